Source: an optimization exercise on an open RTL-to-GDS flow (aim: small area, a short achievable clock period and few clock cycles per item). Production flows keep margins and buffers that such runs may drop.
RTL that was checked went through simulation tests only; none was proved equivalent to the original.
Order is by start time. A run may have started before the one above it ended, and the first run may already hold edits.
The series may have gaps, and a smaller design here may also do less where the tests do not look.
Function not checked in runs 3 and 13 to 15: the RTL went through the layout flow alone.
Power and IR drop assume default switching activity.

**config.mk**
```make
export PLATFORM = sky130hd
export DESIGN_NAME = idct_top
export DESIGN_NICKNAME = idct_top
export VERILOG_FILES = /design/flow/design.v
export SDC_FILE = /design/flow/constraint.sdc
export NUM_CORES = 4
export LEC_CHECK = 0
export CAP_MARGIN = 20
export CORE_MARGIN = 2
export CORE_UTILIZATION = 30
export PLACE_DENSITY = 0.5
export SLEW_MARGIN = 20
```
**constraint.sdc**
```tcl
create_clock -name core_clock -period 9.0 [get_ports {CLOCK_50_I}]
set_input_delay 1.8000 -clock core_clock [delete_from_list [all_inputs] [get_ports {CLOCK_50_I}]]
set_output_delay 1.8000 -clock core_clock [all_outputs]
set_load 0.01 [all_outputs]
```
**design.v**
```verilog
package idct_pkg;
	typedef logic signed [15:0] sample_t;    
	typedef logic signed [15:0] coeff_t;     
	typedef logic signed [39:0] acc_t;
	typedef logic [7:0]         pixel_t;
	typedef logic [17:0] sram_addr_t;
	typedef logic [15:0] sram_data_t;
	typedef logic [5:0] mat_idx_t;           
	typedef logic [4:0] blk_row_t;
	typedef logic [5:0] blk_col_t;
	typedef enum logic [2:0] {
		CTRL_IDLE,
		CTRL_FETCH,
		CTRL_PASS1,
		CTRL_PASS2,
		CTRL_DRAIN,
		CTRL_DONE
	} ctrl_state_t;
	typedef enum logic [1:0] {
		IO_IDLE,
		IO_READ,
		IO_WRITE
	} io_state_t;
endpackage
`timescale 1ns/1ns
module idct_tstore #(
	parameter int TAP = 0
) (
	input  logic       CLOCK_50_I,
	input  logic [7:0] we,                
	input  logic [7:0][3:0] wd,           
	input  logic [2:0] col,               
	output logic [7:0][3:0] rd            
);
	logic [7:0][7:0][3:0][3:0] ring;      
	always_ff @(posedge CLOCK_50_I) begin
		for (int r = 0; r < 8; r++) begin
			for (int c = 0; c < 8; c++) begin
				ring[r][c][0] <= ring[r][c][1];
				ring[r][c][1] <= ring[r][c][2];
				ring[r][c][2] <= ring[r][c][3];
				ring[r][c][3] <= we[r] ? wd[c] : ring[r][c][0];
			end
		end
	end
	always_comb begin
		for (int r = 0; r < 8; r++) begin
			rd[r] = ring[r][col][TAP];
		end
	end
endmodule
`timescale 1ns/1ns
module idct_ds (
	input  logic       CLOCK_50_I,
	input  logic [2:0] ph,           
	input  logic [3:0] x0,
	input  logic [3:0] x1,
	input  logic [3:0] x2,
	input  logic [3:0] x3,
	input  logic [3:0] x4,
	input  logic [3:0] x5,
	input  logic [3:0] x6,
	input  logic [3:0] x7,
	output logic [3:0] y0,
	output logic [3:0] y1,
	output logic [3:0] y2,
	output logic [3:0] y3,
	output logic [3:0] y4,
	output logic [3:0] y5,
	output logic [3:0] y6,
	output logic [3:0] y7
);
	localparam int LAT = 2;
	logic [2:0] p0;
	assign p0 = ph - 3'd6;
	logic p0_is0;
	assign p0_is0 = (p0 == 3'd0);
	logic [2:0] p1;
	assign p1 = ph - 3'd7;
	logic p1_is0;
	assign p1_is0 = (p1 == 3'd0);
	logic p0_ge1;
	assign p0_ge1 = (p0 >= 3'd1);
	logic p0_ge2;
	assign p0_ge2 = (p0 >= 3'd2);
	logic p0_ge3;
	assign p0_ge3 = (p0 >= 3'd3);
	logic p1_ge1;
	assign p1_ge1 = (p1 >= 3'd1);
	logic p1_ge2;
	assign p1_ge2 = (p1 >= 3'd2);
	logic p1_ge3;
	assign p1_ge3 = (p1 >= 3'd3);
	logic [3:0] d0_r1;
	logic [3:0] d0_r2;
	logic [3:0] d0_r3;
	logic [3:0] d1_r1;
	logic [3:0] d1_r2;
	logic [3:0] d1_r3;
	logic [3:0] d2_r1;
	logic [3:0] d2_r2;
	logic [3:0] d2_r3;
	logic [3:0] d3_r1;
	logic [3:0] d3_r2;
	logic [3:0] d3_r3;
	logic [3:0] b0_r1;
	logic [3:0] b0_r2;
	logic [3:0] b0_r3;
	logic [3:0] b1_r1;
	logic [3:0] b1_r2;
	logic [3:0] b1_r3;
	logic [3:0] u0_r1;
	logic [3:0] u0_r2;
	logic [3:0] u0_r3;
	logic [3:0] u4_r1;
	logic [3:0] u4_r2;
	logic [3:0] u4_r3;
	logic [3:0] t0_r1;
	logic [3:0] t0_r2;
	logic [3:0] t0_r3;
	logic [3:0] t4_r1;
	logic [3:0] t4_r2;
	logic [3:0] t4_r3;
	logic [3:0] t0d_r1;
	logic [3:0] t0d_r2;
	logic [3:0] t0d_r3;
	logic [3:0] t1d_r1;
	logic [3:0] t1d_r2;
	logic [3:0] t1d_r3;
	logic [3:0] t2d_r1;
	logic [3:0] t2d_r2;
	logic [3:0] t2d_r3;
	logic [3:0] t3d_r1;
	logic [3:0] t3d_r2;
	logic [3:0] t3d_r3;
	logic [3:0] y0_2_r1;
	logic [3:0] y4_4_r1;
	logic [3:0] y2_5_r1;
	logic [3:0] y2_8_r1;
	logic [3:0] y2_9_r1;
	logic [3:0] y2_11_r1;
	logic [3:0] y6_14_r1;
	logic [3:0] y6_15_r1;
	logic [3:0] y6_16_r1;
	logic [3:0] y6_18_r1;
	logic [3:0] y1_25_r1;
	logic [3:0] y1_26_r1;
	logic [3:0] y1_27_r1;
	logic [3:0] y1_28_r1;
	logic [3:0] y1_31_r1;
	logic [3:0] y3_38_r1;
	logic [3:0] y3_39_r1;
	logic [3:0] y3_40_r1;
	logic [3:0] y3_41_r1;
	logic [3:0] y3_44_r1;
	logic [3:0] y5_48_r1;
	logic [3:0] y5_50_r1;
	logic [3:0] y5_51_r1;
	logic [3:0] y5_52_r1;
	logic [3:0] y5_53_r1;
	logic [3:0] y5_57_r1;
	logic [3:0] y7_61_r1;
	logic [3:0] y7_63_r1;
	logic [3:0] y7_64_r1;
	logic [3:0] y7_65_r1;
	logic [3:0] y7_66_r1;
	logic [3:0] y7_70_r1;
	logic [3:0] u0_r1_m0_1;
	assign u0_r1_m0_1 = u0_r1 & {4{p0_ge1}};
	logic [3:0] u0_r2_m1_1;
	assign u0_r2_m1_1 = u0_r2 & {4{p1_ge1}};
	logic [3:0] u4_r1_m0_1;
	assign u4_r1_m0_1 = u4_r1 & {4{p0_ge1}};
	logic [3:0] u4_r2_m1_1;
	assign u4_r2_m1_1 = u4_r2 & {4{p1_ge1}};
	logic [3:0] d0_r1_m0_1;
	assign d0_r1_m0_1 = d0_r1 & {4{p0_ge1}};
	logic [3:0] d1_r1_m0_1;
	assign d1_r1_m0_1 = d1_r1 & {4{p0_ge1}};
	logic [3:0] d2_r1_m0_1;
	assign d2_r1_m0_1 = d2_r1 & {4{p0_ge1}};
	logic [3:0] d3_r1_m0_1;
	assign d3_r1_m0_1 = d3_r1 & {4{p0_ge1}};
	logic [3:0] t0_r2_m1_2;
	assign t0_r2_m1_2 = t0_r2 & {4{p1_ge2}};
	logic [3:0] t0_r3_m1_3;
	assign t0_r3_m1_3 = t0_r3 & {4{p1_ge3}};
	logic [3:0] u0_r3_m1_2;
	assign u0_r3_m1_2 = u0_r3 & {4{p1_ge2}};
	logic [3:0] t0_r1_m1_1;
	assign t0_r1_m1_1 = t0_r1 & {4{p1_ge1}};
	logic [3:0] t4_r2_m1_2;
	assign t4_r2_m1_2 = t4_r2 & {4{p1_ge2}};
	logic [3:0] t4_r3_m1_3;
	assign t4_r3_m1_3 = t4_r3 & {4{p1_ge3}};
	logic [3:0] u4_r3_m1_2;
	assign u4_r3_m1_2 = u4_r3 & {4{p1_ge2}};
	logic [3:0] t4_r1_m1_1;
	assign t4_r1_m1_1 = t4_r1 & {4{p1_ge1}};
	logic [3:0] b0_r2_m0_2;
	assign b0_r2_m0_2 = b0_r2 & {4{p0_ge2}};
	logic [3:0] b0_r3_m0_3;
	assign b0_r3_m0_3 = b0_r3 & {4{p0_ge3}};
	logic [3:0] b0_r1_m0_1;
	assign b0_r1_m0_1 = b0_r1 & {4{p0_ge1}};
	logic [3:0] b1_r2_m0_2;
	assign b1_r2_m0_2 = b1_r2 & {4{p0_ge2}};
	logic [3:0] b1_r3_m0_3;
	assign b1_r3_m0_3 = b1_r3 & {4{p0_ge3}};
	logic [3:0] b1_r1_m0_1;
	assign b1_r1_m0_1 = b1_r1 & {4{p0_ge1}};
	logic [3:0] d0_r2_m0_2;
	assign d0_r2_m0_2 = d0_r2 & {4{p0_ge2}};
	logic [3:0] d0_r3_m0_3;
	assign d0_r3_m0_3 = d0_r3 & {4{p0_ge3}};
	logic [3:0] d1_r2_m0_2;
	assign d1_r2_m0_2 = d1_r2 & {4{p0_ge2}};
	logic [3:0] d2_r2_m0_2;
	assign d2_r2_m0_2 = d2_r2 & {4{p0_ge2}};
	logic [3:0] d2_r3_m0_3;
	assign d2_r3_m0_3 = d2_r3 & {4{p0_ge3}};
	logic [3:0] t1d_r2_m0_2;
	assign t1d_r2_m0_2 = t1d_r2 & {4{p0_ge2}};
	logic [3:0] t1d_r3_m0_3;
	assign t1d_r3_m0_3 = t1d_r3 & {4{p0_ge3}};
	logic [3:0] t1d_r1_m0_1;
	assign t1d_r1_m0_1 = t1d_r1 & {4{p0_ge1}};
	logic [3:0] t3d_r1_m0_1;
	assign t3d_r1_m0_1 = t3d_r1 & {4{p0_ge1}};
	logic [3:0] t3d_r2_m0_2;
	assign t3d_r2_m0_2 = t3d_r2 & {4{p0_ge2}};
	logic [3:0] d3_r2_m0_2;
	assign d3_r2_m0_2 = d3_r2 & {4{p0_ge2}};
	logic [3:0] d3_r3_m0_3;
	assign d3_r3_m0_3 = d3_r3 & {4{p0_ge3}};
	logic [3:0] t0d_r2_m0_2;
	assign t0d_r2_m0_2 = t0d_r2 & {4{p0_ge2}};
	logic [3:0] t0d_r3_m0_3;
	assign t0d_r3_m0_3 = t0d_r3 & {4{p0_ge3}};
	logic [3:0] t0d_r1_m0_1;
	assign t0d_r1_m0_1 = t0d_r1 & {4{p0_ge1}};
	logic [3:0] t2d_r1_m0_1;
	assign t2d_r1_m0_1 = t2d_r1 & {4{p0_ge1}};
	logic [3:0] t2d_r2_m0_2;
	assign t2d_r2_m0_2 = t2d_r2 & {4{p0_ge2}};
	logic [3:0] d1_r3_m0_3;
	assign d1_r3_m0_3 = d1_r3 & {4{p0_ge3}};
	logic [3:0] t3d_r3_m0_3;
	assign t3d_r3_m0_3 = t3d_r3 & {4{p0_ge3}};
	logic [3:0] t2d_r3_m0_3;
	assign t2d_r3_m0_3 = t2d_r3 & {4{p0_ge3}};
	logic [3:0] e0;
	logic e0_c, e0_co;
	idct_dsadd e0_u (.a(x0), .b(x7), .ci(p0_is0 ? 1'b0 : e0_c), .s(e0), .co(e0_co));
	logic [3:0] e1;
	logic e1_c, e1_co;
	idct_dsadd e1_u (.a(x1), .b(x6), .ci(p0_is0 ? 1'b0 : e1_c), .s(e1), .co(e1_co));
	logic [3:0] e2;
	logic e2_c, e2_co;
	idct_dsadd e2_u (.a(x2), .b(x5), .ci(p0_is0 ? 1'b0 : e2_c), .s(e2), .co(e2_co));
	logic [3:0] e3;
	logic e3_c, e3_co;
	idct_dsadd e3_u (.a(x3), .b(x4), .ci(p0_is0 ? 1'b0 : e3_c), .s(e3), .co(e3_co));
	logic [3:0] d0;
	logic d0_c, d0_co;
	idct_dsadd d0_u (.a(x0), .b(~x7), .ci(p0_is0 ? 1'b1 : d0_c), .s(d0), .co(d0_co));
	logic [3:0] d1;
	logic d1_c, d1_co;
	idct_dsadd d1_u (.a(x1), .b(~x6), .ci(p0_is0 ? 1'b1 : d1_c), .s(d1), .co(d1_co));
	logic [3:0] d2;
	logic d2_c, d2_co;
	idct_dsadd d2_u (.a(x2), .b(~x5), .ci(p0_is0 ? 1'b1 : d2_c), .s(d2), .co(d2_co));
	logic [3:0] d3;
	logic d3_c, d3_co;
	idct_dsadd d3_u (.a(x3), .b(~x4), .ci(p0_is0 ? 1'b1 : d3_c), .s(d3), .co(d3_co));
	logic [3:0] a0;
	logic a0_c, a0_co;
	idct_dsadd a0_u (.a(e0), .b(e3), .ci(p0_is0 ? 1'b0 : a0_c), .s(a0), .co(a0_co));
	logic [3:0] a1;
	logic a1_c, a1_co;
	idct_dsadd a1_u (.a(e1), .b(e2), .ci(p0_is0 ? 1'b0 : a1_c), .s(a1), .co(a1_co));
	logic [3:0] b0;
	logic b0_c, b0_co;
	idct_dsadd b0_u (.a(e0), .b(~e3), .ci(p0_is0 ? 1'b1 : b0_c), .s(b0), .co(b0_co));
	logic [3:0] b1;
	logic b1_c, b1_co;
	idct_dsadd b1_u (.a(e1), .b(~e2), .ci(p0_is0 ? 1'b1 : b1_c), .s(b1), .co(b1_co));
	logic [3:0] u0;
	logic u0_c, u0_co;
	idct_dsadd u0_u (.a(a0), .b(a1), .ci(p0_is0 ? 1'b0 : u0_c), .s(u0), .co(u0_co));
	logic [3:0] u4;
	logic u4_c, u4_co;
	idct_dsadd u4_u (.a(a0), .b(~a1), .ci(p0_is0 ? 1'b1 : u4_c), .s(u4), .co(u4_co));
	logic [3:0] t0;
	logic t0_c, t0_co;
	idct_dsadd t0_u (.a(u0_r1), .b({u0_r1[2:0], u0_r2_m1_1[3:3]}), .ci(p1_is0 ? 1'b0 : t0_c), .s(t0), .co(t0_co));
	logic [3:0] t4;
	logic t4_c, t4_co;
	idct_dsadd t4_u (.a(u4_r1), .b({u4_r1[2:0], u4_r2_m1_1[3:3]}), .ci(p1_is0 ? 1'b0 : t4_c), .s(t4), .co(t4_co));
	logic [3:0] t0d;
	logic t0d_c, t0d_co;
	idct_dsadd t0d_u (.a(d0), .b({d0[2:0], d0_r1_m0_1[3:3]}), .ci(p0_is0 ? 1'b0 : t0d_c), .s(t0d), .co(t0d_co));
	logic [3:0] t1d;
	logic t1d_c, t1d_co;
	idct_dsadd t1d_u (.a(d1), .b({d1[2:0], d1_r1_m0_1[3:3]}), .ci(p0_is0 ? 1'b0 : t1d_c), .s(t1d), .co(t1d_co));
	logic [3:0] t2d;
	logic t2d_c, t2d_co;
	idct_dsadd t2d_u (.a(d2), .b({d2[2:0], d2_r1_m0_1[3:3]}), .ci(p0_is0 ? 1'b0 : t2d_c), .s(t2d), .co(t2d_co));
	logic [3:0] t3d;
	logic t3d_c, t3d_co;
	idct_dsadd t3d_u (.a(d3), .b({d3[2:0], d3_r1_m0_1[3:3]}), .ci(p0_is0 ? 1'b0 : t3d_c), .s(t3d), .co(t3d_co));
	logic [3:0] y0_1;
	logic y0_1_c, y0_1_co;
	idct_dsadd y0_1_u (.a({t0_r2_m1_2[2:0], t0_r3_m1_3[3:3]}), .b(~{u0_r2_m1_1[1:0], u0_r3_m1_2[3:2]}), .ci(p1_is0 ? 1'b1 : y0_1_c), .s(y0_1), .co(y0_1_co));
	logic [3:0] y0_2;
	logic y0_2_c, y0_2_co;
	idct_dsadd y0_2_u (.a(y0_1), .b(~{t0[0:0], t0_r1_m1_1[3:1]}), .ci(p1_is0 ? 1'b1 : y0_2_c), .s(y0_2), .co(y0_2_co));
	logic [3:0] y4_3;
	logic y4_3_c, y4_3_co;
	idct_dsadd y4_3_u (.a({t4_r2_m1_2[2:0], t4_r3_m1_3[3:3]}), .b(~{u4_r2_m1_1[1:0], u4_r3_m1_2[3:2]}), .ci(p1_is0 ? 1'b1 : y4_3_c), .s(y4_3), .co(y4_3_co));
	logic [3:0] y4_4;
	logic y4_4_c, y4_4_co;
	idct_dsadd y4_4_u (.a(y4_3), .b(~{t4[0:0], t4_r1_m1_1[3:1]}), .ci(p1_is0 ? 1'b1 : y4_4_c), .s(y4_4), .co(y4_4_co));
	logic [3:0] y2_5;
	logic y2_5_c, y2_5_co;
	idct_dsadd y2_5_u (.a({b0_r2_m0_2[0:0], b0_r3_m0_3[3:1]}), .b({b0[1:0], b0_r1_m0_1[3:2]}), .ci(p0_is0 ? 1'b0 : y2_5_c), .s(y2_5), .co(y2_5_co));
	logic [3:0] y2_6;
	logic y2_6_c, y2_6_co;
	idct_dsadd y2_6_u (.a({b1_r2_m0_2[1:0], b1_r3_m0_3[3:2]}), .b(b1_r1_m0_1), .ci(p0_is0 ? 1'b0 : y2_6_c), .s(y2_6), .co(y2_6_co));
	logic [3:0] y2_7;
	logic y2_7_c, y2_7_co;
	idct_dsadd y2_7_u (.a(y2_6), .b(~{b0_r1_m0_1[0:0], b0_r2_m0_2[3:1]}), .ci(p0_is0 ? 1'b1 : y2_7_c), .s(y2_7), .co(y2_7_co));
	logic [3:0] y2_8;
	logic y2_8_c, y2_8_co;
	idct_dsadd y2_8_u (.a(y2_7), .b(~{b0_r1_m0_1[2:0], b0_r2_m0_2[3:3]}), .ci(p0_is0 ? 1'b1 : y2_8_c), .s(y2_8), .co(y2_8_co));
	logic [3:0] y2_9;
	logic y2_9_c, y2_9_co;
	idct_dsadd y2_9_u (.a(b1_r2_m0_2), .b(b1), .ci(p0_is0 ? 1'b0 : y2_9_c), .s(y2_9), .co(y2_9_co));
	logic [3:0] y2_10;
	logic y2_10_c, y2_10_co;
	idct_dsadd y2_10_u (.a(y2_5_r1), .b(y2_8_r1), .ci(p1_is0 ? 1'b0 : y2_10_c), .s(y2_10), .co(y2_10_co));
	logic [3:0] y2_11;
	logic y2_11_c, y2_11_co;
	idct_dsadd y2_11_u (.a(y2_10), .b(~y2_9_r1), .ci(p1_is0 ? 1'b1 : y2_11_c), .s(y2_11), .co(y2_11_co));
	logic [3:0] y6_12;
	logic y6_12_c, y6_12_co;
	idct_dsadd y6_12_u (.a({b0_r2_m0_2[1:0], b0_r3_m0_3[3:2]}), .b(b0_r1_m0_1), .ci(p0_is0 ? 1'b0 : y6_12_c), .s(y6_12), .co(y6_12_co));
	logic [3:0] y6_13;
	logic y6_13_c, y6_13_co;
	idct_dsadd y6_13_u (.a(y6_12), .b({b1_r1_m0_1[0:0], b1_r2_m0_2[3:1]}), .ci(p0_is0 ? 1'b0 : y6_13_c), .s(y6_13), .co(y6_13_co));
	logic [3:0] y6_14;
	logic y6_14_c, y6_14_co;
	idct_dsadd y6_14_u (.a({b1_r1_m0_1[2:0], b1_r2_m0_2[3:3]}), .b(y6_13), .ci(p0_is0 ? 1'b0 : y6_14_c), .s(y6_14), .co(y6_14_co));
	logic [3:0] y6_15;
	logic y6_15_c, y6_15_co;
	idct_dsadd y6_15_u (.a(b0_r2_m0_2), .b(b0), .ci(p0_is0 ? 1'b0 : y6_15_c), .s(y6_15), .co(y6_15_co));
	logic [3:0] y6_16;
	logic y6_16_c, y6_16_co;
	idct_dsadd y6_16_u (.a({b1_r2_m0_2[0:0], b1_r3_m0_3[3:1]}), .b({b1[1:0], b1_r1_m0_1[3:2]}), .ci(p0_is0 ? 1'b0 : y6_16_c), .s(y6_16), .co(y6_16_co));
	logic [3:0] y6_17;
	logic y6_17_c, y6_17_co;
	idct_dsadd y6_17_u (.a(y6_14_r1), .b(~y6_15_r1), .ci(p1_is0 ? 1'b1 : y6_17_c), .s(y6_17), .co(y6_17_co));
	logic [3:0] y6_18;
	logic y6_18_c, y6_18_co;
	idct_dsadd y6_18_u (.a(y6_17), .b(~y6_16_r1), .ci(p1_is0 ? 1'b1 : y6_18_c), .s(y6_18), .co(y6_18_co));
	logic [3:0] y1_19;
	logic y1_19_c, y1_19_co;
	idct_dsadd y1_19_u (.a({d0_r2_m0_2[0:0], d0_r3_m0_3[3:1]}), .b({d1_r1_m0_1[1:0], d1_r2_m0_2[3:2]}), .ci(p0_is0 ? 1'b0 : y1_19_c), .s(y1_19), .co(y1_19_co));
	logic [3:0] y1_20;
	logic y1_20_c, y1_20_co;
	idct_dsadd y1_20_u (.a({d2_r2_m0_2[1:0], d2_r3_m0_3[3:2]}), .b({d2_r1_m0_1[0:0], d2_r2_m0_2[3:1]}), .ci(p0_is0 ? 1'b0 : y1_20_c), .s(y1_20), .co(y1_20_co));
	logic [3:0] y1_21;
	logic y1_21_c, y1_21_co;
	idct_dsadd y1_21_u (.a(d2), .b(y1_19), .ci(p0_is0 ? 1'b0 : y1_21_c), .s(y1_21), .co(y1_21_co));
	logic [3:0] y1_22;
	logic y1_22_c, y1_22_co;
	idct_dsadd y1_22_u (.a(y1_20), .b(~{d0_r1_m0_1[2:0], d0_r2_m0_2[3:3]}), .ci(p0_is0 ? 1'b1 : y1_22_c), .s(y1_22), .co(y1_22_co));
	logic [3:0] y1_23;
	logic y1_23_c, y1_23_co;
	idct_dsadd y1_23_u (.a({d0[0:0], d0_r1_m0_1[3:1]}), .b(d2_r1_m0_1), .ci(p0_is0 ? 1'b0 : y1_23_c), .s(y1_23), .co(y1_23_co));
	logic [3:0] y1_24;
	logic y1_24_c, y1_24_co;
	idct_dsadd y1_24_u (.a({t1d_r2_m0_2[2:0], t1d_r3_m0_3[3:3]}), .b({t1d_r1_m0_1[2:0], t1d_r2_m0_2[3:3]}), .ci(p0_is0 ? 1'b0 : y1_24_c), .s(y1_24), .co(y1_24_co));
	logic [3:0] y1_25;
	logic y1_25_c, y1_25_co;
	idct_dsadd y1_25_u (.a(y1_24), .b({t1d[2:0], t1d_r1_m0_1[3:3]}), .ci(p0_is0 ? 1'b0 : y1_25_c), .s(y1_25), .co(y1_25_co));
	logic [3:0] y1_26;
	logic y1_26_c, y1_26_co;
	idct_dsadd y1_26_u (.a({t3d_r1_m0_1[0:0], t3d_r2_m0_2[3:1]}), .b({t3d[1:0], t3d_r1_m0_1[3:2]}), .ci(p0_is0 ? 1'b0 : y1_26_c), .s(y1_26), .co(y1_26_co));
	logic [3:0] y1_27;
	logic y1_27_c, y1_27_co;
	idct_dsadd y1_27_u (.a(t3d), .b(y1_21), .ci(p0_is0 ? 1'b0 : y1_27_c), .s(y1_27), .co(y1_27_co));
	logic [3:0] y1_28;
	logic y1_28_c, y1_28_co;
	idct_dsadd y1_28_u (.a(y1_22), .b(~y1_23), .ci(p0_is0 ? 1'b1 : y1_28_c), .s(y1_28), .co(y1_28_co));
	logic [3:0] y1_29;
	logic y1_29_c, y1_29_co;
	idct_dsadd y1_29_u (.a(y1_25_r1), .b(y1_26_r1), .ci(p1_is0 ? 1'b0 : y1_29_c), .s(y1_29), .co(y1_29_co));
	logic [3:0] y1_30;
	logic y1_30_c, y1_30_co;
	idct_dsadd y1_30_u (.a(y1_27_r1), .b(y1_28_r1), .ci(p1_is0 ? 1'b0 : y1_30_c), .s(y1_30), .co(y1_30_co));
	logic [3:0] y1_31;
	logic y1_31_c, y1_31_co;
	idct_dsadd y1_31_u (.a(y1_29), .b(y1_30), .ci(p1_is0 ? 1'b0 : y1_31_c), .s(y1_31), .co(y1_31_co));
	logic [3:0] y3_32;
	logic y3_32_c, y3_32_co;
	idct_dsadd y3_32_u (.a({d0_r1_m0_1[1:0], d0_r2_m0_2[3:2]}), .b({d2_r1_m0_1[2:0], d2_r2_m0_2[3:3]}), .ci(p0_is0 ? 1'b0 : y3_32_c), .s(y3_32), .co(y3_32_co));
	logic [3:0] y3_33;
	logic y3_33_c, y3_33_co;
	idct_dsadd y3_33_u (.a({d2[0:0], d2_r1_m0_1[3:1]}), .b(d3_r1_m0_1), .ci(p0_is0 ? 1'b0 : y3_33_c), .s(y3_33), .co(y3_33_co));
	logic [3:0] y3_34;
	logic y3_34_c, y3_34_co;
	idct_dsadd y3_34_u (.a(y3_32), .b(~{d2_r2_m0_2[0:0], d2_r3_m0_3[3:1]}), .ci(p0_is0 ? 1'b1 : y3_34_c), .s(y3_34), .co(y3_34_co));
	logic [3:0] y3_35;
	logic y3_35_c, y3_35_co;
	idct_dsadd y3_35_u (.a({d3_r2_m0_2[1:0], d3_r3_m0_3[3:2]}), .b({d3_r1_m0_1[0:0], d3_r2_m0_2[3:1]}), .ci(p0_is0 ? 1'b0 : y3_35_c), .s(y3_35), .co(y3_35_co));
	logic [3:0] y3_36;
	logic y3_36_c, y3_36_co;
	idct_dsadd y3_36_u (.a(d3), .b(y3_35), .ci(p0_is0 ? 1'b0 : y3_36_c), .s(y3_36), .co(y3_36_co));
	logic [3:0] y3_37;
	logic y3_37_c, y3_37_co;
	idct_dsadd y3_37_u (.a({t0d_r2_m0_2[2:0], t0d_r3_m0_3[3:3]}), .b({t0d_r1_m0_1[2:0], t0d_r2_m0_2[3:3]}), .ci(p0_is0 ? 1'b0 : y3_37_c), .s(y3_37), .co(y3_37_co));
	logic [3:0] y3_38;
	logic y3_38_c, y3_38_co;
	idct_dsadd y3_38_u (.a(y3_37), .b({t0d[2:0], t0d_r1_m0_1[3:3]}), .ci(p0_is0 ? 1'b0 : y3_38_c), .s(y3_38), .co(y3_38_co));
	logic [3:0] y3_39;
	logic y3_39_c, y3_39_co;
	idct_dsadd y3_39_u (.a(y3_33), .b(y3_34), .ci(p0_is0 ? 1'b0 : y3_39_c), .s(y3_39), .co(y3_39_co));
	logic [3:0] y3_40;
	logic y3_40_c, y3_40_co;
	idct_dsadd y3_40_u (.a({t1d_r1_m0_1[0:0], t1d_r2_m0_2[3:1]}), .b({t1d[1:0], t1d_r1_m0_1[3:2]}), .ci(p0_is0 ? 1'b0 : y3_40_c), .s(y3_40), .co(y3_40_co));
	logic [3:0] y3_41;
	logic y3_41_c, y3_41_co;
	idct_dsadd y3_41_u (.a(t1d), .b(y3_36), .ci(p0_is0 ? 1'b0 : y3_41_c), .s(y3_41), .co(y3_41_co));
	logic [3:0] y3_42;
	logic y3_42_c, y3_42_co;
	idct_dsadd y3_42_u (.a(y3_38_r1), .b(y3_39_r1), .ci(p1_is0 ? 1'b0 : y3_42_c), .s(y3_42), .co(y3_42_co));
	logic [3:0] y3_43;
	logic y3_43_c, y3_43_co;
	idct_dsadd y3_43_u (.a(y3_40_r1), .b(y3_41_r1), .ci(p1_is0 ? 1'b0 : y3_43_c), .s(y3_43), .co(y3_43_co));
	logic [3:0] y3_44;
	logic y3_44_c, y3_44_co;
	idct_dsadd y3_44_u (.a(y3_42), .b(~y3_43), .ci(p1_is0 ? 1'b1 : y3_44_c), .s(y3_44), .co(y3_44_co));
	logic [3:0] y5_45;
	logic y5_45_c, y5_45_co;
	idct_dsadd y5_45_u (.a({d0_r2_m0_2[1:0], d0_r3_m0_3[3:2]}), .b({d0_r1_m0_1[0:0], d0_r2_m0_2[3:1]}), .ci(p0_is0 ? 1'b0 : y5_45_c), .s(y5_45), .co(y5_45_co));
	logic [3:0] y5_46;
	logic y5_46_c, y5_46_co;
	idct_dsadd y5_46_u (.a(d0), .b({d1_r1_m0_1[2:0], d1_r2_m0_2[3:3]}), .ci(p0_is0 ? 1'b0 : y5_46_c), .s(y5_46), .co(y5_46_co));
	logic [3:0] y5_47;
	logic y5_47_c, y5_47_co;
	idct_dsadd y5_47_u (.a({d1[0:0], d1_r1_m0_1[3:1]}), .b({d3_r1_m0_1[1:0], d3_r2_m0_2[3:2]}), .ci(p0_is0 ? 1'b0 : y5_47_c), .s(y5_47), .co(y5_47_co));
	logic [3:0] y5_48;
	logic y5_48_c, y5_48_co;
	idct_dsadd y5_48_u (.a(y5_45), .b(~d0_r1_m0_1), .ci(p0_is0 ? 1'b1 : y5_48_c), .s(y5_48), .co(y5_48_co));
	logic [3:0] y5_49;
	logic y5_49_c, y5_49_co;
	idct_dsadd y5_49_u (.a({t2d_r1_m0_1[0:0], t2d_r2_m0_2[3:1]}), .b(~{d1_r2_m0_2[0:0], d1_r3_m0_3[3:1]}), .ci(p0_is0 ? 1'b1 : y5_49_c), .s(y5_49), .co(y5_49_co));
	logic [3:0] y5_50;
	logic y5_50_c, y5_50_co;
	idct_dsadd y5_50_u (.a(y5_49), .b({t2d[1:0], t2d_r1_m0_1[3:2]}), .ci(p0_is0 ? 1'b0 : y5_50_c), .s(y5_50), .co(y5_50_co));
	logic [3:0] y5_51;
	logic y5_51_c, y5_51_co;
	idct_dsadd y5_51_u (.a(t2d), .b({t3d_r2_m0_2[2:0], t3d_r3_m0_3[3:3]}), .ci(p0_is0 ? 1'b0 : y5_51_c), .s(y5_51), .co(y5_51_co));
	logic [3:0] y5_52;
	logic y5_52_c, y5_52_co;
	idct_dsadd y5_52_u (.a({t3d_r1_m0_1[2:0], t3d_r2_m0_2[3:3]}), .b({t3d[2:0], t3d_r1_m0_1[3:3]}), .ci(p0_is0 ? 1'b0 : y5_52_c), .s(y5_52), .co(y5_52_co));
	logic [3:0] y5_53;
	logic y5_53_c, y5_53_co;
	idct_dsadd y5_53_u (.a(y5_46), .b(y5_47), .ci(p0_is0 ? 1'b0 : y5_53_c), .s(y5_53), .co(y5_53_co));
	logic [3:0] y5_54;
	logic y5_54_c, y5_54_co;
	idct_dsadd y5_54_u (.a(y5_48_r1), .b(y5_50_r1), .ci(p1_is0 ? 1'b0 : y5_54_c), .s(y5_54), .co(y5_54_co));
	logic [3:0] y5_55;
	logic y5_55_c, y5_55_co;
	idct_dsadd y5_55_u (.a(y5_51_r1), .b(y5_52_r1), .ci(p1_is0 ? 1'b0 : y5_55_c), .s(y5_55), .co(y5_55_co));
	logic [3:0] y5_56;
	logic y5_56_c, y5_56_co;
	idct_dsadd y5_56_u (.a(y5_53_r1), .b(y5_54), .ci(p1_is0 ? 1'b0 : y5_56_c), .s(y5_56), .co(y5_56_co));
	logic [3:0] y5_57;
	logic y5_57_c, y5_57_co;
	idct_dsadd y5_57_u (.a(y5_55), .b(y5_56), .ci(p1_is0 ? 1'b0 : y5_57_c), .s(y5_57), .co(y5_57_co));
	logic [3:0] y7_58;
	logic y7_58_c, y7_58_co;
	idct_dsadd y7_58_u (.a(d1_r1_m0_1), .b({d2_r1_m0_1[1:0], d2_r2_m0_2[3:2]}), .ci(p0_is0 ? 1'b0 : y7_58_c), .s(y7_58), .co(y7_58_co));
	logic [3:0] y7_59;
	logic y7_59_c, y7_59_co;
	idct_dsadd y7_59_u (.a({d3_r1_m0_1[2:0], d3_r2_m0_2[3:3]}), .b({d3[0:0], d3_r1_m0_1[3:1]}), .ci(p0_is0 ? 1'b0 : y7_59_c), .s(y7_59), .co(y7_59_co));
	logic [3:0] y7_60;
	logic y7_60_c, y7_60_co;
	idct_dsadd y7_60_u (.a(y7_58), .b(~{d1_r2_m0_2[1:0], d1_r3_m0_3[3:2]}), .ci(p0_is0 ? 1'b1 : y7_60_c), .s(y7_60), .co(y7_60_co));
	logic [3:0] y7_61;
	logic y7_61_c, y7_61_co;
	idct_dsadd y7_61_u (.a({d1_r1_m0_1[0:0], d1_r2_m0_2[3:1]}), .b(d1), .ci(p0_is0 ? 1'b0 : y7_61_c), .s(y7_61), .co(y7_61_co));
	logic [3:0] y7_62;
	logic y7_62_c, y7_62_co;
	idct_dsadd y7_62_u (.a({t0d_r1_m0_1[0:0], t0d_r2_m0_2[3:1]}), .b(~{d3_r2_m0_2[0:0], d3_r3_m0_3[3:1]}), .ci(p0_is0 ? 1'b1 : y7_62_c), .s(y7_62), .co(y7_62_co));
	logic [3:0] y7_63;
	logic y7_63_c, y7_63_co;
	idct_dsadd y7_63_u (.a(y7_62), .b({t0d[1:0], t0d_r1_m0_1[3:2]}), .ci(p0_is0 ? 1'b0 : y7_63_c), .s(y7_63), .co(y7_63_co));
	logic [3:0] y7_64;
	logic y7_64_c, y7_64_co;
	idct_dsadd y7_64_u (.a(t0d), .b({t2d_r2_m0_2[2:0], t2d_r3_m0_3[3:3]}), .ci(p0_is0 ? 1'b0 : y7_64_c), .s(y7_64), .co(y7_64_co));
	logic [3:0] y7_65;
	logic y7_65_c, y7_65_co;
	idct_dsadd y7_65_u (.a({t2d_r1_m0_1[2:0], t2d_r2_m0_2[3:3]}), .b({t2d[2:0], t2d_r1_m0_1[3:3]}), .ci(p0_is0 ? 1'b0 : y7_65_c), .s(y7_65), .co(y7_65_co));
	logic [3:0] y7_66;
	logic y7_66_c, y7_66_co;
	idct_dsadd y7_66_u (.a(y7_59), .b(y7_60), .ci(p0_is0 ? 1'b0 : y7_66_c), .s(y7_66), .co(y7_66_co));
	logic [3:0] y7_67;
	logic y7_67_c, y7_67_co;
	idct_dsadd y7_67_u (.a(y7_63_r1), .b(~y7_61_r1), .ci(p1_is0 ? 1'b1 : y7_67_c), .s(y7_67), .co(y7_67_co));
	logic [3:0] y7_68;
	logic y7_68_c, y7_68_co;
	idct_dsadd y7_68_u (.a(y7_64_r1), .b(y7_65_r1), .ci(p1_is0 ? 1'b0 : y7_68_c), .s(y7_68), .co(y7_68_co));
	logic [3:0] y7_69;
	logic y7_69_c, y7_69_co;
	idct_dsadd y7_69_u (.a(y7_66_r1), .b(y7_67), .ci(p1_is0 ? 1'b0 : y7_69_c), .s(y7_69), .co(y7_69_co));
	logic [3:0] y7_70;
	logic y7_70_c, y7_70_co;
	idct_dsadd y7_70_u (.a(y7_68), .b(y7_69), .ci(p1_is0 ? 1'b0 : y7_70_c), .s(y7_70), .co(y7_70_co));
	assign y0 = y0_2_r1;
	assign y1 = y1_31_r1;
	assign y2 = y2_11_r1;
	assign y3 = y3_44_r1;
	assign y4 = y4_4_r1;
	assign y5 = y5_57_r1;
	assign y6 = y6_18_r1;
	assign y7 = y7_70_r1;
	always_ff @(posedge CLOCK_50_I) begin
		e0_c <= e0_co;
		e1_c <= e1_co;
		e2_c <= e2_co;
		e3_c <= e3_co;
		d0_c <= d0_co;
		d1_c <= d1_co;
		d2_c <= d2_co;
		d3_c <= d3_co;
		a0_c <= a0_co;
		a1_c <= a1_co;
		b0_c <= b0_co;
		b1_c <= b1_co;
		u0_c <= u0_co;
		u4_c <= u4_co;
		t0_c <= t0_co;
		t4_c <= t4_co;
		t0d_c <= t0d_co;
		t1d_c <= t1d_co;
		t2d_c <= t2d_co;
		t3d_c <= t3d_co;
		y0_1_c <= y0_1_co;
		y0_2_c <= y0_2_co;
		y4_3_c <= y4_3_co;
		y4_4_c <= y4_4_co;
		y2_5_c <= y2_5_co;
		y2_6_c <= y2_6_co;
		y2_7_c <= y2_7_co;
		y2_8_c <= y2_8_co;
		y2_9_c <= y2_9_co;
		y2_10_c <= y2_10_co;
		y2_11_c <= y2_11_co;
		y6_12_c <= y6_12_co;
		y6_13_c <= y6_13_co;
		y6_14_c <= y6_14_co;
		y6_15_c <= y6_15_co;
		y6_16_c <= y6_16_co;
		y6_17_c <= y6_17_co;
		y6_18_c <= y6_18_co;
		y1_19_c <= y1_19_co;
		y1_20_c <= y1_20_co;
		y1_21_c <= y1_21_co;
		y1_22_c <= y1_22_co;
		y1_23_c <= y1_23_co;
		y1_24_c <= y1_24_co;
		y1_25_c <= y1_25_co;
		y1_26_c <= y1_26_co;
		y1_27_c <= y1_27_co;
		y1_28_c <= y1_28_co;
		y1_29_c <= y1_29_co;
		y1_30_c <= y1_30_co;
		y1_31_c <= y1_31_co;
		y3_32_c <= y3_32_co;
		y3_33_c <= y3_33_co;
		y3_34_c <= y3_34_co;
		y3_35_c <= y3_35_co;
		y3_36_c <= y3_36_co;
		y3_37_c <= y3_37_co;
		y3_38_c <= y3_38_co;
		y3_39_c <= y3_39_co;
		y3_40_c <= y3_40_co;
		y3_41_c <= y3_41_co;
		y3_42_c <= y3_42_co;
		y3_43_c <= y3_43_co;
		y3_44_c <= y3_44_co;
		y5_45_c <= y5_45_co;
		y5_46_c <= y5_46_co;
		y5_47_c <= y5_47_co;
		y5_48_c <= y5_48_co;
		y5_49_c <= y5_49_co;
		y5_50_c <= y5_50_co;
		y5_51_c <= y5_51_co;
		y5_52_c <= y5_52_co;
		y5_53_c <= y5_53_co;
		y5_54_c <= y5_54_co;
		y5_55_c <= y5_55_co;
		y5_56_c <= y5_56_co;
		y5_57_c <= y5_57_co;
		y7_58_c <= y7_58_co;
		y7_59_c <= y7_59_co;
		y7_60_c <= y7_60_co;
		y7_61_c <= y7_61_co;
		y7_62_c <= y7_62_co;
		y7_63_c <= y7_63_co;
		y7_64_c <= y7_64_co;
		y7_65_c <= y7_65_co;
		y7_66_c <= y7_66_co;
		y7_67_c <= y7_67_co;
		y7_68_c <= y7_68_co;
		y7_69_c <= y7_69_co;
		y7_70_c <= y7_70_co;
		d0_r1 <= d0;
		d0_r2 <= d0_r1;
		d0_r3 <= d0_r2;
		d1_r1 <= d1;
		d1_r2 <= d1_r1;
		d1_r3 <= d1_r2;
		d2_r1 <= d2;
		d2_r2 <= d2_r1;
		d2_r3 <= d2_r2;
		d3_r1 <= d3;
		d3_r2 <= d3_r1;
		d3_r3 <= d3_r2;
		b0_r1 <= b0;
		b0_r2 <= b0_r1;
		b0_r3 <= b0_r2;
		b1_r1 <= b1;
		b1_r2 <= b1_r1;
		b1_r3 <= b1_r2;
		u0_r1 <= u0;
		u0_r2 <= u0_r1;
		u0_r3 <= u0_r2;
		u4_r1 <= u4;
		u4_r2 <= u4_r1;
		u4_r3 <= u4_r2;
		t0_r1 <= t0;
		t0_r2 <= t0_r1;
		t0_r3 <= t0_r2;
		t4_r1 <= t4;
		t4_r2 <= t4_r1;
		t4_r3 <= t4_r2;
		t0d_r1 <= t0d;
		t0d_r2 <= t0d_r1;
		t0d_r3 <= t0d_r2;
		t1d_r1 <= t1d;
		t1d_r2 <= t1d_r1;
		t1d_r3 <= t1d_r2;
		t2d_r1 <= t2d;
		t2d_r2 <= t2d_r1;
		t2d_r3 <= t2d_r2;
		t3d_r1 <= t3d;
		t3d_r2 <= t3d_r1;
		t3d_r3 <= t3d_r2;
		y0_2_r1 <= y0_2;
		y4_4_r1 <= y4_4;
		y2_5_r1 <= y2_5;
		y2_8_r1 <= y2_8;
		y2_9_r1 <= y2_9;
		y2_11_r1 <= y2_11;
		y6_14_r1 <= y6_14;
		y6_15_r1 <= y6_15;
		y6_16_r1 <= y6_16;
		y6_18_r1 <= y6_18;
		y1_25_r1 <= y1_25;
		y1_26_r1 <= y1_26;
		y1_27_r1 <= y1_27;
		y1_28_r1 <= y1_28;
		y1_31_r1 <= y1_31;
		y3_38_r1 <= y3_38;
		y3_39_r1 <= y3_39;
		y3_40_r1 <= y3_40;
		y3_41_r1 <= y3_41;
		y3_44_r1 <= y3_44;
		y5_48_r1 <= y5_48;
		y5_50_r1 <= y5_50;
		y5_51_r1 <= y5_51;
		y5_52_r1 <= y5_52;
		y5_53_r1 <= y5_53;
		y5_57_r1 <= y5_57;
		y7_61_r1 <= y7_61;
		y7_63_r1 <= y7_63;
		y7_64_r1 <= y7_64;
		y7_65_r1 <= y7_65;
		y7_66_r1 <= y7_66;
		y7_70_r1 <= y7_70;
	end
endmodule
module idct_dsadd (
	input  logic [3:0] a,
	input  logic [3:0] b,
	input  logic       ci,
	output logic [3:0] s,
	output logic       co
);
	logic [4:0] c;
	assign c[0] = ci;
	for (genvar i = 0; i < 4; i++) begin : g_fa
		assign s[i]   = a[i] ^ b[i] ^ c[i];
		assign c[i+1] = (a[i] & b[i]) | (a[i] & c[i]) | (b[i] & c[i]);
	end
	assign co = c[4];
endmodule
`timescale 1ns/1ns
module idct_top (
	input  logic                 CLOCK_50_I,
	input  logic                 resetn,
	input  logic                 start,
	input  idct_pkg::blk_row_t   block_row,
	input  idct_pkg::blk_col_t   block_col,
	output logic                 busy,
	output logic                 done,
	input  idct_pkg::sram_data_t sram_read_data,
	output idct_pkg::sram_data_t sram_write_data,
	output idct_pkg::sram_addr_t sram_address,
	output logic                 sram_we_n
);
	localparam int L       = 2;               
	localparam int DONE_TC = 150 + L;
	localparam int WR0     = 93 + L;          
	localparam int PIX0    = 85 + L;          
	logic [7:0] tc;
	logic       accept;
	assign accept = start && !busy;
	always_ff @(posedge CLOCK_50_I or negedge resetn) begin
		if (!resetn) begin
			busy <= 1'b0;
			done <= 1'b0;
			tc   <= '0;
		end else begin
			if (accept) begin
				busy <= 1'b1;
				done <= 1'b0;
				tc   <= 8'd1;
			end else begin
				done <= 1'b0;
				if (busy) begin
					tc <= tc + 8'd1;
					if (tc == 8'(DONE_TC - 1)) begin
						busy <= 1'b0;
						done <= 1'b1;
					end
				end
			end
		end
	end
	logic [4:0]  rq;
	logic [5:0]  kq;
	logic [13:0] mpos;                        
	logic [7:0]  wz;                          
	logic        wr_load;                     
	logic [2:0]  wr_i;
	logic [1:0]  wr_w;
	logic        rd_step;
	logic [14:0] hi_sum;
	assign mpos    = {1'b0, rq, 8'd0} + {3'b0, rq, 6'd0} + {8'd0, kq};
	assign wz      = tc - 8'(WR0);
	assign wr_load = busy && (wz < 8'd64) && !wz[3];
	assign wr_i    = wz[2:0];
	assign wr_w    = wz[5:4];
	assign rd_step = busy && (tc >= 8'd3) && (tc <= 8'd65);
	assign hi_sum  = sram_address[17:3] + (rd_step ? 15'd40 : 15'd20);
	always_ff @(posedge CLOCK_50_I) begin
		rq <= block_row;
		kq <= block_col;
		if (tc == 8'd2) begin
			sram_address <= {15'(mpos) + 15'd9600, 3'd0};
		end else if (rd_step) begin
			if (sram_address[2:0] == 3'd7) begin
				sram_address <= {hi_sum, 3'd0};
			end else begin
				sram_address[2:0] <= sram_address[2:0] + 3'd1;
			end
		end else if (wr_load) begin
			if (wr_i == 3'd0) begin
				sram_address <= {2'b0, mpos, wr_w};
			end else begin
				sram_address[17:3] <= hi_sum;
			end
		end
	end
	logic [10:0][15:0] sr;                    
	logic [7:0]  fz;                          
	logic [2:0]  dk;
	logic        pass2_ld;
	logic [7:0][3:0] sdig;
	logic [7:0][3:0] tdig;
	logic [7:0][3:0] xr;
	logic [2:0]  rd_col;
	assign fz       = tc - 8'd5;
	assign dk       = fz[2:0];
	assign pass2_ld = (fz >= 8'd72);
	assign rd_col   = fz[5:3] - 3'd1;         
	always_comb begin
		for (int n = 0; n < 8; n++) begin
			case (dk[1:0])
				2'd0:    sdig[n] = sr[7 - n][3:0];
				2'd1:    sdig[n] = sr[8 - n][7:4];
				2'd2:    sdig[n] = sr[9 - n][11:8];
				default: sdig[n] = sr[10 - n][15:12];
			endcase
		end
	end
	always_ff @(posedge CLOCK_50_I) begin
		sr[0] <= sram_read_data;
		for (int p = 1; p < 11; p++) begin
			sr[p] <= sr[p - 1];
		end
		for (int n = 0; n < 8; n++) begin
			if (dk[2]) begin
				xr[n] <= {4{xr[n][3]}};       
			end else if (pass2_ld) begin
				xr[n] <= tdig[n];
			end else begin
				xr[n] <= sdig[n];
			end
		end
	end
	logic [7:0][3:0] y;
	idct_ds u_ds (
		.CLOCK_50_I(CLOCK_50_I), .ph(tc[2:0]),
		.x0(xr[0]), .x1(xr[1]), .x2(xr[2]), .x3(xr[3]),
		.x4(xr[4]), .x5(xr[5]), .x6(xr[6]), .x7(xr[7]),
		.y0(y[0]), .y1(y[1]), .y2(y[2]), .y3(y[3]),
		.y4(y[4]), .y5(y[5]), .y6(y[6]), .y7(y[7])
	);
	logic [7:0] tz;                           
	logic [7:0] t_we;
	assign tz = tc - 8'(16 + L);
	always_comb begin
		for (int r = 0; r < 8; r++) begin
			t_we[r] = (tz < 8'd64) && (tz[5:3] == 3'(r)) && !tz[2];
		end
	end
	idct_tstore #(.TAP((L + 3) % 4)) u_t (
		.CLOCK_50_I(CLOCK_50_I), .we(t_we), .wd(y), .col(rd_col), .rd(tdig)
	);
	logic [7:0][3:0] yd1, yd2, yd3;
	logic [7:0][7:0] pix;
	logic [7:0][7:0] pa, pb;
	logic [7:0] pz;
	assign pz = tc - 8'(PIX0);
	always_comb begin
		for (int i = 0; i < 8; i++) begin
			if (y[i][3]) begin
				pix[i] = 8'd0;
			end else if ((|y[i][2:0]) || (|yd1[i])) begin
				pix[i] = 8'd255;
			end else begin
				pix[i] = {yd2[i], yd3[i]};
			end
		end
	end
	always_ff @(posedge CLOCK_50_I) begin
		for (int i = 0; i < 8; i++) begin
			yd1[i] <= y[i];
			yd2[i] <= yd1[i];
			yd3[i] <= yd2[i];
			if (pz < 8'd64 && pz[2:0] == 3'd0) begin
				if (pz[3]) begin
					pb[i] <= pix[i];
				end else begin
					pa[i] <= pix[i];
				end
			end
		end
		if (wr_load) begin
			sram_write_data <= {pa[wr_i], (wr_i == 3'd0) ? pix[0] : pb[wr_i]};
		end
	end
	always_ff @(posedge CLOCK_50_I or negedge resetn) begin
		if (!resetn) begin
			sram_we_n <= 1'b1;
		end else begin
			sram_we_n <= !wr_load;
		end
	end
endmodule
```
**run.sh**
```bash
#!/bin/bash
# synth_recipe.tcl (not shown) runs the flow's synth.tcl, then flattens the netlist and writes it again
# the make line also repeats each setting of config.mk as NAME=value (left out here)
make -C /OpenROAD-flow-scripts/flow DESIGN_CONFIG=/design/flow/config.mk WORK_HOME=/design/flow/orfs CLKGATE_MAP_FILE= SYNTH_SCRIPT=/design/flow/synth_recipe.tcl finish
```
==> out/qor.yml, run 1 <==
setup_path:
  required_ps: 9660
  cp_top_family: "adder cells"
  crit_buf_inv: 4
  worstSetupEndpointType: "flop"
  start_kind: "flop"
  cp_max_fo: 22
  crit_top_cell: "fa_1"
  slowest_delay_ps: 730
  worst_path_max_delay_cell: "fa_1"
  criticalPathCategory: "flop to flop"
  path_cells: "inv_1 > ha_1 > nand2b_2 > buf_4 > nand2b_1 > fa_1 > inv_1 > fa_1 > inv_1 > fa_1 > fa_1 > fa_1 > fa_1"
  worstPathArrival_ps: 6540
placement:
  dp_hpwl_um: 88100
  gp_congestion: 0.813
  io_buffers: 66
drt:
  ant_nets: 0
  drt-pass1-iter-count: 7
  met3_length_um: 6330
  highest_layer: "met5"
  wl_met1_um: 60100
  wl_per_cell_um: 18.8
  route.detailed.drc: 0
  vias: 28500
  drt_iter0_drc: 1560
  wl_met2_um: 59800
  via_per_inst: 4.11
  drt_wl_total_um: 131000
synth:
  syn_inst: 4057
  yosysUniqueCellTypes: 68
  synthArstFlopShare_pct: 0.596
  synth_nets: 4462
  seq_area_frac_synth_pct: 66.0
  yosysWarningCount: 3
  synth_area_um2: 58600
  synth_ff_type: "dfxtp_1"
  avgSynthCellArea_um2: 14.4
  ys_seq_elements: 1846
  synth_edf_count: 167
clock_network:
  cts_root_buffer: "clkbuf_16"
  h-tree-depth: 4
  clockBufferDepth: 3
  clk_latency_ps: 810
  clock-sinks: 1846
  cts.repair.resized: 0
  postCtsHoldBufs: 0
  post_cts_buffers: 0
  cts_tree: "done"
  clk_pin_slew_ps: 60
  cts_made_buffers: 185
layout:
  drive_gt1_share_pct: 13.9
  fillCellCount: 18600
  final_cell_mix: "1667 x dfxtp_1, 516 x inv_1, 348 x fa_1, 205 x nand2_1, 190 x clkbuf_16"
  final_common_cell: "dfxtp_1"
  final_nets: 4628
  syn2layout_area_growth_pct: 17.4
sta:
  maxClockFrequency_ghz: 0.170
  period_needed_ps: 5890
  hold_viol_final: 0
  fin_skew_ps: 38.2
  setup_viol_count_final: 0
  maxSlewHeadroom_pct: 28.7
  rsz0062_at_grt: "false"
  final_max_slew_viol_count: 0
  period_share_pct: 65.4
  tns_ps: 0
  worstMarginPinSlew_ps: 1070
grt:
  grt_pass1_wl_um: 197000
  globalRoute.totalOverflow: 0
  grt_max_degree: 65
  grt_use_total_pct: 13.4
  grt_pass1_vias: 31000
  antenna_found_initial: 20
die:
  start_util_pct: 30.1
  ios: 67
  coreArea_um2: 194000
  die_width_um: 446
  die_area_um2: 199000
  die_h_um: 446
  std_cell_rows: 162
worst_hold_path:
  hp-class: "flop to flop"
job:
  drv_cap: 0
outcome:
  outcome: "no timing/DRC/antenna violations"
==> area by class of cell <==
cell class,instances,area (um^2),area share (%)
tap,2542,3180,4.63
sequential,1846,38700,56.3
clock inverter,79,1060,1.54
antenna,4,10.0,0.0146
multi-input combinational,1561,17400,25.3
clock buffer,267,5490,7.98
inverter,519,1950,2.83
timing repair buffer,110,1000,1.46
==> cells by family (layout without fill, tap and decap cells) <==
group | count (synthesis) | after routing | share of synthesized area, %
mux | 390 | 390 | 9.28
fa+ha+maj | 382 | 382 | 12.6
compound gates | 297 | 297 | 3.25
xor+xnor | 52 | 52 | 0.777
flops | 1846 | 1846 | 66.0
simple gates | 440 | 440 | 3.64
other cells | 0 | 4 | 0
buf+inv | 650 | 975 | 4.43
==> routing by layer <==
layer	global-route usage, %	vias up
met5	0	-
met4	4.81	4
met3	2.83	224
met2	21.4	557
met1	17.8	14200
li1	-	13500
==> stage by stage <==
| stage | std cells | cell area [um^2] | hold WS [ps] | util, % | setup WS [ps] |
|---|---|---|---|---|---|
| global route | 6925 | 68700 | 313 | 35.4 | 2670 |
| floorplan | 4057 | 58600 | 310 | - | 2280 |
| global placement | 6578 | 62200 | 310 | 32.0 | 3210 |
| finish | 6928 | 68800 | 311 | 35.4 | 3110 |
| CTS | 6924 | 68700 | 310 | 35.4 | 3040 |
| detailed placement | 6578 | 62200 | 312 | 32.0 | 3080 |
==> state kept, by name, summed over array words and instances (netlist names), 5 cells and up, named ones only <==
register,flops
xr,32
pa,64
u_t.ring,1024
sram_write_data,16
kq,6
yd3,32
tc,8
yd2,32
rq,5
sram_address,17
yd1,32
sr,152
pb,64
==> cell usage after synthesis (4+ instances only) <==
cell type | n | area [um^2]
o21ai_1 | 25 | 125
buf_2 | 34 | 170
o22ai_1 | 7 | 43.8
or4_1 | 7 | 52.6
xor2_1 | 16 | 140
and2_1 | 43 | 269
nor4_1 | 10 | 62.6
fa_1 | 348 | 6970
nand2_1 | 208 | 781
a31oi_1 | 11 | 68.8
a21oi_1 | 86 | 430
edfxtp_1 | 167 | 5010
buf_6 | 10 | 113
maj3_1 | 7 | 70.1
mux4_2 | 96 | 2160
o31ai_1 | 4 | 30.0
a211oi_1 | 19 | 143
mux2_2 | 101 | 1140
nand3_1 | 11 | 55.1
dfxtp_1 | 1668 | 33400
inv_1 | 516 | 1940
nor2b_1 | 50 | 313
a222oi_1 | 32 | 320
mux2i_1 | 29 | 290
nor3_1 | 9 | 45.0
a211oi_2 | 8 | 100
o21ai_0 | 80 | 400
mux2_1 | 164 | 1850
clkbuf_1 | 74 | 278
nor2_1 | 50 | 188
ha_1 | 27 | 338
buf_4 | 10 | 75.1
dfrtp_1 | 10 | 250
nand2b_1 | 23 | 144
xnor2_1 | 36 | 315
or2_2 | 8 | 50.1
a21o_1 | 7 | 52.6
==> final timing paths <==
check | start | slack [ps] | end | cells after the start
worst max-delay path | tc[2]$_DFFE_PN0P_ | 3110 | u_ds.y1_27_r1[3]$_DFF_P_ | 13
worst min-delay path | u_t.ring[584]$_DFF_P_ | 310 | u_t.ring[580]$_DFF_P_ | 0
worst max register to register | tc[2]$_DFFE_PN0P_ | 3110 | u_ds.y1_27_r1[3]$_DFF_P_ | 13
worst min register to register | u_t.ring[584]$_DFF_P_ | 310 | u_t.ring[580]$_DFF_P_ | 0
max in group asynchronous | resetn | 7160 | tc[0]$_DFFE_PN0P_ | 1
min in group asynchronous | resetn | 1390 | tc[5]$_DFFE_PN0P_ | 1
Testbench counts, summed over its fixed seeds: cycles 19,456, blocks 128.
Power of run 1 is not shown: default switching activity piles up to over one toggle a cycle in this logic, so the estimate is an artifact.
==> run 2, diff against run 1 <==
--- a/config.mk
+++ b/config.mk
@@ -7,2 +7,3 @@
 export LEC_CHECK = 0
+export ABC_CLOCK_PERIOD_IN_PS = 3500
 export CAP_MARGIN = 20
@@ -11,2 +12,3 @@
 export PLACE_DENSITY = 0.5
+export SETUP_SLACK_MARGIN = 5
 export SLEW_MARGIN = 20
==> run 2 against run 1 <==
  * Still clean
  * Die area is the same
  * Critical path depth grew 4
  * Non-clock buffer count grew 166
==> out/qor.yml, run 2 <==
placement:
  io_buffers: 66
  gp_congestion: 0.794
  dp_hpwl_um: 88900
  postPlaceCellArea_um2: 62600
setup_path:
  worstPathArrival_ps: 4950
  crit_top_cell: "fa_2"
  criticalPathCategory: "flop to flop"
  r2r-end: "u_ds.y6_14_r1[3]$_DFF_P_"
  worst_path_max_delay_cell: "fa_2"
  slowest_delay_ps: 540
  r2r_slack_ps: 4740
  path_cells: "inv_4 > ha_4 > nand2b_4 > buf_6 > buf_6 > buf_6 > buf_6 > nand2_4 > maj3_2 > fa_2 > inv_2 > fa_2 > fa_2 > inv_2 > fa_2 > fa_2 > inv_1"
  crit_buf_inv: 8
  cp_top_family: "adder cells"
  start_kind: "flop"
  required_ps: 9700
  reg2reg_from: "tc[1]$_DFFE_PN0P_"
  worstSetupEndpointType: "flop"
  endpoint: "u_ds.y6_14_r1[3]$_DFF_P_"
  reg2reg_depth: 17
  cp_max_fo: 4
  critical_path_depth: 17
  crit_start: "tc[1]$_DFFE_PN0P_"
sta:
  tns_ps: 0
  setup_viol_count_final: 0
  hold_ws_ps: 310
  period_share_pct: 47.3
  period_needed_ps: 4260
  maxSlewHeadroom_pct: 22.3
  final_max_slew_viol_count: 0
  maxClockFrequency_ghz: 0.235
  fin_skew_ps: 45.7
  worstMarginPinSlew_ps: 1160
  rsz0062_at_grt: "true"
  hold_viol_final: 0
synth:
  yosysWarningCount: 3
  synth_top_area_cell: "dfxtp_1"
  ys_top_cells_by_count: "1668 x dfxtp_1, 516 x inv_1, 348 x fa_1, 208 x nand2_1, 167 x edfxtp_1"
  seq_area_frac_synth_pct: 66.0
  ys_top_cells_by_area: "dfxtp_1 57%, fa_1 12%, edfxtp_1 8.6%, mux4_2 3.7%, inv_1 3.3%"
  yosysUniqueCellTypes: 68
  synth_edf_count: 167
  synth_top_cell_area_share_pct: 57.0
  synth_area_um2: 58600
  synth_ff_type: "dfxtp_1"
  avgSynthCellArea_um2: 14.4
  yosysMostFrequentCell: "dfxtp_1"
  synth_nets: 4462
  syn_inst: 4057
  synthArstFlopShare_pct: 0.596
  ys_seq_elements: 1846
clock_network:
  clk_latency_ps: 810
  cts_made_buffers: 181
  clk_pin_slew_ps: 60
  clockBufferDepth: 3
  postCtsHoldBufs: 0
  cts_tree: "done"
  h-tree-depth: 4
  cts_root_buffer: "clkbuf_16"
  clock-sinks: 1846
job:
  drv_cap: 0
layout:
  final_nets: 4791
  syn2layout_area_growth_pct: 22.4
  postLayoutCellArea_um2: 71700
  largest_reg_flops: 1024
  final_cell_mix: "1668 x dfxtp_1, 426 x inv_1, 205 x fa_2, 188 x clkbuf_16, 179 x nand2_1"
  reg_top3: "u_t.ring (1024), sr (152)"
  drive_gt1_share_pct: 25.0
  regMostFlops: "u_t.ring"
  final_common_cell: "dfxtp_1"
drt:
  drt_wl_total_um: 140000
  vias: 29400
  wl_per_cell_um: 19.8
  route.detailed.drc: 0
  drt_iter0_drc: 1814
  ant_nets: 0
  drt-pass1-iter-count: 6
  via_per_inst: 4.15
outcome:
  outcome: "no timing/DRC/antenna violations"
die:
  std_cell_rows: 162
  coreArea_um2: 194000
  ios: 67
  die_h_um: 446
  die_width_um: 446
  die_area_um2: 199000
  start_util_pct: 30.1
grt:
  grt_pass1_wl_um: 208000
  grt_use_total_pct: 14.3
  grt_max_degree: 65
  antenna_found_initial: 23
  grt_pass1_vias: 31100
  globalRoute.totalOverflow: 0
worst_hold_path:
  hp-class: "flop to flop"
run 2: cell counts after synthesis:
No cell type changed its count.
run 2: repair_timing:
action / in CTS / in global routing
endpoints found under the setup margin: 330 / 78
resized for setup: 264 / 117
pin swaps: 113 / 91
setup buffers: 115 / 27
cloned: 17 / 1
run 2: layout make-up:
class	instances	area [um^2]
well taps	2542	3180
fillers	18300	123000
multi-input cells	1562	18500
clock buffers	273	5500
clock inverters	59	882
repair buffers	276	3010
inverters	519	1980
diodes	2	5.00
flip-flops and latches	1846	38700
run 2: how the worst min path moves through the flow:
stage / cells after the start / startpoint / end / slack, ps
after floorplan: 0 / sr[4]$_DFF_P_ / sr[20]$_DFF_P_ / 310
after global placement: 0 / u_t.ring[713]$_DFF_P_ / u_t.ring[709]$_DFF_P_ / 310
after detailed placement: 0 / u_t.ring[250]$_DFF_P_ / u_t.ring[246]$_DFF_P_ / 310
after CTS: 0 / u_t.ring[860]$_DFF_P_ / u_t.ring[856]$_DFF_P_ / 300
after global routing: 0 / u_t.ring[860]$_DFF_P_ / u_t.ring[856]$_DFF_P_ / 310
final: 0 / u_t.ring[860]$_DFF_P_ / u_t.ring[856]$_DFF_P_ / 310
run 2: cell families after synthesis:
kind of cell	share of synthesized area, %
adder cells (fa/ha/maj)	12.6
flip-flops	66.0
AO/OA/AOI/OAI	3.25
buffers and inverters	4.43
multiplexers	9.28
XOR/XNOR	0.777
AND/OR/NAND/NOR	3.64
run 2: metal layers:
metal | global-route usage (%) | up-vias | part of all wire, % | routed length (um)
met2 | 23.0 | 551 | 46 | 65200
met3 | 2.39 | 181 | 4.2 | 5950
li1 | - | 13800 | - | -
met5 | 0 | - | 0.0078 | 11
met1 | 19.7 | 14900 | 47 | 66000
met4 | 3.98 | 2 | 2.3 | 3270
run 2: through the flow:
step,utilization (%),cells,worst slack (ps)
after floorplan,-,4057,4510
after global placement,32.2,6585,3740
after detailed placement,32.2,6585,3650
after CTS,36.6,7049,4710
after global routing,36.9,7077,4630
final,36.9,7079,4740
Power of run 2 is left out for the same reason.
==> run 3, diff against run 2 <==
==> design.v (replaced) <==
package idct_pkg;
	typedef logic signed [15:0] sample_t;    
	typedef logic signed [15:0] coeff_t;     
	typedef logic signed [39:0] acc_t;
	typedef logic [7:0]         pixel_t;
	typedef logic [17:0] sram_addr_t;
	typedef logic [15:0] sram_data_t;
	typedef logic [5:0] mat_idx_t;           
	typedef logic [4:0] blk_row_t;
	typedef logic [5:0] blk_col_t;
	typedef enum logic [2:0] {
		CTRL_IDLE,
		CTRL_FETCH,
		CTRL_PASS1,
		CTRL_PASS2,
		CTRL_DRAIN,
		CTRL_DONE
	} ctrl_state_t;
	typedef enum logic [1:0] {
		IO_IDLE,
		IO_READ,
		IO_WRITE
	} io_state_t;
endpackage
`timescale 1ns/1ns
module idct_tstore #(
	parameter int TAP = 0
) (
	input  logic       CLOCK_50_I,
	input  logic [7:0] we,                
	input  logic [7:0][3:0] wd,           
	input  logic [2:0] col,               
	output logic [7:0][3:0] rd            
);
	logic [7:0][7:0][3:0][3:0] ring;      
	always_ff @(posedge CLOCK_50_I) begin
		for (int r = 0; r < 8; r++) begin
			for (int c = 0; c < 8; c++) begin
				ring[r][c][0] <= ring[r][c][1];
				ring[r][c][1] <= ring[r][c][2];
				ring[r][c][2] <= ring[r][c][3];
				ring[r][c][3] <= we[r] ? wd[c] : ring[r][c][0];
			end
		end
	end
	always_comb begin
		for (int r = 0; r < 8; r++) begin
			rd[r] = ring[r][col][TAP];
		end
	end
endmodule
`timescale 1ns/1ns
module idct_ds (
	input  logic       CLOCK_50_I,
	input  logic [2:0] phn,          
	input  logic [3:0] x0,
	input  logic [3:0] x1,
	input  logic [3:0] x2,
	input  logic [3:0] x3,
	input  logic [3:0] x4,
	input  logic [3:0] x5,
	input  logic [3:0] x6,
	input  logic [3:0] x7,
	output logic [3:0] y0,
	output logic [3:0] y1,
	output logic [3:0] y2,
	output logic [3:0] y3,
	output logic [3:0] y4,
	output logic [3:0] y5,
	output logic [3:0] y6,
	output logic [3:0] y7
);
	localparam int LAT = 3;
	logic [2:0] p0n;
	assign p0n = phn - 3'd6;
	logic p0_is7;
	logic [2:0] p1n;
	assign p1n = phn - 3'd7;
	logic p1_is7;
	logic [2:0] p2n;
	assign p2n = phn - 3'd0;
	logic p2_is7;
	logic p0_ge1;
	logic p0_ge2;
	logic p0_ge3;
	logic p1_ge1;
	logic p1_ge2;
	logic p1_ge3;
	logic p2_ge1;
	logic p2_ge2;
	logic p2_ge3;
	logic [3:0] d0_r1;
	logic [3:0] d0_r2;
	logic [3:0] d0_r3;
	logic [3:0] d1_r1;
	logic [3:0] d1_r2;
	logic [3:0] d1_r3;
	logic [3:0] d2_r1;
	logic [3:0] d2_r2;
	logic [3:0] d2_r3;
	logic [3:0] d3_r1;
	logic [3:0] d3_r2;
	logic [3:0] d3_r3;
	logic [3:0] a0_r1;
	logic [3:0] a1_r1;
	logic [3:0] b0_r1;
	logic [3:0] b0_r2;
	logic [3:0] b0_r3;
	logic [3:0] b0_r4;
	logic [3:0] b1_r1;
	logic [3:0] b1_r2;
	logic [3:0] b1_r3;
	logic [3:0] b1_r4;
	logic [3:0] u0_r1;
	logic [3:0] u0_r2;
	logic [3:0] u4_r1;
	logic [3:0] u4_r2;
	logic [3:0] t0_r1;
	logic [3:0] t0_r2;
	logic [3:0] t0_r3;
	logic [3:0] t4_r1;
	logic [3:0] t4_r2;
	logic [3:0] t4_r3;
	logic [3:0] t0d_r1;
	logic [3:0] t0d_r2;
	logic [3:0] t0d_r3;
	logic [3:0] t0d_r4;
	logic [3:0] t0d_r5;
	logic [3:0] t1d_r1;
	logic [3:0] t1d_r2;
	logic [3:0] t1d_r3;
	logic [3:0] t1d_r4;
	logic [3:0] t1d_r5;
	logic [3:0] t2d_r1;
	logic [3:0] t2d_r2;
	logic [3:0] t2d_r3;
	logic [3:0] t2d_r4;
	logic [3:0] t2d_r5;
	logic [3:0] t3d_r1;
	logic [3:0] t3d_r2;
	logic [3:0] t3d_r3;
	logic [3:0] t3d_r4;
	logic [3:0] t3d_r5;
	logic [3:0] y0_1_r1;
	logic [3:0] y0_2_r1;
	logic [3:0] y4_3_r1;
	logic [3:0] y4_4_r1;
	logic [3:0] y2_7_r1;
	logic [3:0] y2_9_r1;
	logic [3:0] y2_10_r1;
	logic [3:0] y2_11_r1;
	logic [3:0] y6_13_r1;
	logic [3:0] y6_16_r1;
	logic [3:0] y6_17_r1;
	logic [3:0] y6_18_r1;
	logic [3:0] m399_0_20_r1;
	logic [3:0] m2008_0_23_r1;
	logic [3:0] m1702_0_25_r1;
	logic [3:0] m399_1_28_r1;
	logic [3:0] m2008_1_31_r1;
	logic [3:0] m1702_1_33_r1;
	logic [3:0] m399_2_36_r1;
	logic [3:0] m2008_2_39_r1;
	logic [3:0] m1702_2_41_r1;
	logic [3:0] m399_3_44_r1;
	logic [3:0] m2008_3_47_r1;
	logic [3:0] m1702_3_49_r1;
	logic [3:0] y1_51_r1;
	logic [3:0] y1_53_r1;
	logic [3:0] y3_54_r1;
	logic [3:0] y3_56_r1;
	logic [3:0] y5_57_r1;
	logic [3:0] y5_59_r1;
	logic [3:0] y7_60_r1;
	logic [3:0] y7_62_r1;
	logic [3:0] u0_r1_m1_1;
	assign u0_r1_m1_1 = u0_r1 & {4{p1_ge1}};
	logic [3:0] u4_r1_m1_1;
	assign u4_r1_m1_1 = u4_r1 & {4{p1_ge1}};
	logic [3:0] d0_r1_m0_1;
	assign d0_r1_m0_1 = d0_r1 & {4{p0_ge1}};
	logic [3:0] d1_r1_m0_1;
	assign d1_r1_m0_1 = d1_r1 & {4{p0_ge1}};
	logic [3:0] d2_r1_m0_1;
	assign d2_r1_m0_1 = d2_r1 & {4{p0_ge1}};
	logic [3:0] d3_r1_m0_1;
	assign d3_r1_m0_1 = d3_r1 & {4{p0_ge1}};
	logic [3:0] t0_r2_m1_2;
	assign t0_r2_m1_2 = t0_r2 & {4{p1_ge2}};
	logic [3:0] t0_r3_m1_3;
	assign t0_r3_m1_3 = t0_r3 & {4{p1_ge3}};
	logic [3:0] u0_r2_m1_2;
	assign u0_r2_m1_2 = u0_r2 & {4{p1_ge2}};
	logic [3:0] t0_r1_m1_1;
	assign t0_r1_m1_1 = t0_r1 & {4{p1_ge1}};
	logic [3:0] t0_r2_m2_1;
	assign t0_r2_m2_1 = t0_r2 & {4{p2_ge1}};
	logic [3:0] t4_r2_m1_2;
	assign t4_r2_m1_2 = t4_r2 & {4{p1_ge2}};
	logic [3:0] t4_r3_m1_3;
	assign t4_r3_m1_3 = t4_r3 & {4{p1_ge3}};
	logic [3:0] u4_r2_m1_2;
	assign u4_r2_m1_2 = u4_r2 & {4{p1_ge2}};
	logic [3:0] t4_r1_m1_1;
	assign t4_r1_m1_1 = t4_r1 & {4{p1_ge1}};
	logic [3:0] t4_r2_m2_1;
	assign t4_r2_m2_1 = t4_r2 & {4{p2_ge1}};
	logic [3:0] b0_r2_m0_2;
	assign b0_r2_m0_2 = b0_r2 & {4{p0_ge2}};
	logic [3:0] b0_r3_m0_3;
	assign b0_r3_m0_3 = b0_r3 & {4{p0_ge3}};
	logic [3:0] b0_r1_m0_1;
	assign b0_r1_m0_1 = b0_r1 & {4{p0_ge1}};
	logic [3:0] b0_r3_m1_2;
	assign b0_r3_m1_2 = b0_r3 & {4{p1_ge2}};
	logic [3:0] b0_r4_m1_3;
	assign b0_r4_m1_3 = b0_r4 & {4{p1_ge3}};
	logic [3:0] b0_r2_m1_1;
	assign b0_r2_m1_1 = b0_r2 & {4{p1_ge1}};
	logic [3:0] b1_r2_m0_2;
	assign b1_r2_m0_2 = b1_r2 & {4{p0_ge2}};
	logic [3:0] b1_r3_m0_3;
	assign b1_r3_m0_3 = b1_r3 & {4{p0_ge3}};
	logic [3:0] b1_r1_m0_1;
	assign b1_r1_m0_1 = b1_r1 & {4{p0_ge1}};
	logic [3:0] b1_r3_m1_2;
	assign b1_r3_m1_2 = b1_r3 & {4{p1_ge2}};
	logic [3:0] b1_r2_m1_1;
	assign b1_r2_m1_1 = b1_r2 & {4{p1_ge1}};
	logic [3:0] b1_r4_m1_3;
	assign b1_r4_m1_3 = b1_r4 & {4{p1_ge3}};
	logic [3:0] t0d_r1_m0_1;
	assign t0d_r1_m0_1 = t0d_r1 & {4{p0_ge1}};
	logic [3:0] t0d_r2_m0_2;
	assign t0d_r2_m0_2 = t0d_r2 & {4{p0_ge2}};
	logic [3:0] t0d_r2_m1_1;
	assign t0d_r2_m1_1 = t0d_r2 & {4{p1_ge1}};
	logic [3:0] t0d_r3_m1_2;
	assign t0d_r3_m1_2 = t0d_r3 & {4{p1_ge2}};
	logic [3:0] t0d_r4_m1_3;
	assign t0d_r4_m1_3 = t0d_r4 & {4{p1_ge3}};
	logic [3:0] t0d_r4_m2_2;
	assign t0d_r4_m2_2 = t0d_r4 & {4{p2_ge2}};
	logic [3:0] t0d_r5_m2_3;
	assign t0d_r5_m2_3 = t0d_r5 & {4{p2_ge3}};
	logic [3:0] d0_r2_m0_2;
	assign d0_r2_m0_2 = d0_r2 & {4{p0_ge2}};
	logic [3:0] d0_r3_m0_3;
	assign d0_r3_m0_3 = d0_r3 & {4{p0_ge3}};
	logic [3:0] t0d_r3_m0_3;
	assign t0d_r3_m0_3 = t0d_r3 & {4{p0_ge3}};
	logic [3:0] t1d_r1_m0_1;
	assign t1d_r1_m0_1 = t1d_r1 & {4{p0_ge1}};
	logic [3:0] t1d_r2_m0_2;
	assign t1d_r2_m0_2 = t1d_r2 & {4{p0_ge2}};
	logic [3:0] t1d_r2_m1_1;
	assign t1d_r2_m1_1 = t1d_r2 & {4{p1_ge1}};
	logic [3:0] t1d_r3_m1_2;
	assign t1d_r3_m1_2 = t1d_r3 & {4{p1_ge2}};
	logic [3:0] t1d_r4_m1_3;
	assign t1d_r4_m1_3 = t1d_r4 & {4{p1_ge3}};
	logic [3:0] t1d_r4_m2_2;
	assign t1d_r4_m2_2 = t1d_r4 & {4{p2_ge2}};
	logic [3:0] t1d_r5_m2_3;
	assign t1d_r5_m2_3 = t1d_r5 & {4{p2_ge3}};
	logic [3:0] d1_r2_m0_2;
	assign d1_r2_m0_2 = d1_r2 & {4{p0_ge2}};
	logic [3:0] d1_r3_m0_3;
	assign d1_r3_m0_3 = d1_r3 & {4{p0_ge3}};
	logic [3:0] t1d_r3_m0_3;
	assign t1d_r3_m0_3 = t1d_r3 & {4{p0_ge3}};
	logic [3:0] t2d_r1_m0_1;
	assign t2d_r1_m0_1 = t2d_r1 & {4{p0_ge1}};
	logic [3:0] t2d_r2_m0_2;
	assign t2d_r2_m0_2 = t2d_r2 & {4{p0_ge2}};
	logic [3:0] t2d_r2_m1_1;
	assign t2d_r2_m1_1 = t2d_r2 & {4{p1_ge1}};
	logic [3:0] t2d_r3_m1_2;
	assign t2d_r3_m1_2 = t2d_r3 & {4{p1_ge2}};
	logic [3:0] t2d_r4_m1_3;
	assign t2d_r4_m1_3 = t2d_r4 & {4{p1_ge3}};
	logic [3:0] t2d_r4_m2_2;
	assign t2d_r4_m2_2 = t2d_r4 & {4{p2_ge2}};
	logic [3:0] t2d_r5_m2_3;
	assign t2d_r5_m2_3 = t2d_r5 & {4{p2_ge3}};
	logic [3:0] d2_r2_m0_2;
	assign d2_r2_m0_2 = d2_r2 & {4{p0_ge2}};
	logic [3:0] d2_r3_m0_3;
	assign d2_r3_m0_3 = d2_r3 & {4{p0_ge3}};
	logic [3:0] t2d_r3_m0_3;
	assign t2d_r3_m0_3 = t2d_r3 & {4{p0_ge3}};
	logic [3:0] t3d_r1_m0_1;
	assign t3d_r1_m0_1 = t3d_r1 & {4{p0_ge1}};
	logic [3:0] t3d_r2_m0_2;
	assign t3d_r2_m0_2 = t3d_r2 & {4{p0_ge2}};
	logic [3:0] t3d_r2_m1_1;
	assign t3d_r2_m1_1 = t3d_r2 & {4{p1_ge1}};
	logic [3:0] t3d_r3_m1_2;
	assign t3d_r3_m1_2 = t3d_r3 & {4{p1_ge2}};
	logic [3:0] t3d_r4_m1_3;
	assign t3d_r4_m1_3 = t3d_r4 & {4{p1_ge3}};
	logic [3:0] t3d_r4_m2_2;
	assign t3d_r4_m2_2 = t3d_r4 & {4{p2_ge2}};
	logic [3:0] t3d_r5_m2_3;
	assign t3d_r5_m2_3 = t3d_r5 & {4{p2_ge3}};
	logic [3:0] d3_r2_m0_2;
	assign d3_r2_m0_2 = d3_r2 & {4{p0_ge2}};
	logic [3:0] d3_r3_m0_3;
	assign d3_r3_m0_3 = d3_r3 & {4{p0_ge3}};
	logic [3:0] t3d_r3_m0_3;
	assign t3d_r3_m0_3 = t3d_r3 & {4{p0_ge3}};
	logic [3:0] e0;
	logic e0_c, e0_co;
	idct_dsadd e0_u (.a(x0), .b(x7), .ci(e0_c), .s(e0), .co(e0_co));
	logic [3:0] e1;
	logic e1_c, e1_co;
	idct_dsadd e1_u (.a(x1), .b(x6), .ci(e1_c), .s(e1), .co(e1_co));
	logic [3:0] e2;
	logic e2_c, e2_co;
	idct_dsadd e2_u (.a(x2), .b(x5), .ci(e2_c), .s(e2), .co(e2_co));
	logic [3:0] e3;
	logic e3_c, e3_co;
	idct_dsadd e3_u (.a(x3), .b(x4), .ci(e3_c), .s(e3), .co(e3_co));
	logic [3:0] d0;
	logic d0_c, d0_co;
	idct_dsadd d0_u (.a(x0), .b(~x7), .ci(d0_c), .s(d0), .co(d0_co));
	logic [3:0] d1;
	logic d1_c, d1_co;
	idct_dsadd d1_u (.a(x1), .b(~x6), .ci(d1_c), .s(d1), .co(d1_co));
	logic [3:0] d2;
	logic d2_c, d2_co;
	idct_dsadd d2_u (.a(x2), .b(~x5), .ci(d2_c), .s(d2), .co(d2_co));
	logic [3:0] d3;
	logic d3_c, d3_co;
	idct_dsadd d3_u (.a(x3), .b(~x4), .ci(d3_c), .s(d3), .co(d3_co));
	logic [3:0] a0;
	logic a0_c, a0_co;
	idct_dsadd a0_u (.a(e0), .b(e3), .ci(a0_c), .s(a0), .co(a0_co));
	logic [3:0] a1;
	logic a1_c, a1_co;
	idct_dsadd a1_u (.a(e1), .b(e2), .ci(a1_c), .s(a1), .co(a1_co));
	logic [3:0] b0;
	logic b0_c, b0_co;
	idct_dsadd b0_u (.a(e0), .b(~e3), .ci(b0_c), .s(b0), .co(b0_co));
	logic [3:0] b1;
	logic b1_c, b1_co;
	idct_dsadd b1_u (.a(e1), .b(~e2), .ci(b1_c), .s(b1), .co(b1_co));
	logic [3:0] u0;
	logic u0_c, u0_co;
	idct_dsadd u0_u (.a(a0_r1), .b(a1_r1), .ci(u0_c), .s(u0), .co(u0_co));
	logic [3:0] u4;
	logic u4_c, u4_co;
	idct_dsadd u4_u (.a(a0_r1), .b(~a1_r1), .ci(u4_c), .s(u4), .co(u4_co));
	logic [3:0] t0;
	logic t0_c, t0_co;
	idct_dsadd t0_u (.a(u0), .b({u0[2:0], u0_r1_m1_1[3:3]}), .ci(t0_c), .s(t0), .co(t0_co));
	logic [3:0] t4;
	logic t4_c, t4_co;
	idct_dsadd t4_u (.a(u4), .b({u4[2:0], u4_r1_m1_1[3:3]}), .ci(t4_c), .s(t4), .co(t4_co));
	logic [3:0] t0d;
	logic t0d_c, t0d_co;
	idct_dsadd t0d_u (.a(d0), .b({d0[2:0], d0_r1_m0_1[3:3]}), .ci(t0d_c), .s(t0d), .co(t0d_co));
	logic [3:0] t1d;
	logic t1d_c, t1d_co;
	idct_dsadd t1d_u (.a(d1), .b({d1[2:0], d1_r1_m0_1[3:3]}), .ci(t1d_c), .s(t1d), .co(t1d_co));
	logic [3:0] t2d;
	logic t2d_c, t2d_co;
	idct_dsadd t2d_u (.a(d2), .b({d2[2:0], d2_r1_m0_1[3:3]}), .ci(t2d_c), .s(t2d), .co(t2d_co));
	logic [3:0] t3d;
	logic t3d_c, t3d_co;
	idct_dsadd t3d_u (.a(d3), .b({d3[2:0], d3_r1_m0_1[3:3]}), .ci(t3d_c), .s(t3d), .co(t3d_co));
	logic [3:0] y0_1;
	logic y0_1_c, y0_1_co;
	idct_dsadd y0_1_u (.a({t0_r2_m1_2[2:0], t0_r3_m1_3[3:3]}), .b(~{u0_r1_m1_1[1:0], u0_r2_m1_2[3:2]}), .ci(y0_1_c), .s(y0_1), .co(y0_1_co));
	logic [3:0] y0_2;
	logic y0_2_c, y0_2_co;
	idct_dsadd y0_2_u (.a(y0_1_r1), .b(~{t0_r1[0:0], t0_r2_m2_1[3:1]}), .ci(y0_2_c), .s(y0_2), .co(y0_2_co));
	logic [3:0] y4_3;
	logic y4_3_c, y4_3_co;
	idct_dsadd y4_3_u (.a({t4_r2_m1_2[2:0], t4_r3_m1_3[3:3]}), .b(~{u4_r1_m1_1[1:0], u4_r2_m1_2[3:2]}), .ci(y4_3_c), .s(y4_3), .co(y4_3_co));
	logic [3:0] y4_4;
	logic y4_4_c, y4_4_co;
	idct_dsadd y4_4_u (.a(y4_3_r1), .b(~{t4_r1[0:0], t4_r2_m2_1[3:1]}), .ci(y4_4_c), .s(y4_4), .co(y4_4_co));
	logic [3:0] y2_5;
	logic y2_5_c, y2_5_co;
	idct_dsadd y2_5_u (.a({b0_r3_m1_2[0:0], b0_r4_m1_3[3:1]}), .b({b0_r1[1:0], b0_r2_m1_1[3:2]}), .ci(y2_5_c), .s(y2_5), .co(y2_5_co));
	logic [3:0] y2_6;
	logic y2_6_c, y2_6_co;
	idct_dsadd y2_6_u (.a({b1_r2_m0_2[1:0], b1_r3_m0_3[3:2]}), .b(b1_r1_m0_1), .ci(y2_6_c), .s(y2_6), .co(y2_6_co));
	logic [3:0] y2_7;
	logic y2_7_c, y2_7_co;
	idct_dsadd y2_7_u (.a(y2_6), .b(~{b0_r1_m0_1[0:0], b0_r2_m0_2[3:1]}), .ci(y2_7_c), .s(y2_7), .co(y2_7_co));
	logic [3:0] y2_8;
	logic y2_8_c, y2_8_co;
	idct_dsadd y2_8_u (.a(y2_7_r1), .b(~{b0_r2_m1_1[2:0], b0_r3_m1_2[3:3]}), .ci(y2_8_c), .s(y2_8), .co(y2_8_co));
	logic [3:0] y2_9;
	logic y2_9_c, y2_9_co;
	idct_dsadd y2_9_u (.a(b1_r3_m1_2), .b(b1_r1), .ci(y2_9_c), .s(y2_9), .co(y2_9_co));
	logic [3:0] y2_10;
	logic y2_10_c, y2_10_co;
	idct_dsadd y2_10_u (.a(y2_5), .b(y2_8), .ci(y2_10_c), .s(y2_10), .co(y2_10_co));
	logic [3:0] y2_11;
	logic y2_11_c, y2_11_co;
	idct_dsadd y2_11_u (.a(y2_10_r1), .b(~y2_9_r1), .ci(y2_11_c), .s(y2_11), .co(y2_11_co));
	logic [3:0] y6_12;
	logic y6_12_c, y6_12_co;
	idct_dsadd y6_12_u (.a({b0_r2_m0_2[1:0], b0_r3_m0_3[3:2]}), .b(b0_r1_m0_1), .ci(y6_12_c), .s(y6_12), .co(y6_12_co));
	logic [3:0] y6_13;
	logic y6_13_c, y6_13_co;
	idct_dsadd y6_13_u (.a(y6_12), .b({b1_r1_m0_1[0:0], b1_r2_m0_2[3:1]}), .ci(y6_13_c), .s(y6_13), .co(y6_13_co));
	logic [3:0] y6_14;
	logic y6_14_c, y6_14_co;
	idct_dsadd y6_14_u (.a({b1_r2_m1_1[2:0], b1_r3_m1_2[3:3]}), .b(y6_13_r1), .ci(y6_14_c), .s(y6_14), .co(y6_14_co));
	logic [3:0] y6_15;
	logic y6_15_c, y6_15_co;
	idct_dsadd y6_15_u (.a(b0_r3_m1_2), .b(b0_r1), .ci(y6_15_c), .s(y6_15), .co(y6_15_co));
	logic [3:0] y6_16;
	logic y6_16_c, y6_16_co;
	idct_dsadd y6_16_u (.a({b1_r3_m1_2[0:0], b1_r4_m1_3[3:1]}), .b({b1_r1[1:0], b1_r2_m1_1[3:2]}), .ci(y6_16_c), .s(y6_16), .co(y6_16_co));
	logic [3:0] y6_17;
	logic y6_17_c, y6_17_co;
	idct_dsadd y6_17_u (.a(y6_14), .b(~y6_15), .ci(y6_17_c), .s(y6_17), .co(y6_17_co));
	logic [3:0] y6_18;
	logic y6_18_c, y6_18_co;
	idct_dsadd y6_18_u (.a(y6_17_r1), .b(~y6_16_r1), .ci(y6_18_c), .s(y6_18), .co(y6_18_co));
	logic [3:0] m399_0_19;
	logic m399_0_19_c, m399_0_19_co;
	idct_dsadd m399_0_19_u (.a({t0d_r2_m1_1[0:0], t0d_r3_m1_2[3:1]}), .b({t0d_r1[1:0], t0d_r2_m1_1[3:2]}), .ci(m399_0_19_c), .s(m399_0_19), .co(m399_0_19_co));
	logic [3:0] m399_0_20;
	logic m399_0_20_c, m399_0_20_co;
	idct_dsadd m399_0_20_u (.a(t0d_r1), .b(m399_0_19), .ci(m399_0_20_c), .s(m399_0_20), .co(m399_0_20_co));
	logic [3:0] m1137_0_21;
	logic m1137_0_21_c, m1137_0_21_co;
	idct_dsadd m1137_0_21_u (.a({t0d_r4_m2_2[2:0], t0d_r5_m2_3[3:3]}), .b(~m399_0_20_r1), .ci(m1137_0_21_c), .s(m1137_0_21), .co(m1137_0_21_co));
	logic [3:0] m2008_0_22;
	logic m2008_0_22_c, m2008_0_22_co;
	idct_dsadd m2008_0_22_u (.a({d0_r2_m0_2[0:0], d0_r3_m0_3[3:1]}), .b(~{d0_r1_m0_1[2:0], d0_r2_m0_2[3:3]}), .ci(m2008_0_22_c), .s(m2008_0_22), .co(m2008_0_22_co));
	logic [3:0] m2008_0_23;
	logic m2008_0_23_c, m2008_0_23_co;
	idct_dsadd m2008_0_23_u (.a(m2008_0_22), .b(~{d0[0:0], d0_r1_m0_1[3:1]}), .ci(m2008_0_23_c), .s(m2008_0_23), .co(m2008_0_23_co));
	logic [3:0] m1702_0_24;
	logic m1702_0_24_c, m1702_0_24_co;
	idct_dsadd m1702_0_24_u (.a({d0_r1_m0_1[1:0], d0_r2_m0_2[3:2]}), .b({t0d_r2_m0_2[2:0], t0d_r3_m0_3[3:3]}), .ci(m1702_0_24_c), .s(m1702_0_24), .co(m1702_0_24_co));
	logic [3:0] m1702_0_25;
	logic m1702_0_25_c, m1702_0_25_co;
	idct_dsadd m1702_0_25_u (.a(m1702_0_24), .b({t0d_r1_m0_1[2:0], t0d_r2_m0_2[3:3]}), .ci(m1702_0_25_c), .s(m1702_0_25), .co(m1702_0_25_co));
	logic [3:0] m1702_0_26;
	logic m1702_0_26_c, m1702_0_26_co;
	idct_dsadd m1702_0_26_u (.a({t0d_r1[2:0], t0d_r2_m1_1[3:3]}), .b(m1702_0_25_r1), .ci(m1702_0_26_c), .s(m1702_0_26), .co(m1702_0_26_co));
	logic [3:0] m399_1_27;
	logic m399_1_27_c, m399_1_27_co;
	idct_dsadd m399_1_27_u (.a({t1d_r2_m1_1[0:0], t1d_r3_m1_2[3:1]}), .b({t1d_r1[1:0], t1d_r2_m1_1[3:2]}), .ci(m399_1_27_c), .s(m399_1_27), .co(m399_1_27_co));
	logic [3:0] m399_1_28;
	logic m399_1_28_c, m399_1_28_co;
	idct_dsadd m399_1_28_u (.a(t1d_r1), .b(m399_1_27), .ci(m399_1_28_c), .s(m399_1_28), .co(m399_1_28_co));
	logic [3:0] m1137_1_29;
	logic m1137_1_29_c, m1137_1_29_co;
	idct_dsadd m1137_1_29_u (.a({t1d_r4_m2_2[2:0], t1d_r5_m2_3[3:3]}), .b(~m399_1_28_r1), .ci(m1137_1_29_c), .s(m1137_1_29), .co(m1137_1_29_co));
	logic [3:0] m2008_1_30;
	logic m2008_1_30_c, m2008_1_30_co;
	idct_dsadd m2008_1_30_u (.a({d1_r2_m0_2[0:0], d1_r3_m0_3[3:1]}), .b(~{d1_r1_m0_1[2:0], d1_r2_m0_2[3:3]}), .ci(m2008_1_30_c), .s(m2008_1_30), .co(m2008_1_30_co));
	logic [3:0] m2008_1_31;
	logic m2008_1_31_c, m2008_1_31_co;
	idct_dsadd m2008_1_31_u (.a(m2008_1_30), .b(~{d1[0:0], d1_r1_m0_1[3:1]}), .ci(m2008_1_31_c), .s(m2008_1_31), .co(m2008_1_31_co));
	logic [3:0] m1702_1_32;
	logic m1702_1_32_c, m1702_1_32_co;
	idct_dsadd m1702_1_32_u (.a({d1_r1_m0_1[1:0], d1_r2_m0_2[3:2]}), .b({t1d_r2_m0_2[2:0], t1d_r3_m0_3[3:3]}), .ci(m1702_1_32_c), .s(m1702_1_32), .co(m1702_1_32_co));
	logic [3:0] m1702_1_33;
	logic m1702_1_33_c, m1702_1_33_co;
	idct_dsadd m1702_1_33_u (.a(m1702_1_32), .b({t1d_r1_m0_1[2:0], t1d_r2_m0_2[3:3]}), .ci(m1702_1_33_c), .s(m1702_1_33), .co(m1702_1_33_co));
	logic [3:0] m1702_1_34;
	logic m1702_1_34_c, m1702_1_34_co;
	idct_dsadd m1702_1_34_u (.a({t1d_r1[2:0], t1d_r2_m1_1[3:3]}), .b(m1702_1_33_r1), .ci(m1702_1_34_c), .s(m1702_1_34), .co(m1702_1_34_co));
	logic [3:0] m399_2_35;
	logic m399_2_35_c, m399_2_35_co;
	idct_dsadd m399_2_35_u (.a({t2d_r2_m1_1[0:0], t2d_r3_m1_2[3:1]}), .b({t2d_r1[1:0], t2d_r2_m1_1[3:2]}), .ci(m399_2_35_c), .s(m399_2_35), .co(m399_2_35_co));
	logic [3:0] m399_2_36;
	logic m399_2_36_c, m399_2_36_co;
	idct_dsadd m399_2_36_u (.a(t2d_r1), .b(m399_2_35), .ci(m399_2_36_c), .s(m399_2_36), .co(m399_2_36_co));
	logic [3:0] m1137_2_37;
	logic m1137_2_37_c, m1137_2_37_co;
	idct_dsadd m1137_2_37_u (.a({t2d_r4_m2_2[2:0], t2d_r5_m2_3[3:3]}), .b(~m399_2_36_r1), .ci(m1137_2_37_c), .s(m1137_2_37), .co(m1137_2_37_co));
	logic [3:0] m2008_2_38;
	logic m2008_2_38_c, m2008_2_38_co;
	idct_dsadd m2008_2_38_u (.a({d2_r2_m0_2[0:0], d2_r3_m0_3[3:1]}), .b(~{d2_r1_m0_1[2:0], d2_r2_m0_2[3:3]}), .ci(m2008_2_38_c), .s(m2008_2_38), .co(m2008_2_38_co));
	logic [3:0] m2008_2_39;
	logic m2008_2_39_c, m2008_2_39_co;
	idct_dsadd m2008_2_39_u (.a(m2008_2_38), .b(~{d2[0:0], d2_r1_m0_1[3:1]}), .ci(m2008_2_39_c), .s(m2008_2_39), .co(m2008_2_39_co));
	logic [3:0] m1702_2_40;
	logic m1702_2_40_c, m1702_2_40_co;
	idct_dsadd m1702_2_40_u (.a({d2_r1_m0_1[1:0], d2_r2_m0_2[3:2]}), .b({t2d_r2_m0_2[2:0], t2d_r3_m0_3[3:3]}), .ci(m1702_2_40_c), .s(m1702_2_40), .co(m1702_2_40_co));
	logic [3:0] m1702_2_41;
	logic m1702_2_41_c, m1702_2_41_co;
	idct_dsadd m1702_2_41_u (.a(m1702_2_40), .b({t2d_r1_m0_1[2:0], t2d_r2_m0_2[3:3]}), .ci(m1702_2_41_c), .s(m1702_2_41), .co(m1702_2_41_co));
	logic [3:0] m1702_2_42;
	logic m1702_2_42_c, m1702_2_42_co;
	idct_dsadd m1702_2_42_u (.a({t2d_r1[2:0], t2d_r2_m1_1[3:3]}), .b(m1702_2_41_r1), .ci(m1702_2_42_c), .s(m1702_2_42), .co(m1702_2_42_co));
	logic [3:0] m399_3_43;
	logic m399_3_43_c, m399_3_43_co;
	idct_dsadd m399_3_43_u (.a({t3d_r2_m1_1[0:0], t3d_r3_m1_2[3:1]}), .b({t3d_r1[1:0], t3d_r2_m1_1[3:2]}), .ci(m399_3_43_c), .s(m399_3_43), .co(m399_3_43_co));
	logic [3:0] m399_3_44;
	logic m399_3_44_c, m399_3_44_co;
	idct_dsadd m399_3_44_u (.a(t3d_r1), .b(m399_3_43), .ci(m399_3_44_c), .s(m399_3_44), .co(m399_3_44_co));
	logic [3:0] m1137_3_45;
	logic m1137_3_45_c, m1137_3_45_co;
	idct_dsadd m1137_3_45_u (.a({t3d_r4_m2_2[2:0], t3d_r5_m2_3[3:3]}), .b(~m399_3_44_r1), .ci(m1137_3_45_c), .s(m1137_3_45), .co(m1137_3_45_co));
	logic [3:0] m2008_3_46;
	logic m2008_3_46_c, m2008_3_46_co;
	idct_dsadd m2008_3_46_u (.a({d3_r2_m0_2[0:0], d3_r3_m0_3[3:1]}), .b(~{d3_r1_m0_1[2:0], d3_r2_m0_2[3:3]}), .ci(m2008_3_46_c), .s(m2008_3_46), .co(m2008_3_46_co));
	logic [3:0] m2008_3_47;
	logic m2008_3_47_c, m2008_3_47_co;
	idct_dsadd m2008_3_47_u (.a(m2008_3_46), .b(~{d3[0:0], d3_r1_m0_1[3:1]}), .ci(m2008_3_47_c), .s(m2008_3_47), .co(m2008_3_47_co));
	logic [3:0] m1702_3_48;
	logic m1702_3_48_c, m1702_3_48_co;
	idct_dsadd m1702_3_48_u (.a({d3_r1_m0_1[1:0], d3_r2_m0_2[3:2]}), .b({t3d_r2_m0_2[2:0], t3d_r3_m0_3[3:3]}), .ci(m1702_3_48_c), .s(m1702_3_48), .co(m1702_3_48_co));
	logic [3:0] m1702_3_49;
	logic m1702_3_49_c, m1702_3_49_co;
	idct_dsadd m1702_3_49_u (.a(m1702_3_48), .b({t3d_r1_m0_1[2:0], t3d_r2_m0_2[3:3]}), .ci(m1702_3_49_c), .s(m1702_3_49), .co(m1702_3_49_co));
	logic [3:0] m1702_3_50;
	logic m1702_3_50_c, m1702_3_50_co;
	idct_dsadd m1702_3_50_u (.a({t3d_r1[2:0], t3d_r2_m1_1[3:3]}), .b(m1702_3_49_r1), .ci(m1702_3_50_c), .s(m1702_3_50), .co(m1702_3_50_co));
	logic [3:0] y1_51;
	logic y1_51_c, y1_51_co;
	idct_dsadd y1_51_u (.a(m2008_0_23_r1), .b(m1702_1_34), .ci(y1_51_c), .s(y1_51), .co(y1_51_co));
	logic [3:0] y1_52;
	logic y1_52_c, y1_52_co;
	idct_dsadd y1_52_u (.a(m399_3_44_r1), .b(y1_51_r1), .ci(y1_52_c), .s(y1_52), .co(y1_52_co));
	logic [3:0] y1_53;
	logic y1_53_c, y1_53_co;
	idct_dsadd y1_53_u (.a(m1137_2_37), .b(y1_52), .ci(y1_53_c), .s(y1_53), .co(y1_53_co));
	logic [3:0] y3_54;
	logic y3_54_c, y3_54_co;
	idct_dsadd y3_54_u (.a(m1702_0_26), .b(~m2008_2_39_r1), .ci(y3_54_c), .s(y3_54), .co(y3_54_co));
	logic [3:0] y3_55;
	logic y3_55_c, y3_55_co;
	idct_dsadd y3_55_u (.a(y3_54_r1), .b(~m399_1_28_r1), .ci(y3_55_c), .s(y3_55), .co(y3_55_co));
	logic [3:0] y3_56;
	logic y3_56_c, y3_56_co;
	idct_dsadd y3_56_u (.a(y3_55), .b(~m1137_3_45), .ci(y3_56_c), .s(y3_56), .co(y3_56_co));
	logic [3:0] y5_57;
	logic y5_57_c, y5_57_co;
	idct_dsadd y5_57_u (.a(m1702_3_50), .b(~m2008_1_31_r1), .ci(y5_57_c), .s(y5_57), .co(y5_57_co));
	logic [3:0] y5_58;
	logic y5_58_c, y5_58_co;
	idct_dsadd y5_58_u (.a(m399_2_36_r1), .b(y5_57_r1), .ci(y5_58_c), .s(y5_58), .co(y5_58_co));
	logic [3:0] y5_59;
	logic y5_59_c, y5_59_co;
	idct_dsadd y5_59_u (.a(m1137_0_21), .b(y5_58), .ci(y5_59_c), .s(y5_59), .co(y5_59_co));
	logic [3:0] y7_60;
	logic y7_60_c, y7_60_co;
	idct_dsadd y7_60_u (.a(m1702_2_42), .b(~m2008_3_47_r1), .ci(y7_60_c), .s(y7_60), .co(y7_60_co));
	logic [3:0] y7_61;
	logic y7_61_c, y7_61_co;
	idct_dsadd y7_61_u (.a(m399_0_20_r1), .b(y7_60_r1), .ci(y7_61_c), .s(y7_61), .co(y7_61_co));
	logic [3:0] y7_62;
	logic y7_62_c, y7_62_co;
	idct_dsadd y7_62_u (.a(y7_61), .b(~m1137_1_29), .ci(y7_62_c), .s(y7_62), .co(y7_62_co));
	assign y0 = y0_2_r1;
	assign y1 = y1_53_r1;
	assign y2 = y2_11_r1;
	assign y3 = y3_56_r1;
	assign y4 = y4_4_r1;
	assign y5 = y5_59_r1;
	assign y6 = y6_18_r1;
	assign y7 = y7_62_r1;
	always_ff @(posedge CLOCK_50_I) begin
		p0_is7 <= (p0n == 3'd7);
		p1_is7 <= (p1n == 3'd7);
		p2_is7 <= (p2n == 3'd7);
		p0_ge1 <= (p0n >= 3'd1);
		p0_ge2 <= (p0n >= 3'd2);
		p0_ge3 <= (p0n >= 3'd3);
		p1_ge1 <= (p1n >= 3'd1);
		p1_ge2 <= (p1n >= 3'd2);
		p1_ge3 <= (p1n >= 3'd3);
		p2_ge1 <= (p2n >= 3'd1);
		p2_ge2 <= (p2n >= 3'd2);
		p2_ge3 <= (p2n >= 3'd3);
		e0_c <= p0_is7 ? 1'b0 : e0_co;
		e1_c <= p0_is7 ? 1'b0 : e1_co;
		e2_c <= p0_is7 ? 1'b0 : e2_co;
		e3_c <= p0_is7 ? 1'b0 : e3_co;
		d0_c <= p0_is7 ? 1'b1 : d0_co;
		d1_c <= p0_is7 ? 1'b1 : d1_co;
		d2_c <= p0_is7 ? 1'b1 : d2_co;
		d3_c <= p0_is7 ? 1'b1 : d3_co;
		a0_c <= p0_is7 ? 1'b0 : a0_co;
		a1_c <= p0_is7 ? 1'b0 : a1_co;
		b0_c <= p0_is7 ? 1'b1 : b0_co;
		b1_c <= p0_is7 ? 1'b1 : b1_co;
		u0_c <= p1_is7 ? 1'b0 : u0_co;
		u4_c <= p1_is7 ? 1'b1 : u4_co;
		t0_c <= p1_is7 ? 1'b0 : t0_co;
		t4_c <= p1_is7 ? 1'b0 : t4_co;
		t0d_c <= p0_is7 ? 1'b0 : t0d_co;
		t1d_c <= p0_is7 ? 1'b0 : t1d_co;
		t2d_c <= p0_is7 ? 1'b0 : t2d_co;
		t3d_c <= p0_is7 ? 1'b0 : t3d_co;
		y0_1_c <= p1_is7 ? 1'b1 : y0_1_co;
		y0_2_c <= p2_is7 ? 1'b1 : y0_2_co;
		y4_3_c <= p1_is7 ? 1'b1 : y4_3_co;
		y4_4_c <= p2_is7 ? 1'b1 : y4_4_co;
		y2_5_c <= p1_is7 ? 1'b0 : y2_5_co;
		y2_6_c <= p0_is7 ? 1'b0 : y2_6_co;
		y2_7_c <= p0_is7 ? 1'b1 : y2_7_co;
		y2_8_c <= p1_is7 ? 1'b1 : y2_8_co;
		y2_9_c <= p1_is7 ? 1'b0 : y2_9_co;
		y2_10_c <= p1_is7 ? 1'b0 : y2_10_co;
		y2_11_c <= p2_is7 ? 1'b1 : y2_11_co;
		y6_12_c <= p0_is7 ? 1'b0 : y6_12_co;
		y6_13_c <= p0_is7 ? 1'b0 : y6_13_co;
		y6_14_c <= p1_is7 ? 1'b0 : y6_14_co;
		y6_15_c <= p1_is7 ? 1'b0 : y6_15_co;
		y6_16_c <= p1_is7 ? 1'b0 : y6_16_co;
		y6_17_c <= p1_is7 ? 1'b1 : y6_17_co;
		y6_18_c <= p2_is7 ? 1'b1 : y6_18_co;
		m399_0_19_c <= p1_is7 ? 1'b0 : m399_0_19_co;
		m399_0_20_c <= p1_is7 ? 1'b0 : m399_0_20_co;
		m1137_0_21_c <= p2_is7 ? 1'b1 : m1137_0_21_co;
		m2008_0_22_c <= p0_is7 ? 1'b1 : m2008_0_22_co;
		m2008_0_23_c <= p0_is7 ? 1'b1 : m2008_0_23_co;
		m1702_0_24_c <= p0_is7 ? 1'b0 : m1702_0_24_co;
		m1702_0_25_c <= p0_is7 ? 1'b0 : m1702_0_25_co;
		m1702_0_26_c <= p1_is7 ? 1'b0 : m1702_0_26_co;
		m399_1_27_c <= p1_is7 ? 1'b0 : m399_1_27_co;
		m399_1_28_c <= p1_is7 ? 1'b0 : m399_1_28_co;
		m1137_1_29_c <= p2_is7 ? 1'b1 : m1137_1_29_co;
		m2008_1_30_c <= p0_is7 ? 1'b1 : m2008_1_30_co;
		m2008_1_31_c <= p0_is7 ? 1'b1 : m2008_1_31_co;
		m1702_1_32_c <= p0_is7 ? 1'b0 : m1702_1_32_co;
		m1702_1_33_c <= p0_is7 ? 1'b0 : m1702_1_33_co;
		m1702_1_34_c <= p1_is7 ? 1'b0 : m1702_1_34_co;
		m399_2_35_c <= p1_is7 ? 1'b0 : m399_2_35_co;
		m399_2_36_c <= p1_is7 ? 1'b0 : m399_2_36_co;
		m1137_2_37_c <= p2_is7 ? 1'b1 : m1137_2_37_co;
		m2008_2_38_c <= p0_is7 ? 1'b1 : m2008_2_38_co;
		m2008_2_39_c <= p0_is7 ? 1'b1 : m2008_2_39_co;
		m1702_2_40_c <= p0_is7 ? 1'b0 : m1702_2_40_co;
		m1702_2_41_c <= p0_is7 ? 1'b0 : m1702_2_41_co;
		m1702_2_42_c <= p1_is7 ? 1'b0 : m1702_2_42_co;
		m399_3_43_c <= p1_is7 ? 1'b0 : m399_3_43_co;
		m399_3_44_c <= p1_is7 ? 1'b0 : m399_3_44_co;
		m1137_3_45_c <= p2_is7 ? 1'b1 : m1137_3_45_co;
		m2008_3_46_c <= p0_is7 ? 1'b1 : m2008_3_46_co;
		m2008_3_47_c <= p0_is7 ? 1'b1 : m2008_3_47_co;
		m1702_3_48_c <= p0_is7 ? 1'b0 : m1702_3_48_co;
		m1702_3_49_c <= p0_is7 ? 1'b0 : m1702_3_49_co;
		m1702_3_50_c <= p1_is7 ? 1'b0 : m1702_3_50_co;
		y1_51_c <= p1_is7 ? 1'b0 : y1_51_co;
		y1_52_c <= p2_is7 ? 1'b0 : y1_52_co;
		y1_53_c <= p2_is7 ? 1'b0 : y1_53_co;
		y3_54_c <= p1_is7 ? 1'b1 : y3_54_co;
		y3_55_c <= p2_is7 ? 1'b1 : y3_55_co;
		y3_56_c <= p2_is7 ? 1'b1 : y3_56_co;
		y5_57_c <= p1_is7 ? 1'b1 : y5_57_co;
		y5_58_c <= p2_is7 ? 1'b0 : y5_58_co;
		y5_59_c <= p2_is7 ? 1'b0 : y5_59_co;
		y7_60_c <= p1_is7 ? 1'b1 : y7_60_co;
		y7_61_c <= p2_is7 ? 1'b0 : y7_61_co;
		y7_62_c <= p2_is7 ? 1'b1 : y7_62_co;
		d0_r1 <= d0;
		d0_r2 <= d0_r1;
		d0_r3 <= d0_r2;
		d1_r1 <= d1;
		d1_r2 <= d1_r1;
		d1_r3 <= d1_r2;
		d2_r1 <= d2;
		d2_r2 <= d2_r1;
		d2_r3 <= d2_r2;
		d3_r1 <= d3;
		d3_r2 <= d3_r1;
		d3_r3 <= d3_r2;
		a0_r1 <= a0;
		a1_r1 <= a1;
		b0_r1 <= b0;
		b0_r2 <= b0_r1;
		b0_r3 <= b0_r2;
		b0_r4 <= b0_r3;
		b1_r1 <= b1;
		b1_r2 <= b1_r1;
		b1_r3 <= b1_r2;
		b1_r4 <= b1_r3;
		u0_r1 <= u0;
		u0_r2 <= u0_r1;
		u4_r1 <= u4;
		u4_r2 <= u4_r1;
		t0_r1 <= t0;
		t0_r2 <= t0_r1;
		t0_r3 <= t0_r2;
		t4_r1 <= t4;
		t4_r2 <= t4_r1;
		t4_r3 <= t4_r2;
		t0d_r1 <= t0d;
		t0d_r2 <= t0d_r1;
		t0d_r3 <= t0d_r2;
		t0d_r4 <= t0d_r3;
		t0d_r5 <= t0d_r4;
		t1d_r1 <= t1d;
		t1d_r2 <= t1d_r1;
		t1d_r3 <= t1d_r2;
		t1d_r4 <= t1d_r3;
		t1d_r5 <= t1d_r4;
		t2d_r1 <= t2d;
		t2d_r2 <= t2d_r1;
		t2d_r3 <= t2d_r2;
		t2d_r4 <= t2d_r3;
		t2d_r5 <= t2d_r4;
		t3d_r1 <= t3d;
		t3d_r2 <= t3d_r1;
		t3d_r3 <= t3d_r2;
		t3d_r4 <= t3d_r3;
		t3d_r5 <= t3d_r4;
		y0_1_r1 <= y0_1;
		y0_2_r1 <= y0_2;
		y4_3_r1 <= y4_3;
		y4_4_r1 <= y4_4;
		y2_7_r1 <= y2_7;
		y2_9_r1 <= y2_9;
		y2_10_r1 <= y2_10;
		y2_11_r1 <= y2_11;
		y6_13_r1 <= y6_13;
		y6_16_r1 <= y6_16;
		y6_17_r1 <= y6_17;
		y6_18_r1 <= y6_18;
		m399_0_20_r1 <= m399_0_20;
		m2008_0_23_r1 <= m2008_0_23;
		m1702_0_25_r1 <= m1702_0_25;
		m399_1_28_r1 <= m399_1_28;
		m2008_1_31_r1 <= m2008_1_31;
		m1702_1_33_r1 <= m1702_1_33;
		m399_2_36_r1 <= m399_2_36;
		m2008_2_39_r1 <= m2008_2_39;
		m1702_2_41_r1 <= m1702_2_41;
		m399_3_44_r1 <= m399_3_44;
		m2008_3_47_r1 <= m2008_3_47;
		m1702_3_49_r1 <= m1702_3_49;
		y1_51_r1 <= y1_51;
		y1_53_r1 <= y1_53;
		y3_54_r1 <= y3_54;
		y3_56_r1 <= y3_56;
		y5_57_r1 <= y5_57;
		y5_59_r1 <= y5_59;
		y7_60_r1 <= y7_60;
		y7_62_r1 <= y7_62;
	end
endmodule
module idct_dsadd (
	input  logic [3:0] a,
	input  logic [3:0] b,
	input  logic       ci,
	output logic [3:0] s,
	output logic       co
);
	logic [4:0] c;
	assign c[0] = ci;
	for (genvar i = 0; i < 4; i++) begin : g_fa
		assign s[i]   = a[i] ^ b[i] ^ c[i];
		assign c[i+1] = (a[i] & b[i]) | (a[i] & c[i]) | (b[i] & c[i]);
	end
	assign co = c[4];
endmodule
`timescale 1ns/1ns
module idct_top (
	input  logic                 CLOCK_50_I,
	input  logic                 resetn,
	input  logic                 start,
	input  idct_pkg::blk_row_t   block_row,
	input  idct_pkg::blk_col_t   block_col,
	output logic                 busy,
	output logic                 done,
	input  idct_pkg::sram_data_t sram_read_data,
	output idct_pkg::sram_data_t sram_write_data,
	output idct_pkg::sram_addr_t sram_address,
	output logic                 sram_we_n
);
	localparam int L       = 3;               
	localparam int DONE_TC = 150 + L;
	localparam int WR0     = 93 + L;          
	localparam int PIX0    = 85 + L;          
	logic [7:0] tc;
	logic [7:0] tcn;                          
	logic       accept;
	assign accept = start && !busy;
	assign tcn    = accept ? 8'd1 : (busy ? tc + 8'd1 : tc);
	always_ff @(posedge CLOCK_50_I or negedge resetn) begin
		if (!resetn) begin
			busy <= 1'b0;
			done <= 1'b0;
			tc   <= '0;
		end else begin
			tc <= tcn;
			if (accept) begin
				busy <= 1'b1;
				done <= 1'b0;
			end else begin
				done <= 1'b0;
				if (busy && tc == 8'(DONE_TC - 1)) begin
					busy <= 1'b0;
					done <= 1'b1;
				end
			end
		end
	end
	logic [4:0]  rq;
	logic [5:0]  kq;
	logic [13:0] mpos;                        
	logic [7:0]  wz;                          
	logic        wr_load;                     
	logic [2:0]  wr_i;
	logic [1:0]  wr_w;
	logic        rd_step;
	logic [14:0] hi_sum;
	logic        rd_base;
	assign mpos    = {1'b0, rq, 8'd0} + {3'b0, rq, 6'd0} + {8'd0, kq};
	assign wz      = tcn - 8'(WR0);
	assign hi_sum  = sram_address[17:3] + (rd_step ? 15'd40 : 15'd20);
	always_ff @(posedge CLOCK_50_I or negedge resetn) begin
		if (!resetn) begin
			wr_load <= 1'b0;
			rd_step <= 1'b0;
			rd_base <= 1'b0;
		end else begin
			wr_load <= (tcn >= 8'(WR0)) && (wz < 8'd64) && !wz[3];
			rd_step <= (tcn >= 8'd3) && (tcn <= 8'd65);
			rd_base <= (tcn == 8'd2);
		end
	end
	always_ff @(posedge CLOCK_50_I) begin
		rq   <= block_row;
		kq   <= block_col;
		wr_i <= wz[2:0];
		wr_w <= wz[5:4];
		if (rd_base) begin
			sram_address <= {15'(mpos) + 15'd9600, 3'd0};
		end else if (rd_step) begin
			if (sram_address[2:0] == 3'd7) begin
				sram_address <= {hi_sum, 3'd0};
			end else begin
				sram_address[2:0] <= sram_address[2:0] + 3'd1;
			end
		end else if (wr_load) begin
			if (wr_i == 3'd0) begin
				sram_address <= {2'b0, mpos, wr_w};
			end else begin
				sram_address[17:3] <= hi_sum;
			end
		end
	end
	logic [10:0][15:0] sr;                    
	logic [7:0]  fz;                          
	logic [2:0]  dk;
	logic        pass2_ld;
	logic [7:0][3:0] sdig;
	logic [7:0][3:0] tdig;
	logic [7:0][3:0] xr;
	logic [2:0]  rd_col;
	assign fz = tcn - 8'd5;
	always_ff @(posedge CLOCK_50_I) begin
		dk       <= fz[2:0];
		pass2_ld <= (tcn >= 8'd77);
		rd_col   <= fz[5:3] - 3'd1;           
	end
	always_comb begin
		for (int n = 0; n < 8; n++) begin
			case (dk[1:0])
				2'd0:    sdig[n] = sr[7 - n][3:0];
				2'd1:    sdig[n] = sr[8 - n][7:4];
				2'd2:    sdig[n] = sr[9 - n][11:8];
				default: sdig[n] = sr[10 - n][15:12];
			endcase
		end
	end
	always_ff @(posedge CLOCK_50_I) begin
		sr[0] <= sram_read_data;
		for (int p = 1; p < 11; p++) begin
			sr[p] <= sr[p - 1];
		end
		for (int n = 0; n < 8; n++) begin
			if (dk[2]) begin
				xr[n] <= {4{xr[n][3]}};       
			end else if (pass2_ld) begin
				xr[n] <= tdig[n];
			end else begin
				xr[n] <= sdig[n];
			end
		end
	end
	logic [7:0][3:0] y;
	idct_ds u_ds (
		.CLOCK_50_I(CLOCK_50_I), .phn(tcn[2:0]),
		.x0(xr[0]), .x1(xr[1]), .x2(xr[2]), .x3(xr[3]),
		.x4(xr[4]), .x5(xr[5]), .x6(xr[6]), .x7(xr[7]),
		.y0(y[0]), .y1(y[1]), .y2(y[2]), .y3(y[3]),
		.y4(y[4]), .y5(y[5]), .y6(y[6]), .y7(y[7])
	);
	logic [7:0] tz;                           
	logic [7:0] t_we;
	assign tz = tcn - 8'(16 + L);
	always_ff @(posedge CLOCK_50_I) begin
		for (int r = 0; r < 8; r++) begin
			t_we[r] <= (tcn >= 8'(16 + L)) && (tz < 8'd64) && (tz[5:3] == 3'(r)) && !tz[2];
		end
	end
	idct_tstore #(.TAP((L + 3) % 4)) u_t (
		.CLOCK_50_I(CLOCK_50_I), .we(t_we), .wd(y), .col(rd_col), .rd(tdig)
	);
	logic [7:0][3:0] yd1, yd2, yd3;
	logic [7:0][7:0] pix;
	logic [7:0][7:0] pa, pb;
	logic [7:0] pz;
	logic       pa_en, pb_en;
	assign pz = tcn - 8'(PIX0);
	always_ff @(posedge CLOCK_50_I) begin
		pa_en <= (tcn >= 8'(PIX0)) && (pz < 8'd64) && (pz[3:0] == 4'd0);
		pb_en <= (tcn >= 8'(PIX0)) && (pz < 8'd64) && (pz[3:0] == 4'd8);
	end
	always_comb begin
		for (int i = 0; i < 8; i++) begin
			if (y[i][3]) begin
				pix[i] = 8'd0;
			end else if ((|y[i][2:0]) || (|yd1[i])) begin
				pix[i] = 8'd255;
			end else begin
				pix[i] = {yd2[i], yd3[i]};
			end
		end
	end
	always_ff @(posedge CLOCK_50_I) begin
		for (int i = 0; i < 8; i++) begin
			yd1[i] <= y[i];
			yd2[i] <= yd1[i];
			yd3[i] <= yd2[i];
			if (pb_en) begin
				pb[i] <= pix[i];
			end
			if (pa_en) begin
				pa[i] <= pix[i];
			end
		end
		if (wr_load) begin
			sram_write_data <= {pa[wr_i], (wr_i == 3'd0) ? pix[0] : pb[wr_i]};
		end
	end
	always_ff @(posedge CLOCK_50_I or negedge resetn) begin
		if (!resetn) begin
			sram_we_n <= 1'b1;
		end else begin
			sram_we_n <= !(wr_load && busy);
		end
	end
endmodule
--- a/config.mk
+++ b/config.mk
@@ -7,3 +7,2 @@
 export LEC_CHECK = 0
-export ABC_CLOCK_PERIOD_IN_PS = 3500
 export CAP_MARGIN = 20
@@ -12,3 +11,2 @@
 export PLACE_DENSITY = 0.5
-export SETUP_SLACK_MARGIN = 5
 export SLEW_MARGIN = 20
==> run 3 against run 2 <==
  * Die area up 1.7%
  * Sequential cell count up 64
  * Via count fell by 4.4%
  * Synthesized area grew 1.7%
  * First-iteration DRC count fell by 24%
  * Non-clock buffer count decreased by 160
  * Final cell count decreased by 0.17%
  * Global-route usage decreased by 1.8 points
  * Synthesized cell count is 0.91% higher
  * Highest routed layer is now met4
  * Sequential share of layout area increased by 3.3 points
  * Wire length shrank 11%
==> out/qor.yml, run 3 <==
grt:
  grt_pass1_wl_um: 188000
  antenna_found_initial: 11
  grt_max_degree: 65
  grt_pass1_vias: 29800
  grt_use_total_pct: 12.4
  globalRoute.totalOverflow: 0
layout:
  regMostFlops: "u_t.ring"
  final_nets: 4647
  final_cell_mix: "1715 x dfxtp_1, 501 x inv_1, 315 x fa_1, 266 x mux2_2, 188 x clkbuf_16"
  largest_reg_flops: 1024
  syn2layout_area_growth_pct: 17.1
  final_common_cell: "dfxtp_1"
  drive_gt1_share_pct: 17.9
  reg_top3: "u_t.ring (1024), sr (152), pa (64)"
sta:
  period_share_pct: 51.3
  maxSlewHeadroom_pct: 24.6
  maxClockFrequency_ghz: 0.217
  rsz0062_at_grt: "false"
  period_needed_ps: 4610
  worstMarginPinSlew_ps: 1130
  fin_skew_ps: 48.6
  final_max_slew_viol_count: 0
  hold_viol_final: 0
  tns_ps: 0
  setup_viol_count_final: 0
synth:
  synthAdderAreaFrac_pct: 11.3
  synth.area.mux_share_pct: 10.5
  ys_top_cells_by_area: "dfxtp_1 58%, fa_1 11%, edfxtp_1 8.2%, mux2_2 5.0%, mux4_2 4.7%"
  synth-compound-area-share_pct: 2.24
  synth_edf_count: 162
  yosysMostFrequentCell: "dfxtp_1"
  ys_seq_elements: 1910
  synth_nets: 4470
  synth_top_cell_area_share_pct: 58.3
  synth_top_area_cell: "dfxtp_1"
  avgSynthCellArea_um2: 14.5
  seq_area_frac_synth_pct: 67.0
  synth_comb_area_leader: "adder cells"
  ys_top_cells_by_count: "1734 x dfxtp_1, 501 x inv_1, 315 x fa_1, 266 x mux2_2, 178 x nand2_1"
  syn_inst: 4094
  yosysUniqueCellTypes: 68
  yosysWarningCount: 3
  synth_area_um2: 59600
  synth_ff_type: "dfxtp_1"
  synthXorXnorAreaFrac_pct: 0.836
  synth-simple-area-share_pct: 4.10
  synthArstFlopShare_pct: 0.733
setup_path:
  worstPathArrival_ps: 5340
  reg2reg_from: "rd_col[0]$_DFF_P_"
  worst_path_max_delay_cell: "or4_4"
  required_ps: 9730
  worstSetupEndpointType: "flop"
  criticalPathCategory: "primary input to flop"
  slowest_delay_ps: 600
  r2r_slack_ps: 5490
  cp_top_family: "simple AND/OR/NAND/NOR gates"
  start_kind: "primary input"
  path_cells: "clkdlybuf4s50_1 > or2_2 > o21ai_1 > inv_1 > ha_1 > or4_4 > or4b_4 > a311oi_1"
  cp_max_fo: 9
  crit_buf_inv: 2
  crit_start: "start"
die:
  std_cell_rows: 163
  die_width_um: 450
  start_util_pct: 30.2
  die_h_um: 450
  ios: 67
  coreArea_um2: 197000
  die_area_um2: 202000
clock_network:
  clockBufferDepth: 3
  cts.repair.resized: 0
  post_cts_buffers: 0
  h-tree-depth: 4
  cts_made_buffers: 186
  postCtsHoldBufs: 0
  clk_latency_ps: 820
  clock-sinks: 1910
  cts_root_buffer: "clkbuf_16"
  cts_tree: "done"
  clk_pin_slew_ps: 60
placement:
  io_buffers: 66
  dp_hpwl_um: 83000
  gp_congestion: 0.756
drt:
  wl_per_cell_um: 17.6
  drt_iter0_drc: 1384
  via_per_inst: 3.98
  vias: 28100
  ant_nets: 0
  drt_wl_total_um: 125000
  route.detailed.drc: 0
  drt-pass1-iter-count: 5
job:
  drv_cap: 0
outcome:
  outcome: "no timing/DRC/antenna violations"
worst_hold_path:
  hp-class: "flop to flop"
  hold_start: "u_t.ring[359]$_DFF_P_"
run 3: changes by cell type after synthesis, sizes merged, moves of 8 or more:
| cell | delta |
|---|---|
| a211oi | -18 |
| a21oi | +14 |
| a222oi | -32 |
| and2 | +40 |
| dfxtp | +66 |
| fa | -33 |
| inv | -16 |
| mux2i | +17 |
| mux4 | +27 |
| nand2 | -30 |
| nor2 | +12 |
| o21ai | -28 |
| o22ai | -8 |
| or2 | +10 |
run 3: cell families after synthesis:
| family | after synthesis |
|---|---|
| adder cells (fa/ha/maj) | 348 |
| AND/OR/NAND/NOR | 482 |
| flip-flops | 1910 |
| multiplexers | 435 |
| XOR/XNOR | 56 |
| buffers and inverters | 631 |
| AO/OA/AOI/OAI | 232 |
run 3: worst register-to-register path: stages (launching register included):
cell	delay [ps]
dfxtp_4	690
buf_4	600
buf_4	600
mux4_2	570
mux2i_1	590
a21oi_1	160
run 3: layout make-up:
cell class / count / area (um^2)
tap: 2640 / 3300
clock buffer: 271 / 5430
antenna: 5 / 12.5
fill: 18900 / 127000
multi-input combinational: 1553 / 17200
clock inverter: 68 / 921
inverter: 504 / 1890
sequential: 1910 / 40000
timing repair buffer: 116 / 1040
run 3: metal layers:
metal	vias to the layer above	global-route usage, %	share of wire [%]
li1	13500	-	-
met1	14000	17.4	49
met2	398	19.5	45
met3	185	2.32	3.5
met4	0	3.70	2.2
met5	-	0	0
run 3: final timing paths:
kind	to	depth (start not counted)
max	t_we[5]$_DFF_P_	8
min in group asynchronous	busy$_DFFE_PN0P_	1
min	u_t.ring[355]$_DFF_P_	0
max in group asynchronous	tc[4]$_DFF_PN0_	1
min reg2reg	u_t.ring[355]$_DFF_P_	0
max reg2reg	xr[19]$_DFFE_PN_	5
run 3: per-stage QoR:
step                instances  util, %  cell area, um^2  setup WS [ps]  hold slack, ps
detailed placement       6723     32.2            63400           3560             312
global placement         6723     32.2            63400           3590             310
global route             7063     35.4            69800           4190             314
finish                   7067     35.4            69800           4390             308
floorplan                4094        -            59600           4610             310
CTS                      7062     35.4            69800           4450             306
Power of run 3 is left out for the same reason.
==> run 4, diff against run 3 <==
--- a/design.v
+++ b/design.v
@@ -26,18 +26,23 @@
 module idct_tstore #(
-	parameter int TAP = 0
+	parameter int L = 3                   
 ) (
-	input  logic       CLOCK_50_I,
-	input  logic [7:0] we,                
+	input  logic            CLOCK_50_I,
+	input  logic [7:0]      we,           
 	input  logic [7:0][3:0] wd,           
-	input  logic [2:0] col,               
+	input  logic            hi_col,       
 	output logic [7:0][3:0] rd            
 );
-	logic [7:0][7:0][3:0][3:0] ring;      
+	function automatic int port_slot(input int r, input int c);
+		port_slot = (60 - L + 8 * (c % 4 - r) + ((c >= 4) ? 4 : 0) + 64) % 32;
+	endfunction
+	logic [7:0][31:0][3:0] ring;          
 	always_ff @(posedge CLOCK_50_I) begin
 		for (int r = 0; r < 8; r++) begin
-			for (int c = 0; c < 8; c++) begin
-				ring[r][c][0] <= ring[r][c][1];
-				ring[r][c][1] <= ring[r][c][2];
-				ring[r][c][2] <= ring[r][c][3];
-				ring[r][c][3] <= we[r] ? wd[c] : ring[r][c][0];
+			for (int s = 0; s < 32; s++) begin
+				ring[r][s] <= ring[r][(s + 1) % 32];
+				for (int c = 0; c < 8; c++) begin
+					if (we[r] && port_slot(r, c) == s) begin
+						ring[r][s] <= wd[c];
+					end
+				end
 			end
@@ -47,3 +52,3 @@
 		for (int r = 0; r < 8; r++) begin
-			rd[r] = ring[r][col][TAP];
+			rd[r] = hi_col ? ring[r][4] : ring[r][0];
 		end
@@ -903,4 +908,4 @@
 	end
-	idct_tstore #(.TAP((L + 3) % 4)) u_t (
-		.CLOCK_50_I(CLOCK_50_I), .we(t_we), .wd(y), .col(rd_col), .rd(tdig)
+	idct_tstore #(.L(L)) u_t (
+		.CLOCK_50_I(CLOCK_50_I), .we(t_we), .wd(y), .hi_col(rd_col[2]), .rd(tdig)
 	);
@@ -932,11 +937,7 @@
 			yd3[i] <= yd2[i];
-			if (pb_en) begin
-				pb[i] <= pix[i];
-			end
-			if (pa_en) begin
-				pa[i] <= pix[i];
-			end
+			pa[i] <= pa_en ? pix[i] : pa[(i + 1) % 8];
+			pb[i] <= pb_en ? pix[i] : pb[(i + 1) % 8];
 		end
 		if (wr_load) begin
-			sram_write_data <= {pa[wr_i], (wr_i == 3'd0) ? pix[0] : pb[wr_i]};
+			sram_write_data <= {pa[1], (wr_i == 3'd0) ? pix[0] : pb[1]};
 		end
--- a/config.mk
+++ b/config.mk
@@ -7,2 +7,3 @@
 export LEC_CHECK = 0
+export ABC_CLOCK_PERIOD_IN_PS = 3500
 export CAP_MARGIN = 20
@@ -11,2 +12,3 @@
 export PLACE_DENSITY = 0.5
+export SETUP_SLACK_MARGIN = 5
 export SLEW_MARGIN = 20
==> run 4 against run 3 <==
  * Clock skew shrank 17 ps
  * Wire length fell by 7.0%
  * Register-to-register slack better by 60 ps
  * Sequential cell count rose by 3
  * Clock-buffer cell count is 12 lower
  * Die area shrank 3.3%
  * Final cell count decreased by 1.7%
  * Via count shrank 2.3%
  * Utilization rose by 0.11 points
  * Critical path depth shrank 7
  * Maximum frequency increased by 21%
  * Global-route usage is 0.41 points lower
  * Critical endpoint is now busy
==> out/qor.yml, run 4 <==
outcome:
  outcome: "no timing/DRC/antenna violations"
placement:
  io_buffers: 66
  dp_hpwl_um: 76800
  dp_cells: 6596
  gp_congestion: 0.761
die:
  coreArea_um2: 190000
  std_cell_rows: 160
  start_util_pct: 30.2
  die_area_um2: 195000
  die_width_um: 442
  die_h_um: 442
  ios: 67
layout:
  reg_top3: "u_t.ring (1024), sr (152)"
  largest_reg_flops: 1024
  final_common_cell: "dfxtp_1"
  final_nets: 4647
  drive_gt1_share_pct: 18.8
  instances_no_fill: 6946
  seqCellArea_um2: 38800
  fillCellCount: 18300
  final_cell_mix: "1845 x dfxtp_1, 503 x inv_1, 395 x mux2_2, 315 x fa_1, 185 x clkbuf_16"
  multi_input_area_um2: 16500
  regMostFlops: "u_t.ring"
  syn2layout_area_growth_pct: 17.3
setup_path:
  worstPathArrival_ps: 2000
  worst_path_max_delay_cell: "clkdlybuf4s50_1"
  cp_top_family: "buffers and inverters"
  start_kind: "flop"
  slowest_delay_ps: 630
  worstSetupEndpointType: "output port"
  crit_buf_inv: 1
  criticalPathCategory: "flop to output port"
  path_cells: "clkdlybuf4s50_1"
  required_ps: 7200
  cp_max_fo: 20
synth:
  yosysMostFrequentCell: "dfxtp_1"
  synth_top_cell_area_share_pct: 64.7
  syn_inst: 4093
  ys_top_cells_by_count: "1860 x dfxtp_1, 503 x inv_1, 395 x mux2_2, 315 x fa_1, 181 x nand2_1"
  synth_ff_type: "dfxtp_1"
  synth_nets: 4468
  seq_area_frac_synth_pct: 67.3
  synth_edf_count: 39
  synthArstFlopShare_pct: 0.732
  ys_top_cells_by_area: "dfxtp_1 65%, fa_1 11%, mux2_2 7.7%, inv_1 3.3%, edfxtp_1 2.0%"
  synth_top_area_cell: "dfxtp_1"
  synth_area_um2: 57600
  avgSynthCellArea_um2: 14.1
  yosysWarningCount: 3
  yosysUniqueCellTypes: 72
  ys_seq_elements: 1913
clock_network:
  clockBufferDepth: 3
  clock-sinks: 1913
  clk_latency_ps: 810
  postCtsHoldBufs: 0
  h-tree-depth: 4
  cts_root_buffer: "clkbuf_16"
  post_cts_buffers: 0
  cts_tree: "done"
  clk_pin_slew_ps: 60
  cts_made_buffers: 185
sta:
  worstMarginPinSlew_ps: 1110
  final_max_slew_viol_count: 0
  maxSlewHeadroom_pct: 25.7
  period_needed_ps: 3800
  tns_ps: 0
  fin_skew_ps: 31.1
  hold_viol_final: 0
  maxClockFrequency_ghz: 0.263
  period_share_pct: 42.2
  setup_viol_count_final: 0
  rsz0062_at_grt: "false"
drt:
  wl_per_cell_um: 16.7
  drt-pass1-iter-count: 5
  drt_iter0_drc: 1279
  vias: 27400
  wl_met2_um: 53900
  wl_met1_um: 55300
  via_per_inst: 3.95
  met3_length_um: 4220
  route.detailed.drc: 0
  ant_nets: 0
  drt_wl_total_um: 116000
  highest_layer: "met5"
job:
  drv_cap: 0
worst_hold_path:
  hp-class: "flop to flop"
grt:
  grt_use_total_pct: 12.0
  grt_pass1_vias: 29100
  globalRoute.totalOverflow: 0
  grt_pass1_wl_um: 178000
  grt_max_degree: 65
  antenna_found_initial: 9
-- run 4: changes by cell type in the layout (fill, tap and decap cells not counted), sizes merged, moves of 6 or more --
cell and delta:
a211oi -6, a21oi -11, clkbuf -12, clkinv +12
dfxtp +126, edfxtp -123, inv +6, mux2 +131
mux2i -11, mux4 -91, nor2 -17, o21ai +6
-- run 4: routing by layer --
layer  up-vias  track usage (%)
met4         2             3.88
met5         -                0
met2       358             19.3
li1      13300                -
met1     13600             16.4
met3       170             2.23
-- run 4: path summary, 6_finish.rpt --
| check | startpoint | slack [ps] | end | cells after the start |
|---|---|---|---|---|
| setup / recovery | busy$_DFFE_PN0P_ | 5200 | busy | 1 |
| hold / removal | u_ds.t0_r1[3]$_DFF_P_ | 300 | u_ds.t0_r2[3]$_DFF_P_ | 0 |
| setup reg to reg | u_ds.p1_ge1$_DFF_P_ | 5550 | u_ds.y2_10_c$_SDFF_PP0_ | 9 |
| hold reg to reg | u_ds.t0_r1[3]$_DFF_P_ | 300 | u_ds.t0_r2[3]$_DFF_P_ | 0 |
| max in group asynchronous | resetn | 7030 | busy$_DFFE_PN0P_ | 1 |
| min in group asynchronous | resetn | 1430 | wr_load$_DFF_PN0_ | 1 |
-- run 4: cells by family after synthesis --
logic type                 share of synthesized area (%)
xor gates and xnor gates                           0.821
DFF                                                 67.3
muxes                                               9.64
buffers and inverters                               4.16
AOI/OAI and AO/OA                                   2.22
and+or+nand+nor                                     4.22
adders and majority gates                           11.6
-- run 4: area by class of cell --
cell class / instances / area share (%)
Antenna cell: 4 / 0.0148
Clock buffer: 259 / 7.71
Clock inverter: 87 / 1.55
Inverter: 506 / 2.83
Multi-Input combinational cell: 1554 / 24.4
Sequential cell: 1913 / 57.4
Tap cell: 2511 / 4.65
Timing Repair Buffer: 112 / 1.49
-- run 4: through the flow --
stage / hold WS [ps] / setup WS (ps) / utilization [%] / cell area (um^2)
after floorplan: 310 / 5030 / - / 57600
after global placement: 310 / 3880 / 32.2 / 61300
after detailed placement: 312 / 3910 / 32.2 / 61300
after CTS: 300 / 5000 / 35.5 / 67500
after global routing: 308 / 5090 / 35.5 / 67600
final: 300 / 5200 / 35.5 / 67600
-- run 4: what timing repair did --
item / 4_1_cts / 5_1_grt
resized for setup: 4 / 2
cloned: 0 / 0
endpoints found under the setup margin: 5 / 4
Testbench counts for the RTL of run 4, summed over its fixed seeds: cycles 19,584, blocks 128.
Power of run 4 is not shown: the default activity estimate is doubtful for this run.
==> run 5, diff against run 4 <==
--- a/design.v
+++ b/design.v
@@ -786,22 +786,23 @@
 	logic [7:0] tcn;                          
+	logic [7:0] tcp;                          
 	logic       accept;
-	assign accept = start && !busy;
-	assign tcn    = accept ? 8'd1 : (busy ? tc + 8'd1 : tc);
+	logic       run;                          
+	assign accept = start && idle_i;
+	assign tcp    = tc + 8'd1;
+	assign tcn    = accept ? 8'd1 : (idle_i ? tc : tcp);
+	assign run    = !idle_i && !accept;
+	logic       idle_i;                       
+	logic       busy_n;
+	assign busy_n = accept || (!idle_i && tc != 8'(DONE_TC - 1));
 	always_ff @(posedge CLOCK_50_I or negedge resetn) begin
 		if (!resetn) begin
-			busy <= 1'b0;
-			done <= 1'b0;
-			tc   <= '0;
+			busy   <= 1'b0;
+			idle_i <= 1'b1;
+			done   <= 1'b0;
+			tc     <= '0;
 		end else begin
-			tc <= tcn;
-			if (accept) begin
-				busy <= 1'b1;
-				done <= 1'b0;
-			end else begin
-				done <= 1'b0;
-				if (busy && tc == 8'(DONE_TC - 1)) begin
-					busy <= 1'b0;
-					done <= 1'b1;
-				end
-			end
+			tc     <= tcn;
+			busy   <= busy_n;
+			idle_i <= !busy_n;
+			done   <= !accept && !idle_i && tc == 8'(DONE_TC - 1);
 		end
@@ -818,5 +819,7 @@
 	logic        rd_base;
+	logic [17:0] addr, addr_inv, addr_n;
+	assign addr = ~addr_inv;
 	assign mpos    = {1'b0, rq, 8'd0} + {3'b0, rq, 6'd0} + {8'd0, kq};
-	assign wz      = tcn - 8'(WR0);
-	assign hi_sum  = sram_address[17:3] + (rd_step ? 15'd40 : 15'd20);
+	assign wz      = tcp - 8'(WR0);
+	assign hi_sum  = addr[17:3] + (rd_step ? 15'd40 : 15'd20);
 	always_ff @(posedge CLOCK_50_I or negedge resetn) begin
@@ -827,19 +830,16 @@
 		end else begin
-			wr_load <= (tcn >= 8'(WR0)) && (wz < 8'd64) && !wz[3];
-			rd_step <= (tcn >= 8'd3) && (tcn <= 8'd65);
-			rd_base <= (tcn == 8'd2);
+			wr_load <= run && (tcp >= 8'(WR0)) && (wz < 8'd64) && !wz[3];
+			rd_step <= run && (tcp >= 8'd3) && (tcp <= 8'd65);
+			rd_base <= run && (tcp == 8'd2);
 		end
 	end
-	always_ff @(posedge CLOCK_50_I) begin
-		rq   <= block_row;
-		kq   <= block_col;
-		wr_i <= wz[2:0];
-		wr_w <= wz[5:4];
+	always_comb begin
+		addr_n = addr;
 		if (rd_base) begin
-			sram_address <= {15'(mpos) + 15'd9600, 3'd0};
+			addr_n = {15'(mpos) + 15'd9600, 3'd0};
 		end else if (rd_step) begin
-			if (sram_address[2:0] == 3'd7) begin
-				sram_address <= {hi_sum, 3'd0};
+			if (addr[2:0] == 3'd7) begin
+				addr_n = {hi_sum, 3'd0};
 			end else begin
-				sram_address[2:0] <= sram_address[2:0] + 3'd1;
+				addr_n[2:0] = addr[2:0] + 3'd1;
 			end
@@ -847,5 +847,5 @@
 			if (wr_i == 3'd0) begin
-				sram_address <= {2'b0, mpos, wr_w};
+				addr_n = {2'b0, mpos, wr_w};
 			end else begin
-				sram_address[17:3] <= hi_sum;
+				addr_n[17:3] = hi_sum;
 			end
@@ -853,2 +853,10 @@
 	end
+	always_ff @(posedge CLOCK_50_I) begin
+		rq           <= block_row;
+		kq           <= block_col;
+		wr_i         <= wz[2:0];
+		wr_w         <= wz[5:4];
+		addr_inv     <= ~addr_n;
+		sram_address <= addr_n;
+	end
 	logic [10:0][15:0] sr;                    
@@ -861,6 +869,6 @@
 	logic [2:0]  rd_col;
-	assign fz = tcn - 8'd5;
+	assign fz = tcp - 8'd5;
 	always_ff @(posedge CLOCK_50_I) begin
 		dk       <= fz[2:0];
-		pass2_ld <= (tcn >= 8'd77);
+		pass2_ld <= (tcp >= 8'd77);
 		rd_col   <= fz[5:3] - 3'd1;           
@@ -894,3 +902,3 @@
 	idct_ds u_ds (
-		.CLOCK_50_I(CLOCK_50_I), .phn(tcn[2:0]),
+		.CLOCK_50_I(CLOCK_50_I), .phn(tcp[2:0]),
 		.x0(xr[0]), .x1(xr[1]), .x2(xr[2]), .x3(xr[3]),
@@ -902,6 +910,6 @@
 	logic [7:0] t_we;
-	assign tz = tcn - 8'(16 + L);
+	assign tz = tcp - 8'(16 + L);
 	always_ff @(posedge CLOCK_50_I) begin
 		for (int r = 0; r < 8; r++) begin
-			t_we[r] <= (tcn >= 8'(16 + L)) && (tz < 8'd64) && (tz[5:3] == 3'(r)) && !tz[2];
+			t_we[r] <= run && (tcp >= 8'(16 + L)) && (tz < 8'd64) && (tz[5:3] == 3'(r)) && !tz[2];
 		end
@@ -916,6 +924,6 @@
 	logic       pa_en, pb_en;
-	assign pz = tcn - 8'(PIX0);
+	assign pz = tcp - 8'(PIX0);
 	always_ff @(posedge CLOCK_50_I) begin
-		pa_en <= (tcn >= 8'(PIX0)) && (pz < 8'd64) && (pz[3:0] == 4'd0);
-		pb_en <= (tcn >= 8'(PIX0)) && (pz < 8'd64) && (pz[3:0] == 4'd8);
+		pa_en <= (tcp >= 8'(PIX0)) && (pz < 8'd64) && (pz[3:0] == 4'd0);
+		pb_en <= (tcp >= 8'(PIX0)) && (pz < 8'd64) && (pz[3:0] == 4'd8);
 	end
@@ -948,3 +956,3 @@
 		end else begin
-			sram_we_n <= !(wr_load && busy);
+			sram_we_n <= !(wr_load && !idle_i);
 		end
==> run 5 against run 4 <==
  * Final cell count up 1.7%
  * Sequential share of layout area down 0.63 points
  * Maximum frequency up 4.6%
  * Synthesized area up 1.4%
  * Register-to-register slack worse by 190 ps
  * Via count up 2.1%
  * Die area up 1.3%
  * Critical path depth up 8
  * Setup slack better by 170 ps
  * Critical path type is now flop to flop
  * Largest cell class unchanged
  * Highest routed layer unchanged
==> out/qor.yml, run 5 <==
outcome:
  outcome: "no timing/DRC/antenna violations"
drt:
  drt_wl_total_um: 120000
  via_per_inst: 3.97
  highest_layer: "met5"
  drt-pass1-iter-count: 5
  wl_per_cell_um: 17.0
  met3_length_um: 4930
  ant_nets: 0
  drt_iter0_drc: 1403
  vias: 28000
  wl_met2_um: 53700
  wl_met1_um: 58600
  route.detailed.drc: 0
placement:
  dp_hpwl_um: 79300
  postPlaceCellArea_um2: 62000
  io_buffers: 66
  gp_congestion: 0.772
  dp_cells: 6709
power:
  ir_worst_vdd_mv: 0.163
  power_leakage_nw: 29.5
  power.density_nw_per_um2: 349
sta:
  rsz0062_at_grt: "false"
  period_share_pct: 40.4
  maxSlewHeadroom_pct: 23.2
  maxClockFrequency_ghz: 0.275
  worstMarginPinSlew_ps: 1150
  period_needed_ps: 3640
  setup_viol_count_final: 0
  tns_ps: 0
  hold_viol_final: 0
  fin_skew_ps: 30.5
  hold_ws_ps: 304
  final_max_slew_viol_count: 0
synth:
  synth_comb_area_leader: "adder cells"
  seq_area_frac_synth_pct: 66.8
  synth.area.mux_share_pct: 9.41
  synth_nets: 4574
  ys_seq_elements: 1932
  yosysUniqueCellTypes: 81
  synth_top_cell_area_share_pct: 64.9
  synth-compound-area-share_pct: 2.53
  avgSynthCellArea_um2: 13.9
  yosysWarningCount: 3
  synthXorXnorAreaFrac_pct: 0.965
  yosysMostFrequentCell: "dfxtp_1"
  ys_top_cells_by_count: "1893 x dfxtp_1, 501 x inv_1, 390 x mux2_2, 315 x fa_1, 208 x nand2_1"
  syn_inst: 4201
  ys_top_cells_by_area: "dfxtp_1 65%, fa_1 11%, mux2_2 7.5%, inv_1 3.2%, nand2_1 1.3%"
  synthArstFlopShare_pct: 0.776
  synth_top_area_cell: "dfxtp_1"
  synthAdderAreaFrac_pct: 11.4
  synth_edf_count: 24
  synth_ff_type: "dfxtp_1"
  synth_area_um2: 58400
  synth-simple-area-share_pct: 4.71
setup_path:
  reg2reg_depth: 9
  criticalPathCategory: "flop to flop"
  worstSetupEndpointType: "flop"
  worst_path_max_delay_cell: "dfrtp_1"
  start_kind: "flop"
  path_cells: "inv_1 > ha_1 > fa_1 > a21o_1 > a21oi_1 > nor3_2 > a311o_1 > o2111a_1 > a221o_1"
  worstPathArrival_ps: 4320
  slowest_delay_ps: 870
  required_ps: 9680
  cp_max_fo: 22
grt:
  antenna_found_initial: 12
  grt_pass1_wl_um: 183000
  globalRoute.totalOverflow: 0
  grt_use_total_pct: 12.3
  grt_pass1_vias: 29500
  grt_max_degree: 65
layout:
  regMostFlops: "u_t.ring"
  seqCellArea_um2: 39000
  reg_top3: "u_t.ring (1024), sr (152)"
  largest_reg_flops: 1024
  final_cell_mix: "1878 x dfxtp_1, 501 x inv_1, 390 x mux2_2, 315 x fa_1, 208 x nand2_1"
  fillCellCount: 18700
  syn2layout_area_growth_pct: 17.7
  final_common_cell: "dfxtp_1"
  drive_gt1_share_pct: 18.6
  final_nets: 4748
  instances_no_fill: 7066
  postLayoutCellArea_um2: 68700
  multi_input_area_um2: 17000
  utilization_pct: 35.6
clock_network:
  clk_latency_ps: 800
  cts.repair.resized: 0
  h-tree-depth: 4
  clock-sinks: 1932
  cts_made_buffers: 190
  cts_tree: "done"
  clk_pin_slew_ps: 60
  postCtsHoldBufs: 0
  post_cts_buffers: 0
  cts_root_buffer: "clkbuf_16"
  clockBufferDepth: 3
die:
  die_area_um2: 198000
  die_width_um: 445
  std_cell_rows: 161
  coreArea_um2: 193000
  die_h_um: 445
  start_util_pct: 30.2
  ios: 67
worst_hold_path:
  min_path_cells: 0
  hp-class: "flop to flop"
job:
  drv_cap: 0
[run 5: cells by family (layout without fill, tap and decap cells)]
group           Yosys count  after routing
flops                  1932           1932
buf+inv                 635            967
simple gates            529            529
mux                     460            460
fa+ha+maj               345            345
compound gates          240            240
xor+xnor                 60             60
other cells               0              7
[run 5: metrics by stage]
stage          power, mW  setup WS (ps)
4_1_cts             24.4           5290
2_1_floorplan       14.1           5760
5_1_grt             25.5           5100
6_report            24.0           5360
3_3_place_gp        16.0           5480
3_5_place_dp        16.1           5330
[run 5: layout make-up]
cell class | instances | share of cell area, %
inverter | 505 | 2.76
timing repair buffer | 112 | 1.46
antenna | 7 | 0.0255
sequential | 1932 | 56.8
clock buffer | 276 | 8.12
tap | 2526 | 4.60
clock inverter | 74 | 1.58
multi-input combinational | 1634 | 24.7
[run 5: routing by layer]
metal,up-vias,global-route usage [%]
li1,13600,-
met1,13800,17.3
met2,413,19.1
met3,181,2.31
met4,4,3.73
met5,-,0
[run 5: path summary, 6_finish.rpt]
path / from / end / slack [ps]
worst min-delay path: u_t.ring[369]$_DFF_P_ / u_t.ring[365]$_DFF_P_ / 300
worst max-delay path: rd_step$_DFF_PN0_ / addr_inv[15]$_DFF_P_ / 5360
max in group asynchronous: resetn / tc[1]$_DFFE_PN0P_ / 7040
worst max register to register: rd_step$_DFF_PN0_ / addr_inv[15]$_DFF_P_ / 5360
min in group asynchronous: resetn / done$_DFF_PN0_ / 1450
worst min register to register: u_t.ring[369]$_DFF_P_ / u_t.ring[365]$_DFF_P_ / 300
[run 5: critical path: cells and delay by family (launching register included)]
kind	cells	cell delay (ps)
compound gates	5	1290
flops	1	870
fa+ha+maj	2	790
buf+inv	1	430
simple gates	1	150
[run 5: report_power, final]
| group | internal (mW) | total (mW) | switching (mW) |
|---|---|---|---|
| registers | 10.7 | 11.6 | 0.887 |
| clock network | 4.90 | 8.21 | 3.31 |
| logic | 1.68 | 4.16 | 2.48 |
| total | 17.3 | 24.0 | 6.68 |
Testbench counts for the RTL of run 5, summed over its fixed seeds: cycles 19,584, blocks 128.
==> run 6, diff against run 5 <==
--- a/config.mk
+++ b/config.mk
@@ -10,4 +10,6 @@
 export CORE_MARGIN = 2
-export CORE_UTILIZATION = 30
-export PLACE_DENSITY = 0.5
+export CORE_UTILIZATION = 50
+export CTS_BUF_LIST = sky130_fd_sc_hd__clkbuf_8
+export CTS_CLUSTER_SIZE = 30
+export PLACE_DENSITY = 0.65
 export SETUP_SLACK_MARGIN = 5
==> run 6 against run 5 <==
  * Sequential share of layout area up 1.6 points
  * Clock skew up 30 ps
  * Critical path depth down 8
  * Still clean
==> out/qor.yml, run 6 <==
layout:
  instances_no_fill: 6231
  final_cell_mix: "1876 x dfxtp_1, 584 x inv_1, 390 x mux2_2, 390 x clkbuf_8, 315 x fa_1"
  regMostFlops: "u_t.ring"
  final_common_cell: "dfxtp_1"
  final_nets: 4858
  reg_top3: "u_t.ring (1024), sr (152)"
  syn2layout_area_growth_pct: 14.5
  drive_gt1_share_pct: 20.5
  postLayoutCellArea_um2: 66900
  largest_reg_flops: 1024
setup_path:
  cp_top_family: "buffers and inverters"
  worstPathArrival_ps: 1990
  slowest_delay_ps: 520
  worstSetupEndpointType: "output port"
  reg2reg_depth: 9
  worst_path_max_delay_cell: "clkdlybuf4s50_1"
  crit_start: "sram_we_n$_DFF_PN1_"
  path_cells: "clkdlybuf4s50_1"
  r2r-end: "addr_inv[15]$_DFF_P_"
  reg2reg_from: "rd_step$_DFF_PN0_"
  crit_buf_inv: 1
  required_ps: 7200
  criticalPathCategory: "flop to output port"
  cp_max_fo: 1
  r2r_slack_ps: 5390
  start_kind: "flop"
clock_network:
  h-tree-depth: 5
  cts_made_buffers: 312
  post_cts_buffers: 0
  cts.repair.resized: 0
  cts_tree: "done"
  clk_pin_slew_ps: 60
  clk_latency_ps: 990
  postCtsHoldBufs: 0
  clockBufferDepth: 4
  cts_root_buffer: "clkbuf_8"
  clock-sinks: 1932
grt:
  globalRoute.totalOverflow: 0
  grt.busiest_layer: "met2"
  use_met1_pct: 26.4
  grt_max_degree: 65
  grt_use_met3_pct: 3.72
  globalRouteMet2Util_pct: 29.4
  antenna_found_initial: 6
  grt_use_total_pct: 19.0
  grt_pass1_vias: 30200
  grt_pass1_wl_um: 173000
drt:
  drt_wl_total_um: 111000
  wl_per_cell_um: 17.8
  drt-pass1-iter-count: 5
  drt_iter0_drc: 1434
  vias: 28600
  via_per_inst: 4.58
  route.detailed.drc: 0
  ant_nets: 0
synth:
  yosysWarningCount: 3
  synthArstFlopShare_pct: 0.776
  ys_seq_elements: 1932
  syn_inst: 4201
  synth_ff_type: "dfxtp_1"
  synth_top_cell_area_share_pct: 64.9
  yosysMostFrequentCell: "dfxtp_1"
  seq_area_frac_synth_pct: 66.8
  synth_area_um2: 58400
  avgSynthCellArea_um2: 13.9
  synth_nets: 4574
  yosysUniqueCellTypes: 81
  ys_top_cells_by_count: "1893 x dfxtp_1, 501 x inv_1, 390 x mux2_2, 315 x fa_1, 208 x nand2_1"
  synth_edf_count: 24
  synth_top_area_cell: "dfxtp_1"
  ys_top_cells_by_area: "dfxtp_1 65%, fa_1 11%, mux2_2 7.5%, inv_1 3.2%, nand2_1 1.3%"
sta:
  fin_skew_ps: 60.6
  tns_ps: 0
  maxClockFrequency_ghz: 0.264
  maxSlewHeadroom_pct: 26.4
  period_needed_ps: 3790
  rsz0062_at_grt: "false"
  setup_viol_count_final: 0
  hold_viol_final: 0
  period_share_pct: 42.2
  worstMarginPinSlew_ps: 1100
  final_max_slew_viol_count: 0
placement:
  io_buffers: 66
  gp_congestion: 0.836
  postPlaceCellArea_um2: 60700
  dp_hpwl_um: 71600
  dp_cells: 5695
worst_hold_path:
  hold_start: "u_t.ring[654]$_DFF_P_"
  hold_end: "u_t.ring[650]$_DFF_P_"
  hp-class: "flop to flop"
  min_path_cells: 0
job:
  drv_cap: 0
die:
  die_area_um2: 119000
  die_h_um: 346
  die_width_um: 346
  ios: 67
  coreArea_um2: 116000
  std_cell_rows: 125
  start_util_pct: 50.3
power:
  power_leakage_nw: 29.7
  power.density_nw_per_um2: 343
  ir_worst_vdd_mv: 0.205
outcome:
  outcome: "no timing/DRC/antenna violations"
## run 6: changes by cell type in the layout (fill, tap and decap cells not counted), moves of 4 or more
cell	change
clkbuf_1	-39
inv_1	+83
bufinv_16	-14
clkinv_1	+5
clkinv_16	-5
clkinv_2	-4
clkinv_8	-5
clkinvlp_4	+10
clkbuf_16	-193
buf_4	-12
clkbuf_8	+346
## run 6: power by group
| part | total, mW | internal, mW | leakage [nW] | switching (mW) |
|---|---|---|---|---|
| combinational | 3.90 | 1.66 | 10.0 | 2.24 |
| clock | 7.27 | 4.06 | 3.48 | 3.21 |
| sequential | 11.8 | 10.7 | 16.2 | 1.02 |
| total | 22.9 | 16.5 | 29.7 | 6.47 |
## run 6: kinds of logic after synthesis
family	count (synthesis)	share of synthesized area (%)
adder cells (fa/ha/maj)	345	11.4
XOR/XNOR	60	0.965
multiplexers	460	9.41
flip-flops	1932	66.8
AND/OR/NAND/NOR	529	4.71
AO/OA/AOI/OAI	240	2.53
buffers and inverters	635	4.14
## run 6: metrics by stage
step | hold slack, ps | total power [mW] | setup slack, ps | util (%)
2_1_floorplan | 310 | 14.1 | 5760 | -
3_3_place_gp | 310 | 15.8 | 5230 | 52.3
3_5_place_dp | 312 | 15.9 | 5220 | 52.3
4_1_cts | 295 | 23.3 | 5130 | 57.6
5_1_grt | 295 | 24.4 | 5150 | 57.6
6_report | 297 | 22.9 | 5210 | 57.6
## run 6: routing by layer
layer / part of all wire [%] / vias to the layer above
met2: 45 / 467
met3: 3.7 / 216
met1: 48 / 14000
met4: 3.0 / 0
li1: - / 13800
met5: 0 / -
## run 6: cell type report
type	instances	area, um^2
flip-flops and latches	1932	39000
fillers	9358	49200
inverters	505	1900
repair buffers	100	916
diodes	6	15.0
multi-input cells	1634	17000
clock inverters	140	773
clock buffers	390	5370
well taps	1524	1910
## run 6: worst max path at each step
stage                     cells past startpoint                      endpoint  slack, ps
final                                         1                     sram_we_n       5210
after global routing                          1                     sram_we_n       5150
after CTS                                     1                     sram_we_n       5130
after detailed placement                      9       u_ds.y6_17_c$_SDFF_PP1_       5220
after global placement                        9       u_ds.y6_17_c$_SDFF_PP1_       5230
after floorplan                              10  u_ds.m2008_1_31_c$_SDFF_PP1_       5760
==> run 7, diff against run 6 <==
--- a/design.v
+++ b/design.v
@@ -79,9 +79,9 @@
 	logic [2:0] p0n;
-	assign p0n = phn - 3'd6;
+	assign p0n = phn - 3'd5;
 	logic p0_is7;
 	logic [2:0] p1n;
-	assign p1n = phn - 3'd7;
+	assign p1n = phn - 3'd6;
 	logic p1_is7;
 	logic [2:0] p2n;
-	assign p2n = phn - 3'd0;
+	assign p2n = phn - 3'd7;
 	logic p2_is7;
@@ -781,17 +781,18 @@
 	localparam int L       = 3;               
-	localparam int DONE_TC = 150 + L;
-	localparam int WR0     = 93 + L;          
-	localparam int PIX0    = 85 + L;          
+	localparam int DONE_TC = 149 + L;
+	localparam int WR0     = 92 + L;          
+	localparam int PIX0    = 84 + L;          
 	logic [7:0] tc;
-	logic [7:0] tcn;                          
 	logic [7:0] tcp;                          
+	logic [7:0] ac;                           
+	logic [7:0] wc;                           
 	logic       accept;
 	logic       run;                          
-	assign accept = start && idle_i;
-	assign tcp    = tc + 8'd1;
-	assign tcn    = accept ? 8'd1 : (idle_i ? tc : tcp);
-	assign run    = !idle_i && !accept;
 	logic       idle_i;                       
 	logic       busy_n;
-	assign busy_n = accept || (!idle_i && tc != 8'(DONE_TC - 1));
+	logic       we_q;                         
+	assign accept    = start && idle_i;
+	assign run       = !idle_i && !accept;
+	assign busy_n    = accept || (!idle_i && tc != 8'(DONE_TC - 1));
+	assign sram_we_n = !we_q;
 	always_ff @(posedge CLOCK_50_I or negedge resetn) begin
@@ -802,4 +803,6 @@
 			tc     <= '0;
+			tcp    <= 8'd1;
+			ac     <= '0;
+			wc     <= '0;
 		end else begin
-			tc     <= tcn;
 			busy   <= busy_n;
@@ -807,2 +810,13 @@
 			done   <= !accept && !idle_i && tc == 8'(DONE_TC - 1);
+			if (accept) begin
+				tc  <= 8'd1;
+				tcp <= 8'd2;
+				ac  <= 8'd0;
+				wc  <= 8'(1 - 91 - L);
+			end else if (!idle_i) begin
+				tc  <= tc + 8'd1;
+				tcp <= tcp + 8'd1;
+				ac  <= ac + 8'd1;
+				wc  <= wc + 8'd1;
+			end
 		end
@@ -812,3 +826,8 @@
 	logic [13:0] mpos;                        
-	logic [7:0]  wz;                          
+	logic        rd_a, wr_a;                  
+	logic [2:0]  k_a;                         
+	logic        rd_first;                    
+	logic        rd1;
+	logic [2:0]  c1;
+	logic [15:0] hi;
 	logic        wr_load;                     
@@ -816,37 +835,15 @@
 	logic [1:0]  wr_w;
-	logic        rd_step;
-	logic [14:0] hi_sum;
-	logic        rd_base;
-	logic [17:0] addr, addr_inv, addr_n;
-	assign addr = ~addr_inv;
-	assign mpos    = {1'b0, rq, 8'd0} + {3'b0, rq, 6'd0} + {8'd0, kq};
-	assign wz      = tcp - 8'(WR0);
-	assign hi_sum  = addr[17:3] + (rd_step ? 15'd40 : 15'd20);
+	assign mpos = {1'b0, rq, 8'd0} + {3'b0, rq, kq};
+	assign rd_a = (ac < 8'd64);
+	assign wr_a = (wc < 8'd64) && !wc[3];
+	assign k_a  = rd_a ? ac[5:3] : wc[2:0];
 	always_ff @(posedge CLOCK_50_I or negedge resetn) begin
 		if (!resetn) begin
-			wr_load <= 1'b0;
-			rd_step <= 1'b0;
-			rd_base <= 1'b0;
+			wr_load  <= 1'b0;
+			we_q     <= 1'b0;
+			rd_first <= 1'b0;
 		end else begin
-			wr_load <= run && (tcp >= 8'(WR0)) && (wz < 8'd64) && !wz[3];
-			rd_step <= run && (tcp >= 8'd3) && (tcp <= 8'd65);
-			rd_base <= run && (tcp == 8'd2);
-		end
-	end
-	always_comb begin
-		addr_n = addr;
-		if (rd_base) begin
-			addr_n = {15'(mpos) + 15'd9600, 3'd0};
-		end else if (rd_step) begin
-			if (addr[2:0] == 3'd7) begin
-				addr_n = {hi_sum, 3'd0};
-			end else begin
-				addr_n[2:0] = addr[2:0] + 3'd1;
-			end
-		end else if (wr_load) begin
-			if (wr_i == 3'd0) begin
-				addr_n = {2'b0, mpos, wr_w};
-			end else begin
-				addr_n[17:3] = hi_sum;
-			end
+			wr_load  <= run && wr_a;
+			we_q     <= wr_load && !idle_i;
+			rd_first <= run && (tcp == 8'd2);
 		end
@@ -854,8 +851,16 @@
 	always_ff @(posedge CLOCK_50_I) begin
-		rq           <= block_row;
-		kq           <= block_col;
-		wr_i         <= wz[2:0];
-		wr_w         <= wz[5:4];
-		addr_inv     <= ~addr_n;
-		sram_address <= addr_n;
+		rq   <= block_row;
+		kq   <= block_col;
+		rd1  <= rd_a;
+		c1   <= ac[2:0];
+		wr_i <= wc[2:0];
+		wr_w <= wc[5:4];
+		hi   <= {2'b0, mpos} + {10'd0, k_a, 3'd0} + {8'd0, k_a, 5'd0} + (rd_a ? 16'd9600 : 16'd0);
+		if (rd_first) begin
+			sram_address <= {15'(mpos) + 15'd9600, 3'd0};
+		end else if (rd1) begin
+			sram_address <= {hi[14:0], c1};
+		end else begin
+			sram_address <= {hi, wr_w};
+		end
 	end
@@ -869,6 +874,7 @@
 	logic [2:0]  rd_col;
-	assign fz = tcp - 8'd5;
+	assign fz = tcp - 8'd4;
+	assign sr[0] = sram_read_data;
 	always_ff @(posedge CLOCK_50_I) begin
 		dk       <= fz[2:0];
-		pass2_ld <= (tcp >= 8'd77);
+		pass2_ld <= (tcp >= 8'd76);
 		rd_col   <= fz[5:3] - 3'd1;           
@@ -886,4 +892,4 @@
 	always_ff @(posedge CLOCK_50_I) begin
-		sr[0] <= sram_read_data;
-		for (int p = 1; p < 11; p++) begin
+		sr[1] <= sram_read_data;
+		for (int p = 2; p < 11; p++) begin
 			sr[p] <= sr[p - 1];
@@ -910,6 +916,6 @@
 	logic [7:0] t_we;
-	assign tz = tcp - 8'(16 + L);
+	assign tz = tcp - 8'(15 + L);
 	always_ff @(posedge CLOCK_50_I) begin
 		for (int r = 0; r < 8; r++) begin
-			t_we[r] <= run && (tcp >= 8'(16 + L)) && (tz < 8'd64) && (tz[5:3] == 3'(r)) && !tz[2];
+			t_we[r] <= run && (tcp >= 8'(15 + L)) && (tz < 8'd64) && (tz[5:3] == 3'(r)) && !tz[2];
 		end
@@ -951,9 +957,2 @@
 		end
-	end
-	always_ff @(posedge CLOCK_50_I or negedge resetn) begin
-		if (!resetn) begin
-			sram_we_n <= 1'b1;
-		end else begin
-			sram_we_n <= !(wr_load && !idle_i);
-		end
 	end
--- a/config.mk
+++ b/config.mk
@@ -10,6 +10,4 @@
 export CORE_MARGIN = 2
-export CORE_UTILIZATION = 50
-export CTS_BUF_LIST = sky130_fd_sc_hd__clkbuf_8
-export CTS_CLUSTER_SIZE = 30
-export PLACE_DENSITY = 0.65
+export CORE_UTILIZATION = 30
+export PLACE_DENSITY = 0.5
 export SETUP_SLACK_MARGIN = 5
==> run 7 against run 6 <==
  * Combinational power fell by 13%
  * First-iteration DRC count fell by 15%
  * Register-to-register slack got worse by 60 ps
  * Synthesized area rose by 0.24%
  * Synthesized cell count fell by 0.57%
  * Critical endpoint is now u_ds.y6_17_c$_SDFF_PP1_
  * Clock-buffer cell count fell by 110
  * Clock power rose by 15%
  * Highest routed layer unchanged
  * Sequential cell count rose by 9
  * Sequential share of layout area fell by 1.4 points
==> out/qor.yml, run 7 <==
synth:
  synth_nets: 4560
  syn_inst: 4177
  yosysWarningCount: 3
  yosysMostFrequentCell: "dfxtp_1"
  synth_edf_count: 24
  synth_top_area_cell: "dfxtp_1"
  ys_seq_elements: 1941
  synthArstFlopShare_pct: 1.96
  ys_top_cells_by_count: "1879 x dfxtp_1, 505 x inv_1, 397 x mux2_2, 317 x fa_1, 185 x nand2_1"
  yosysUniqueCellTypes: 62
  ys_top_cells_by_area: "dfxtp_1 64%, fa_1 11%, mux2_2 7.6%, inv_1 3.2%, dfrtp_1 1.5%"
  synth_top_cell_area_share_pct: 64.3
  synth_ff_type: "dfxtp_1"
  synth_area_um2: 58500
  avgSynthCellArea_um2: 14.0
  seq_area_frac_synth_pct: 67.2
layout:
  utilization_pct: 35.5
  reg_top3: "u_t.ring (1024), sr (136)"
  final_common_cell: "dfxtp_1"
  fillCellCount: 18700
  final_cell_mix: "1863 x dfxtp_1, 505 x inv_1, 397 x mux2_2, 317 x fa_1, 191 x clkbuf_16"
  syn2layout_area_growth_pct: 18.0
  drive_gt1_share_pct: 18.4
  regMostFlops: "u_t.ring"
  largest_reg_flops: 1024
  final_nets: 4728
sta:
  maxClockFrequency_ghz: 0.272
  worst_slack_ps: 5330
  worstMarginPinSlew_ps: 1170
  final_max_slew_viol_count: 0
  rsz0062_at_grt: "false"
  hold_ws_ps: 272
  hold_viol_final: 0
  period_share_pct: 40.8
  maxSlewHeadroom_pct: 22.0
  period_needed_ps: 3670
  tns_ps: 0
  setup_viol_count_final: 0
  fin_skew_ps: 57.7
setup_path:
  criticalPathCategory: "flop to flop"
  reg2reg_depth: 10
  slowest_delay_ps: 750
  worstSetupEndpointType: "flop"
  crit_top_cell: "fa_1"
  critical_path_depth: 10
  cp_max_fo: 17
  r2r_slack_ps: 5330
  required_ps: 9690
  path_cells: "buf_4 > and2_1 > a21o_1 > o21ai_0 > fa_1 > fa_1 > fa_1 > inv_1 > fa_1 > or2_2"
  worstPathArrival_ps: 4360
  crit_buf_inv: 2
  worst_path_max_delay_cell: "dfxtp_1"
  cp_top_family: "adder cells"
  start_kind: "flop"
clock_network:
  post_cts_buffers: 0
  cts_root_buffer: "clkbuf_16"
  cts_made_buffers: 188
  clk_latency_ps: 830
  clock-sinks: 1941
  clockBufferDepth: 3
  clk_pin_slew_ps: 60
  cts.repair.resized: 0
  h-tree-depth: 4
  postCtsHoldBufs: 0
  cts_tree: "done"
die:
  std_cell_rows: 162
  die_area_um2: 199000
  coreArea_um2: 194000
  start_util_pct: 30.1
  die_h_um: 446
  ios: 67
  die_width_um: 446
drt:
  wl_met2_um: 52000
  ant_nets: 0
  drt_iter0_drc: 1223
  vias: 27700
  via_per_inst: 3.93
  drt_wl_total_um: 118000
  drt-pass1-iter-count: 5
  highest_layer: "met4"
  met3_length_um: 4400
  wl_met1_um: 58700
  route.detailed.drc: 0
  wl_per_cell_um: 16.7
grt:
  globalRoute.totalOverflow: 0
  grt_max_degree: 65
  antenna_found_initial: 10
  grt_pass1_vias: 29000
  grt_use_total_pct: 12.2
  grt_pass1_wl_um: 181000
outcome:
  outcome: "no timing/DRC/antenna violations"
job:
  drv_cap: 0
worst_hold_path:
  hp-class: "flop to flop"
  min_path_cells: 0
placement:
  gp_congestion: 0.766
  io_buffers: 66
  pre_cts_slack_ps: 5300
  dp_hpwl_um: 79500
power:
  ir_worst_vdd_mv: 0.237
  power_mw: 23.3
  power_leakage_nw: 29.5
  power.density_nw_per_um2: 338
-- run 7: cell count changes after synthesis, moves of 8 or more --
| cell | change |
|---|---|
| ha_1 | +8 |
| mux2i_1 | +11 |
| nand3_1 | +12 |
| dfrtp_1 | +23 |
| nand2_1 | -23 |
| o21ai_0 | +15 |
| nor2_1 | -19 |
| dfxtp_1 | -14 |
-- run 7: worst reg2reg max path, delay by kind of cell, from the launching register on --
kind | cells | cell delay [ps]
AOI/OAI and AO/OA | 2 | 220
adders and majority gates | 4 | 1680
buffers and inverters | 2 | 390
DFF | 1 | 750
and+or+nand+nor | 2 | 510
-- run 7: cells by family after synthesis --
group | Yosys count | share of synthesized area, %
xor gates and xnor gates | 54 | 0.808
AOI/OAI and AO/OA | 236 | 2.27
DFF | 1941 | 67.2
buffers and inverters | 626 | 4.04
muxes | 478 | 9.71
and+or+nand+nor | 487 | 4.37
adders and majority gates | 355 | 11.7
-- run 7: final cells by class --
type | instances | area (um^2) | area share (%)
Antenna cell | 7 | 17.5 | 0.0254
Sequential cell | 1941 | 39300 | 56.9
Timing Repair Buffer | 99 | 916 | 1.33
Inverter | 505 | 1900 | 2.75
Multi-Input combinational cell | 1610 | 16900 | 24.4
Clock buffer | 280 | 5690 | 8.25
Clock inverter | 70 | 1160 | 1.69
Tap cell | 2542 | 3180 | 4.61
-- run 7: metrics by stage --
stage / area (um^2) / cells
finish: 69000 / 7054
global route: 69000 / 7047
CTS: 69000 / 7046
detailed placement: 62100 / 6696
global placement: 62100 / 6696
floorplan: 58500 / 4177
-- run 7: final timing paths --
kind	start	endpoint
worst max-delay path	u_ds.p1_ge2$_DFF_P_	u_ds.y6_17_c$_SDFF_PP1_
worst min-delay path	u_t.ring[581]$_DFF_P_	u_t.ring[577]$_DFF_P_
worst max register to register	u_ds.p1_ge2$_DFF_P_	u_ds.y6_17_c$_SDFF_PP1_
worst min register to register	u_t.ring[581]$_DFF_P_	u_t.ring[577]$_DFF_P_
max in group asynchronous	resetn	wr_load$_DFF_PN0_
min in group asynchronous	resetn	ac[2]$_DFFE_PN0P_
-- run 7: report_power, final --
group	leakage (nW)	internal, mW	switching (mW)
logic	9.86	1.40	2.01
clock network	3.36	4.97	3.36
registers	16.3	10.6	0.955
total	29.5	17.0	6.32
-- run 7: routing by layer --
metal | track usage [%] | vias to the layer above
met5 | 0 | -
met4 | 4.10 | 0
met3 | 2.40 | 187
met2 | 18.5 | 418
met1 | 17.2 | 13600
li1 | - | 13500
Testbench counts for the RTL of run 7, summed over its fixed seeds: cycles 19,456, blocks 128.
==> run 8, diff against run 7 <==
==> flow/run.sh (new file) <==
#!/bin/bash
set -euo pipefail
bash standard.sh SETUP_SLACK_MARGIN=5.6 finish > flow_make.log 2>&1
==> standard.sh (new file) <==
#!/bin/bash
# synth_recipe.tcl (not shown) runs the flow's synth.tcl, then flattens the netlist and writes it again
# the make line also repeats each setting of config.mk as NAME=value (left out here)
make -C /OpenROAD-flow-scripts/flow DESIGN_CONFIG=/design/flow/config.mk WORK_HOME=/design/flow/orfs CLKGATE_MAP_FILE= SYNTH_SCRIPT=/design/flow/synth_recipe.tcl "${@:-finish}"
removed: run.sh
==> run 8 against run 7 <==
  * Die area unchanged
  * Synthesized cell count did not move
  * Power about the same
  * Critical path type is now flop to output port
==> out/qor.yml, run 8 <==
drt:
  ant_nets: 0
  drt_iter0_drc: 1227
  drt_wl_total_um: 118000
  wl_per_cell_um: 16.7
  vias: 27700
  route.detailed.drc: 0
  drt-pass1-iter-count: 5
  via_per_inst: 3.93
synth:
  yosysUniqueCellTypes: 62
  syn_inst: 4177
  synth_top_area_cell: "dfxtp_1"
  synth_nets: 4560
  synth_top_cell_area_share_pct: 64.3
  yosysMostFrequentCell: "dfxtp_1"
  ys_top_cells_by_area: "dfxtp_1 64%, fa_1 11%, mux2_2 7.6%, inv_1 3.2%, dfrtp_1 1.5%"
  synthArstFlopShare_pct: 1.96
  ys_seq_elements: 1941
  ys_top_cells_by_count: "1879 x dfxtp_1, 505 x inv_1, 397 x mux2_2, 317 x fa_1, 185 x nand2_1"
  synth_area_um2: 58500
  avgSynthCellArea_um2: 14.0
  yosysWarningCount: 3
  synth_edf_count: 24
  seq_area_frac_synth_pct: 67.2
  synth_ff_type: "dfxtp_1"
die:
  coreArea_um2: 194000
  die_h_um: 446
  die_width_um: 446
  start_util_pct: 30.1
  die_area_um2: 199000
  ios: 67
  std_cell_rows: 162
setup_path:
  worstPathArrival_ps: 1480
  criticalPathCategory: "flop to output port"
  crit_buf_inv: 1
  cp_top_family: "flip-flops"
  slowest_delay_ps: 400
  r2r_slack_ps: 5740
  path_cells: "clkdlybuf4s15_1"
  worst_path_max_delay_cell: "edfxtp_1"
  worstSetupEndpointType: "output port"
  cp_max_fo: 1
  required_ps: 7200
  start_kind: "flop"
power:
  power_leakage_nw: 29.6
  power.density_nw_per_um2: 338
  ir_worst_vdd_mv: 0.234
  power_mw: 23.3
sta:
  maxSlewHeadroom_pct: 22.0
  worst_slack_ps: 5720
  maxClockFrequency_ghz: 0.305
  setup_viol_count_final: 0
  rsz0062_at_grt: "true"
  final_max_slew_viol_count: 0
  tns_ps: 0
  hold_ws_ps: 272
  period_needed_ps: 3280
  period_share_pct: 36.4
  worstMarginPinSlew_ps: 1170
  hold_viol_final: 0
  fin_skew_ps: 57.8
layout:
  final_common_cell: "dfxtp_1"
  regMostFlops: "u_t.ring"
  drive_gt1_share_pct: 18.5
  final_cell_mix: "1862 x dfxtp_1, 505 x inv_1, 397 x mux2_2, 317 x fa_1, 191 x clkbuf_16"
  postLayoutCellArea_um2: 69000
  final_nets: 4728
  syn2layout_area_growth_pct: 18.0
  reg_top3: "u_t.ring (1024), sr (136)"
  largest_reg_flops: 1024
grt:
  grt_pass1_vias: 29000
  globalRoute.totalOverflow: 0
  grt_use_total_pct: 12.2
  antenna_found_initial: 10
  grt_max_degree: 65
  grt_pass1_wl_um: 181000
placement:
  postPlaceCellArea_um2: 62100
  pre_cts_slack_ps: 5300
  dp_hpwl_um: 79500
  io_buffers: 66
  gp_congestion: 0.766
clock_network:
  h-tree-depth: 4
  cts_made_buffers: 188
  clockBufferDepth: 3
  cts_tree: "done"
  cts_root_buffer: "clkbuf_16"
  clk_pin_slew_ps: 60
  clock-sinks: 1941
  clk_latency_ps: 830
job:
  drv_cap: 0
outcome:
  outcome: "no timing/DRC/antenna violations"
worst_hold_path:
  hp-class: "flop to flop"
run 8: cell counts after synthesis:
No cell type changed its count.
run 8: per-stage QoR:
stage,cells,util (%)
final,7055,35.5
after global routing,7047,35.5
after CTS,7046,35.5
after detailed placement,6696,32.0
after global placement,6696,32.0
after floorplan,4177,-
run 8: kinds of logic after synthesis:
kind of cell               Yosys count  synth area share [%]
DFF                               1941                  67.2
buffers and inverters              626                  4.04
and+or+nand+nor                    487                  4.37
muxes                              478                  9.71
adders and majority gates          355                  11.7
AOI/OAI and AO/OA                  236                  2.27
xor gates and xnor gates            54                 0.808
run 8: layout make-up:
class                           count  area (um^2)
Fill cell                       18700       125000
Sequential cell                  1941        39300
Multi-Input combinational cell   1610        16900
Clock buffer                      280         5690
Tap cell                         2542         3180
Inverter                          505         1900
Clock inverter                     70         1160
Timing Repair Buffer               99          878
Antenna cell                        8         20.0
run 8: timing repair:
action,4_1_cts,5_1_grt
resized for setup,43,8
setup buffers,0,0
endpoints found under the setup margin,41,7
hold buffers,0,0
run 8: where the power goes:
group / leakage (nW) / internal, mW / switching [mW] / total (mW)
clock network: 3.36 / 4.97 / 3.36 / 8.33
logic: 9.95 / 1.39 / 2.01 / 3.40
registers: 16.3 / 10.6 / 0.955 / 11.6
total: 29.6 / 17.0 / 6.32 / 23.3
run 8: routing by layer:
metal  vias to the layer above  track usage, %  share of wire (%)
met2                       412            18.5                 44
li1                      13500               -                  -
met1                     13600            17.2                 50
met3                       187            2.40                3.7
met4                         0            4.10                2.6
met5                         -               0                  0
run 8: path summary, 6_finish.rpt:
| check | end | from | cells past startpoint |
|---|---|---|---|
| hold / removal | u_t.ring[577]$_DFF_P_ | u_t.ring[581]$_DFF_P_ | 0 |
| min in group asynchronous | ac[2]$_DFFE_PN0P_ | resetn | 1 |
| hold reg to reg | u_t.ring[577]$_DFF_P_ | u_t.ring[581]$_DFF_P_ | 0 |
| max in group asynchronous | wr_load$_DFF_PN0_ | resetn | 1 |
| setup reg to reg | u_ds.y6_17_c$_SDFF_PP1_ | u_ds.p1_ge2$_DFF_P_ | 10 |
| setup / recovery | sram_write_data[7] | sram_write_data[7]$_DFFE_PP_ | 1 |
==> run 9, diff against run 8 <==
==> run.sh (new file) <==
#!/bin/bash
# synth_recipe.tcl (not shown) runs the flow's synth.tcl, then flattens the netlist and writes it again
# the make line also repeats each setting of config.mk as NAME=value (left out here)
make -C /OpenROAD-flow-scripts/flow DESIGN_CONFIG=/design/flow/config.mk WORK_HOME=/design/flow/orfs CLKGATE_MAP_FILE= SYNTH_SCRIPT=/design/flow/synth_recipe.tcl finish
--- a/config.mk
+++ b/config.mk
@@ -11,2 +11,4 @@
 export CORE_UTILIZATION = 30
+export CTS_CLUSTER_DIAMETER = 100
+export CTS_CLUSTER_SIZE = 30
 export PLACE_DENSITY = 0.5
removed: flow/run.sh
removed: standard.sh
==> run 9 against run 8 <==
  * Clock-buffer cell count is 192 lower
  * Register-to-register slack worse by 410 ps
  * Sequential cell count stayed put
  * Global-route usage is 0.38 points lower
  * Sequential power hardly changed
  * Clock power is about 50% lower
  * Maximum frequency is 11% lower
  * Via count is 3.1% lower
  * Highest routed layer unchanged
==> out/qor.yml, run 9 <==
sta:
  period_share_pct: 40.8
  hold_ws_ps: 322
  rsz0062_at_grt: "false"
  tns_ps: 0
  setup_viol_count_final: 0
  worst_slack_ps: 5330
  period_needed_ps: 3670
  hold_viol_final: 0
  fin_skew_ps: 39.0
  final_max_slew_viol_count: 0
  maxSlewHeadroom_pct: 20.2
  maxClockFrequency_ghz: 0.273
  worstMarginPinSlew_ps: 1200
layout:
  instances_no_fill: 6799
  regMostFlops: "u_t.ring"
  final_nets: 4614
  drive_gt1_share_pct: 14.0
  postLayoutCellArea_um2: 64300
  final_cell_mix: "1863 x dfxtp_1, 505 x inv_1, 397 x mux2_2, 317 x fa_1, 185 x nand2_1"
  seqCellArea_um2: 39300
  utilization_pct: 33.1
  fillCellCount: 19100
  multi_input_area_um2: 16900
  final_common_cell: "dfxtp_1"
  reg_top3: "u_t.ring (1024), sr (136)"
  largest_reg_flops: 1024
  syn2layout_area_growth_pct: 9.83
setup_path:
  critical_path_depth: 10
  reg2reg_depth: 10
  slowest_delay_ps: 760
  worst_path_max_delay_cell: "dfxtp_1"
  cp_max_fo: 17
  start_kind: "flop"
  worstSetupEndpointType: "flop"
  crit_buf_inv: 2
  required_ps: 9600
  worstPathArrival_ps: 4270
  cp_top_family: "adder cells"
  criticalPathCategory: "flop to flop"
  r2r_slack_ps: 5330
  path_cells: "buf_4 > and2_1 > a21o_1 > o21ai_0 > fa_1 > fa_1 > fa_1 > inv_1 > fa_1 > or2_2"
  crit_top_cell: "fa_1"
placement:
  gp_congestion: 0.766
  dp_hpwl_um: 79500
  postPlaceCellArea_um2: 62100
  dp_cells: 6696
  io_buffers: 66
  pre_cts_slack_ps: 5300
synth:
  yosysUniqueCellTypes: 62
  yosysMostFrequentCell: "dfxtp_1"
  seq_area_frac_synth_pct: 67.2
  synth_ff_type: "dfxtp_1"
  synth_area_um2: 58500
  synth_top_area_cell: "dfxtp_1"
  syn_inst: 4177
  ys_seq_elements: 1941
  ys_top_cells_by_area: "dfxtp_1 64%, fa_1 11%, mux2_2 7.6%, inv_1 3.2%, dfrtp_1 1.5%"
  synth_top_cell_area_share_pct: 64.3
  synth_edf_count: 24
  yosysWarningCount: 3
  synthArstFlopShare_pct: 1.96
  synth_nets: 4560
  avgSynthCellArea_um2: 14.0
  ys_top_cells_by_count: "1879 x dfxtp_1, 505 x inv_1, 397 x mux2_2, 317 x fa_1, 185 x nand2_1"
power:
  p_int_mw: 13.6
  ir_worst_vdd_mv: 0.251
  p_seq_share_pct: 60.5
  power_mw: 19.1
  netSwitchingPower_mw: 5.49
  pwr-share-comb_pct: 17.8
  power.density_nw_per_um2: 298
  pwr-share-clk_pct: 21.7
  sw_frac_of_total_pct: 28.7
  power_leakage_nw: 27.2
drt:
  drt_iter0_drc: 1353
  drt-pass1-iter-count: 5
  drt_wl_total_um: 116000
  route.detailed.drc: 0
  vias: 26800
  via_per_inst: 3.95
  ant_nets: 0
  wl_per_cell_um: 17.0
worst_hold_path:
  min_path_cells: 0
  hp-class: "flop to flop"
die:
  die_width_um: 446
  std_cell_rows: 162
  coreArea_um2: 194000
  die_area_um2: 199000
  die_h_um: 446
  ios: 67
  start_util_pct: 30.1
job:
  drv_cap: 0
clock_network:
  post_cts_buffers: 0
  h-tree-depth: 3
  clockBufferDepth: 3
  cts_root_buffer: "clkbuf_16"
  cts_tree: "done"
  clk_pin_slew_ps: 110
  postCtsHoldBufs: 0
  clk_latency_ps: 710
  cts_made_buffers: 75
  cts.repair.resized: 0
  clock-sinks: 1941
grt:
  grt_pass1_vias: 27600
  grt_max_degree: 65
  globalRoute.totalOverflow: 0
  antenna_found_initial: 9
  grt_use_total_pct: 11.8
  grt_pass1_wl_um: 176000
outcome:
  outcome: "no timing/DRC/antenna violations"
==> run 9: worst paths after layout <==
check,startpoint,end
min,u_t.ring[455]$_DFF_P_,u_t.ring[451]$_DFF_P_
max,u_ds.p1_ge2$_DFF_P_,u_ds.y6_17_c$_SDFF_PP1_
max in group asynchronous,resetn,wr_load$_DFF_PN0_
max reg2reg,u_ds.p1_ge2$_DFF_P_,u_ds.y6_17_c$_SDFF_PP1_
min in group asynchronous,resetn,ac[5]$_DFFE_PN0P_
min reg2reg,u_t.ring[455]$_DFF_P_,u_t.ring[451]$_DFF_P_
==> run 9: worst reg2reg max path: stages, from the launching register on <==
cell	delay, ps
dfxtp_1	760
buf_4	330
and2_1	240
a21o_1	140
o21ai_0	90
fa_1	390
fa_1	390
fa_1	490
inv_1	60
fa_1	410
or2_2	270
==> run 9: logic make-up after synthesis <==
kind of cell             share of synthesized area, %
multiplexers                                     9.71
adder cells (fa/ha/maj)                          11.7
AO/OA/AOI/OAI                                    2.27
AND/OR/NAND/NOR                                  4.37
buffers and inverters                            4.04
XOR/XNOR                                        0.808
flip-flops                                       67.2
==> run 9: final cells by class <==
cell class,count,share of cell area (%)
clock buffer,88,3.09
multi-input combinational,1610,26.2
antenna,7,0.0273
timing repair buffer,98,1.39
tap,2542,4.95
inverter,505,2.95
sequential,1941,61.2
clock inverter,8,0.162
==> run 9: power by group through the flow <==
stage	registers, mW	logic (mW)	clock network, mW
finish	11.6	3.40	4.15
global route	11.8	3.96	4.63
CTS	11.6	3.52	4.34
detailed placement	11.8	3.51	0
global placement	11.8	3.48	0
floorplan	11.4	2.04	0
==> run 9: routing by layer <==
layer,GRT usage [%],wire [um]
met5,0,0
met2,18.1,50800
met4,3.01,2690
met1,17.2,58500
met3,1.75,3610
==> run 10, diff against run 9 <==
==> flow/run.sh (new file) <==
#!/bin/bash
set -euo pipefail
bash standard.sh SETUP_SLACK_MARGIN=6.2 finish > flow_make.log 2>&1
==> standard.sh (new file) <==
#!/bin/bash
# synth_recipe.tcl (not shown) runs the flow's synth.tcl, then flattens the netlist and writes it again
# the make line also repeats each setting of config.mk as NAME=value (left out here)
make -C /OpenROAD-flow-scripts/flow DESIGN_CONFIG=/design/flow/config.mk WORK_HOME=/design/flow/orfs CLKGATE_MAP_FILE= SYNTH_SCRIPT=/design/flow/synth_recipe.tcl "${@:-finish}"
removed: run.sh
==> run 10 against run 9 <==
  * Sequential cell count unchanged
  * Clock power increased by 3%
  * Clock skew about the same
  * Final area up 2.8%
  * Maximum frequency increased by 18%
  * Combinational power increased by 6.2%
  * Non-clock buffer count increased by 81
  * Hold slack lost 13 ps
  * Wire length rose by 3.6%
  * Sequential share of layout area shrank 1.6 points
  * Critical path depth is 9 lower
  * Sequential power about the same
==> out/qor.yml, run 10 <==
placement:
  io_buffers: 66
  dp_cells: 6699
  gp_congestion: 0.762
  dp_hpwl_um: 79700
sta:
  final_max_slew_viol_count: 0
  worstMarginPinSlew_ps: 1090
  period_share_pct: 34.6
  hold_ws_ps: 309
  period_needed_ps: 3120
  tns_ps: 0
  maxSlewHeadroom_pct: 27.0
  fin_skew_ps: 39.1
  hold_viol_final: 0
  setup_viol_count_final: 0
  rsz0062_at_grt: "true"
  maxClockFrequency_ghz: 0.321
drt:
  wl_met1_um: 60700
  highest_layer: "met4"
  drt-pass1-iter-count: 5
  wl_per_cell_um: 17.4
  wl_met2_um: 54200
  route.detailed.drc: 0
  via_per_inst: 3.97
  drt_iter0_drc: 1486
  vias: 27300
  drt_wl_total_um: 120000
  met3_length_um: 3060
  ant_nets: 0
setup_path:
  worstPathArrival_ps: 1320
  worstSetupEndpointType: "output port"
  start_kind: "flop"
  crit_buf_inv: 1
  path_cells: "buf_2"
  cp_max_fo: 1
  cp_top_family: "flip-flops"
  worst_path_max_delay_cell: "edfxtp_1"
  criticalPathCategory: "flop to output port"
  required_ps: 7200
  slowest_delay_ps: 430
synth:
  synth_ff_type: "dfxtp_1"
  yosysWarningCount: 3
  ys_top_cells_by_area: "dfxtp_1 64%, fa_1 11%, mux2_2 7.6%, inv_1 3.2%, dfrtp_1 1.5%"
  yosysMostFrequentCell: "dfxtp_1"
  synth_top_area_cell: "dfxtp_1"
  syn_inst: 4177
  synth_edf_count: 24
  ys_top_cells_by_count: "1879 x dfxtp_1, 505 x inv_1, 397 x mux2_2, 317 x fa_1, 185 x nand2_1"
  yosysUniqueCellTypes: 62
  synthArstFlopShare_pct: 1.96
  seq_area_frac_synth_pct: 67.2
  synth_nets: 4560
  synth_area_um2: 58500
  avgSynthCellArea_um2: 14.0
  ys_seq_elements: 1941
  synth_top_cell_area_share_pct: 64.3
layout:
  reg_top3: "u_t.ring (1024), sr (136)"
  largest_reg_flops: 1024
  final_cell_mix: "1824 x dfxtp_1, 451 x inv_1, 395 x mux2_2, 166 x nand2_1, 161 x fa_2"
  instances_no_fill: 6878
  utilization_pct: 34.0
  drive_gt1_share_pct: 23.8
  final_nets: 4696
  syn2layout_area_growth_pct: 13.0
  regMostFlops: "u_t.ring"
  final_common_cell: "dfxtp_1"
grt:
  grt_pass1_vias: 28200
  grt_max_degree: 65
  antenna_found_initial: 5
  globalRoute.totalOverflow: 0
  grt_pass1_wl_um: 181000
  grt_use_total_pct: 12.1
clock_network:
  clk_pin_slew_ps: 110
  cts_made_buffers: 76
  postCtsHoldBufs: 0
  clk_latency_ps: 730
  cts_root_buffer: "clkbuf_16"
  clock-sinks: 1941
  clockBufferDepth: 3
  h-tree-depth: 3
  cts_tree: "done"
die:
  die_area_um2: 199000
  coreArea_um2: 194000
  die_h_um: 446
  std_cell_rows: 162
  die_width_um: 446
  ios: 67
  start_util_pct: 30.1
outcome:
  outcome: "no timing/DRC/antenna violations"
worst_hold_path:
  hp-class: "flop to flop"
job:
  drv_cap: 0
power:
  power_mw: 19.4
  ir_worst_vdd_mv: 0.187
  power.density_nw_per_um2: 294
  power_leakage_nw: 27.8
==> run 10: cell counts after synthesis <==
No cell type changed its count.
==> run 10: what timing repair did <==
item,in CTS,in global routing
setup endpoints to repair,115,115
setup buffers,52,22
resized for setup,339,145
gates cloned,3,0
pin swaps,85,76
==> run 10: cell type report <==
type                       count  area [um^2]
multi-input combinational   1610        17600
antenna                        2         5.00
timing repair buffer         179         1740
clock inverter                10          221
tap                         2542         3180
fill                       18900       128000
clock buffer                  89         2020
inverter                     505         1900
sequential                  1941        39400
==> run 10: power by group <==
group	total, mW	internal [mW]	switching (mW)
Sequential	11.6	10.6	0.929
Clock	4.28	1.66	2.62
Combinational	3.61	1.54	2.08
==> run 10: per-stage QoR <==
stage | area (um^2) | setup WS, ps
after floorplan | 58800 | 6070
after global placement | 62400 | 5460
after detailed placement | 62400 | 5460
after CTS | 65600 | 5770
after global routing | 66100 | 5800
final | 66100 | 5880
==> run 10: path summary, 6_finish.rpt <==
check / slack (ps) / cells past startpoint / startpoint / to
setup / recovery: 5880 / 1 / sram_write_data[7]$_DFFE_PP_ / sram_write_data[7]
hold / removal: 310 / 0 / u_t.ring[310]$_DFF_P_ / u_t.ring[306]$_DFF_P_
setup reg to reg: 6020 / 10 / u_ds.p0_ge2$_DFF_P_ / u_ds.m1702_0_25_r1[3]$_DFF_P_
min in group asynchronous: 1190 / 1 / resetn / ac[5]$_DFFE_PN0P_
max in group asynchronous: 7250 / 1 / resetn / tc[0]$_DFFE_PN0P_
hold reg to reg: 310 / 0 / u_t.ring[310]$_DFF_P_ / u_t.ring[306]$_DFF_P_
==> run 10: kinds of logic (layout without fill, tap and decap cells) <==
group,Yosys count,after routing,synth area share [%]
simple gates,487,487,4.37
mux,478,478,9.71
fa+ha+maj,355,355,11.7
xor+xnor,54,54,0.808
compound gates,236,236,2.27
other cells,0,2,0
buf+inv,626,783,4.04
flops,1941,1941,67.2
==> run 10: metal layers <==
metal | global-route usage, % | vias to the layer above
met5 | 0 | -
met4 | 2.18 | 0
met3 | 1.62 | 100
met2 | 19.3 | 266
met1 | 17.7 | 13600
li1 | - | 13300
==> run 11, diff against run 10 <==
--- a/design.v
+++ b/design.v
@@ -35,3 +35,3 @@
 	function automatic int port_slot(input int r, input int c);
-		port_slot = (60 - L + 8 * (c % 4 - r) + ((c >= 4) ? 4 : 0) + 64) % 32;
+		port_slot = (58 - L + 8 * (c % 4 - r) + ((c >= 4) ? 4 : 0) + 64) % 32;
 	endfunction
@@ -59,3 +59,3 @@
 	input  logic       CLOCK_50_I,
-	input  logic [2:0] phn,          
+	input  logic [2:0] ph2,          
 	input  logic [3:0] x0,
@@ -78,11 +78,10 @@
 	localparam int LAT = 3;
-	logic [2:0] p0n;
-	assign p0n = phn - 3'd5;
-	logic p0_is7;
-	logic [2:0] p1n;
-	assign p1n = phn - 3'd6;
-	logic p1_is7;
-	logic [2:0] p2n;
-	assign p2n = phn - 3'd7;
-	logic p2_is7;
+	logic [2:0] q0;
+	assign q0 = ph2;
+	logic [2:0] q1;
+	logic [2:0] q2;
+	logic [2:0] q3;
+	logic p0_last;
+	logic p1_last;
+	logic p2_last;
 	logic p0_ge1;
@@ -571,96 +570,99 @@
 	always_ff @(posedge CLOCK_50_I) begin
-		p0_is7 <= (p0n == 3'd7);
-		p1_is7 <= (p1n == 3'd7);
-		p2_is7 <= (p2n == 3'd7);
-		p0_ge1 <= (p0n >= 3'd1);
-		p0_ge2 <= (p0n >= 3'd2);
-		p0_ge3 <= (p0n >= 3'd3);
-		p1_ge1 <= (p1n >= 3'd1);
-		p1_ge2 <= (p1n >= 3'd2);
-		p1_ge3 <= (p1n >= 3'd3);
-		p2_ge1 <= (p2n >= 3'd1);
-		p2_ge2 <= (p2n >= 3'd2);
-		p2_ge3 <= (p2n >= 3'd3);
-		e0_c <= p0_is7 ? 1'b0 : e0_co;
-		e1_c <= p0_is7 ? 1'b0 : e1_co;
-		e2_c <= p0_is7 ? 1'b0 : e2_co;
-		e3_c <= p0_is7 ? 1'b0 : e3_co;
-		d0_c <= p0_is7 ? 1'b1 : d0_co;
-		d1_c <= p0_is7 ? 1'b1 : d1_co;
-		d2_c <= p0_is7 ? 1'b1 : d2_co;
-		d3_c <= p0_is7 ? 1'b1 : d3_co;
-		a0_c <= p0_is7 ? 1'b0 : a0_co;
-		a1_c <= p0_is7 ? 1'b0 : a1_co;
-		b0_c <= p0_is7 ? 1'b1 : b0_co;
-		b1_c <= p0_is7 ? 1'b1 : b1_co;
-		u0_c <= p1_is7 ? 1'b0 : u0_co;
-		u4_c <= p1_is7 ? 1'b1 : u4_co;
-		t0_c <= p1_is7 ? 1'b0 : t0_co;
-		t4_c <= p1_is7 ? 1'b0 : t4_co;
-		t0d_c <= p0_is7 ? 1'b0 : t0d_co;
-		t1d_c <= p0_is7 ? 1'b0 : t1d_co;
-		t2d_c <= p0_is7 ? 1'b0 : t2d_co;
-		t3d_c <= p0_is7 ? 1'b0 : t3d_co;
-		y0_1_c <= p1_is7 ? 1'b1 : y0_1_co;
-		y0_2_c <= p2_is7 ? 1'b1 : y0_2_co;
-		y4_3_c <= p1_is7 ? 1'b1 : y4_3_co;
-		y4_4_c <= p2_is7 ? 1'b1 : y4_4_co;
-		y2_5_c <= p1_is7 ? 1'b0 : y2_5_co;
-		y2_6_c <= p0_is7 ? 1'b0 : y2_6_co;
-		y2_7_c <= p0_is7 ? 1'b1 : y2_7_co;
-		y2_8_c <= p1_is7 ? 1'b1 : y2_8_co;
-		y2_9_c <= p1_is7 ? 1'b0 : y2_9_co;
-		y2_10_c <= p1_is7 ? 1'b0 : y2_10_co;
-		y2_11_c <= p2_is7 ? 1'b1 : y2_11_co;
-		y6_12_c <= p0_is7 ? 1'b0 : y6_12_co;
-		y6_13_c <= p0_is7 ? 1'b0 : y6_13_co;
-		y6_14_c <= p1_is7 ? 1'b0 : y6_14_co;
-		y6_15_c <= p1_is7 ? 1'b0 : y6_15_co;
-		y6_16_c <= p1_is7 ? 1'b0 : y6_16_co;
-		y6_17_c <= p1_is7 ? 1'b1 : y6_17_co;
-		y6_18_c <= p2_is7 ? 1'b1 : y6_18_co;
-		m399_0_19_c <= p1_is7 ? 1'b0 : m399_0_19_co;
-		m399_0_20_c <= p1_is7 ? 1'b0 : m399_0_20_co;
-		m1137_0_21_c <= p2_is7 ? 1'b1 : m1137_0_21_co;
-		m2008_0_22_c <= p0_is7 ? 1'b1 : m2008_0_22_co;
-		m2008_0_23_c <= p0_is7 ? 1'b1 : m2008_0_23_co;
-		m1702_0_24_c <= p0_is7 ? 1'b0 : m1702_0_24_co;
-		m1702_0_25_c <= p0_is7 ? 1'b0 : m1702_0_25_co;
-		m1702_0_26_c <= p1_is7 ? 1'b0 : m1702_0_26_co;
-		m399_1_27_c <= p1_is7 ? 1'b0 : m399_1_27_co;
-		m399_1_28_c <= p1_is7 ? 1'b0 : m399_1_28_co;
-		m1137_1_29_c <= p2_is7 ? 1'b1 : m1137_1_29_co;
-		m2008_1_30_c <= p0_is7 ? 1'b1 : m2008_1_30_co;
-		m2008_1_31_c <= p0_is7 ? 1'b1 : m2008_1_31_co;
-		m1702_1_32_c <= p0_is7 ? 1'b0 : m1702_1_32_co;
-		m1702_1_33_c <= p0_is7 ? 1'b0 : m1702_1_33_co;
-		m1702_1_34_c <= p1_is7 ? 1'b0 : m1702_1_34_co;
-		m399_2_35_c <= p1_is7 ? 1'b0 : m399_2_35_co;
-		m399_2_36_c <= p1_is7 ? 1'b0 : m399_2_36_co;
-		m1137_2_37_c <= p2_is7 ? 1'b1 : m1137_2_37_co;
-		m2008_2_38_c <= p0_is7 ? 1'b1 : m2008_2_38_co;
-		m2008_2_39_c <= p0_is7 ? 1'b1 : m2008_2_39_co;
-		m1702_2_40_c <= p0_is7 ? 1'b0 : m1702_2_40_co;
-		m1702_2_41_c <= p0_is7 ? 1'b0 : m1702_2_41_co;
-		m1702_2_42_c <= p1_is7 ? 1'b0 : m1702_2_42_co;
-		m399_3_43_c <= p1_is7 ? 1'b0 : m399_3_43_co;
-		m399_3_44_c <= p1_is7 ? 1'b0 : m399_3_44_co;
-		m1137_3_45_c <= p2_is7 ? 1'b1 : m1137_3_45_co;
-		m2008_3_46_c <= p0_is7 ? 1'b1 : m2008_3_46_co;
-		m2008_3_47_c <= p0_is7 ? 1'b1 : m2008_3_47_co;
-		m1702_3_48_c <= p0_is7 ? 1'b0 : m1702_3_48_co;
-		m1702_3_49_c <= p0_is7 ? 1'b0 : m1702_3_49_co;
-		m1702_3_50_c <= p1_is7 ? 1'b0 : m1702_3_50_co;
-		y1_51_c <= p1_is7 ? 1'b0 : y1_51_co;
-		y1_52_c <= p2_is7 ? 1'b0 : y1_52_co;
-		y1_53_c <= p2_is7 ? 1'b0 : y1_53_co;
-		y3_54_c <= p1_is7 ? 1'b1 : y3_54_co;
-		y3_55_c <= p2_is7 ? 1'b1 : y3_55_co;
-		y3_56_c <= p2_is7 ? 1'b1 : y3_56_co;
-		y5_57_c <= p1_is7 ? 1'b1 : y5_57_co;
-		y5_58_c <= p2_is7 ? 1'b0 : y5_58_co;
-		y5_59_c <= p2_is7 ? 1'b0 : y5_59_co;
-		y7_60_c <= p1_is7 ? 1'b1 : y7_60_co;
-		y7_61_c <= p2_is7 ? 1'b0 : y7_61_co;
-		y7_62_c <= p2_is7 ? 1'b1 : y7_62_co;
+		q1 <= q0;
+		q2 <= q1;
+		q3 <= q2;
+		p0_last <= (q0 == 3'd0);
+		p1_last <= (q1 == 3'd0);
+		p2_last <= (q2 == 3'd0);
+		p0_ge1 <= (q1 >= 3'd1);
+		p0_ge2 <= (q1 >= 3'd2);
+		p0_ge3 <= (q1 >= 3'd3);
+		p1_ge1 <= (q2 >= 3'd1);
+		p1_ge2 <= (q2 >= 3'd2);
+		p1_ge3 <= (q2 >= 3'd3);
+		p2_ge1 <= (q3 >= 3'd1);
+		p2_ge2 <= (q3 >= 3'd2);
+		p2_ge3 <= (q3 >= 3'd3);
+		e0_c <= p0_last ? 1'b0 : e0_co;
+		e1_c <= p0_last ? 1'b0 : e1_co;
+		e2_c <= p0_last ? 1'b0 : e2_co;
+		e3_c <= p0_last ? 1'b0 : e3_co;
+		d0_c <= p0_last ? 1'b1 : d0_co;
+		d1_c <= p0_last ? 1'b1 : d1_co;
+		d2_c <= p0_last ? 1'b1 : d2_co;
+		d3_c <= p0_last ? 1'b1 : d3_co;
+		a0_c <= p0_last ? 1'b0 : a0_co;
+		a1_c <= p0_last ? 1'b0 : a1_co;
+		b0_c <= p0_last ? 1'b1 : b0_co;
+		b1_c <= p0_last ? 1'b1 : b1_co;
+		u0_c <= p1_last ? 1'b0 : u0_co;
+		u4_c <= p1_last ? 1'b1 : u4_co;
+		t0_c <= p1_last ? 1'b0 : t0_co;
+		t4_c <= p1_last ? 1'b0 : t4_co;
+		t0d_c <= p0_last ? 1'b0 : t0d_co;
+		t1d_c <= p0_last ? 1'b0 : t1d_co;
+		t2d_c <= p0_last ? 1'b0 : t2d_co;
+		t3d_c <= p0_last ? 1'b0 : t3d_co;
+		y0_1_c <= p1_last ? 1'b1 : y0_1_co;
+		y0_2_c <= p2_last ? 1'b1 : y0_2_co;
+		y4_3_c <= p1_last ? 1'b1 : y4_3_co;
+		y4_4_c <= p2_last ? 1'b1 : y4_4_co;
+		y2_5_c <= p1_last ? 1'b0 : y2_5_co;
+		y2_6_c <= p0_last ? 1'b0 : y2_6_co;
+		y2_7_c <= p0_last ? 1'b1 : y2_7_co;
+		y2_8_c <= p1_last ? 1'b1 : y2_8_co;
+		y2_9_c <= p1_last ? 1'b0 : y2_9_co;
+		y2_10_c <= p1_last ? 1'b0 : y2_10_co;
+		y2_11_c <= p2_last ? 1'b1 : y2_11_co;
+		y6_12_c <= p0_last ? 1'b0 : y6_12_co;
+		y6_13_c <= p0_last ? 1'b0 : y6_13_co;
+		y6_14_c <= p1_last ? 1'b0 : y6_14_co;
+		y6_15_c <= p1_last ? 1'b0 : y6_15_co;
+		y6_16_c <= p1_last ? 1'b0 : y6_16_co;
+		y6_17_c <= p1_last ? 1'b1 : y6_17_co;
+		y6_18_c <= p2_last ? 1'b1 : y6_18_co;
+		m399_0_19_c <= p1_last ? 1'b0 : m399_0_19_co;
+		m399_0_20_c <= p1_last ? 1'b0 : m399_0_20_co;
+		m1137_0_21_c <= p2_last ? 1'b1 : m1137_0_21_co;
+		m2008_0_22_c <= p0_last ? 1'b1 : m2008_0_22_co;
+		m2008_0_23_c <= p0_last ? 1'b1 : m2008_0_23_co;
+		m1702_0_24_c <= p0_last ? 1'b0 : m1702_0_24_co;
+		m1702_0_25_c <= p0_last ? 1'b0 : m1702_0_25_co;
+		m1702_0_26_c <= p1_last ? 1'b0 : m1702_0_26_co;
+		m399_1_27_c <= p1_last ? 1'b0 : m399_1_27_co;
+		m399_1_28_c <= p1_last ? 1'b0 : m399_1_28_co;
+		m1137_1_29_c <= p2_last ? 1'b1 : m1137_1_29_co;
+		m2008_1_30_c <= p0_last ? 1'b1 : m2008_1_30_co;
+		m2008_1_31_c <= p0_last ? 1'b1 : m2008_1_31_co;
+		m1702_1_32_c <= p0_last ? 1'b0 : m1702_1_32_co;
+		m1702_1_33_c <= p0_last ? 1'b0 : m1702_1_33_co;
+		m1702_1_34_c <= p1_last ? 1'b0 : m1702_1_34_co;
+		m399_2_35_c <= p1_last ? 1'b0 : m399_2_35_co;
+		m399_2_36_c <= p1_last ? 1'b0 : m399_2_36_co;
+		m1137_2_37_c <= p2_last ? 1'b1 : m1137_2_37_co;
+		m2008_2_38_c <= p0_last ? 1'b1 : m2008_2_38_co;
+		m2008_2_39_c <= p0_last ? 1'b1 : m2008_2_39_co;
+		m1702_2_40_c <= p0_last ? 1'b0 : m1702_2_40_co;
+		m1702_2_41_c <= p0_last ? 1'b0 : m1702_2_41_co;
+		m1702_2_42_c <= p1_last ? 1'b0 : m1702_2_42_co;
+		m399_3_43_c <= p1_last ? 1'b0 : m399_3_43_co;
+		m399_3_44_c <= p1_last ? 1'b0 : m399_3_44_co;
+		m1137_3_45_c <= p2_last ? 1'b1 : m1137_3_45_co;
+		m2008_3_46_c <= p0_last ? 1'b1 : m2008_3_46_co;
+		m2008_3_47_c <= p0_last ? 1'b1 : m2008_3_47_co;
+		m1702_3_48_c <= p0_last ? 1'b0 : m1702_3_48_co;
+		m1702_3_49_c <= p0_last ? 1'b0 : m1702_3_49_co;
+		m1702_3_50_c <= p1_last ? 1'b0 : m1702_3_50_co;
+		y1_51_c <= p1_last ? 1'b0 : y1_51_co;
+		y1_52_c <= p2_last ? 1'b0 : y1_52_co;
+		y1_53_c <= p2_last ? 1'b0 : y1_53_co;
+		y3_54_c <= p1_last ? 1'b1 : y3_54_co;
+		y3_55_c <= p2_last ? 1'b1 : y3_55_co;
+		y3_56_c <= p2_last ? 1'b1 : y3_56_co;
+		y5_57_c <= p1_last ? 1'b1 : y5_57_co;
+		y5_58_c <= p2_last ? 1'b0 : y5_58_co;
+		y5_59_c <= p2_last ? 1'b0 : y5_59_co;
+		y7_60_c <= p1_last ? 1'b1 : y7_60_co;
+		y7_61_c <= p2_last ? 1'b0 : y7_61_co;
+		y7_62_c <= p2_last ? 1'b1 : y7_62_co;
 		d0_r1 <= d0;
@@ -781,5 +783,5 @@
 	localparam int L       = 3;               
-	localparam int DONE_TC = 149 + L;
-	localparam int WR0     = 92 + L;          
-	localparam int PIX0    = 84 + L;          
+	localparam int DONE_TC = 146 + L;
+	localparam int WR0     = 89 + L;          
+	localparam int PIX0    = 81 + L;          
 	logic [7:0] tc;
@@ -788,2 +790,3 @@
 	logic [7:0] wc;                           
+	logic [7:0] t2;                           
 	logic       accept;
@@ -806,2 +809,3 @@
 			wc     <= '0;
+			t2     <= 8'd2;
 		end else begin
@@ -813,4 +817,5 @@
 				tcp <= 8'd2;
-				ac  <= 8'd0;
-				wc  <= 8'(1 - 91 - L);
+				ac  <= 8'd1;
+				wc  <= 8'(1 - 88 - L);
+				t2  <= 8'd3;
 			end else if (!idle_i) begin
@@ -820,2 +825,3 @@
 				wc  <= wc + 8'd1;
+				t2  <= t2 + 8'd1;
 			end
@@ -829,2 +835,4 @@
 	logic        rd_first;                    
+	logic        rd_second;                   
+	logic [13:0] mpos_in;                     
 	logic        rd1;
@@ -835,3 +843,4 @@
 	logic [1:0]  wr_w;
-	assign mpos = {1'b0, rq, 8'd0} + {3'b0, rq, kq};
+	assign mpos    = {1'b0, rq, 8'd0} + {3'b0, rq, kq};
+	assign mpos_in = {1'b0, block_row, 8'd0} + {3'b0, block_row, block_col};
 	assign rd_a = (ac < 8'd64);
@@ -843,3 +852,4 @@
 			we_q     <= 1'b0;
-			rd_first <= 1'b0;
+			rd_first  <= 1'b0;
+			rd_second <= 1'b0;
 		end else begin
@@ -847,3 +857,4 @@
 			we_q     <= wr_load && !idle_i;
-			rd_first <= run && (tcp == 8'd2);
+			rd_first  <= accept;
+			rd_second <= rd_first;
 		end
@@ -859,3 +870,5 @@
 		if (rd_first) begin
-			sram_address <= {15'(mpos) + 15'd9600, 3'd0};
+			sram_address <= {15'(mpos_in) + 15'd9600, 3'd0};
+		end else if (rd_second) begin
+			sram_address <= {15'(mpos) + 15'd9600, 3'd1};
 		end else if (rd1) begin
@@ -867,4 +880,4 @@
 	logic [10:0][15:0] sr;                    
-	logic [7:0]  fz;                          
-	logic [2:0]  dk;
+	logic [2:0]  ph2;                         
+	logic [2:0]  dk;                          
 	logic        pass2_ld;
@@ -872,10 +885,22 @@
 	logic [7:0][3:0] tdig;
+	logic [7:0][3:0] tring;
 	logic [7:0][3:0] xr;
+	logic [7:0]  gz;
 	logic [2:0]  rd_col;
-	assign fz = tcp - 8'd4;
+	logic        byp;                         
+	logic [7:0][3:0] y;                       
 	assign sr[0] = sram_read_data;
+	assign ph2   = (t2 < 8'd74) ? 3'(t2 + 8'd4) : 3'(t2 + 8'd6);
+	assign gz    = t2 - 8'd74;
 	always_ff @(posedge CLOCK_50_I) begin
-		dk       <= fz[2:0];
-		pass2_ld <= (tcp >= 8'd76);
-		rd_col   <= fz[5:3] - 3'd1;           
+		dk       <= ph2;
+		pass2_ld <= (t2 >= 8'd74);
+		rd_col   <= gz[5:3];
+		byp      <= (t2 >= 8'd74) && (t2 <= 8'd77);
+	end
+	always_comb begin
+		tdig    = tring;
+		if (byp) begin
+			tdig[7] = y[0];
+		end
 	end
@@ -906,5 +931,4 @@
 	end
-	logic [7:0][3:0] y;
 	idct_ds u_ds (
-		.CLOCK_50_I(CLOCK_50_I), .phn(tcp[2:0]),
+		.CLOCK_50_I(CLOCK_50_I), .ph2(ph2),
 		.x0(xr[0]), .x1(xr[1]), .x2(xr[2]), .x3(xr[3]),
@@ -916,6 +940,6 @@
 	logic [7:0] t_we;
-	assign tz = tcp - 8'(15 + L);
+	assign tz = tcp - 8'(14 + L);
 	always_ff @(posedge CLOCK_50_I) begin
 		for (int r = 0; r < 8; r++) begin
-			t_we[r] <= run && (tcp >= 8'(15 + L)) && (tz < 8'd64) && (tz[5:3] == 3'(r)) && !tz[2];
+			t_we[r] <= run && (tcp >= 8'(14 + L)) && (tz < 8'd64) && (tz[5:3] == 3'(r)) && !tz[2];
 		end
@@ -923,3 +947,3 @@
 	idct_tstore #(.L(L)) u_t (
-		.CLOCK_50_I(CLOCK_50_I), .we(t_we), .wd(y), .hi_col(rd_col[2]), .rd(tdig)
+		.CLOCK_50_I(CLOCK_50_I), .we(t_we), .wd(y), .hi_col(rd_col[2]), .rd(tring)
 	);
==> run 11 against run 10 <==
  * Combinational power is 2% lower
  * Clock-buffer cell count is 2 higher
  * Hold slack better by 12 ps
  * Clock skew is 24 ps higher
  * Non-clock buffer count is 3 higher
  * Critical path type unchanged
  * Setup slack worse by 17 ps
  * First-iteration DRC count is 18% lower
  * Final area is 1.7% higher
  * Still clean
==> out/qor.yml, run 11 <==
setup_path:
  cp_max_fo: 1
  start_kind: "flop"
  criticalPathCategory: "flop to output port"
  worst_path_max_delay_cell: "edfxtp_1"
  slowest_delay_ps: 460
  cp_top_family: "flip-flops"
  worstPathArrival_ps: 1330
  path_cells: "buf_6"
  worstSetupEndpointType: "output port"
  required_ps: 7200
  crit_buf_inv: 1
sta:
  fin_skew_ps: 63.2
  final_max_slew_viol_count: 0
  worstMarginPinSlew_ps: 1080
  period_needed_ps: 3130
  maxClockFrequency_ghz: 0.319
  setup_viol_count_final: 0
  maxSlewHeadroom_pct: 28.1
  rsz0062_at_grt: "true"
  hold_viol_final: 0
  period_share_pct: 34.8
  tns_ps: 0
die:
  std_cell_rows: 163
  start_util_pct: 30.1
  die_area_um2: 201000
  ios: 67
  coreArea_um2: 197000
  die_h_um: 449
  die_width_um: 449
clock_network:
  clockBufferDepth: 3
  clk_pin_slew_ps: 110
  clk_latency_ps: 720
  cts_root_buffer: "clkbuf_16"
  postCtsHoldBufs: 0
  h-tree-depth: 3
  cts_made_buffers: 77
  cts_tree: "done"
  clock-sinks: 1957
placement:
  dp_hpwl_um: 79800
  gp_congestion: 0.756
  dp_cells: 6883
  postPlaceCellArea_um2: 63400
  io_buffers: 66
synth:
  yosysWarningCount: 3
  yosysUniqueCellTypes: 63
  synth_area_um2: 59300
  syn_inst: 4265
  synth_top_cell_area_share_pct: 63.7
  yosysMostFrequentCell: "dfxtp_1"
  synth_ff_type: "dfxtp_1"
  avgSynthCellArea_um2: 13.9
  synth_top_area_cell: "dfxtp_1"
  synth_nets: 4652
  seq_area_frac_synth_pct: 66.9
  ys_top_cells_by_count: "1886 x dfxtp_1, 516 x inv_1, 401 x mux2_2, 318 x fa_1, 195 x nand2_1"
  synth_edf_count: 24
  ys_top_cells_by_area: "dfxtp_1 64%, fa_1 11%, mux2_2 7.6%, inv_1 3.3%, dfrtp_1 1.9%"
  synthArstFlopShare_pct: 2.40
  ys_seq_elements: 1957
layout:
  syn2layout_area_growth_pct: 13.3
  reg_top3: "u_t.ring (1024), sr (136)"
  regMostFlops: "u_t.ring"
  final_cell_mix: "1834 x dfxtp_1, 455 x inv_1, 398 x mux2_2, 171 x nand2_1, 161 x fa_2"
  final_nets: 4782
  drive_gt1_share_pct: 24.4
  final_common_cell: "dfxtp_1"
  postLayoutCellArea_um2: 67200
  largest_reg_flops: 1024
  instances_no_fill: 7064
grt:
  antenna_found_initial: 10
  globalRoute.totalOverflow: 0
  grt_max_degree: 65
  grt_pass1_wl_um: 182000
  grt_pass1_vias: 29200
  grt_use_total_pct: 11.9
power:
  power_leakage_nw: 28.3
  power.density_nw_per_um2: 265
  ir_worst_vdd_mv: 0.205
drt:
  wl_per_cell_um: 16.9
  drt_wl_total_um: 120000
  ant_nets: 0
  via_per_inst: 3.95
  vias: 27900
  drt-pass1-iter-count: 5
  route.detailed.drc: 0
  drt_iter0_drc: 1219
worst_hold_path:
  hp-class: "flop to flop"
job:
  drv_cap: 0
outcome:
  outcome: "no timing/DRC/antenna violations"
-- run 11: layout make-up --
type / count / area [um^2]
inverter: 516 / 1960
fill: 19200 / 130000
clock buffer: 91 / 2030
timing repair buffer: 182 / 1800
sequential: 1957 / 39800
antenna: 6 / 15.0
tap: 2640 / 3300
clock inverter: 11 / 205
multi-input combinational: 1661 / 18100
-- run 11: power breakdown --
group,switching [mW],internal [mW]
Sequential,0.513,9.47
Combinational,2.18,1.36
Clock,2.62,1.69
-- run 11: final timing paths --
path                                              start                           end  slack [ps]  depth (start not counted)
hold / removal                    u_t.ring[687]$_DFF_P_         u_t.ring[683]$_DFF_P_         320                          0
setup / recovery           sram_write_data[1]$_DFFE_PP_            sram_write_data[1]        5870                          1
hold reg to reg                   u_t.ring[687]$_DFF_P_         u_t.ring[683]$_DFF_P_         320                          0
min in group asynchronous                        resetn                done$_DFF_PN0_        1150                          2
max in group asynchronous                        resetn             ac[3]$_DFFE_PN0P_        7400                          2
setup reg to reg                    u_ds.p0_ge2$_DFF_P_  u_ds.m2008_0_23_c$_SDFF_PP1_        6030                         11
-- run 11: timing repair --
action                     CTS  global route
setup buffers               51            16
setup endpoints to repair  125           101
gates resized for setup    390           150
pin swaps                   94            94
cloned                       5             1
-- run 11: logic make-up after synthesis --
kind of cell | Yosys count | synth area share [%]
adder cells (fa/ha/maj) | 359 | 11.6
AO/OA/AOI/OAI | 244 | 2.31
AND/OR/NAND/NOR | 517 | 4.56
multiplexers | 485 | 9.71
XOR/XNOR | 56 | 0.827
buffers and inverters | 647 | 4.12
flip-flops | 1957 | 66.9
-- run 11: stage by stage --
step           util, %  hold WS [ps]  total power [mW]  setup slack (ps)
3_3_place_gp      32.2           310              13.7              4770
2_1_floorplan        -           310              11.9              5600
6_report          34.1           321              17.8              5870
3_5_place_dp      32.2           312              13.8              4760
5_1_grt           34.1           325              18.9              5790
4_1_cts           33.8           314              18.2              5770
-- run 11: routing by layer --
metal / wire [um] / track usage (%) / share of wire, % / vias to the layer above
met3: 3030 / 1.37 / 2.5 / 108
met4: 2130 / 2.92 / 1.8 / 0
li1: - / - / - / 13600
met5: 0 / 0 / 0 / -
met2: 55700 / 19.3 / 47 / 237
met1: 58800 / 16.8 / 49 / 14000
Testbench counts for the RTL of run 11, summed over its fixed seeds: cycles 19,072, blocks 128.
==> run 12, diff against run 11 <==
==> flow/run.sh (replaced) <==
#!/bin/bash
set -euo pipefail
bash standard.sh SETUP_SLACK_MARGIN=6.6 finish > flow_make.log 2>&1
==> run 12 against run 11 <==
  * Clock power is essentially flat
  * Global-route usage grew 0.091 points
  * Critical path depth grew 1
  * Final cell count grew 0.45%
  * Combinational power grew 9.6%
  * Sequential power is essentially flat
  * Setup slack gained 55 ps
  * First-iteration DRC count grew 22%
  * Non-clock buffer count grew 25
  * Die area is the same
  * Still clean
  * Highest routed layer unchanged
  * Wire length grew 0.80%
  * Maximum frequency grew 1.8%
  * Largest power group unchanged
==> out/qor.yml, run 12 <==
clock_network:
  cts_tree: "done"
  h-tree-depth: 3
  clock-sinks: 1957
  clk_latency_ps: 730
  postCtsHoldBufs: 0
  cts_root_buffer: "clkbuf_16"
  clockBufferDepth: 3
  cts_made_buffers: 77
  clk_pin_slew_ps: 110
placement:
  io_buffers: 66
  gp_congestion: 0.745
  dp_hpwl_um: 80000
synth:
  syn_inst: 4265
  synth_top_area_cell: "dfxtp_1"
  synth_nets: 4652
  ys_seq_elements: 1957
  synth_top_cell_area_share_pct: 63.7
  avgSynthCellArea_um2: 13.9
  yosysUniqueCellTypes: 63
  seq_area_frac_synth_pct: 66.9
  synth_area_um2: 59300
  yosysMostFrequentCell: "dfxtp_1"
  synth_ff_type: "dfxtp_1"
  ys_top_cells_by_area: "dfxtp_1 64%, fa_1 11%, mux2_2 7.6%, inv_1 3.3%, dfrtp_1 1.9%"
  synthArstFlopShare_pct: 2.40
  yosysWarningCount: 3
  ys_top_cells_by_count: "1886 x dfxtp_1, 516 x inv_1, 401 x mux2_2, 318 x fa_1, 195 x nand2_1"
  synth_edf_count: 24
setup_path:
  cp_max_fo: 1
  criticalPathCategory: "flop to output port"
  worstPathArrival_ps: 1280
  worstSetupEndpointType: "output port"
  start_kind: "flop"
  required_ps: 7200
power:
  ir_worst_vdd_mv: 0.230
  pwr-share-comb_pct: 21.4
  power_leakage_nw: 28.3
  netSwitchingPower_mw: 5.52
  pwr-share-clk_pct: 23.7
  p_seq_share_pct: 55.0
  power.density_nw_per_um2: 268
  sw_frac_of_total_pct: 30.4
  p_int_mw: 12.6
die:
  die_area_um2: 201000
  coreArea_um2: 197000
  std_cell_rows: 163
  die_h_um: 449
  die_width_um: 449
  ios: 67
  start_util_pct: 30.1
drt:
  route.detailed.drc: 0
  drt_wl_total_um: 121000
  via_per_inst: 3.92
  ant_nets: 0
  wl_per_cell_um: 17.0
  drt-pass1-iter-count: 5
  drt_iter0_drc: 1492
  vias: 27800
outcome:
  outcome: "no timing/DRC/antenna violations"
sta:
  period_share_pct: 34.2
  maxClockFrequency_ghz: 0.325
  fin_skew_ps: 48.5
  setup_viol_count_final: 0
  final_max_slew_viol_count: 0
  hold_viol_final: 0
  tns_ps: 0
  rsz0062_at_grt: "true"
  worstMarginPinSlew_ps: 1120
  maxSlewHeadroom_pct: 25.5
  period_needed_ps: 3080
grt:
  grt_use_total_pct: 12.0
  grt_pass1_vias: 29300
  globalRoute.totalOverflow: 0
  antenna_found_initial: 15
  grt_max_degree: 65
  grt_pass1_wl_um: 184000
layout:
  syn2layout_area_growth_pct: 14.1
  reg_top3: "u_t.ring (1024), sr (136)"
  drive_gt1_share_pct: 28.3
  utilization_pct: 34.4
  largest_reg_flops: 1024
  fillCellCount: 19200
  final_common_cell: "dfxtp_1"
  final_cell_mix: "1823 x dfxtp_1, 396 x mux2_2, 390 x inv_1, 226 x fa_2, 170 x nand2_1"
  regMostFlops: "u_t.ring"
  final_nets: 4807
job:
  drv_cap: 0
worst_hold_path:
  hp-class: "flop to flop"
-- run 12: cell families after synthesis --
family | share of synthesized area [%]
AOI/OAI and AO/OA | 2.31
xor gates and xnor gates | 0.827
adders and majority gates | 11.6
buffers and inverters | 4.12
DFF | 66.9
muxes | 9.71
and+or+nand+nor | 4.56
-- run 12: worst paths after layout --
path	to	startpoint	depth (start not counted)	slack, ps
worst max-delay path	sram_we_n	we_q$_DFF_PN0_	2	5920
worst min-delay path	u_t.ring[497]$_DFF_P_	u_t.ring[501]$_DFF_P_	0	310
worst max register to register	u_ds.m2008_2_39_c$_SDFF_PP1_	u_ds.p0_ge2$_DFF_P_	11	6070
worst min register to register	u_t.ring[497]$_DFF_P_	u_t.ring[501]$_DFF_P_	0	310
max in group asynchronous	wr_load$_DFF_PN0_	resetn	2	7440
min in group asynchronous	tcp[4]$_DFFE_PN0P_	resetn	1	1020
-- run 12: what timing repair did --
item	CTS	global route
resized for setup	412	87
setup buffers	78	16
gates cloned	4	0
setup endpoints to repair	185	175
pin swaps	148	83
-- run 12: worst max-delay path, stage by stage (launching register included) --
cell and delay [ps]:
dfrtp_1 390, inv_2 50, buf_6 100
-- run 12: area by class of cell --
type	instances	area, um^2	area share [%]
sequential	1957	39800	58.8
multi-input combinational	1661	18400	27.1
tap	2640	3300	4.88
clock buffer	91	2020	2.99
timing repair buffer	207	2020	2.98
inverter	516	1970	2.91
clock inverter	14	195	0.288
antenna	10	25.0	0.0370
-- run 12: per-stage QoR --
step | power (mW) | instances | setup slack (ps) | hold WS, ps | cell area (um^2)
detailed placement | 14.0 | 6883 | 4740 | 312 | 63900
global route | 19.3 | 7088 | 5840 | 308 | 67700
global placement | 14.0 | 6881 | 4770 | 310 | 63800
CTS | 18.5 | 7070 | 5820 | 305 | 67300
finish | 18.2 | 7096 | 5920 | 313 | 67700
floorplan | 12.0 | 4265 | 5600 | 310 | 60200
-- run 12: layer usage --
layer | global-route usage (%) | part of all wire, % | up-vias
met5 | 0 | 0 | -
met4 | 3.07 | 1.9 | 0
met3 | 1.57 | 3.4 | 114
met2 | 19.1 | 45 | 279
met1 | 17.1 | 49 | 13800
li1 | - | - | 13600
-- run 12: power by group through the flow --
stage,registers (mW),clock network [mW],logic (mW)
after floorplan,10.0,0,1.97
after global placement,10.2,0,3.79
after detailed placement,10.2,0,3.85
after CTS,10.0,4.47,4.01
after global routing,10.1,4.77,4.44
final,9.98,4.30,3.88
==> run 13, diff against run 12 <==
--- a/design.v
+++ b/design.v
@@ -978,5 +978,3 @@
 		end
-		if (wr_load) begin
-			sram_write_data <= {pa[1], (wr_i == 3'd0) ? pix[0] : pb[1]};
-		end
+		sram_write_data <= {pa[1], (wr_i == 3'd0) ? pix[0] : pb[1]};
 	end
==> flow/run.sh (replaced) <==
#!/bin/bash
set -euo pipefail
bash standard.sh SETUP_SLACK_MARGIN=6.2 finish > flow_make.log 2>&1
--- a/config.mk
+++ b/config.mk
@@ -10,6 +10,6 @@
 export CORE_MARGIN = 2
-export CORE_UTILIZATION = 30
+export CORE_UTILIZATION = 50
 export CTS_CLUSTER_DIAMETER = 100
 export CTS_CLUSTER_SIZE = 30
-export PLACE_DENSITY = 0.5
+export PLACE_DENSITY = 0.65
 export SETUP_SLACK_MARGIN = 5
==> run 13 against run 12 <==
  * Via count fell by 0.62%
  * Die area decreased by 40%
  * Final cell count shrank 16%
  * First-iteration DRC count grew 3.3%
  * Largest cell class unchanged
  * Largest power group unchanged
==> out/qor.yml, run 13 <==
outcome:
  outcome: "no timing/DRC/antenna violations"
synth:
  synthArstFlopShare_pct: 2.40
  yosysMostFrequentCell: "dfxtp_1"
  yosysWarningCount: 3
  synth_area_um2: 59200
  ys_top_cells_by_count: "1902 x dfxtp_1, 517 x inv_1, 402 x mux2_2, 318 x fa_1, 193 x nand2_1"
  synth_edf_count: 8
  ys_top_cells_by_area: "dfxtp_1 64%, fa_1 11%, mux2_2 7.6%, inv_1 3.3%, dfrtp_1 1.9%"
  seq_area_frac_synth_pct: 66.7
  synth_top_cell_area_share_pct: 64.3
  yosysUniqueCellTypes: 67
  avgSynthCellArea_um2: 13.9
  synth_ff_type: "dfxtp_1"
  syn_inst: 4269
  synth_top_area_cell: "dfxtp_1"
  synth_nets: 4656
  ys_seq_elements: 1957
clock_network:
  clock-sinks: 1957
  cts_made_buffers: 76
  h-tree-depth: 3
  clk_latency_ps: 690
  cts_tree: "done"
  clk_pin_slew_ps: 110
  clockBufferDepth: 3
  cts_root_buffer: "clkbuf_16"
drt:
  via_per_inst: 4.66
  vias: 27600
  ant_nets: 0
  drt_wl_total_um: 108000
  wl_per_cell_um: 18.2
  drt-pass1-iter-count: 4
  drt_iter0_drc: 1541
  route.detailed.drc: 0
die:
  die_area_um2: 121000
  die_h_um: 348
  coreArea_um2: 118000
  std_cell_rows: 126
  ios: 67
  start_util_pct: 50.3
  die_width_um: 348
layout:
  syn2layout_area_growth_pct: 10.1
  fillCellCount: 9504
  final_common_cell: "dfxtp_1"
  final_cell_mix: "1841 x dfxtp_1, 457 x inv_1, 399 x mux2_2, 173 x nand2_1, 161 x fa_1"
  regMostFlops: "u_t.ring"
  largest_reg_flops: 1024
  reg_top3: "u_t.ring (1024), sr (136)"
  final_nets: 4758
  drive_gt1_share_pct: 23.6
sta:
  setup_viol_count_final: 0
  period_needed_ps: 3040
  tns_ps: 0
  maxSlewHeadroom_pct: 26.9
  final_max_slew_viol_count: 0
  worstMarginPinSlew_ps: 1100
  hold_ws_ps: 319
  rsz0062_at_grt: "true"
  fin_skew_ps: 34.1
  maxClockFrequency_ghz: 0.329
  hold_viol_final: 0
  period_share_pct: 33.7
grt:
  globalRoute.totalOverflow: 0
  antenna_found_initial: 8
  grt_pass1_wl_um: 165000
  grt_max_degree: 65
  grt_pass1_vias: 28300
  grt_use_total_pct: 18.0
power:
  ir_worst_vdd_mv: 0.192
  pwr-share-comb_pct: 18.3
  netSwitchingPower_mw: 5.04
  sw_frac_of_total_pct: 28.8
  p_seq_share_pct: 57.8
  power.density_nw_per_um2: 268
  pwr-share-clk_pct: 23.9
  p_int_mw: 12.5
  power_mw: 17.5
  power_leakage_nw: 28.1
setup_path:
  criticalPathCategory: "flop to output port"
  required_ps: 7200
  slowest_delay_ps: 380
  worstSetupEndpointType: "output port"
  cp_max_fo: 1
  start_kind: "flop"
  path_cells: "inv_1 > buf_2"
  worstPathArrival_ps: 1240
  worst_path_max_delay_cell: "dfrtp_1"
worst_hold_path:
  hp-class: "flop to flop"
placement:
  io_buffers: 66
  dp_hpwl_um: 71400
  gp_congestion: 0.795
job:
  drv_cap: 0
-- run 13: what timing repair did --
item	CTS	global route
hold endpoints to repair	0	0
gates cloned	4	1
setup endpoints to repair	121	96
gates resized for setup	325	164
hold buffers	0	0
pin swaps	64	70
setup buffers	38	18
-- run 13: worst paths after layout --
path | cells after the start | end | startpoint | slack (ps)
min reg2reg | 0 | u_t.ring[186]$_DFF_P_ | u_t.ring[190]$_DFF_P_ | 320
max reg2reg | 9 | u_ds.m1702_0_25_r1[3]$_DFF_P_ | u_ds.p0_ge2$_DFF_P_ | 6080
max in group asynchronous | 2 | t2[2]$_DFFE_PN0P_ | resetn | 7400
max | 2 | sram_we_n | we_q$_DFF_PN0_ | 5960
min in group asynchronous | 2 | we_q$_DFF_PN0_ | resetn | 1180
min | 0 | u_t.ring[186]$_DFF_P_ | u_t.ring[190]$_DFF_P_ | 320
-- run 13: routing by layer --
metal	part of all wire [%]	vias up	wire (um)	GRT usage (%)
met5	0	-	0	0
met4	2.6	0	2790	5.12
met3	3.2	125	3500	2.82
met2	46	306	49300	28.5
met1	49	13700	52400	25.6
li1	-	13500	-	-
-- run 13: layout make-up --
cell class	count	area (um^2)	share of cell area [%]
Inverter	517	1960	3.01
Clock buffer	86	2000	3.07
Antenna cell	4	10.0	0.0154
Multi-Input combinational cell	1665	18000	27.7
Clock inverter	10	143	0.219
Sequential cell	1957	39600	60.8
Tap cell	1536	1920	2.95
Timing Repair Buffer	154	1490	2.29
-- run 13: cells by family (layout without fill, tap and decap cells) --
group                    Yosys count  count (layout)  synth area share, %
flip-flops                      1957            1957                 66.7
other                              0               4                    0
multiplexers                     486             486                 9.74
buffers and inverters            647             767                 4.14
XOR/XNOR                          58              58                0.858
AND/OR/NAND/NOR                  514             514                 4.56
AO/OA/AOI/OAI                    248             248                 2.39
adder cells (fa/ha/maj)          359             359                 11.6
-- run 13: power groups by stage --
stage / logic [mW] / registers, mW / clock network (mW)
3_3_place_gp: 3.05 / 10.3 / 0
4_1_cts: 3.20 / 10.1 / 4.30
3_5_place_dp: 3.16 / 10.3 / 0
6_report: 3.21 / 10.1 / 4.17
2_1_floorplan: 1.83 / 10.0 / 0
5_1_grt: 3.73 / 10.2 / 4.60
-- run 13: per-stage QoR --
step / cell area, um^2 / instances / utilization [%] / setup WS (ps)
final: 65200 / 5929 / 55.3 / 5960
after global routing: 65200 / 5927 / 55.3 / 5900
after CTS: 64600 / 5906 / 54.8 / 5900
after detailed placement: 61800 / 5768 / 52.5 / 4920
after global placement: 61800 / 5768 / 52.5 / 4940
after floorplan: 59600 / 4269 / - / 5710
-- run 13: critical path, delay by kind of cell (launching register included) --
kind	cells	cell delay (ps)
DFF	1	380
buffers and inverters	2	160
==> run 14, diff against run 13 <==
--- a/design.v
+++ b/design.v
@@ -763,4 +763,4 @@
 	for (genvar i = 0; i < 4; i++) begin : g_fa
-		assign s[i]   = a[i] ^ b[i] ^ c[i];
-		assign c[i+1] = (a[i] & b[i]) | (a[i] & c[i]) | (b[i] & c[i]);
+		assign s[i]   = ~(a[i] ^ b[i] ^ ~c[i]);
+		assign c[i+1] = ~((~a[i] & ~b[i]) | (~c[i] & (~a[i] | ~b[i])));
 	end
--- a/config.mk
+++ b/config.mk
@@ -7,9 +7,9 @@
 export LEC_CHECK = 0
-export ABC_CLOCK_PERIOD_IN_PS = 3500
+export ABC_AREA = 1
 export CAP_MARGIN = 20
 export CORE_MARGIN = 2
-export CORE_UTILIZATION = 50
+export CORE_UTILIZATION = 30
 export CTS_CLUSTER_DIAMETER = 100
 export CTS_CLUSTER_SIZE = 30
-export PLACE_DENSITY = 0.65
+export PLACE_DENSITY = 0.5
 export SETUP_SLACK_MARGIN = 5
==> run 14 against run 13 <==
  * Non-clock buffer count is 29 higher
  * Final area is 1.2% higher
  * First-iteration DRC count is 16% higher
==> out/qor.yml, run 14 <==
worst_hold_path:
  hp-class: "flop to flop"
sta:
  setup_viol_count_final: 0
  period_share_pct: 34.1
  worstMarginPinSlew_ps: 1060
  maxClockFrequency_ghz: 0.326
  tns_ps: 0
  period_needed_ps: 3070
  fin_skew_ps: 23.5
  rsz0062_at_grt: "true"
  hold_viol_final: 0
  maxSlewHeadroom_pct: 28.9
  final_max_slew_viol_count: 0
synth:
  synth.area.mux_share_pct: 2.81
  syn_inst: 4866
  synth-compound-area-share_pct: 4.89
  yosysWarningCount: 3
  synth_comb_area_leader: "adder cells"
  synthXorXnorAreaFrac_pct: 0.180
  synth_top_cell_area_share_pct: 65.2
  synthAdderAreaFrac_pct: 12.2
  yosysMostFrequentCell: "dfxtp_1"
  ys_top_cells_by_area: "dfxtp_1 65%, fa_1 11%, inv_1 4.3%, nand2_1 4.1%, mux2_2 2.8%"
  avgSynthCellArea_um2: 12.0
  synth_edf_count: 8
  ys_seq_elements: 1957
  synth_top_area_cell: "dfxtp_1"
  synth-simple-area-share_pct: 6.92
  synth_area_um2: 58400
  synth_ff_type: "dfxtp_1"
  synth_nets: 5266
  seq_area_frac_synth_pct: 67.6
  yosysUniqueCellTypes: 42
  synthArstFlopShare_pct: 2.40
  ys_top_cells_by_count: "1902 x dfxtp_1, 666 x inv_1, 644 x nand2_1, 333 x fa_1, 310 x o21ai_0"
clock_network:
  clk_pin_slew_ps: 110
  clock-sinks: 1957
  h-tree-depth: 3
  cts_made_buffers: 75
  postCtsHoldBufs: 0
  cts_tree: "done"
  clk_latency_ps: 720
  clockBufferDepth: 3
  cts_root_buffer: "clkbuf_16"
setup_path:
  cp_max_fo: 1
  start_kind: "flop"
  criticalPathCategory: "flop to output port"
  worstSetupEndpointType: "output port"
  required_ps: 7200
  worstPathArrival_ps: 1270
die:
  die_h_um: 445
  std_cell_rows: 161
  die_width_um: 445
  ios: 67
  start_util_pct: 30.3
  die_area_um2: 198000
  coreArea_um2: 193000
layout:
  regMostFlops: "u_t.ring"
  final_cell_mix: "1847 x dfxtp_1, 605 x nand2_1, 549 x inv_1, 306 x o21ai_0, 209 x nor2_1"
  final_nets: 5378
  reg_top3: "u_t.ring (1024), sr (136)"
  syn2layout_area_growth_pct: 12.9
  final_common_cell: "dfxtp_1"
  largest_reg_flops: 1024
  instances_no_fill: 7527
  drive_gt1_share_pct: 17.1
drt:
  drt_wl_total_um: 126000
  ant_nets: 0
  wl_per_cell_um: 16.8
  vias: 30700
  drt-pass1-iter-count: 5
  drt_iter0_drc: 1792
  via_per_inst: 4.08
  route.detailed.drc: 0
placement:
  io_buffers: 66
  dp_cells: 7348
  dp_hpwl_um: 83200
  gp_congestion: 0.796
outcome:
  outcome: "no timing/DRC/antenna violations"
grt:
  globalRoute.totalOverflow: 0
  grt_max_degree: 95
  grt_use_total_pct: 12.8
  grt_pass1_vias: 31300
  antenna_found_initial: 10
  grt_pass1_wl_um: 192000
job:
  drv_cap: 0
## run 14: changes by cell type after synthesis, moves of 50 or more
cell     delta
mux2i_1    -50
nand2_1   +451
and2_1     -82
o21ai_0   +215
mux2_2    -258
nor2_1    +149
inv_1     +149
a21oi_1    +83
## run 14: logic make-up (layout without fill, tap and decap cells)
logic type,after synthesis,count (layout)
flops,1957,1957
xor+xnor,12,12
other cells,0,5
buf+inv,824,954
fa+ha+maj,370,370
simple gates,1005,1005
mux,146,146
compound gates,552,552
## run 14: worst max-delay path, cell delays in order, from the launching register on
cell,delay [ps]
dfrtp_1,400
inv_2,50
buf_6,100
## run 14: repair_timing
item	CTS	global route
setup buffers	49	25
resized for setup	407	157
cloned	5	0
pin swaps	112	117
endpoints found under the setup margin	143	107
## run 14: stage by stage
step	cell area (um^2)	util [%]	worst slack (ps)	hold WS [ps]
floorplan	58900	-	5840	310
global placement	62300	32.3	4990	310
detailed placement	62300	32.3	5060	312
CTS	65400	33.9	5840	322
global route	65900	34.2	5840	327
finish	65900	34.2	5930	323
## run 14: worst paths after layout
kind	cells after the start	from	to	slack, ps
setup / recovery	2	we_q$_DFF_PN0_	sram_we_n	5930
hold / removal	0	u_t.ring[504]$_DFF_P_	u_t.ring[500]$_DFF_P_	320
setup reg to reg	11	u_ds.p0_ge2$_DFF_P_	u_ds.m2008_0_23_c$_SDFF_PP1_	5950
hold reg to reg	0	u_t.ring[504]$_DFF_P_	u_t.ring[500]$_DFF_P_	320
max in group asynchronous	1	resetn	tcp[7]$_DFFE_PN0P_	7480
min in group asynchronous	1	resetn	rd_second$_DFF_PN0_	1070
## run 14: layout make-up
class | count | area, um^2
well taps | 2526 | 3160
diodes | 5 | 12.5
inverters | 676 | 2570
repair buffers | 183 | 1860
multi-input cells | 2085 | 16700
clock buffers | 85 | 1950
clock inverters | 10 | 144
flip-flops and latches | 1957 | 39600
fillers | 19200 | 127000
## run 14: routing by layer
metal  wire length [um]  GRT usage [%]
met1              62800           18.5
met2              56000           19.9
met3               4760           2.21
met5                  0              0
met4               2720           3.13
Power of run 14 is not shown: the default activity estimate is doubtful for this run.
==> run 15, diff against run 14 <==
--- a/config.mk
+++ b/config.mk
@@ -7,9 +7,9 @@
 export LEC_CHECK = 0
-export ABC_AREA = 1
+export ABC_CLOCK_PERIOD_IN_PS = 3500
 export CAP_MARGIN = 20
 export CORE_MARGIN = 2
-export CORE_UTILIZATION = 30
+export CORE_UTILIZATION = 65
 export CTS_CLUSTER_DIAMETER = 100
 export CTS_CLUSTER_SIZE = 30
-export PLACE_DENSITY = 0.5
+export PLACE_DENSITY = 0.8
 export SETUP_SLACK_MARGIN = 5
==> run 15 against run 14 <==
  * Global-route usage is 11 points higher
  * Critical path type unchanged
  * Still clean on timing, DRC and antenna
  * Clock skew is 6.8 ps higher
  * Hold slack worse by 2.6 ps
  * Synthesized cell count is 14% lower
  * Utilization is 37 points higher
  * Synthesized area is 0.85% higher
==> out/qor.yml, run 15 <==
placement:
  dp_hpwl_um: 70900
  gp_congestion: 0.842
  io_buffers: 66
synth:
  yosysMostFrequentCell: "dfxtp_1"
  yosysUniqueCellTypes: 62
  synth_comb_area_leader: "adder cells"
  avgSynthCellArea_um2: 14.0
  synthXorXnorAreaFrac_pct: 0.401
  ys_seq_elements: 1957
  synth_ff_type: "dfxtp_1"
  syn_inst: 4200
  synthAdderAreaFrac_pct: 12.1
  synth_top_cell_area_share_pct: 64.6
  synth_top_area_cell: "dfxtp_1"
  ys_top_cells_by_count: "1902 x dfxtp_1, 509 x inv_1, 333 x fa_1, 290 x mux2_2, 158 x nand2_1"
  synth_area_um2: 58900
  synth_nets: 4600
  synth-simple-area-share_pct: 4.37
  synth_edf_count: 8
  synth.area.mux_share_pct: 9.83
  synthArstFlopShare_pct: 2.40
  synth-compound-area-share_pct: 2.19
  ys_top_cells_by_area: "dfxtp_1 65%, fa_1 11%, mux2_2 5.5%, inv_1 3.2%, mux2_1 2.1%"
  seq_area_frac_synth_pct: 67.0
  yosysWarningCount: 3
grt:
  globalRoute.totalOverflow: 0
  grt_pass1_vias: 29100
  grt_pass1_wl_um: 167000
  antenna_found_initial: 7
  grt_max_degree: 65
  grt_use_total_pct: 23.8
drt:
  drt-pass1-iter-count: 5
  wl_per_cell_um: 19.8
  ant_nets: 0
  drt_wl_total_um: 109000
  drt_iter0_drc: 1790
  via_per_inst: 5.08
  route.detailed.drc: 0
  vias: 27900
clock_network:
  cts_made_buffers: 75
  clockBufferDepth: 3
  clk_latency_ps: 670
  clock-sinks: 1957
  clk_pin_slew_ps: 110
  cts_tree: "done"
  h-tree-depth: 3
  cts_root_buffer: "clkbuf_16"
layout:
  regMostFlops: "u_t.ring"
  syn2layout_area_growth_pct: 9.19
  largest_reg_flops: 1024
  drive_gt1_share_pct: 21.7
  final_common_cell: "dfxtp_1"
  reg_top3: "u_t.ring (1024), sr (136)"
  final_cell_mix: "1841 x dfxtp_1, 429 x inv_1, 288 x mux2_2, 168 x fa_2, 165 x fa_1"
  final_nets: 4703
setup_path:
  required_ps: 7200
  start_kind: "flop"
  cp_top_family: "flip-flops"
  path_cells: "inv_2 > buf_6"
  crit_buf_inv: 2
  worstSetupEndpointType: "output port"
  cp_max_fo: 1
  worst_path_max_delay_cell: "dfrtp_1"
  worstPathArrival_ps: 1220
  slowest_delay_ps: 390
  criticalPathCategory: "flop to output port"
die:
  coreArea_um2: 89900
  std_cell_rows: 110
  ios: 67
  start_util_pct: 65.6
  die_area_um2: 93100
  die_width_um: 305
  die_h_um: 305
sta:
  hold_viol_final: 0
  tns_ps: 0
  setup_viol_count_final: 0
  maxClockFrequency_ghz: 0.331
  rsz0062_at_grt: "true"
  period_needed_ps: 3020
  worstMarginPinSlew_ps: 1080
  maxSlewHeadroom_pct: 27.7
  final_max_slew_viol_count: 0
  period_share_pct: 33.5
  fin_skew_ps: 30.3
job:
  drv_cap: 0
worst_hold_path:
  hp-class: "flop to flop"
outcome:
  outcome: "no timing/DRC/antenna violations"
run 15: cell count changes after synthesis, sizes merged, moves of 92 or more:
cell	previous run	this run
and2	1	93
inv	671	512
mux2	144	399
nand2	645	158
nor2	216	67
o21ai	340	89
run 15: per-layer routing:
layer,GRT usage (%),vias to the layer above,part of all wire [%]
li1,-,13300,-
met1,32.4,14000,44
met2,38.9,468,48
met3,3.80,183,4.4
met4,8.44,4,3.5
met5,0,-,0.021
run 15: path summary, 6_finish.rpt:
check	start	to	slack, ps	depth (start not counted)
max reg2reg	u_ds.p1_ge1$_DFF_P_	u_ds.y5_57_r1[3]$_DFF_P_	6060	9
max	we_q$_DFF_PN0_	sram_we_n	5980	2
max in group asynchronous	resetn	tcp[3]$_DFFE_PN0P_	7470	1
min in group asynchronous	resetn	tc[7]$_DFFE_PN0P_	1120	1
min reg2reg	u_t.ring[847]$_DFF_P_	u_t.ring[843]$_DFF_P_	320	0
min	u_t.ring[847]$_DFF_P_	u_t.ring[843]$_DFF_P_	320	0
run 15: worst register-to-register path, cell delays in order (launching register included):
cell and delay, ps:
dfxtp_4 420, buf_12 150, and2_4 140, fa_2 350
fa_2 540, inv_1 60, fa_2 350, fa_2 340
inv_2 60, fa_2 430
run 15: repair_timing:
item	CTS	global route
gates resized for setup	355	150
hold buffers	0	0
setup buffers	39	18
gates cloned	2	0
endpoints found under the setup margin	131	104
pin swaps	92	104
hold endpoints to repair	0	0
run 15: cells by family (layout without fill, tap and decap cells):
logic type	Yosys count	in the layout
other cells	0	1
fa+ha+maj	370	370
flops	1957	1957
mux	489	489
xor+xnor	27	27
compound gates	233	233
buf+inv	637	756
simple gates	487	487
run 15: through the flow:
| stage | hold slack [ps] | cells | area [um^2] | worst slack [ps] | util, % |
|---|---|---|---|---|---|
| 2_1_floorplan | 310 | 4200 | 59300 | 5680 | - |
| 3_3_place_gp | 310 | 5343 | 61100 | 4870 | 68.0 |
| 3_5_place_dp | 312 | 5343 | 61100 | 4880 | 68.0 |
| 4_1_cts | 317 | 5477 | 63900 | 5930 | 71.1 |
| 5_1_grt | 331 | 5495 | 64300 | 5930 | 71.6 |
| 6_report | 321 | 5496 | 64300 | 5980 | 71.6 |
run 15: area by class of cell:
class | count | area, um^2
sequential | 1957 | 39600
fill | 5679 | 25500
multi-input combinational | 1606 | 17800
inverter | 512 | 1940
clock buffer | 85 | 1910
tap | 1176 | 1470
timing repair buffer | 151 | 1440
clock inverter | 8 | 139
antenna | 1 | 2.50
Power of run 15 is not shown: the default activity estimate is doubtful for this run.
==> run 16, diff against run 15 <==
--- a/design.v
+++ b/design.v
@@ -787,6 +787,4 @@
 	logic [7:0] tc;
-	logic [7:0] tcp;                          
 	logic [7:0] ac;                           
 	logic [7:0] wc;                           
-	logic [7:0] t2;                           
 	logic       accept;
@@ -806,6 +804,4 @@
 			tc     <= '0;
-			tcp    <= 8'd1;
 			ac     <= '0;
 			wc     <= '0;
-			t2     <= 8'd2;
 		end else begin
@@ -816,12 +812,8 @@
 				tc  <= 8'd1;
-				tcp <= 8'd2;
 				ac  <= 8'd1;
 				wc  <= 8'(1 - 88 - L);
-				t2  <= 8'd3;
 			end else if (!idle_i) begin
 				tc  <= tc + 8'd1;
-				tcp <= tcp + 8'd1;
 				ac  <= ac + 8'd1;
 				wc  <= wc + 8'd1;
-				t2  <= t2 + 8'd1;
 			end
@@ -887,3 +879,2 @@
 	logic [7:0][3:0] xr;
-	logic [7:0]  gz;
 	logic [2:0]  rd_col;
@@ -892,9 +883,8 @@
 	assign sr[0] = sram_read_data;
-	assign ph2   = (t2 < 8'd74) ? 3'(t2 + 8'd4) : 3'(t2 + 8'd6);
-	assign gz    = t2 - 8'd74;
+	assign ph2   = (tc < 8'd72) ? tc[2:0] + 3'd6 : tc[2:0];
 	always_ff @(posedge CLOCK_50_I) begin
 		dk       <= ph2;
-		pass2_ld <= (t2 >= 8'd74);
-		rd_col   <= gz[5:3];
-		byp      <= (t2 >= 8'd74) && (t2 <= 8'd77);
+		pass2_ld <= (tc >= 8'd72);
+		rd_col   <= tc[5:3] - 3'd1;              
+		byp      <= (tc >= 8'd72) && (tc <= 8'd75);
 	end
@@ -940,6 +930,6 @@
 	logic [7:0] t_we;
-	assign tz = tcp - 8'(14 + L);
+	assign tz = tc - 8'(13 + L);
 	always_ff @(posedge CLOCK_50_I) begin
 		for (int r = 0; r < 8; r++) begin
-			t_we[r] <= run && (tcp >= 8'(14 + L)) && (tz < 8'd64) && (tz[5:3] == 3'(r)) && !tz[2];
+			t_we[r] <= run && (tc >= 8'(13 + L)) && (tz < 8'd64) && (tz[5:3] == 3'(r)) && !tz[2];
 		end
@@ -954,6 +944,6 @@
 	logic       pa_en, pb_en;
-	assign pz = tcp - 8'(PIX0);
+	assign pz = tc - 8'(PIX0 - 1);
 	always_ff @(posedge CLOCK_50_I) begin
-		pa_en <= (tcp >= 8'(PIX0)) && (pz < 8'd64) && (pz[3:0] == 4'd0);
-		pb_en <= (tcp >= 8'(PIX0)) && (pz < 8'd64) && (pz[3:0] == 4'd8);
+		pa_en <= (tc >= 8'(PIX0 - 1)) && (pz < 8'd64) && (pz[3:0] == 4'd0);
+		pb_en <= (tc >= 8'(PIX0 - 1)) && (pz < 8'd64) && (pz[3:0] == 4'd8);
 	end
--- a/config.mk
+++ b/config.mk
@@ -7,9 +7,9 @@
 export LEC_CHECK = 0
-export ABC_CLOCK_PERIOD_IN_PS = 3500
+export ABC_AREA = 1
 export CAP_MARGIN = 20
 export CORE_MARGIN = 2
-export CORE_UTILIZATION = 65
+export CORE_UTILIZATION = 50
 export CTS_CLUSTER_DIAMETER = 100
 export CTS_CLUSTER_SIZE = 30
-export PLACE_DENSITY = 0.8
+export PLACE_DENSITY = 0.65
 export SETUP_SLACK_MARGIN = 5
==> run 16 against run 15 <==
  * Setup slack got worse by 100 ps
  * Maximum frequency decreased by 3.3%
  * Register-to-register slack got worse by 60 ps
  * Wire length increased by 3.1%
  * Still clean
  * Clock skew decreased by 4.1 ps
  * Highest routed layer unchanged
  * Critical endpoint unchanged
  * Final area decreased by 1.1%
==> out/qor.yml, run 16 <==
outcome:
  outcome: "no timing/DRC/antenna violations"
sta:
  maxClockFrequency_ghz: 0.320
  hold_viol_final: 0
  final_max_slew_viol_count: 0
  hold_ws_ps: 312
  tns_ps: 0
  worstMarginPinSlew_ps: 1050
  maxSlewHeadroom_pct: 30.2
  period_share_pct: 34.7
  period_needed_ps: 3120
  setup_viol_count_final: 0
  rsz0062_at_grt: "true"
  fin_skew_ps: 26.2
grt:
  grt_pass1_vias: 30000
  grt_use_total_pct: 19.4
  grt_pass1_wl_um: 173000
  grt_max_degree: 121
  antenna_found_initial: 5
  globalRoute.totalOverflow: 0
placement:
  postPlaceCellArea_um2: 60100
  gp_congestion: 0.807
  dp_hpwl_um: 73600
  io_buffers: 66
clock_network:
  clockBufferDepth: 3
  cts_tree: "done"
  cts_root_buffer: "clkbuf_16"
  h-tree-depth: 3
  clk_pin_slew_ps: 110
  cts_made_buffers: 77
  clk_latency_ps: 680
  clock-sinks: 1941
layout:
  regMostFlops: "u_t.ring"
  postLayoutCellArea_um2: 63700
  reg_top3: "u_t.ring (1024), sr (136)"
  final_common_cell: "dfxtp_1"
  largest_reg_flops: 1024
  final_nets: 5255
  fillCellCount: 9593
  syn2layout_area_growth_pct: 10.6
  utilization_pct: 55.7
  final_cell_mix: "1855 x dfxtp_1, 602 x nand2_1, 538 x inv_1, 310 x o21ai_0, 191 x nor2_1"
  drive_gt1_share_pct: 16.4
drt:
  drt_wl_total_um: 112000
  ant_nets: 0
  vias: 29900
  drt_iter0_drc: 2107
  drt-pass1-iter-count: 5
  route.detailed.drc: 0
  wl_per_cell_um: 17.6
  via_per_inst: 4.67
synth:
  synth_top_cell_area_share_pct: 66.2
  ys_seq_elements: 1941
  synth_area_um2: 57600
  synth_edf_count: 8
  synth_ff_type: "dfxtp_1"
  syn_inst: 4748
  seq_area_frac_synth_pct: 67.9
  synth_top_area_cell: "dfxtp_1"
  yosysMostFrequentCell: "dfxtp_1"
  synth_nets: 5147
  ys_top_cells_by_area: "dfxtp_1 66%, fa_1 12%, inv_1 4.2%, nand2_1 4.2%, mux2_2 2.8%"
  synthArstFlopShare_pct: 1.60
  yosysUniqueCellTypes: 43
  ys_top_cells_by_count: "1902 x dfxtp_1, 651 x inv_1, 641 x nand2_1, 333 x fa_1, 313 x o21ai_0"
  avgSynthCellArea_um2: 12.1
  yosysWarningCount: 3
setup_path:
  start_kind: "flop"
  worstSetupEndpointType: "output port"
  required_ps: 7200
  cp_max_fo: 1
  criticalPathCategory: "flop to output port"
  crit_buf_inv: 2
  worstPathArrival_ps: 1320
  slowest_delay_ps: 460
  reg2reg_depth: 12
  worst_path_max_delay_cell: "dfrtp_1"
  critical_path_depth: 2
  cp_top_family: "flip-flops"
  path_cells: "inv_2 > buf_6"
die:
  die_h_um: 343
  coreArea_um2: 114000
  std_cell_rows: 124
  start_util_pct: 50.4
  die_width_um: 343
  ios: 67
  die_area_um2: 118000
worst_hold_path:
  min_path_cells: 0
  hp-class: "flop to flop"
job:
  drv_cap: 0
## run 16: cell families (layout without fill, tap and decap cells)
group	Yosys count	count (layout)	synth area share, %
buffers and inverters	799	928	5.33
xor gates and xnor gates	13	13	0.198
AOI/OAI and AO/OA	525	525	4.73
other	0	2	0
adders and majority gates	369	369	12.4
DFF	1941	1941	67.9
and+or+nand+nor	956	956	6.62
muxes	145	145	2.83
## run 16: stage by stage
step                      std cells  setup slack, ps
after floorplan                4748             5840
after global routing           6389             5810
after global placement         6218             5040
after CTS                      6370             5830
after detailed placement       6218             5030
final                          6391             5880
## run 16: final timing paths
path / end / startpoint / slack (ps)
min in group asynchronous: tc[1]$_DFFE_PN0P_ / resetn / 1520
max in group asynchronous: idle_i$_DFF_PN1_ / resetn / 7150
hold reg to reg: u_ds.d0_r3[1]$_DFF_P_ / u_ds.d0_r2[1]$_DFF_P_ / 310
hold / removal: u_ds.d0_r3[1]$_DFF_P_ / u_ds.d0_r2[1]$_DFF_P_ / 310
setup / recovery: sram_we_n / we_q$_DFF_PN0_ / 5880
setup reg to reg: u_ds.m1702_2_41_r1[3]$_DFF_P_ / u_ds.p0_ge2$_DFF_P_ / 6000
## run 16: cell type report
cell class / count / area (um^2) / share of cell area [%]
timing repair buffer: 169 / 1690 / 2.66
sequential: 1941 / 39200 / 61.6
clock buffer: 89 / 2050 / 3.21
antenna: 2 / 5.00 / 0.00786
inverter: 659 / 2490 / 3.92
clock inverter: 11 / 164 / 0.258
tap: 1512 / 1890 / 2.97
multi-input combinational: 2008 / 16200 / 25.4
## run 16: timing repair
action,CTS,global route
setup buffers,46,18
pin swaps,95,105
resized for setup,384,141
cloned,6,0
hold buffers,0,0
setup endpoints to repair,117,102
## run 16: worst register-to-register path, delay by kind of cell, from the launching register on
family	cells	cell delay, ps
flip-flops	1	370
AND/OR/NAND/NOR	1	40
adder cells (fa/ha/maj)	5	1960
buffers and inverters	6	520
## run 16: layer usage
metal  share of wire (%)  global-route usage (%)  routed length [um]
met5               0.012                       0                  13
met4                 2.5                    5.29                2780
met3                 4.0                    2.50                4540
met2                  45                    30.8               50900
met1                  48                    28.0               53900
Testbench counts for the RTL of run 16, summed over its fixed seeds: cycles 19,072, blocks 128.
Power of run 16 is left out: the tool's default activity adds up to more than one toggle a clock period on the data nets, which glitch-free logic cannot reach.
==> run 17, diff against run 16 <==
--- a/config.mk
+++ b/config.mk
@@ -10,6 +10,6 @@
 export CORE_MARGIN = 2
-export CORE_UTILIZATION = 50
+export CORE_UTILIZATION = 70
 export CTS_CLUSTER_DIAMETER = 100
 export CTS_CLUSTER_SIZE = 30
-export PLACE_DENSITY = 0.65
+export PLACE_DENSITY = 0.85
 export SETUP_SLACK_MARGIN = 5
==> run 17 against run 16 <==
  * Maximum frequency grew 1.9%
  * Final cell count shrank 6.9%
  * Synthesized area is the same
  * Setup slack gained 57 ps
  * Sequential cell count is the same
  * Critical path depth grew 9
  * Sequential share of layout area grew 0.60 points
  * Critical path type is now flop to flop
  * Largest cell class unchanged
==> out/qor.yml, run 17 <==
outcome:
  outcome: "no timing/DRC/antenna violations"
synth:
  yosysUniqueCellTypes: 43
  yosysMostFrequentCell: "dfxtp_1"
  yosysWarningCount: 3
  synth_edf_count: 8
  synth_top_area_cell: "dfxtp_1"
  synth_nets: 5147
  synthArstFlopShare_pct: 1.60
  seq_area_frac_synth_pct: 67.9
  synth.area.mux_share_pct: 2.83
  syn_inst: 4748
  avgSynthCellArea_um2: 12.1
  ys_seq_elements: 1941
  synth-compound-area-share_pct: 4.73
  synthXorXnorAreaFrac_pct: 0.198
  synth_area_um2: 57600
  synth_top_cell_area_share_pct: 66.2
  synth_comb_area_leader: "adder cells"
  ys_top_cells_by_area: "dfxtp_1 66%, fa_1 12%, inv_1 4.2%, nand2_1 4.2%, mux2_2 2.8%"
  ys_top_cells_by_count: "1902 x dfxtp_1, 651 x inv_1, 641 x nand2_1, 333 x fa_1, 313 x o21ai_0"
  synthAdderAreaFrac_pct: 12.4
  synth-simple-area-share_pct: 6.62
  synth_ff_type: "dfxtp_1"
clock_network:
  postCtsHoldBufs: 0
  clk_pin_slew_ps: 120
  cts_made_buffers: 75
  clockBufferDepth: 3
  clock-sinks: 1941
  cts_tree: "done"
  clk_latency_ps: 690
  h-tree-depth: 3
  cts_root_buffer: "clkbuf_16"
layout:
  reg_top3: "u_t.ring (1024), sr (136)"
  utilization_pct: 77.2
  drive_gt1_share_pct: 17.2
  largest_reg_flops: 1024
  fillCellCount: 4289
  final_nets: 5257
  final_common_cell: "dfxtp_1"
  syn2layout_area_growth_pct: 9.58
  regMostFlops: "u_t.ring"
  final_cell_mix: "1846 x dfxtp_1, 603 x nand2_1, 526 x inv_1, 308 x o21ai_0"
drt:
  vias: 33200
  route.detailed.drc: 0
  drt_wl_total_um: 135000
  drt_iter0_drc: 3150
  ant_nets: 0
  via_per_inst: 5.58
  wl_per_cell_um: 22.8
  drt-pass1-iter-count: 8
worst_hold_path:
  hp-class: "flop to flop"
grt:
  grt_pass1_wl_um: 194000
  grt_max_degree: 129
  antenna_found_initial: 6
  grt_pass1_vias: 34000
  globalRoute.totalOverflow: 0
  grt_use_total_pct: 30.3
sta:
  worstMarginPinSlew_ps: 1000
  maxClockFrequency_ghz: 0.326
  setup_viol_count_final: 0
  period_share_pct: 34.0
  final_max_slew_viol_count: 0
  period_needed_ps: 3060
  worst_slack_ps: 5940
  rsz0062_at_grt: "true"
  fin_skew_ps: 29.8
  tns_ps: 0
  hold_viol_final: 0
  maxSlewHeadroom_pct: 32.6
die:
  coreArea_um2: 81700
  die_h_um: 291
  die_area_um2: 84500
  ios: 67
  start_util_pct: 70.4
  std_cell_rows: 105
  die_width_um: 291
setup_path:
  criticalPathCategory: "flop to flop"
  path_cells: "buf_12 > buf_6 > nand2_4 > fa_2 > fa_2 > inv_2 > fa_1 > fa_2 > inv_2 > fa_1 > inv_1"
  crit_top_cell: "fa_2"
  worstPathArrival_ps: 3710
  worstSetupEndpointType: "flop"
  cp_max_fo: 7
  start_kind: "flop"
  required_ps: 9640
  worst_path_max_delay_cell: "fa_1"
  slowest_delay_ps: 440
job:
  drv_cap: 0
placement:
  gp_congestion: 0.842
  dp_hpwl_um: 76800
  pre_cts_slack_ps: 5000
  io_buffers: 66
run 17: cell counts after synthesis:
No cell type changed its count.
run 17: area by class of cell:
class,instances,area (um^2),share of cell area (%)
antenna,1,2.50,0.00397
clock buffer,86,1940,3.07
clock inverter,9,156,0.248
inverter,659,2510,3.98
multi-input combinational,2008,16200,25.7
sequential,1941,39200,62.2
tap,1070,1340,2.12
timing repair buffer,173,1710,2.72
run 17: path summary, 6_finish.rpt:
kind	to	cells after the start	slack, ps	start
setup / recovery	u_ds.m1702_1_33_r1[3]$_DFF_P_	11	5940	u_ds.p0_ge2$_DFF_P_
min in group asynchronous	we_q$_DFF_PN0_	2	1520	resetn
setup reg to reg	u_ds.m1702_1_33_r1[3]$_DFF_P_	11	5940	u_ds.p0_ge2$_DFF_P_
max in group asynchronous	idle_i$_DFF_PN1_	2	7160	resetn
hold / removal	u_t.ring[392]$_DFF_P_	0	320	u_t.ring[396]$_DFF_P_
hold reg to reg	u_t.ring[392]$_DFF_P_	0	320	u_t.ring[396]$_DFF_P_
run 17: per-layer routing:
metal | wire, um | part of all wire, % | GRT usage, %
met1 | 51500 | 38 | 38.2
met2 | 64800 | 48 | 50.7
met3 | 10500 | 7.8 | 5.40
met4 | 8720 | 6.4 | 15.1
met5 | 23 | 0.017 | 0
run 17: cells by family after synthesis:
logic type | Yosys count
flip-flops | 1941
AO/OA/AOI/OAI | 525
AND/OR/NAND/NOR | 956
multiplexers | 145
buffers and inverters | 799
XOR/XNOR | 13
adder cells (fa/ha/maj) | 369
run 17: per-stage QoR:
stage | instance area, um^2 | std cells | hold WS [ps]
final | 63100 | 5947 | 325
after global routing | 63100 | 5946 | 325
after CTS | 62300 | 5910 | 325
after detailed placement | 59500 | 5768 | 312
after global placement | 59500 | 5768 | 310
after floorplan | 58000 | 4748 | 310
run 17: critical path, delay by kind of cell, from the launching register on:
kind / cells / cell delay [ps]
buffers and inverters: 5 / 550
and+or+nand+nor: 1 / 50
adders and majority gates: 5 / 2010
DFF: 1 / 410
run 17: repair_timing:
item                                    4_1_cts  5_1_grt
resized for setup                           367      200
pin swaps                                    86      109
gates cloned                                  5        0
setup buffers                                42       35
endpoints found under the setup margin      127      110
Power of run 17 is left out for the same reason.
==> run 18, diff against run 17 <==
==> flow/run.sh (replaced) <==
#!/bin/bash
set -euo pipefail
bash standard.sh SETUP_SLACK_MARGIN=6.5 finish > flow_make.log 2>&1
--- a/config.mk
+++ b/config.mk
@@ -7,10 +7,11 @@
 export LEC_CHECK = 0
-export ABC_AREA = 1
+export ABC_CLOCK_PERIOD_IN_PS = 3500
 export CAP_MARGIN = 20
 export CORE_MARGIN = 2
-export CORE_UTILIZATION = 70
+export CORE_UTILIZATION = 65
 export CTS_CLUSTER_DIAMETER = 100
 export CTS_CLUSTER_SIZE = 30
-export PLACE_DENSITY = 0.85
+export PLACE_DENSITY = 0.8
 export SETUP_SLACK_MARGIN = 5
 export SLEW_MARGIN = 20
+export TNS_END_PERCENT = 10
==> run 18 against run 17 <==
  * Clock-buffer cell count shrank 2
  * Highest routed layer unchanged
  * Maximum frequency shrank 0.28%
  * Synthesized cell count shrank 13%
  * Final cell count shrank 9.3%
  * Sequential share of layout area grew 0.079 points
  * Non-clock buffer count shrank 43
  * Critical endpoint is now u_ds.m399_1_28_c$_SDFF_PP0_
  * Still clean
  * Utilization shrank 6.1 points
  * First-iteration DRC count shrank 49%
  * Via count shrank 18%
  * Wire length shrank 21%
  * Critical path type unchanged
  * Synthesized area grew 1.1%
  * Setup slack lost 8.5 ps
==> out/qor.yml, run 18 <==
clock_network:
  cts_tree: "done"
  h-tree-depth: 3
  cts_made_buffers: 74
  clk_latency_ps: 680
  cts_root_buffer: "clkbuf_16"
  clockBufferDepth: 3
  postCtsHoldBufs: 0
  clk_pin_slew_ps: 110
  clock-sinks: 1941
placement:
  io_buffers: 66
  postPlaceCellArea_um2: 60200
  gp_congestion: 0.853
  dp_hpwl_um: 71100
  pre_cts_slack_ps: 4630
grt:
  antenna_found_initial: 10
  grt_pass1_vias: 28700
  globalRoute.totalOverflow: 0
  grt_max_degree: 65
  grt_pass1_wl_um: 165000
  grt_use_total_pct: 24.0
sta:
  worstMarginPinSlew_ps: 1150
  fin_skew_ps: 27.9
  period_share_pct: 34.1
  hold_viol_final: 0
  period_needed_ps: 3070
  setup_viol_count_final: 0
  hold_ws_ps: 323
  rsz0062_at_grt: "true"
  worst_slack_ps: 5930
  final_max_slew_viol_count: 0
  maxClockFrequency_ghz: 0.325
  maxSlewHeadroom_pct: 23.5
  tns_ps: 0
layout:
  regMostFlops: "u_t.ring"
  reg_top3: "u_t.ring (1024), sr (136)"
  fillCellCount: 5654
  final_nets: 4608
  postLayoutCellArea_um2: 62900
  multi_input_area_um2: 17100
  final_common_cell: "dfxtp_1"
  largest_reg_flops: 1024
  seqCellArea_um2: 39200
  final_cell_mix: "1862 x dfxtp_1, 469 x inv_1, 398 x mux2_2, 260 x fa_1, 136 x nand2_1"
  syn2layout_area_growth_pct: 8.14
  drive_gt1_share_pct: 19.7
synth:
  synth_area_um2: 58200
  synthArstFlopShare_pct: 1.60
  yosysUniqueCellTypes: 54
  synth_ff_type: "dfxtp_1"
  synth_top_cell_area_share_pct: 65.4
  synth_edf_count: 8
  yosysMostFrequentCell: "dfxtp_1"
  ys_seq_elements: 1941
  ys_top_cells_by_count: "1902 x dfxtp_1, 510 x inv_1, 399 x mux2_2, 333 x fa_1, 152 x nand2_1"
  syn_inst: 4123
  synth_nets: 4522
  synth_top_area_cell: "dfxtp_1"
  yosysWarningCount: 3
  ys_top_cells_by_area: "dfxtp_1 65%, fa_1 11%, mux2_2 7.7%, inv_1 3.3%, dfrtp_1 1.3%"
  avgSynthCellArea_um2: 14.1
  seq_area_frac_synth_pct: 67.2
die:
  die_area_um2: 91900
  coreArea_um2: 88500
  die_h_um: 303
  start_util_pct: 65.7
  ios: 67
  die_width_um: 303
  std_cell_rows: 109
drt:
  ant_nets: 0
  drt_wl_total_um: 108000
  route.detailed.drc: 0
  via_per_inst: 5.07
  wl_per_cell_um: 20.0
  drt_iter0_drc: 1596
  drt-pass1-iter-count: 5
  vias: 27300
setup_path:
  worstSetupEndpointType: "flop"
  r2r_slack_ps: 5930
  cp_max_fo: 4
  r2r-end: "u_ds.m399_1_28_c$_SDFF_PP0_"
  required_ps: 9520
  worstPathArrival_ps: 3600
  start_kind: "flop"
  criticalPathCategory: "flop to flop"
  reg2reg_depth: 9
  reg2reg_from: "u_ds.p1_ge2$_DFF_P_"
worst_hold_path:
  hold_end: "u_t.ring[101]$_DFF_P_"
  min_path_cells: 0
  hp-class: "flop to flop"
  hold_start: "u_t.ring[105]$_DFF_P_"
outcome:
  outcome: "no timing/DRC/antenna violations"
job:
  drv_cap: 0
==> run 18: cell types whose count changed after synthesis, sizes merged, moves of 34 or more <==
cell   previous run  this run
a21oi           158        95
and2              0        94
inv             654       510
mux2            144       399
mux2i             1        54
nand2           641       152
nor2            200        64
nor2b             0        34
o21ai           336        79
==> run 18: cell type report <==
cell class	instances	area share (%)
Clock inverter	7	0.201
Clock buffer	84	3.04
Timing Repair Buffer	130	2.00
Tap cell	1165	2.32
Antenna cell	4	0.0159
Inverter	510	3.07
Sequential cell	1941	62.2
Multi-Input combinational cell	1552	27.1
==> run 18: critical path: stages, from the launching register on <==
cell     delay (ps)
dfxtp_4         400
buf_12          130
nand2_1          80
fa_1            430
inv_1           110
fa_1            450
fa_1            430
fa_1            390
fa_1            380
nor2b_1         140
==> run 18: how the worst max path moves through the flow <==
stage                         from                           end  slack, ps  depth (start not counted)
2_1_floorplan         block_row[2]      sram_address[15]$_DFF_P_       5460                         11
3_3_place_gp          block_row[2]      sram_address[15]$_DFF_P_       4670                         12
3_5_place_dp          block_row[2]      sram_address[15]$_DFF_P_       4630                         12
4_1_cts             we_q$_DFF_PN0_                     sram_we_n       5930                          2
5_1_grt        u_ds.p0_ge2$_DFF_P_  u_ds.m2008_3_47_c$_SDFF_PP1_       5870                         13
6_report       u_ds.p1_ge2$_DFF_P_   u_ds.m399_1_28_c$_SDFF_PP0_       5930                          9
==> run 18: repair_timing <==
| item | 4_1_cts | 5_1_grt |
|---|---|---|
| cloned | 1 | 0 |
| setup endpoints to repair | 187 | 166 |
| setup buffers | 41 | 5 |
| gates resized for setup | 177 | 84 |
| pin swaps | 21 | 25 |
==> run 18: cells by family after synthesis <==
kind of cell	share of synthesized area, %
AO/OA/AOI/OAI	2.03
AND/OR/NAND/NOR	4.18
adder cells (fa/ha/maj)	12.2
XOR/XNOR	0.406
flip-flops	67.2
multiplexers	9.89
buffers and inverters	4.09
==> run 18: layer usage <==
metal / vias up / track usage, % / part of all wire, %
met1: 13800 / 32.7 / 45
met3: 152 / 3.96 / 4.2
li1: 13000 / - / -
met5: - / 0 / 0.019
met2: 450 / 40.2 / 48
met4: 4 / 6.58 / 2.7
==> run 18: per-stage QoR <==
step	instances	utilization, %
final	5393	71.1
after global routing	5390	71.1
after CTS	5384	70.9
after detailed placement	5251	68.0
after global placement	5251	68.0
after floorplan	4123	-
Power of run 18 is not shown: the default activity estimate is doubtful for this run.
==> run 19, diff against run 18 <==
==> flow/run.sh (replaced) <==
#!/bin/bash
set -euo pipefail
bash standard.sh SETUP_SLACK_MARGIN=6.2 finish > flow_make.log 2>&1
--- a/config.mk
+++ b/config.mk
@@ -16,2 +16 @@
 export SLEW_MARGIN = 20
-export TNS_END_PERCENT = 10
==> run 19 against run 18 <==
  * Die area unchanged
  * Final cell count up 0.65%
  * Clock skew decreased by 4.6 ps
  * Global-route usage about the same
  * Sequential cell count stayed put
  * Critical endpoint is now u_ds.y5_57_r1[3]$_DFF_P_
  * Non-clock buffer count grew 37
  * Sequential share of layout area down 0.86 points
==> out/qor.yml, run 19 <==
sta:
  worstMarginPinSlew_ps: 1140
  fin_skew_ps: 23.3
  final_max_slew_viol_count: 0
  hold_ws_ps: 322
  setup_viol_count_final: 0
  period_needed_ps: 3010
  period_share_pct: 33.4
  hold_viol_final: 0
  maxClockFrequency_ghz: 0.333
  worst_slack_ps: 5990
  maxSlewHeadroom_pct: 23.7
  tns_ps: 0
  rsz0062_at_grt: "true"
synth:
  yosysMostFrequentCell: "dfxtp_1"
  ys_seq_elements: 1941
  synth_top_cell_area_share_pct: 65.4
  ys_top_cells_by_area: "dfxtp_1 65%, fa_1 11%, mux2_2 7.7%, inv_1 3.3%, dfrtp_1 1.3%"
  yosysWarningCount: 3
  synth_nets: 4522
  synth_edf_count: 8
  avgSynthCellArea_um2: 14.1
  synth_area_um2: 58200
  syn_inst: 4123
  seq_area_frac_synth_pct: 67.2
  synth_ff_type: "dfxtp_1"
  synth_top_area_cell: "dfxtp_1"
  yosysUniqueCellTypes: 54
  ys_top_cells_by_count: "1902 x dfxtp_1, 510 x inv_1, 399 x mux2_2, 333 x fa_1, 152 x nand2_1"
  synthArstFlopShare_pct: 1.60
clock_network:
  cts_tree: "done"
  cts_root_buffer: "clkbuf_16"
  clockBufferDepth: 3
  cts_made_buffers: 74
  clk_latency_ps: 670
  h-tree-depth: 3
  clock-sinks: 1941
  clk_pin_slew_ps: 110
worst_hold_path:
  hp-class: "flop to flop"
  hold_start: "u_t.ring[550]$_DFF_P_"
  min_path_cells: 0
  hold_end: "u_t.ring[546]$_DFF_P_"
job:
  drv_cap: 0
setup_path:
  worstPathArrival_ps: 3540
  start_kind: "flop"
  criticalPathCategory: "flop to flop"
  cp_top_family: "adder cells"
  required_ps: 9530
  worstSetupEndpointType: "flop"
  r2r_slack_ps: 5990
  slowest_delay_ps: 550
  cp_max_fo: 4
  crit_top_cell: "fa_2"
  worst_path_max_delay_cell: "fa_2"
  path_cells: "buf_4 > and2_4 > fa_2 > fa_2 > inv_1 > fa_2 > fa_2 > inv_2 > fa_2"
  crit_buf_inv: 3
  reg2reg_from: "u_ds.p1_ge1$_DFF_P_"
  reg2reg_depth: 9
  crit_start: "u_ds.p1_ge1$_DFF_P_"
  r2r-end: "u_ds.y5_57_r1[3]$_DFF_P_"
die:
  ios: 67
  die_area_um2: 91900
  die_h_um: 303
  std_cell_rows: 109
  start_util_pct: 65.7
  die_width_um: 303
  coreArea_um2: 88500
outcome:
  outcome: "no timing/DRC/antenna violations"
drt:
  via_per_inst: 5.04
  ant_nets: 0
  drt_iter0_drc: 1548
  drt_wl_total_um: 109000
  vias: 27300
  drt-pass1-iter-count: 5
  route.detailed.drc: 0
  wl_per_cell_um: 20.0
layout:
  syn2layout_area_growth_pct: 9.77
  final_common_cell: "dfxtp_1"
  final_cell_mix: "1838 x dfxtp_1, 405 x inv_1, 397 x mux2_2, 180 x fa_2, 153 x fa_1"
  regMostFlops: "u_t.ring"
  utilization_pct: 72.2
  reg_top3: "u_t.ring (1024), sr (136)"
  largest_reg_flops: 1024
  final_nets: 4645
  drive_gt1_share_pct: 25.9
grt:
  grt_max_degree: 65
  grt_use_total_pct: 24.0
  globalRoute.totalOverflow: 0
  antenna_found_initial: 7
  grt_pass1_vias: 29100
  grt_pass1_wl_um: 165000
placement:
  dp_hpwl_um: 70100
  gp_congestion: 0.830
  pre_cts_slack_ps: 4660
  io_buffers: 66
==> run 19: cell count changes in the layout (fill, tap and decap cells not counted), moves of 12 or more <==
cell,change
nand2_1,-12
dfxtp_1,-24
clkdlybuf4s15_2,-17
fa_1,-107
inv_2,+62
fa_2,+107
inv_1,-64
buf_6,+27
dfxtp_2,+19
buf_4,+23
==> run 19: layer usage <==
layer  track usage, %  vias up  share of wire (%)
met1             32.2    13700                 44
met2             40.3      457                 48
met3             3.61      167                4.1
li1                 -    13000                  -
met4             8.30        0                3.5
met5                0        -                  0
==> run 19: how the worst max path moves through the flow <==
stage,to,depth (start not counted)
2_1_floorplan,sram_address[15]$_DFF_P_,11
3_5_place_dp,sram_address[15]$_DFF_P_,12
6_report,u_ds.y5_57_r1[3]$_DFF_P_,9
4_1_cts,sram_we_n,2
3_3_place_gp,sram_address[15]$_DFF_P_,12
5_1_grt,sram_we_n,2
==> run 19: worst register-to-register path, stage by stage (launching register included) <==
cell	delay, ps
dfxtp_4	400
buf_4	150
and2_4	140
fa_2	340
fa_2	550
inv_1	60
fa_2	360
fa_2	340
inv_2	60
fa_2	460
==> run 19: cell families (layout without fill, tap and decap cells) <==
group | Yosys count | in the layout | synth area share [%]
flip-flops | 1941 | 1941 | 67.2
buffers and inverters | 630 | 768 | 4.09
multiplexers | 485 | 485 | 9.89
AND/OR/NAND/NOR | 458 | 458 | 4.18
adder cells (fa/ha/maj) | 369 | 369 | 12.2
AO/OA/AOI/OAI | 213 | 213 | 2.03
XOR/XNOR | 27 | 27 | 0.406
other | 0 | 2 | 0
==> run 19: repair_timing <==
item / CTS / global route
setup buffers: 59 / 19
setup endpoints to repair: 127 / 108
gates cloned: 3 / 0
resized for setup: 388 / 151
pin swaps: 91 / 112
hold buffers: 0 / 0
==> run 19: area by class of cell <==
cell class                      count  area (um^2)
Fill cell                        5408        24600
Timing Repair Buffer              167         1640
Sequential cell                  1941        39200
Clock inverter                      7          130
Multi-Input combinational cell   1552        17600
Inverter                          510         1930
Clock buffer                       84         1920
Tap cell                         1165         1460
Antenna cell                        2         5.00
==> run 19: stage by stage <==
| step | cell area, um^2 | std cells |
|---|---|---|
| floorplan | 58600 | 4123 |
| global placement | 60300 | 5254 |
| detailed placement | 60300 | 5254 |
| CTS | 63400 | 5407 |
| global route | 63900 | 5427 |
| finish | 63900 | 5428 |
Power of run 19 is not shown: the default activity estimate is doubtful for this run.
==> run 20, diff against run 19 <==
==> flow/run.sh (replaced) <==
#!/bin/bash
set -euo pipefail
bash standard.sh SETUP_SLACK_MARGIN=6.4 finish > flow_make.log 2>&1
==> run 20 against run 19 <==
  * Still clean
  * Critical path depth fell by 7
  * Wire length shrank 0.49%
  * Via count is 0.75% higher
==> out/qor.yml, run 20 <==
synth:
  ys_seq_elements: 1941
  synth-simple-area-share_pct: 4.18
  synth_area_um2: 58200
  ys_top_cells_by_area: "dfxtp_1 65%, fa_1 11%, mux2_2 7.7%, inv_1 3.3%, dfrtp_1 1.3%"
  yosysUniqueCellTypes: 54
  avgSynthCellArea_um2: 14.1
  synth_comb_area_leader: "adder cells"
  yosysMostFrequentCell: "dfxtp_1"
  synthXorXnorAreaFrac_pct: 0.406
  syn_inst: 4123
  synth_top_area_cell: "dfxtp_1"
  synthAdderAreaFrac_pct: 12.2
  synthArstFlopShare_pct: 1.60
  synth-compound-area-share_pct: 2.03
  synth.area.mux_share_pct: 9.89
  synth_nets: 4522
  synth_top_cell_area_share_pct: 65.4
  ys_top_cells_by_count: "1902 x dfxtp_1, 510 x inv_1, 399 x mux2_2, 333 x fa_1, 152 x nand2_1"
  synth_edf_count: 8
  yosysWarningCount: 3
  synth_ff_type: "dfxtp_1"
  seq_area_frac_synth_pct: 67.2
sta:
  setup_viol_count_final: 0
  period_share_pct: 33.2
  rsz0062_at_grt: "true"
  maxSlewHeadroom_pct: 26.9
  tns_ps: 0
  final_max_slew_viol_count: 0
  hold_viol_final: 0
  worstMarginPinSlew_ps: 1100
  maxClockFrequency_ghz: 0.335
  fin_skew_ps: 31.4
  period_needed_ps: 2990
clock_network:
  h-tree-depth: 3
  cts_tree: "done"
  cts_made_buffers: 74
  cts_root_buffer: "clkbuf_16"
  clockBufferDepth: 3
  clock-sinks: 1941
  postCtsHoldBufs: 0
  clk_pin_slew_ps: 110
  clk_latency_ps: 670
setup_path:
  worstSetupEndpointType: "output port"
  worstPathArrival_ps: 1190
  required_ps: 7200
  criticalPathCategory: "flop to output port"
  reg2reg_from: "u_ds.p1_ge1$_DFF_P_"
  start_kind: "flop"
  cp_max_fo: 1
  r2r-end: "u_ds.y5_57_r1[3]$_DFF_P_"
  reg2reg_depth: 9
  r2r_slack_ps: 6070
drt:
  drt_wl_total_um: 108000
  drt-pass1-iter-count: 5
  route.detailed.drc: 0
  via_per_inst: 5.06
  drt_iter0_drc: 1568
  vias: 27600
  ant_nets: 0
  wl_per_cell_um: 19.9
die:
  coreArea_um2: 88500
  die_width_um: 303
  die_h_um: 303
  std_cell_rows: 109
  ios: 67
  start_util_pct: 65.7
  die_area_um2: 91900
layout:
  drive_gt1_share_pct: 28.3
  regMostFlops: "u_t.ring"
  largest_reg_flops: 1024
  fillCellCount: 5413
  final_nets: 4658
  final_cell_mix: "1838 x dfxtp_1, 397 x mux2_2, 366 x inv_1, 223 x fa_2, 138 x inv_2"
  reg_top3: "u_t.ring (1024), sr (136)"
  instances_no_fill: 5442
  syn2layout_area_growth_pct: 10.2
  final_common_cell: "dfxtp_1"
placement:
  gp_congestion: 0.840
  io_buffers: 66
  dp_cells: 5253
  dp_hpwl_um: 70000
grt:
  grt_pass1_vias: 29200
  grt_pass1_wl_um: 165000
  globalRoute.totalOverflow: 0
  grt_max_degree: 65
  antenna_found_initial: 16
  grt_use_total_pct: 24.0
outcome:
  outcome: "no timing/DRC/antenna violations"
job:
  drv_cap: 0
worst_hold_path:
  hold_end: "u_t.ring[418]$_DFF_P_"
  min_path_cells: 0
  hold_start: "u_t.ring[422]$_DFF_P_"
  hp-class: "flop to flop"
## run 20: how the worst max path moves through the flow
stage | from | endpoint | slack (ps) | cells past startpoint
finish | we_q$_DFF_PN0_ | sram_we_n | 6010 | 2
global route | we_q$_DFF_PN0_ | sram_we_n | 5940 | 2
global placement | block_row[2] | sram_address[15]$_DFF_P_ | 4670 | 12
detailed placement | block_row[2] | sram_address[15]$_DFF_P_ | 4660 | 12
floorplan | block_row[2] | sram_address[15]$_DFF_P_ | 5460 | 11
CTS | we_q$_DFF_PN0_ | sram_we_n | 5970 | 2
## run 20: layer usage
metal / track usage [%] / vias up / share of wire (%)
met5: 0 / - / 0.012
met4: 9.20 / 2 / 4.1
li1: - / 13100 / -
met2: 40.0 / 502 / 48
met3: 4.51 / 196 / 4.6
met1: 31.5 / 13800 / 43
## run 20: logic make-up (layout without fill, tap and decap cells)
group,Yosys count,count (layout)
muxes,485,485
adders and majority gates,369,369
and+or+nand+nor,458,458
other,0,4
AOI/OAI and AO/OA,213,213
buffers and inverters,630,780
DFF,1941,1941
xor gates and xnor gates,27,27
## run 20: per-stage QoR
stage / area [um^2] / utilization (%) / hold slack, ps / worst slack (ps)
2_1_floorplan: 58900 / - / 310 / 5460
3_3_place_gp: 60600 / 68.4 / 310 / 4670
3_5_place_dp: 60600 / 68.4 / 312 / 4660
4_1_cts: 63600 / 71.9 / 304 / 5970
5_1_grt: 64200 / 72.5 / 315 / 5940
6_report: 64200 / 72.5 / 312 / 6010
## run 20: final cells by class
class	instances	area [um^2]	area share, %
clock inverter	5	80.1	0.125
multi-input combinational	1552	17800	27.7
inverter	510	1940	3.02
sequential	1941	39200	61.1
timing repair buffer	180	1760	2.74
antenna	4	10.0	0.0156
clock buffer	85	1940	3.02
tap	1165	1460	2.27
## run 20: what timing repair did
action,4_1_cts,5_1_grt
setup buffers,68,25
cloned,2,0
gates resized for setup,408,132
pin swaps,140,88
endpoints found under the setup margin,157,126
## run 20: critical path: stages (launching register included)
cell	delay [ps]
dfrtp_1	380
inv_1	40
buf_2	110
Power of run 20 is not shown: the default activity estimate is doubtful for this run.
==> run 21, diff against run 20 <==
==> flow/run.sh (replaced) <==
#!/bin/bash
set -euo pipefail
bash standard.sh SETUP_SLACK_MARGIN=6.2 finish > flow_make.log 2>&1
--- a/config.mk
+++ b/config.mk
@@ -13,2 +13,3 @@
 export CTS_CLUSTER_SIZE = 30
+export GPL_TIMING_DRIVEN = 1
 export PLACE_DENSITY = 0.8
==> run 21 against run 20 <==
  * Critical path depth up 7
  * Still clean
  * Setup slack worse by 19 ps
  * Final cell count down 0.26%
  * Wire length up 0.49%
  * Synthesized cell count unchanged
  * Via count down 0.74%
  * Clock skew down 8.0 ps
==> out/qor.yml, run 21 <==
outcome:
  outcome: "no timing/DRC/antenna violations"
setup_path:
  worstPathArrival_ps: 3540
  worst_path_max_delay_cell: "fa_2"
  worstSetupEndpointType: "flop"
  crit_top_cell: "fa_2"
  r2r_slack_ps: 5990
  path_cells: "buf_4 > and2_4 > fa_2 > fa_2 > inv_1 > fa_2 > fa_2 > inv_2 > fa_2"
  cp_max_fo: 4
  r2r-end: "u_ds.y5_57_r1[3]$_DFF_P_"
  endpoint: "u_ds.y5_57_r1[3]$_DFF_P_"
  reg2reg_from: "u_ds.p1_ge1$_DFF_P_"
  criticalPathCategory: "flop to flop"
  start_kind: "flop"
  crit_start: "u_ds.p1_ge1$_DFF_P_"
  slowest_delay_ps: 550
  required_ps: 9530
  reg2reg_depth: 9
layout:
  largest_reg_flops: 1024
  postLayoutCellArea_um2: 63900
  multi_input_area_um2: 17600
  reg_top3: "u_t.ring (1024), sr (136)"
  seqCellArea_um2: 39200
  utilization_pct: 72.2
  fillCellCount: 5408
  final_cell_mix: "1838 x dfxtp_1, 405 x inv_1, 397 x mux2_2, 180 x fa_2, 153 x fa_1"
  drive_gt1_share_pct: 25.9
  final_common_cell: "dfxtp_1"
  final_nets: 4645
  syn2layout_area_growth_pct: 9.77
  regMostFlops: "u_t.ring"
drt:
  drt-pass1-iter-count: 5
  ant_nets: 0
  route.detailed.drc: 0
  vias: 27300
  wl_per_cell_um: 20.0
  drt_iter0_drc: 1548
  via_per_inst: 5.04
  drt_wl_total_um: 109000
sta:
  final_max_slew_viol_count: 0
  setup_viol_count_final: 0
  maxSlewHeadroom_pct: 23.7
  hold_viol_final: 0
  fin_skew_ps: 23.3
  rsz0062_at_grt: "true"
  worstMarginPinSlew_ps: 1140
  tns_ps: 0
  period_share_pct: 33.4
  maxClockFrequency_ghz: 0.333
  period_needed_ps: 3010
placement:
  gp_congestion: 0.830
  postPlaceCellArea_um2: 60300
  dp_hpwl_um: 70100
  io_buffers: 66
synth:
  syn_inst: 4123
  ys_seq_elements: 1941
  synth_area_um2: 58200
  ys_top_cells_by_area: "dfxtp_1 65%, fa_1 11%, mux2_2 7.7%, inv_1 3.3%, dfrtp_1 1.3%"
  yosysUniqueCellTypes: 54
  ys_top_cells_by_count: "1902 x dfxtp_1, 510 x inv_1, 399 x mux2_2, 333 x fa_1, 152 x nand2_1"
  synth_nets: 4522
  synth_top_area_cell: "dfxtp_1"
  yosysMostFrequentCell: "dfxtp_1"
  avgSynthCellArea_um2: 14.1
  seq_area_frac_synth_pct: 67.2
  synth_top_cell_area_share_pct: 65.4
  synth_edf_count: 8
  yosysWarningCount: 3
  synthArstFlopShare_pct: 1.60
  synth_ff_type: "dfxtp_1"
die:
  start_util_pct: 65.7
  ios: 67
  die_width_um: 303
  coreArea_um2: 88500
  std_cell_rows: 109
  die_h_um: 303
  die_area_um2: 91900
clock_network:
  h-tree-depth: 3
  cts_made_buffers: 74
  postCtsHoldBufs: 0
  clock-sinks: 1941
  cts_root_buffer: "clkbuf_16"
  clk_pin_slew_ps: 110
  clk_latency_ps: 670
  cts_tree: "done"
  clockBufferDepth: 3
worst_hold_path:
  min_path_cells: 0
  hp-class: "flop to flop"
grt:
  globalRoute.totalOverflow: 0
  grt_use_total_pct: 24.0
  grt_pass1_wl_um: 165000
  grt_pass1_vias: 29100
  grt_max_degree: 65
  antenna_found_initial: 7
job:
  drv_cap: 0
run 21: cell counts after synthesis:
Identical to the previous run, type by type.
run 21: logic make-up (layout without fill, tap and decap cells):
kind of cell    Yosys count  count (layout)  synth area share (%)
buf+inv                 630             768                  4.09
flops                  1941            1941                  67.2
other cells               0               2                     0
mux                     485             485                  9.89
fa+ha+maj               369             369                  12.2
compound gates          213             213                  2.03
simple gates            458             458                  4.18
xor+xnor                 27              27                 0.406
run 21: cell type report:
class                           count  share of cell area, %
Sequential cell                  1941                   61.4
Tap cell                         1165                   2.28
Multi-Input combinational cell   1552                   27.5
Clock inverter                      7                  0.204
Timing Repair Buffer              167                   2.56
Clock buffer                       84                   3.01
Antenna cell                        2                0.00783
Inverter                          510                   3.03
run 21: worst min-delay path by stage:
stage	slack, ps	end	from
after floorplan	310	sr[40]$_DFF_P_	sr[24]$_DFF_P_
after global placement	310	u_ds.d1_r3[1]$_DFF_P_	u_ds.d1_r2[1]$_DFF_P_
after detailed placement	310	u_t.ring[33]$_DFF_P_	u_t.ring[37]$_DFF_P_
after CTS	330	u_t.ring[83]$_DFF_P_	u_t.ring[87]$_DFF_P_
after global routing	330	u_t.ring[566]$_DFF_P_	u_t.ring[570]$_DFF_P_
final	320	u_t.ring[546]$_DFF_P_	u_t.ring[550]$_DFF_P_
run 21: through the flow:
step,setup slack (ps),instances,hold WS (ps)
floorplan,5460,4123,310
global placement,4670,5254,310
detailed placement,4660,5254,312
CTS,5960,5407,331
global route,5950,5427,331
finish,5990,5428,322
run 21: timing repair:
item,in CTS,in global routing
setup buffers,59,19
cloned,3,0
pin swaps,91,112
setup endpoints to repair,127,108
resized for setup,388,151
run 21: per-layer routing:
metal / global-route usage, % / up-vias / wire length [um]
li1: - / 13000 / -
met1: 32.2 / 13700 / 47900
met2: 40.3 / 457 / 52600
met3: 3.61 / 167 / 4420
met4: 8.30 / 0 / 3770
met5: 0 / - / 0
run 21: worst max-delay path: cells and delay by family, from the launching register on:
family                     cells  cell delay (ps)
buffers and inverters          3              270
adders and majority gates      5             2050
and+or+nand+nor                1              140
DFF                            1              400
Power of run 21 is not shown: the default activity estimate is doubtful for this run.
==> run 22, diff against run 21 <==
--- a/config.mk
+++ b/config.mk
@@ -7,3 +7,3 @@
 export LEC_CHECK = 0
-export ABC_CLOCK_PERIOD_IN_PS = 3500
+export ABC_AREA = 1
 export CAP_MARGIN = 20
@@ -13,3 +13,2 @@
 export CTS_CLUSTER_SIZE = 30
-export GPL_TIMING_DRIVEN = 1
 export PLACE_DENSITY = 0.8
==> run 22 against run 21 <==
  * Via count is 13% higher
  * Synthesized cell count is 15% higher
  * Register-to-register slack worse by 50 ps
==> out/qor.yml, run 22 <==
sta:
  period_share_pct: 34.0
  setup_viol_count_final: 0
  worstMarginPinSlew_ps: 1020
  maxClockFrequency_ghz: 0.327
  hold_ws_ps: 325
  maxSlewHeadroom_pct: 31.5
  final_max_slew_viol_count: 0
  fin_skew_ps: 26.2
  hold_viol_final: 0
  tns_ps: 0
  period_needed_ps: 3060
  rsz0062_at_grt: "true"
setup_path:
  required_ps: 9610
  criticalPathCategory: "flop to flop"
  worstPathArrival_ps: 3670
  worstSetupEndpointType: "flop"
  cp_max_fo: 4
  start_kind: "flop"
job:
  drv_cap: 0
layout:
  instances_no_fill: 6024
  syn2layout_area_growth_pct: 9.36
  largest_reg_flops: 1024
  regMostFlops: "u_t.ring"
  fillCellCount: 5542
  postLayoutCellArea_um2: 62900
  reg_top3: "u_t.ring (1024), sr (136)"
  final_common_cell: "dfxtp_1"
  drive_gt1_share_pct: 16.8
  final_cell_mix: "1845 x dfxtp_1, 607 x nand2_1, 528 x inv_1, 311 x o21ai_0, 191 x nor2_1"
  final_nets: 5244
synth:
  synth_area_um2: 57600
  synth_nets: 5147
  synthXorXnorAreaFrac_pct: 0.198
  ys_top_cells_by_area: "dfxtp_1 66%, fa_1 12%, inv_1 4.2%, nand2_1 4.2%, mux2_2 2.8%"
  synth_top_cell_area_share_pct: 66.2
  ys_top_cells_by_count: "1902 x dfxtp_1, 651 x inv_1, 641 x nand2_1, 333 x fa_1, 313 x o21ai_0"
  synth_ff_type: "dfxtp_1"
  avgSynthCellArea_um2: 12.1
  synth-simple-area-share_pct: 6.62
  synth-compound-area-share_pct: 4.73
  syn_inst: 4748
  ys_seq_elements: 1941
  synthArstFlopShare_pct: 1.60
  synth_edf_count: 8
  synth_top_area_cell: "dfxtp_1"
  yosysWarningCount: 3
  yosysMostFrequentCell: "dfxtp_1"
  synth.area.mux_share_pct: 2.83
  yosysUniqueCellTypes: 43
  synth_comb_area_leader: "adder cells"
  synthAdderAreaFrac_pct: 12.4
  seq_area_frac_synth_pct: 67.9
drt:
  via_per_inst: 5.14
  vias: 30900
  wl_per_cell_um: 19.5
  drt_iter0_drc: 2226
  ant_nets: 0
  drt_wl_total_um: 117000
  drt-pass1-iter-count: 5
  route.detailed.drc: 0
clock_network:
  clockBufferDepth: 3
  clock-sinks: 1941
  clk_latency_ps: 670
  cts_tree: "done"
  clk_pin_slew_ps: 110
  h-tree-depth: 3
  cts_made_buffers: 74
  cts_root_buffer: "clkbuf_16"
die:
  die_area_um2: 90900
  die_width_um: 302
  coreArea_um2: 88100
  std_cell_rows: 109
  start_util_pct: 65.3
  die_h_um: 302
  ios: 67
placement:
  gp_congestion: 0.832
  postPlaceCellArea_um2: 59600
  io_buffers: 66
  dp_cells: 5860
  dp_hpwl_um: 73500
outcome:
  outcome: "no timing/DRC/antenna violations"
grt:
  grt_use_total_pct: 25.8
  grt_pass1_vias: 31800
  grt_pass1_wl_um: 178000
  grt_max_degree: 129
  globalRoute.totalOverflow: 0
  antenna_found_initial: 0
worst_hold_path:
  hp-class: "flop to flop"
[run 22: changes by cell type after synthesis, sizes merged, moves of 63 or more]
cell   delta
mux2    -255
a21oi    +63
inv     +144
and2     -94
o21ai   +257
nor2    +136
nand2   +489
[run 22: area by class of cell]
| class | count | area (um^2) | area share [%] |
|---|---|---|---|
| timing repair buffer | 161 | 1580 | 2.50 |
| clock buffer | 81 | 1890 | 3.00 |
| multi-input combinational | 2008 | 16200 | 25.7 |
| clock inverter | 8 | 123 | 0.195 |
| inverter | 659 | 2510 | 3.98 |
| antenna | 1 | 2.50 | 0.00398 |
| tap | 1165 | 1460 | 2.32 |
| sequential | 1941 | 39200 | 62.3 |
[run 22: path summary, 6_finish.rpt]
| path | startpoint | endpoint | slack [ps] | cells past startpoint |
|---|---|---|---|---|
| min in group asynchronous | resetn | done$_DFF_PN0_ | 1510 | 2 |
| max | u_ds.p0_ge2$_DFF_P_ | u_ds.m1702_3_49_r1[3]$_DFF_P_ | 5940 | 14 |
| max in group asynchronous | resetn | idle_i$_DFF_PN1_ | 7180 | 2 |
| min reg2reg | u_t.ring[78]$_DFF_P_ | u_t.ring[74]$_DFF_P_ | 320 | 0 |
| min | u_t.ring[78]$_DFF_P_ | u_t.ring[74]$_DFF_P_ | 320 | 0 |
| max reg2reg | u_ds.p0_ge2$_DFF_P_ | u_ds.m1702_3_49_r1[3]$_DFF_P_ | 5940 | 14 |
[run 22: cell families (layout without fill, tap and decap cells)]
kind of cell               count (synthesis)  count (layout)
buffers and inverters                    799             909
muxes                                    145             145
other                                      0               1
adders and majority gates                369             369
DFF                                     1941            1941
xor gates and xnor gates                  13              13
and+or+nand+nor                          956             956
AOI/OAI and AO/OA                        525             525
[run 22: through the flow]
step                utilization [%]  setup WS (ps)
floorplan                         -           5840
global placement               67.6           5030
detailed placement             67.6           5030
CTS                            71.0           5960
global route                   71.4           5900
finish                         71.4           5940
[run 22: metal layers]
layer,GRT usage [%],vias to the layer above,wire length (um)
li1,-,14600,-
met1,35.0,15400,51100
met2,42.7,740,56400
met3,3.36,239,5510
met4,9.49,0,4300
met5,0,-,0
[run 22: what timing repair did]
action,in CTS,in global routing
hold buffers,0,0
setup buffers,54,16
gates cloned,4,0
resized for setup,405,153
pin swaps,114,122
setup endpoints to repair,126,103
[run 22: worst max-delay path, stage by stage, from the launching register on]
cell and delay, ps:
dfxtp_4 410, buf_12 120, buf_16 110, buf_6 100, nand2_4 40, fa_2 530
inv_1 60, fa_2 340, inv_2 70, fa_2 190, inv_2 50, fa_2 380
inv_2 80, fa_2 450, inv_1 80
Power of run 22 is left out: the tool's default activity adds up to more than one toggle a clock period on the data nets, which glitch-free logic cannot reach.
==> run 23, diff against run 22 <==
==> flow/run.sh (replaced) <==
#!/bin/bash
set -euo pipefail
bash standard.sh SETUP_SLACK_MARGIN=6.0 finish > flow_make.log 2>&1
--- a/config.mk
+++ b/config.mk
@@ -7,3 +7,3 @@
 export LEC_CHECK = 0
-export ABC_AREA = 1
+export ABC_CLOCK_PERIOD_IN_PS = 3500
 export CAP_MARGIN = 20
==> run 23 against run 22 <==
  * Synthesized area grew 1.1%
  * Hold slack worse by 0.96 ps
  * Clock skew down 2.0 ps
  * Synthesized cell count down 13%
  * Setup slack gained 49 ps
  * Utilization shrank 0.69 points
  * Register-to-register slack gained 60 ps
  * Die area rose by 1.1%
==> out/qor.yml, run 23 <==
outcome:
  outcome: "no timing/DRC/antenna violations"
die:
  coreArea_um2: 88500
  start_util_pct: 65.7
  ios: 67
  std_cell_rows: 109
  die_area_um2: 91900
  die_h_um: 303
  die_width_um: 303
placement:
  postPlaceCellArea_um2: 60100
  io_buffers: 66
  gp_congestion: 0.841
  pre_cts_slack_ps: 4590
  dp_hpwl_um: 70400
clock_network:
  clockBufferDepth: 3
  cts_made_buffers: 74
  cts_root_buffer: "clkbuf_16"
  clk_pin_slew_ps: 110
  cts_tree: "done"
  h-tree-depth: 3
  clock-sinks: 1941
  clk_latency_ps: 670
synth:
  synth_top_cell_area_share_pct: 65.4
  seq_area_frac_synth_pct: 67.2
  synth.area.mux_share_pct: 9.89
  synthAdderAreaFrac_pct: 12.2
  ys_top_cells_by_count: "1902 x dfxtp_1, 510 x inv_1, 399 x mux2_2, 333 x fa_1, 152 x nand2_1"
  synth_nets: 4522
  synth_comb_area_leader: "adder cells"
  syn_inst: 4123
  synth-compound-area-share_pct: 2.03
  synthArstFlopShare_pct: 1.60
  synth_edf_count: 8
  avgSynthCellArea_um2: 14.1
  yosysUniqueCellTypes: 54
  ys_seq_elements: 1941
  yosysWarningCount: 3
  synth_ff_type: "dfxtp_1"
  synth-simple-area-share_pct: 4.18
  synth_top_area_cell: "dfxtp_1"
  yosysMostFrequentCell: "dfxtp_1"
  synth_area_um2: 58200
  synthXorXnorAreaFrac_pct: 0.406
  ys_top_cells_by_area: "dfxtp_1 65%, fa_1 11%, mux2_2 7.7%, inv_1 3.3%, dfrtp_1 1.3%"
grt:
  antenna_found_initial: 11
  globalRoute.totalOverflow: 0
  grt_max_degree: 65
  grt_use_total_pct: 23.5
  grt_pass1_wl_um: 162000
  grt_pass1_vias: 28900
layout:
  final_cell_mix: "1865 x dfxtp_1, 493 x inv_1, 399 x mux2_2, 265 x fa_1, 142 x nand2_1"
  drive_gt1_share_pct: 18.9
  fillCellCount: 5754
  regMostFlops: "u_t.ring"
  n_antenna_cell: 0
  syn2layout_area_growth_pct: 7.61
  largest_reg_flops: 1024
  final_common_cell: "dfxtp_1"
  postLayoutCellArea_um2: 62600
  utilization_pct: 70.7
  final_nets: 4591
  reg_top3: "u_t.ring (1024), sr (136)"
drt:
  drt_iter0_drc: 1552
  drt-pass1-iter-count: 5
  vias: 27000
  via_per_inst: 5.03
  wl_per_cell_um: 19.6
  ant_nets: 0
  route.detailed.drc: 0
  drt_wl_total_um: 105000
job:
  drv_cap: 0
sta:
  maxSlewHeadroom_pct: 21.6
  maxClockFrequency_ghz: 0.332
  setup_viol_count_final: 0
  tns_ps: 0
  rsz0062_at_grt: "true"
  final_max_slew_viol_count: 0
  period_share_pct: 33.5
  fin_skew_ps: 24.1
  worst_slack_ps: 5990
  period_needed_ps: 3010
  worstMarginPinSlew_ps: 1180
  hold_viol_final: 0
setup_path:
  criticalPathCategory: "flop to output port"
  worstPathArrival_ps: 1210
  cp_max_fo: 1
  worstSetupEndpointType: "output port"
  start_kind: "flop"
  required_ps: 7200
worst_hold_path:
  hp-class: "flop to flop"
run 23: repair_timing:
action,4_1_cts,5_1_grt
hold buffers,0,0
pin swaps,7,35
setup endpoints to repair,98,39
setup buffers,21,5
cloned,0,1
resized for setup,217,89
run 23: path summary, 6_finish.rpt:
check                                      from                     end  slack (ps)  cells past startpoint
min in group asynchronous                resetn       tc[7]$_DFFE_PN0P_        1510                      2
max in group asynchronous                resetn        idle_i$_DFF_PN1_        7160                      2
setup / recovery                 we_q$_DFF_PN0_               sram_we_n        5990                      2
hold reg to reg            u_t.ring[38]$_DFF_P_    u_t.ring[34]$_DFF_P_         320                      0
hold / removal             u_t.ring[38]$_DFF_P_    u_t.ring[34]$_DFF_P_         320                      0
setup reg to reg            u_ds.p0_ge3$_DFF_P_  u_ds.y2_7_c$_SDFF_PP1_        6000                     11
run 23: through the flow:
stage	std cells	hold WS [ps]
2_1_floorplan	4123	310
3_3_place_gp	5254	310
3_5_place_dp	5254	312
4_1_cts	5365	323
5_1_grt	5371	335
6_report	5371	324
run 23: area by class of cell:
type / instances / area [um^2] / share of cell area, %
sequential: 1941 / 39200 / 62.5
inverter: 510 / 1930 / 3.08
clock inverter: 6 / 130 / 0.208
multi-input combinational: 1552 / 17000 / 27.2
clock buffer: 84 / 1950 / 3.12
timing repair buffer: 113 / 951 / 1.52
tap: 1165 / 1460 / 2.33
run 23: metal layers:
metal | vias to the layer above | track usage (%) | part of all wire [%]
met2 | 436 | 39.1 | 48
li1 | 12900 | - | -
met1 | 13500 | 32.0 | 45
met5 | - | 0 | 0.020
met4 | 4 | 6.74 | 2.8
met3 | 161 | 3.93 | 4.2
run 23: kinds of logic after synthesis:
kind of cell	count (synthesis)
buf+inv	630
compound gates	213
xor+xnor	27
fa+ha+maj	369
mux	485
flops	1941
simple gates	458
run 23: critical path, cell delays in order (launching register included):
cell and delay [ps]:
dfrtp_1 380, inv_1 60, buf_6 100
Power of run 23 is not shown: the default activity estimate is doubtful for this run.

==> separate check: timing with driven ports <==
No port has a modelled driver above. Below, the same layouts with a new extraction and two added sets of constraints.
Step 1 (the two cells are an assumption about what drives the block):
set clk [get_ports {CLOCK_50_I}]
set_driving_cell -lib_cell sky130_fd_sc_hd__clkbuf_16 $clk
set_driving_cell -lib_cell sky130_fd_sc_hd__buf_2 [delete_from_list [all_inputs] $clk]
Step 2 times the ports against the registers' clock, not the clock port: input delays grow and output delays shrink by t, the midpoint of the rising clock arrivals with the driver on.
a / b / c = no drivers / after step 1 / after step 2; a / b = the first two.
| run | shift t [ns] | setup WS [ns] | hold WS [ns] | worst setup path at the end | clock arrival spread, ns |
|---|---|---|---|---|---|
| run 1 | 0.871 | 3.113 / 3.113 / 3.113 | 0.311 / 0.311 / 0.311 | register to register | 0.039 / 0.039 |
| run 2 | 0.866 | 4.744 / 4.744 / 4.744 | 0.310 / 0.310 / 0.310 | register to register | 0.046 / 0.046 |
| run 3 | 0.877 | 4.387 / 4.438 / 3.561 | 0.308 / 0.308 / 0.308 | input to register | 0.050 / 0.050 |
| run 4 | 0.865 | 5.199 / 5.126 / 4.495 | 0.300 / 0.300 / 0.300 | input to register | 0.038 / 0.039 |
| run 5 | 0.861 | 5.364 / 5.289 / 5.364 | 0.304 / 0.304 / 0.304 | register to register | 0.032 / 0.032 |
| run 6 | 1.013 | 5.205 / 5.142 / 5.395 | 0.297 / 0.297 / 0.297 | register to register | 0.083 / 0.082 |
| run 7 | 0.881 | 5.329 / 5.329 / 5.329 | 0.272 / 0.272 / 0.272 | register to register | 0.061 / 0.062 |
| run 8 | 0.882 | 5.721 / 5.643 / 5.370 | 0.272 / 0.272 / 0.272 | input to register | 0.062 / 0.062 |
| run 9 | 0.770 | 5.332 / 5.332 / 5.332 | 0.322 / 0.322 / 0.322 | register to register | 0.044 / 0.044 |
| run 10 | 0.788 | 5.883 / 5.802 / 5.641 | 0.309 / 0.309 / 0.309 | input to register | 0.056 / 0.055 |
| run 11 | 0.768 | 5.865 / 5.791 / 5.370 | 0.321 / 0.321 / 0.321 | input to register | 0.078 / 0.078 |
| run 12 | 0.778 | 5.920 / 5.846 / 5.370 | 0.313 / 0.313 / 0.313 | input to register | 0.057 / 0.057 |
| run 13 | 0.742 | 5.964 / 5.896 / 5.454 | 0.319 / 0.319 / 0.319 | input to register | 0.045 / 0.046 |
| run 14 | 0.792 | 5.928 / 5.851 / 5.493 | 0.323 / 0.323 / 0.323 | input to register | 0.030 / 0.029 |
| run 15 | 0.722 | 5.981 / 5.919 / 5.462 | 0.321 / 0.321 / 0.321 | input to register | 0.041 / 0.041 |
| run 16 | 0.736 | 5.879 / 5.810 / 5.560 | 0.312 / 0.312 / 0.312 | input to register | 0.033 / 0.033 |
| run 17 | 0.736 | 5.936 / 5.925 / 5.556 | 0.325 / 0.325 / 0.325 | input to register | 0.048 / 0.048 |
| run 18 | 0.730 | 5.928 / 5.884 / 5.316 | 0.323 / 0.323 / 0.323 | input to register | 0.035 / 0.035 |
| run 19 | 0.720 | 5.994 / 5.945 / 5.409 | 0.322 / 0.322 / 0.322 | input to register | 0.027 / 0.027 |
| run 20 | 0.717 | 6.012 / 5.951 / 5.310 | 0.312 / 0.312 / 0.312 | input to register | 0.035 / 0.034 |
| run 21 | 0.720 | 5.994 / 5.945 / 5.409 | 0.322 / 0.322 / 0.322 | input to register | 0.027 / 0.027 |
| run 22 | 0.723 | 5.940 / 5.937 / 5.569 | 0.325 / 0.325 / 0.325 | input to register | 0.032 / 0.032 |
| run 23 | 0.724 | 5.989 / 5.926 / 5.317 | 0.324 / 0.324 / 0.324 | input to register | 0.030 / 0.029 |
After both steps every run listed still meets setup and hold. The setup slack of run 3, which loses most, moves by +0.051 ns with the drivers and by -0.826 ns with both steps.
